Background: an optimization exercise with open tools, aiming at small area. Do not read the settings as production practice.
Where RTL was checked, it was by simulation tests only, not by an equivalence proof against the original.
The runs stand in the order in which they began. Some may have run side by side, so a run need not build on the results above it, and the first need not be the original design.
The series may have gaps, and a smaller design here may also do less where the tests do not look.
The RTL of runs 2 to 7 and 9 was laid out without a check of its function.

--- run.sh ---
#!/bin/bash
# synth_recipe.tcl (not shown) runs the flow's synth.tcl, then flattens the netlist and writes it again
# the make line also repeats each setting of config.mk as NAME=value (left out here)
make -C /OpenROAD-flow-scripts/flow DESIGN_CONFIG=/design/flow/config.mk WORK_HOME=/design/flow/orfs CLKGATE_MAP_FILE= SYNTH_SCRIPT=/design/flow/synth_recipe.tcl finish
--- config.mk ---
export PLATFORM = sky130hd
export DESIGN_NAME = fft_dit_top
export DESIGN_NICKNAME = fft_dit_top
export VERILOG_FILES = /design/flow/design.v
export SDC_FILE = /design/flow/constraint.sdc
export NUM_CORES = 4
export LEC_CHECK = 0
export CAP_MARGIN = 20
export CORE_MARGIN = 2
export CORE_UTILIZATION = 40
export SLEW_MARGIN = 20
--- constraint.sdc ---
create_clock -name core_clock -period 10.0 [get_ports {clk}]
set_input_delay 2.0000 -clock core_clock [delete_from_list [all_inputs] [get_ports {clk}]]
set_output_delay 2.0000 -clock core_clock [all_outputs]
set_load 0.01 [all_outputs]
--- design.v ---
`default_nettype none
package fft_pkg;
   typedef struct packed {
      logic signed [12-1:0] im;
      logic signed [12-1:0] re;
   } sample_t;
   typedef logic [4-1:0] addr_t;
   typedef logic [4-2:0] tf_addr_t;
   typedef enum logic [1:0] {
      IDLE,
      STAGE,
      DRAIN,
      WAIT_OUT
   } ctrl_state_t;
endpackage
`default_nettype wire
`timescale 1ns/1ps
`default_nettype none
module fft_dit_top (
   input  wire        clk,
   input  wire        rst_n,
   input  wire [23:0] in_x,
   input  wire        in_nd,
   output wire [23:0] out_x,
   output wire        out_nd,
   output reg         overflow
);
   reg  [3:0] wr_ptr;
   reg        in_full;
   reg        busy;
   reg  [5:0] ph;
   reg        fill_bank, proc_bank, strm_bank;
   reg        bst;
   reg  [3:0] bcnt;
   reg  [1:0] nd_q;
   reg        acc_q;
   wire       accept = in_nd & ~in_full;
   wire       start  = ~busy & in_full;
   always @(posedge clk or negedge rst_n)
   begin
      if (!rst_n)
      begin
         wr_ptr    <= 4'd0;
         in_full   <= 1'b0;
         overflow  <= 1'b0;
         busy      <= 1'b0;
         ph        <= 6'd0;
         fill_bank <= 1'b0;
         proc_bank <= 1'b0;
         strm_bank <= 1'b0;
         bst       <= 1'b0;
         bcnt      <= 4'd0;
         nd_q      <= 2'd0;
         acc_q     <= 1'b0;
      end
      else
      begin
         acc_q <= accept;
         if (accept)
            wr_ptr <= wr_ptr + 4'd1;
         if (accept && (&wr_ptr))
         begin
            in_full   <= 1'b1;
            fill_bank <= ~fill_bank;
         end
         else if (busy && ph == 6'd11)
            in_full <= 1'b0;
         if (in_nd && in_full)
            overflow <= 1'b1;
         if (start)
         begin
            busy      <= 1'b1;
            ph        <= 6'd1;
            proc_bank <= ~fill_bank;
         end
         else if (busy)
         begin
            ph <= ph + 6'd1;
            if (ph == 6'd44)
               busy <= 1'b0;
         end
         if (busy && ph == 6'd42)
         begin
            bst       <= 1'b1;
            bcnt      <= 4'd0;
            strm_bank <= proc_bank;
         end
         else if (bst)
         begin
            bcnt <= bcnt + 4'd1;
            if (&bcnt)
               bst <= 1'b0;
         end
         nd_q <= {nd_q[0], bst};
      end
   end
   assign out_nd = nd_q[1];
   reg  [23:0] xq;
   always @(posedge clk)
      xq <= in_x;
   wire [3:0] n_q  = wr_ptr - 4'd1;
   wire       wbk  = (wr_ptr == 4'd0) ? ~fill_bank : fill_bank;
   wire       late = n_q[3] & n_q[2];
   reg  [5:0] ph_nx;
   always @(*)
   begin
      ph_nx = 6'd0;
      if (start)
         ph_nx = 6'd1;
      else if (busy && ph != 6'd44)
         ph_nx = ph + 6'd1;
   end
   reg e_rot, e_wr, e_s1, e_c1, e_ta, e_tb, e_tc, e_swap, e_sub, e_negre, e_negim;
   always @(posedge clk)
   begin
      {e_rot, e_wr, e_s1, e_c1, e_ta, e_tb, e_tc, e_swap, e_sub, e_negre, e_negim} <= 11'd0;
      case (ph_nx)
         6'd1: {e_rot, e_wr, e_s1, e_c1, e_ta, e_tb, e_tc, e_swap, e_sub, e_negre, e_negim} <= 11'b11000010000;
         6'd2: {e_rot, e_wr, e_s1, e_c1, e_ta, e_tb, e_tc, e_swap, e_sub, e_negre, e_negim} <= 11'b11000010000;
         6'd3: {e_rot, e_wr, e_s1, e_c1, e_ta, e_tb, e_tc, e_swap, e_sub, e_negre, e_negim} <= 11'b11100011001;
         6'd4: {e_rot, e_wr, e_s1, e_c1, e_ta, e_tb, e_tc, e_swap, e_sub, e_negre, e_negim} <= 11'b10000000000;
         6'd5: {e_rot, e_wr, e_s1, e_c1, e_ta, e_tb, e_tc, e_swap, e_sub, e_negre, e_negim} <= 11'b11000011001;
         6'd6: {e_rot, e_wr, e_s1, e_c1, e_ta, e_tb, e_tc, e_swap, e_sub, e_negre, e_negim} <= 11'b11000011001;
         6'd7: {e_rot, e_wr, e_s1, e_c1, e_ta, e_tb, e_tc, e_swap, e_sub, e_negre, e_negim} <= 11'b00110101100;
         6'd8: {e_rot, e_wr, e_s1, e_c1, e_ta, e_tb, e_tc, e_swap, e_sub, e_negre, e_negim} <= 11'b11100100001;
         6'd9: {e_rot, e_wr, e_s1, e_c1, e_ta, e_tb, e_tc, e_swap, e_sub, e_negre, e_negim} <= 11'b10000000000;
         6'd10: {e_rot, e_wr, e_s1, e_c1, e_ta, e_tb, e_tc, e_swap, e_sub, e_negre, e_negim} <= 11'b00010100000;
         6'd11: {e_rot, e_wr, e_s1, e_c1, e_ta, e_tb, e_tc, e_swap, e_sub, e_negre, e_negim} <= 11'b11000101100;
         6'd12: {e_rot, e_wr, e_s1, e_c1, e_ta, e_tb, e_tc, e_swap, e_sub, e_negre, e_negim} <= 11'b00010100000;
         6'd13: {e_rot, e_wr, e_s1, e_c1, e_ta, e_tb, e_tc, e_swap, e_sub, e_negre, e_negim} <= 11'b11000101100;
         6'd14: {e_rot, e_wr, e_s1, e_c1, e_ta, e_tb, e_tc, e_swap, e_sub, e_negre, e_negim} <= 11'b00111001100;
         6'd15: {e_rot, e_wr, e_s1, e_c1, e_ta, e_tb, e_tc, e_swap, e_sub, e_negre, e_negim} <= 11'b11101000001;
         6'd16: {e_rot, e_wr, e_s1, e_c1, e_ta, e_tb, e_tc, e_swap, e_sub, e_negre, e_negim} <= 11'b10000000000;
         6'd17: {e_rot, e_wr, e_s1, e_c1, e_ta, e_tb, e_tc, e_swap, e_sub, e_negre, e_negim} <= 11'b00010101100;
         6'd18: {e_rot, e_wr, e_s1, e_c1, e_ta, e_tb, e_tc, e_swap, e_sub, e_negre, e_negim} <= 11'b11000100001;
         6'd19: {e_rot, e_wr, e_s1, e_c1, e_ta, e_tb, e_tc, e_swap, e_sub, e_negre, e_negim} <= 11'b00010101100;
         6'd20: {e_rot, e_wr, e_s1, e_c1, e_ta, e_tb, e_tc, e_swap, e_sub, e_negre, e_negim} <= 11'b11000100001;
         6'd21: {e_rot, e_wr, e_s1, e_c1, e_ta, e_tb, e_tc, e_swap, e_sub, e_negre, e_negim} <= 11'b00111000100;
         6'd22: {e_rot, e_wr, e_s1, e_c1, e_ta, e_tb, e_tc, e_swap, e_sub, e_negre, e_negim} <= 11'b11101001011;
         6'd23: {e_rot, e_wr, e_s1, e_c1, e_ta, e_tb, e_tc, e_swap, e_sub, e_negre, e_negim} <= 11'b10000000000;
         6'd24: {e_rot, e_wr, e_s1, e_c1, e_ta, e_tb, e_tc, e_swap, e_sub, e_negre, e_negim} <= 11'b11100010000;
         6'd25: {e_rot, e_wr, e_s1, e_c1, e_ta, e_tb, e_tc, e_swap, e_sub, e_negre, e_negim} <= 11'b10000000000;
         6'd26: {e_rot, e_wr, e_s1, e_c1, e_ta, e_tb, e_tc, e_swap, e_sub, e_negre, e_negim} <= 11'b10000000000;
         6'd27: {e_rot, e_wr, e_s1, e_c1, e_ta, e_tb, e_tc, e_swap, e_sub, e_negre, e_negim} <= 11'b10000000000;
         6'd28: {e_rot, e_wr, e_s1, e_c1, e_ta, e_tb, e_tc, e_swap, e_sub, e_negre, e_negim} <= 11'b00110100000;
         6'd29: {e_rot, e_wr, e_s1, e_c1, e_ta, e_tb, e_tc, e_swap, e_sub, e_negre, e_negim} <= 11'b11100101100;
         6'd30: {e_rot, e_wr, e_s1, e_c1, e_ta, e_tb, e_tc, e_swap, e_sub, e_negre, e_negim} <= 11'b10000000000;
         6'd31: {e_rot, e_wr, e_s1, e_c1, e_ta, e_tb, e_tc, e_swap, e_sub, e_negre, e_negim} <= 11'b10000000000;
         6'd32: {e_rot, e_wr, e_s1, e_c1, e_ta, e_tb, e_tc, e_swap, e_sub, e_negre, e_negim} <= 11'b10000000000;
         6'd33: {e_rot, e_wr, e_s1, e_c1, e_ta, e_tb, e_tc, e_swap, e_sub, e_negre, e_negim} <= 11'b00111000000;
         6'd34: {e_rot, e_wr, e_s1, e_c1, e_ta, e_tb, e_tc, e_swap, e_sub, e_negre, e_negim} <= 11'b11101001100;
         6'd35: {e_rot, e_wr, e_s1, e_c1, e_ta, e_tb, e_tc, e_swap, e_sub, e_negre, e_negim} <= 11'b10000000000;
         6'd36: {e_rot, e_wr, e_s1, e_c1, e_ta, e_tb, e_tc, e_swap, e_sub, e_negre, e_negim} <= 11'b10000000000;
         6'd37: {e_rot, e_wr, e_s1, e_c1, e_ta, e_tb, e_tc, e_swap, e_sub, e_negre, e_negim} <= 11'b10000000000;
         6'd38: {e_rot, e_wr, e_s1, e_c1, e_ta, e_tb, e_tc, e_swap, e_sub, e_negre, e_negim} <= 11'b00111001000;
         6'd39: {e_rot, e_wr, e_s1, e_c1, e_ta, e_tb, e_tc, e_swap, e_sub, e_negre, e_negim} <= 11'b11101000101;
         default: ;
      endcase
   end
   reg       s_rot;
   reg [4:0] s_tap;
   always @(*)
   begin
      s_rot = 1'b0;
      s_tap = 5'd0;
      case (bcnt)
         4'd0: begin s_rot = 1'b0; s_tap = 5'b00010; end
         4'd1: begin s_rot = 1'b0; s_tap = 5'b01000; end
         4'd2: begin s_rot = 1'b1; s_tap = 5'b00100; end
         4'd3: begin s_rot = 1'b1; s_tap = 5'b10000; end
         4'd4: begin s_rot = 1'b0; s_tap = 5'b00010; end
         4'd5: begin s_rot = 1'b0; s_tap = 5'b01000; end
         4'd6: begin s_rot = 1'b1; s_tap = 5'b00100; end
         4'd7: begin s_rot = 1'b1; s_tap = 5'b10000; end
         4'd8: begin s_rot = 1'b1; s_tap = 5'b00001; end
         4'd9: begin s_rot = 1'b0; s_tap = 5'b00100; end
         4'd10: begin s_rot = 1'b0; s_tap = 5'b00010; end
         4'd11: begin s_rot = 1'b1; s_tap = 5'b01000; end
         4'd12: begin s_rot = 1'b1; s_tap = 5'b00001; end
         4'd13: begin s_rot = 1'b0; s_tap = 5'b00100; end
         4'd14: begin s_rot = 1'b0; s_tap = 5'b00010; end
         4'd15: begin s_rot = 1'b0; s_tap = 5'b01000; end
      endcase
   end
   reg [23:0] ba [0:15];
   reg [23:0] bb [0:15];
   wire [23:0] f8  = wbk ? bb[8]  : ba[8];
   wire [23:0] f4  = wbk ? bb[4]  : ba[4];
   wire [23:0] f12 = wbk ? bb[12] : ba[12];
   wire n_1 = f8[0] ^ xq[0] ^ 1'b0;
   wire n_2 = (f8[0] & xq[0]) | (1'b0 & (f8[0] ^ xq[0]));
   wire n_3 = f8[1] ^ xq[1] ^ n_2;
   wire n_4 = (f8[1] & xq[1]) | (n_2 & (f8[1] ^ xq[1]));
   wire n_5 = f8[2] ^ xq[2] ^ n_4;
   wire n_6 = (f8[2] & xq[2]) | (n_4 & (f8[2] ^ xq[2]));
   wire n_7 = f8[3] ^ xq[3] ^ n_6;
   wire n_8 = (f8[3] & xq[3]) | (n_6 & (f8[3] ^ xq[3]));
   wire n_9 = f8[4] ^ xq[4] ^ n_8;
   wire n_10 = (f8[4] & xq[4]) | (n_8 & (f8[4] ^ xq[4]));
   wire n_11 = f8[5] ^ xq[5] ^ n_10;
   wire n_12 = (f8[5] & xq[5]) | (n_10 & (f8[5] ^ xq[5]));
   wire n_13 = f8[6] ^ xq[6] ^ n_12;
   wire n_14 = (f8[6] & xq[6]) | (n_12 & (f8[6] ^ xq[6]));
   wire n_15 = f8[7] ^ xq[7] ^ n_14;
   wire n_16 = (f8[7] & xq[7]) | (n_14 & (f8[7] ^ xq[7]));
   wire n_17 = f8[8] ^ xq[8] ^ n_16;
   wire n_18 = (f8[8] & xq[8]) | (n_16 & (f8[8] ^ xq[8]));
   wire n_19 = f8[9] ^ xq[9] ^ n_18;
   wire n_20 = (f8[9] & xq[9]) | (n_18 & (f8[9] ^ xq[9]));
   wire n_21 = f8[10] ^ xq[10] ^ n_20;
   wire n_22 = (f8[10] & xq[10]) | (n_20 & (f8[10] ^ xq[10]));
   wire n_23 = f8[11] ^ xq[11] ^ n_22;
   wire n_24 = (f8[11] & xq[11]) | (n_22 & (f8[11] ^ xq[11]));
   wire n_25 = f8[11] ^ xq[11] ^ n_24;
   wire n_26 = (f8[11] & xq[11]) | (n_24 & (f8[11] ^ xq[11]));
   wire n_27 = f8[12] ^ xq[12] ^ 1'b0;
   wire n_28 = (f8[12] & xq[12]) | (1'b0 & (f8[12] ^ xq[12]));
   wire n_29 = f8[13] ^ xq[13] ^ n_28;
   wire n_30 = (f8[13] & xq[13]) | (n_28 & (f8[13] ^ xq[13]));
   wire n_31 = f8[14] ^ xq[14] ^ n_30;
   wire n_32 = (f8[14] & xq[14]) | (n_30 & (f8[14] ^ xq[14]));
   wire n_33 = f8[15] ^ xq[15] ^ n_32;
   wire n_34 = (f8[15] & xq[15]) | (n_32 & (f8[15] ^ xq[15]));
   wire n_35 = f8[16] ^ xq[16] ^ n_34;
   wire n_36 = (f8[16] & xq[16]) | (n_34 & (f8[16] ^ xq[16]));
   wire n_37 = f8[17] ^ xq[17] ^ n_36;
   wire n_38 = (f8[17] & xq[17]) | (n_36 & (f8[17] ^ xq[17]));
   wire n_39 = f8[18] ^ xq[18] ^ n_38;
   wire n_40 = (f8[18] & xq[18]) | (n_38 & (f8[18] ^ xq[18]));
   wire n_41 = f8[19] ^ xq[19] ^ n_40;
   wire n_42 = (f8[19] & xq[19]) | (n_40 & (f8[19] ^ xq[19]));
   wire n_43 = f8[20] ^ xq[20] ^ n_42;
   wire n_44 = (f8[20] & xq[20]) | (n_42 & (f8[20] ^ xq[20]));
   wire n_45 = f8[21] ^ xq[21] ^ n_44;
   wire n_46 = (f8[21] & xq[21]) | (n_44 & (f8[21] ^ xq[21]));
   wire n_47 = f8[22] ^ xq[22] ^ n_46;
   wire n_48 = (f8[22] & xq[22]) | (n_46 & (f8[22] ^ xq[22]));
   wire n_49 = f8[23] ^ xq[23] ^ n_48;
   wire n_50 = (f8[23] & xq[23]) | (n_48 & (f8[23] ^ xq[23]));
   wire n_51 = f8[23] ^ xq[23] ^ n_50;
   wire n_52 = (f8[23] & xq[23]) | (n_50 & (f8[23] ^ xq[23]));
   wire n_53 = ~xq[0];
   wire n_54 = ~xq[1];
   wire n_55 = ~xq[2];
   wire n_56 = ~xq[3];
   wire n_57 = ~xq[4];
   wire n_58 = ~xq[5];
   wire n_59 = ~xq[6];
   wire n_60 = ~xq[7];
   wire n_61 = ~xq[8];
   wire n_62 = ~xq[9];
   wire n_63 = ~xq[10];
   wire n_64 = ~xq[11];
   wire n_65 = ~xq[11];
   wire n_66 = ~(f8[0] ^ n_53);
   wire n_67 = f8[0] | n_53;
   wire n_68 = f8[1] ^ n_54 ^ n_67;
   wire n_69 = (f8[1] & n_54) | (n_67 & (f8[1] ^ n_54));
   wire n_70 = f8[2] ^ n_55 ^ n_69;
   wire n_71 = (f8[2] & n_55) | (n_69 & (f8[2] ^ n_55));
   wire n_72 = f8[3] ^ n_56 ^ n_71;
   wire n_73 = (f8[3] & n_56) | (n_71 & (f8[3] ^ n_56));
   wire n_74 = f8[4] ^ n_57 ^ n_73;
   wire n_75 = (f8[4] & n_57) | (n_73 & (f8[4] ^ n_57));
   wire n_76 = f8[5] ^ n_58 ^ n_75;
   wire n_77 = (f8[5] & n_58) | (n_75 & (f8[5] ^ n_58));
   wire n_78 = f8[6] ^ n_59 ^ n_77;
   wire n_79 = (f8[6] & n_59) | (n_77 & (f8[6] ^ n_59));
   wire n_80 = f8[7] ^ n_60 ^ n_79;
   wire n_81 = (f8[7] & n_60) | (n_79 & (f8[7] ^ n_60));
   wire n_82 = f8[8] ^ n_61 ^ n_81;
   wire n_83 = (f8[8] & n_61) | (n_81 & (f8[8] ^ n_61));
   wire n_84 = f8[9] ^ n_62 ^ n_83;
   wire n_85 = (f8[9] & n_62) | (n_83 & (f8[9] ^ n_62));
   wire n_86 = f8[10] ^ n_63 ^ n_85;
   wire n_87 = (f8[10] & n_63) | (n_85 & (f8[10] ^ n_63));
   wire n_88 = f8[11] ^ n_64 ^ n_87;
   wire n_89 = (f8[11] & n_64) | (n_87 & (f8[11] ^ n_64));
   wire n_90 = f8[11] ^ n_65 ^ n_89;
   wire n_91 = (f8[11] & n_65) | (n_89 & (f8[11] ^ n_65));
   wire n_92 = ~xq[12];
   wire n_93 = ~xq[13];
   wire n_94 = ~xq[14];
   wire n_95 = ~xq[15];
   wire n_96 = ~xq[16];
   wire n_97 = ~xq[17];
   wire n_98 = ~xq[18];
   wire n_99 = ~xq[19];
   wire n_100 = ~xq[20];
   wire n_101 = ~xq[21];
   wire n_102 = ~xq[22];
   wire n_103 = ~xq[23];
   wire n_104 = ~xq[23];
   wire n_105 = ~(f8[12] ^ n_92);
   wire n_106 = f8[12] | n_92;
   wire n_107 = f8[13] ^ n_93 ^ n_106;
   wire n_108 = (f8[13] & n_93) | (n_106 & (f8[13] ^ n_93));
   wire n_109 = f8[14] ^ n_94 ^ n_108;
   wire n_110 = (f8[14] & n_94) | (n_108 & (f8[14] ^ n_94));
   wire n_111 = f8[15] ^ n_95 ^ n_110;
   wire n_112 = (f8[15] & n_95) | (n_110 & (f8[15] ^ n_95));
   wire n_113 = f8[16] ^ n_96 ^ n_112;
   wire n_114 = (f8[16] & n_96) | (n_112 & (f8[16] ^ n_96));
   wire n_115 = f8[17] ^ n_97 ^ n_114;
   wire n_116 = (f8[17] & n_97) | (n_114 & (f8[17] ^ n_97));
   wire n_117 = f8[18] ^ n_98 ^ n_116;
   wire n_118 = (f8[18] & n_98) | (n_116 & (f8[18] ^ n_98));
   wire n_119 = f8[19] ^ n_99 ^ n_118;
   wire n_120 = (f8[19] & n_99) | (n_118 & (f8[19] ^ n_99));
   wire n_121 = f8[20] ^ n_100 ^ n_120;
   wire n_122 = (f8[20] & n_100) | (n_120 & (f8[20] ^ n_100));
   wire n_123 = f8[21] ^ n_101 ^ n_122;
   wire n_124 = (f8[21] & n_101) | (n_122 & (f8[21] ^ n_101));
   wire n_125 = f8[22] ^ n_102 ^ n_124;
   wire n_126 = (f8[22] & n_102) | (n_124 & (f8[22] ^ n_102));
   wire n_127 = f8[23] ^ n_103 ^ n_126;
   wire n_128 = (f8[23] & n_103) | (n_126 & (f8[23] ^ n_103));
   wire n_129 = f8[23] ^ n_104 ^ n_128;
   wire n_130 = (f8[23] & n_104) | (n_128 & (f8[23] ^ n_104));
   wire n_131 = f4[0] ^ n_3 ^ 1'b0;
   wire n_132 = (f4[0] & n_3) | (1'b0 & (f4[0] ^ n_3));
   wire n_133 = f4[1] ^ n_5 ^ n_132;
   wire n_134 = (f4[1] & n_5) | (n_132 & (f4[1] ^ n_5));
   wire n_135 = f4[2] ^ n_7 ^ n_134;
   wire n_136 = (f4[2] & n_7) | (n_134 & (f4[2] ^ n_7));
   wire n_137 = f4[3] ^ n_9 ^ n_136;
   wire n_138 = (f4[3] & n_9) | (n_136 & (f4[3] ^ n_9));
   wire n_139 = f4[4] ^ n_11 ^ n_138;
   wire n_140 = (f4[4] & n_11) | (n_138 & (f4[4] ^ n_11));
   wire n_141 = f4[5] ^ n_13 ^ n_140;
   wire n_142 = (f4[5] & n_13) | (n_140 & (f4[5] ^ n_13));
   wire n_143 = f4[6] ^ n_15 ^ n_142;
   wire n_144 = (f4[6] & n_15) | (n_142 & (f4[6] ^ n_15));
   wire n_145 = f4[7] ^ n_17 ^ n_144;
   wire n_146 = (f4[7] & n_17) | (n_144 & (f4[7] ^ n_17));
   wire n_147 = f4[8] ^ n_19 ^ n_146;
   wire n_148 = (f4[8] & n_19) | (n_146 & (f4[8] ^ n_19));
   wire n_149 = f4[9] ^ n_21 ^ n_148;
   wire n_150 = (f4[9] & n_21) | (n_148 & (f4[9] ^ n_21));
   wire n_151 = f4[10] ^ n_23 ^ n_150;
   wire n_152 = (f4[10] & n_23) | (n_150 & (f4[10] ^ n_23));
   wire n_153 = f4[11] ^ n_25 ^ n_152;
   wire n_154 = (f4[11] & n_25) | (n_152 & (f4[11] ^ n_25));
   wire n_155 = f4[11] ^ n_25 ^ n_154;
   wire n_156 = (f4[11] & n_25) | (n_154 & (f4[11] ^ n_25));
   wire n_157 = f4[12] ^ n_29 ^ 1'b0;
   wire n_158 = (f4[12] & n_29) | (1'b0 & (f4[12] ^ n_29));
   wire n_159 = f4[13] ^ n_31 ^ n_158;
   wire n_160 = (f4[13] & n_31) | (n_158 & (f4[13] ^ n_31));
   wire n_161 = f4[14] ^ n_33 ^ n_160;
   wire n_162 = (f4[14] & n_33) | (n_160 & (f4[14] ^ n_33));
   wire n_163 = f4[15] ^ n_35 ^ n_162;
   wire n_164 = (f4[15] & n_35) | (n_162 & (f4[15] ^ n_35));
   wire n_165 = f4[16] ^ n_37 ^ n_164;
   wire n_166 = (f4[16] & n_37) | (n_164 & (f4[16] ^ n_37));
   wire n_167 = f4[17] ^ n_39 ^ n_166;
   wire n_168 = (f4[17] & n_39) | (n_166 & (f4[17] ^ n_39));
   wire n_169 = f4[18] ^ n_41 ^ n_168;
   wire n_170 = (f4[18] & n_41) | (n_168 & (f4[18] ^ n_41));
   wire n_171 = f4[19] ^ n_43 ^ n_170;
   wire n_172 = (f4[19] & n_43) | (n_170 & (f4[19] ^ n_43));
   wire n_173 = f4[20] ^ n_45 ^ n_172;
   wire n_174 = (f4[20] & n_45) | (n_172 & (f4[20] ^ n_45));
   wire n_175 = f4[21] ^ n_47 ^ n_174;
   wire n_176 = (f4[21] & n_47) | (n_174 & (f4[21] ^ n_47));
   wire n_177 = f4[22] ^ n_49 ^ n_176;
   wire n_178 = (f4[22] & n_49) | (n_176 & (f4[22] ^ n_49));
   wire n_179 = f4[23] ^ n_51 ^ n_178;
   wire n_180 = (f4[23] & n_51) | (n_178 & (f4[23] ^ n_51));
   wire n_181 = f4[23] ^ n_51 ^ n_180;
   wire n_182 = (f4[23] & n_51) | (n_180 & (f4[23] ^ n_51));
   wire n_183 = ~n_3;
   wire n_184 = ~n_5;
   wire n_185 = ~n_7;
   wire n_186 = ~n_9;
   wire n_187 = ~n_11;
   wire n_188 = ~n_13;
   wire n_189 = ~n_15;
   wire n_190 = ~n_17;
   wire n_191 = ~n_19;
   wire n_192 = ~n_21;
   wire n_193 = ~n_23;
   wire n_194 = ~n_25;
   wire n_195 = ~n_25;
   wire n_196 = ~(f4[0] ^ n_183);
   wire n_197 = f4[0] | n_183;
   wire n_198 = f4[1] ^ n_184 ^ n_197;
   wire n_199 = (f4[1] & n_184) | (n_197 & (f4[1] ^ n_184));
   wire n_200 = f4[2] ^ n_185 ^ n_199;
   wire n_201 = (f4[2] & n_185) | (n_199 & (f4[2] ^ n_185));
   wire n_202 = f4[3] ^ n_186 ^ n_201;
   wire n_203 = (f4[3] & n_186) | (n_201 & (f4[3] ^ n_186));
   wire n_204 = f4[4] ^ n_187 ^ n_203;
   wire n_205 = (f4[4] & n_187) | (n_203 & (f4[4] ^ n_187));
   wire n_206 = f4[5] ^ n_188 ^ n_205;
   wire n_207 = (f4[5] & n_188) | (n_205 & (f4[5] ^ n_188));
   wire n_208 = f4[6] ^ n_189 ^ n_207;
   wire n_209 = (f4[6] & n_189) | (n_207 & (f4[6] ^ n_189));
   wire n_210 = f4[7] ^ n_190 ^ n_209;
   wire n_211 = (f4[7] & n_190) | (n_209 & (f4[7] ^ n_190));
   wire n_212 = f4[8] ^ n_191 ^ n_211;
   wire n_213 = (f4[8] & n_191) | (n_211 & (f4[8] ^ n_191));
   wire n_214 = f4[9] ^ n_192 ^ n_213;
   wire n_215 = (f4[9] & n_192) | (n_213 & (f4[9] ^ n_192));
   wire n_216 = f4[10] ^ n_193 ^ n_215;
   wire n_217 = (f4[10] & n_193) | (n_215 & (f4[10] ^ n_193));
   wire n_218 = f4[11] ^ n_194 ^ n_217;
   wire n_219 = (f4[11] & n_194) | (n_217 & (f4[11] ^ n_194));
   wire n_220 = f4[11] ^ n_195 ^ n_219;
   wire n_221 = (f4[11] & n_195) | (n_219 & (f4[11] ^ n_195));
   wire n_222 = ~n_29;
   wire n_223 = ~n_31;
   wire n_224 = ~n_33;
   wire n_225 = ~n_35;
   wire n_226 = ~n_37;
   wire n_227 = ~n_39;
   wire n_228 = ~n_41;
   wire n_229 = ~n_43;
   wire n_230 = ~n_45;
   wire n_231 = ~n_47;
   wire n_232 = ~n_49;
   wire n_233 = ~n_51;
   wire n_234 = ~n_51;
   wire n_235 = ~(f4[12] ^ n_222);
   wire n_236 = f4[12] | n_222;
   wire n_237 = f4[13] ^ n_223 ^ n_236;
   wire n_238 = (f4[13] & n_223) | (n_236 & (f4[13] ^ n_223));
   wire n_239 = f4[14] ^ n_224 ^ n_238;
   wire n_240 = (f4[14] & n_224) | (n_238 & (f4[14] ^ n_224));
   wire n_241 = f4[15] ^ n_225 ^ n_240;
   wire n_242 = (f4[15] & n_225) | (n_240 & (f4[15] ^ n_225));
   wire n_243 = f4[16] ^ n_226 ^ n_242;
   wire n_244 = (f4[16] & n_226) | (n_242 & (f4[16] ^ n_226));
   wire n_245 = f4[17] ^ n_227 ^ n_244;
   wire n_246 = (f4[17] & n_227) | (n_244 & (f4[17] ^ n_227));
   wire n_247 = f4[18] ^ n_228 ^ n_246;
   wire n_248 = (f4[18] & n_228) | (n_246 & (f4[18] ^ n_228));
   wire n_249 = f4[19] ^ n_229 ^ n_248;
   wire n_250 = (f4[19] & n_229) | (n_248 & (f4[19] ^ n_229));
   wire n_251 = f4[20] ^ n_230 ^ n_250;
   wire n_252 = (f4[20] & n_230) | (n_250 & (f4[20] ^ n_230));
   wire n_253 = f4[21] ^ n_231 ^ n_252;
   wire n_254 = (f4[21] & n_231) | (n_252 & (f4[21] ^ n_231));
   wire n_255 = f4[22] ^ n_232 ^ n_254;
   wire n_256 = (f4[22] & n_232) | (n_254 & (f4[22] ^ n_232));
   wire n_257 = f4[23] ^ n_233 ^ n_256;
   wire n_258 = (f4[23] & n_233) | (n_256 & (f4[23] ^ n_233));
   wire n_259 = f4[23] ^ n_234 ^ n_258;
   wire n_260 = (f4[23] & n_234) | (n_258 & (f4[23] ^ n_234));
   wire n_261 = f12[0] ^ n_107 ^ 1'b0;
   wire n_262 = (f12[0] & n_107) | (1'b0 & (f12[0] ^ n_107));
   wire n_263 = f12[1] ^ n_109 ^ n_262;
   wire n_264 = (f12[1] & n_109) | (n_262 & (f12[1] ^ n_109));
   wire n_265 = f12[2] ^ n_111 ^ n_264;
   wire n_266 = (f12[2] & n_111) | (n_264 & (f12[2] ^ n_111));
   wire n_267 = f12[3] ^ n_113 ^ n_266;
   wire n_268 = (f12[3] & n_113) | (n_266 & (f12[3] ^ n_113));
   wire n_269 = f12[4] ^ n_115 ^ n_268;
   wire n_270 = (f12[4] & n_115) | (n_268 & (f12[4] ^ n_115));
   wire n_271 = f12[5] ^ n_117 ^ n_270;
   wire n_272 = (f12[5] & n_117) | (n_270 & (f12[5] ^ n_117));
   wire n_273 = f12[6] ^ n_119 ^ n_272;
   wire n_274 = (f12[6] & n_119) | (n_272 & (f12[6] ^ n_119));
   wire n_275 = f12[7] ^ n_121 ^ n_274;
   wire n_276 = (f12[7] & n_121) | (n_274 & (f12[7] ^ n_121));
   wire n_277 = f12[8] ^ n_123 ^ n_276;
   wire n_278 = (f12[8] & n_123) | (n_276 & (f12[8] ^ n_123));
   wire n_279 = f12[9] ^ n_125 ^ n_278;
   wire n_280 = (f12[9] & n_125) | (n_278 & (f12[9] ^ n_125));
   wire n_281 = f12[10] ^ n_127 ^ n_280;
   wire n_282 = (f12[10] & n_127) | (n_280 & (f12[10] ^ n_127));
   wire n_283 = f12[11] ^ n_129 ^ n_282;
   wire n_284 = (f12[11] & n_129) | (n_282 & (f12[11] ^ n_129));
   wire n_285 = f12[11] ^ n_129 ^ n_284;
   wire n_286 = (f12[11] & n_129) | (n_284 & (f12[11] ^ n_129));
   wire n_287 = ~n_68;
   wire n_288 = ~n_70;
   wire n_289 = ~n_72;
   wire n_290 = ~n_74;
   wire n_291 = ~n_76;
   wire n_292 = ~n_78;
   wire n_293 = ~n_80;
   wire n_294 = ~n_82;
   wire n_295 = ~n_84;
   wire n_296 = ~n_86;
   wire n_297 = ~n_88;
   wire n_298 = ~n_90;
   wire n_299 = ~n_90;
   wire n_300 = ~(f12[12] ^ n_287);
   wire n_301 = f12[12] | n_287;
   wire n_302 = f12[13] ^ n_288 ^ n_301;
   wire n_303 = (f12[13] & n_288) | (n_301 & (f12[13] ^ n_288));
   wire n_304 = f12[14] ^ n_289 ^ n_303;
   wire n_305 = (f12[14] & n_289) | (n_303 & (f12[14] ^ n_289));
   wire n_306 = f12[15] ^ n_290 ^ n_305;
   wire n_307 = (f12[15] & n_290) | (n_305 & (f12[15] ^ n_290));
   wire n_308 = f12[16] ^ n_291 ^ n_307;
   wire n_309 = (f12[16] & n_291) | (n_307 & (f12[16] ^ n_291));
   wire n_310 = f12[17] ^ n_292 ^ n_309;
   wire n_311 = (f12[17] & n_292) | (n_309 & (f12[17] ^ n_292));
   wire n_312 = f12[18] ^ n_293 ^ n_311;
   wire n_313 = (f12[18] & n_293) | (n_311 & (f12[18] ^ n_293));
   wire n_314 = f12[19] ^ n_294 ^ n_313;
   wire n_315 = (f12[19] & n_294) | (n_313 & (f12[19] ^ n_294));
   wire n_316 = f12[20] ^ n_295 ^ n_315;
   wire n_317 = (f12[20] & n_295) | (n_315 & (f12[20] ^ n_295));
   wire n_318 = f12[21] ^ n_296 ^ n_317;
   wire n_319 = (f12[21] & n_296) | (n_317 & (f12[21] ^ n_296));
   wire n_320 = f12[22] ^ n_297 ^ n_319;
   wire n_321 = (f12[22] & n_297) | (n_319 & (f12[22] ^ n_297));
   wire n_322 = f12[23] ^ n_298 ^ n_321;
   wire n_323 = (f12[23] & n_298) | (n_321 & (f12[23] ^ n_298));
   wire n_324 = f12[23] ^ n_299 ^ n_323;
   wire n_325 = (f12[23] & n_299) | (n_323 & (f12[23] ^ n_299));
   wire n_326 = ~n_107;
   wire n_327 = ~n_109;
   wire n_328 = ~n_111;
   wire n_329 = ~n_113;
   wire n_330 = ~n_115;
   wire n_331 = ~n_117;
   wire n_332 = ~n_119;
   wire n_333 = ~n_121;
   wire n_334 = ~n_123;
   wire n_335 = ~n_125;
   wire n_336 = ~n_127;
   wire n_337 = ~n_129;
   wire n_338 = ~n_129;
   wire n_339 = ~(f12[0] ^ n_326);
   wire n_340 = f12[0] | n_326;
   wire n_341 = f12[1] ^ n_327 ^ n_340;
   wire n_342 = (f12[1] & n_327) | (n_340 & (f12[1] ^ n_327));
   wire n_343 = f12[2] ^ n_328 ^ n_342;
   wire n_344 = (f12[2] & n_328) | (n_342 & (f12[2] ^ n_328));
   wire n_345 = f12[3] ^ n_329 ^ n_344;
   wire n_346 = (f12[3] & n_329) | (n_344 & (f12[3] ^ n_329));
   wire n_347 = f12[4] ^ n_330 ^ n_346;
   wire n_348 = (f12[4] & n_330) | (n_346 & (f12[4] ^ n_330));
   wire n_349 = f12[5] ^ n_331 ^ n_348;
   wire n_350 = (f12[5] & n_331) | (n_348 & (f12[5] ^ n_331));
   wire n_351 = f12[6] ^ n_332 ^ n_350;
   wire n_352 = (f12[6] & n_332) | (n_350 & (f12[6] ^ n_332));
   wire n_353 = f12[7] ^ n_333 ^ n_352;
   wire n_354 = (f12[7] & n_333) | (n_352 & (f12[7] ^ n_333));
   wire n_355 = f12[8] ^ n_334 ^ n_354;
   wire n_356 = (f12[8] & n_334) | (n_354 & (f12[8] ^ n_334));
   wire n_357 = f12[9] ^ n_335 ^ n_356;
   wire n_358 = (f12[9] & n_335) | (n_356 & (f12[9] ^ n_335));
   wire n_359 = f12[10] ^ n_336 ^ n_358;
   wire n_360 = (f12[10] & n_336) | (n_358 & (f12[10] ^ n_336));
   wire n_361 = f12[11] ^ n_337 ^ n_360;
   wire n_362 = (f12[11] & n_337) | (n_360 & (f12[11] ^ n_337));
   wire n_363 = f12[11] ^ n_338 ^ n_362;
   wire n_364 = (f12[11] & n_338) | (n_362 & (f12[11] ^ n_338));
   wire n_365 = f12[12] ^ n_68 ^ 1'b0;
   wire n_366 = (f12[12] & n_68) | (1'b0 & (f12[12] ^ n_68));
   wire n_367 = f12[13] ^ n_70 ^ n_366;
   wire n_368 = (f12[13] & n_70) | (n_366 & (f12[13] ^ n_70));
   wire n_369 = f12[14] ^ n_72 ^ n_368;
   wire n_370 = (f12[14] & n_72) | (n_368 & (f12[14] ^ n_72));
   wire n_371 = f12[15] ^ n_74 ^ n_370;
   wire n_372 = (f12[15] & n_74) | (n_370 & (f12[15] ^ n_74));
   wire n_373 = f12[16] ^ n_76 ^ n_372;
   wire n_374 = (f12[16] & n_76) | (n_372 & (f12[16] ^ n_76));
   wire n_375 = f12[17] ^ n_78 ^ n_374;
   wire n_376 = (f12[17] & n_78) | (n_374 & (f12[17] ^ n_78));
   wire n_377 = f12[18] ^ n_80 ^ n_376;
   wire n_378 = (f12[18] & n_80) | (n_376 & (f12[18] ^ n_80));
   wire n_379 = f12[19] ^ n_82 ^ n_378;
   wire n_380 = (f12[19] & n_82) | (n_378 & (f12[19] ^ n_82));
   wire n_381 = f12[20] ^ n_84 ^ n_380;
   wire n_382 = (f12[20] & n_84) | (n_380 & (f12[20] ^ n_84));
   wire n_383 = f12[21] ^ n_86 ^ n_382;
   wire n_384 = (f12[21] & n_86) | (n_382 & (f12[21] ^ n_86));
   wire n_385 = f12[22] ^ n_88 ^ n_384;
   wire n_386 = (f12[22] & n_88) | (n_384 & (f12[22] ^ n_88));
   wire n_387 = f12[23] ^ n_90 ^ n_386;
   wire n_388 = (f12[23] & n_90) | (n_386 & (f12[23] ^ n_90));
   wire n_389 = f12[23] ^ n_90 ^ n_388;
   wire n_390 = (f12[23] & n_90) | (n_388 & (f12[23] ^ n_90));
   wire [11:0] u_re = {n_25, n_23, n_21, n_19, n_17, n_15, n_13, n_11, n_9, n_7, n_5, n_3}, u_im = {n_51, n_49, n_47, n_45, n_43, n_41, n_39, n_37, n_35, n_33, n_31, n_29};
   wire [11:0] v_re = {n_90, n_88, n_86, n_84, n_82, n_80, n_78, n_76, n_74, n_72, n_70, n_68}, v_im = {n_129, n_127, n_125, n_123, n_121, n_119, n_117, n_115, n_113, n_111, n_109, n_107};
   wire [23:0] w3_v   = {{n_181, n_179, n_177, n_175, n_173, n_171, n_169, n_167, n_165, n_163, n_161, n_159}, {n_155, n_153, n_151, n_149, n_147, n_145, n_143, n_141, n_139, n_137, n_135, n_133}};
   wire [23:0] w7_v   = late ? {{n_259, n_257, n_255, n_253, n_251, n_249, n_247, n_245, n_243, n_241, n_239, n_237}, {n_220, n_218, n_216, n_214, n_212, n_210, n_208, n_206, n_204, n_202, n_200, n_198}} : {u_im, u_re};
   wire [23:0] w11_v  = {{n_324, n_322, n_320, n_318, n_316, n_314, n_312, n_310, n_308, n_306, n_304, n_302}, {n_285, n_283, n_281, n_279, n_277, n_275, n_273, n_271, n_269, n_267, n_265, n_263}};
   wire [23:0] head_v = ~n_q[3] ? xq : (late ? {{n_389, n_387, n_385, n_383, n_381, n_379, n_377, n_375, n_373, n_371, n_369, n_367}, {n_363, n_361, n_359, n_357, n_355, n_353, n_351, n_349, n_347, n_345, n_343, n_341}} : {v_im, v_re});
   wire [23:0] ea = proc_bank ? bb[0] : ba[0];
   wire [23:0] eb = proc_bank ? (e_s1 ? bb[1] : bb[2]) : (e_s1 ? ba[1] : ba[2]);
   wire [11:0] x = e_swap ? eb[23:12] : eb[11:0];
   wire [11:0] y = e_swap ? eb[11:0]  : eb[23:12];
   wire n_391 = (e_ta & x[0]) | (e_tb & x[0]);
   wire n_392 = (e_ta & x[1]) | (e_tb & x[1]);
   wire n_393 = (e_ta & x[2]) | (e_tb & x[2]);
   wire n_394 = (e_ta & x[3]) | (e_tb & x[3]);
   wire n_395 = (e_ta & x[4]) | (e_tb & x[4]);
   wire n_396 = (e_ta & x[5]) | (e_tb & x[5]);
   wire n_397 = (e_ta & x[6]) | (e_tb & x[6]);
   wire n_398 = (e_ta & x[7]) | (e_tb & x[7]);
   wire n_399 = (e_ta & x[8]) | (e_tb & x[8]);
   wire n_400 = (e_ta & x[9]) | (e_tb & x[9]);
   wire n_401 = (e_ta & x[10]) | (e_tb & x[10]);
   wire n_402 = (e_ta & ~x[11]) | (e_tb & ~x[11]);
   wire n_403 = (e_ta & ~x[0]) | (e_tb & ~x[0]);
   wire n_404 = (e_ta & ~x[1]) | (e_tb & ~x[1]);
   wire n_405 = (e_ta & ~x[2]) | (e_tb & ~x[2]);
   wire n_406 = (e_ta & ~x[3]) | (e_tb & ~x[3]);
   wire n_407 = (e_ta & ~x[4]) | (e_tb & ~x[4]);
   wire n_408 = (e_ta & ~x[5]) | (e_tb & ~x[5]);
   wire n_409 = (e_ta & ~x[6]) | (e_tb & ~x[6]);
   wire n_410 = (e_ta & ~x[7]) | (e_tb & ~x[7]);
   wire n_411 = (e_ta & ~x[8]) | (e_tb & ~x[8]);
   wire n_412 = (e_ta & ~x[9]) | (e_tb & ~x[9]);
   wire n_413 = (e_ta & ~x[10]) | (e_tb & ~x[10]);
   wire n_414 = (e_ta & x[11]) | (e_tb & x[11]);
   wire n_415 = (e_ta & ~x[0]) | (e_tb & x[0]);
   wire n_416 = (e_ta & ~x[1]) | (e_tb & x[1]);
   wire n_417 = (e_ta & ~x[2]) | (e_tb & x[2]);
   wire n_418 = (e_ta & ~x[3]) | (e_tb & x[3]);
   wire n_419 = (e_ta & ~x[4]) | (e_tb & x[4]);
   wire n_420 = (e_ta & ~x[5]) | (e_tb & x[5]);
   wire n_421 = (e_ta & ~x[6]) | (e_tb & x[6]);
   wire n_422 = (e_ta & ~x[7]) | (e_tb & x[7]);
   wire n_423 = (e_ta & ~x[8]) | (e_tb & x[8]);
   wire n_424 = (e_ta & ~x[9]) | (e_tb & x[9]);
   wire n_425 = (e_ta & ~x[10]) | (e_tb & x[10]);
   wire n_426 = (e_ta & x[11]) | (e_tb & ~x[11]);
   wire n_427 = (e_ta & x[0]);
   wire n_428 = (e_ta & x[1]);
   wire n_429 = (e_ta & x[2]);
   wire n_430 = (e_ta & x[3]);
   wire n_431 = (e_ta & x[4]);
   wire n_432 = (e_ta & x[5]);
   wire n_433 = (e_ta & x[6]);
   wire n_434 = (e_ta & x[7]) | (e_tb & ~x[0]);
   wire n_435 = (e_ta & x[8]) | (e_tb & ~x[1]);
   wire n_436 = (e_ta & x[9]) | (e_tb & ~x[2]);
   wire n_437 = (e_ta & x[10]) | (e_tb & ~x[3]);
   wire n_438 = (e_ta & ~x[11]) | (e_tb & ~x[4]);
   wire n_439 = (e_tb & ~x[5]);
   wire n_440 = (e_tb & ~x[6]);
   wire n_441 = (e_tb & ~x[7]);
   wire n_442 = (e_tb & ~x[8]);
   wire n_443 = (e_tb & ~x[9]);
   wire n_444 = (e_tb & ~x[10]);
   wire n_445 = (e_tb & x[11]);
   wire n_446 = (e_tb & x[0]);
   wire n_447 = (e_tb & x[1]);
   wire n_448 = (e_tb & x[2]);
   wire n_449 = (e_tb & x[3]);
   wire n_450 = (e_tb & x[4]);
   wire n_451 = (e_tb & x[5]);
   wire n_452 = (e_tb & x[6]);
   wire n_453 = (e_tb & x[7]);
   wire n_454 = (e_tb & x[8]);
   wire n_455 = (e_tb & x[9]);
   wire n_456 = (e_tb & x[10]);
   wire n_457 = (e_tb & ~x[11]);
   wire n_458 = (e_ta & (y[0] ^ e_sub));
   wire n_459 = (e_ta & (y[1] ^ e_sub)) | (e_tb & (y[0] ^ e_sub)) | (e_tc & y[0]);
   wire n_460 = (e_ta & (y[2] ^ e_sub)) | (e_tb & (y[1] ^ e_sub)) | (e_tc & y[1]);
   wire n_461 = (e_ta & (y[3] ^ e_sub)) | (e_tb & (y[2] ^ e_sub)) | (e_tc & y[2]);
   wire n_462 = (e_ta & (y[4] ^ e_sub)) | (e_tb & (y[3] ^ e_sub)) | (e_tc & y[3]);
   wire n_463 = (e_ta & (y[5] ^ e_sub)) | (e_tb & (y[4] ^ e_sub)) | (e_tc & y[4]);
   wire n_464 = (e_ta & (y[6] ^ e_sub)) | (e_tb & (y[5] ^ e_sub)) | (e_tc & y[5]);
   wire n_465 = (e_ta & (y[7] ^ e_sub)) | (e_tb & (y[6] ^ e_sub)) | (e_tc & y[6]);
   wire n_466 = (e_ta & (y[8] ^ e_sub)) | (e_tb & (y[7] ^ e_sub)) | (e_tc & y[7]);
   wire n_467 = (e_ta & (y[9] ^ e_sub)) | (e_tb & (y[8] ^ e_sub)) | (e_tc & y[8]);
   wire n_468 = (e_ta & (y[10] ^ e_sub)) | (e_tb & (y[9] ^ e_sub)) | (e_tc & y[9]);
   wire n_469 = (e_ta & ~(y[11] ^ e_sub)) | (e_tb & (y[10] ^ e_sub)) | (e_tc & y[10]);
   wire n_470 = (e_tb & ~(y[11] ^ e_sub)) | (e_tc & ~y[11]);
   wire n_471 = (e_ta & (y[0] ^ ~e_sub)) | (e_tb & (y[1] ^ ~e_sub));
   wire n_472 = (e_ta & (y[1] ^ ~e_sub)) | (e_tb & (y[2] ^ ~e_sub));
   wire n_473 = (e_ta & (y[2] ^ ~e_sub)) | (e_tb & (y[3] ^ ~e_sub));
   wire n_474 = (e_ta & (y[3] ^ ~e_sub)) | (e_tb & (y[4] ^ ~e_sub));
   wire n_475 = (e_ta & (y[4] ^ ~e_sub)) | (e_tb & (y[5] ^ ~e_sub));
   wire n_476 = (e_ta & (y[5] ^ ~e_sub)) | (e_tb & (y[6] ^ ~e_sub));
   wire n_477 = (e_ta & (y[6] ^ ~e_sub)) | (e_tb & (y[7] ^ ~e_sub));
   wire n_478 = (e_ta & (y[7] ^ ~e_sub)) | (e_tb & (y[8] ^ ~e_sub));
   wire n_479 = (e_ta & (y[8] ^ ~e_sub)) | (e_tb & (y[9] ^ ~e_sub));
   wire n_480 = (e_ta & (y[9] ^ ~e_sub)) | (e_tb & (y[10] ^ ~e_sub));
   wire n_481 = (e_ta & (y[10] ^ ~e_sub)) | (e_tb & ~(y[11] ^ ~e_sub));
   wire n_482 = (e_ta & ~(y[11] ^ ~e_sub));
   wire n_483 = (e_tb & (y[0] ^ ~e_sub));
   wire n_484 = (e_ta & (y[0] ^ e_sub));
   wire n_485 = (e_ta & (y[1] ^ e_sub)) | (e_tb & (y[0] ^ e_sub));
   wire n_486 = (e_ta & (y[2] ^ e_sub)) | (e_tb & (y[1] ^ e_sub));
   wire n_487 = (e_ta & (y[3] ^ e_sub)) | (e_tb & (y[2] ^ e_sub));
   wire n_488 = (e_ta & (y[4] ^ e_sub)) | (e_tb & (y[3] ^ e_sub));
   wire n_489 = (e_ta & (y[5] ^ e_sub)) | (e_tb & (y[4] ^ e_sub));
   wire n_490 = (e_ta & (y[6] ^ e_sub)) | (e_tb & (y[5] ^ e_sub));
   wire n_491 = (e_ta & (y[7] ^ e_sub)) | (e_tb & (y[6] ^ e_sub));
   wire n_492 = (e_ta & (y[8] ^ e_sub)) | (e_tb & (y[7] ^ e_sub));
   wire n_493 = (e_ta & (y[9] ^ e_sub)) | (e_tb & (y[8] ^ e_sub));
   wire n_494 = (e_ta & (y[10] ^ e_sub)) | (e_tb & (y[9] ^ e_sub));
   wire n_495 = (e_ta & ~(y[11] ^ e_sub)) | (e_tb & (y[10] ^ e_sub));
   wire n_496 = (e_tb & ~(y[11] ^ e_sub));
   wire n_497 = (e_tb & (y[0] ^ ~e_sub));
   wire n_498 = (e_tb & (y[1] ^ ~e_sub));
   wire n_499 = (e_tb & (y[2] ^ ~e_sub));
   wire n_500 = (e_tb & (y[3] ^ ~e_sub));
   wire n_501 = (e_tb & (y[4] ^ ~e_sub));
   wire n_502 = (e_tb & (y[5] ^ ~e_sub));
   wire n_503 = (e_tb & (y[6] ^ ~e_sub));
   wire n_504 = (e_tb & (y[7] ^ ~e_sub));
   wire n_505 = (e_tb & (y[8] ^ ~e_sub));
   wire n_506 = (e_tb & (y[9] ^ ~e_sub));
   wire n_507 = (e_tb & (y[10] ^ ~e_sub));
   wire n_508 = (e_tb & ~(y[11] ^ ~e_sub));
   wire n_509 = (e_tb & (y[0] ^ e_sub));
   wire n_510 = (e_tb & (y[1] ^ e_sub));
   wire n_511 = (e_tb & (y[2] ^ e_sub));
   wire n_512 = (e_tb & (y[3] ^ e_sub));
   wire n_513 = (e_tb & (y[4] ^ e_sub));
   wire n_514 = (e_tb & (y[5] ^ e_sub));
   wire n_515 = (e_tb & (y[6] ^ e_sub));
   wire n_516 = (e_tb & (y[7] ^ e_sub));
   wire n_517 = (e_tb & (y[8] ^ e_sub));
   wire n_518 = (e_tb & (y[9] ^ e_sub));
   wire n_519 = (e_tb & (y[10] ^ e_sub));
   wire n_520 = (e_tb & ~(y[11] ^ e_sub));
   wire n_521 = (e_tb & e_sub);
   wire n_522 = (e_ta & e_sub);
   wire n_523 = e_ta | (e_tb & e_sub);
   wire n_524 = e_ta | (e_tb & e_sub);
   wire n_525 = (e_ta & ~e_sub) | (e_tb & ~e_sub);
   wire n_526 = (e_tb & e_sub);
   wire n_527 = (e_ta & e_sub) | (e_tb & ~e_sub);
   wire n_528 = (e_tb & e_sub);
   wire n_529 = e_ta;
   wire n_530 = e_ta;
   wire n_531 = e_tb;
   wire n_532 = e_tb;
   wire n_533 = e_ta;
   wire n_534 = e_tb;
   wire n_535 = e_ta | e_tb;
   wire n_536 = e_tb | e_tc;
   wire n_537 = e_ta | e_tc;
   wire n_538 = n_406 ^ n_420;
   wire n_539 = n_406 & n_420;
   wire n_540 = n_391 ^ n_407 ^ n_421;
   wire n_541 = (n_391 & n_407) | (n_421 & (n_391 ^ n_407));
   wire n_542 = n_436 ^ n_454;
   wire n_543 = n_436 & n_454;
   wire n_544 = n_392 ^ n_408 ^ n_422;
   wire n_545 = (n_392 & n_408) | (n_422 & (n_392 ^ n_408));
   wire n_546 = n_437 ^ n_455;
   wire n_547 = n_437 & n_455;
   wire n_548 = n_393 ^ n_409 ^ n_423;
   wire n_549 = (n_393 & n_409) | (n_423 & (n_393 ^ n_409));
   wire n_550 = n_438 ^ n_456 ^ n_461;
   wire n_551 = (n_438 & n_456) | (n_461 & (n_438 ^ n_456));
   wire n_552 = n_394 ^ n_410 ^ n_424;
   wire n_553 = (n_394 & n_410) | (n_424 & (n_394 ^ n_410));
   wire n_554 = n_439 ^ n_457 ^ n_462;
   wire n_555 = (n_439 & n_457) | (n_462 & (n_439 ^ n_457));
   wire n_556 = n_395 ^ n_411 ^ n_425;
   wire n_557 = (n_395 & n_411) | (n_425 & (n_395 ^ n_411));
   wire n_558 = n_396 ^ n_412;
   wire n_559 = n_396 & n_412;
   wire n_560 = n_403 ^ n_417 ^ n_432;
   wire n_561 = (n_403 & n_417) | (n_432 & (n_403 ^ n_417));
   wire n_562 = n_404 ^ n_418 ^ n_433;
   wire n_563 = (n_404 & n_418) | (n_433 & (n_404 ^ n_418));
   wire n_564 = n_451 ^ n_471;
   wire n_565 = n_451 & n_471;
   wire n_566 = n_405 ^ n_419 ^ n_434;
   wire n_567 = (n_405 & n_419) | (n_434 & (n_405 ^ n_419));
   wire n_568 = n_452 ^ n_472 ^ n_489;
   wire n_569 = (n_452 & n_472) | (n_489 & (n_452 ^ n_472));
   wire n_570 = n_497 ^ n_515;
   wire n_571 = n_497 & n_515;
   wire n_572 = n_435 ^ n_453 ^ n_458;
   wire n_573 = (n_435 & n_453) | (n_458 & (n_435 ^ n_453));
   wire n_574 = n_473 ^ n_490 ^ n_498;
   wire n_575 = (n_473 & n_490) | (n_498 & (n_473 ^ n_490));
   wire n_576 = n_516 ^ n_527 ^ n_538;
   wire n_577 = (n_516 & n_527) | (n_538 & (n_516 ^ n_527));
   wire n_578 = n_459 ^ n_474 ^ n_491;
   wire n_579 = (n_459 & n_474) | (n_491 & (n_459 ^ n_474));
   wire n_580 = n_499 ^ n_517 ^ n_528;
   wire n_581 = (n_499 & n_517) | (n_528 & (n_499 ^ n_517));
   wire n_582 = n_539 ^ n_540 ^ n_542;
   wire n_583 = (n_539 & n_540) | (n_542 & (n_539 ^ n_540));
   wire n_584 = n_460 ^ n_475 ^ n_492;
   wire n_585 = (n_460 & n_475) | (n_492 & (n_460 ^ n_475));
   wire n_586 = n_500 ^ n_518 ^ n_541;
   wire n_587 = (n_500 & n_518) | (n_541 & (n_500 ^ n_518));
   wire n_588 = n_543 ^ n_544 ^ n_546;
   wire n_589 = (n_543 & n_544) | (n_546 & (n_543 ^ n_544));
   wire n_590 = n_476 ^ n_493 ^ n_501;
   wire n_591 = (n_476 & n_493) | (n_501 & (n_476 ^ n_493));
   wire n_592 = n_519 ^ n_529 ^ n_545;
   wire n_593 = (n_519 & n_529) | (n_545 & (n_519 ^ n_529));
   wire n_594 = n_547 ^ n_548 ^ n_550;
   wire n_595 = (n_547 & n_548) | (n_550 & (n_547 ^ n_548));
   wire n_596 = n_477 ^ n_494 ^ n_502;
   wire n_597 = (n_477 & n_494) | (n_502 & (n_477 ^ n_494));
   wire n_598 = n_520 ^ n_530 ^ n_549;
   wire n_599 = (n_520 & n_530) | (n_549 & (n_520 ^ n_530));
   wire n_600 = n_551 ^ n_552 ^ n_554;
   wire n_601 = (n_551 & n_552) | (n_554 & (n_551 ^ n_552));
   wire n_602 = n_440 ^ n_463 ^ n_478;
   wire n_603 = (n_440 & n_463) | (n_478 & (n_440 ^ n_463));
   wire n_604 = n_495 ^ n_503 ^ n_531;
   wire n_605 = (n_495 & n_503) | (n_531 & (n_495 ^ n_503));
   wire n_606 = n_553 ^ n_555 ^ n_556;
   wire n_607 = (n_553 & n_555) | (n_556 & (n_553 ^ n_555));
   wire n_608 = n_426 ^ n_441 ^ n_464;
   wire n_609 = (n_426 & n_441) | (n_464 & (n_426 ^ n_441));
   wire n_610 = n_479 ^ n_496 ^ n_504;
   wire n_611 = (n_479 & n_496) | (n_504 & (n_479 ^ n_496));
   wire n_612 = n_532 ^ n_557 ^ n_558;
   wire n_613 = (n_532 & n_557) | (n_558 & (n_532 ^ n_557));
   wire n_614 = n_397 ^ n_413 ^ n_442;
   wire n_615 = (n_397 & n_413) | (n_442 & (n_397 ^ n_413));
   wire n_616 = n_465 ^ n_480 ^ n_505;
   wire n_617 = (n_465 & n_480) | (n_505 & (n_465 ^ n_480));
   wire n_618 = n_533 ^ n_559;
   wire n_619 = n_533 & n_559;
   wire n_620 = n_398 ^ n_414 ^ n_443;
   wire n_621 = (n_398 & n_414) | (n_443 & (n_398 ^ n_414));
   wire n_622 = n_466 ^ n_481 ^ n_506;
   wire n_623 = (n_466 & n_481) | (n_506 & (n_466 ^ n_481));
   wire n_624 = n_399 ^ n_444;
   wire n_625 = n_399 & n_444;
   wire n_626 = n_429 ^ n_447;
   wire n_627 = n_429 & n_447;
   wire n_628 = n_415 ^ n_430 ^ n_448;
   wire n_629 = (n_415 & n_430) | (n_448 & (n_415 ^ n_430));
   wire n_630 = n_485 ^ n_511;
   wire n_631 = n_485 & n_511;
   wire n_632 = n_416 ^ n_431 ^ n_449;
   wire n_633 = (n_416 & n_431) | (n_449 & (n_416 ^ n_431));
   wire n_634 = n_486 ^ n_512;
   wire n_635 = n_486 & n_512;
   wire n_636 = n_450 ^ n_483 ^ n_487;
   wire n_637 = (n_450 & n_483) | (n_487 & (n_450 ^ n_483));
   wire n_638 = n_513 ^ n_524 ^ n_560;
   wire n_639 = (n_513 & n_524) | (n_560 & (n_513 ^ n_524));
   wire n_640 = n_488 ^ n_514 ^ n_525;
   wire n_641 = (n_488 & n_514) | (n_525 & (n_488 ^ n_514));
   wire n_642 = n_561 ^ n_562 ^ n_564;
   wire n_643 = (n_561 & n_562) | (n_564 & (n_561 ^ n_562));
   wire n_644 = n_526 ^ n_563 ^ n_565;
   wire n_645 = (n_526 & n_563) | (n_565 & (n_526 ^ n_563));
   wire n_646 = n_566 ^ n_568 ^ n_570;
   wire n_647 = (n_566 & n_568) | (n_570 & (n_566 ^ n_568));
   wire n_648 = n_567 ^ n_569 ^ n_571;
   wire n_649 = (n_567 & n_569) | (n_571 & (n_567 ^ n_569));
   wire n_650 = n_572 ^ n_574 ^ n_576;
   wire n_651 = (n_572 & n_574) | (n_576 & (n_572 ^ n_574));
   wire n_652 = n_573 ^ n_575 ^ n_577;
   wire n_653 = (n_573 & n_575) | (n_577 & (n_573 ^ n_575));
   wire n_654 = n_578 ^ n_580 ^ n_582;
   wire n_655 = (n_578 & n_580) | (n_582 & (n_578 ^ n_580));
   wire n_656 = n_579 ^ n_581 ^ n_583;
   wire n_657 = (n_579 & n_581) | (n_583 & (n_579 ^ n_581));
   wire n_658 = n_584 ^ n_586 ^ n_588;
   wire n_659 = (n_584 & n_586) | (n_588 & (n_584 ^ n_586));
   wire n_660 = n_585 ^ n_587 ^ n_589;
   wire n_661 = (n_585 & n_587) | (n_589 & (n_585 ^ n_587));
   wire n_662 = n_590 ^ n_592 ^ n_594;
   wire n_663 = (n_590 & n_592) | (n_594 & (n_590 ^ n_592));
   wire n_664 = n_591 ^ n_593 ^ n_595;
   wire n_665 = (n_591 & n_593) | (n_595 & (n_591 ^ n_593));
   wire n_666 = n_596 ^ n_598 ^ n_600;
   wire n_667 = (n_596 & n_598) | (n_600 & (n_596 ^ n_598));
   wire n_668 = n_597 ^ n_599 ^ n_601;
   wire n_669 = (n_597 & n_599) | (n_601 & (n_597 ^ n_599));
   wire n_670 = n_602 ^ n_604 ^ n_606;
   wire n_671 = (n_602 & n_604) | (n_606 & (n_602 ^ n_604));
   wire n_672 = n_603 ^ n_605 ^ n_607;
   wire n_673 = (n_603 & n_605) | (n_607 & (n_603 ^ n_605));
   wire n_674 = n_608 ^ n_610 ^ n_612;
   wire n_675 = (n_608 & n_610) | (n_612 & (n_608 ^ n_610));
   wire n_676 = n_609 ^ n_611 ^ n_613;
   wire n_677 = (n_609 & n_611) | (n_613 & (n_609 ^ n_611));
   wire n_678 = n_614 ^ n_616 ^ n_618;
   wire n_679 = (n_614 & n_616) | (n_618 & (n_614 ^ n_616));
   wire n_680 = n_534 ^ n_615 ^ n_617;
   wire n_681 = (n_534 & n_615) | (n_617 & (n_534 ^ n_615));
   wire n_682 = n_619 ^ n_620 ^ n_622;
   wire n_683 = (n_619 & n_620) | (n_622 & (n_619 ^ n_620));
   wire n_684 = n_467 ^ n_482 ^ n_507;
   wire n_685 = (n_467 & n_482) | (n_507 & (n_467 ^ n_482));
   wire n_686 = n_621 ^ n_623 ^ n_624;
   wire n_687 = (n_621 & n_623) | (n_624 & (n_621 ^ n_623));
   wire n_688 = n_400 ^ n_445 ^ n_468;
   wire n_689 = (n_400 & n_445) | (n_468 & (n_400 ^ n_445));
   wire n_690 = n_508 ^ n_535 ^ n_625;
   wire n_691 = (n_508 & n_535) | (n_625 & (n_508 ^ n_535));
   wire n_692 = n_428 ^ n_446;
   wire n_693 = n_428 & n_446;
   wire n_694 = n_484 ^ n_510 ^ n_522;
   wire n_695 = (n_484 & n_510) | (n_522 & (n_484 ^ n_510));
   wire n_696 = n_523 ^ n_627 ^ n_628;
   wire n_697 = (n_523 & n_627) | (n_628 & (n_523 ^ n_627));
   wire n_698 = n_629 ^ n_631 ^ n_632;
   wire n_699 = (n_629 & n_631) | (n_632 & (n_629 ^ n_631));
   wire n_700 = n_633 ^ n_635 ^ n_636;
   wire n_701 = (n_633 & n_635) | (n_636 & (n_633 ^ n_635));
   wire n_702 = n_637 ^ n_639 ^ n_640;
   wire n_703 = (n_637 & n_639) | (n_640 & (n_637 ^ n_639));
   wire n_704 = n_641 ^ n_643 ^ n_644;
   wire n_705 = (n_641 & n_643) | (n_644 & (n_641 ^ n_643));
   wire n_706 = n_645 ^ n_647 ^ n_648;
   wire n_707 = (n_645 & n_647) | (n_648 & (n_645 ^ n_647));
   wire n_708 = n_649 ^ n_651 ^ n_652;
   wire n_709 = (n_649 & n_651) | (n_652 & (n_649 ^ n_651));
   wire n_710 = n_653 ^ n_655 ^ n_656;
   wire n_711 = (n_653 & n_655) | (n_656 & (n_653 ^ n_655));
   wire n_712 = n_657 ^ n_659 ^ n_660;
   wire n_713 = (n_657 & n_659) | (n_660 & (n_657 ^ n_659));
   wire n_714 = n_661 ^ n_663 ^ n_664;
   wire n_715 = (n_661 & n_663) | (n_664 & (n_661 ^ n_663));
   wire n_716 = n_665 ^ n_667 ^ n_668;
   wire n_717 = (n_665 & n_667) | (n_668 & (n_665 ^ n_667));
   wire n_718 = n_669 ^ n_671 ^ n_672;
   wire n_719 = (n_669 & n_671) | (n_672 & (n_669 ^ n_671));
   wire n_720 = n_673 ^ n_675 ^ n_676;
   wire n_721 = (n_673 & n_675) | (n_676 & (n_673 ^ n_675));
   wire n_722 = n_677 ^ n_679 ^ n_680;
   wire n_723 = (n_677 & n_679) | (n_680 & (n_677 ^ n_679));
   wire n_724 = n_681 ^ n_683 ^ n_684;
   wire n_725 = (n_681 & n_683) | (n_684 & (n_681 ^ n_683));
   wire n_726 = n_685 ^ n_687 ^ n_688;
   wire n_727 = (n_685 & n_687) | (n_688 & (n_685 ^ n_687));
   wire n_728 = n_401 ^ n_469 ^ n_689;
   wire n_729 = (n_401 & n_469) | (n_689 & (n_401 ^ n_469));
   wire n_730 = n_402 ^ n_470;
   wire n_731 = n_402 & n_470;
   wire n_732 = n_509 ^ n_521;
   wire n_733 = n_509 & n_521;
   wire n_734 = n_626 ^ n_693 ^ n_694;
   wire n_735 = (n_626 & n_693) | (n_694 & (n_626 ^ n_693));
   wire n_736 = n_630 ^ n_695 ^ n_696;
   wire n_737 = (n_630 & n_695) | (n_696 & (n_630 ^ n_695));
   wire n_738 = n_634 ^ n_697 ^ n_698;
   wire n_739 = (n_634 & n_697) | (n_698 & (n_634 ^ n_697));
   wire n_740 = n_638 ^ n_699 ^ n_700;
   wire n_741 = (n_638 & n_699) | (n_700 & (n_638 ^ n_699));
   wire n_742 = n_642 ^ n_701 ^ n_702;
   wire n_743 = (n_642 & n_701) | (n_702 & (n_642 ^ n_701));
   wire n_744 = n_646 ^ n_703 ^ n_704;
   wire n_745 = (n_646 & n_703) | (n_704 & (n_646 ^ n_703));
   wire n_746 = n_650 ^ n_705 ^ n_706;
   wire n_747 = (n_650 & n_705) | (n_706 & (n_650 ^ n_705));
   wire n_748 = n_654 ^ n_707 ^ n_708;
   wire n_749 = (n_654 & n_707) | (n_708 & (n_654 ^ n_707));
   wire n_750 = n_658 ^ n_709 ^ n_710;
   wire n_751 = (n_658 & n_709) | (n_710 & (n_658 ^ n_709));
   wire n_752 = n_662 ^ n_711 ^ n_712;
   wire n_753 = (n_662 & n_711) | (n_712 & (n_662 ^ n_711));
   wire n_754 = n_666 ^ n_713 ^ n_714;
   wire n_755 = (n_666 & n_713) | (n_714 & (n_666 ^ n_713));
   wire n_756 = n_670 ^ n_715 ^ n_716;
   wire n_757 = (n_670 & n_715) | (n_716 & (n_670 ^ n_715));
   wire n_758 = n_674 ^ n_717 ^ n_718;
   wire n_759 = (n_674 & n_717) | (n_718 & (n_674 ^ n_717));
   wire n_760 = n_678 ^ n_719 ^ n_720;
   wire n_761 = (n_678 & n_719) | (n_720 & (n_678 ^ n_719));
   wire n_762 = n_682 ^ n_721 ^ n_722;
   wire n_763 = (n_682 & n_721) | (n_722 & (n_682 ^ n_721));
   wire n_764 = n_686 ^ n_723 ^ n_724;
   wire n_765 = (n_686 & n_723) | (n_724 & (n_686 ^ n_723));
   wire n_766 = n_690 ^ n_725 ^ n_726;
   wire n_767 = (n_690 & n_725) | (n_726 & (n_690 ^ n_725));
   wire n_768 = n_691 ^ n_727 ^ n_728;
   wire n_769 = (n_691 & n_727) | (n_728 & (n_691 ^ n_727));
   wire n_770 = n_536 ^ n_729 ^ n_730;
   wire n_771 = (n_536 & n_729) | (n_730 & (n_536 ^ n_729));
   wire n_772 = n_537 ^ n_731;
   wire n_773 = n_537 & n_731;
   wire [22:0] rs = {n_771, n_769, n_767, n_765, n_763, n_761, n_759, n_757, n_755, n_753, n_751, n_749, n_747, n_745, n_743, n_741, n_739, n_737, n_735, n_733, n_692, n_427, 1'b0};
   wire [22:0] rc = {n_772, n_770, n_768, n_766, n_764, n_762, n_760, n_758, n_756, n_754, n_752, n_750, n_748, n_746, n_744, n_742, n_740, n_738, n_736, n_734, n_732, 1'b0, 1'b0};
   wire [10:0] rlo = {1'b0, rs[9:0]} + {1'b0, rc[9:0]};
   wire        c_lo = rlo[10];
   wire        z_lo = (rlo[9:0] == 10'd0);
   wire [12:0] ai = e_c1 ? 13'd0 : {ea[23], ea[23:12]};
   wire [12:0] sh = rs[22:10], ch = rc[22:10];
   wire [12:0] pp_s = ai ^ sh ^ ch;
   wire [12:0] pp_c = (ai & sh) | (ai & ch) | (sh & ch);
   wire [12:0] mm_s = ai ^ ~sh ^ ~ch;
   wire [12:0] mm_c = (ai & ~sh) | (ai & ~ch) | (~sh & ~ch);
   wire        pc2  = ~e_c1 & e_negim & ~z_lo;
   wire        mc2  = e_negim ? z_lo : 1'b1;
   wire [13:0] pp   = {pp_s, 1'b1} + {pp_c[11:0], c_lo, pc2};
   wire [13:0] mm   = {mm_s, 1'b1} + {mm_c[11:0], ~c_lo, mc2};
   wire [11:0] o0_im = e_negim ? mm[13:2] : pp[13:2];
   wire [11:0] o1_im = e_negim ? pp[13:2] : mm[13:2];
   reg  [12:0] r_re_q;
   reg         z_re_q;
   always @(posedge clk)
      if (e_c1)
      begin
         r_re_q <= pp[13:1];
         z_re_q <= z_lo;
      end
   wire [12:0] r_re = e_tc ? {x[11], x} : r_re_q;
   wire        z_re = e_tc | z_re_q;
   wire n_774 = r_re[0] ^ e_negre;
   wire n_775 = r_re[1] ^ e_negre;
   wire n_776 = r_re[2] ^ e_negre;
   wire n_777 = r_re[3] ^ e_negre;
   wire n_778 = r_re[4] ^ e_negre;
   wire n_779 = r_re[5] ^ e_negre;
   wire n_780 = r_re[6] ^ e_negre;
   wire n_781 = r_re[7] ^ e_negre;
   wire n_782 = r_re[8] ^ e_negre;
   wire n_783 = r_re[9] ^ e_negre;
   wire n_784 = r_re[10] ^ e_negre;
   wire n_785 = r_re[11] ^ e_negre;
   wire n_786 = r_re[12] ^ e_negre;
   wire n_787 = e_negre & z_re;
   wire n_788 = ea[0] ^ n_774 ^ n_787;
   wire n_789 = (ea[0] & n_774) | (n_787 & (ea[0] ^ n_774));
   wire n_790 = ea[1] ^ n_775 ^ n_789;
   wire n_791 = (ea[1] & n_775) | (n_789 & (ea[1] ^ n_775));
   wire n_792 = ea[2] ^ n_776 ^ n_791;
   wire n_793 = (ea[2] & n_776) | (n_791 & (ea[2] ^ n_776));
   wire n_794 = ea[3] ^ n_777 ^ n_793;
   wire n_795 = (ea[3] & n_777) | (n_793 & (ea[3] ^ n_777));
   wire n_796 = ea[4] ^ n_778 ^ n_795;
   wire n_797 = (ea[4] & n_778) | (n_795 & (ea[4] ^ n_778));
   wire n_798 = ea[5] ^ n_779 ^ n_797;
   wire n_799 = (ea[5] & n_779) | (n_797 & (ea[5] ^ n_779));
   wire n_800 = ea[6] ^ n_780 ^ n_799;
   wire n_801 = (ea[6] & n_780) | (n_799 & (ea[6] ^ n_780));
   wire n_802 = ea[7] ^ n_781 ^ n_801;
   wire n_803 = (ea[7] & n_781) | (n_801 & (ea[7] ^ n_781));
   wire n_804 = ea[8] ^ n_782 ^ n_803;
   wire n_805 = (ea[8] & n_782) | (n_803 & (ea[8] ^ n_782));
   wire n_806 = ea[9] ^ n_783 ^ n_805;
   wire n_807 = (ea[9] & n_783) | (n_805 & (ea[9] ^ n_783));
   wire n_808 = ea[10] ^ n_784 ^ n_807;
   wire n_809 = (ea[10] & n_784) | (n_807 & (ea[10] ^ n_784));
   wire n_810 = ea[11] ^ n_785 ^ n_809;
   wire n_811 = (ea[11] & n_785) | (n_809 & (ea[11] ^ n_785));
   wire n_812 = ea[11] ^ n_786 ^ n_811;
   wire n_813 = (ea[11] & n_786) | (n_811 & (ea[11] ^ n_786));
   wire n_814 = r_re[0] ^ ~e_negre;
   wire n_815 = r_re[1] ^ ~e_negre;
   wire n_816 = r_re[2] ^ ~e_negre;
   wire n_817 = r_re[3] ^ ~e_negre;
   wire n_818 = r_re[4] ^ ~e_negre;
   wire n_819 = r_re[5] ^ ~e_negre;
   wire n_820 = r_re[6] ^ ~e_negre;
   wire n_821 = r_re[7] ^ ~e_negre;
   wire n_822 = r_re[8] ^ ~e_negre;
   wire n_823 = r_re[9] ^ ~e_negre;
   wire n_824 = r_re[10] ^ ~e_negre;
   wire n_825 = r_re[11] ^ ~e_negre;
   wire n_826 = r_re[12] ^ ~e_negre;
   wire n_827 = e_negre ? ~z_re : 1'b1;
   wire n_828 = ea[0] ^ n_814 ^ n_827;
   wire n_829 = (ea[0] & n_814) | (n_827 & (ea[0] ^ n_814));
   wire n_830 = ea[1] ^ n_815 ^ n_829;
   wire n_831 = (ea[1] & n_815) | (n_829 & (ea[1] ^ n_815));
   wire n_832 = ea[2] ^ n_816 ^ n_831;
   wire n_833 = (ea[2] & n_816) | (n_831 & (ea[2] ^ n_816));
   wire n_834 = ea[3] ^ n_817 ^ n_833;
   wire n_835 = (ea[3] & n_817) | (n_833 & (ea[3] ^ n_817));
   wire n_836 = ea[4] ^ n_818 ^ n_835;
   wire n_837 = (ea[4] & n_818) | (n_835 & (ea[4] ^ n_818));
   wire n_838 = ea[5] ^ n_819 ^ n_837;
   wire n_839 = (ea[5] & n_819) | (n_837 & (ea[5] ^ n_819));
   wire n_840 = ea[6] ^ n_820 ^ n_839;
   wire n_841 = (ea[6] & n_820) | (n_839 & (ea[6] ^ n_820));
   wire n_842 = ea[7] ^ n_821 ^ n_841;
   wire n_843 = (ea[7] & n_821) | (n_841 & (ea[7] ^ n_821));
   wire n_844 = ea[8] ^ n_822 ^ n_843;
   wire n_845 = (ea[8] & n_822) | (n_843 & (ea[8] ^ n_822));
   wire n_846 = ea[9] ^ n_823 ^ n_845;
   wire n_847 = (ea[9] & n_823) | (n_845 & (ea[9] ^ n_823));
   wire n_848 = ea[10] ^ n_824 ^ n_847;
   wire n_849 = (ea[10] & n_824) | (n_847 & (ea[10] ^ n_824));
   wire n_850 = ea[11] ^ n_825 ^ n_849;
   wire n_851 = (ea[11] & n_825) | (n_849 & (ea[11] ^ n_825));
   wire n_852 = ea[11] ^ n_826 ^ n_851;
   wire n_853 = (ea[11] & n_826) | (n_851 & (ea[11] ^ n_826));
   wire [23:0] eo0 = {o0_im, {n_812, n_810, n_808, n_806, n_804, n_802, n_800, n_798, n_796, n_794, n_792, n_790}};
   wire [23:0] eo1 = {o1_im, {n_852, n_850, n_848, n_846, n_844, n_842, n_840, n_838, n_836, n_834, n_832, n_830}};
   wire fill_a = acc_q & (wbk == 1'b0);
   wire rot_a  = (e_rot & (proc_bank == 1'b0)) | (bst & s_rot & (strm_bank == 1'b0));
   wire ewr_a  = e_wr & (proc_bank == 1'b0);
   always @(posedge clk)
   begin
      if (fill_a)
      begin
         ba[0] <= ba[1];
         ba[1] <= ba[2];
         ba[2] <= ba[3];
         ba[3] <= late ? w3_v : ba[4];
         ba[4] <= ba[5];
         ba[5] <= ba[6];
         ba[6] <= ba[7];
         ba[7] <= n_q[3] ? w7_v : ba[8];
         ba[8] <= ba[9];
         ba[9] <= ba[10];
         ba[10] <= ba[11];
         ba[11] <= late ? w11_v : ba[12];
         ba[12] <= ba[13];
         ba[13] <= ba[14];
         ba[14] <= ba[15];
         ba[15] <= head_v;
      end
      else if (rot_a)
      begin
         ba[0] <= (ewr_a & e_s1) ? eo1 : ba[1];
         ba[1] <= (ewr_a & ~e_s1) ? eo1 : ba[2];
         ba[2] <= ba[3];
         ba[3] <= ba[4];
         ba[4] <= ba[5];
         ba[5] <= ba[6];
         ba[6] <= ba[7];
         ba[7] <= ba[8];
         ba[8] <= ba[9];
         ba[9] <= ba[10];
         ba[10] <= ba[11];
         ba[11] <= ba[12];
         ba[12] <= ba[13];
         ba[13] <= ba[14];
         ba[14] <= ba[15];
         ba[15] <= ewr_a ? eo0 : ba[0];
      end
   end
   wire fill_b = acc_q & (wbk == 1'b1);
   wire rot_b  = (e_rot & (proc_bank == 1'b1)) | (bst & s_rot & (strm_bank == 1'b1));
   wire ewr_b  = e_wr & (proc_bank == 1'b1);
   always @(posedge clk)
   begin
      if (fill_b)
      begin
         bb[0] <= bb[1];
         bb[1] <= bb[2];
         bb[2] <= bb[3];
         bb[3] <= late ? w3_v : bb[4];
         bb[4] <= bb[5];
         bb[5] <= bb[6];
         bb[6] <= bb[7];
         bb[7] <= n_q[3] ? w7_v : bb[8];
         bb[8] <= bb[9];
         bb[9] <= bb[10];
         bb[10] <= bb[11];
         bb[11] <= late ? w11_v : bb[12];
         bb[12] <= bb[13];
         bb[13] <= bb[14];
         bb[14] <= bb[15];
         bb[15] <= head_v;
      end
      else if (rot_b)
      begin
         bb[0] <= (ewr_b & e_s1) ? eo1 : bb[1];
         bb[1] <= (ewr_b & ~e_s1) ? eo1 : bb[2];
         bb[2] <= bb[3];
         bb[3] <= bb[4];
         bb[4] <= bb[5];
         bb[5] <= bb[6];
         bb[6] <= bb[7];
         bb[7] <= bb[8];
         bb[8] <= bb[9];
         bb[9] <= bb[10];
         bb[10] <= bb[11];
         bb[11] <= bb[12];
         bb[12] <= bb[13];
         bb[13] <= bb[14];
         bb[14] <= bb[15];
         bb[15] <= ewr_b ? eo0 : bb[0];
      end
   end
   reg [23:0] sa, sb;
   always @(*)
   begin
      sa = 24'd0;
      sb = 24'd0;
      if (s_tap[0]) begin sa = sa | ba[0]; sb = sb | bb[0]; end
      if (s_tap[1]) begin sa = sa | ba[3]; sb = sb | bb[3]; end
      if (s_tap[2]) begin sa = sa | ba[7]; sb = sb | bb[7]; end
      if (s_tap[3]) begin sa = sa | ba[11]; sb = sb | bb[11]; end
      if (s_tap[4]) begin sa = sa | ba[14]; sb = sb | bb[14]; end
   end
   reg [23:0] dq0, dq1;
   always @(posedge clk)
   begin
      dq0 <= strm_bank ? sb : sa;
      dq1 <= dq0;
   end
   assign out_x = dq1;
endmodule
`default_nettype wire
==> results.yml, run 1 <==
outcome:
  outcome: "finished clean"
final_layout:
  fillerInstances: 9881
  instances_no_fill: 5028
  mostFrequentLayoutCells: "edfxtp_1 (782), nand2_1 (346), inv_1 (281), fa_1 (268), o21ai_0 (249)"
  nets: 3841
  insertedDiodeCount: 0
  drive_gt1_share_pct: 9.41
  syn_to_final_growth_pct: 12.2
  layout_commonest_cell: "edfxtp_1"
  register_area_mm2: 0.0257
  multiInputGateArea_mm2: 0.0172
sta:
  min_period_ps: 8920
  final.setup.tns_ps: 0
  hold_viol_final: 0
  tightest_slew_ps: 1060
  rsz0062_at_grt: "no"
  max_freq_ghz: 0.112
  fin_skew_ps: 30.8
  setup_viol: 0
  slew-limit-headroom_pct: 29.5
  finalCritPeriodShare_pct: 89.2
  drv_slew: 0
worst_setup_path:
  end_kind: "register"
  arrival_ps: 9290
  startpoint_type: "register"
  path_class: "register to register"
  r2r_start: "wr_ptr[0]$_DFFE_PN0P_"
  critPathLaunch: "wr_ptr[0]$_DFFE_PN0P_"
  r2r_end: "bb[15][22]$_DFFE_PP_"
  worstSetupEndpoint: "bb[15][22]$_DFFE_PP_"
  crit_fanout: 10
  worstPathRequired_ps: 10370
  rr_worst_depth: 26
  r2r_slack_ps: 1080
job:
  cap_violations: 0
global_route:
  use_met3_pct: 3.83
  use_met1_pct: 31.3
  met2_usage_pct: 34.9
  track_usage_pct: 22.2
  busiest_layer: "met2"
  grt_pass1_wl_um: 185000
  grt_pass1_vias: 27700
  grt_antenna_before_repair: 6
  overflow: 0
  grt_max_degree: 158
yosys:
  synth-edff-count: 782
  synth_cell_types: 71
  avgSynthCellArea_um2: 13.0
  muxShareOfSynthArea_pct: 5.26
  yosysWarnings: 3
  syn_area_mm2: 0.0444
  synth-adder-area-share_pct: 14.4
  synth_comb_area_leader: "adder cells"
  synth-compound-area-share_pct: 9.80
  syn_inst: 3429
  dominantRegCellSynth: "edfxtp_1"
  synth-seq-area-share_pct: 57.9
  synthXorXnorAreaFrac_pct: 1.75
  syn_nets: 3806
  yosys.area_share.simple_pct: 6.98
  synth_seq_cells: 889
  synthArstFlopShare_pct: 2.70
place:
  portBuffers: 52
  place_congestion: 0.926
  dpl.cell_count: 4861
  hpwl_um: 87100
clock_tree:
  cts.path.max_buffers: 3
  cts_setup_buffers: 0
  numCtsBuffers: 89
  clkLatencyLatePin_ps: 660
  clk_pin_slew_ps: 60
  cts_max_level: 3
  cts_hold_buf: 0
  tritoncts: "done"
  cts.sinks: 889
  root_buffer: "clkbuf_16"
  cts_resized: 0
floorplanning:
  dieHeight_um: 337
  core-area_mm2: 0.110
  boundaryPins: 53
  die_area_mm2: 0.114
  chipWidth_um: 337
  start_util_pct: 40.3
  rows: 122
detailed_routing:
  wirelength_um: 125000
  vias: 27800
  via_per_inst: 5.54
  first_pass_iters: 5
  drc: 0
  ant_nets: 0
  drtIter0Drc: 3277
  wl_per_cell_um: 24.9
worst_hold_path:
  hold_path_class: "register to register"
  holdPathStages: 0
-- worst max-delay path: stages (launching register included) --
cell and delay [ps]:
dfrtp_1 390, inv_1 100, ha_1 190, nor3b_1 170, xnor2_2 650, buf_4 360
mux2_2 400, fa_1 620, inv_1 90, fa_1 430, fa_1 470, fa_1 460
fa_1 510, fa_1 480, fa_1 490, fa_1 470, fa_1 420, inv_1 80
fa_1 170, inv_1 60, fa_1 440, fa_1 540, a211oi_1 60, a21oi_1 230
nor2_1 70, a31oi_1 160, o21ai_0 110
-- logic make-up (layout without fill, tap and decap cells) --
family,Yosys count,count (layout)
flip-flops,889,889
AND/OR/NAND/NOR,736,736
AO/OA/AOI/OAI,717,717
buffers and inverters,450,561
adder cells (fa/ha/maj),353,353
multiplexers,195,195
XOR/XNOR,89,89
-- state kept, by name (all words and copies together), names as in the netlist, 2 cells and up --
signal / cells
ba: 384
bb: 384
dq0: 24
dq1: 24
xq: 24
r_re_q: 13
ph: 6
bcnt: 4
wr_ptr: 4
nd_q: 2
-- routing by layer --
layer	wire length, um	share of wire (%)
met5	23	0.018
met4	4060	3.2
met3	10900	8.7
met2	57600	46
met1	52600	42
-- stage by stage --
step           hold WS [ps]  setup slack (ps)  util (%)  cell area, um2
2_1_floorplan           310              1410         -           44500
3_3_place_gp            314              1150      42.4           46800
3_5_place_dp            314              1110      42.4           46800
4_1_cts                 326              1080      45.2           49900
5_1_grt                 334               695      45.2           49900
6_report                322              1080      45.2           49900
-- worst min-delay path by stage --
stage	start	endpoint	slack (ps)
6_report	dq0[10]$_DFF_P_	dq1[10]$_DFF_P_	320
3_3_place_gp	dq0[21]$_DFF_P_	dq1[21]$_DFF_P_	310
3_5_place_dp	dq0[6]$_DFF_P_	dq1[6]$_DFF_P_	310
2_1_floorplan	dq0[0]$_DFF_P_	dq1[0]$_DFF_P_	310
4_1_cts	dq0[10]$_DFF_P_	dq1[10]$_DFF_P_	330
5_1_grt	dq0[17]$_DFF_P_	dq1[17]$_DFF_P_	330
-- cell usage after synthesis, types with 6 or more instances --
| cell | number | share of area [%] |
|---|---|---|
| o31ai_1 | 8 | 0.14 |
| a31oi_1 | 22 | 0.31 |
| a21oi_1 | 176 | 2.0 |
| dfxtp_1 | 83 | 3.7 |
| fa_1 | 268 | 12 |
| ha_1 | 82 | 2.3 |
| mux4_2 | 24 | 1.2 |
| nand2b_1 | 16 | 0.23 |
| a221oi_1 | 25 | 0.49 |
| a22oi_1 | 74 | 1.2 |
| o21a_1 | 8 | 0.14 |
| o21ai_0 | 249 | 2.8 |
| xor2_1 | 41 | 0.81 |
| or2_2 | 6 | 0.084 |
| mux2i_1 | 107 | 2.4 |
| a21o_1 | 20 | 0.34 |
| and3_1 | 12 | 0.17 |
| o21bai_1 | 8 | 0.14 |
| xnor2_1 | 48 | 0.95 |
| dfrtp_1 | 24 | 1.4 |
| o21ai_1 | 8 | 0.090 |
| edfxtp_1 | 782 | 53 |
| mux2_2 | 62 | 1.6 |
| and2_1 | 19 | 0.27 |
| nand4_1 | 7 | 0.099 |
| inv_1 | 281 | 2.4 |
| buf_2 | 6 | 0.068 |
| nor2b_1 | 18 | 0.25 |
| o22ai_1 | 33 | 0.46 |
| clkbuf_1 | 146 | 1.2 |
| a211oi_1 | 17 | 0.29 |
| nor2_1 | 230 | 1.9 |
| nor3_1 | 17 | 0.19 |
| nand2_1 | 351 | 3.0 |
| buf_1 | 15 | 0.13 |
| nand3_1 | 43 | 0.48 |
| o211ai_1 | 35 | 0.59 |
-- area by class of cell --
cell class | instances | share of cell area [%]
clock inverters | 44 | 0.863
multi-input cells | 2090 | 34.4
inverters | 282 | 2.12
flip-flops and latches | 889 | 51.6
repair buffers | 112 | 2.02
clock buffers | 123 | 5.20
well taps | 1488 | 3.73
Power of run 1 is not shown: default switching activity piles up to over one toggle a cycle in this logic, so the estimate is an artifact.
==> inputs of run 2 (changes only) <==
==> design.v (replaced) <==
`default_nettype none
package fft_pkg;
   typedef struct packed {
      logic signed [12-1:0] im;
      logic signed [12-1:0] re;
   } sample_t;
   typedef logic [4-1:0] addr_t;
   typedef logic [4-2:0] tf_addr_t;
   typedef enum logic [1:0] {
      IDLE,
      STAGE,
      DRAIN,
      WAIT_OUT
   } ctrl_state_t;
endpackage
`default_nettype wire
`timescale 1ns/1ps
`default_nettype none
module fft_dit_top (
   input  wire        clk,
   input  wire        rst_n,
   input  wire [23:0] in_x,
   input  wire        in_nd,
   output wire [23:0] out_x,
   output wire        out_nd,
   output reg         overflow
);
   reg  [3:0] wr_ptr;
   reg        in_full;
   reg        busy;
   reg  [5:0] ph;
   reg        fill_bank, proc_bank, strm_bank;
   reg        bst;
   reg  [3:0] bcnt;
   reg        acc_q;
   reg        nd_q;
   wire       accept = in_nd & ~in_full;
   wire       start  = ~busy & in_full;
   always @(posedge clk or negedge rst_n)
   begin
      if (!rst_n)
      begin
         wr_ptr    <= 4'd0;
         in_full   <= 1'b0;
         overflow  <= 1'b0;
         busy      <= 1'b0;
         ph        <= 6'd0;
         fill_bank <= 1'b0;
         proc_bank <= 1'b0;
         strm_bank <= 1'b0;
         bst       <= 1'b0;
         bcnt      <= 4'd0;
         acc_q     <= 1'b0;
         nd_q      <= 1'b0;
      end
      else
      begin
         acc_q <= accept;
         nd_q  <= bst;
         if (accept)
            wr_ptr <= wr_ptr + 4'd1;
         if (accept && (&wr_ptr))
         begin
            in_full   <= 1'b1;
            fill_bank <= ~fill_bank;
         end
         else if (busy && ph == 6'd11)
            in_full <= 1'b0;
         if (in_nd && in_full)
            overflow <= 1'b1;
         if (start)
         begin
            busy      <= 1'b1;
            ph        <= 6'd1;
            proc_bank <= ~fill_bank;
         end
         else if (busy)
         begin
            ph <= ph + 6'd1;
            if (ph == 6'd44)
               busy <= 1'b0;
         end
         if (busy && ph == 6'd43)
         begin
            bst       <= 1'b1;
            bcnt      <= 4'd0;
            strm_bank <= proc_bank;
         end
         else if (bst)
         begin
            bcnt <= bcnt + 4'd1;
            if (&bcnt)
               bst <= 1'b0;
         end
      end
   end
   assign out_nd = nd_q;
   reg  [23:0] xq;
   always @(posedge clk)
      xq <= in_x;
   wire [3:0] n_q  = wr_ptr - 4'd1;
   wire       wbk  = (wr_ptr == 4'd0) ? ~fill_bank : fill_bank;
   wire       late = n_q[3] & n_q[2];
   reg  [5:0] ph_nx;
   always @(*)
   begin
      ph_nx = 6'd0;
      if (start)
         ph_nx = 6'd1;
      else if (busy && ph != 6'd44)
         ph_nx = ph + 6'd1;
   end
   reg e_rot, e_wr, e_s1, e_s4, e_c1, e_ta, e_tb, e_tc, e_swap, e_sub, e_negre, e_negim;
   always @(posedge clk)
   begin
      {e_rot, e_wr, e_s1, e_s4, e_c1, e_ta, e_tb, e_tc, e_swap, e_sub, e_negre, e_negim} <= 12'd0;
      case (ph_nx)
         6'd1: {e_rot, e_wr, e_s1, e_s4, e_c1, e_ta, e_tb, e_tc, e_swap, e_sub, e_negre, e_negim} <= 12'b110100010000;
         6'd2: {e_rot, e_wr, e_s1, e_s4, e_c1, e_ta, e_tb, e_tc, e_swap, e_sub, e_negre, e_negim} <= 12'b110100010000;
         6'd3: {e_rot, e_wr, e_s1, e_s4, e_c1, e_ta, e_tb, e_tc, e_swap, e_sub, e_negre, e_negim} <= 12'b110100010000;
         6'd4: {e_rot, e_wr, e_s1, e_s4, e_c1, e_ta, e_tb, e_tc, e_swap, e_sub, e_negre, e_negim} <= 12'b110100010000;
         6'd5: {e_rot, e_wr, e_s1, e_s4, e_c1, e_ta, e_tb, e_tc, e_swap, e_sub, e_negre, e_negim} <= 12'b110000011001;
         6'd6: {e_rot, e_wr, e_s1, e_s4, e_c1, e_ta, e_tb, e_tc, e_swap, e_sub, e_negre, e_negim} <= 12'b110000011001;
         6'd7: {e_rot, e_wr, e_s1, e_s4, e_c1, e_ta, e_tb, e_tc, e_swap, e_sub, e_negre, e_negim} <= 12'b001010101100;
         6'd8: {e_rot, e_wr, e_s1, e_s4, e_c1, e_ta, e_tb, e_tc, e_swap, e_sub, e_negre, e_negim} <= 12'b111000100001;
         6'd9: {e_rot, e_wr, e_s1, e_s4, e_c1, e_ta, e_tb, e_tc, e_swap, e_sub, e_negre, e_negim} <= 12'b100000000000;
         6'd10: {e_rot, e_wr, e_s1, e_s4, e_c1, e_ta, e_tb, e_tc, e_swap, e_sub, e_negre, e_negim} <= 12'b000010100000;
         6'd11: {e_rot, e_wr, e_s1, e_s4, e_c1, e_ta, e_tb, e_tc, e_swap, e_sub, e_negre, e_negim} <= 12'b110000101100;
         6'd12: {e_rot, e_wr, e_s1, e_s4, e_c1, e_ta, e_tb, e_tc, e_swap, e_sub, e_negre, e_negim} <= 12'b000010100000;
         6'd13: {e_rot, e_wr, e_s1, e_s4, e_c1, e_ta, e_tb, e_tc, e_swap, e_sub, e_negre, e_negim} <= 12'b110000101100;
         6'd14: {e_rot, e_wr, e_s1, e_s4, e_c1, e_ta, e_tb, e_tc, e_swap, e_sub, e_negre, e_negim} <= 12'b001011001100;
         6'd15: {e_rot, e_wr, e_s1, e_s4, e_c1, e_ta, e_tb, e_tc, e_swap, e_sub, e_negre, e_negim} <= 12'b111001000001;
         6'd16: {e_rot, e_wr, e_s1, e_s4, e_c1, e_ta, e_tb, e_tc, e_swap, e_sub, e_negre, e_negim} <= 12'b100000000000;
         6'd17: {e_rot, e_wr, e_s1, e_s4, e_c1, e_ta, e_tb, e_tc, e_swap, e_sub, e_negre, e_negim} <= 12'b000010101100;
         6'd18: {e_rot, e_wr, e_s1, e_s4, e_c1, e_ta, e_tb, e_tc, e_swap, e_sub, e_negre, e_negim} <= 12'b110000100001;
         6'd19: {e_rot, e_wr, e_s1, e_s4, e_c1, e_ta, e_tb, e_tc, e_swap, e_sub, e_negre, e_negim} <= 12'b000010101100;
         6'd20: {e_rot, e_wr, e_s1, e_s4, e_c1, e_ta, e_tb, e_tc, e_swap, e_sub, e_negre, e_negim} <= 12'b110000100001;
         6'd21: {e_rot, e_wr, e_s1, e_s4, e_c1, e_ta, e_tb, e_tc, e_swap, e_sub, e_negre, e_negim} <= 12'b001011000100;
         6'd22: {e_rot, e_wr, e_s1, e_s4, e_c1, e_ta, e_tb, e_tc, e_swap, e_sub, e_negre, e_negim} <= 12'b111001001011;
         6'd23: {e_rot, e_wr, e_s1, e_s4, e_c1, e_ta, e_tb, e_tc, e_swap, e_sub, e_negre, e_negim} <= 12'b100000000000;
         6'd24: {e_rot, e_wr, e_s1, e_s4, e_c1, e_ta, e_tb, e_tc, e_swap, e_sub, e_negre, e_negim} <= 12'b110000010000;
         6'd25: {e_rot, e_wr, e_s1, e_s4, e_c1, e_ta, e_tb, e_tc, e_swap, e_sub, e_negre, e_negim} <= 12'b110000010000;
         6'd26: {e_rot, e_wr, e_s1, e_s4, e_c1, e_ta, e_tb, e_tc, e_swap, e_sub, e_negre, e_negim} <= 12'b111000011001;
         6'd27: {e_rot, e_wr, e_s1, e_s4, e_c1, e_ta, e_tb, e_tc, e_swap, e_sub, e_negre, e_negim} <= 12'b100000000000;
         6'd28: {e_rot, e_wr, e_s1, e_s4, e_c1, e_ta, e_tb, e_tc, e_swap, e_sub, e_negre, e_negim} <= 12'b001010100000;
         6'd29: {e_rot, e_wr, e_s1, e_s4, e_c1, e_ta, e_tb, e_tc, e_swap, e_sub, e_negre, e_negim} <= 12'b111000101100;
         6'd30: {e_rot, e_wr, e_s1, e_s4, e_c1, e_ta, e_tb, e_tc, e_swap, e_sub, e_negre, e_negim} <= 12'b100000000000;
         6'd31: {e_rot, e_wr, e_s1, e_s4, e_c1, e_ta, e_tb, e_tc, e_swap, e_sub, e_negre, e_negim} <= 12'b100000000000;
         6'd32: {e_rot, e_wr, e_s1, e_s4, e_c1, e_ta, e_tb, e_tc, e_swap, e_sub, e_negre, e_negim} <= 12'b100000000000;
         6'd33: {e_rot, e_wr, e_s1, e_s4, e_c1, e_ta, e_tb, e_tc, e_swap, e_sub, e_negre, e_negim} <= 12'b001011000000;
         6'd34: {e_rot, e_wr, e_s1, e_s4, e_c1, e_ta, e_tb, e_tc, e_swap, e_sub, e_negre, e_negim} <= 12'b111001001100;
         6'd35: {e_rot, e_wr, e_s1, e_s4, e_c1, e_ta, e_tb, e_tc, e_swap, e_sub, e_negre, e_negim} <= 12'b100000000000;
         6'd36: {e_rot, e_wr, e_s1, e_s4, e_c1, e_ta, e_tb, e_tc, e_swap, e_sub, e_negre, e_negim} <= 12'b100000000000;
         6'd37: {e_rot, e_wr, e_s1, e_s4, e_c1, e_ta, e_tb, e_tc, e_swap, e_sub, e_negre, e_negim} <= 12'b100000000000;
         6'd38: {e_rot, e_wr, e_s1, e_s4, e_c1, e_ta, e_tb, e_tc, e_swap, e_sub, e_negre, e_negim} <= 12'b001011001000;
         6'd39: {e_rot, e_wr, e_s1, e_s4, e_c1, e_ta, e_tb, e_tc, e_swap, e_sub, e_negre, e_negim} <= 12'b111001000101;
         6'd40: {e_rot, e_wr, e_s1, e_s4, e_c1, e_ta, e_tb, e_tc, e_swap, e_sub, e_negre, e_negim} <= 12'b100000000000;
         6'd41: {e_rot, e_wr, e_s1, e_s4, e_c1, e_ta, e_tb, e_tc, e_swap, e_sub, e_negre, e_negim} <= 12'b100000000000;
         6'd42: {e_rot, e_wr, e_s1, e_s4, e_c1, e_ta, e_tb, e_tc, e_swap, e_sub, e_negre, e_negim} <= 12'b100000000000;
         6'd43: {e_rot, e_wr, e_s1, e_s4, e_c1, e_ta, e_tb, e_tc, e_swap, e_sub, e_negre, e_negim} <= 12'b111000010000;
         default: ;
      endcase
   end
   reg       s_rot;
   reg [5:0] s_tap;
   always @(*)
   begin
      s_rot = 1'b0;
      s_tap = 6'd0;
      case (bcnt)
         4'd0: begin s_rot = 1'b1; s_tap = 6'b100000; end
         4'd1: begin s_rot = 1'b1; s_tap = 6'b000100; end
         4'd2: begin s_rot = 1'b0; s_tap = 6'b000001; end
         4'd3: begin s_rot = 1'b0; s_tap = 6'b001000; end
         4'd4: begin s_rot = 1'b1; s_tap = 6'b100000; end
         4'd5: begin s_rot = 1'b1; s_tap = 6'b000100; end
         4'd6: begin s_rot = 1'b0; s_tap = 6'b000001; end
         4'd7: begin s_rot = 1'b1; s_tap = 6'b001000; end
         4'd8: begin s_rot = 1'b0; s_tap = 6'b010000; end
         4'd9: begin s_rot = 1'b0; s_tap = 6'b000010; end
         4'd10: begin s_rot = 1'b1; s_tap = 6'b100000; end
         4'd11: begin s_rot = 1'b1; s_tap = 6'b000100; end
         4'd12: begin s_rot = 1'b0; s_tap = 6'b010000; end
         4'd13: begin s_rot = 1'b0; s_tap = 6'b000010; end
         4'd14: begin s_rot = 1'b1; s_tap = 6'b100000; end
         4'd15: begin s_rot = 1'b0; s_tap = 6'b000100; end
      endcase
   end
   reg [23:0] ba [0:15];
   reg [23:0] bb [0:15];
   wire [23:0] f8  = wbk ? bb[8]  : ba[8];
   wire [23:0] f4  = wbk ? bb[4]  : ba[4];
   wire [23:0] f12 = wbk ? bb[12] : ba[12];
   wire n_1 = f8[0] ^ xq[0] ^ 1'b0;
   wire n_2 = (f8[0] & xq[0]) | (1'b0 & (f8[0] ^ xq[0]));
   wire n_3 = f8[1] ^ xq[1] ^ n_2;
   wire n_4 = (f8[1] & xq[1]) | (n_2 & (f8[1] ^ xq[1]));
   wire n_5 = f8[2] ^ xq[2] ^ n_4;
   wire n_6 = (f8[2] & xq[2]) | (n_4 & (f8[2] ^ xq[2]));
   wire n_7 = f8[3] ^ xq[3] ^ n_6;
   wire n_8 = (f8[3] & xq[3]) | (n_6 & (f8[3] ^ xq[3]));
   wire n_9 = f8[4] ^ xq[4] ^ n_8;
   wire n_10 = (f8[4] & xq[4]) | (n_8 & (f8[4] ^ xq[4]));
   wire n_11 = f8[5] ^ xq[5] ^ n_10;
   wire n_12 = (f8[5] & xq[5]) | (n_10 & (f8[5] ^ xq[5]));
   wire n_13 = f8[6] ^ xq[6] ^ n_12;
   wire n_14 = (f8[6] & xq[6]) | (n_12 & (f8[6] ^ xq[6]));
   wire n_15 = f8[7] ^ xq[7] ^ n_14;
   wire n_16 = (f8[7] & xq[7]) | (n_14 & (f8[7] ^ xq[7]));
   wire n_17 = f8[8] ^ xq[8] ^ n_16;
   wire n_18 = (f8[8] & xq[8]) | (n_16 & (f8[8] ^ xq[8]));
   wire n_19 = f8[9] ^ xq[9] ^ n_18;
   wire n_20 = (f8[9] & xq[9]) | (n_18 & (f8[9] ^ xq[9]));
   wire n_21 = f8[10] ^ xq[10] ^ n_20;
   wire n_22 = (f8[10] & xq[10]) | (n_20 & (f8[10] ^ xq[10]));
   wire n_23 = f8[11] ^ xq[11] ^ n_22;
   wire n_24 = (f8[11] & xq[11]) | (n_22 & (f8[11] ^ xq[11]));
   wire n_25 = f8[11] ^ xq[11] ^ n_24;
   wire n_26 = (f8[11] & xq[11]) | (n_24 & (f8[11] ^ xq[11]));
   wire n_27 = f8[12] ^ xq[12] ^ 1'b0;
   wire n_28 = (f8[12] & xq[12]) | (1'b0 & (f8[12] ^ xq[12]));
   wire n_29 = f8[13] ^ xq[13] ^ n_28;
   wire n_30 = (f8[13] & xq[13]) | (n_28 & (f8[13] ^ xq[13]));
   wire n_31 = f8[14] ^ xq[14] ^ n_30;
   wire n_32 = (f8[14] & xq[14]) | (n_30 & (f8[14] ^ xq[14]));
   wire n_33 = f8[15] ^ xq[15] ^ n_32;
   wire n_34 = (f8[15] & xq[15]) | (n_32 & (f8[15] ^ xq[15]));
   wire n_35 = f8[16] ^ xq[16] ^ n_34;
   wire n_36 = (f8[16] & xq[16]) | (n_34 & (f8[16] ^ xq[16]));
   wire n_37 = f8[17] ^ xq[17] ^ n_36;
   wire n_38 = (f8[17] & xq[17]) | (n_36 & (f8[17] ^ xq[17]));
   wire n_39 = f8[18] ^ xq[18] ^ n_38;
   wire n_40 = (f8[18] & xq[18]) | (n_38 & (f8[18] ^ xq[18]));
   wire n_41 = f8[19] ^ xq[19] ^ n_40;
   wire n_42 = (f8[19] & xq[19]) | (n_40 & (f8[19] ^ xq[19]));
   wire n_43 = f8[20] ^ xq[20] ^ n_42;
   wire n_44 = (f8[20] & xq[20]) | (n_42 & (f8[20] ^ xq[20]));
   wire n_45 = f8[21] ^ xq[21] ^ n_44;
   wire n_46 = (f8[21] & xq[21]) | (n_44 & (f8[21] ^ xq[21]));
   wire n_47 = f8[22] ^ xq[22] ^ n_46;
   wire n_48 = (f8[22] & xq[22]) | (n_46 & (f8[22] ^ xq[22]));
   wire n_49 = f8[23] ^ xq[23] ^ n_48;
   wire n_50 = (f8[23] & xq[23]) | (n_48 & (f8[23] ^ xq[23]));
   wire n_51 = f8[23] ^ xq[23] ^ n_50;
   wire n_52 = (f8[23] & xq[23]) | (n_50 & (f8[23] ^ xq[23]));
   wire n_53 = ~xq[0];
   wire n_54 = ~xq[1];
   wire n_55 = ~xq[2];
   wire n_56 = ~xq[3];
   wire n_57 = ~xq[4];
   wire n_58 = ~xq[5];
   wire n_59 = ~xq[6];
   wire n_60 = ~xq[7];
   wire n_61 = ~xq[8];
   wire n_62 = ~xq[9];
   wire n_63 = ~xq[10];
   wire n_64 = ~xq[11];
   wire n_65 = ~xq[11];
   wire n_66 = ~(f8[0] ^ n_53);
   wire n_67 = f8[0] | n_53;
   wire n_68 = f8[1] ^ n_54 ^ n_67;
   wire n_69 = (f8[1] & n_54) | (n_67 & (f8[1] ^ n_54));
   wire n_70 = f8[2] ^ n_55 ^ n_69;
   wire n_71 = (f8[2] & n_55) | (n_69 & (f8[2] ^ n_55));
   wire n_72 = f8[3] ^ n_56 ^ n_71;
   wire n_73 = (f8[3] & n_56) | (n_71 & (f8[3] ^ n_56));
   wire n_74 = f8[4] ^ n_57 ^ n_73;
   wire n_75 = (f8[4] & n_57) | (n_73 & (f8[4] ^ n_57));
   wire n_76 = f8[5] ^ n_58 ^ n_75;
   wire n_77 = (f8[5] & n_58) | (n_75 & (f8[5] ^ n_58));
   wire n_78 = f8[6] ^ n_59 ^ n_77;
   wire n_79 = (f8[6] & n_59) | (n_77 & (f8[6] ^ n_59));
   wire n_80 = f8[7] ^ n_60 ^ n_79;
   wire n_81 = (f8[7] & n_60) | (n_79 & (f8[7] ^ n_60));
   wire n_82 = f8[8] ^ n_61 ^ n_81;
   wire n_83 = (f8[8] & n_61) | (n_81 & (f8[8] ^ n_61));
   wire n_84 = f8[9] ^ n_62 ^ n_83;
   wire n_85 = (f8[9] & n_62) | (n_83 & (f8[9] ^ n_62));
   wire n_86 = f8[10] ^ n_63 ^ n_85;
   wire n_87 = (f8[10] & n_63) | (n_85 & (f8[10] ^ n_63));
   wire n_88 = f8[11] ^ n_64 ^ n_87;
   wire n_89 = (f8[11] & n_64) | (n_87 & (f8[11] ^ n_64));
   wire n_90 = f8[11] ^ n_65 ^ n_89;
   wire n_91 = (f8[11] & n_65) | (n_89 & (f8[11] ^ n_65));
   wire n_92 = ~xq[12];
   wire n_93 = ~xq[13];
   wire n_94 = ~xq[14];
   wire n_95 = ~xq[15];
   wire n_96 = ~xq[16];
   wire n_97 = ~xq[17];
   wire n_98 = ~xq[18];
   wire n_99 = ~xq[19];
   wire n_100 = ~xq[20];
   wire n_101 = ~xq[21];
   wire n_102 = ~xq[22];
   wire n_103 = ~xq[23];
   wire n_104 = ~xq[23];
   wire n_105 = ~(f8[12] ^ n_92);
   wire n_106 = f8[12] | n_92;
   wire n_107 = f8[13] ^ n_93 ^ n_106;
   wire n_108 = (f8[13] & n_93) | (n_106 & (f8[13] ^ n_93));
   wire n_109 = f8[14] ^ n_94 ^ n_108;
   wire n_110 = (f8[14] & n_94) | (n_108 & (f8[14] ^ n_94));
   wire n_111 = f8[15] ^ n_95 ^ n_110;
   wire n_112 = (f8[15] & n_95) | (n_110 & (f8[15] ^ n_95));
   wire n_113 = f8[16] ^ n_96 ^ n_112;
   wire n_114 = (f8[16] & n_96) | (n_112 & (f8[16] ^ n_96));
   wire n_115 = f8[17] ^ n_97 ^ n_114;
   wire n_116 = (f8[17] & n_97) | (n_114 & (f8[17] ^ n_97));
   wire n_117 = f8[18] ^ n_98 ^ n_116;
   wire n_118 = (f8[18] & n_98) | (n_116 & (f8[18] ^ n_98));
   wire n_119 = f8[19] ^ n_99 ^ n_118;
   wire n_120 = (f8[19] & n_99) | (n_118 & (f8[19] ^ n_99));
   wire n_121 = f8[20] ^ n_100 ^ n_120;
   wire n_122 = (f8[20] & n_100) | (n_120 & (f8[20] ^ n_100));
   wire n_123 = f8[21] ^ n_101 ^ n_122;
   wire n_124 = (f8[21] & n_101) | (n_122 & (f8[21] ^ n_101));
   wire n_125 = f8[22] ^ n_102 ^ n_124;
   wire n_126 = (f8[22] & n_102) | (n_124 & (f8[22] ^ n_102));
   wire n_127 = f8[23] ^ n_103 ^ n_126;
   wire n_128 = (f8[23] & n_103) | (n_126 & (f8[23] ^ n_103));
   wire n_129 = f8[23] ^ n_104 ^ n_128;
   wire n_130 = (f8[23] & n_104) | (n_128 & (f8[23] ^ n_104));
   wire n_131 = f12[0] ^ n_107 ^ 1'b0;
   wire n_132 = (f12[0] & n_107) | (1'b0 & (f12[0] ^ n_107));
   wire n_133 = f12[1] ^ n_109 ^ n_132;
   wire n_134 = (f12[1] & n_109) | (n_132 & (f12[1] ^ n_109));
   wire n_135 = f12[2] ^ n_111 ^ n_134;
   wire n_136 = (f12[2] & n_111) | (n_134 & (f12[2] ^ n_111));
   wire n_137 = f12[3] ^ n_113 ^ n_136;
   wire n_138 = (f12[3] & n_113) | (n_136 & (f12[3] ^ n_113));
   wire n_139 = f12[4] ^ n_115 ^ n_138;
   wire n_140 = (f12[4] & n_115) | (n_138 & (f12[4] ^ n_115));
   wire n_141 = f12[5] ^ n_117 ^ n_140;
   wire n_142 = (f12[5] & n_117) | (n_140 & (f12[5] ^ n_117));
   wire n_143 = f12[6] ^ n_119 ^ n_142;
   wire n_144 = (f12[6] & n_119) | (n_142 & (f12[6] ^ n_119));
   wire n_145 = f12[7] ^ n_121 ^ n_144;
   wire n_146 = (f12[7] & n_121) | (n_144 & (f12[7] ^ n_121));
   wire n_147 = f12[8] ^ n_123 ^ n_146;
   wire n_148 = (f12[8] & n_123) | (n_146 & (f12[8] ^ n_123));
   wire n_149 = f12[9] ^ n_125 ^ n_148;
   wire n_150 = (f12[9] & n_125) | (n_148 & (f12[9] ^ n_125));
   wire n_151 = f12[10] ^ n_127 ^ n_150;
   wire n_152 = (f12[10] & n_127) | (n_150 & (f12[10] ^ n_127));
   wire n_153 = f12[11] ^ n_129 ^ n_152;
   wire n_154 = (f12[11] & n_129) | (n_152 & (f12[11] ^ n_129));
   wire n_155 = f12[11] ^ n_129 ^ n_154;
   wire n_156 = (f12[11] & n_129) | (n_154 & (f12[11] ^ n_129));
   wire n_157 = ~n_68;
   wire n_158 = ~n_70;
   wire n_159 = ~n_72;
   wire n_160 = ~n_74;
   wire n_161 = ~n_76;
   wire n_162 = ~n_78;
   wire n_163 = ~n_80;
   wire n_164 = ~n_82;
   wire n_165 = ~n_84;
   wire n_166 = ~n_86;
   wire n_167 = ~n_88;
   wire n_168 = ~n_90;
   wire n_169 = ~n_90;
   wire n_170 = ~(f12[12] ^ n_157);
   wire n_171 = f12[12] | n_157;
   wire n_172 = f12[13] ^ n_158 ^ n_171;
   wire n_173 = (f12[13] & n_158) | (n_171 & (f12[13] ^ n_158));
   wire n_174 = f12[14] ^ n_159 ^ n_173;
   wire n_175 = (f12[14] & n_159) | (n_173 & (f12[14] ^ n_159));
   wire n_176 = f12[15] ^ n_160 ^ n_175;
   wire n_177 = (f12[15] & n_160) | (n_175 & (f12[15] ^ n_160));
   wire n_178 = f12[16] ^ n_161 ^ n_177;
   wire n_179 = (f12[16] & n_161) | (n_177 & (f12[16] ^ n_161));
   wire n_180 = f12[17] ^ n_162 ^ n_179;
   wire n_181 = (f12[17] & n_162) | (n_179 & (f12[17] ^ n_162));
   wire n_182 = f12[18] ^ n_163 ^ n_181;
   wire n_183 = (f12[18] & n_163) | (n_181 & (f12[18] ^ n_163));
   wire n_184 = f12[19] ^ n_164 ^ n_183;
   wire n_185 = (f12[19] & n_164) | (n_183 & (f12[19] ^ n_164));
   wire n_186 = f12[20] ^ n_165 ^ n_185;
   wire n_187 = (f12[20] & n_165) | (n_185 & (f12[20] ^ n_165));
   wire n_188 = f12[21] ^ n_166 ^ n_187;
   wire n_189 = (f12[21] & n_166) | (n_187 & (f12[21] ^ n_166));
   wire n_190 = f12[22] ^ n_167 ^ n_189;
   wire n_191 = (f12[22] & n_167) | (n_189 & (f12[22] ^ n_167));
   wire n_192 = f12[23] ^ n_168 ^ n_191;
   wire n_193 = (f12[23] & n_168) | (n_191 & (f12[23] ^ n_168));
   wire n_194 = f12[23] ^ n_169 ^ n_193;
   wire n_195 = (f12[23] & n_169) | (n_193 & (f12[23] ^ n_169));
   wire n_196 = ~n_107;
   wire n_197 = ~n_109;
   wire n_198 = ~n_111;
   wire n_199 = ~n_113;
   wire n_200 = ~n_115;
   wire n_201 = ~n_117;
   wire n_202 = ~n_119;
   wire n_203 = ~n_121;
   wire n_204 = ~n_123;
   wire n_205 = ~n_125;
   wire n_206 = ~n_127;
   wire n_207 = ~n_129;
   wire n_208 = ~n_129;
   wire n_209 = ~(f12[0] ^ n_196);
   wire n_210 = f12[0] | n_196;
   wire n_211 = f12[1] ^ n_197 ^ n_210;
   wire n_212 = (f12[1] & n_197) | (n_210 & (f12[1] ^ n_197));
   wire n_213 = f12[2] ^ n_198 ^ n_212;
   wire n_214 = (f12[2] & n_198) | (n_212 & (f12[2] ^ n_198));
   wire n_215 = f12[3] ^ n_199 ^ n_214;
   wire n_216 = (f12[3] & n_199) | (n_214 & (f12[3] ^ n_199));
   wire n_217 = f12[4] ^ n_200 ^ n_216;
   wire n_218 = (f12[4] & n_200) | (n_216 & (f12[4] ^ n_200));
   wire n_219 = f12[5] ^ n_201 ^ n_218;
   wire n_220 = (f12[5] & n_201) | (n_218 & (f12[5] ^ n_201));
   wire n_221 = f12[6] ^ n_202 ^ n_220;
   wire n_222 = (f12[6] & n_202) | (n_220 & (f12[6] ^ n_202));
   wire n_223 = f12[7] ^ n_203 ^ n_222;
   wire n_224 = (f12[7] & n_203) | (n_222 & (f12[7] ^ n_203));
   wire n_225 = f12[8] ^ n_204 ^ n_224;
   wire n_226 = (f12[8] & n_204) | (n_224 & (f12[8] ^ n_204));
   wire n_227 = f12[9] ^ n_205 ^ n_226;
   wire n_228 = (f12[9] & n_205) | (n_226 & (f12[9] ^ n_205));
   wire n_229 = f12[10] ^ n_206 ^ n_228;
   wire n_230 = (f12[10] & n_206) | (n_228 & (f12[10] ^ n_206));
   wire n_231 = f12[11] ^ n_207 ^ n_230;
   wire n_232 = (f12[11] & n_207) | (n_230 & (f12[11] ^ n_207));
   wire n_233 = f12[11] ^ n_208 ^ n_232;
   wire n_234 = (f12[11] & n_208) | (n_232 & (f12[11] ^ n_208));
   wire n_235 = f12[12] ^ n_68 ^ 1'b0;
   wire n_236 = (f12[12] & n_68) | (1'b0 & (f12[12] ^ n_68));
   wire n_237 = f12[13] ^ n_70 ^ n_236;
   wire n_238 = (f12[13] & n_70) | (n_236 & (f12[13] ^ n_70));
   wire n_239 = f12[14] ^ n_72 ^ n_238;
   wire n_240 = (f12[14] & n_72) | (n_238 & (f12[14] ^ n_72));
   wire n_241 = f12[15] ^ n_74 ^ n_240;
   wire n_242 = (f12[15] & n_74) | (n_240 & (f12[15] ^ n_74));
   wire n_243 = f12[16] ^ n_76 ^ n_242;
   wire n_244 = (f12[16] & n_76) | (n_242 & (f12[16] ^ n_76));
   wire n_245 = f12[17] ^ n_78 ^ n_244;
   wire n_246 = (f12[17] & n_78) | (n_244 & (f12[17] ^ n_78));
   wire n_247 = f12[18] ^ n_80 ^ n_246;
   wire n_248 = (f12[18] & n_80) | (n_246 & (f12[18] ^ n_80));
   wire n_249 = f12[19] ^ n_82 ^ n_248;
   wire n_250 = (f12[19] & n_82) | (n_248 & (f12[19] ^ n_82));
   wire n_251 = f12[20] ^ n_84 ^ n_250;
   wire n_252 = (f12[20] & n_84) | (n_250 & (f12[20] ^ n_84));
   wire n_253 = f12[21] ^ n_86 ^ n_252;
   wire n_254 = (f12[21] & n_86) | (n_252 & (f12[21] ^ n_86));
   wire n_255 = f12[22] ^ n_88 ^ n_254;
   wire n_256 = (f12[22] & n_88) | (n_254 & (f12[22] ^ n_88));
   wire n_257 = f12[23] ^ n_90 ^ n_256;
   wire n_258 = (f12[23] & n_90) | (n_256 & (f12[23] ^ n_90));
   wire n_259 = f12[23] ^ n_90 ^ n_258;
   wire n_260 = (f12[23] & n_90) | (n_258 & (f12[23] ^ n_90));
   wire [11:0] u_re = {n_25, n_23, n_21, n_19, n_17, n_15, n_13, n_11, n_9, n_7, n_5, n_3}, u_im = {n_51, n_49, n_47, n_45, n_43, n_41, n_39, n_37, n_35, n_33, n_31, n_29};
   wire [11:0] v_re = {n_90, n_88, n_86, n_84, n_82, n_80, n_78, n_76, n_74, n_72, n_70, n_68}, v_im = {n_129, n_127, n_125, n_123, n_121, n_119, n_117, n_115, n_113, n_111, n_109, n_107};
   wire [23:0] w7_v   = {u_im, u_re};
   wire [23:0] w11_v  = {{n_194, n_192, n_190, n_188, n_186, n_184, n_182, n_180, n_178, n_176, n_174, n_172}, {n_155, n_153, n_151, n_149, n_147, n_145, n_143, n_141, n_139, n_137, n_135, n_133}};
   wire [23:0] head_v = ~n_q[3] ? xq : (late ? {{n_259, n_257, n_255, n_253, n_251, n_249, n_247, n_245, n_243, n_241, n_239, n_237}, {n_233, n_231, n_229, n_227, n_225, n_223, n_221, n_219, n_217, n_215, n_213, n_211}} : {v_im, v_re});
   wire [23:0] ea = proc_bank ? bb[0] : ba[0];
   wire [23:0] eb = proc_bank ? (e_s4 ? bb[4] : e_s1 ? bb[1] : bb[2]) : (e_s4 ? ba[4] : e_s1 ? ba[1] : ba[2]);
   wire [11:0] x = e_swap ? eb[23:12] : eb[11:0];
   wire [11:0] y = e_swap ? eb[11:0]  : eb[23:12];
   wire n_261 = (e_ta & x[0]) | (e_tb & x[0]);
   wire n_262 = (e_ta & x[1]) | (e_tb & x[1]);
   wire n_263 = (e_ta & x[2]) | (e_tb & x[2]);
   wire n_264 = (e_ta & x[3]) | (e_tb & x[3]);
   wire n_265 = (e_ta & x[4]) | (e_tb & x[4]);
   wire n_266 = (e_ta & x[5]) | (e_tb & x[5]);
   wire n_267 = (e_ta & x[6]) | (e_tb & x[6]);
   wire n_268 = (e_ta & x[7]) | (e_tb & x[7]);
   wire n_269 = (e_ta & x[8]) | (e_tb & x[8]);
   wire n_270 = (e_ta & x[9]) | (e_tb & x[9]);
   wire n_271 = (e_ta & x[10]) | (e_tb & x[10]);
   wire n_272 = (e_ta & ~x[11]) | (e_tb & ~x[11]);
   wire n_273 = (e_ta & ~x[0]) | (e_tb & ~x[0]);
   wire n_274 = (e_ta & ~x[1]) | (e_tb & ~x[1]);
   wire n_275 = (e_ta & ~x[2]) | (e_tb & ~x[2]);
   wire n_276 = (e_ta & ~x[3]) | (e_tb & ~x[3]);
   wire n_277 = (e_ta & ~x[4]) | (e_tb & ~x[4]);
   wire n_278 = (e_ta & ~x[5]) | (e_tb & ~x[5]);
   wire n_279 = (e_ta & ~x[6]) | (e_tb & ~x[6]);
   wire n_280 = (e_ta & ~x[7]) | (e_tb & ~x[7]);
   wire n_281 = (e_ta & ~x[8]) | (e_tb & ~x[8]);
   wire n_282 = (e_ta & ~x[9]) | (e_tb & ~x[9]);
   wire n_283 = (e_ta & ~x[10]) | (e_tb & ~x[10]);
   wire n_284 = (e_ta & x[11]) | (e_tb & x[11]);
   wire n_285 = (e_ta & ~x[0]) | (e_tb & x[0]);
   wire n_286 = (e_ta & ~x[1]) | (e_tb & x[1]);
   wire n_287 = (e_ta & ~x[2]) | (e_tb & x[2]);
   wire n_288 = (e_ta & ~x[3]) | (e_tb & x[3]);
   wire n_289 = (e_ta & ~x[4]) | (e_tb & x[4]);
   wire n_290 = (e_ta & ~x[5]) | (e_tb & x[5]);
   wire n_291 = (e_ta & ~x[6]) | (e_tb & x[6]);
   wire n_292 = (e_ta & ~x[7]) | (e_tb & x[7]);
   wire n_293 = (e_ta & ~x[8]) | (e_tb & x[8]);
   wire n_294 = (e_ta & ~x[9]) | (e_tb & x[9]);
   wire n_295 = (e_ta & ~x[10]) | (e_tb & x[10]);
   wire n_296 = (e_ta & x[11]) | (e_tb & ~x[11]);
   wire n_297 = (e_ta & x[0]);
   wire n_298 = (e_ta & x[1]);
   wire n_299 = (e_ta & x[2]);
   wire n_300 = (e_ta & x[3]);
   wire n_301 = (e_ta & x[4]);
   wire n_302 = (e_ta & x[5]);
   wire n_303 = (e_ta & x[6]);
   wire n_304 = (e_ta & x[7]) | (e_tb & ~x[0]);
   wire n_305 = (e_ta & x[8]) | (e_tb & ~x[1]);
   wire n_306 = (e_ta & x[9]) | (e_tb & ~x[2]);
   wire n_307 = (e_ta & x[10]) | (e_tb & ~x[3]);
   wire n_308 = (e_ta & ~x[11]) | (e_tb & ~x[4]);
   wire n_309 = (e_tb & ~x[5]);
   wire n_310 = (e_tb & ~x[6]);
   wire n_311 = (e_tb & ~x[7]);
   wire n_312 = (e_tb & ~x[8]);
   wire n_313 = (e_tb & ~x[9]);
   wire n_314 = (e_tb & ~x[10]);
   wire n_315 = (e_tb & x[11]);
   wire n_316 = (e_tb & x[0]);
   wire n_317 = (e_tb & x[1]);
   wire n_318 = (e_tb & x[2]);
   wire n_319 = (e_tb & x[3]);
   wire n_320 = (e_tb & x[4]);
   wire n_321 = (e_tb & x[5]);
   wire n_322 = (e_tb & x[6]);
   wire n_323 = (e_tb & x[7]);
   wire n_324 = (e_tb & x[8]);
   wire n_325 = (e_tb & x[9]);
   wire n_326 = (e_tb & x[10]);
   wire n_327 = (e_tb & ~x[11]);
   wire n_328 = (e_ta & (y[0] ^ e_sub));
   wire n_329 = (e_ta & (y[1] ^ e_sub)) | (e_tb & (y[0] ^ e_sub)) | (e_tc & y[0]);
   wire n_330 = (e_ta & (y[2] ^ e_sub)) | (e_tb & (y[1] ^ e_sub)) | (e_tc & y[1]);
   wire n_331 = (e_ta & (y[3] ^ e_sub)) | (e_tb & (y[2] ^ e_sub)) | (e_tc & y[2]);
   wire n_332 = (e_ta & (y[4] ^ e_sub)) | (e_tb & (y[3] ^ e_sub)) | (e_tc & y[3]);
   wire n_333 = (e_ta & (y[5] ^ e_sub)) | (e_tb & (y[4] ^ e_sub)) | (e_tc & y[4]);
   wire n_334 = (e_ta & (y[6] ^ e_sub)) | (e_tb & (y[5] ^ e_sub)) | (e_tc & y[5]);
   wire n_335 = (e_ta & (y[7] ^ e_sub)) | (e_tb & (y[6] ^ e_sub)) | (e_tc & y[6]);
   wire n_336 = (e_ta & (y[8] ^ e_sub)) | (e_tb & (y[7] ^ e_sub)) | (e_tc & y[7]);
   wire n_337 = (e_ta & (y[9] ^ e_sub)) | (e_tb & (y[8] ^ e_sub)) | (e_tc & y[8]);
   wire n_338 = (e_ta & (y[10] ^ e_sub)) | (e_tb & (y[9] ^ e_sub)) | (e_tc & y[9]);
   wire n_339 = (e_ta & ~(y[11] ^ e_sub)) | (e_tb & (y[10] ^ e_sub)) | (e_tc & y[10]);
   wire n_340 = (e_tb & ~(y[11] ^ e_sub)) | (e_tc & ~y[11]);
   wire n_341 = (e_ta & (y[0] ^ ~e_sub)) | (e_tb & (y[1] ^ ~e_sub));
   wire n_342 = (e_ta & (y[1] ^ ~e_sub)) | (e_tb & (y[2] ^ ~e_sub));
   wire n_343 = (e_ta & (y[2] ^ ~e_sub)) | (e_tb & (y[3] ^ ~e_sub));
   wire n_344 = (e_ta & (y[3] ^ ~e_sub)) | (e_tb & (y[4] ^ ~e_sub));
   wire n_345 = (e_ta & (y[4] ^ ~e_sub)) | (e_tb & (y[5] ^ ~e_sub));
   wire n_346 = (e_ta & (y[5] ^ ~e_sub)) | (e_tb & (y[6] ^ ~e_sub));
   wire n_347 = (e_ta & (y[6] ^ ~e_sub)) | (e_tb & (y[7] ^ ~e_sub));
   wire n_348 = (e_ta & (y[7] ^ ~e_sub)) | (e_tb & (y[8] ^ ~e_sub));
   wire n_349 = (e_ta & (y[8] ^ ~e_sub)) | (e_tb & (y[9] ^ ~e_sub));
   wire n_350 = (e_ta & (y[9] ^ ~e_sub)) | (e_tb & (y[10] ^ ~e_sub));
   wire n_351 = (e_ta & (y[10] ^ ~e_sub)) | (e_tb & ~(y[11] ^ ~e_sub));
   wire n_352 = (e_ta & ~(y[11] ^ ~e_sub));
   wire n_353 = (e_tb & (y[0] ^ ~e_sub));
   wire n_354 = (e_ta & (y[0] ^ e_sub));
   wire n_355 = (e_ta & (y[1] ^ e_sub)) | (e_tb & (y[0] ^ e_sub));
   wire n_356 = (e_ta & (y[2] ^ e_sub)) | (e_tb & (y[1] ^ e_sub));
   wire n_357 = (e_ta & (y[3] ^ e_sub)) | (e_tb & (y[2] ^ e_sub));
   wire n_358 = (e_ta & (y[4] ^ e_sub)) | (e_tb & (y[3] ^ e_sub));
   wire n_359 = (e_ta & (y[5] ^ e_sub)) | (e_tb & (y[4] ^ e_sub));
   wire n_360 = (e_ta & (y[6] ^ e_sub)) | (e_tb & (y[5] ^ e_sub));
   wire n_361 = (e_ta & (y[7] ^ e_sub)) | (e_tb & (y[6] ^ e_sub));
   wire n_362 = (e_ta & (y[8] ^ e_sub)) | (e_tb & (y[7] ^ e_sub));
   wire n_363 = (e_ta & (y[9] ^ e_sub)) | (e_tb & (y[8] ^ e_sub));
   wire n_364 = (e_ta & (y[10] ^ e_sub)) | (e_tb & (y[9] ^ e_sub));
   wire n_365 = (e_ta & ~(y[11] ^ e_sub)) | (e_tb & (y[10] ^ e_sub));
   wire n_366 = (e_tb & ~(y[11] ^ e_sub));
   wire n_367 = (e_tb & (y[0] ^ ~e_sub));
   wire n_368 = (e_tb & (y[1] ^ ~e_sub));
   wire n_369 = (e_tb & (y[2] ^ ~e_sub));
   wire n_370 = (e_tb & (y[3] ^ ~e_sub));
   wire n_371 = (e_tb & (y[4] ^ ~e_sub));
   wire n_372 = (e_tb & (y[5] ^ ~e_sub));
   wire n_373 = (e_tb & (y[6] ^ ~e_sub));
   wire n_374 = (e_tb & (y[7] ^ ~e_sub));
   wire n_375 = (e_tb & (y[8] ^ ~e_sub));
   wire n_376 = (e_tb & (y[9] ^ ~e_sub));
   wire n_377 = (e_tb & (y[10] ^ ~e_sub));
   wire n_378 = (e_tb & ~(y[11] ^ ~e_sub));
   wire n_379 = (e_tb & (y[0] ^ e_sub));
   wire n_380 = (e_tb & (y[1] ^ e_sub));
   wire n_381 = (e_tb & (y[2] ^ e_sub));
   wire n_382 = (e_tb & (y[3] ^ e_sub));
   wire n_383 = (e_tb & (y[4] ^ e_sub));
   wire n_384 = (e_tb & (y[5] ^ e_sub));
   wire n_385 = (e_tb & (y[6] ^ e_sub));
   wire n_386 = (e_tb & (y[7] ^ e_sub));
   wire n_387 = (e_tb & (y[8] ^ e_sub));
   wire n_388 = (e_tb & (y[9] ^ e_sub));
   wire n_389 = (e_tb & (y[10] ^ e_sub));
   wire n_390 = (e_tb & ~(y[11] ^ e_sub));
   wire n_391 = (e_tb & e_sub);
   wire n_392 = (e_ta & e_sub);
   wire n_393 = e_ta | (e_tb & e_sub);
   wire n_394 = e_ta | (e_tb & e_sub);
   wire n_395 = (e_ta & ~e_sub) | (e_tb & ~e_sub);
   wire n_396 = (e_tb & e_sub);
   wire n_397 = (e_ta & e_sub) | (e_tb & ~e_sub);
   wire n_398 = (e_tb & e_sub);
   wire n_399 = e_ta;
   wire n_400 = e_ta;
   wire n_401 = e_tb;
   wire n_402 = e_tb;
   wire n_403 = e_ta;
   wire n_404 = e_tb;
   wire n_405 = e_ta | e_tb;
   wire n_406 = e_tb | e_tc;
   wire n_407 = e_ta | e_tc;
   wire n_408 = n_276 ^ n_290;
   wire n_409 = n_276 & n_290;
   wire n_410 = n_261 ^ n_277 ^ n_291;
   wire n_411 = (n_261 & n_277) | (n_291 & (n_261 ^ n_277));
   wire n_412 = n_306 ^ n_324;
   wire n_413 = n_306 & n_324;
   wire n_414 = n_262 ^ n_278 ^ n_292;
   wire n_415 = (n_262 & n_278) | (n_292 & (n_262 ^ n_278));
   wire n_416 = n_307 ^ n_325;
   wire n_417 = n_307 & n_325;
   wire n_418 = n_263 ^ n_279 ^ n_293;
   wire n_419 = (n_263 & n_279) | (n_293 & (n_263 ^ n_279));
   wire n_420 = n_308 ^ n_326 ^ n_331;
   wire n_421 = (n_308 & n_326) | (n_331 & (n_308 ^ n_326));
   wire n_422 = n_264 ^ n_280 ^ n_294;
   wire n_423 = (n_264 & n_280) | (n_294 & (n_264 ^ n_280));
   wire n_424 = n_309 ^ n_327 ^ n_332;
   wire n_425 = (n_309 & n_327) | (n_332 & (n_309 ^ n_327));
   wire n_426 = n_265 ^ n_281 ^ n_295;
   wire n_427 = (n_265 & n_281) | (n_295 & (n_265 ^ n_281));
   wire n_428 = n_266 ^ n_282;
   wire n_429 = n_266 & n_282;
   wire n_430 = n_273 ^ n_287 ^ n_302;
   wire n_431 = (n_273 & n_287) | (n_302 & (n_273 ^ n_287));
   wire n_432 = n_274 ^ n_288 ^ n_303;
   wire n_433 = (n_274 & n_288) | (n_303 & (n_274 ^ n_288));
   wire n_434 = n_321 ^ n_341;
   wire n_435 = n_321 & n_341;
   wire n_436 = n_275 ^ n_289 ^ n_304;
   wire n_437 = (n_275 & n_289) | (n_304 & (n_275 ^ n_289));
   wire n_438 = n_322 ^ n_342 ^ n_359;
   wire n_439 = (n_322 & n_342) | (n_359 & (n_322 ^ n_342));
   wire n_440 = n_367 ^ n_385;
   wire n_441 = n_367 & n_385;
   wire n_442 = n_305 ^ n_323 ^ n_328;
   wire n_443 = (n_305 & n_323) | (n_328 & (n_305 ^ n_323));
   wire n_444 = n_343 ^ n_360 ^ n_368;
   wire n_445 = (n_343 & n_360) | (n_368 & (n_343 ^ n_360));
   wire n_446 = n_386 ^ n_397 ^ n_408;
   wire n_447 = (n_386 & n_397) | (n_408 & (n_386 ^ n_397));
   wire n_448 = n_329 ^ n_344 ^ n_361;
   wire n_449 = (n_329 & n_344) | (n_361 & (n_329 ^ n_344));
   wire n_450 = n_369 ^ n_387 ^ n_398;
   wire n_451 = (n_369 & n_387) | (n_398 & (n_369 ^ n_387));
   wire n_452 = n_409 ^ n_410 ^ n_412;
   wire n_453 = (n_409 & n_410) | (n_412 & (n_409 ^ n_410));
   wire n_454 = n_330 ^ n_345 ^ n_362;
   wire n_455 = (n_330 & n_345) | (n_362 & (n_330 ^ n_345));
   wire n_456 = n_370 ^ n_388 ^ n_411;
   wire n_457 = (n_370 & n_388) | (n_411 & (n_370 ^ n_388));
   wire n_458 = n_413 ^ n_414 ^ n_416;
   wire n_459 = (n_413 & n_414) | (n_416 & (n_413 ^ n_414));
   wire n_460 = n_346 ^ n_363 ^ n_371;
   wire n_461 = (n_346 & n_363) | (n_371 & (n_346 ^ n_363));
   wire n_462 = n_389 ^ n_399 ^ n_415;
   wire n_463 = (n_389 & n_399) | (n_415 & (n_389 ^ n_399));
   wire n_464 = n_417 ^ n_418 ^ n_420;
   wire n_465 = (n_417 & n_418) | (n_420 & (n_417 ^ n_418));
   wire n_466 = n_347 ^ n_364 ^ n_372;
   wire n_467 = (n_347 & n_364) | (n_372 & (n_347 ^ n_364));
   wire n_468 = n_390 ^ n_400 ^ n_419;
   wire n_469 = (n_390 & n_400) | (n_419 & (n_390 ^ n_400));
   wire n_470 = n_421 ^ n_422 ^ n_424;
   wire n_471 = (n_421 & n_422) | (n_424 & (n_421 ^ n_422));
   wire n_472 = n_310 ^ n_333 ^ n_348;
   wire n_473 = (n_310 & n_333) | (n_348 & (n_310 ^ n_333));
   wire n_474 = n_365 ^ n_373 ^ n_401;
   wire n_475 = (n_365 & n_373) | (n_401 & (n_365 ^ n_373));
   wire n_476 = n_423 ^ n_425 ^ n_426;
   wire n_477 = (n_423 & n_425) | (n_426 & (n_423 ^ n_425));
   wire n_478 = n_296 ^ n_311 ^ n_334;
   wire n_479 = (n_296 & n_311) | (n_334 & (n_296 ^ n_311));
   wire n_480 = n_349 ^ n_366 ^ n_374;
   wire n_481 = (n_349 & n_366) | (n_374 & (n_349 ^ n_366));
   wire n_482 = n_402 ^ n_427 ^ n_428;
   wire n_483 = (n_402 & n_427) | (n_428 & (n_402 ^ n_427));
   wire n_484 = n_267 ^ n_283 ^ n_312;
   wire n_485 = (n_267 & n_283) | (n_312 & (n_267 ^ n_283));
   wire n_486 = n_335 ^ n_350 ^ n_375;
   wire n_487 = (n_335 & n_350) | (n_375 & (n_335 ^ n_350));
   wire n_488 = n_403 ^ n_429;
   wire n_489 = n_403 & n_429;
   wire n_490 = n_268 ^ n_284 ^ n_313;
   wire n_491 = (n_268 & n_284) | (n_313 & (n_268 ^ n_284));
   wire n_492 = n_336 ^ n_351 ^ n_376;
   wire n_493 = (n_336 & n_351) | (n_376 & (n_336 ^ n_351));
   wire n_494 = n_269 ^ n_314;
   wire n_495 = n_269 & n_314;
   wire n_496 = n_299 ^ n_317;
   wire n_497 = n_299 & n_317;
   wire n_498 = n_285 ^ n_300 ^ n_318;
   wire n_499 = (n_285 & n_300) | (n_318 & (n_285 ^ n_300));
   wire n_500 = n_355 ^ n_381;
   wire n_501 = n_355 & n_381;
   wire n_502 = n_286 ^ n_301 ^ n_319;
   wire n_503 = (n_286 & n_301) | (n_319 & (n_286 ^ n_301));
   wire n_504 = n_356 ^ n_382;
   wire n_505 = n_356 & n_382;
   wire n_506 = n_320 ^ n_353 ^ n_357;
   wire n_507 = (n_320 & n_353) | (n_357 & (n_320 ^ n_353));
   wire n_508 = n_383 ^ n_394 ^ n_430;
   wire n_509 = (n_383 & n_394) | (n_430 & (n_383 ^ n_394));
   wire n_510 = n_358 ^ n_384 ^ n_395;
   wire n_511 = (n_358 & n_384) | (n_395 & (n_358 ^ n_384));
   wire n_512 = n_431 ^ n_432 ^ n_434;
   wire n_513 = (n_431 & n_432) | (n_434 & (n_431 ^ n_432));
   wire n_514 = n_396 ^ n_433 ^ n_435;
   wire n_515 = (n_396 & n_433) | (n_435 & (n_396 ^ n_433));
   wire n_516 = n_436 ^ n_438 ^ n_440;
   wire n_517 = (n_436 & n_438) | (n_440 & (n_436 ^ n_438));
   wire n_518 = n_437 ^ n_439 ^ n_441;
   wire n_519 = (n_437 & n_439) | (n_441 & (n_437 ^ n_439));
   wire n_520 = n_442 ^ n_444 ^ n_446;
   wire n_521 = (n_442 & n_444) | (n_446 & (n_442 ^ n_444));
   wire n_522 = n_443 ^ n_445 ^ n_447;
   wire n_523 = (n_443 & n_445) | (n_447 & (n_443 ^ n_445));
   wire n_524 = n_448 ^ n_450 ^ n_452;
   wire n_525 = (n_448 & n_450) | (n_452 & (n_448 ^ n_450));
   wire n_526 = n_449 ^ n_451 ^ n_453;
   wire n_527 = (n_449 & n_451) | (n_453 & (n_449 ^ n_451));
   wire n_528 = n_454 ^ n_456 ^ n_458;
   wire n_529 = (n_454 & n_456) | (n_458 & (n_454 ^ n_456));
   wire n_530 = n_455 ^ n_457 ^ n_459;
   wire n_531 = (n_455 & n_457) | (n_459 & (n_455 ^ n_457));
   wire n_532 = n_460 ^ n_462 ^ n_464;
   wire n_533 = (n_460 & n_462) | (n_464 & (n_460 ^ n_462));
   wire n_534 = n_461 ^ n_463 ^ n_465;
   wire n_535 = (n_461 & n_463) | (n_465 & (n_461 ^ n_463));
   wire n_536 = n_466 ^ n_468 ^ n_470;
   wire n_537 = (n_466 & n_468) | (n_470 & (n_466 ^ n_468));
   wire n_538 = n_467 ^ n_469 ^ n_471;
   wire n_539 = (n_467 & n_469) | (n_471 & (n_467 ^ n_469));
   wire n_540 = n_472 ^ n_474 ^ n_476;
   wire n_541 = (n_472 & n_474) | (n_476 & (n_472 ^ n_474));
   wire n_542 = n_473 ^ n_475 ^ n_477;
   wire n_543 = (n_473 & n_475) | (n_477 & (n_473 ^ n_475));
   wire n_544 = n_478 ^ n_480 ^ n_482;
   wire n_545 = (n_478 & n_480) | (n_482 & (n_478 ^ n_480));
   wire n_546 = n_479 ^ n_481 ^ n_483;
   wire n_547 = (n_479 & n_481) | (n_483 & (n_479 ^ n_481));
   wire n_548 = n_484 ^ n_486 ^ n_488;
   wire n_549 = (n_484 & n_486) | (n_488 & (n_484 ^ n_486));
   wire n_550 = n_404 ^ n_485 ^ n_487;
   wire n_551 = (n_404 & n_485) | (n_487 & (n_404 ^ n_485));
   wire n_552 = n_489 ^ n_490 ^ n_492;
   wire n_553 = (n_489 & n_490) | (n_492 & (n_489 ^ n_490));
   wire n_554 = n_337 ^ n_352 ^ n_377;
   wire n_555 = (n_337 & n_352) | (n_377 & (n_337 ^ n_352));
   wire n_556 = n_491 ^ n_493 ^ n_494;
   wire n_557 = (n_491 & n_493) | (n_494 & (n_491 ^ n_493));
   wire n_558 = n_270 ^ n_315 ^ n_338;
   wire n_559 = (n_270 & n_315) | (n_338 & (n_270 ^ n_315));
   wire n_560 = n_378 ^ n_405 ^ n_495;
   wire n_561 = (n_378 & n_405) | (n_495 & (n_378 ^ n_405));
   wire n_562 = n_298 ^ n_316;
   wire n_563 = n_298 & n_316;
   wire n_564 = n_354 ^ n_380 ^ n_392;
   wire n_565 = (n_354 & n_380) | (n_392 & (n_354 ^ n_380));
   wire n_566 = n_393 ^ n_497 ^ n_498;
   wire n_567 = (n_393 & n_497) | (n_498 & (n_393 ^ n_497));
   wire n_568 = n_499 ^ n_501 ^ n_502;
   wire n_569 = (n_499 & n_501) | (n_502 & (n_499 ^ n_501));
   wire n_570 = n_503 ^ n_505 ^ n_506;
   wire n_571 = (n_503 & n_505) | (n_506 & (n_503 ^ n_505));
   wire n_572 = n_507 ^ n_509 ^ n_510;
   wire n_573 = (n_507 & n_509) | (n_510 & (n_507 ^ n_509));
   wire n_574 = n_511 ^ n_513 ^ n_514;
   wire n_575 = (n_511 & n_513) | (n_514 & (n_511 ^ n_513));
   wire n_576 = n_515 ^ n_517 ^ n_518;
   wire n_577 = (n_515 & n_517) | (n_518 & (n_515 ^ n_517));
   wire n_578 = n_519 ^ n_521 ^ n_522;
   wire n_579 = (n_519 & n_521) | (n_522 & (n_519 ^ n_521));
   wire n_580 = n_523 ^ n_525 ^ n_526;
   wire n_581 = (n_523 & n_525) | (n_526 & (n_523 ^ n_525));
   wire n_582 = n_527 ^ n_529 ^ n_530;
   wire n_583 = (n_527 & n_529) | (n_530 & (n_527 ^ n_529));
   wire n_584 = n_531 ^ n_533 ^ n_534;
   wire n_585 = (n_531 & n_533) | (n_534 & (n_531 ^ n_533));
   wire n_586 = n_535 ^ n_537 ^ n_538;
   wire n_587 = (n_535 & n_537) | (n_538 & (n_535 ^ n_537));
   wire n_588 = n_539 ^ n_541 ^ n_542;
   wire n_589 = (n_539 & n_541) | (n_542 & (n_539 ^ n_541));
   wire n_590 = n_543 ^ n_545 ^ n_546;
   wire n_591 = (n_543 & n_545) | (n_546 & (n_543 ^ n_545));
   wire n_592 = n_547 ^ n_549 ^ n_550;
   wire n_593 = (n_547 & n_549) | (n_550 & (n_547 ^ n_549));
   wire n_594 = n_551 ^ n_553 ^ n_554;
   wire n_595 = (n_551 & n_553) | (n_554 & (n_551 ^ n_553));
   wire n_596 = n_555 ^ n_557 ^ n_558;
   wire n_597 = (n_555 & n_557) | (n_558 & (n_555 ^ n_557));
   wire n_598 = n_271 ^ n_339 ^ n_559;
   wire n_599 = (n_271 & n_339) | (n_559 & (n_271 ^ n_339));
   wire n_600 = n_272 ^ n_340;
   wire n_601 = n_272 & n_340;
   wire n_602 = n_379 ^ n_391;
   wire n_603 = n_379 & n_391;
   wire n_604 = n_496 ^ n_563 ^ n_564;
   wire n_605 = (n_496 & n_563) | (n_564 & (n_496 ^ n_563));
   wire n_606 = n_500 ^ n_565 ^ n_566;
   wire n_607 = (n_500 & n_565) | (n_566 & (n_500 ^ n_565));
   wire n_608 = n_504 ^ n_567 ^ n_568;
   wire n_609 = (n_504 & n_567) | (n_568 & (n_504 ^ n_567));
   wire n_610 = n_508 ^ n_569 ^ n_570;
   wire n_611 = (n_508 & n_569) | (n_570 & (n_508 ^ n_569));
   wire n_612 = n_512 ^ n_571 ^ n_572;
   wire n_613 = (n_512 & n_571) | (n_572 & (n_512 ^ n_571));
   wire n_614 = n_516 ^ n_573 ^ n_574;
   wire n_615 = (n_516 & n_573) | (n_574 & (n_516 ^ n_573));
   wire n_616 = n_520 ^ n_575 ^ n_576;
   wire n_617 = (n_520 & n_575) | (n_576 & (n_520 ^ n_575));
   wire n_618 = n_524 ^ n_577 ^ n_578;
   wire n_619 = (n_524 & n_577) | (n_578 & (n_524 ^ n_577));
   wire n_620 = n_528 ^ n_579 ^ n_580;
   wire n_621 = (n_528 & n_579) | (n_580 & (n_528 ^ n_579));
   wire n_622 = n_532 ^ n_581 ^ n_582;
   wire n_623 = (n_532 & n_581) | (n_582 & (n_532 ^ n_581));
   wire n_624 = n_536 ^ n_583 ^ n_584;
   wire n_625 = (n_536 & n_583) | (n_584 & (n_536 ^ n_583));
   wire n_626 = n_540 ^ n_585 ^ n_586;
   wire n_627 = (n_540 & n_585) | (n_586 & (n_540 ^ n_585));
   wire n_628 = n_544 ^ n_587 ^ n_588;
   wire n_629 = (n_544 & n_587) | (n_588 & (n_544 ^ n_587));
   wire n_630 = n_548 ^ n_589 ^ n_590;
   wire n_631 = (n_548 & n_589) | (n_590 & (n_548 ^ n_589));
   wire n_632 = n_552 ^ n_591 ^ n_592;
   wire n_633 = (n_552 & n_591) | (n_592 & (n_552 ^ n_591));
   wire n_634 = n_556 ^ n_593 ^ n_594;
   wire n_635 = (n_556 & n_593) | (n_594 & (n_556 ^ n_593));
   wire n_636 = n_560 ^ n_595 ^ n_596;
   wire n_637 = (n_560 & n_595) | (n_596 & (n_560 ^ n_595));
   wire n_638 = n_561 ^ n_597 ^ n_598;
   wire n_639 = (n_561 & n_597) | (n_598 & (n_561 ^ n_597));
   wire n_640 = n_406 ^ n_599 ^ n_600;
   wire n_641 = (n_406 & n_599) | (n_600 & (n_406 ^ n_599));
   wire n_642 = n_407 ^ n_601;
   wire n_643 = n_407 & n_601;
   wire [22:0] rs = {n_641, n_639, n_637, n_635, n_633, n_631, n_629, n_627, n_625, n_623, n_621, n_619, n_617, n_615, n_613, n_611, n_609, n_607, n_605, n_603, n_562, n_297, 1'b0};
   wire [22:0] rc = {n_642, n_640, n_638, n_636, n_634, n_632, n_630, n_628, n_626, n_624, n_622, n_620, n_618, n_616, n_614, n_612, n_610, n_608, n_606, n_604, n_602, 1'b0, 1'b0};
   wire [10:0] rlo = {1'b0, rs[9:0]} + {1'b0, rc[9:0]};
   wire        c_lo = rlo[10];
   wire        z_lo = (rlo[9:0] == 10'd0);
   wire [12:0] ai = e_c1 ? 13'd0 : {ea[23], ea[23:12]};
   wire [12:0] sh = rs[22:10], ch = rc[22:10];
   wire [12:0] pp_s = ai ^ sh ^ ch;
   wire [12:0] pp_c = (ai & sh) | (ai & ch) | (sh & ch);
   wire [12:0] mm_s = ai ^ ~sh ^ ~ch;
   wire [12:0] mm_c = (ai & ~sh) | (ai & ~ch) | (~sh & ~ch);
   wire        pc2  = ~e_c1 & e_negim & ~z_lo;
   wire        mc2  = e_negim ? z_lo : 1'b1;
   wire [13:0] pp   = {pp_s, 1'b1} + {pp_c[11:0], c_lo, pc2};
   wire [13:0] mm   = {mm_s, 1'b1} + {mm_c[11:0], ~c_lo, mc2};
   wire [11:0] o0_im = e_negim ? mm[13:2] : pp[13:2];
   wire [11:0] o1_im = e_negim ? pp[13:2] : mm[13:2];
   reg  [12:0] r_re_q;
   reg         z_re_q;
   always @(posedge clk)
      if (e_c1)
      begin
         r_re_q <= pp[13:1];
         z_re_q <= z_lo;
      end
   wire [12:0] r_re = e_tc ? {x[11], x} : r_re_q;
   wire        z_re = e_tc | z_re_q;
   wire n_644 = r_re[0] ^ e_negre;
   wire n_645 = r_re[1] ^ e_negre;
   wire n_646 = r_re[2] ^ e_negre;
   wire n_647 = r_re[3] ^ e_negre;
   wire n_648 = r_re[4] ^ e_negre;
   wire n_649 = r_re[5] ^ e_negre;
   wire n_650 = r_re[6] ^ e_negre;
   wire n_651 = r_re[7] ^ e_negre;
   wire n_652 = r_re[8] ^ e_negre;
   wire n_653 = r_re[9] ^ e_negre;
   wire n_654 = r_re[10] ^ e_negre;
   wire n_655 = r_re[11] ^ e_negre;
   wire n_656 = r_re[12] ^ e_negre;
   wire n_657 = e_negre & z_re;
   wire n_658 = ea[0] ^ n_644 ^ n_657;
   wire n_659 = (ea[0] & n_644) | (n_657 & (ea[0] ^ n_644));
   wire n_660 = ea[1] ^ n_645 ^ n_659;
   wire n_661 = (ea[1] & n_645) | (n_659 & (ea[1] ^ n_645));
   wire n_662 = ea[2] ^ n_646 ^ n_661;
   wire n_663 = (ea[2] & n_646) | (n_661 & (ea[2] ^ n_646));
   wire n_664 = ea[3] ^ n_647 ^ n_663;
   wire n_665 = (ea[3] & n_647) | (n_663 & (ea[3] ^ n_647));
   wire n_666 = ea[4] ^ n_648 ^ n_665;
   wire n_667 = (ea[4] & n_648) | (n_665 & (ea[4] ^ n_648));
   wire n_668 = ea[5] ^ n_649 ^ n_667;
   wire n_669 = (ea[5] & n_649) | (n_667 & (ea[5] ^ n_649));
   wire n_670 = ea[6] ^ n_650 ^ n_669;
   wire n_671 = (ea[6] & n_650) | (n_669 & (ea[6] ^ n_650));
   wire n_672 = ea[7] ^ n_651 ^ n_671;
   wire n_673 = (ea[7] & n_651) | (n_671 & (ea[7] ^ n_651));
   wire n_674 = ea[8] ^ n_652 ^ n_673;
   wire n_675 = (ea[8] & n_652) | (n_673 & (ea[8] ^ n_652));
   wire n_676 = ea[9] ^ n_653 ^ n_675;
   wire n_677 = (ea[9] & n_653) | (n_675 & (ea[9] ^ n_653));
   wire n_678 = ea[10] ^ n_654 ^ n_677;
   wire n_679 = (ea[10] & n_654) | (n_677 & (ea[10] ^ n_654));
   wire n_680 = ea[11] ^ n_655 ^ n_679;
   wire n_681 = (ea[11] & n_655) | (n_679 & (ea[11] ^ n_655));
   wire n_682 = ea[11] ^ n_656 ^ n_681;
   wire n_683 = (ea[11] & n_656) | (n_681 & (ea[11] ^ n_656));
   wire n_684 = r_re[0] ^ ~e_negre;
   wire n_685 = r_re[1] ^ ~e_negre;
   wire n_686 = r_re[2] ^ ~e_negre;
   wire n_687 = r_re[3] ^ ~e_negre;
   wire n_688 = r_re[4] ^ ~e_negre;
   wire n_689 = r_re[5] ^ ~e_negre;
   wire n_690 = r_re[6] ^ ~e_negre;
   wire n_691 = r_re[7] ^ ~e_negre;
   wire n_692 = r_re[8] ^ ~e_negre;
   wire n_693 = r_re[9] ^ ~e_negre;
   wire n_694 = r_re[10] ^ ~e_negre;
   wire n_695 = r_re[11] ^ ~e_negre;
   wire n_696 = r_re[12] ^ ~e_negre;
   wire n_697 = e_negre ? ~z_re : 1'b1;
   wire n_698 = ea[0] ^ n_684 ^ n_697;
   wire n_699 = (ea[0] & n_684) | (n_697 & (ea[0] ^ n_684));
   wire n_700 = ea[1] ^ n_685 ^ n_699;
   wire n_701 = (ea[1] & n_685) | (n_699 & (ea[1] ^ n_685));
   wire n_702 = ea[2] ^ n_686 ^ n_701;
   wire n_703 = (ea[2] & n_686) | (n_701 & (ea[2] ^ n_686));
   wire n_704 = ea[3] ^ n_687 ^ n_703;
   wire n_705 = (ea[3] & n_687) | (n_703 & (ea[3] ^ n_687));
   wire n_706 = ea[4] ^ n_688 ^ n_705;
   wire n_707 = (ea[4] & n_688) | (n_705 & (ea[4] ^ n_688));
   wire n_708 = ea[5] ^ n_689 ^ n_707;
   wire n_709 = (ea[5] & n_689) | (n_707 & (ea[5] ^ n_689));
   wire n_710 = ea[6] ^ n_690 ^ n_709;
   wire n_711 = (ea[6] & n_690) | (n_709 & (ea[6] ^ n_690));
   wire n_712 = ea[7] ^ n_691 ^ n_711;
   wire n_713 = (ea[7] & n_691) | (n_711 & (ea[7] ^ n_691));
   wire n_714 = ea[8] ^ n_692 ^ n_713;
   wire n_715 = (ea[8] & n_692) | (n_713 & (ea[8] ^ n_692));
   wire n_716 = ea[9] ^ n_693 ^ n_715;
   wire n_717 = (ea[9] & n_693) | (n_715 & (ea[9] ^ n_693));
   wire n_718 = ea[10] ^ n_694 ^ n_717;
   wire n_719 = (ea[10] & n_694) | (n_717 & (ea[10] ^ n_694));
   wire n_720 = ea[11] ^ n_695 ^ n_719;
   wire n_721 = (ea[11] & n_695) | (n_719 & (ea[11] ^ n_695));
   wire n_722 = ea[11] ^ n_696 ^ n_721;
   wire n_723 = (ea[11] & n_696) | (n_721 & (ea[11] ^ n_696));
   wire [23:0] eo0 = {o0_im, {n_682, n_680, n_678, n_676, n_674, n_672, n_670, n_668, n_666, n_664, n_662, n_660}};
   wire [23:0] eo1 = {o1_im, {n_722, n_720, n_718, n_716, n_714, n_712, n_710, n_708, n_706, n_704, n_702, n_700}};
   wire fill_a = acc_q & (wbk == 1'b0);
   wire rot_a  = (e_rot & (proc_bank == 1'b0)) | (bst & s_rot & (strm_bank == 1'b0));
   wire ewr_a  = e_wr & (proc_bank == 1'b0);
   always @(posedge clk)
   begin
      if (fill_a)
      begin
         ba[0] <= ba[1];
         ba[1] <= ba[2];
         ba[2] <= ba[3];
         ba[3] <= ba[4];
         ba[4] <= ba[5];
         ba[5] <= ba[6];
         ba[6] <= ba[7];
         ba[7] <= n_q[3] ? w7_v : ba[8];
         ba[8] <= ba[9];
         ba[9] <= ba[10];
         ba[10] <= ba[11];
         ba[11] <= late ? w11_v : ba[12];
         ba[12] <= ba[13];
         ba[13] <= ba[14];
         ba[14] <= ba[15];
         ba[15] <= head_v;
      end
      else if (rot_a)
      begin
         ba[0] <= (ewr_a & e_s1) ? eo1 : ba[1];
         ba[1] <= (ewr_a & ~e_s1 & ~e_s4) ? eo1 : ba[2];
         ba[2] <= ba[3];
         ba[3] <= (ewr_a & e_s4) ? eo1 : ba[4];
         ba[4] <= ba[5];
         ba[5] <= ba[6];
         ba[6] <= ba[7];
         ba[7] <= ba[8];
         ba[8] <= ba[9];
         ba[9] <= ba[10];
         ba[10] <= ba[11];
         ba[11] <= ba[12];
         ba[12] <= ba[13];
         ba[13] <= ba[14];
         ba[14] <= ba[15];
         ba[15] <= ewr_a ? eo0 : ba[0];
      end
   end
   wire fill_b = acc_q & (wbk == 1'b1);
   wire rot_b  = (e_rot & (proc_bank == 1'b1)) | (bst & s_rot & (strm_bank == 1'b1));
   wire ewr_b  = e_wr & (proc_bank == 1'b1);
   always @(posedge clk)
   begin
      if (fill_b)
      begin
         bb[0] <= bb[1];
         bb[1] <= bb[2];
         bb[2] <= bb[3];
         bb[3] <= bb[4];
         bb[4] <= bb[5];
         bb[5] <= bb[6];
         bb[6] <= bb[7];
         bb[7] <= n_q[3] ? w7_v : bb[8];
         bb[8] <= bb[9];
         bb[9] <= bb[10];
         bb[10] <= bb[11];
         bb[11] <= late ? w11_v : bb[12];
         bb[12] <= bb[13];
         bb[13] <= bb[14];
         bb[14] <= bb[15];
         bb[15] <= head_v;
      end
      else if (rot_b)
      begin
         bb[0] <= (ewr_b & e_s1) ? eo1 : bb[1];
         bb[1] <= (ewr_b & ~e_s1 & ~e_s4) ? eo1 : bb[2];
         bb[2] <= bb[3];
         bb[3] <= (ewr_b & e_s4) ? eo1 : bb[4];
         bb[4] <= bb[5];
         bb[5] <= bb[6];
         bb[6] <= bb[7];
         bb[7] <= bb[8];
         bb[8] <= bb[9];
         bb[9] <= bb[10];
         bb[10] <= bb[11];
         bb[11] <= bb[12];
         bb[12] <= bb[13];
         bb[13] <= bb[14];
         bb[14] <= bb[15];
         bb[15] <= ewr_b ? eo0 : bb[0];
      end
   end
   reg [23:0] sa, sb;
   always @(*)
   begin
      sa = 24'd0;
      sb = 24'd0;
      if (s_tap[0]) begin sa = sa | ba[1]; sb = sb | bb[1]; end
      if (s_tap[1]) begin sa = sa | ba[3]; sb = sb | bb[3]; end
      if (s_tap[2]) begin sa = sa | ba[6]; sb = sb | bb[6]; end
      if (s_tap[3]) begin sa = sa | ba[9]; sb = sb | bb[9]; end
      if (s_tap[4]) begin sa = sa | ba[11]; sb = sb | bb[11]; end
      if (s_tap[5]) begin sa = sa | ba[15]; sb = sb | bb[15]; end
   end
   reg [23:0] dq;
   always @(posedge clk)
      dq <= strm_bank ? sb : sa;
   assign out_x = dq;
endmodule
`default_nettype wire
--- a/config.mk
+++ b/config.mk
@@ -7,5 +7,6 @@
 export LEC_CHECK = 0
 export CAP_MARGIN = 20
 export CORE_MARGIN = 2
-export CORE_UTILIZATION = 40
+export CORE_UTILIZATION = 55
+export CTS_BUF_LIST = sky130_fd_sc_hd__clkbuf_8
 export SLEW_MARGIN = 20
==> results.yml, run 2 <==
sta:
  fin_skew_ps: 62.0
  tightest_slew_ps: 1100
  max_freq_ghz: 0.107
  slew-limit-headroom_pct: 25.6
  min_period_ps: 9340
  drv_slew: 0
  final.setup.tns_ps: 0
  rsz0062_at_grt: "no"
  setup_viol: 0
  hold_viol_final: 0
  layout_setup_ws_ps: 665
  finalCritPeriodShare_pct: 93.4
clock_tree:
  cts.path.max_buffers: 3
  clk_pin_slew_ps: 70
  cts_max_level: 4
  tritoncts: "done"
  clkLatencyLatePin_ps: 830
  root_buffer: "clkbuf_8"
  numCtsBuffers: 146
  cts.sinks: 865
floorplanning:
  dieHeight_um: 286
  rows: 103
  boundaryPins: 53
  die_area_mm2: 0.0817
  chipWidth_um: 286
  core-area_mm2: 0.0787
  start_util_pct: 55.5
outcome:
  outcome: "finished clean"
worst_setup_path:
  slowest_delay_ps: 700
  r2r_start: "e_s1$_DFF_P_"
  startpoint_type: "register"
  r2r_slack_ps: 660
  critPathLaunch: "e_s1$_DFF_P_"
  worstPathRequired_ps: 10490
  crit_top_cell: "fa_1"
  crit_fanout: 11
  r2r_end: "ba[15][23]$_DFFE_PP_"
  arrival_ps: 9820
  path_class: "register to register"
  worstSetupEndpoint: "ba[15][23]$_DFFE_PP_"
  crit_slowest_cell: "dfxtp_2"
  end_kind: "register"
  rr_worst_depth: 26
final_layout:
  syn_to_final_growth_pct: 11.5
  mostFrequentLayoutCells: "edfxtp_1 (782), nand2_1 (355), inv_1 (310), o21ai_0 (268), a21oi_1 (234)"
  final_util_pct: 61.9
  nets: 3927
  reg_top3: "ba: 384 flops, bb: 384 flops"
  drive_gt1_share_pct: 10.9
  layout_commonest_cell: "edfxtp_1"
job:
  cap_violations: 0
yosys:
  syn_inst: 3488
  yosysWarnings: 3
  synth_top_area_cell: "edfxtp_1"
  synth.area.top_cells: "edfxtp_1 (54%), fa_1 (11%), nand2_1 (3.1%)"
  dominantRegCellSynth: "edfxtp_1"
  syn_area_mm2: 0.0437
  synth_seq_cells: 865
  synth_most_common_cell: "edfxtp_1"
  synthArstFlopShare_pct: 2.66
  synth-seq-area-share_pct: 57.8
  synthTopCellsByCount: "edfxtp_1 (782), nand2_1 (361), o21ai_0 (270)"
  avgSynthCellArea_um2: 12.5
  synth_top_area_share_pct: 53.8
  synth_cell_types: 75
  synth-edff-count: 782
  syn_nets: 3817
detailed_routing:
  via_per_inst: 6.26
  first_pass_iters: 7
  ant_nets: 0
  wirelength_um: 136000
  vias: 29900
  drtIter0Drc: 3661
  wl_per_cell_um: 28.6
  drc: 0
place:
  dp_slack_ps: 378
  portBuffers: 52
  hpwl_um: 92700
  place_congestion: 0.941
global_route:
  overflow: 0
  grt_pass1_vias: 30000
  track_usage_pct: 33.8
  grt_pass1_wl_um: 199000
  grt_antenna_before_repair: 1
  grt_max_degree: 167
worst_hold_path:
  worstHoldStart: "bb[7][5]$_DFFE_PP_"
  hold_path_class: "register to register"
run 2: cell types whose count changed after synthesis, moves of 12 or more:
cell,delta
a21oi_1,+59
a221oi_1,-21
a22oi_1,+32
dfxtp_1,-23
fa_1,-36
ha_1,-12
inv_1,-13
nand3_1,+26
o21ai_0,+21
xnor2_1,+17
xor2_1,-16
run 2: stage by stage:
stage / hold slack (ps) / instance area (um2) / instances
2_1_floorplan: 352 / 43700 / 3488
3_5_place_dp: 405 / 45700 / 4499
6_report: 409 / 48700 / 4773
4_1_cts: 394 / 48700 / 4767
3_3_place_gp: 400 / 45700 / 4499
5_1_grt: 402 / 48700 / 4773
run 2: worst min-delay path by stage:
stage,cells after the start,to
CTS,0,bb[6][5]$_DFFE_PP_
detailed placement,0,ba[12][19]$_DFFE_PP_
floorplan,0,nd_q$_DFF_PN0_
global route,0,bb[6][5]$_DFFE_PP_
finish,0,bb[6][5]$_DFFE_PP_
global placement,0,ba[13][17]$_DFFE_PP_
run 2: final cells by class:
type / count / area [um2]
Antenna cell: 5 / 12.5
Clock buffer: 155 / 2130
Clock inverter: 113 / 843
Fill cell: 6216 / 30000
Inverter: 273 / 1020
Multi-Input combinational cell: 2175 / 16900
Sequential cell: 865 / 25300
Tap cell: 1050 / 1310
Timing Repair Buffer: 137 / 1220
run 2: layer usage:
layer  vias up  part of all wire (%)  track usage [%]
met5         -                     0                0
met1     15100                    40             47.8
met4         0                   3.9             12.5
met2      1740                    46             52.6
li1      12800                     -                -
met3       260                   9.6             6.28
run 2: worst max-delay path: cells and delay by family (launching register included):
kind	cells	cell delay, ps
xor gates and xnor gates	1	240
AOI/OAI and AO/OA	7	2160
adders and majority gates	6	3000
buffers and inverters	5	770
DFF	1	700
and+or+nand+nor	4	740
muxes	3	1410
run 2: cell families (layout without fill, tap and decap cells):
kind of cell	Yosys count	count (layout)	synth area share [%]
AO/OA/AOI/OAI	821	821	11.2
XOR/XNOR	90	90	1.81
adder cells (fa/ha/maj)	305	305	12.7
buffers and inverters	448	678	3.87
flip-flops	865	865	57.8
multiplexers	173	173	4.77
other	0	5	0
AND/OR/NAND/NOR	786	786	7.82
run 2: what timing repair did:
action | in CTS | in global routing
hold buffers | 0 | 0
resized for setup | 0 | 1
endpoints found under the setup margin | 0 | 21
setup buffers | 0 | 1
Power of run 2 is left out for the same reason.
==> inputs of run 3 (changes only) <==
--- a/config.mk
+++ b/config.mk
@@ -7,6 +7,5 @@
 export LEC_CHECK = 0
 export CAP_MARGIN = 20
 export CORE_MARGIN = 2
-export CORE_UTILIZATION = 55
-export CTS_BUF_LIST = sky130_fd_sc_hd__clkbuf_8
+export CORE_UTILIZATION = 40
 export SLEW_MARGIN = 20
==> results.yml, run 3 <==
outcome:
  outcome: "finished clean"
sta:
  finalCritPeriodShare_pct: 94.5
  fin_hold_ws_ps: 398
  hold_viol_final: 0
  slew-limit-headroom_pct: 14.5
  max_freq_ghz: 0.106
  rsz0062_at_grt: "no"
  drv_slew: 0
  final.setup.tns_ps: 0
  setup_viol: 0
  tightest_slew_ps: 1280
  min_period_ps: 9450
  fin_skew_ps: 36.3
  layout_setup_ws_ps: 553
clock_tree:
  root_buffer: "clkbuf_16"
  cts_hold_buf: 0
  clk_pin_slew_ps: 60
  cts.path.max_buffers: 3
  cts_max_level: 3
  tritoncts: "done"
  clkLatencyLatePin_ps: 680
  numCtsBuffers: 92
  cts.sinks: 865
yosys:
  synth_top_area_share_pct: 53.8
  synth-edff-count: 782
  synth_seq_cells: 865
  synth_most_common_cell: "edfxtp_1"
  synthArstFlopShare_pct: 2.66
  synth_top_area_cell: "edfxtp_1"
  synthTopCellsByCount: "edfxtp_1 (782), nand2_1 (361), o21ai_0 (270)"
  avgSynthCellArea_um2: 12.5
  dominantRegCellSynth: "edfxtp_1"
  synth-seq-area-share_pct: 57.8
  syn_nets: 3817
  synth.area.top_cells: "edfxtp_1 (54%), fa_1 (11%), nand2_1 (3.1%)"
  yosysWarnings: 3
  synth_cell_types: 75
  syn_area_mm2: 0.0437
  syn_inst: 3488
final_layout:
  drive_gt1_share_pct: 10.1
  layout_commonest_cell: "edfxtp_1"
  reg_top3: "ba: 384 flops, bb: 384 flops"
  mostFrequentLayoutCells: "edfxtp_1 (782), nand2_1 (352), o21ai_0 (268), inv_1 (268), a21oi_1 (235)"
  instances_no_fill: 5045
  nets: 3877
  syn_to_final_growth_pct: 13.4
  fillerInstances: 9651
detailed_routing:
  ant_nets: 0
  wirelength_um: 137000
  first_pass_iters: 7
  drtIter0Drc: 3158
  vias: 29000
  via_per_inst: 5.75
  wl_per_cell_um: 27.1
  drc: 0
global_route:
  overflow: 0
  grt_max_degree: 176
  grt_pass1_vias: 28800
  grt_pass1_wl_um: 199000
  grt_antenna_before_repair: 1
  track_usage_pct: 24.4
worst_setup_path:
  path_class: "register to register"
  end_kind: "register"
  startpoint_type: "register"
  r2r_slack_ps: 550
  slowest_delay_ps: 720
  r2r_end: "bb[0][22]$_DFFE_PP_"
  crit_top_cell: "fa_1"
  crit_family: "compound AO/OA/AOI/OAI gates"
  worstPathRequired_ps: 10380
  r2r_start: "e_s1$_DFF_P_"
  arrival_ps: 9830
  path_buf_inv: 3
  crit_slowest_cell: "o21ai_0"
  rr_worst_depth: 29
  crit_fanout: 11
place:
  portBuffers: 52
  dp_slack_ps: 549
  hpwl_um: 94300
  place_congestion: 0.968
  dpl.cell_count: 4866
floorplanning:
  chipWidth_um: 334
  core-area_mm2: 0.109
  start_util_pct: 40.2
  rows: 121
  die_area_mm2: 0.112
  boundaryPins: 53
  dieHeight_um: 334
worst_hold_path:
  worstHoldStart: "ba[14][23]$_DFFE_PP_"
  holdPathStages: 0
  hold_path_class: "register to register"
  whs_endpoint: "ba[13][23]$_DFFE_PP_"
job:
  cap_violations: 0
## run 3: worst max-delay path by stage
stage / startpoint / slack [ps] / cells after the start / endpoint
floorplan: proc_bank$_DFFE_PN0P_ / 1580 / 7 / ba[0][0]$_DFFE_PP_
global route: e_s1$_DFF_P_ / 30 / 29 / bb[0][22]$_DFFE_PP_
detailed placement: proc_bank$_DFFE_PN0P_ / 550 / 26 / ba[1][23]$_DFFE_PP_
global placement: proc_bank$_DFFE_PN0P_ / 560 / 26 / bb[3][21]$_DFFE_PP_
CTS: proc_bank$_DFFE_PN0P_ / 520 / 26 / ba[1][23]$_DFFE_PP_
finish: e_s1$_DFF_P_ / 550 / 29 / bb[0][22]$_DFFE_PP_
## run 3: area by class of cell
class | count | area (um2) | share of cell area (%)
Sequential cell | 865 | 25300 | 51.0
Multi-Input combinational cell | 2175 | 16900 | 34.1
Clock buffer | 120 | 2540 | 5.13
Tap cell | 1414 | 1770 | 3.57
Timing Repair Buffer | 141 | 1250 | 2.53
Inverter | 273 | 1020 | 2.07
Clock inverter | 54 | 749 | 1.51
Antenna cell | 3 | 7.51 | 0.0152
## run 3: logic make-up after synthesis
group | after synthesis | share of synthesized area [%]
xor gates and xnor gates | 90 | 1.81
adders and majority gates | 305 | 12.7
AOI/OAI and AO/OA | 821 | 11.2
buffers and inverters | 448 | 3.87
DFF | 865 | 57.8
muxes | 173 | 4.77
and+or+nand+nor | 786 | 7.82
## run 3: routing by layer
layer / vias to the layer above / track usage [%] / wire length, um
met5: - / 0 / 9
met4: 2 / 11.5 / 6960
met3: 282 / 3.90 / 10900
met2: 1343 / 38.1 / 62600
met1: 14700 / 33.6 / 56200
li1: 12600 / - / -
## run 3: stage by stage
stage | cell area [um2] | utilization, %
final | 49500 | 45.6
after floorplan | 43700 | -
after CTS | 49500 | 45.6
after global routing | 49500 | 45.6
after global placement | 46100 | 42.5
after detailed placement | 46200 | 42.5
## run 3: what timing repair did
action | in CTS | in global routing
gates resized for setup | 0 | 0
setup endpoints to repair | 0 | 17
hold endpoints to repair | 0 | 0
setup buffers | 0 | 1
Power of run 3 is left out for the same reason.
==> inputs of run 4 (changes only) <==
--- a/config.mk
+++ b/config.mk
@@ -7,5 +7,7 @@
 export LEC_CHECK = 0
 export CAP_MARGIN = 20
 export CORE_MARGIN = 2
-export CORE_UTILIZATION = 40
+export CORE_UTILIZATION = 55
+export CTS_CLUSTER_DIAMETER = 50
+export CTS_CLUSTER_SIZE = 30
 export SLEW_MARGIN = 20
==> results.yml, run 4 <==
outcome:
  outcome: "finished clean"
worst_setup_path:
  r2r_end: "ba[15][23]$_DFFE_PP_"
  rr_worst_depth: 26
  crit_family: "adder cells"
  arrival_ps: 9790
  crit_fanout: 11
  startpoint_type: "register"
  worstPathRequired_ps: 10380
  end_kind: "register"
  slowest_delay_ps: 700
  r2r_slack_ps: 590
  crit_slowest_cell: "dfxtp_2"
  critPathLaunch: "e_s1$_DFF_P_"
  critical_path_cell_count: 26
  path_buf_inv: 5
  r2r_start: "e_s1$_DFF_P_"
  worstSetupEndpoint: "ba[15][23]$_DFFE_PP_"
  crit_top_cell: "fa_1"
  path_class: "register to register"
sta:
  slew-limit-headroom_pct: 21.7
  rsz0062_at_grt: "no"
  setup_viol: 0
  tightest_slew_ps: 1160
  layout_setup_ws_ps: 590
  hold_viol_final: 0
  drv_slew: 0
  final.setup.tns_ps: 0
  min_period_ps: 9410
  max_freq_ghz: 0.106
  finalCritPeriodShare_pct: 94.1
  fin_skew_ps: 67.1
job:
  cap_violations: 0
yosys:
  synth_cell_types: 75
  syn_area_mm2: 0.0437
  synth_most_common_cell: "edfxtp_1"
  synth-seq-area-share_pct: 57.8
  dominantRegCellSynth: "edfxtp_1"
  synth_top_area_share_pct: 53.8
  avgSynthCellArea_um2: 12.5
  synthArstFlopShare_pct: 2.66
  synth_seq_cells: 865
  synth_top_area_cell: "edfxtp_1"
  yosysWarnings: 3
  syn_nets: 3817
  synth-edff-count: 782
  synthTopCellsByCount: "edfxtp_1 (782), nand2_1 (361), o21ai_0 (270)"
  syn_inst: 3488
  synth.area.top_cells: "edfxtp_1 (54%), fa_1 (11%), nand2_1 (3.1%)"
final_layout:
  fillerInstances: 6128
  final_util_pct: 62.4
  reg_top3: "ba: 384 flops, bb: 384 flops"
  drive_gt1_share_pct: 10.6
  mostFrequentLayoutCells: "edfxtp_1 (782), nand2_1 (355), o21ai_0 (268), inv_1 (268), a21oi_1 (234)"
  syn_to_final_growth_pct: 12.5
  layout_commonest_cell: "edfxtp_1"
  instances_no_fill: 4677
  nets: 3874
clock_tree:
  clk_pin_slew_ps: 70
  tritoncts: "done"
  root_buffer: "clkbuf_16"
  clkLatencyLatePin_ps: 690
  cts_max_level: 3
  cts.sinks: 865
  cts.path.max_buffers: 3
  numCtsBuffers: 93
detailed_routing:
  vias: 29500
  ant_nets: 0
  first_pass_iters: 6
  wirelength_um: 135000
  drc: 0
  via_per_inst: 6.31
  wl_per_cell_um: 28.9
  drtIter0Drc: 3396
global_route:
  grt_pass1_wl_um: 198000
  grt_pass1_vias: 29600
  grt_max_degree: 167
  overflow: 0
  grt_antenna_before_repair: 0
  track_usage_pct: 33.4
place:
  hpwl_um: 92700
  dpl.cell_count: 4499
  place_congestion: 0.941
  portBuffers: 52
  dp_slack_ps: 378
floorplanning:
  core-area_mm2: 0.0787
  rows: 103
  chipWidth_um: 286
  start_util_pct: 55.5
  die_area_mm2: 0.0817
  dieHeight_um: 286
  boundaryPins: 53
worst_hold_path:
  holdPathStages: 0
  hold_path_class: "register to register"
run 4: timing repair:
action | 4_1_cts | 5_1_grt
setup endpoints to repair | 0 | 21
hold buffers | 0 | 0
gates resized for setup | 0 | 1
setup buffers | 0 | 1
run 4: stage by stage:
stage | hold slack [ps] | instance area (um2)
2_1_floorplan | 352 | 43700
3_3_place_gp | 400 | 45700
3_5_place_dp | 405 | 45700
4_1_cts | 413 | 49100
5_1_grt | 416 | 49100
6_report | 413 | 49100
run 4: how the worst min path moves through the flow:
stage,startpoint,endpoint,slack [ps]
after CTS,bb[13][4]$_DFFE_PP_,bb[12][4]$_DFFE_PP_,410
after global routing,bb[5][10]$_DFFE_PP_,bb[4][10]$_DFFE_PP_,420
final,bb[13][17]$_DFFE_PP_,bb[12][17]$_DFFE_PP_,410
after detailed placement,ba[13][19]$_DFFE_PP_,ba[12][19]$_DFFE_PP_,400
after floorplan,bst$_DFF_PN0_,nd_q$_DFF_PN0_,350
after global placement,ba[14][17]$_DFFE_PP_,ba[13][17]$_DFFE_PP_,400
run 4: metal layers:
metal	GRT usage [%]	up-vias	share of wire [%]
met4	11.8	0	3.8
met3	5.93	249	9.6
met2	52.5	1597	46
li1	-	12600	-
met5	0	-	0
met1	47.4	15000	40
run 4: final cells by class:
cell class              instances  area, um2  area share, %
repair buffers                137       1220           2.48
inverters                     273       1020           2.09
clock inverters                77       1020           2.08
clock buffers                  99       2380           4.84
flip-flops and latches        865      25300           51.4
well taps                    1050       1310           2.67
multi-input cells            2175      16900           34.4
diodes                          1       2.50        0.00509
run 4: cell families after synthesis:
kind of cell	share of synthesized area, %
flops	57.8
mux	4.77
compound gates	11.2
xor+xnor	1.81
fa+ha+maj	12.7
simple gates	7.82
buf+inv	3.87
Power of run 4 is left out for the same reason.
==> inputs of run 5 (changes only) <==
--- a/config.mk
+++ b/config.mk
@@ -8,6 +8,6 @@
 export CAP_MARGIN = 20
 export CORE_MARGIN = 2
 export CORE_UTILIZATION = 55
-export CTS_CLUSTER_DIAMETER = 50
-export CTS_CLUSTER_SIZE = 30
+export CTS_CLUSTER_DIAMETER = 100
+export CTS_CLUSTER_SIZE = 24
 export SLEW_MARGIN = 20
==> results.yml, run 5 <==
clock_tree:
  tritoncts: "done"
  numCtsBuffers: 43
  clkLatencyLatePin_ps: 640
  cts_max_level: 2
  cts.path.max_buffers: 3
  clk_pin_slew_ps: 100
  cts.sinks: 865
  root_buffer: "clkbuf_16"
yosys:
  synth.area.top_cells: "edfxtp_1 (54%), fa_1 (11%), nand2_1 (3.1%)"
  synth-edff-count: 782
  dominantRegCellSynth: "edfxtp_1"
  yosysWarnings: 3
  synth-seq-area-share_pct: 57.8
  syn_area_mm2: 0.0437
  synth_most_common_cell: "edfxtp_1"
  syn_nets: 3817
  synth_seq_cells: 865
  synthTopCellsByCount: "edfxtp_1 (782), nand2_1 (361), o21ai_0 (270)"
  synth_top_area_cell: "edfxtp_1"
  synthArstFlopShare_pct: 2.66
  syn_inst: 3488
  synth_cell_types: 75
  synth_top_area_share_pct: 53.8
  avgSynthCellArea_um2: 12.5
global_route:
  grt_pass1_vias: 28800
  track_usage_pct: 33.0
  grt_pass1_wl_um: 195000
  grt_max_degree: 167
  overflow: 0
  grt_antenna_before_repair: 1
detailed_routing:
  first_pass_iters: 6
  ant_nets: 0
  drtIter0Drc: 3532
  drc: 0
  wl_per_cell_um: 29.2
  via_per_inst: 6.35
  vias: 29100
  wirelength_um: 134000
worst_setup_path:
  crit_family: "adder cells"
  r2r_start: "e_s1$_DFF_P_"
  slowest_delay_ps: 730
  startpoint_type: "register"
  crit_top_cell: "fa_1"
  end_kind: "register"
  arrival_ps: 9810
  r2r_slack_ps: 650
  critPathLaunch: "e_s1$_DFF_P_"
  crit_fanout: 11
  crit_slowest_cell: "dfxtp_2"
  path_class: "register to register"
  path_buf_inv: 5
  worstPathRequired_ps: 10450
place:
  place_congestion: 0.941
  dpl.cell_count: 4499
  hpwl_um: 92700
  dpl_cell_area_mm2: 0.0457
  portBuffers: 52
job:
  cap_violations: 0
final_layout:
  layout_commonest_cell: "edfxtp_1"
  reg_top3: "ba: 384 flops, bb: 384 flops"
  nets: 3824
  insertedDiodeCount: 0
  syn_to_final_growth_pct: 7.66
  mostFrequentLayoutCells: "edfxtp_1 (782), nand2_1 (355), o21ai_0 (268), inv_1 (268), a21oi_1 (234)"
  fillerInstances: 6356
  drive_gt1_share_pct: 7.46
  instances_no_fill: 4577
  design_area_mm2: 0.0470
sta:
  hold_viol_final: 0
  slew-limit-headroom_pct: 19.2
  fin_skew_ps: 37.9
  min_period_ps: 9350
  finalCritPeriodShare_pct: 93.5
  fin_hold_ws_ps: 406
  rsz0062_at_grt: "no"
  max_freq_ghz: 0.107
  setup_viol: 0
  tightest_slew_ps: 1200
  final.setup.tns_ps: 0
  drv_slew: 0
worst_hold_path:
  hold_path_class: "register to register"
  worstHoldStart: "ba[7][6]$_DFFE_PP_"
floorplanning:
  core-area_mm2: 0.0787
  start_util_pct: 55.5
  chipWidth_um: 286
  die_area_mm2: 0.0817
  rows: 103
  boundaryPins: 53
  dieHeight_um: 286
outcome:
  outcome: "finished clean"
-- run 5: layout make-up --
cell class,instances,area (um2),share of cell area (%)
tap,1050,1310,2.79
clock inverter,7,104,0.221
inverter,273,1020,2.18
multi-input combinational,2175,16900,35.9
clock buffer,70,1200,2.55
timing repair buffer,137,1220,2.59
sequential,865,25300,53.7
-- run 5: final timing paths --
kind / endpoint / depth (start not counted)
worst min register to register: ba[6][6]$_DFFE_PP_ / 0
min in group asynchronous: wr_ptr[3]$_DFFE_PN0P_ / 1
worst max-delay path: bb[1][21]$_DFFE_PP_ / 26
max in group asynchronous: proc_bank$_DFFE_PN0P_ / 1
worst max register to register: bb[1][21]$_DFFE_PP_ / 26
worst min-delay path: ba[6][6]$_DFFE_PP_ / 0
-- run 5: cells by family (layout without fill, tap and decap cells) --
logic type	after synthesis	count (layout)	share of synthesized area, %
DFF	865	865	57.8
muxes	173	173	4.77
xor gates and xnor gates	90	90	1.81
buffers and inverters	448	487	3.87
adders and majority gates	305	305	12.7
and+or+nand+nor	786	786	7.82
AOI/OAI and AO/OA	821	821	11.2
-- run 5: through the flow --
step	utilization, %	setup WS (ps)
finish	59.7	649
CTS	59.7	368
global placement	58.0	510
detailed placement	58.0	378
global route	59.7	121
floorplan	-	1580
-- run 5: repair_timing --
action,in CTS,in global routing
hold buffers,0,0
setup endpoints to repair,0,21
resized for setup,0,1
setup buffers,0,1
-- run 5: layer usage --
metal  vias up  global-route usage, %  wire, um
met3       244                   5.17     12900
met4         0                   10.3      5120
li1      12500                      -         -
met5         -                      0         0
met1     14700                   47.6     54100
met2      1618                   52.0     61500
Power of run 5 is left out for the same reason.
==> inputs of run 6 (changes only) <==
--- a/config.mk
+++ b/config.mk
@@ -7,7 +7,7 @@
 export LEC_CHECK = 0
 export CAP_MARGIN = 20
 export CORE_MARGIN = 2
-export CORE_UTILIZATION = 55
-export CTS_CLUSTER_DIAMETER = 100
+export CORE_UTILIZATION = 65
+export CTS_CLUSTER_DIAMETER = 120
 export CTS_CLUSTER_SIZE = 24
 export SLEW_MARGIN = 20
==> results.yml, run 6 <==
yosys:
  synth_seq_cells: 865
  dominantRegCellSynth: "edfxtp_1"
  avgSynthCellArea_um2: 12.5
  synthTopCellsByCount: "edfxtp_1 (782), nand2_1 (361), o21ai_0 (270)"
  yosysWarnings: 3
  synth_cell_types: 75
  syn_area_mm2: 0.0437
  synth-seq-area-share_pct: 57.8
  synth_most_common_cell: "edfxtp_1"
  syn_nets: 3817
  synthArstFlopShare_pct: 2.66
  synth-edff-count: 782
  syn_inst: 3488
  synth.area.top_cells: "edfxtp_1 (54%), fa_1 (11%), nand2_1 (3.1%)"
  synth_top_area_share_pct: 53.8
  synth_top_area_cell: "edfxtp_1"
worst_setup_path:
  worstPathRequired_ps: 10350
  crit_fanout: 25
  rr_worst_depth: 30
  r2r_slack_ps: 430
  crit_slowest_cell: "dfrtp_4"
  crit_top_cell: "fa_1"
  arrival_ps: 9920
  end_kind: "register"
  slowest_delay_ps: 820
  startpoint_type: "register"
  r2r_end: "bb[0][22]$_DFFE_PP_"
  worstSetupEndpoint: "bb[0][22]$_DFFE_PP_"
  r2r_start: "proc_bank$_DFFE_PN0P_"
  critPathLaunch: "proc_bank$_DFFE_PN0P_"
  path_class: "register to register"
floorplanning:
  dieHeight_um: 263
  die_area_mm2: 0.0693
  chipWidth_um: 263
  start_util_pct: 65.4
  boundaryPins: 53
  rows: 95
  core-area_mm2: 0.0668
clock_tree:
  numCtsBuffers: 42
  cts.path.max_buffers: 3
  cts_hold_buf: 0
  clk_pin_slew_ps: 110
  cts.sinks: 865
  clkLatencyLatePin_ps: 630
  cts_max_level: 2
  tritoncts: "done"
  root_buffer: "clkbuf_16"
final_layout:
  mostFrequentLayoutCells: "edfxtp_1 (782), nand2_1 (359), inv_1 (268), o21ai_0 (267), a21oi_1 (234)"
  layout_commonest_cell: "edfxtp_1"
  nets: 3828
  drive_gt1_share_pct: 7.45
  multiInputGateArea_mm2: 0.0169
  fillerInstances: 4623
  final_util_pct: 70.0
  register_area_mm2: 0.0253
  reg_top3: "ba: 384 flops, bb: 384 flops"
  syn_to_final_growth_pct: 7.06
  design_area_mm2: 0.0468
sta:
  setup_viol: 0
  hold_viol_final: 0
  drv_slew: 0
  slew-limit-headroom_pct: 23.6
  min_period_ps: 9570
  rsz0062_at_grt: "no"
  layout_setup_ws_ps: 426
  final.setup.tns_ps: 0
  finalCritPeriodShare_pct: 95.7
  max_freq_ghz: 0.104
  fin_skew_ps: 35.2
  tightest_slew_ps: 1150
place:
  hpwl_um: 90900
  dpl_cell_area_mm2: 0.0455
  dp_slack_ps: 479
  portBuffers: 52
  place_congestion: 0.999
detailed_routing:
  via_per_inst: 6.72
  drtIter0Drc: 4707
  vias: 29600
  wl_per_cell_um: 29.5
  drc: 0
  wirelength_um: 130000
  first_pass_iters: 8
  ant_nets: 0
outcome:
  outcome: "finished clean"
global_route:
  grt_antenna_before_repair: 1
  grt_pass1_wl_um: 190000
  grt_max_degree: 172
  grt_pass1_vias: 29200
  overflow: 0
  track_usage_pct: 37.8
worst_hold_path:
  hold_path_class: "register to register"
  holdPathStages: 0
job:
  cap_violations: 0
run 6: cell counts after synthesis:
No cell type changed its count.
run 6: worst min-delay path by stage:
stage / from / end / slack, ps
2_1_floorplan: bst$_DFF_PN0_ / nd_q$_DFF_PN0_ / 350
3_3_place_gp: bb[10][6]$_DFFE_PP_ / bb[9][6]$_DFFE_PP_ / 400
3_5_place_dp: ba[13][21]$_DFFE_PP_ / ba[12][21]$_DFFE_PP_ / 400
4_1_cts: ba[7][5]$_DFFE_PP_ / ba[6][5]$_DFFE_PP_ / 410
5_1_grt: bb[10][0]$_DFFE_PP_ / bb[9][0]$_DFFE_PP_ / 420
6_report: bb[10][14]$_DFFE_PP_ / bb[9][14]$_DFFE_PP_ / 410
run 6: final cells by class:
cell class,count,area share [%]
clock buffers,74,2.55
diodes,1,0.00535
multi-input cells,2175,36.1
clock inverters,3,0.0776
well taps,873,2.34
inverters,273,2.19
flip-flops and latches,865,54.0
repair buffers,142,2.71
run 6: per-stage QoR:
| stage | hold slack, ps | cells |
|---|---|---|
| 6_report | 413 | 4406 |
| 5_1_grt | 424 | 4405 |
| 4_1_cts | 412 | 4403 |
| 3_5_place_dp | 405 | 4326 |
| 3_3_place_gp | 400 | 4326 |
| 2_1_floorplan | 352 | 3488 |
run 6: worst max-delay path, delay by kind of cell, from the launching register on:
family / cells / cell delay [ps]
DFF: 1 / 820
buffers and inverters: 2 / 260
muxes: 2 / 640
xor gates and xnor gates: 2 / 690
and+or+nand+nor: 6 / 820
adders and majority gates: 6 / 2840
AOI/OAI and AO/OA: 12 / 3190
run 6: cells by family after synthesis:
logic type | synth area share (%)
buffers and inverters | 3.87
muxes | 4.77
DFF | 57.8
adders and majority gates | 12.7
AOI/OAI and AO/OA | 11.2
xor gates and xnor gates | 1.81
and+or+nand+nor | 7.82
run 6: repair_timing:
| action | CTS | global route |
|---|---|---|
| resized for setup | 0 | 4 |
| endpoints found under the setup margin | 0 | 6 |
| setup buffers | 0 | 1 |
run 6: layer usage:
metal  routed length [um]  vias up  track usage [%]
met2                58400     2260             57.0
met5                  102        -             1.04
met4                 6760        4             17.0
li1                     -    12400                -
met1                47400    14500             52.4
met3                17500      379             9.69
Power of run 6 is left out for the same reason.
==> inputs of run 7 (changes only) <==
--- a/config.mk
+++ b/config.mk
@@ -7,7 +7,7 @@
 export LEC_CHECK = 0
 export CAP_MARGIN = 20
 export CORE_MARGIN = 2
-export CORE_UTILIZATION = 65
-export CTS_CLUSTER_DIAMETER = 120
-export CTS_CLUSTER_SIZE = 24
+export CORE_UTILIZATION = 55
+export CTS_CLUSTER_DIAMETER = 100
+export CTS_CLUSTER_SIZE = 28
 export SLEW_MARGIN = 20
==> results.yml, run 7 <==
floorplanning:
  chipWidth_um: 286
  boundaryPins: 53
  start_util_pct: 55.5
  dieHeight_um: 286
  core-area_mm2: 0.0787
  rows: 103
  die_area_mm2: 0.0817
sta:
  min_period_ps: 9330
  max_freq_ghz: 0.107
  finalCritPeriodShare_pct: 93.3
  final.setup.tns_ps: 0
  fin_skew_ps: 45.2
  slew-limit-headroom_pct: 24.7
  drv_slew: 0
  tightest_slew_ps: 1130
  hold_viol_final: 0
  rsz0062_at_grt: "no"
  setup_viol: 0
worst_setup_path:
  worstPathRequired_ps: 10460
  startpoint_type: "register"
  arrival_ps: 9790
  path_class: "register to register"
  crit_fanout: 11
  end_kind: "register"
final_layout:
  reg_top3: "ba: 384 flops, bb: 384 flops"
  drive_gt1_share_pct: 7.37
  mostFrequentLayoutCells: "edfxtp_1 (782), nand2_1 (355), inv_1 (268), o21ai_0 (267), a21oi_1 (234)"
  syn_to_final_growth_pct: 7.32
  layout_commonest_cell: "edfxtp_1"
  insertedDiodeCount: 0
  nets: 3819
yosys:
  avgSynthCellArea_um2: 12.5
  dominantRegCellSynth: "edfxtp_1"
  synth_cell_types: 75
  syn_inst: 3488
  syn_area_mm2: 0.0437
  synth_seq_cells: 865
  synthArstFlopShare_pct: 2.66
  synth_top_area_share_pct: 53.8
  synth_top_area_cell: "edfxtp_1"
  syn_nets: 3817
  synthTopCellsByCount: "edfxtp_1 (782), nand2_1 (361), o21ai_0 (270)"
  synth-seq-area-share_pct: 57.8
  synth-edff-count: 782
  synth.area.top_cells: "edfxtp_1 (54%), fa_1 (11%), nand2_1 (3.1%)"
  synth_most_common_cell: "edfxtp_1"
  yosysWarnings: 3
clock_tree:
  cts_hold_buf: 0
  numCtsBuffers: 38
  root_buffer: "clkbuf_16"
  cts_max_level: 2
  cts.sinks: 865
  tritoncts: "done"
  clk_pin_slew_ps: 110
  clkLatencyLatePin_ps: 650
  cts.path.max_buffers: 3
detailed_routing:
  first_pass_iters: 9
  wirelength_um: 134000
  via_per_inst: 6.35
  drtIter0Drc: 3624
  drc: 0
  wl_per_cell_um: 29.3
  vias: 29000
  ant_nets: 0
global_route:
  track_usage_pct: 33.0
  overflow: 0
  grt_max_degree: 167
  grt_pass1_wl_um: 195000
  grt_pass1_vias: 28800
  grt_antenna_before_repair: 1
place:
  hpwl_um: 92700
  place_congestion: 0.941
  portBuffers: 52
job:
  cap_violations: 0
outcome:
  outcome: "finished clean"
worst_hold_path:
  hold_path_class: "register to register"
-- run 7: routing by layer --
layer | track usage, % | vias to the layer above | part of all wire, %
met2 | 52.0 | 1564 | 46
li1 | - | 12400 | -
met1 | 47.7 | 14700 | 41
met5 | 0 | - | 0.0097
met3 | 4.85 | 219 | 9.2
met4 | 10.6 | 2 | 3.9
-- run 7: cells by family (layout without fill, tap and decap cells) --
kind of cell    Yosys count  in the layout  synth area share (%)
compound gates          821            821                  11.2
xor+xnor                 90             90                  1.81
fa+ha+maj               305            305                  12.7
buf+inv                 448            474                  3.87
flops                   865            865                  57.8
mux                     173            173                  4.77
simple gates            786            786                  7.82
-- run 7: area by class of cell --
cell class,count,area (um2)
Multi-Input combinational cell,2175,16900
Fill cell,6344,31900
Tap cell,1050,1310
Timing Repair Buffer,137,1220
Sequential cell,865,25300
Clock inverter,9,139
Inverter,273,1020
Clock buffer,55,1010
-- run 7: metrics by stage --
step	util, %	hold WS, ps	setup WS [ps]	instance area (um2)	std cells
2_1_floorplan	-	352	1580	43700	3488
3_3_place_gp	58.0	400	510	45700	4499
3_5_place_dp	58.0	405	378	45700	4499
4_1_cts	59.5	426	365	46800	4563
5_1_grt	59.5	434	110	46900	4564
6_report	59.5	418	668	46900	4564
-- run 7: timing repair --
action,CTS,global route
setup buffers,0,1
resized for setup,0,1
endpoints found under the setup margin,0,22
-- run 7: final timing paths --
path | depth (start not counted) | slack (ps) | startpoint | end
worst max-delay path | 26 | 670 | e_s1$_DFF_P_ | bb[1][21]$_DFFE_PP_
worst min-delay path | 0 | 420 | ba[5][1]$_DFFE_PP_ | ba[4][1]$_DFFE_PP_
worst max register to register | 26 | 670 | e_s1$_DFF_P_ | bb[1][21]$_DFFE_PP_
worst min register to register | 0 | 420 | ba[5][1]$_DFFE_PP_ | ba[4][1]$_DFFE_PP_
max in group asynchronous | 1 | 8190 | rst_n | proc_bank$_DFFE_PN0P_
min in group asynchronous | 1 | 1370 | rst_n | wr_ptr[3]$_DFFE_PN0P_
-- run 7: worst max-delay path, stage by stage (launching register included) --
cell,delay (ps)
dfxtp_2,720
buf_4,300
buf_4,270
mux4_2,520
o21ai_0,390
inv_1,80
mux2i_1,470
xnor2_1,240
nor2_1,300
a21oi_1,170
fa_1,470
fa_1,510
inv_1,50
fa_1,520
fa_1,610
inv_1,70
fa_1,520
ha_1,390
a21oi_1,170
nor2_1,60
a211oi_1,400
nand2_1,230
a31oi_1,520
o31ai_1,180
xnor2_1,450
mux2i_1,300
o21ai_0,250
Power of run 7 is left out for the same reason.
==> inputs of run 8 (changes only) <==
--- a/design.v
+++ b/design.v
@@ -110,54 +110,54 @@
       else if (busy && ph != 6'd44)
          ph_nx = ph + 6'd1;
    end
-   reg e_rot, e_wr, e_s1, e_s4, e_c1, e_ta, e_tb, e_tc, e_swap, e_sub, e_negre, e_negim;
+   reg e_rot, e_wr, e_s1, e_s2, e_s4, e_c1, e_ta, e_tb, e_tc, e_swap, e_sub, e_negre, e_negim;
    always @(posedge clk)
    begin
-      {e_rot, e_wr, e_s1, e_s4, e_c1, e_ta, e_tb, e_tc, e_swap, e_sub, e_negre, e_negim} <= 12'd0;
+      {e_rot, e_wr, e_s1, e_s2, e_s4, e_c1, e_ta, e_tb, e_tc, e_swap, e_sub, e_negre, e_negim} <= 13'd0;
       case (ph_nx)
-         6'd1: {e_rot, e_wr, e_s1, e_s4, e_c1, e_ta, e_tb, e_tc, e_swap, e_sub, e_negre, e_negim} <= 12'b110100010000;
-         6'd2: {e_rot, e_wr, e_s1, e_s4, e_c1, e_ta, e_tb, e_tc, e_swap, e_sub, e_negre, e_negim} <= 12'b110100010000;
-         6'd3: {e_rot, e_wr, e_s1, e_s4, e_c1, e_ta, e_tb, e_tc, e_swap, e_sub, e_negre, e_negim} <= 12'b110100010000;
-         6'd4: {e_rot, e_wr, e_s1, e_s4, e_c1, e_ta, e_tb, e_tc, e_swap, e_sub, e_negre, e_negim} <= 12'b110100010000;
-         6'd5: {e_rot, e_wr, e_s1, e_s4, e_c1, e_ta, e_tb, e_tc, e_swap, e_sub, e_negre, e_negim} <= 12'b110000011001;
-         6'd6: {e_rot, e_wr, e_s1, e_s4, e_c1, e_ta, e_tb, e_tc, e_swap, e_sub, e_negre, e_negim} <= 12'b110000011001;
-         6'd7: {e_rot, e_wr, e_s1, e_s4, e_c1, e_ta, e_tb, e_tc, e_swap, e_sub, e_negre, e_negim} <= 12'b001010101100;
-         6'd8: {e_rot, e_wr, e_s1, e_s4, e_c1, e_ta, e_tb, e_tc, e_swap, e_sub, e_negre, e_negim} <= 12'b111000100001;
-         6'd9: {e_rot, e_wr, e_s1, e_s4, e_c1, e_ta, e_tb, e_tc, e_swap, e_sub, e_negre, e_negim} <= 12'b100000000000;
-         6'd10: {e_rot, e_wr, e_s1, e_s4, e_c1, e_ta, e_tb, e_tc, e_swap, e_sub, e_negre, e_negim} <= 12'b000010100000;
-         6'd11: {e_rot, e_wr, e_s1, e_s4, e_c1, e_ta, e_tb, e_tc, e_swap, e_sub, e_negre, e_negim} <= 12'b110000101100;
-         6'd12: {e_rot, e_wr, e_s1, e_s4, e_c1, e_ta, e_tb, e_tc, e_swap, e_sub, e_negre, e_negim} <= 12'b000010100000;
-         6'd13: {e_rot, e_wr, e_s1, e_s4, e_c1, e_ta, e_tb, e_tc, e_swap, e_sub, e_negre, e_negim} <= 12'b110000101100;
-         6'd14: {e_rot, e_wr, e_s1, e_s4, e_c1, e_ta, e_tb, e_tc, e_swap, e_sub, e_negre, e_negim} <= 12'b001011001100;
-         6'd15: {e_rot, e_wr, e_s1, e_s4, e_c1, e_ta, e_tb, e_tc, e_swap, e_sub, e_negre, e_negim} <= 12'b111001000001;
-         6'd16: {e_rot, e_wr, e_s1, e_s4, e_c1, e_ta, e_tb, e_tc, e_swap, e_sub, e_negre, e_negim} <= 12'b100000000000;
-         6'd17: {e_rot, e_wr, e_s1, e_s4, e_c1, e_ta, e_tb, e_tc, e_swap, e_sub, e_negre, e_negim} <= 12'b000010101100;
-         6'd18: {e_rot, e_wr, e_s1, e_s4, e_c1, e_ta, e_tb, e_tc, e_swap, e_sub, e_negre, e_negim} <= 12'b110000100001;
-         6'd19: {e_rot, e_wr, e_s1, e_s4, e_c1, e_ta, e_tb, e_tc, e_swap, e_sub, e_negre, e_negim} <= 12'b000010101100;
-         6'd20: {e_rot, e_wr, e_s1, e_s4, e_c1, e_ta, e_tb, e_tc, e_swap, e_sub, e_negre, e_negim} <= 12'b110000100001;
-         6'd21: {e_rot, e_wr, e_s1, e_s4, e_c1, e_ta, e_tb, e_tc, e_swap, e_sub, e_negre, e_negim} <= 12'b001011000100;
-         6'd22: {e_rot, e_wr, e_s1, e_s4, e_c1, e_ta, e_tb, e_tc, e_swap, e_sub, e_negre, e_negim} <= 12'b111001001011;
-         6'd23: {e_rot, e_wr, e_s1, e_s4, e_c1, e_ta, e_tb, e_tc, e_swap, e_sub, e_negre, e_negim} <= 12'b100000000000;
-         6'd24: {e_rot, e_wr, e_s1, e_s4, e_c1, e_ta, e_tb, e_tc, e_swap, e_sub, e_negre, e_negim} <= 12'b110000010000;
-         6'd25: {e_rot, e_wr, e_s1, e_s4, e_c1, e_ta, e_tb, e_tc, e_swap, e_sub, e_negre, e_negim} <= 12'b110000010000;
-         6'd26: {e_rot, e_wr, e_s1, e_s4, e_c1, e_ta, e_tb, e_tc, e_swap, e_sub, e_negre, e_negim} <= 12'b111000011001;
-         6'd27: {e_rot, e_wr, e_s1, e_s4, e_c1, e_ta, e_tb, e_tc, e_swap, e_sub, e_negre, e_negim} <= 12'b100000000000;
-         6'd28: {e_rot, e_wr, e_s1, e_s4, e_c1, e_ta, e_tb, e_tc, e_swap, e_sub, e_negre, e_negim} <= 12'b001010100000;
-         6'd29: {e_rot, e_wr, e_s1, e_s4, e_c1, e_ta, e_tb, e_tc, e_swap, e_sub, e_negre, e_negim} <= 12'b111000101100;
-         6'd30: {e_rot, e_wr, e_s1, e_s4, e_c1, e_ta, e_tb, e_tc, e_swap, e_sub, e_negre, e_negim} <= 12'b100000000000;
-         6'd31: {e_rot, e_wr, e_s1, e_s4, e_c1, e_ta, e_tb, e_tc, e_swap, e_sub, e_negre, e_negim} <= 12'b100000000000;
-         6'd32: {e_rot, e_wr, e_s1, e_s4, e_c1, e_ta, e_tb, e_tc, e_swap, e_sub, e_negre, e_negim} <= 12'b100000000000;
-         6'd33: {e_rot, e_wr, e_s1, e_s4, e_c1, e_ta, e_tb, e_tc, e_swap, e_sub, e_negre, e_negim} <= 12'b001011000000;
-         6'd34: {e_rot, e_wr, e_s1, e_s4, e_c1, e_ta, e_tb, e_tc, e_swap, e_sub, e_negre, e_negim} <= 12'b111001001100;
-         6'd35: {e_rot, e_wr, e_s1, e_s4, e_c1, e_ta, e_tb, e_tc, e_swap, e_sub, e_negre, e_negim} <= 12'b100000000000;
-         6'd36: {e_rot, e_wr, e_s1, e_s4, e_c1, e_ta, e_tb, e_tc, e_swap, e_sub, e_negre, e_negim} <= 12'b100000000000;
-         6'd37: {e_rot, e_wr, e_s1, e_s4, e_c1, e_ta, e_tb, e_tc, e_swap, e_sub, e_negre, e_negim} <= 12'b100000000000;
-         6'd38: {e_rot, e_wr, e_s1, e_s4, e_c1, e_ta, e_tb, e_tc, e_swap, e_sub, e_negre, e_negim} <= 12'b001011001000;
-         6'd39: {e_rot, e_wr, e_s1, e_s4, e_c1, e_ta, e_tb, e_tc, e_swap, e_sub, e_negre, e_negim} <= 12'b111001000101;
-         6'd40: {e_rot, e_wr, e_s1, e_s4, e_c1, e_ta, e_tb, e_tc, e_swap, e_sub, e_negre, e_negim} <= 12'b100000000000;
-         6'd41: {e_rot, e_wr, e_s1, e_s4, e_c1, e_ta, e_tb, e_tc, e_swap, e_sub, e_negre, e_negim} <= 12'b100000000000;
-         6'd42: {e_rot, e_wr, e_s1, e_s4, e_c1, e_ta, e_tb, e_tc, e_swap, e_sub, e_negre, e_negim} <= 12'b100000000000;
-         6'd43: {e_rot, e_wr, e_s1, e_s4, e_c1, e_ta, e_tb, e_tc, e_swap, e_sub, e_negre, e_negim} <= 12'b111000010000;
+         6'd1: {e_rot, e_wr, e_s1, e_s2, e_s4, e_c1, e_ta, e_tb, e_tc, e_swap, e_sub, e_negre, e_negim} <= 13'b1100100010000;
+         6'd2: {e_rot, e_wr, e_s1, e_s2, e_s4, e_c1, e_ta, e_tb, e_tc, e_swap, e_sub, e_negre, e_negim} <= 13'b1100100010000;
+         6'd3: {e_rot, e_wr, e_s1, e_s2, e_s4, e_c1, e_ta, e_tb, e_tc, e_swap, e_sub, e_negre, e_negim} <= 13'b1100100010000;
+         6'd4: {e_rot, e_wr, e_s1, e_s2, e_s4, e_c1, e_ta, e_tb, e_tc, e_swap, e_sub, e_negre, e_negim} <= 13'b1100100010000;
+         6'd5: {e_rot, e_wr, e_s1, e_s2, e_s4, e_c1, e_ta, e_tb, e_tc, e_swap, e_sub, e_negre, e_negim} <= 13'b1101000011001;
+         6'd6: {e_rot, e_wr, e_s1, e_s2, e_s4, e_c1, e_ta, e_tb, e_tc, e_swap, e_sub, e_negre, e_negim} <= 13'b1101000011001;
+         6'd7: {e_rot, e_wr, e_s1, e_s2, e_s4, e_c1, e_ta, e_tb, e_tc, e_swap, e_sub, e_negre, e_negim} <= 13'b0010010101100;
+         6'd8: {e_rot, e_wr, e_s1, e_s2, e_s4, e_c1, e_ta, e_tb, e_tc, e_swap, e_sub, e_negre, e_negim} <= 13'b1110000100001;
+         6'd9: {e_rot, e_wr, e_s1, e_s2, e_s4, e_c1, e_ta, e_tb, e_tc, e_swap, e_sub, e_negre, e_negim} <= 13'b1000000000000;
+         6'd10: {e_rot, e_wr, e_s1, e_s2, e_s4, e_c1, e_ta, e_tb, e_tc, e_swap, e_sub, e_negre, e_negim} <= 13'b0001010100000;
+         6'd11: {e_rot, e_wr, e_s1, e_s2, e_s4, e_c1, e_ta, e_tb, e_tc, e_swap, e_sub, e_negre, e_negim} <= 13'b1101000101100;
+         6'd12: {e_rot, e_wr, e_s1, e_s2, e_s4, e_c1, e_ta, e_tb, e_tc, e_swap, e_sub, e_negre, e_negim} <= 13'b0001010100000;
+         6'd13: {e_rot, e_wr, e_s1, e_s2, e_s4, e_c1, e_ta, e_tb, e_tc, e_swap, e_sub, e_negre, e_negim} <= 13'b1101000101100;
+         6'd14: {e_rot, e_wr, e_s1, e_s2, e_s4, e_c1, e_ta, e_tb, e_tc, e_swap, e_sub, e_negre, e_negim} <= 13'b0010011001100;
+         6'd15: {e_rot, e_wr, e_s1, e_s2, e_s4, e_c1, e_ta, e_tb, e_tc, e_swap, e_sub, e_negre, e_negim} <= 13'b1110001000001;
+         6'd16: {e_rot, e_wr, e_s1, e_s2, e_s4, e_c1, e_ta, e_tb, e_tc, e_swap, e_sub, e_negre, e_negim} <= 13'b1000000000000;
+         6'd17: {e_rot, e_wr, e_s1, e_s2, e_s4, e_c1, e_ta, e_tb, e_tc, e_swap, e_sub, e_negre, e_negim} <= 13'b0001010101100;
+         6'd18: {e_rot, e_wr, e_s1, e_s2, e_s4, e_c1, e_ta, e_tb, e_tc, e_swap, e_sub, e_negre, e_negim} <= 13'b1101000100001;
+         6'd19: {e_rot, e_wr, e_s1, e_s2, e_s4, e_c1, e_ta, e_tb, e_tc, e_swap, e_sub, e_negre, e_negim} <= 13'b0001010101100;
+         6'd20: {e_rot, e_wr, e_s1, e_s2, e_s4, e_c1, e_ta, e_tb, e_tc, e_swap, e_sub, e_negre, e_negim} <= 13'b1101000100001;
+         6'd21: {e_rot, e_wr, e_s1, e_s2, e_s4, e_c1, e_ta, e_tb, e_tc, e_swap, e_sub, e_negre, e_negim} <= 13'b0010011000100;
+         6'd22: {e_rot, e_wr, e_s1, e_s2, e_s4, e_c1, e_ta, e_tb, e_tc, e_swap, e_sub, e_negre, e_negim} <= 13'b1110001001011;
+         6'd23: {e_rot, e_wr, e_s1, e_s2, e_s4, e_c1, e_ta, e_tb, e_tc, e_swap, e_sub, e_negre, e_negim} <= 13'b1000000000000;
+         6'd24: {e_rot, e_wr, e_s1, e_s2, e_s4, e_c1, e_ta, e_tb, e_tc, e_swap, e_sub, e_negre, e_negim} <= 13'b1101000010000;
+         6'd25: {e_rot, e_wr, e_s1, e_s2, e_s4, e_c1, e_ta, e_tb, e_tc, e_swap, e_sub, e_negre, e_negim} <= 13'b1101000010000;
+         6'd26: {e_rot, e_wr, e_s1, e_s2, e_s4, e_c1, e_ta, e_tb, e_tc, e_swap, e_sub, e_negre, e_negim} <= 13'b1110000011001;
+         6'd27: {e_rot, e_wr, e_s1, e_s2, e_s4, e_c1, e_ta, e_tb, e_tc, e_swap, e_sub, e_negre, e_negim} <= 13'b1000000000000;
+         6'd28: {e_rot, e_wr, e_s1, e_s2, e_s4, e_c1, e_ta, e_tb, e_tc, e_swap, e_sub, e_negre, e_negim} <= 13'b0010010100000;
+         6'd29: {e_rot, e_wr, e_s1, e_s2, e_s4, e_c1, e_ta, e_tb, e_tc, e_swap, e_sub, e_negre, e_negim} <= 13'b1110000101100;
+         6'd30: {e_rot, e_wr, e_s1, e_s2, e_s4, e_c1, e_ta, e_tb, e_tc, e_swap, e_sub, e_negre, e_negim} <= 13'b1000000000000;
+         6'd31: {e_rot, e_wr, e_s1, e_s2, e_s4, e_c1, e_ta, e_tb, e_tc, e_swap, e_sub, e_negre, e_negim} <= 13'b1000000000000;
+         6'd32: {e_rot, e_wr, e_s1, e_s2, e_s4, e_c1, e_ta, e_tb, e_tc, e_swap, e_sub, e_negre, e_negim} <= 13'b1000000000000;
+         6'd33: {e_rot, e_wr, e_s1, e_s2, e_s4, e_c1, e_ta, e_tb, e_tc, e_swap, e_sub, e_negre, e_negim} <= 13'b0010011000000;
+         6'd34: {e_rot, e_wr, e_s1, e_s2, e_s4, e_c1, e_ta, e_tb, e_tc, e_swap, e_sub, e_negre, e_negim} <= 13'b1110001001100;
+         6'd35: {e_rot, e_wr, e_s1, e_s2, e_s4, e_c1, e_ta, e_tb, e_tc, e_swap, e_sub, e_negre, e_negim} <= 13'b1000000000000;
+         6'd36: {e_rot, e_wr, e_s1, e_s2, e_s4, e_c1, e_ta, e_tb, e_tc, e_swap, e_sub, e_negre, e_negim} <= 13'b1000000000000;
+         6'd37: {e_rot, e_wr, e_s1, e_s2, e_s4, e_c1, e_ta, e_tb, e_tc, e_swap, e_sub, e_negre, e_negim} <= 13'b1000000000000;
+         6'd38: {e_rot, e_wr, e_s1, e_s2, e_s4, e_c1, e_ta, e_tb, e_tc, e_swap, e_sub, e_negre, e_negim} <= 13'b0010011001000;
+         6'd39: {e_rot, e_wr, e_s1, e_s2, e_s4, e_c1, e_ta, e_tb, e_tc, e_swap, e_sub, e_negre, e_negim} <= 13'b1110001000101;
+         6'd40: {e_rot, e_wr, e_s1, e_s2, e_s4, e_c1, e_ta, e_tb, e_tc, e_swap, e_sub, e_negre, e_negim} <= 13'b1000000000000;
+         6'd41: {e_rot, e_wr, e_s1, e_s2, e_s4, e_c1, e_ta, e_tb, e_tc, e_swap, e_sub, e_negre, e_negim} <= 13'b1000000000000;
+         6'd42: {e_rot, e_wr, e_s1, e_s2, e_s4, e_c1, e_ta, e_tb, e_tc, e_swap, e_sub, e_negre, e_negim} <= 13'b1000000000000;
+         6'd43: {e_rot, e_wr, e_s1, e_s2, e_s4, e_c1, e_ta, e_tb, e_tc, e_swap, e_sub, e_negre, e_negim} <= 13'b1110000010000;
          default: ;
       endcase
    end
@@ -175,22 +175,39 @@
          4'd4: begin s_rot = 1'b1; s_tap = 6'b100000; end
          4'd5: begin s_rot = 1'b1; s_tap = 6'b000100; end
          4'd6: begin s_rot = 1'b0; s_tap = 6'b000001; end
-         4'd7: begin s_rot = 1'b1; s_tap = 6'b001000; end
+         4'd7: begin s_rot = 1'b0; s_tap = 6'b001000; end
          4'd8: begin s_rot = 1'b0; s_tap = 6'b010000; end
-         4'd9: begin s_rot = 1'b0; s_tap = 6'b000010; end
+         4'd9: begin s_rot = 1'b1; s_tap = 6'b000010; end
          4'd10: begin s_rot = 1'b1; s_tap = 6'b100000; end
-         4'd11: begin s_rot = 1'b1; s_tap = 6'b000100; end
+         4'd11: begin s_rot = 1'b0; s_tap = 6'b000100; end
          4'd12: begin s_rot = 1'b0; s_tap = 6'b010000; end
-         4'd13: begin s_rot = 1'b0; s_tap = 6'b000010; end
+         4'd13: begin s_rot = 1'b1; s_tap = 6'b000010; end
          4'd14: begin s_rot = 1'b1; s_tap = 6'b100000; end
          4'd15: begin s_rot = 1'b0; s_tap = 6'b000100; end
       endcase
    end
    reg [23:0] ba [0:15];
    reg [23:0] bb [0:15];
+   wire f12rd = acc_q & late;
+   wire pa_1 = (e_s1 & (proc_bank == 1'b0)) | (s_tap[0] & bst & (strm_bank == 1'b0));
+   wire pa_2 = (e_s2 & (proc_bank == 1'b0));
+   wire pa_4 = (e_s4 & (proc_bank == 1'b0)) | (s_tap[1] & bst & (strm_bank == 1'b0));
+   wire pa_6 = (s_tap[2] & bst & (strm_bank == 1'b0));
+   wire pa_9 = (s_tap[3] & bst & (strm_bank == 1'b0));
+   wire pa_12 = (s_tap[4] & bst & (strm_bank == 1'b0)) | (f12rd & (wbk == 1'b0));
+   wire pa_15 = (s_tap[5] & bst & (strm_bank == 1'b0));
+   wire [23:0] pa = ({24{pa_1}} & ba[1]) | ({24{pa_2}} & ba[2]) | ({24{pa_4}} & ba[4]) | ({24{pa_6}} & ba[6]) | ({24{pa_9}} & ba[9]) | ({24{pa_12}} & ba[12]) | ({24{pa_15}} & ba[15]);
+   wire pb_1 = (e_s1 & (proc_bank == 1'b1)) | (s_tap[0] & bst & (strm_bank == 1'b1));
+   wire pb_2 = (e_s2 & (proc_bank == 1'b1));
+   wire pb_4 = (e_s4 & (proc_bank == 1'b1)) | (s_tap[1] & bst & (strm_bank == 1'b1));
+   wire pb_6 = (s_tap[2] & bst & (strm_bank == 1'b1));
+   wire pb_9 = (s_tap[3] & bst & (strm_bank == 1'b1));
+   wire pb_12 = (s_tap[4] & bst & (strm_bank == 1'b1)) | (f12rd & (wbk == 1'b1));
+   wire pb_15 = (s_tap[5] & bst & (strm_bank == 1'b1));
+   wire [23:0] pb = ({24{pb_1}} & bb[1]) | ({24{pb_2}} & bb[2]) | ({24{pb_4}} & bb[4]) | ({24{pb_6}} & bb[6]) | ({24{pb_9}} & bb[9]) | ({24{pb_12}} & bb[12]) | ({24{pb_15}} & bb[15]);
    wire [23:0] f8  = wbk ? bb[8]  : ba[8];
    wire [23:0] f4  = wbk ? bb[4]  : ba[4];
-   wire [23:0] f12 = wbk ? bb[12] : ba[12];
+   wire [23:0] f12 = wbk ? pb : pa;
    wire n_1 = f8[0] ^ xq[0] ^ 1'b0;
    wire n_2 = (f8[0] & xq[0]) | (1'b0 & (f8[0] ^ xq[0]));
    wire n_3 = f8[1] ^ xq[1] ^ n_2;
@@ -457,7 +474,7 @@
    wire [23:0] w11_v  = {{n_194, n_192, n_190, n_188, n_186, n_184, n_182, n_180, n_178, n_176, n_174, n_172}, {n_155, n_153, n_151, n_149, n_147, n_145, n_143, n_141, n_139, n_137, n_135, n_133}};
    wire [23:0] head_v = ~n_q[3] ? xq : (late ? {{n_259, n_257, n_255, n_253, n_251, n_249, n_247, n_245, n_243, n_241, n_239, n_237}, {n_233, n_231, n_229, n_227, n_225, n_223, n_221, n_219, n_217, n_215, n_213, n_211}} : {v_im, v_re});
    wire [23:0] ea = proc_bank ? bb[0] : ba[0];
-   wire [23:0] eb = proc_bank ? (e_s4 ? bb[4] : e_s1 ? bb[1] : bb[2]) : (e_s4 ? ba[4] : e_s1 ? ba[1] : ba[2]);
+   wire [23:0] eb = proc_bank ? pb : pa;
    wire [11:0] x = e_swap ? eb[23:12] : eb[11:0];
    wire [11:0] y = e_swap ? eb[11:0]  : eb[23:12];
    wire n_261 = (e_ta & x[0]) | (e_tb & x[0]);
@@ -1040,21 +1057,9 @@
          bb[15] <= ewr_b ? eo0 : bb[0];
       end
    end
-   reg [23:0] sa, sb;
-   always @(*)
-   begin
-      sa = 24'd0;
-      sb = 24'd0;
-      if (s_tap[0]) begin sa = sa | ba[1]; sb = sb | bb[1]; end
-      if (s_tap[1]) begin sa = sa | ba[3]; sb = sb | bb[3]; end
-      if (s_tap[2]) begin sa = sa | ba[6]; sb = sb | bb[6]; end
-      if (s_tap[3]) begin sa = sa | ba[9]; sb = sb | bb[9]; end
-      if (s_tap[4]) begin sa = sa | ba[11]; sb = sb | bb[11]; end
-      if (s_tap[5]) begin sa = sa | ba[15]; sb = sb | bb[15]; end
-   end
    reg [23:0] dq;
    always @(posedge clk)
-      dq <= strm_bank ? sb : sa;
+      dq <= strm_bank ? pb : pa;
    assign out_x = dq;
 endmodule
 `default_nettype wire
--- a/config.mk
+++ b/config.mk
@@ -9,5 +9,5 @@
 export CORE_MARGIN = 2
 export CORE_UTILIZATION = 55
 export CTS_CLUSTER_DIAMETER = 100
-export CTS_CLUSTER_SIZE = 28
+export CTS_CLUSTER_SIZE = 24
 export SLEW_MARGIN = 20
==> results.yml, run 8 <==
worst_setup_path:
  end_kind: "register"
  path_class: "register to register"
  crit_top_cell: "fa_1"
  rr_worst_depth: 31
  crit_slowest_cell: "fa_1"
  worstPathRequired_ps: 10370
  startpoint_type: "register"
  arrival_ps: 9900
  crit_fanout: 38
  slowest_delay_ps: 590
floorplanning:
  start_util_pct: 55.4
  rows: 103
  boundaryPins: 53
  die_area_mm2: 0.0816
  dieHeight_um: 286
  core-area_mm2: 0.0787
  chipWidth_um: 286
sta:
  slew-limit-headroom_pct: 15.6
  fin_skew_ps: 56.1
  hold_viol_final: 0
  fin_hold_ws_ps: 408
  setup_viol: 0
  layout_setup_ws_ps: 465
  finalCritPeriodShare_pct: 95.4
  max_freq_ghz: 0.105
  min_period_ps: 9540
  tightest_slew_ps: 1270
  final.setup.tns_ps: 0
  drv_slew: 0
yosys:
  synth-edff-count: 782
  synthArstFlopShare_pct: 2.66
  dominantRegCellSynth: "edfxtp_1"
  synth_cell_types: 86
  synth_top_area_share_pct: 53.8
  synth-seq-area-share_pct: 58.0
  syn_inst: 3405
  synth_top_area_cell: "edfxtp_1"
  synth_most_common_cell: "edfxtp_1"
  syn_nets: 3727
  syn_area_mm2: 0.0436
  synthTopCellsByCount: "edfxtp_1 (782), nand2_1 (360), inv_1 (252)"
  synth_seq_cells: 866
  avgSynthCellArea_um2: 12.8
  yosysWarnings: 3
  synth.area.top_cells: "edfxtp_1 (54%), fa_1 (11%), nand2_1 (3.1%)"
clock_tree:
  cts.sinks: 866
  cts_max_level: 2
  numCtsBuffers: 43
  cts_hold_buf: 0
  clk_pin_slew_ps: 100
  clkLatencyLatePin_ps: 660
  tritoncts: "done"
  cts.path.max_buffers: 3
  root_buffer: "clkbuf_16"
place:
  dp_slack_ps: 277
  hpwl_um: 99600
  portBuffers: 52
  dpl.cell_count: 4498
  place_congestion: 0.979
final_layout:
  multiInputGateArea_mm2: 0.0169
  syn_to_final_growth_pct: 9.30
  fillerInstances: 6302
  layout_commonest_cell: "edfxtp_1"
  drive_gt1_share_pct: 10.7
  instances_no_fill: 4581
  reg_top3: "ba: 384 flops, bb: 384 flops"
  register_area_mm2: 0.0253
  nets: 3816
  mostFrequentLayoutCells: "edfxtp_1 (782), nand2_1 (352), inv_1 (252), o21ai_0 (238), fa_1 (231)"
worst_hold_path:
  holdPathStages: 0
  hold_path_class: "register to register"
global_route:
  grt_max_degree: 198
  grt_antenna_before_repair: 3
  overflow: 0
  grt_pass1_wl_um: 203000
  track_usage_pct: 34.8
  grt_pass1_vias: 28700
detailed_routing:
  wl_per_cell_um: 30.8
  vias: 29400
  ant_nets: 0
  via_per_inst: 6.43
  drc: 0
  drtIter0Drc: 3985
  first_pass_iters: 6
  wirelength_um: 141000
outcome:
  outcome: "finished clean"
job:
  cap_violations: 0
## run 8: what timing repair did
| item | in CTS | in global routing |
|---|---|---|
| gates resized for setup | 0 | 12 |
| setup buffers | 0 | 0 |
| endpoints found under the setup margin | 0 | 31 |
## run 8: layout make-up
| class | instances | area share [%] |
|---|---|---|
| Antenna cell | 3 | 0.0157 |
| Tap cell | 1050 | 2.76 |
| Clock inverter | 6 | 0.184 |
| Timing Repair Buffer | 219 | 4.06 |
| Multi-Input combinational cell | 2111 | 35.5 |
| Inverter | 253 | 2.00 |
| Sequential cell | 866 | 53.0 |
| Clock buffer | 73 | 2.49 |
## run 8: routing by layer
metal | global-route usage (%) | part of all wire, %
met5 | 0 | 0.0092
met4 | 16.0 | 5.3
met3 | 6.12 | 10
met2 | 51.9 | 44
met1 | 50.4 | 40
## run 8: final timing paths
| path | slack, ps | startpoint | end |
|---|---|---|---|
| setup / recovery | 460 | wr_ptr[0]$_DFFE_PN0P_ | bb[15][10]$_DFFE_PP_ |
| min in group asynchronous | 1740 | rst_n | nd_q$_DFF_PN0_ |
| hold / removal | 410 | ba[3][1]$_DFFE_PP_ | ba[2][1]$_DFFE_PP_ |
| hold reg to reg | 410 | ba[3][1]$_DFFE_PP_ | ba[2][1]$_DFFE_PP_ |
| setup reg to reg | 460 | wr_ptr[0]$_DFFE_PN0P_ | bb[15][10]$_DFFE_PP_ |
| max in group asynchronous | 7930 | rst_n | proc_bank$_DFFE_PN0P_ |
## run 8: per-stage QoR
stage               area [um2]  utilization [%]
finish                   47700             60.5
global route             47700             60.5
CTS                      47600             60.4
detailed placement       46300             58.8
global placement         46300             58.8
floorplan                43600                -
## run 8: cell families (layout without fill, tap and decap cells)
kind of cell	count (synthesis)	in the layout	synth area share [%]
compound gates	769	769	11.0
xor+xnor	85	85	1.72
fa+ha+maj	299	299	12.5
buf+inv	428	551	3.75
flops	866	866	58.0
mux	192	192	5.17
other cells	0	3	0
simple gates	766	766	7.83
## run 8: worst max-delay path: cells and delay by family, from the launching register on
family,cells,cell delay [ps]
DFF,1,440
buffers and inverters,5,910
AOI/OAI and AO/OA,5,530
adders and majority gates,13,5570
and+or+nand+nor,5,970
muxes,2,480
xor gates and xnor gates,1,350
Power of run 8 is left out for the same reason.
==> inputs of run 9 (changes only) <==
--- a/design.v
+++ b/design.v
@@ -880,11 +880,10 @@
    reg  [12:0] r_re_q;
    reg         z_re_q;
    always @(posedge clk)
-      if (e_c1)
-      begin
-         r_re_q <= pp[13:1];
-         z_re_q <= z_lo;
-      end
+   begin
+      r_re_q <= pp[13:1];
+      z_re_q <= z_lo;
+   end
    wire [12:0] r_re = e_tc ? {x[11], x} : r_re_q;
    wire        z_re = e_tc | z_re_q;
    wire n_644 = r_re[0] ^ e_negre;
==> results.yml, run 9 <==
outcome:
  outcome: "finished clean"
place:
  place_congestion: 0.918
  portBuffers: 52
  dpl_cell_area_mm2: 0.0457
  dpl.cell_count: 4421
  hpwl_um: 94000
worst_setup_path:
  arrival_ps: 9990
  crit_top_cell: "fa_1"
  crit_slowest_cell: "fa_1"
  worstPathRequired_ps: 10330
  path_class: "register to register"
  startpoint_type: "register"
  end_kind: "register"
  slowest_delay_ps: 560
  crit_fanout: 16
final_layout:
  mostFrequentLayoutCells: "edfxtp_1 (768), nand2_1 (304), inv_1 (247), o21ai_0 (237), fa_1 (231)"
  instances_no_fill: 4504
  insertedDiodeCount: 0
  layout_commonest_cell: "edfxtp_1"
  design_area_mm2: 0.0472
  reg_top3: "ba: 384 flops, bb: 384 flops"
  nets: 3751
  syn_to_final_growth_pct: 9.26
  drive_gt1_share_pct: 10.9
sta:
  finalCritPeriodShare_pct: 96.6
  tightest_slew_ps: 1150
  hold_viol_final: 0
  slew-limit-headroom_pct: 23.3
  drv_slew: 0
  setup_viol: 0
  fin_skew_ps: 46.0
  max_freq_ghz: 0.104
  min_period_ps: 9660
floorplanning:
  core-area_mm2: 0.0776
  boundaryPins: 53
  start_util_pct: 55.6
  chipWidth_um: 284
  dieHeight_um: 284
  die_area_mm2: 0.0807
  rows: 102
yosys:
  synth-seq-area-share_pct: 58.2
  synth.area.top_cells: "edfxtp_1 (53%), fa_1 (11%), dfxtp_1 (3.5%)"
  yosysWarnings: 3
  dominantRegCellSynth: "edfxtp_1"
  synth_seq_cells: 866
  syn_area_mm2: 0.0432
  synth_most_common_cell: "edfxtp_1"
  syn_inst: 3340
  synthTopCellsByCount: "edfxtp_1 (768), nand2_1 (308), inv_1 (247)"
  synthArstFlopShare_pct: 2.66
  avgSynthCellArea_um2: 12.9
  synth_cell_types: 85
  synth-edff-count: 768
  synth_top_area_cell: "edfxtp_1"
  syn_nets: 3662
  synth_top_area_share_pct: 53.4
detailed_routing:
  drtIter0Drc: 3452
  drc: 0
  wirelength_um: 134000
  wl_per_cell_um: 29.8
  ant_nets: 0
  first_pass_iters: 6
  vias: 28600
  via_per_inst: 6.34
clock_tree:
  clkLatencyLatePin_ps: 650
  numCtsBuffers: 43
  tritoncts: "done"
  cts_max_level: 2
  cts.path.max_buffers: 3
  cts.sinks: 866
  cts_hold_buf: 0
  clk_pin_slew_ps: 100
  root_buffer: "clkbuf_16"
global_route:
  grt_antenna_before_repair: 4
  grt_pass1_wl_um: 194000
  track_usage_pct: 33.3
  grt_pass1_vias: 27900
  grt_max_degree: 193
  overflow: 0
job:
  cap_violations: 0
worst_hold_path:
  hold_path_class: "register to register"
==> run 9: changes by cell type in the layout (fill, tap and decap cells not counted), sizes merged, moves of 22 or more <==
cell,delta
o21ai,-40
mux2,+22
nand2,-53
mux2i,+36
==> run 9: metrics by stage <==
step	setup TNS, ps	worst slack [ps]	utilization (%)	hold WS [ps]
after global placement	0	78.2	58.9	400
after floorplan	0	1180	-	400
after CTS	0	54.5	60.6	397
after global routing	-8.89	-8.89	60.8	419
after detailed placement	0	66.4	58.9	405
final	0	343	60.8	394
==> run 9: worst max-delay path, delay by kind of cell, from the launching register on <==
kind	cells	cell delay (ps)
buf+inv	5	850
fa+ha+maj	14	6480
flops	1	480
mux	1	450
compound gates	4	630
simple gates	3	270
xor+xnor	1	160
==> run 9: cell families after synthesis <==
group | count (synthesis) | share of synthesized area [%]
AO/OA/AOI/OAI | 718 | 10.5
XOR/XNOR | 80 | 1.64
adder cells (fa/ha/maj) | 299 | 12.7
buffers and inverters | 410 | 3.61
flip-flops | 866 | 58.2
multiplexers | 233 | 5.76
AND/OR/NAND/NOR | 734 | 7.62
==> run 9: cell type report <==
| type | instances | area [um2] |
|---|---|---|
| Fill cell | 6174 | 30400 |
| Sequential cell | 866 | 25100 |
| Multi-Input combinational cell | 2064 | 16700 |
| Timing Repair Buffer | 204 | 1740 |
| Tap cell | 1040 | 1300 |
| Clock buffer | 73 | 1190 |
| Inverter | 250 | 938 |
| Clock inverter | 7 | 114 |
==> run 9: final timing paths <==
kind                                        from                    end  slack, ps  cells after the start
setup / recovery           wr_ptr[0]$_DFFE_PN0P_   ba[15][22]$_DFFE_PP_        340                     28
hold / removal              bb[13][12]$_DFFE_PP_   bb[12][12]$_DFFE_PP_        390                      0
setup reg to reg           wr_ptr[0]$_DFFE_PN0P_   ba[15][22]$_DFFE_PP_        340                     28
hold reg to reg             bb[13][12]$_DFFE_PP_   bb[12][12]$_DFFE_PP_        390                      0
max in group asynchronous                  rst_n  strm_bank$_DFFE_PN0P_       7910                      2
min in group asynchronous                  rst_n   overflow$_DFFE_PN0P_       1760                      2
==> run 9: timing repair <==
| item | 4_1_cts | 5_1_grt |
|---|---|---|
| setup buffers | 0 | 3 |
| setup endpoints to repair | 0 | 58 |
| gates resized for setup | 0 | 30 |
==> run 9: layer usage <==
layer,track usage [%],part of all wire (%)
met1,47.8,41
met4,10.9,3.5
met2,52.0,46
met3,5.82,9.9
met5,0,0.020
Power of run 9 is left out for the same reason.
==> inputs of run 10 (changes only) <==
--- a/design.v
+++ b/design.v
@@ -110,54 +110,54 @@
       else if (busy && ph != 6'd44)
          ph_nx = ph + 6'd1;
    end
-   reg e_rot, e_wr, e_s1, e_s2, e_s4, e_c1, e_ta, e_tb, e_tc, e_swap, e_sub, e_negre, e_negim;
+   reg e_rot, e_wr, e_s1, e_s4, e_c1, e_ta, e_tb, e_tc, e_swap, e_sub, e_negre, e_negim;
    always @(posedge clk)
    begin
-      {e_rot, e_wr, e_s1, e_s2, e_s4, e_c1, e_ta, e_tb, e_tc, e_swap, e_sub, e_negre, e_negim} <= 13'd0;
+      {e_rot, e_wr, e_s1, e_s4, e_c1, e_ta, e_tb, e_tc, e_swap, e_sub, e_negre, e_negim} <= 12'd0;
       case (ph_nx)
-         6'd1: {e_rot, e_wr, e_s1, e_s2, e_s4, e_c1, e_ta, e_tb, e_tc, e_swap, e_sub, e_negre, e_negim} <= 13'b1100100010000;
-         6'd2: {e_rot, e_wr, e_s1, e_s2, e_s4, e_c1, e_ta, e_tb, e_tc, e_swap, e_sub, e_negre, e_negim} <= 13'b1100100010000;
-         6'd3: {e_rot, e_wr, e_s1, e_s2, e_s4, e_c1, e_ta, e_tb, e_tc, e_swap, e_sub, e_negre, e_negim} <= 13'b1100100010000;
-         6'd4: {e_rot, e_wr, e_s1, e_s2, e_s4, e_c1, e_ta, e_tb, e_tc, e_swap, e_sub, e_negre, e_negim} <= 13'b1100100010000;
-         6'd5: {e_rot, e_wr, e_s1, e_s2, e_s4, e_c1, e_ta, e_tb, e_tc, e_swap, e_sub, e_negre, e_negim} <= 13'b1101000011001;
-         6'd6: {e_rot, e_wr, e_s1, e_s2, e_s4, e_c1, e_ta, e_tb, e_tc, e_swap, e_sub, e_negre, e_negim} <= 13'b1101000011001;
-         6'd7: {e_rot, e_wr, e_s1, e_s2, e_s4, e_c1, e_ta, e_tb, e_tc, e_swap, e_sub, e_negre, e_negim} <= 13'b0010010101100;
-         6'd8: {e_rot, e_wr, e_s1, e_s2, e_s4, e_c1, e_ta, e_tb, e_tc, e_swap, e_sub, e_negre, e_negim} <= 13'b1110000100001;
-         6'd9: {e_rot, e_wr, e_s1, e_s2, e_s4, e_c1, e_ta, e_tb, e_tc, e_swap, e_sub, e_negre, e_negim} <= 13'b1000000000000;
-         6'd10: {e_rot, e_wr, e_s1, e_s2, e_s4, e_c1, e_ta, e_tb, e_tc, e_swap, e_sub, e_negre, e_negim} <= 13'b0001010100000;
-         6'd11: {e_rot, e_wr, e_s1, e_s2, e_s4, e_c1, e_ta, e_tb, e_tc, e_swap, e_sub, e_negre, e_negim} <= 13'b1101000101100;
-         6'd12: {e_rot, e_wr, e_s1, e_s2, e_s4, e_c1, e_ta, e_tb, e_tc, e_swap, e_sub, e_negre, e_negim} <= 13'b0001010100000;
-         6'd13: {e_rot, e_wr, e_s1, e_s2, e_s4, e_c1, e_ta, e_tb, e_tc, e_swap, e_sub, e_negre, e_negim} <= 13'b1101000101100;
-         6'd14: {e_rot, e_wr, e_s1, e_s2, e_s4, e_c1, e_ta, e_tb, e_tc, e_swap, e_sub, e_negre, e_negim} <= 13'b0010011001100;
-         6'd15: {e_rot, e_wr, e_s1, e_s2, e_s4, e_c1, e_ta, e_tb, e_tc, e_swap, e_sub, e_negre, e_negim} <= 13'b1110001000001;
-         6'd16: {e_rot, e_wr, e_s1, e_s2, e_s4, e_c1, e_ta, e_tb, e_tc, e_swap, e_sub, e_negre, e_negim} <= 13'b1000000000000;
-         6'd17: {e_rot, e_wr, e_s1, e_s2, e_s4, e_c1, e_ta, e_tb, e_tc, e_swap, e_sub, e_negre, e_negim} <= 13'b0001010101100;
-         6'd18: {e_rot, e_wr, e_s1, e_s2, e_s4, e_c1, e_ta, e_tb, e_tc, e_swap, e_sub, e_negre, e_negim} <= 13'b1101000100001;
-         6'd19: {e_rot, e_wr, e_s1, e_s2, e_s4, e_c1, e_ta, e_tb, e_tc, e_swap, e_sub, e_negre, e_negim} <= 13'b0001010101100;
-         6'd20: {e_rot, e_wr, e_s1, e_s2, e_s4, e_c1, e_ta, e_tb, e_tc, e_swap, e_sub, e_negre, e_negim} <= 13'b1101000100001;
-         6'd21: {e_rot, e_wr, e_s1, e_s2, e_s4, e_c1, e_ta, e_tb, e_tc, e_swap, e_sub, e_negre, e_negim} <= 13'b0010011000100;
-         6'd22: {e_rot, e_wr, e_s1, e_s2, e_s4, e_c1, e_ta, e_tb, e_tc, e_swap, e_sub, e_negre, e_negim} <= 13'b1110001001011;
-         6'd23: {e_rot, e_wr, e_s1, e_s2, e_s4, e_c1, e_ta, e_tb, e_tc, e_swap, e_sub, e_negre, e_negim} <= 13'b1000000000000;
-         6'd24: {e_rot, e_wr, e_s1, e_s2, e_s4, e_c1, e_ta, e_tb, e_tc, e_swap, e_sub, e_negre, e_negim} <= 13'b1101000010000;
-         6'd25: {e_rot, e_wr, e_s1, e_s2, e_s4, e_c1, e_ta, e_tb, e_tc, e_swap, e_sub, e_negre, e_negim} <= 13'b1101000010000;
-         6'd26: {e_rot, e_wr, e_s1, e_s2, e_s4, e_c1, e_ta, e_tb, e_tc, e_swap, e_sub, e_negre, e_negim} <= 13'b1110000011001;
-         6'd27: {e_rot, e_wr, e_s1, e_s2, e_s4, e_c1, e_ta, e_tb, e_tc, e_swap, e_sub, e_negre, e_negim} <= 13'b1000000000000;
-         6'd28: {e_rot, e_wr, e_s1, e_s2, e_s4, e_c1, e_ta, e_tb, e_tc, e_swap, e_sub, e_negre, e_negim} <= 13'b0010010100000;
-         6'd29: {e_rot, e_wr, e_s1, e_s2, e_s4, e_c1, e_ta, e_tb, e_tc, e_swap, e_sub, e_negre, e_negim} <= 13'b1110000101100;
-         6'd30: {e_rot, e_wr, e_s1, e_s2, e_s4, e_c1, e_ta, e_tb, e_tc, e_swap, e_sub, e_negre, e_negim} <= 13'b1000000000000;
-         6'd31: {e_rot, e_wr, e_s1, e_s2, e_s4, e_c1, e_ta, e_tb, e_tc, e_swap, e_sub, e_negre, e_negim} <= 13'b1000000000000;
-         6'd32: {e_rot, e_wr, e_s1, e_s2, e_s4, e_c1, e_ta, e_tb, e_tc, e_swap, e_sub, e_negre, e_negim} <= 13'b1000000000000;
-         6'd33: {e_rot, e_wr, e_s1, e_s2, e_s4, e_c1, e_ta, e_tb, e_tc, e_swap, e_sub, e_negre, e_negim} <= 13'b0010011000000;
-         6'd34: {e_rot, e_wr, e_s1, e_s2, e_s4, e_c1, e_ta, e_tb, e_tc, e_swap, e_sub, e_negre, e_negim} <= 13'b1110001001100;
-         6'd35: {e_rot, e_wr, e_s1, e_s2, e_s4, e_c1, e_ta, e_tb, e_tc, e_swap, e_sub, e_negre, e_negim} <= 13'b1000000000000;
-         6'd36: {e_rot, e_wr, e_s1, e_s2, e_s4, e_c1, e_ta, e_tb, e_tc, e_swap, e_sub, e_negre, e_negim} <= 13'b1000000000000;
-         6'd37: {e_rot, e_wr, e_s1, e_s2, e_s4, e_c1, e_ta, e_tb, e_tc, e_swap, e_sub, e_negre, e_negim} <= 13'b1000000000000;
-         6'd38: {e_rot, e_wr, e_s1, e_s2, e_s4, e_c1, e_ta, e_tb, e_tc, e_swap, e_sub, e_negre, e_negim} <= 13'b0010011001000;
-         6'd39: {e_rot, e_wr, e_s1, e_s2, e_s4, e_c1, e_ta, e_tb, e_tc, e_swap, e_sub, e_negre, e_negim} <= 13'b1110001000101;
-         6'd40: {e_rot, e_wr, e_s1, e_s2, e_s4, e_c1, e_ta, e_tb, e_tc, e_swap, e_sub, e_negre, e_negim} <= 13'b1000000000000;
-         6'd41: {e_rot, e_wr, e_s1, e_s2, e_s4, e_c1, e_ta, e_tb, e_tc, e_swap, e_sub, e_negre, e_negim} <= 13'b1000000000000;
-         6'd42: {e_rot, e_wr, e_s1, e_s2, e_s4, e_c1, e_ta, e_tb, e_tc, e_swap, e_sub, e_negre, e_negim} <= 13'b1000000000000;
-         6'd43: {e_rot, e_wr, e_s1, e_s2, e_s4, e_c1, e_ta, e_tb, e_tc, e_swap, e_sub, e_negre, e_negim} <= 13'b1110000010000;
+         6'd1: {e_rot, e_wr, e_s1, e_s4, e_c1, e_ta, e_tb, e_tc, e_swap, e_sub, e_negre, e_negim} <= 12'b110100010000;
+         6'd2: {e_rot, e_wr, e_s1, e_s4, e_c1, e_ta, e_tb, e_tc, e_swap, e_sub, e_negre, e_negim} <= 12'b110100010000;
+         6'd3: {e_rot, e_wr, e_s1, e_s4, e_c1, e_ta, e_tb, e_tc, e_swap, e_sub, e_negre, e_negim} <= 12'b110100010000;
+         6'd4: {e_rot, e_wr, e_s1, e_s4, e_c1, e_ta, e_tb, e_tc, e_swap, e_sub, e_negre, e_negim} <= 12'b110100010000;
+         6'd5: {e_rot, e_wr, e_s1, e_s4, e_c1, e_ta, e_tb, e_tc, e_swap, e_sub, e_negre, e_negim} <= 12'b110000011001;
+         6'd6: {e_rot, e_wr, e_s1, e_s4, e_c1, e_ta, e_tb, e_tc, e_swap, e_sub, e_negre, e_negim} <= 12'b110000011001;
+         6'd7: {e_rot, e_wr, e_s1, e_s4, e_c1, e_ta, e_tb, e_tc, e_swap, e_sub, e_negre, e_negim} <= 12'b001010101100;
+         6'd8: {e_rot, e_wr, e_s1, e_s4, e_c1, e_ta, e_tb, e_tc, e_swap, e_sub, e_negre, e_negim} <= 12'b111000100001;
+         6'd9: {e_rot, e_wr, e_s1, e_s4, e_c1, e_ta, e_tb, e_tc, e_swap, e_sub, e_negre, e_negim} <= 12'b100000000000;
+         6'd10: {e_rot, e_wr, e_s1, e_s4, e_c1, e_ta, e_tb, e_tc, e_swap, e_sub, e_negre, e_negim} <= 12'b000010100000;
+         6'd11: {e_rot, e_wr, e_s1, e_s4, e_c1, e_ta, e_tb, e_tc, e_swap, e_sub, e_negre, e_negim} <= 12'b110000101100;
+         6'd12: {e_rot, e_wr, e_s1, e_s4, e_c1, e_ta, e_tb, e_tc, e_swap, e_sub, e_negre, e_negim} <= 12'b000010100000;
+         6'd13: {e_rot, e_wr, e_s1, e_s4, e_c1, e_ta, e_tb, e_tc, e_swap, e_sub, e_negre, e_negim} <= 12'b110000101100;
+         6'd14: {e_rot, e_wr, e_s1, e_s4, e_c1, e_ta, e_tb, e_tc, e_swap, e_sub, e_negre, e_negim} <= 12'b001011001100;
+         6'd15: {e_rot, e_wr, e_s1, e_s4, e_c1, e_ta, e_tb, e_tc, e_swap, e_sub, e_negre, e_negim} <= 12'b111001000001;
+         6'd16: {e_rot, e_wr, e_s1, e_s4, e_c1, e_ta, e_tb, e_tc, e_swap, e_sub, e_negre, e_negim} <= 12'b100000000000;
+         6'd17: {e_rot, e_wr, e_s1, e_s4, e_c1, e_ta, e_tb, e_tc, e_swap, e_sub, e_negre, e_negim} <= 12'b000010101100;
+         6'd18: {e_rot, e_wr, e_s1, e_s4, e_c1, e_ta, e_tb, e_tc, e_swap, e_sub, e_negre, e_negim} <= 12'b110000100001;
+         6'd19: {e_rot, e_wr, e_s1, e_s4, e_c1, e_ta, e_tb, e_tc, e_swap, e_sub, e_negre, e_negim} <= 12'b000010101100;
+         6'd20: {e_rot, e_wr, e_s1, e_s4, e_c1, e_ta, e_tb, e_tc, e_swap, e_sub, e_negre, e_negim} <= 12'b110000100001;
+         6'd21: {e_rot, e_wr, e_s1, e_s4, e_c1, e_ta, e_tb, e_tc, e_swap, e_sub, e_negre, e_negim} <= 12'b001011000100;
+         6'd22: {e_rot, e_wr, e_s1, e_s4, e_c1, e_ta, e_tb, e_tc, e_swap, e_sub, e_negre, e_negim} <= 12'b111001001011;
+         6'd23: {e_rot, e_wr, e_s1, e_s4, e_c1, e_ta, e_tb, e_tc, e_swap, e_sub, e_negre, e_negim} <= 12'b100000000000;
+         6'd24: {e_rot, e_wr, e_s1, e_s4, e_c1, e_ta, e_tb, e_tc, e_swap, e_sub, e_negre, e_negim} <= 12'b110000010000;
+         6'd25: {e_rot, e_wr, e_s1, e_s4, e_c1, e_ta, e_tb, e_tc, e_swap, e_sub, e_negre, e_negim} <= 12'b110000010000;
+         6'd26: {e_rot, e_wr, e_s1, e_s4, e_c1, e_ta, e_tb, e_tc, e_swap, e_sub, e_negre, e_negim} <= 12'b111000011001;
+         6'd27: {e_rot, e_wr, e_s1, e_s4, e_c1, e_ta, e_tb, e_tc, e_swap, e_sub, e_negre, e_negim} <= 12'b100000000000;
+         6'd28: {e_rot, e_wr, e_s1, e_s4, e_c1, e_ta, e_tb, e_tc, e_swap, e_sub, e_negre, e_negim} <= 12'b001010100000;
+         6'd29: {e_rot, e_wr, e_s1, e_s4, e_c1, e_ta, e_tb, e_tc, e_swap, e_sub, e_negre, e_negim} <= 12'b111000101100;
+         6'd30: {e_rot, e_wr, e_s1, e_s4, e_c1, e_ta, e_tb, e_tc, e_swap, e_sub, e_negre, e_negim} <= 12'b100000000000;
+         6'd31: {e_rot, e_wr, e_s1, e_s4, e_c1, e_ta, e_tb, e_tc, e_swap, e_sub, e_negre, e_negim} <= 12'b100000000000;
+         6'd32: {e_rot, e_wr, e_s1, e_s4, e_c1, e_ta, e_tb, e_tc, e_swap, e_sub, e_negre, e_negim} <= 12'b100000000000;
+         6'd33: {e_rot, e_wr, e_s1, e_s4, e_c1, e_ta, e_tb, e_tc, e_swap, e_sub, e_negre, e_negim} <= 12'b001011000000;
+         6'd34: {e_rot, e_wr, e_s1, e_s4, e_c1, e_ta, e_tb, e_tc, e_swap, e_sub, e_negre, e_negim} <= 12'b111001001100;
+         6'd35: {e_rot, e_wr, e_s1, e_s4, e_c1, e_ta, e_tb, e_tc, e_swap, e_sub, e_negre, e_negim} <= 12'b100000000000;
+         6'd36: {e_rot, e_wr, e_s1, e_s4, e_c1, e_ta, e_tb, e_tc, e_swap, e_sub, e_negre, e_negim} <= 12'b100000000000;
+         6'd37: {e_rot, e_wr, e_s1, e_s4, e_c1, e_ta, e_tb, e_tc, e_swap, e_sub, e_negre, e_negim} <= 12'b100000000000;
+         6'd38: {e_rot, e_wr, e_s1, e_s4, e_c1, e_ta, e_tb, e_tc, e_swap, e_sub, e_negre, e_negim} <= 12'b001011001000;
+         6'd39: {e_rot, e_wr, e_s1, e_s4, e_c1, e_ta, e_tb, e_tc, e_swap, e_sub, e_negre, e_negim} <= 12'b111001000101;
+         6'd40: {e_rot, e_wr, e_s1, e_s4, e_c1, e_ta, e_tb, e_tc, e_swap, e_sub, e_negre, e_negim} <= 12'b100000000000;
+         6'd41: {e_rot, e_wr, e_s1, e_s4, e_c1, e_ta, e_tb, e_tc, e_swap, e_sub, e_negre, e_negim} <= 12'b100000000000;
+         6'd42: {e_rot, e_wr, e_s1, e_s4, e_c1, e_ta, e_tb, e_tc, e_swap, e_sub, e_negre, e_negim} <= 12'b100000000000;
+         6'd43: {e_rot, e_wr, e_s1, e_s4, e_c1, e_ta, e_tb, e_tc, e_swap, e_sub, e_negre, e_negim} <= 12'b111000010000;
          default: ;
       endcase
    end
@@ -175,39 +175,22 @@
          4'd4: begin s_rot = 1'b1; s_tap = 6'b100000; end
          4'd5: begin s_rot = 1'b1; s_tap = 6'b000100; end
          4'd6: begin s_rot = 1'b0; s_tap = 6'b000001; end
-         4'd7: begin s_rot = 1'b0; s_tap = 6'b001000; end
+         4'd7: begin s_rot = 1'b1; s_tap = 6'b001000; end
          4'd8: begin s_rot = 1'b0; s_tap = 6'b010000; end
-         4'd9: begin s_rot = 1'b1; s_tap = 6'b000010; end
+         4'd9: begin s_rot = 1'b0; s_tap = 6'b000010; end
          4'd10: begin s_rot = 1'b1; s_tap = 6'b100000; end
-         4'd11: begin s_rot = 1'b0; s_tap = 6'b000100; end
+         4'd11: begin s_rot = 1'b1; s_tap = 6'b000100; end
          4'd12: begin s_rot = 1'b0; s_tap = 6'b010000; end
-         4'd13: begin s_rot = 1'b1; s_tap = 6'b000010; end
+         4'd13: begin s_rot = 1'b0; s_tap = 6'b000010; end
          4'd14: begin s_rot = 1'b1; s_tap = 6'b100000; end
          4'd15: begin s_rot = 1'b0; s_tap = 6'b000100; end
       endcase
    end
    reg [23:0] ba [0:15];
    reg [23:0] bb [0:15];
-   wire f12rd = acc_q & late;
-   wire pa_1 = (e_s1 & (proc_bank == 1'b0)) | (s_tap[0] & bst & (strm_bank == 1'b0));
-   wire pa_2 = (e_s2 & (proc_bank == 1'b0));
-   wire pa_4 = (e_s4 & (proc_bank == 1'b0)) | (s_tap[1] & bst & (strm_bank == 1'b0));
-   wire pa_6 = (s_tap[2] & bst & (strm_bank == 1'b0));
-   wire pa_9 = (s_tap[3] & bst & (strm_bank == 1'b0));
-   wire pa_12 = (s_tap[4] & bst & (strm_bank == 1'b0)) | (f12rd & (wbk == 1'b0));
-   wire pa_15 = (s_tap[5] & bst & (strm_bank == 1'b0));
-   wire [23:0] pa = ({24{pa_1}} & ba[1]) | ({24{pa_2}} & ba[2]) | ({24{pa_4}} & ba[4]) | ({24{pa_6}} & ba[6]) | ({24{pa_9}} & ba[9]) | ({24{pa_12}} & ba[12]) | ({24{pa_15}} & ba[15]);
-   wire pb_1 = (e_s1 & (proc_bank == 1'b1)) | (s_tap[0] & bst & (strm_bank == 1'b1));
-   wire pb_2 = (e_s2 & (proc_bank == 1'b1));
-   wire pb_4 = (e_s4 & (proc_bank == 1'b1)) | (s_tap[1] & bst & (strm_bank == 1'b1));
-   wire pb_6 = (s_tap[2] & bst & (strm_bank == 1'b1));
-   wire pb_9 = (s_tap[3] & bst & (strm_bank == 1'b1));
-   wire pb_12 = (s_tap[4] & bst & (strm_bank == 1'b1)) | (f12rd & (wbk == 1'b1));
-   wire pb_15 = (s_tap[5] & bst & (strm_bank == 1'b1));
-   wire [23:0] pb = ({24{pb_1}} & bb[1]) | ({24{pb_2}} & bb[2]) | ({24{pb_4}} & bb[4]) | ({24{pb_6}} & bb[6]) | ({24{pb_9}} & bb[9]) | ({24{pb_12}} & bb[12]) | ({24{pb_15}} & bb[15]);
    wire [23:0] f8  = wbk ? bb[8]  : ba[8];
    wire [23:0] f4  = wbk ? bb[4]  : ba[4];
-   wire [23:0] f12 = wbk ? pb : pa;
+   wire [23:0] f12 = wbk ? bb[12] : ba[12];
    wire n_1 = f8[0] ^ xq[0] ^ 1'b0;
    wire n_2 = (f8[0] & xq[0]) | (1'b0 & (f8[0] ^ xq[0]));
    wire n_3 = f8[1] ^ xq[1] ^ n_2;
@@ -474,7 +457,7 @@
    wire [23:0] w11_v  = {{n_194, n_192, n_190, n_188, n_186, n_184, n_182, n_180, n_178, n_176, n_174, n_172}, {n_155, n_153, n_151, n_149, n_147, n_145, n_143, n_141, n_139, n_137, n_135, n_133}};
    wire [23:0] head_v = ~n_q[3] ? xq : (late ? {{n_259, n_257, n_255, n_253, n_251, n_249, n_247, n_245, n_243, n_241, n_239, n_237}, {n_233, n_231, n_229, n_227, n_225, n_223, n_221, n_219, n_217, n_215, n_213, n_211}} : {v_im, v_re});
    wire [23:0] ea = proc_bank ? bb[0] : ba[0];
-   wire [23:0] eb = proc_bank ? pb : pa;
+   wire [23:0] eb = proc_bank ? (e_s4 ? bb[4] : e_s1 ? bb[1] : bb[2]) : (e_s4 ? ba[4] : e_s1 ? ba[1] : ba[2]);
    wire [11:0] x = e_swap ? eb[23:12] : eb[11:0];
    wire [11:0] y = e_swap ? eb[11:0]  : eb[23:12];
    wire n_261 = (e_ta & x[0]) | (e_tb & x[0]);
@@ -1056,9 +1039,21 @@
          bb[15] <= ewr_b ? eo0 : bb[0];
       end
    end
+   reg [23:0] sa, sb;
+   always @(*)
+   begin
+      sa = 24'd0;
+      sb = 24'd0;
+      if (s_tap[0]) begin sa = sa | ba[1]; sb = sb | bb[1]; end
+      if (s_tap[1]) begin sa = sa | ba[3]; sb = sb | bb[3]; end
+      if (s_tap[2]) begin sa = sa | ba[6]; sb = sb | bb[6]; end
+      if (s_tap[3]) begin sa = sa | ba[9]; sb = sb | bb[9]; end
+      if (s_tap[4]) begin sa = sa | ba[11]; sb = sb | bb[11]; end
+      if (s_tap[5]) begin sa = sa | ba[15]; sb = sb | bb[15]; end
+   end
    reg [23:0] dq;
    always @(posedge clk)
-      dq <= strm_bank ? pb : pa;
+      dq <= strm_bank ? sb : sa;
    assign out_x = dq;
 endmodule
 `default_nettype wire
==> results.yml, run 10 <==
global_route:
  track_usage_pct: 31.5
  grt_max_degree: 80
  grt_antenna_before_repair: 2
  grt_pass1_vias: 27900
  grt_pass1_wl_um: 187000
  overflow: 0
yosys:
  synth_top_area_share_pct: 53.2
  synthTopCellsByCount: "edfxtp_1 (768), nand2_1 (318), inv_1 (273)"
  avgSynthCellArea_um2: 12.6
  yosysWarnings: 3
  synth_seq_cells: 865
  dominantRegCellSynth: "edfxtp_1"
  synth_most_common_cell: "edfxtp_1"
  synth.area.top_cells: "edfxtp_1 (53%), fa_1 (11%), dfxtp_1 (3.4%)"
  syn_inst: 3429
  syn_area_mm2: 0.0433
  synth-seq-area-share_pct: 58.0
  syn_nets: 3758
  synth_cell_types: 77
  synth_top_area_cell: "edfxtp_1"
  synthArstFlopShare_pct: 2.66
  synth-edff-count: 768
worst_setup_path:
  r2r_slack_ps: 600
  r2r_end: "ba[3][20]$_DFFE_PP_"
  startpoint_type: "register"
  crit_family: "compound AO/OA/AOI/OAI gates"
  crit_top_cell: "fa_1"
  path_buf_inv: 4
  arrival_ps: 9780
  worstPathRequired_ps: 10380
  worstSetupEndpoint: "ba[3][20]$_DFFE_PP_"
  critical_path_cell_count: 31
  critPathLaunch: "proc_bank$_DFFE_PN0P_"
  end_kind: "register"
  crit_slowest_cell: "dfrtp_4"
  path_class: "register to register"
  slowest_delay_ps: 720
  rr_worst_depth: 31
  crit_fanout: 36
  r2r_start: "proc_bank$_DFFE_PN0P_"
detailed_routing:
  vias: 28200
  wirelength_um: 127000
  ant_nets: 0
  wl_per_cell_um: 28.1
  drc: 0
  drtIter0Drc: 3472
  via_per_inst: 6.24
  first_pass_iters: 8
floorplanning:
  rows: 102
  core-area_mm2: 0.0777
  dieHeight_um: 285
  start_util_pct: 55.7
  die_area_mm2: 0.0810
  boundaryPins: 53
  chipWidth_um: 285
sta:
  rsz0062_at_grt: "no"
  fin_hold_ws_ps: 403
  final.setup.tns_ps: 0
  max_freq_ghz: 0.106
  slew-limit-headroom_pct: 21.4
  tightest_slew_ps: 1180
  drv_slew: 0
  fin_skew_ps: 38.3
  hold_viol_final: 0
  setup_viol: 0
  min_period_ps: 9400
  finalCritPeriodShare_pct: 94.0
place:
  portBuffers: 52
  hpwl_um: 87800
  place_congestion: 0.968
clock_tree:
  cts_max_level: 2
  cts_hold_buf: 0
  tritoncts: "done"
  numCtsBuffers: 43
  clkLatencyLatePin_ps: 660
  cts.sinks: 865
  clk_pin_slew_ps: 110
  cts.path.max_buffers: 3
  root_buffer: "clkbuf_16"
final_layout:
  syn_to_final_growth_pct: 7.61
  mostFrequentLayoutCells: "edfxtp_1 (768), nand2_1 (314), inv_1 (273), a21oi_1 (247), o21ai_0 (246)"
  nets: 3769
  layout_commonest_cell: "edfxtp_1"
  drive_gt1_share_pct: 7.37
  reg_top3: "ba: 384 flops, bb: 384 flops"
job:
  cap_violations: 0
worst_hold_path:
  hold_path_class: "register to register"
outcome:
  outcome: "finished clean"
## run 10: cell count changes after synthesis, moves of 12 or more
cell / delta
mux4_2: +22
a21o_1: -12
inv_1: +26
o22ai_1: +24
nand3_1: +37
a21oi_1: +112
nand4_1: -30
mux2_2: -56
mux2i_1: -19
a22oi_1: -38
## run 10: logic make-up after synthesis
kind of cell / share of synthesized area, %
flip-flops: 58.0
AO/OA/AOI/OAI: 11.1
AND/OR/NAND/NOR: 7.52
buffers and inverters: 3.92
adder cells (fa/ha/maj): 12.8
multiplexers: 4.98
XOR/XNOR: 1.65
## run 10: metal layers
metal	track usage (%)	part of all wire [%]	up-vias
met4	9.20	3.2	2
met1	47.2	43	14200
met5	0	0.010	-
li1	-	-	12300
met2	47.8	45	1492
met3	5.00	9.3	193
## run 10: worst min-delay path by stage
stage / from / to / slack (ps) / depth (start not counted)
global placement: bb[13][19]$_DFFE_PP_ / bb[12][19]$_DFFE_PP_ / 400 / 0
detailed placement: ba[13][0]$_DFFE_PP_ / ba[12][0]$_DFFE_PP_ / 400 / 0
floorplan: bst$_DFF_PN0_ / nd_q$_DFF_PN0_ / 350 / 0
global route: bb[10][23]$_DFFE_PP_ / bb[9][23]$_DFFE_PP_ / 420 / 0
finish: bb[13][22]$_DFFE_PP_ / bb[12][22]$_DFFE_PP_ / 400 / 0
CTS: bb[10][23]$_DFFE_PP_ / bb[9][23]$_DFFE_PP_ / 410 / 0
## run 10: stage by stage
stage	setup WS, ps	util (%)	instances	instance area (um2)
after global placement	723	58.2	4433	45200
after CTS	442	59.9	4513	46600
after floorplan	1700	-	3429	43400
final	596	60.0	4516	46600
after global routing	64.2	60.0	4515	46600
after detailed placement	509	58.2	4433	45300
## run 10: what timing repair did
item / CTS / global route
setup buffers: 0 / 1
gates resized for setup: 0 / 2
setup endpoints to repair: 0 / 14
## run 10: layout make-up
class                      instances  area, um2
clock buffer                      73       1190
tap                             1040       1300
multi-input combinational       2117      16600
clock inverter                     7        126
antenna                            1       2.50
sequential                       865      25100
fill                            6242      31100
timing repair buffer             136       1200
inverter                         277       1040
Power of run 10 is left out for the same reason.
==> inputs of run 11 (changes only) <==
--- a/config.mk
+++ b/config.mk
@@ -7,7 +7,7 @@
 export LEC_CHECK = 0
 export CAP_MARGIN = 20
 export CORE_MARGIN = 2
-export CORE_UTILIZATION = 55
-export CTS_CLUSTER_DIAMETER = 100
-export CTS_CLUSTER_SIZE = 24
+export CORE_UTILIZATION = 50
+export CTS_CLUSTER_DIAMETER = 110
+export CTS_CLUSTER_SIZE = 22
 export SLEW_MARGIN = 20
==> results.yml, run 11 <==
outcome:
  outcome: "finished clean"
yosys:
  synthArstFlopShare_pct: 2.66
  syn_nets: 3758
  synthTopCellsByCount: "edfxtp_1 (768), nand2_1 (318), inv_1 (273)"
  synth_top_area_cell: "edfxtp_1"
  yosysWarnings: 3
  syn_inst: 3429
  synth_top_area_share_pct: 53.2
  avgSynthCellArea_um2: 12.6
  synth-edff-count: 768
  synth_most_common_cell: "edfxtp_1"
  synth_seq_cells: 865
  syn_area_mm2: 0.0433
  synth-seq-area-share_pct: 58.0
  synth_cell_types: 77
  synth.area.top_cells: "edfxtp_1 (53%), fa_1 (11%), dfxtp_1 (3.4%)"
  dominantRegCellSynth: "edfxtp_1"
sta:
  drv_slew: 0
  layout_setup_ws_ps: 731
  tightest_slew_ps: 1170
  setup_viol: 0
  hold_viol_final: 0
  slew-limit-headroom_pct: 22.0
  final.setup.tns_ps: 0
  fin_skew_ps: 41.3
  min_period_ps: 9270
  finalCritPeriodShare_pct: 92.7
  max_freq_ghz: 0.108
  rsz0062_at_grt: "no"
global_route:
  use_met3_pct: 5.05
  grt_antenna_before_repair: 1
  busiest_layer: "met2"
  grt_pass1_wl_um: 192000
  grt_max_degree: 132
  met2_usage_pct: 45.3
  overflow: 0
  use_met1_pct: 42.5
  grt_pass1_vias: 28500
  track_usage_pct: 29.3
worst_hold_path:
  hold_path_class: "register to register"
  whs_endpoint: "bb[4][20]$_DFFE_PP_"
  worstHoldStart: "bb[5][20]$_DFFE_PP_"
  holdPathStages: 0
worst_setup_path:
  worstPathRequired_ps: 10350
  crit_top_cell: "fa_1"
  path_class: "register to register"
  crit_slowest_cell: "dfrtp_4"
  r2r_start: "proc_bank$_DFFE_PN0P_"
  startpoint_type: "register"
  rr_worst_depth: 30
  arrival_ps: 9620
  r2r_end: "ba[1][22]$_DFFE_PP_"
  end_kind: "register"
  slowest_delay_ps: 830
  crit_fanout: 29
  r2r_slack_ps: 730
clock_tree:
  clk_pin_slew_ps: 100
  cts_resized: 0
  root_buffer: "clkbuf_16"
  clkLatencyLatePin_ps: 650
  cts_hold_buf: 0
  cts_setup_buffers: 0
  tritoncts: "done"
  cts_max_level: 2
  numCtsBuffers: 45
  cts.path.max_buffers: 3
  cts.sinks: 865
final_layout:
  final_util_pct: 54.7
  syn_to_final_growth_pct: 8.05
  fillerInstances: 7064
  layout_commonest_cell: "edfxtp_1"
  mostFrequentLayoutCells: "edfxtp_1 (768), nand2_1 (313), inv_1 (273), a21oi_1 (247), o21ai_0 (246)"
  insertedDiodeCount: 0
  reg_top3: "ba: 384 flops, bb: 384 flops"
  nets: 3777
  drive_gt1_share_pct: 7.52
detailed_routing:
  via_per_inst: 6.10
  drc: 0
  first_pass_iters: 7
  ant_nets: 0
  wirelength_um: 130000
  vias: 28200
  wl_per_cell_um: 28.1
  drtIter0Drc: 3422
floorplanning:
  core-area_mm2: 0.0855
  dieHeight_um: 298
  boundaryPins: 53
  chipWidth_um: 298
  start_util_pct: 50.6
  rows: 107
  die_area_mm2: 0.0890
place:
  hpwl_um: 92000
  dp_slack_ps: 889
  portBuffers: 52
  place_congestion: 0.958
job:
  cap_violations: 0
-- run 11: cell counts after synthesis --
No cell type changed its count.
-- run 11: kinds of logic (layout without fill, tap and decap cells) --
family | Yosys count | in the layout | share of synthesized area (%)
buffers and inverters | 447 | 502 | 3.92
xor gates and xnor gates | 80 | 80 | 1.65
muxes | 180 | 180 | 4.98
adders and majority gates | 306 | 306 | 12.8
AOI/OAI and AO/OA | 802 | 802 | 11.1
and+or+nand+nor | 749 | 749 | 7.52
DFF | 865 | 865 | 58.0
-- run 11: worst max-delay path, delay by kind of cell, from the launching register on --
family | cells | cell delay [ps]
flops | 1 | 830
compound gates | 11 | 2640
buf+inv | 2 | 180
xor+xnor | 2 | 630
fa+ha+maj | 6 | 2810
simple gates | 6 | 830
mux | 3 | 1080
-- run 11: worst max-delay path by stage --
stage / start / end / slack, ps / cells past startpoint
after floorplan: wr_ptr[0]$_DFFE_PN0P_ / bb[15][22]$_DFFE_PP_ / 1700 / 29
after global placement: proc_bank$_DFFE_PN0P_ / ba[15][20]$_DFFE_PP_ / 1110 / 31
after detailed placement: proc_bank$_DFFE_PN0P_ / ba[1][22]$_DFFE_PP_ / 890 / 31
after CTS: proc_bank$_DFFE_PN0P_ / ba[1][22]$_DFFE_PP_ / 830 / 31
after global routing: proc_bank$_DFFE_PN0P_ / bb[1][22]$_DFFE_PP_ / 230 / 31
final: proc_bank$_DFFE_PN0P_ / ba[1][22]$_DFFE_PP_ / 730 / 30
-- run 11: metal layers --
layer | wire, um | part of all wire (%) | up-vias
li1 | - | - | 12300
met1 | 54200 | 42 | 14400
met4 | 4630 | 3.6 | 0
met3 | 11400 | 8.8 | 219
met5 | 0 | 0 | -
met2 | 59600 | 46 | 1387
-- run 11: through the flow --
| step | hold WS, ps | instance area, um2 | std cells |
|---|---|---|---|
| after floorplan | 352 | 43400 | 3429 |
| after global routing | 424 | 46800 | 4628 |
| after CTS | 415 | 46800 | 4627 |
| final | 410 | 46800 | 4628 |
| after detailed placement | 405 | 45400 | 4544 |
| after global placement | 400 | 45400 | 4544 |
-- run 11: final cells by class --
class / count / area [um2] / share of cell area [%]
Timing Repair Buffer: 142 / 1240 / 2.65
Sequential cell: 865 / 25100 / 53.7
Inverter: 277 / 1040 / 2.22
Tap cell: 1144 / 1430 / 3.06
Multi-Input combinational cell: 2117 / 16600 / 35.5
Clock inverter: 5 / 82.6 / 0.176
Clock buffer: 78 / 1260 / 2.69
Power of run 11 is left out for the same reason.
==> inputs of run 12 (changes only) <==
==> config.mk (replaced) <==
export PLATFORM = sky130hd
export DESIGN_NAME = fft_dit_top
export DESIGN_NICKNAME = fft_dit_top
export VERILOG_FILES = /design/flow/design.v
export SDC_FILE = /design/flow/constraint.sdc
export NUM_CORES = 4
export LEC_CHECK = 0
export CAP_MARGIN = 0
export CORE_MARGIN = 2
export CORE_UTILIZATION = 55
export CTS_CLUSTER_DIAMETER = 100
export CTS_CLUSTER_SIZE = 24
export SLEW_MARGIN = 0
==> results.yml, run 12 <==
final_layout:
  insertedDiodeCount: 0
  mostFrequentLayoutCells: "edfxtp_1 (768), nand2_1 (314), inv_1 (273), a21oi_1 (247), o21ai_0 (246)"
  fillerInstances: 6201
  multiInputGateArea_mm2: 0.0166
  reg_top3: "ba: 384 flops, bb: 384 flops"
  register_area_mm2: 0.0251
  final_util_pct: 59.9
  syn_to_final_growth_pct: 7.50
  nets: 3768
  drive_gt1_share_pct: 7.31
  layout_commonest_cell: "edfxtp_1"
sta:
  fin_skew_ps: 50.5
  slew-limit-headroom_pct: 20.8
  rsz0062_at_grt: "no"
  setup_viol: 0
  hold_viol_final: 0
  min_period_ps: 9460
  drv_slew: 0
  finalCritPeriodShare_pct: 94.6
  final.setup.tns_ps: 0
  tightest_slew_ps: 1190
  max_freq_ghz: 0.106
floorplanning:
  chipWidth_um: 285
  core-area_mm2: 0.0777
  die_area_mm2: 0.0810
  rows: 102
  boundaryPins: 53
  dieHeight_um: 285
  start_util_pct: 55.7
yosys:
  synth_most_common_cell: "edfxtp_1"
  synth_top_area_share_pct: 53.2
  syn_inst: 3429
  avgSynthCellArea_um2: 12.6
  synthTopCellsByCount: "edfxtp_1 (768), nand2_1 (318), inv_1 (273)"
  syn_nets: 3758
  synth_top_area_cell: "edfxtp_1"
  yosysWarnings: 3
  synth_seq_cells: 865
  syn_area_mm2: 0.0433
  synth-seq-area-share_pct: 58.0
  synth.area.top_cells: "edfxtp_1 (53%), fa_1 (11%), dfxtp_1 (3.4%)"
  synth-edff-count: 768
  dominantRegCellSynth: "edfxtp_1"
  synthArstFlopShare_pct: 2.66
  synth_cell_types: 77
place:
  place_congestion: 0.968
  portBuffers: 52
  hpwl_um: 87800
global_route:
  track_usage_pct: 31.4
  grt_max_degree: 80
  overflow: 0
  grt_pass1_vias: 27800
  grt_antenna_before_repair: 3
  grt_pass1_wl_um: 186000
worst_setup_path:
  crit_slowest_cell: "dfrtp_4"
  crit_top_cell: "fa_1"
  arrival_ps: 9820
  worstPathRequired_ps: 10360
  crit_fanout: 36
  startpoint_type: "register"
  path_class: "register to register"
  slowest_delay_ps: 710
  path_buf_inv: 3
  end_kind: "register"
  crit_family: "compound AO/OA/AOI/OAI gates"
clock_tree:
  clk_pin_slew_ps: 100
  cts_max_level: 2
  cts.path.max_buffers: 3
  cts.sinks: 865
  root_buffer: "clkbuf_16"
  tritoncts: "done"
  numCtsBuffers: 43
  clkLatencyLatePin_ps: 660
detailed_routing:
  wirelength_um: 127000
  via_per_inst: 6.27
  ant_nets: 0
  wl_per_cell_um: 28.0
  vias: 28300
  first_pass_iters: 7
  drc: 0
  drtIter0Drc: 3675
outcome:
  outcome: "finished clean"
job:
  cap_violations: 0
worst_hold_path:
  hold_path_class: "register to register"
[run 12: per-layer routing]
| metal | wire length (um) | part of all wire (%) | vias up | track usage [%] |
|---|---|---|---|---|
| li1 | - | - | 12300 | - |
| met1 | 53600 | 42 | 14300 | 46.7 |
| met2 | 56800 | 45 | 1506 | 47.4 |
| met3 | 11500 | 9.1 | 224 | 5.40 |
| met4 | 4660 | 3.7 | 4 | 10.3 |
| met5 | 21 | 0.017 | - | 0 |
[run 12: cell type report]
type,instances,area share (%)
clock inverter,8,0.244
timing repair buffer,135,2.53
multi-input combinational,2117,35.7
tap,1040,2.79
sequential,865,53.9
inverter,277,2.23
clock buffer,71,2.54
[run 12: worst register-to-register path, delay by kind of cell, from the launching register on]
kind / cells / cell delay (ps)
compound gates: 11 / 2810
fa+ha+maj: 6 / 2780
simple gates: 7 / 1160
mux: 2 / 840
flops: 1 / 710
buf+inv: 3 / 520
xor+xnor: 2 / 400
[run 12: final timing paths]
check	start	end	slack (ps)	cells after the start
min in group asynchronous	rst_n	acc_q$_DFF_PN0_	1970	1
min	ba[14][3]$_DFFE_PP_	ba[13][3]$_DFFE_PP_	410	0
min reg2reg	ba[14][3]$_DFFE_PP_	ba[13][3]$_DFFE_PP_	410	0
max	proc_bank$_DFFE_PN0P_	bb[0][20]$_DFFE_PP_	540	31
max in group asynchronous	rst_n	proc_bank$_DFFE_PN0P_	7220	1
max reg2reg	proc_bank$_DFFE_PN0P_	bb[0][20]$_DFFE_PP_	540	31
[run 12: what timing repair did]
| action | in CTS | in global routing |
|---|---|---|
| setup buffers | 0 | 1 |
| setup endpoints to repair | 0 | 14 |
| hold buffers | 0 | 0 |
| hold endpoints to repair | 0 | 0 |
| gates resized for setup | 0 | 2 |
[run 12: cell families (layout without fill, tap and decap cells)]
logic type / count (synthesis) / count (layout) / synth area share, %
flip-flops: 865 / 865 / 58.0
AND/OR/NAND/NOR: 749 / 749 / 7.52
multiplexers: 180 / 180 / 4.98
adder cells (fa/ha/maj): 306 / 306 / 12.8
XOR/XNOR: 80 / 80 / 1.65
buffers and inverters: 447 / 491 / 3.92
AO/OA/AOI/OAI: 802 / 802 / 11.1
[run 12: metrics by stage]
stage | hold slack [ps] | worst slack [ps] | instances | instance area [um2]
2_1_floorplan | 352 | 1700 | 3429 | 43400
3_3_place_gp | 400 | 723 | 4433 | 45200
3_5_place_dp | 405 | 495 | 4433 | 45200
4_1_cts | 413 | 410 | 4512 | 46500
5_1_grt | 420 | 29.5 | 4513 | 46600
6_report | 412 | 541 | 4513 | 46600
Power of run 12 is left out for the same reason.
==> inputs of run 13 (changes only) <==
--- a/design.v
+++ b/design.v
@@ -115,12 +115,12 @@
    begin
       {e_rot, e_wr, e_s1, e_s4, e_c1, e_ta, e_tb, e_tc, e_swap, e_sub, e_negre, e_negim} <= 12'd0;
       case (ph_nx)
-         6'd1: {e_rot, e_wr, e_s1, e_s4, e_c1, e_ta, e_tb, e_tc, e_swap, e_sub, e_negre, e_negim} <= 12'b110100010000;
-         6'd2: {e_rot, e_wr, e_s1, e_s4, e_c1, e_ta, e_tb, e_tc, e_swap, e_sub, e_negre, e_negim} <= 12'b110100010000;
-         6'd3: {e_rot, e_wr, e_s1, e_s4, e_c1, e_ta, e_tb, e_tc, e_swap, e_sub, e_negre, e_negim} <= 12'b110100010000;
-         6'd4: {e_rot, e_wr, e_s1, e_s4, e_c1, e_ta, e_tb, e_tc, e_swap, e_sub, e_negre, e_negim} <= 12'b110100010000;
-         6'd5: {e_rot, e_wr, e_s1, e_s4, e_c1, e_ta, e_tb, e_tc, e_swap, e_sub, e_negre, e_negim} <= 12'b110000011001;
-         6'd6: {e_rot, e_wr, e_s1, e_s4, e_c1, e_ta, e_tb, e_tc, e_swap, e_sub, e_negre, e_negim} <= 12'b110000011001;
+         6'd1: {e_rot, e_wr, e_s1, e_s4, e_c1, e_ta, e_tb, e_tc, e_swap, e_sub, e_negre, e_negim} <= 12'b110100011000;
+         6'd2: {e_rot, e_wr, e_s1, e_s4, e_c1, e_ta, e_tb, e_tc, e_swap, e_sub, e_negre, e_negim} <= 12'b110100011000;
+         6'd3: {e_rot, e_wr, e_s1, e_s4, e_c1, e_ta, e_tb, e_tc, e_swap, e_sub, e_negre, e_negim} <= 12'b110100011000;
+         6'd4: {e_rot, e_wr, e_s1, e_s4, e_c1, e_ta, e_tb, e_tc, e_swap, e_sub, e_negre, e_negim} <= 12'b110100011000;
+         6'd5: {e_rot, e_wr, e_s1, e_s4, e_c1, e_ta, e_tb, e_tc, e_swap, e_sub, e_negre, e_negim} <= 12'b110000010001;
+         6'd6: {e_rot, e_wr, e_s1, e_s4, e_c1, e_ta, e_tb, e_tc, e_swap, e_sub, e_negre, e_negim} <= 12'b110000010001;
          6'd7: {e_rot, e_wr, e_s1, e_s4, e_c1, e_ta, e_tb, e_tc, e_swap, e_sub, e_negre, e_negim} <= 12'b001010101100;
          6'd8: {e_rot, e_wr, e_s1, e_s4, e_c1, e_ta, e_tb, e_tc, e_swap, e_sub, e_negre, e_negim} <= 12'b111000100001;
          6'd9: {e_rot, e_wr, e_s1, e_s4, e_c1, e_ta, e_tb, e_tc, e_swap, e_sub, e_negre, e_negim} <= 12'b100000000000;
@@ -138,9 +138,9 @@
          6'd21: {e_rot, e_wr, e_s1, e_s4, e_c1, e_ta, e_tb, e_tc, e_swap, e_sub, e_negre, e_negim} <= 12'b001011000100;
          6'd22: {e_rot, e_wr, e_s1, e_s4, e_c1, e_ta, e_tb, e_tc, e_swap, e_sub, e_negre, e_negim} <= 12'b111001001011;
          6'd23: {e_rot, e_wr, e_s1, e_s4, e_c1, e_ta, e_tb, e_tc, e_swap, e_sub, e_negre, e_negim} <= 12'b100000000000;
-         6'd24: {e_rot, e_wr, e_s1, e_s4, e_c1, e_ta, e_tb, e_tc, e_swap, e_sub, e_negre, e_negim} <= 12'b110000010000;
-         6'd25: {e_rot, e_wr, e_s1, e_s4, e_c1, e_ta, e_tb, e_tc, e_swap, e_sub, e_negre, e_negim} <= 12'b110000010000;
-         6'd26: {e_rot, e_wr, e_s1, e_s4, e_c1, e_ta, e_tb, e_tc, e_swap, e_sub, e_negre, e_negim} <= 12'b111000011001;
+         6'd24: {e_rot, e_wr, e_s1, e_s4, e_c1, e_ta, e_tb, e_tc, e_swap, e_sub, e_negre, e_negim} <= 12'b110000011000;
+         6'd25: {e_rot, e_wr, e_s1, e_s4, e_c1, e_ta, e_tb, e_tc, e_swap, e_sub, e_negre, e_negim} <= 12'b110000011000;
+         6'd26: {e_rot, e_wr, e_s1, e_s4, e_c1, e_ta, e_tb, e_tc, e_swap, e_sub, e_negre, e_negim} <= 12'b111000010001;
          6'd27: {e_rot, e_wr, e_s1, e_s4, e_c1, e_ta, e_tb, e_tc, e_swap, e_sub, e_negre, e_negim} <= 12'b100000000000;
          6'd28: {e_rot, e_wr, e_s1, e_s4, e_c1, e_ta, e_tb, e_tc, e_swap, e_sub, e_negre, e_negim} <= 12'b001010100000;
          6'd29: {e_rot, e_wr, e_s1, e_s4, e_c1, e_ta, e_tb, e_tc, e_swap, e_sub, e_negre, e_negim} <= 12'b111000101100;
@@ -157,7 +157,7 @@
          6'd40: {e_rot, e_wr, e_s1, e_s4, e_c1, e_ta, e_tb, e_tc, e_swap, e_sub, e_negre, e_negim} <= 12'b100000000000;
          6'd41: {e_rot, e_wr, e_s1, e_s4, e_c1, e_ta, e_tb, e_tc, e_swap, e_sub, e_negre, e_negim} <= 12'b100000000000;
          6'd42: {e_rot, e_wr, e_s1, e_s4, e_c1, e_ta, e_tb, e_tc, e_swap, e_sub, e_negre, e_negim} <= 12'b100000000000;
-         6'd43: {e_rot, e_wr, e_s1, e_s4, e_c1, e_ta, e_tb, e_tc, e_swap, e_sub, e_negre, e_negim} <= 12'b111000010000;
+         6'd43: {e_rot, e_wr, e_s1, e_s4, e_c1, e_ta, e_tb, e_tc, e_swap, e_sub, e_negre, e_negim} <= 12'b111000011000;
          default: ;
       endcase
    end
@@ -460,30 +460,30 @@
    wire [23:0] eb = proc_bank ? (e_s4 ? bb[4] : e_s1 ? bb[1] : bb[2]) : (e_s4 ? ba[4] : e_s1 ? ba[1] : ba[2]);
    wire [11:0] x = e_swap ? eb[23:12] : eb[11:0];
    wire [11:0] y = e_swap ? eb[11:0]  : eb[23:12];
-   wire n_261 = (e_ta & x[0]) | (e_tb & x[0]);
-   wire n_262 = (e_ta & x[1]) | (e_tb & x[1]);
-   wire n_263 = (e_ta & x[2]) | (e_tb & x[2]);
-   wire n_264 = (e_ta & x[3]) | (e_tb & x[3]);
-   wire n_265 = (e_ta & x[4]) | (e_tb & x[4]);
-   wire n_266 = (e_ta & x[5]) | (e_tb & x[5]);
-   wire n_267 = (e_ta & x[6]) | (e_tb & x[6]);
-   wire n_268 = (e_ta & x[7]) | (e_tb & x[7]);
-   wire n_269 = (e_ta & x[8]) | (e_tb & x[8]);
-   wire n_270 = (e_ta & x[9]) | (e_tb & x[9]);
-   wire n_271 = (e_ta & x[10]) | (e_tb & x[10]);
-   wire n_272 = (e_ta & ~x[11]) | (e_tb & ~x[11]);
-   wire n_273 = (e_ta & ~x[0]) | (e_tb & ~x[0]);
-   wire n_274 = (e_ta & ~x[1]) | (e_tb & ~x[1]);
-   wire n_275 = (e_ta & ~x[2]) | (e_tb & ~x[2]);
-   wire n_276 = (e_ta & ~x[3]) | (e_tb & ~x[3]);
-   wire n_277 = (e_ta & ~x[4]) | (e_tb & ~x[4]);
-   wire n_278 = (e_ta & ~x[5]) | (e_tb & ~x[5]);
-   wire n_279 = (e_ta & ~x[6]) | (e_tb & ~x[6]);
-   wire n_280 = (e_ta & ~x[7]) | (e_tb & ~x[7]);
-   wire n_281 = (e_ta & ~x[8]) | (e_tb & ~x[8]);
-   wire n_282 = (e_ta & ~x[9]) | (e_tb & ~x[9]);
-   wire n_283 = (e_ta & ~x[10]) | (e_tb & ~x[10]);
-   wire n_284 = (e_ta & x[11]) | (e_tb & x[11]);
+   wire n_261 = x[0];
+   wire n_262 = x[1];
+   wire n_263 = x[2];
+   wire n_264 = x[3];
+   wire n_265 = x[4];
+   wire n_266 = x[5];
+   wire n_267 = x[6];
+   wire n_268 = x[7];
+   wire n_269 = x[8];
+   wire n_270 = x[9];
+   wire n_271 = x[10];
+   wire n_272 = ~x[11];
+   wire n_273 = (~e_tc & ~x[0]);
+   wire n_274 = (~e_tc & ~x[1]);
+   wire n_275 = (~e_tc & ~x[2]);
+   wire n_276 = (~e_tc & ~x[3]);
+   wire n_277 = (~e_tc & ~x[4]);
+   wire n_278 = (~e_tc & ~x[5]);
+   wire n_279 = (~e_tc & ~x[6]);
+   wire n_280 = (~e_tc & ~x[7]);
+   wire n_281 = (~e_tc & ~x[8]);
+   wire n_282 = (~e_tc & ~x[9]);
+   wire n_283 = (~e_tc & ~x[10]);
+   wire n_284 = (~e_tc & x[11]);
    wire n_285 = (e_ta & ~x[0]) | (e_tb & x[0]);
    wire n_286 = (e_ta & ~x[1]) | (e_tb & x[1]);
    wire n_287 = (e_ta & ~x[2]) | (e_tb & x[2]);
@@ -527,246 +527,246 @@
    wire n_325 = (e_tb & x[9]);
    wire n_326 = (e_tb & x[10]);
    wire n_327 = (e_tb & ~x[11]);
-   wire n_328 = (e_ta & (y[0] ^ e_sub));
-   wire n_329 = (e_ta & (y[1] ^ e_sub)) | (e_tb & (y[0] ^ e_sub)) | (e_tc & y[0]);
-   wire n_330 = (e_ta & (y[2] ^ e_sub)) | (e_tb & (y[1] ^ e_sub)) | (e_tc & y[1]);
-   wire n_331 = (e_ta & (y[3] ^ e_sub)) | (e_tb & (y[2] ^ e_sub)) | (e_tc & y[2]);
-   wire n_332 = (e_ta & (y[4] ^ e_sub)) | (e_tb & (y[3] ^ e_sub)) | (e_tc & y[3]);
-   wire n_333 = (e_ta & (y[5] ^ e_sub)) | (e_tb & (y[4] ^ e_sub)) | (e_tc & y[4]);
-   wire n_334 = (e_ta & (y[6] ^ e_sub)) | (e_tb & (y[5] ^ e_sub)) | (e_tc & y[5]);
-   wire n_335 = (e_ta & (y[7] ^ e_sub)) | (e_tb & (y[6] ^ e_sub)) | (e_tc & y[6]);
-   wire n_336 = (e_ta & (y[8] ^ e_sub)) | (e_tb & (y[7] ^ e_sub)) | (e_tc & y[7]);
-   wire n_337 = (e_ta & (y[9] ^ e_sub)) | (e_tb & (y[8] ^ e_sub)) | (e_tc & y[8]);
-   wire n_338 = (e_ta & (y[10] ^ e_sub)) | (e_tb & (y[9] ^ e_sub)) | (e_tc & y[9]);
-   wire n_339 = (e_ta & ~(y[11] ^ e_sub)) | (e_tb & (y[10] ^ e_sub)) | (e_tc & y[10]);
-   wire n_340 = (e_tb & ~(y[11] ^ e_sub)) | (e_tc & ~y[11]);
-   wire n_341 = (e_ta & (y[0] ^ ~e_sub)) | (e_tb & (y[1] ^ ~e_sub));
-   wire n_342 = (e_ta & (y[1] ^ ~e_sub)) | (e_tb & (y[2] ^ ~e_sub));
-   wire n_343 = (e_ta & (y[2] ^ ~e_sub)) | (e_tb & (y[3] ^ ~e_sub));
-   wire n_344 = (e_ta & (y[3] ^ ~e_sub)) | (e_tb & (y[4] ^ ~e_sub));
-   wire n_345 = (e_ta & (y[4] ^ ~e_sub)) | (e_tb & (y[5] ^ ~e_sub));
-   wire n_346 = (e_ta & (y[5] ^ ~e_sub)) | (e_tb & (y[6] ^ ~e_sub));
-   wire n_347 = (e_ta & (y[6] ^ ~e_sub)) | (e_tb & (y[7] ^ ~e_sub));
-   wire n_348 = (e_ta & (y[7] ^ ~e_sub)) | (e_tb & (y[8] ^ ~e_sub));
-   wire n_349 = (e_ta & (y[8] ^ ~e_sub)) | (e_tb & (y[9] ^ ~e_sub));
-   wire n_350 = (e_ta & (y[9] ^ ~e_sub)) | (e_tb & (y[10] ^ ~e_sub));
-   wire n_351 = (e_ta & (y[10] ^ ~e_sub)) | (e_tb & ~(y[11] ^ ~e_sub));
-   wire n_352 = (e_ta & ~(y[11] ^ ~e_sub));
-   wire n_353 = (e_tb & (y[0] ^ ~e_sub));
-   wire n_354 = (e_ta & (y[0] ^ e_sub));
-   wire n_355 = (e_ta & (y[1] ^ e_sub)) | (e_tb & (y[0] ^ e_sub));
-   wire n_356 = (e_ta & (y[2] ^ e_sub)) | (e_tb & (y[1] ^ e_sub));
-   wire n_357 = (e_ta & (y[3] ^ e_sub)) | (e_tb & (y[2] ^ e_sub));
-   wire n_358 = (e_ta & (y[4] ^ e_sub)) | (e_tb & (y[3] ^ e_sub));
-   wire n_359 = (e_ta & (y[5] ^ e_sub)) | (e_tb & (y[4] ^ e_sub));
-   wire n_360 = (e_ta & (y[6] ^ e_sub)) | (e_tb & (y[5] ^ e_sub));
-   wire n_361 = (e_ta & (y[7] ^ e_sub)) | (e_tb & (y[6] ^ e_sub));
-   wire n_362 = (e_ta & (y[8] ^ e_sub)) | (e_tb & (y[7] ^ e_sub));
-   wire n_363 = (e_ta & (y[9] ^ e_sub)) | (e_tb & (y[8] ^ e_sub));
-   wire n_364 = (e_ta & (y[10] ^ e_sub)) | (e_tb & (y[9] ^ e_sub));
-   wire n_365 = (e_ta & ~(y[11] ^ e_sub)) | (e_tb & (y[10] ^ e_sub));
-   wire n_366 = (e_tb & ~(y[11] ^ e_sub));
-   wire n_367 = (e_tb & (y[0] ^ ~e_sub));
-   wire n_368 = (e_tb & (y[1] ^ ~e_sub));
-   wire n_369 = (e_tb & (y[2] ^ ~e_sub));
-   wire n_370 = (e_tb & (y[3] ^ ~e_sub));
-   wire n_371 = (e_tb & (y[4] ^ ~e_sub));
-   wire n_372 = (e_tb & (y[5] ^ ~e_sub));
-   wire n_373 = (e_tb & (y[6] ^ ~e_sub));
-   wire n_374 = (e_tb & (y[7] ^ ~e_sub));
-   wire n_375 = (e_tb & (y[8] ^ ~e_sub));
-   wire n_376 = (e_tb & (y[9] ^ ~e_sub));
-   wire n_377 = (e_tb & (y[10] ^ ~e_sub));
-   wire n_378 = (e_tb & ~(y[11] ^ ~e_sub));
-   wire n_379 = (e_tb & (y[0] ^ e_sub));
-   wire n_380 = (e_tb & (y[1] ^ e_sub));
-   wire n_381 = (e_tb & (y[2] ^ e_sub));
-   wire n_382 = (e_tb & (y[3] ^ e_sub));
-   wire n_383 = (e_tb & (y[4] ^ e_sub));
-   wire n_384 = (e_tb & (y[5] ^ e_sub));
-   wire n_385 = (e_tb & (y[6] ^ e_sub));
-   wire n_386 = (e_tb & (y[7] ^ e_sub));
-   wire n_387 = (e_tb & (y[8] ^ e_sub));
-   wire n_388 = (e_tb & (y[9] ^ e_sub));
-   wire n_389 = (e_tb & (y[10] ^ e_sub));
-   wire n_390 = (e_tb & ~(y[11] ^ e_sub));
-   wire n_391 = (e_tb & e_sub);
-   wire n_392 = (e_ta & e_sub);
-   wire n_393 = e_ta | (e_tb & e_sub);
-   wire n_394 = e_ta | (e_tb & e_sub);
-   wire n_395 = (e_ta & ~e_sub) | (e_tb & ~e_sub);
-   wire n_396 = (e_tb & e_sub);
-   wire n_397 = (e_ta & e_sub) | (e_tb & ~e_sub);
-   wire n_398 = (e_tb & e_sub);
+   wire n_328 = (~e_tc & (y[0] ^ e_sub));
+   wire n_329 = (~e_tc & (y[1] ^ e_sub));
+   wire n_330 = (~e_tc & (y[2] ^ e_sub));
+   wire n_331 = (~e_tc & (y[3] ^ e_sub));
+   wire n_332 = (~e_tc & (y[4] ^ e_sub));
+   wire n_333 = (~e_tc & (y[5] ^ e_sub));
+   wire n_334 = (~e_tc & (y[6] ^ e_sub));
+   wire n_335 = (~e_tc & (y[7] ^ e_sub));
+   wire n_336 = (~e_tc & (y[8] ^ e_sub));
+   wire n_337 = (~e_tc & (y[9] ^ e_sub));
+   wire n_338 = (~e_tc & (y[10] ^ e_sub));
+   wire n_339 = (~e_tc & ~(y[11] ^ e_sub));
+   wire n_340 = (e_ta & (y[0] ^ e_sub)) | (e_tb & (y[0] ^ ~e_sub));
+   wire n_341 = (e_ta & (y[1] ^ e_sub)) | (e_tb & (y[1] ^ ~e_sub));
+   wire n_342 = (e_ta & (y[2] ^ e_sub)) | (e_tb & (y[2] ^ ~e_sub));
+   wire n_343 = (e_ta & (y[3] ^ e_sub)) | (e_tb & (y[3] ^ ~e_sub));
+   wire n_344 = (e_ta & (y[4] ^ e_sub)) | (e_tb & (y[4] ^ ~e_sub));
+   wire n_345 = (e_ta & (y[5] ^ e_sub)) | (e_tb & (y[5] ^ ~e_sub));
+   wire n_346 = (e_ta & (y[6] ^ e_sub)) | (e_tb & (y[6] ^ ~e_sub));
+   wire n_347 = (e_ta & (y[7] ^ e_sub)) | (e_tb & (y[7] ^ ~e_sub));
+   wire n_348 = (e_ta & (y[8] ^ e_sub)) | (e_tb & (y[8] ^ ~e_sub));
+   wire n_349 = (e_ta & (y[9] ^ e_sub)) | (e_tb & (y[9] ^ ~e_sub));
+   wire n_350 = (e_ta & (y[10] ^ e_sub)) | (e_tb & (y[10] ^ ~e_sub));
+   wire n_351 = (e_ta & ~(y[11] ^ e_sub)) | (e_tb & ~(y[11] ^ ~e_sub));
+   wire n_352 = (e_ta & (y[0] ^ ~e_sub));
+   wire n_353 = (e_ta & (y[1] ^ ~e_sub)) | (e_tb & (y[0] ^ e_sub));
+   wire n_354 = (e_ta & (y[2] ^ ~e_sub)) | (e_tb & (y[1] ^ e_sub));
+   wire n_355 = (e_ta & (y[3] ^ ~e_sub)) | (e_tb & (y[2] ^ e_sub));
+   wire n_356 = (e_ta & (y[4] ^ ~e_sub)) | (e_tb & (y[3] ^ e_sub));
+   wire n_357 = (e_ta & (y[5] ^ ~e_sub)) | (e_tb & (y[4] ^ e_sub));
+   wire n_358 = (e_ta & (y[6] ^ ~e_sub)) | (e_tb & (y[5] ^ e_sub));
+   wire n_359 = (e_ta & (y[7] ^ ~e_sub)) | (e_tb & (y[6] ^ e_sub));
+   wire n_360 = (e_ta & (y[8] ^ ~e_sub)) | (e_tb & (y[7] ^ e_sub));
+   wire n_361 = (e_ta & (y[9] ^ ~e_sub)) | (e_tb & (y[8] ^ e_sub));
+   wire n_362 = (e_ta & (y[10] ^ ~e_sub)) | (e_tb & (y[9] ^ e_sub));
+   wire n_363 = (e_ta & ~(y[11] ^ ~e_sub)) | (e_tb & (y[10] ^ e_sub));
+   wire n_364 = (e_tb & ~(y[11] ^ e_sub));
+   wire n_365 = (e_tb & (y[0] ^ ~e_sub));
+   wire n_366 = (e_tb & (y[1] ^ ~e_sub));
+   wire n_367 = (e_tb & (y[2] ^ ~e_sub));
+   wire n_368 = (e_tb & (y[3] ^ ~e_sub));
+   wire n_369 = (e_tb & (y[4] ^ ~e_sub));
+   wire n_370 = (e_tb & (y[5] ^ ~e_sub));
+   wire n_371 = (e_tb & (y[6] ^ ~e_sub));
+   wire n_372 = (e_tb & (y[7] ^ ~e_sub));
+   wire n_373 = (e_tb & (y[8] ^ ~e_sub));
+   wire n_374 = (e_tb & (y[9] ^ ~e_sub));
+   wire n_375 = (e_tb & (y[10] ^ ~e_sub));
+   wire n_376 = (e_tb & ~(y[11] ^ ~e_sub));
+   wire n_377 = (e_tb & (y[0] ^ ~e_sub));
+   wire n_378 = (e_tb & (y[1] ^ ~e_sub));
+   wire n_379 = (e_tb & (y[2] ^ ~e_sub));
+   wire n_380 = (e_tb & (y[3] ^ ~e_sub));
+   wire n_381 = (e_tb & (y[4] ^ ~e_sub));
+   wire n_382 = (e_tb & (y[5] ^ ~e_sub));
+   wire n_383 = (e_tb & (y[6] ^ ~e_sub));
+   wire n_384 = (e_tb & (y[7] ^ ~e_sub));
+   wire n_385 = (e_tb & (y[8] ^ ~e_sub));
+   wire n_386 = (e_tb & (y[9] ^ ~e_sub));
+   wire n_387 = (e_tb & (y[10] ^ ~e_sub));
+   wire n_388 = (e_tb & ~(y[11] ^ ~e_sub));
+   wire n_389 = (e_tb & ~e_sub);
+   wire n_390 = (e_ta & e_sub) | (e_tb & ~e_sub);
+   wire n_391 = e_ta;
+   wire n_392 = (e_tb & ~e_sub);
+   wire n_393 = e_ta | e_tb;
+   wire n_394 = (e_ta & ~e_sub);
+   wire n_395 = (e_tb & ~e_sub);
+   wire n_396 = (e_ta & e_sub);
+   wire n_397 = (e_tb & e_sub);
+   wire n_398 = e_ta;
    wire n_399 = e_ta;
    wire n_400 = e_ta;
    wire n_401 = e_tb;
-   wire n_402 = e_tb;
-   wire n_403 = e_ta;
-   wire n_404 = e_tb;
-   wire n_405 = e_ta | e_tb;
-   wire n_406 = e_tb | e_tc;
-   wire n_407 = e_ta | e_tc;
-   wire n_408 = n_276 ^ n_290;
-   wire n_409 = n_276 & n_290;
-   wire n_410 = n_261 ^ n_277 ^ n_291;
-   wire n_411 = (n_261 & n_277) | (n_291 & (n_261 ^ n_277));
-   wire n_412 = n_306 ^ n_324;
-   wire n_413 = n_306 & n_324;
-   wire n_414 = n_262 ^ n_278 ^ n_292;
-   wire n_415 = (n_262 & n_278) | (n_292 & (n_262 ^ n_278));
-   wire n_416 = n_307 ^ n_325;
-   wire n_417 = n_307 & n_325;
-   wire n_418 = n_263 ^ n_279 ^ n_293;
-   wire n_419 = (n_263 & n_279) | (n_293 & (n_263 ^ n_279));
-   wire n_420 = n_308 ^ n_326 ^ n_331;
-   wire n_421 = (n_308 & n_326) | (n_331 & (n_308 ^ n_326));
-   wire n_422 = n_264 ^ n_280 ^ n_294;
-   wire n_423 = (n_264 & n_280) | (n_294 & (n_264 ^ n_280));
-   wire n_424 = n_309 ^ n_327 ^ n_332;
-   wire n_425 = (n_309 & n_327) | (n_332 & (n_309 ^ n_327));
-   wire n_426 = n_265 ^ n_281 ^ n_295;
-   wire n_427 = (n_265 & n_281) | (n_295 & (n_265 ^ n_281));
-   wire n_428 = n_266 ^ n_282;
-   wire n_429 = n_266 & n_282;
-   wire n_430 = n_273 ^ n_287 ^ n_302;
-   wire n_431 = (n_273 & n_287) | (n_302 & (n_273 ^ n_287));
+   wire n_402 = e_ta | e_tb;
+   wire n_403 = e_tb;
+   wire n_404 = e_tb | e_tc;
+   wire n_405 = e_ta | e_tc;
+   wire n_406 = n_276 ^ n_290;
+   wire n_407 = n_276 & n_290;
+   wire n_408 = n_261 ^ n_277 ^ n_291;
+   wire n_409 = (n_261 & n_277) | (n_291 & (n_261 ^ n_277));
+   wire n_410 = n_306 ^ n_324;
+   wire n_411 = n_306 & n_324;
+   wire n_412 = n_262 ^ n_278 ^ n_292;
+   wire n_413 = (n_262 & n_278) | (n_292 & (n_262 ^ n_278));
+   wire n_414 = n_307 ^ n_325;
+   wire n_415 = n_307 & n_325;
+   wire n_416 = n_263 ^ n_279 ^ n_293;
+   wire n_417 = (n_263 & n_279) | (n_293 & (n_263 ^ n_279));
+   wire n_418 = n_308 ^ n_326 ^ n_331;
+   wire n_419 = (n_308 & n_326) | (n_331 & (n_308 ^ n_326));
+   wire n_420 = n_264 ^ n_280 ^ n_294;
+   wire n_421 = (n_264 & n_280) | (n_294 & (n_264 ^ n_280));
+   wire n_422 = n_309 ^ n_327 ^ n_332;
+   wire n_423 = (n_309 & n_327) | (n_332 & (n_309 ^ n_327));
+   wire n_424 = n_265 ^ n_281;
+   wire n_425 = n_265 & n_281;
+   wire n_426 = n_286 ^ n_301;
+   wire n_427 = n_286 & n_301;
+   wire n_428 = n_273 ^ n_287 ^ n_302;
+   wire n_429 = (n_273 & n_287) | (n_302 & (n_273 ^ n_287));
+   wire n_430 = n_320 ^ n_343;
+   wire n_431 = n_320 & n_343;
    wire n_432 = n_274 ^ n_288 ^ n_303;
    wire n_433 = (n_274 & n_288) | (n_303 & (n_274 ^ n_288));
-   wire n_434 = n_321 ^ n_341;
-   wire n_435 = n_321 & n_341;
-   wire n_436 = n_275 ^ n_289 ^ n_304;
-   wire n_437 = (n_275 & n_289) | (n_304 & (n_275 ^ n_289));
-   wire n_438 = n_322 ^ n_342 ^ n_359;
-   wire n_439 = (n_322 & n_342) | (n_359 & (n_322 ^ n_342));
-   wire n_440 = n_367 ^ n_385;
-   wire n_441 = n_367 & n_385;
-   wire n_442 = n_305 ^ n_323 ^ n_328;
-   wire n_443 = (n_305 & n_323) | (n_328 & (n_305 ^ n_323));
-   wire n_444 = n_343 ^ n_360 ^ n_368;
-   wire n_445 = (n_343 & n_360) | (n_368 & (n_343 ^ n_360));
-   wire n_446 = n_386 ^ n_397 ^ n_408;
-   wire n_447 = (n_386 & n_397) | (n_408 & (n_386 ^ n_397));
-   wire n_448 = n_329 ^ n_344 ^ n_361;
-   wire n_449 = (n_329 & n_344) | (n_361 & (n_329 ^ n_344));
-   wire n_450 = n_369 ^ n_387 ^ n_398;
-   wire n_451 = (n_369 & n_387) | (n_398 & (n_369 ^ n_387));
-   wire n_452 = n_409 ^ n_410 ^ n_412;
-   wire n_453 = (n_409 & n_410) | (n_412 & (n_409 ^ n_410));
-   wire n_454 = n_330 ^ n_345 ^ n_362;
-   wire n_455 = (n_330 & n_345) | (n_362 & (n_330 ^ n_345));
-   wire n_456 = n_370 ^ n_388 ^ n_411;
-   wire n_457 = (n_370 & n_388) | (n_411 & (n_370 ^ n_388));
-   wire n_458 = n_413 ^ n_414 ^ n_416;
-   wire n_459 = (n_413 & n_414) | (n_416 & (n_413 ^ n_414));
-   wire n_460 = n_346 ^ n_363 ^ n_371;
-   wire n_461 = (n_346 & n_363) | (n_371 & (n_346 ^ n_363));
-   wire n_462 = n_389 ^ n_399 ^ n_415;
-   wire n_463 = (n_389 & n_399) | (n_415 & (n_389 ^ n_399));
-   wire n_464 = n_417 ^ n_418 ^ n_420;
-   wire n_465 = (n_417 & n_418) | (n_420 & (n_417 ^ n_418));
-   wire n_466 = n_347 ^ n_364 ^ n_372;
-   wire n_467 = (n_347 & n_364) | (n_372 & (n_347 ^ n_364));
-   wire n_468 = n_390 ^ n_400 ^ n_419;
-   wire n_469 = (n_390 & n_400) | (n_419 & (n_390 ^ n_400));
-   wire n_470 = n_421 ^ n_422 ^ n_424;
-   wire n_471 = (n_421 & n_422) | (n_424 & (n_421 ^ n_422));
-   wire n_472 = n_310 ^ n_333 ^ n_348;
-   wire n_473 = (n_310 & n_333) | (n_348 & (n_310 ^ n_333));
-   wire n_474 = n_365 ^ n_373 ^ n_401;
-   wire n_475 = (n_365 & n_373) | (n_401 & (n_365 ^ n_373));
-   wire n_476 = n_423 ^ n_425 ^ n_426;
-   wire n_477 = (n_423 & n_425) | (n_426 & (n_423 ^ n_425));
-   wire n_478 = n_296 ^ n_311 ^ n_334;
-   wire n_479 = (n_296 & n_311) | (n_334 & (n_296 ^ n_311));
-   wire n_480 = n_349 ^ n_366 ^ n_374;
-   wire n_481 = (n_349 & n_366) | (n_374 & (n_349 ^ n_366));
-   wire n_482 = n_402 ^ n_427 ^ n_428;
-   wire n_483 = (n_402 & n_427) | (n_428 & (n_402 ^ n_427));
-   wire n_484 = n_267 ^ n_283 ^ n_312;
-   wire n_485 = (n_267 & n_283) | (n_312 & (n_267 ^ n_283));
-   wire n_486 = n_335 ^ n_350 ^ n_375;
-   wire n_487 = (n_335 & n_350) | (n_375 & (n_335 ^ n_350));
-   wire n_488 = n_403 ^ n_429;
-   wire n_489 = n_403 & n_429;
-   wire n_490 = n_268 ^ n_284 ^ n_313;
-   wire n_491 = (n_268 & n_284) | (n_313 & (n_268 ^ n_284));
-   wire n_492 = n_336 ^ n_351 ^ n_376;
-   wire n_493 = (n_336 & n_351) | (n_376 & (n_336 ^ n_351));
-   wire n_494 = n_269 ^ n_314;
-   wire n_495 = n_269 & n_314;
-   wire n_496 = n_299 ^ n_317;
-   wire n_497 = n_299 & n_317;
-   wire n_498 = n_285 ^ n_300 ^ n_318;
-   wire n_499 = (n_285 & n_300) | (n_318 & (n_285 ^ n_300));
-   wire n_500 = n_355 ^ n_381;
-   wire n_501 = n_355 & n_381;
-   wire n_502 = n_286 ^ n_301 ^ n_319;
-   wire n_503 = (n_286 & n_301) | (n_319 & (n_286 ^ n_301));
-   wire n_504 = n_356 ^ n_382;
-   wire n_505 = n_356 & n_382;
-   wire n_506 = n_320 ^ n_353 ^ n_357;
-   wire n_507 = (n_320 & n_353) | (n_357 & (n_320 ^ n_353));
-   wire n_508 = n_383 ^ n_394 ^ n_430;
-   wire n_509 = (n_383 & n_394) | (n_430 & (n_383 ^ n_394));
-   wire n_510 = n_358 ^ n_384 ^ n_395;
-   wire n_511 = (n_358 & n_384) | (n_395 & (n_358 ^ n_384));
-   wire n_512 = n_431 ^ n_432 ^ n_434;
-   wire n_513 = (n_431 & n_432) | (n_434 & (n_431 ^ n_432));
-   wire n_514 = n_396 ^ n_433 ^ n_435;
-   wire n_515 = (n_396 & n_433) | (n_435 & (n_396 ^ n_433));
-   wire n_516 = n_436 ^ n_438 ^ n_440;
-   wire n_517 = (n_436 & n_438) | (n_440 & (n_436 ^ n_438));
-   wire n_518 = n_437 ^ n_439 ^ n_441;
-   wire n_519 = (n_437 & n_439) | (n_441 & (n_437 ^ n_439));
-   wire n_520 = n_442 ^ n_444 ^ n_446;
-   wire n_521 = (n_442 & n_444) | (n_446 & (n_442 ^ n_444));
-   wire n_522 = n_443 ^ n_445 ^ n_447;
-   wire n_523 = (n_443 & n_445) | (n_447 & (n_443 ^ n_445));
-   wire n_524 = n_448 ^ n_450 ^ n_452;
-   wire n_525 = (n_448 & n_450) | (n_452 & (n_448 ^ n_450));
-   wire n_526 = n_449 ^ n_451 ^ n_453;
-   wire n_527 = (n_449 & n_451) | (n_453 & (n_449 ^ n_451));
-   wire n_528 = n_454 ^ n_456 ^ n_458;
-   wire n_529 = (n_454 & n_456) | (n_458 & (n_454 ^ n_456));
-   wire n_530 = n_455 ^ n_457 ^ n_459;
-   wire n_531 = (n_455 & n_457) | (n_459 & (n_455 ^ n_457));
-   wire n_532 = n_460 ^ n_462 ^ n_464;
-   wire n_533 = (n_460 & n_462) | (n_464 & (n_460 ^ n_462));
-   wire n_534 = n_461 ^ n_463 ^ n_465;
-   wire n_535 = (n_461 & n_463) | (n_465 & (n_461 ^ n_463));
-   wire n_536 = n_466 ^ n_468 ^ n_470;
-   wire n_537 = (n_466 & n_468) | (n_470 & (n_466 ^ n_468));
-   wire n_538 = n_467 ^ n_469 ^ n_471;
-   wire n_539 = (n_467 & n_469) | (n_471 & (n_467 ^ n_469));
-   wire n_540 = n_472 ^ n_474 ^ n_476;
-   wire n_541 = (n_472 & n_474) | (n_476 & (n_472 ^ n_474));
-   wire n_542 = n_473 ^ n_475 ^ n_477;
-   wire n_543 = (n_473 & n_475) | (n_477 & (n_473 ^ n_475));
-   wire n_544 = n_478 ^ n_480 ^ n_482;
-   wire n_545 = (n_478 & n_480) | (n_482 & (n_478 ^ n_480));
-   wire n_546 = n_479 ^ n_481 ^ n_483;
-   wire n_547 = (n_479 & n_481) | (n_483 & (n_479 ^ n_481));
-   wire n_548 = n_484 ^ n_486 ^ n_488;
-   wire n_549 = (n_484 & n_486) | (n_488 & (n_484 ^ n_486));
-   wire n_550 = n_404 ^ n_485 ^ n_487;
-   wire n_551 = (n_404 & n_485) | (n_487 & (n_404 ^ n_485));
-   wire n_552 = n_489 ^ n_490 ^ n_492;
-   wire n_553 = (n_489 & n_490) | (n_492 & (n_489 ^ n_490));
-   wire n_554 = n_337 ^ n_352 ^ n_377;
-   wire n_555 = (n_337 & n_352) | (n_377 & (n_337 ^ n_352));
-   wire n_556 = n_491 ^ n_493 ^ n_494;
-   wire n_557 = (n_491 & n_493) | (n_494 & (n_491 ^ n_493));
-   wire n_558 = n_270 ^ n_315 ^ n_338;
-   wire n_559 = (n_270 & n_315) | (n_338 & (n_270 ^ n_315));
-   wire n_560 = n_378 ^ n_405 ^ n_495;
-   wire n_561 = (n_378 & n_405) | (n_495 & (n_378 ^ n_405));
-   wire n_562 = n_298 ^ n_316;
-   wire n_563 = n_298 & n_316;
-   wire n_564 = n_354 ^ n_380 ^ n_392;
-   wire n_565 = (n_354 & n_380) | (n_392 & (n_354 ^ n_380));
-   wire n_566 = n_393 ^ n_497 ^ n_498;
-   wire n_567 = (n_393 & n_497) | (n_498 & (n_393 ^ n_497));
+   wire n_434 = n_321 ^ n_344 ^ n_352;
+   wire n_435 = (n_321 & n_344) | (n_352 & (n_321 ^ n_344));
+   wire n_436 = n_367 ^ n_382;
+   wire n_437 = n_367 & n_382;
+   wire n_438 = n_275 ^ n_289 ^ n_304;
+   wire n_439 = (n_275 & n_289) | (n_304 & (n_275 ^ n_289));
+   wire n_440 = n_322 ^ n_345 ^ n_353;
+   wire n_441 = (n_322 & n_345) | (n_353 & (n_322 ^ n_345));
+   wire n_442 = n_368 ^ n_383 ^ n_395;
+   wire n_443 = (n_368 & n_383) | (n_395 & (n_368 ^ n_383));
+   wire n_444 = n_305 ^ n_323 ^ n_328;
+   wire n_445 = (n_305 & n_323) | (n_328 & (n_305 ^ n_323));
+   wire n_446 = n_346 ^ n_354 ^ n_369;
+   wire n_447 = (n_346 & n_354) | (n_369 & (n_346 ^ n_354));
+   wire n_448 = n_384 ^ n_396 ^ n_406;
+   wire n_449 = (n_384 & n_396) | (n_406 & (n_384 ^ n_396));
+   wire n_450 = n_329 ^ n_347 ^ n_355;
+   wire n_451 = (n_329 & n_347) | (n_355 & (n_329 ^ n_347));
+   wire n_452 = n_370 ^ n_385 ^ n_397;
+   wire n_453 = (n_370 & n_385) | (n_397 & (n_370 ^ n_385));
+   wire n_454 = n_407 ^ n_408 ^ n_410;
+   wire n_455 = (n_407 & n_408) | (n_410 & (n_407 ^ n_408));
+   wire n_456 = n_330 ^ n_348 ^ n_356;
+   wire n_457 = (n_330 & n_348) | (n_356 & (n_330 ^ n_348));
+   wire n_458 = n_371 ^ n_386 ^ n_409;
+   wire n_459 = (n_371 & n_386) | (n_409 & (n_371 ^ n_386));
+   wire n_460 = n_411 ^ n_412 ^ n_414;
+   wire n_461 = (n_411 & n_412) | (n_414 & (n_411 ^ n_412));
+   wire n_462 = n_349 ^ n_357 ^ n_372;
+   wire n_463 = (n_349 & n_357) | (n_372 & (n_349 ^ n_357));
+   wire n_464 = n_387 ^ n_398 ^ n_413;
+   wire n_465 = (n_387 & n_398) | (n_413 & (n_387 ^ n_398));
+   wire n_466 = n_415 ^ n_416 ^ n_418;
+   wire n_467 = (n_415 & n_416) | (n_418 & (n_415 ^ n_416));
+   wire n_468 = n_350 ^ n_358 ^ n_373;
+   wire n_469 = (n_350 & n_358) | (n_373 & (n_350 ^ n_358));
+   wire n_470 = n_388 ^ n_399 ^ n_417;
+   wire n_471 = (n_388 & n_399) | (n_417 & (n_388 ^ n_399));
+   wire n_472 = n_419 ^ n_420 ^ n_422;
+   wire n_473 = (n_419 & n_420) | (n_422 & (n_419 ^ n_420));
+   wire n_474 = n_295 ^ n_310 ^ n_333;
+   wire n_475 = (n_295 & n_310) | (n_333 & (n_295 ^ n_310));
+   wire n_476 = n_351 ^ n_359 ^ n_374;
+   wire n_477 = (n_351 & n_359) | (n_374 & (n_351 ^ n_359));
+   wire n_478 = n_421 ^ n_423 ^ n_424;
+   wire n_479 = (n_421 & n_423) | (n_424 & (n_421 ^ n_423));
+   wire n_480 = n_266 ^ n_282 ^ n_296;
+   wire n_481 = (n_266 & n_282) | (n_296 & (n_266 ^ n_282));
+   wire n_482 = n_311 ^ n_334 ^ n_360;
+   wire n_483 = (n_311 & n_334) | (n_360 & (n_311 ^ n_334));
+   wire n_484 = n_375 ^ n_425;
+   wire n_485 = n_375 & n_425;
+   wire n_486 = n_267 ^ n_283 ^ n_312;
+   wire n_487 = (n_267 & n_283) | (n_312 & (n_267 ^ n_283));
+   wire n_488 = n_335 ^ n_361 ^ n_376;
+   wire n_489 = (n_335 & n_361) | (n_376 & (n_335 ^ n_361));
+   wire n_490 = n_268 ^ n_284;
+   wire n_491 = n_268 & n_284;
+   wire n_492 = n_299 ^ n_317;
+   wire n_493 = n_299 & n_317;
+   wire n_494 = n_285 ^ n_300 ^ n_318;
+   wire n_495 = (n_285 & n_300) | (n_318 & (n_285 ^ n_300));
+   wire n_496 = n_341 ^ n_379;
+   wire n_497 = n_341 & n_379;
+   wire n_498 = n_319 ^ n_342 ^ n_365;
+   wire n_499 = (n_319 & n_342) | (n_365 & (n_319 ^ n_342));
+   wire n_500 = n_380 ^ n_392 ^ n_426;
+   wire n_501 = (n_380 & n_392) | (n_426 & (n_380 ^ n_392));
+   wire n_502 = n_366 ^ n_381 ^ n_393;
+   wire n_503 = (n_366 & n_381) | (n_393 & (n_366 ^ n_381));
+   wire n_504 = n_427 ^ n_428 ^ n_430;
+   wire n_505 = (n_427 & n_428) | (n_430 & (n_427 ^ n_428));
+   wire n_506 = n_394 ^ n_429 ^ n_431;
+   wire n_507 = (n_394 & n_429) | (n_431 & (n_394 ^ n_429));
+   wire n_508 = n_432 ^ n_434 ^ n_436;
+   wire n_509 = (n_432 & n_434) | (n_436 & (n_432 ^ n_434));
+   wire n_510 = n_433 ^ n_435 ^ n_437;
+   wire n_511 = (n_433 & n_435) | (n_437 & (n_433 ^ n_435));
+   wire n_512 = n_438 ^ n_440 ^ n_442;
+   wire n_513 = (n_438 & n_440) | (n_442 & (n_438 ^ n_440));
+   wire n_514 = n_439 ^ n_441 ^ n_443;
+   wire n_515 = (n_439 & n_441) | (n_443 & (n_439 ^ n_441));
+   wire n_516 = n_444 ^ n_446 ^ n_448;
+   wire n_517 = (n_444 & n_446) | (n_448 & (n_444 ^ n_446));
+   wire n_518 = n_445 ^ n_447 ^ n_449;
+   wire n_519 = (n_445 & n_447) | (n_449 & (n_445 ^ n_447));
+   wire n_520 = n_450 ^ n_452 ^ n_454;
+   wire n_521 = (n_450 & n_452) | (n_454 & (n_450 ^ n_452));
+   wire n_522 = n_451 ^ n_453 ^ n_455;
+   wire n_523 = (n_451 & n_453) | (n_455 & (n_451 ^ n_453));
+   wire n_524 = n_456 ^ n_458 ^ n_460;
+   wire n_525 = (n_456 & n_458) | (n_460 & (n_456 ^ n_458));
+   wire n_526 = n_457 ^ n_459 ^ n_461;
+   wire n_527 = (n_457 & n_459) | (n_461 & (n_457 ^ n_459));
+   wire n_528 = n_462 ^ n_464 ^ n_466;
+   wire n_529 = (n_462 & n_464) | (n_466 & (n_462 ^ n_464));
+   wire n_530 = n_463 ^ n_465 ^ n_467;
+   wire n_531 = (n_463 & n_465) | (n_467 & (n_463 ^ n_465));
+   wire n_532 = n_468 ^ n_470 ^ n_472;
+   wire n_533 = (n_468 & n_470) | (n_472 & (n_468 ^ n_470));
+   wire n_534 = n_469 ^ n_471 ^ n_473;
+   wire n_535 = (n_469 & n_471) | (n_473 & (n_469 ^ n_471));
+   wire n_536 = n_474 ^ n_476 ^ n_478;
+   wire n_537 = (n_474 & n_476) | (n_478 & (n_474 ^ n_476));
+   wire n_538 = n_475 ^ n_477 ^ n_479;
+   wire n_539 = (n_475 & n_477) | (n_479 & (n_475 ^ n_477));
+   wire n_540 = n_480 ^ n_482 ^ n_484;
+   wire n_541 = (n_480 & n_482) | (n_484 & (n_480 ^ n_482));
+   wire n_542 = n_400 ^ n_481 ^ n_483;
+   wire n_543 = (n_400 & n_481) | (n_483 & (n_400 ^ n_481));
+   wire n_544 = n_485 ^ n_486 ^ n_488;
+   wire n_545 = (n_485 & n_486) | (n_488 & (n_485 ^ n_486));
+   wire n_546 = n_313 ^ n_336 ^ n_362;
+   wire n_547 = (n_313 & n_336) | (n_362 & (n_313 ^ n_336));
+   wire n_548 = n_487 ^ n_489 ^ n_490;
+   wire n_549 = (n_487 & n_489) | (n_490 & (n_487 ^ n_489));
+   wire n_550 = n_269 ^ n_314 ^ n_337;
+   wire n_551 = (n_269 & n_314) | (n_337 & (n_269 ^ n_314));
+   wire n_552 = n_363 ^ n_401 ^ n_491;
+   wire n_553 = (n_363 & n_401) | (n_491 & (n_363 ^ n_401));
+   wire n_554 = n_270 ^ n_315 ^ n_338;
+   wire n_555 = (n_270 & n_315) | (n_338 & (n_270 ^ n_315));
+   wire n_556 = n_364 ^ n_402;
+   wire n_557 = n_364 & n_402;
+   wire n_558 = n_271 ^ n_339;
+   wire n_559 = n_271 & n_339;
+   wire n_560 = n_298 ^ n_316;
+   wire n_561 = n_298 & n_316;
+   wire n_562 = n_340 ^ n_378 ^ n_390;
+   wire n_563 = (n_340 & n_378) | (n_390 & (n_340 ^ n_378));
+   wire n_564 = n_391 ^ n_493 ^ n_494;
+   wire n_565 = (n_391 & n_493) | (n_494 & (n_391 ^ n_493));
+   wire n_566 = n_495 ^ n_497 ^ n_498;
+   wire n_567 = (n_495 & n_497) | (n_498 & (n_495 ^ n_497));
    wire n_568 = n_499 ^ n_501 ^ n_502;
    wire n_569 = (n_499 & n_501) | (n_502 & (n_499 ^ n_501));
    wire n_570 = n_503 ^ n_505 ^ n_506;
@@ -795,14 +795,14 @@
    wire n_593 = (n_547 & n_549) | (n_550 & (n_547 ^ n_549));
    wire n_594 = n_551 ^ n_553 ^ n_554;
    wire n_595 = (n_551 & n_553) | (n_554 & (n_551 ^ n_553));
-   wire n_596 = n_555 ^ n_557 ^ n_558;
-   wire n_597 = (n_555 & n_557) | (n_558 & (n_555 ^ n_557));
-   wire n_598 = n_271 ^ n_339 ^ n_559;
-   wire n_599 = (n_271 & n_339) | (n_559 & (n_271 ^ n_339));
-   wire n_600 = n_272 ^ n_340;
-   wire n_601 = n_272 & n_340;
-   wire n_602 = n_379 ^ n_391;
-   wire n_603 = n_379 & n_391;
+   wire n_596 = n_403 ^ n_555 ^ n_557;
+   wire n_597 = (n_403 & n_555) | (n_557 & (n_403 ^ n_555));
+   wire n_598 = n_272 ^ n_404;
+   wire n_599 = n_272 & n_404;
+   wire n_600 = n_377 ^ n_389;
+   wire n_601 = n_377 & n_389;
+   wire n_602 = n_492 ^ n_561 ^ n_562;
+   wire n_603 = (n_492 & n_561) | (n_562 & (n_492 ^ n_561));
    wire n_604 = n_496 ^ n_563 ^ n_564;
    wire n_605 = (n_496 & n_563) | (n_564 & (n_496 ^ n_563));
    wire n_606 = n_500 ^ n_565 ^ n_566;
@@ -835,16 +835,14 @@
    wire n_633 = (n_552 & n_591) | (n_592 & (n_552 ^ n_591));
    wire n_634 = n_556 ^ n_593 ^ n_594;
    wire n_635 = (n_556 & n_593) | (n_594 & (n_556 ^ n_593));
-   wire n_636 = n_560 ^ n_595 ^ n_596;
-   wire n_637 = (n_560 & n_595) | (n_596 & (n_560 ^ n_595));
-   wire n_638 = n_561 ^ n_597 ^ n_598;
-   wire n_639 = (n_561 & n_597) | (n_598 & (n_561 ^ n_597));
-   wire n_640 = n_406 ^ n_599 ^ n_600;
-   wire n_641 = (n_406 & n_599) | (n_600 & (n_406 ^ n_599));
-   wire n_642 = n_407 ^ n_601;
-   wire n_643 = n_407 & n_601;
-   wire [22:0] rs = {n_641, n_639, n_637, n_635, n_633, n_631, n_629, n_627, n_625, n_623, n_621, n_619, n_617, n_615, n_613, n_611, n_609, n_607, n_605, n_603, n_562, n_297, 1'b0};
-   wire [22:0] rc = {n_642, n_640, n_638, n_636, n_634, n_632, n_630, n_628, n_626, n_624, n_622, n_620, n_618, n_616, n_614, n_612, n_610, n_608, n_606, n_604, n_602, 1'b0, 1'b0};
+   wire n_636 = n_558 ^ n_595 ^ n_596;
+   wire n_637 = (n_558 & n_595) | (n_596 & (n_558 ^ n_595));
+   wire n_638 = n_559 ^ n_597 ^ n_598;
+   wire n_639 = (n_559 & n_597) | (n_598 & (n_559 ^ n_597));
+   wire n_640 = n_405 ^ n_599;
+   wire n_641 = n_405 & n_599;
+   wire [22:0] rs = {n_639, n_637, n_635, n_633, n_631, n_629, n_627, n_625, n_623, n_621, n_619, n_617, n_615, n_613, n_611, n_609, n_607, n_605, n_603, n_601, n_560, n_297, 1'b0};
+   wire [22:0] rc = {n_640, n_638, n_636, n_634, n_632, n_630, n_628, n_626, n_624, n_622, n_620, n_618, n_616, n_614, n_612, n_610, n_608, n_606, n_604, n_602, n_600, 1'b0, 1'b0};
    wire [10:0] rlo = {1'b0, rs[9:0]} + {1'b0, rc[9:0]};
    wire        c_lo = rlo[10];
    wire        z_lo = (rlo[9:0] == 10'd0);
@@ -867,90 +865,90 @@
       r_re_q <= pp[13:1];
       z_re_q <= z_lo;
    end
-   wire [12:0] r_re = e_tc ? {x[11], x} : r_re_q;
+   wire [12:0] r_re = e_tc ? {y[11], y} : r_re_q;
    wire        z_re = e_tc | z_re_q;
-   wire n_644 = r_re[0] ^ e_negre;
-   wire n_645 = r_re[1] ^ e_negre;
-   wire n_646 = r_re[2] ^ e_negre;
-   wire n_647 = r_re[3] ^ e_negre;
-   wire n_648 = r_re[4] ^ e_negre;
-   wire n_649 = r_re[5] ^ e_negre;
-   wire n_650 = r_re[6] ^ e_negre;
-   wire n_651 = r_re[7] ^ e_negre;
-   wire n_652 = r_re[8] ^ e_negre;
-   wire n_653 = r_re[9] ^ e_negre;
-   wire n_654 = r_re[10] ^ e_negre;
-   wire n_655 = r_re[11] ^ e_negre;
-   wire n_656 = r_re[12] ^ e_negre;
-   wire n_657 = e_negre & z_re;
-   wire n_658 = ea[0] ^ n_644 ^ n_657;
-   wire n_659 = (ea[0] & n_644) | (n_657 & (ea[0] ^ n_644));
-   wire n_660 = ea[1] ^ n_645 ^ n_659;
-   wire n_661 = (ea[1] & n_645) | (n_659 & (ea[1] ^ n_645));
-   wire n_662 = ea[2] ^ n_646 ^ n_661;
-   wire n_663 = (ea[2] & n_646) | (n_661 & (ea[2] ^ n_646));
-   wire n_664 = ea[3] ^ n_647 ^ n_663;
-   wire n_665 = (ea[3] & n_647) | (n_663 & (ea[3] ^ n_647));
-   wire n_666 = ea[4] ^ n_648 ^ n_665;
-   wire n_667 = (ea[4] & n_648) | (n_665 & (ea[4] ^ n_648));
-   wire n_668 = ea[5] ^ n_649 ^ n_667;
-   wire n_669 = (ea[5] & n_649) | (n_667 & (ea[5] ^ n_649));
-   wire n_670 = ea[6] ^ n_650 ^ n_669;
-   wire n_671 = (ea[6] & n_650) | (n_669 & (ea[6] ^ n_650));
-   wire n_672 = ea[7] ^ n_651 ^ n_671;
-   wire n_673 = (ea[7] & n_651) | (n_671 & (ea[7] ^ n_651));
-   wire n_674 = ea[8] ^ n_652 ^ n_673;
-   wire n_675 = (ea[8] & n_652) | (n_673 & (ea[8] ^ n_652));
-   wire n_676 = ea[9] ^ n_653 ^ n_675;
-   wire n_677 = (ea[9] & n_653) | (n_675 & (ea[9] ^ n_653));
-   wire n_678 = ea[10] ^ n_654 ^ n_677;
-   wire n_679 = (ea[10] & n_654) | (n_677 & (ea[10] ^ n_654));
-   wire n_680 = ea[11] ^ n_655 ^ n_679;
-   wire n_681 = (ea[11] & n_655) | (n_679 & (ea[11] ^ n_655));
-   wire n_682 = ea[11] ^ n_656 ^ n_681;
-   wire n_683 = (ea[11] & n_656) | (n_681 & (ea[11] ^ n_656));
-   wire n_684 = r_re[0] ^ ~e_negre;
-   wire n_685 = r_re[1] ^ ~e_negre;
-   wire n_686 = r_re[2] ^ ~e_negre;
-   wire n_687 = r_re[3] ^ ~e_negre;
-   wire n_688 = r_re[4] ^ ~e_negre;
-   wire n_689 = r_re[5] ^ ~e_negre;
-   wire n_690 = r_re[6] ^ ~e_negre;
-   wire n_691 = r_re[7] ^ ~e_negre;
-   wire n_692 = r_re[8] ^ ~e_negre;
-   wire n_693 = r_re[9] ^ ~e_negre;
-   wire n_694 = r_re[10] ^ ~e_negre;
-   wire n_695 = r_re[11] ^ ~e_negre;
-   wire n_696 = r_re[12] ^ ~e_negre;
-   wire n_697 = e_negre ? ~z_re : 1'b1;
-   wire n_698 = ea[0] ^ n_684 ^ n_697;
-   wire n_699 = (ea[0] & n_684) | (n_697 & (ea[0] ^ n_684));
-   wire n_700 = ea[1] ^ n_685 ^ n_699;
-   wire n_701 = (ea[1] & n_685) | (n_699 & (ea[1] ^ n_685));
-   wire n_702 = ea[2] ^ n_686 ^ n_701;
-   wire n_703 = (ea[2] & n_686) | (n_701 & (ea[2] ^ n_686));
-   wire n_704 = ea[3] ^ n_687 ^ n_703;
-   wire n_705 = (ea[3] & n_687) | (n_703 & (ea[3] ^ n_687));
-   wire n_706 = ea[4] ^ n_688 ^ n_705;
-   wire n_707 = (ea[4] & n_688) | (n_705 & (ea[4] ^ n_688));
-   wire n_708 = ea[5] ^ n_689 ^ n_707;
-   wire n_709 = (ea[5] & n_689) | (n_707 & (ea[5] ^ n_689));
-   wire n_710 = ea[6] ^ n_690 ^ n_709;
-   wire n_711 = (ea[6] & n_690) | (n_709 & (ea[6] ^ n_690));
-   wire n_712 = ea[7] ^ n_691 ^ n_711;
-   wire n_713 = (ea[7] & n_691) | (n_711 & (ea[7] ^ n_691));
-   wire n_714 = ea[8] ^ n_692 ^ n_713;
-   wire n_715 = (ea[8] & n_692) | (n_713 & (ea[8] ^ n_692));
-   wire n_716 = ea[9] ^ n_693 ^ n_715;
-   wire n_717 = (ea[9] & n_693) | (n_715 & (ea[9] ^ n_693));
-   wire n_718 = ea[10] ^ n_694 ^ n_717;
-   wire n_719 = (ea[10] & n_694) | (n_717 & (ea[10] ^ n_694));
-   wire n_720 = ea[11] ^ n_695 ^ n_719;
-   wire n_721 = (ea[11] & n_695) | (n_719 & (ea[11] ^ n_695));
-   wire n_722 = ea[11] ^ n_696 ^ n_721;
-   wire n_723 = (ea[11] & n_696) | (n_721 & (ea[11] ^ n_696));
-   wire [23:0] eo0 = {o0_im, {n_682, n_680, n_678, n_676, n_674, n_672, n_670, n_668, n_666, n_664, n_662, n_660}};
-   wire [23:0] eo1 = {o1_im, {n_722, n_720, n_718, n_716, n_714, n_712, n_710, n_708, n_706, n_704, n_702, n_700}};
+   wire n_642 = r_re[0] ^ e_negre;
+   wire n_643 = r_re[1] ^ e_negre;
+   wire n_644 = r_re[2] ^ e_negre;
+   wire n_645 = r_re[3] ^ e_negre;
+   wire n_646 = r_re[4] ^ e_negre;
+   wire n_647 = r_re[5] ^ e_negre;
+   wire n_648 = r_re[6] ^ e_negre;
+   wire n_649 = r_re[7] ^ e_negre;
+   wire n_650 = r_re[8] ^ e_negre;
+   wire n_651 = r_re[9] ^ e_negre;
+   wire n_652 = r_re[10] ^ e_negre;
+   wire n_653 = r_re[11] ^ e_negre;
+   wire n_654 = r_re[12] ^ e_negre;
+   wire n_655 = e_negre & z_re;
+   wire n_656 = ea[0] ^ n_642 ^ n_655;
+   wire n_657 = (ea[0] & n_642) | (n_655 & (ea[0] ^ n_642));
+   wire n_658 = ea[1] ^ n_643 ^ n_657;
+   wire n_659 = (ea[1] & n_643) | (n_657 & (ea[1] ^ n_643));
+   wire n_660 = ea[2] ^ n_644 ^ n_659;
+   wire n_661 = (ea[2] & n_644) | (n_659 & (ea[2] ^ n_644));
+   wire n_662 = ea[3] ^ n_645 ^ n_661;
+   wire n_663 = (ea[3] & n_645) | (n_661 & (ea[3] ^ n_645));
+   wire n_664 = ea[4] ^ n_646 ^ n_663;
+   wire n_665 = (ea[4] & n_646) | (n_663 & (ea[4] ^ n_646));
+   wire n_666 = ea[5] ^ n_647 ^ n_665;
+   wire n_667 = (ea[5] & n_647) | (n_665 & (ea[5] ^ n_647));
+   wire n_668 = ea[6] ^ n_648 ^ n_667;
+   wire n_669 = (ea[6] & n_648) | (n_667 & (ea[6] ^ n_648));
+   wire n_670 = ea[7] ^ n_649 ^ n_669;
+   wire n_671 = (ea[7] & n_649) | (n_669 & (ea[7] ^ n_649));
+   wire n_672 = ea[8] ^ n_650 ^ n_671;
+   wire n_673 = (ea[8] & n_650) | (n_671 & (ea[8] ^ n_650));
+   wire n_674 = ea[9] ^ n_651 ^ n_673;
+   wire n_675 = (ea[9] & n_651) | (n_673 & (ea[9] ^ n_651));
+   wire n_676 = ea[10] ^ n_652 ^ n_675;
+   wire n_677 = (ea[10] & n_652) | (n_675 & (ea[10] ^ n_652));
+   wire n_678 = ea[11] ^ n_653 ^ n_677;
+   wire n_679 = (ea[11] & n_653) | (n_677 & (ea[11] ^ n_653));
+   wire n_680 = ea[11] ^ n_654 ^ n_679;
+   wire n_681 = (ea[11] & n_654) | (n_679 & (ea[11] ^ n_654));
+   wire n_682 = r_re[0] ^ ~e_negre;
+   wire n_683 = r_re[1] ^ ~e_negre;
+   wire n_684 = r_re[2] ^ ~e_negre;
+   wire n_685 = r_re[3] ^ ~e_negre;
+   wire n_686 = r_re[4] ^ ~e_negre;
+   wire n_687 = r_re[5] ^ ~e_negre;
+   wire n_688 = r_re[6] ^ ~e_negre;
+   wire n_689 = r_re[7] ^ ~e_negre;
+   wire n_690 = r_re[8] ^ ~e_negre;
+   wire n_691 = r_re[9] ^ ~e_negre;
+   wire n_692 = r_re[10] ^ ~e_negre;
+   wire n_693 = r_re[11] ^ ~e_negre;
+   wire n_694 = r_re[12] ^ ~e_negre;
+   wire n_695 = e_negre ? ~z_re : 1'b1;
+   wire n_696 = ea[0] ^ n_682 ^ n_695;
+   wire n_697 = (ea[0] & n_682) | (n_695 & (ea[0] ^ n_682));
+   wire n_698 = ea[1] ^ n_683 ^ n_697;
+   wire n_699 = (ea[1] & n_683) | (n_697 & (ea[1] ^ n_683));
+   wire n_700 = ea[2] ^ n_684 ^ n_699;
+   wire n_701 = (ea[2] & n_684) | (n_699 & (ea[2] ^ n_684));
+   wire n_702 = ea[3] ^ n_685 ^ n_701;
+   wire n_703 = (ea[3] & n_685) | (n_701 & (ea[3] ^ n_685));
+   wire n_704 = ea[4] ^ n_686 ^ n_703;
+   wire n_705 = (ea[4] & n_686) | (n_703 & (ea[4] ^ n_686));
+   wire n_706 = ea[5] ^ n_687 ^ n_705;
+   wire n_707 = (ea[5] & n_687) | (n_705 & (ea[5] ^ n_687));
+   wire n_708 = ea[6] ^ n_688 ^ n_707;
+   wire n_709 = (ea[6] & n_688) | (n_707 & (ea[6] ^ n_688));
+   wire n_710 = ea[7] ^ n_689 ^ n_709;
+   wire n_711 = (ea[7] & n_689) | (n_709 & (ea[7] ^ n_689));
+   wire n_712 = ea[8] ^ n_690 ^ n_711;
+   wire n_713 = (ea[8] & n_690) | (n_711 & (ea[8] ^ n_690));
+   wire n_714 = ea[9] ^ n_691 ^ n_713;
+   wire n_715 = (ea[9] & n_691) | (n_713 & (ea[9] ^ n_691));
+   wire n_716 = ea[10] ^ n_692 ^ n_715;
+   wire n_717 = (ea[10] & n_692) | (n_715 & (ea[10] ^ n_692));
+   wire n_718 = ea[11] ^ n_693 ^ n_717;
+   wire n_719 = (ea[11] & n_693) | (n_717 & (ea[11] ^ n_693));
+   wire n_720 = ea[11] ^ n_694 ^ n_719;
+   wire n_721 = (ea[11] & n_694) | (n_719 & (ea[11] ^ n_694));
+   wire [23:0] eo0 = {o0_im, {n_680, n_678, n_676, n_674, n_672, n_670, n_668, n_666, n_664, n_662, n_660, n_658}};
+   wire [23:0] eo1 = {o1_im, {n_720, n_718, n_716, n_714, n_712, n_710, n_708, n_706, n_704, n_702, n_700, n_698}};
    wire fill_a = acc_q & (wbk == 1'b0);
    wire rot_a  = (e_rot & (proc_bank == 1'b0)) | (bst & s_rot & (strm_bank == 1'b0));
    wire ewr_a  = e_wr & (proc_bank == 1'b0);
--- a/config.mk
+++ b/config.mk
@@ -5,9 +5,9 @@
 export SDC_FILE = /design/flow/constraint.sdc
 export NUM_CORES = 4
 export LEC_CHECK = 0
-export CAP_MARGIN = 0
+export CAP_MARGIN = 20
 export CORE_MARGIN = 2
 export CORE_UTILIZATION = 55
 export CTS_CLUSTER_DIAMETER = 100
 export CTS_CLUSTER_SIZE = 24
-export SLEW_MARGIN = 0
+export SLEW_MARGIN = 20
==> results.yml, run 13 <==
detailed_routing:
  drtIter0Drc: 3525
  wirelength_um: 125000
  vias: 27700
  via_per_inst: 6.21
  first_pass_iters: 6
  ant_nets: 0
  drc: 0
  wl_per_cell_um: 28.0
worst_setup_path:
  r2r_end: "ba[3][20]$_DFFE_PP_"
  r2r_start: "e_s1$_DFF_P_"
  startpoint_type: "register"
  path_class: "register to register"
  crit_slowest_cell: "dfxtp_4"
  crit_fanout: 13
  worstPathRequired_ps: 10360
  slowest_delay_ps: 560
  rr_worst_depth: 33
  r2r_slack_ps: 520
  crit_top_cell: "fa_1"
  end_kind: "register"
  arrival_ps: 9850
worst_hold_path:
  worstHoldStart: "ba[13][21]$_DFFE_PP_"
  hold_path_class: "register to register"
  whs_endpoint: "ba[12][21]$_DFFE_PP_"
  holdPathStages: 0
yosys:
  synth_top_area_cell: "edfxtp_1"
  synth_cell_types: 77
  synth.area.top_cells: "edfxtp_1 (53%), fa_1 (11%), dfxtp_1 (3.4%)"
  avgSynthCellArea_um2: 12.8
  synth_most_common_cell: "edfxtp_1"
  synthTopCellsByCount: "edfxtp_1 (768), nand2_1 (326), inv_1 (281)"
  yosysWarnings: 3
  synth_seq_cells: 865
  synth_top_area_share_pct: 53.3
  syn_area_mm2: 0.0433
  dominantRegCellSynth: "edfxtp_1"
  synth-edff-count: 768
  synth-seq-area-share_pct: 58.1
  syn_nets: 3718
  syn_inst: 3389
  synthArstFlopShare_pct: 2.66
sta:
  max_freq_ghz: 0.105
  fin_hold_ws_ps: 415
  fin_skew_ps: 61.9
  rsz0062_at_grt: "no"
  slew-limit-headroom_pct: 22.7
  setup_viol: 0
  tightest_slew_ps: 1160
  finalCritPeriodShare_pct: 94.8
  hold_viol_final: 0
  final.setup.tns_ps: 0
  drv_slew: 0
  min_period_ps: 9480
outcome:
  outcome: "finished clean"
global_route:
  overflow: 0
  use_met3_pct: 5.76
  grt_antenna_before_repair: 1
  grt_pass1_wl_um: 184000
  met2_usage_pct: 47.5
  grt_pass1_vias: 27700
  grt_max_degree: 162
  use_met1_pct: 45.3
  busiest_layer: "met2"
  track_usage_pct: 31.1
floorplanning:
  start_util_pct: 55.7
  chipWidth_um: 284
  dieHeight_um: 284
  die_area_mm2: 0.0809
  core-area_mm2: 0.0777
  rows: 102
  boundaryPins: 53
clock_tree:
  numCtsBuffers: 44
  clk_pin_slew_ps: 100
  tritoncts: "done"
  root_buffer: "clkbuf_16"
  cts_max_level: 2
  cts.sinks: 865
  cts_hold_buf: 0
  cts.path.max_buffers: 3
  clkLatencyLatePin_ps: 650
place:
  place_congestion: 0.912
  portBuffers: 52
  hpwl_um: 84200
  dpl_cell_area_mm2: 0.0451
final_layout:
  final_util_pct: 59.9
  nets: 3712
  drive_gt1_share_pct: 7.93
  insertedDiodeCount: 0
  design_area_mm2: 0.0465
  syn_to_final_growth_pct: 7.59
  layout_commonest_cell: "edfxtp_1"
  mostFrequentLayoutCells: "edfxtp_1 (768), nand2_1 (322), inv_1 (280), fa_1 (241), o21ai_0 (225)"
  reg_top3: "ba: 384 flops, bb: 384 flops"
job:
  cap_violations: 0
-- run 13: timing repair --
item	CTS	global route
endpoints found under the setup margin	0	15
gates resized for setup	0	6
setup buffers	0	1
-- run 13: logic make-up (layout without fill, tap and decap cells) --
| family | after synthesis | count (layout) | synth area share, % |
|---|---|---|---|
| buffers and inverters | 457 | 487 | 3.98 |
| XOR/XNOR | 79 | 79 | 1.60 |
| flip-flops | 865 | 865 | 58.1 |
| multiplexers | 203 | 203 | 5.61 |
| AO/OA/AOI/OAI | 753 | 753 | 10.6 |
| AND/OR/NAND/NOR | 730 | 730 | 7.26 |
| adder cells (fa/ha/maj) | 302 | 302 | 12.9 |
-- run 13: layout make-up --
class	count	area (um2)
Inverter	284	1070
Clock buffer	73	1220
Sequential cell	865	25100
Tap cell	1040	1300
Fill cell	6154	31200
Multi-Input combinational cell	2067	16600
Timing Repair Buffer	121	1110
Clock inverter	9	138
-- run 13: stage by stage --
step,cells,setup WS (ps)
after floorplan,3389,1120
after global routing,4459,10.1
after global placement,4376,411
final,4459,516
after CTS,4458,372
after detailed placement,4376,393
-- run 13: per-layer routing --
metal	up-vias	share of wire [%]
met5	-	0
met3	214	9.1
met2	1334	45
li1	12000	-
met1	14100	42
met4	0	4.1
-- run 13: worst max-delay path by stage --
| stage | start | end | slack, ps | depth (start not counted) |
|---|---|---|---|---|
| 2_1_floorplan | e_s1$_DFF_P_ | ba[1][22]$_DFFE_PP_ | 1120 | 33 |
| 3_3_place_gp | e_s1$_DFF_P_ | ba[0][22]$_DFFE_PP_ | 410 | 31 |
| 3_5_place_dp | e_s1$_DFF_P_ | ba[3][20]$_DFFE_PP_ | 390 | 30 |
| 4_1_cts | e_s1$_DFF_P_ | ba[3][20]$_DFFE_PP_ | 370 | 30 |
| 5_1_grt | e_s1$_DFF_P_ | ba[3][20]$_DFFE_PP_ | 10 | 33 |
| 6_report | e_s1$_DFF_P_ | ba[3][20]$_DFFE_PP_ | 520 | 33 |
-- run 13: critical path: cells and delay by family (launching register included) --
family | cells | cell delay (ps)
fa+ha+maj | 6 | 2570
compound gates | 11 | 2140
mux | 3 | 1310
simple gates | 6 | 1290
buf+inv | 5 | 760
xor+xnor | 2 | 600
flops | 1 | 560
Power of run 13 is left out for the same reason.
==> inputs of run 14 (changes only) <==
--- a/config.mk
+++ b/config.mk
@@ -9,5 +9,6 @@
 export CORE_MARGIN = 2
 export CORE_UTILIZATION = 55
 export CTS_CLUSTER_DIAMETER = 100
-export CTS_CLUSTER_SIZE = 24
+export CTS_CLUSTER_SIZE = 26
+export PLACE_DENSITY = 0.7
 export SLEW_MARGIN = 20
==> results.yml, run 14 <==
sta:
  hold_viol_final: 0
  finalCritPeriodShare_pct: 93.5
  fin_skew_ps: 61.5
  tightest_slew_ps: 1090
  drv_slew: 0
  setup_viol: 0
  final.setup.tns_ps: 0
  slew-limit-headroom_pct: 26.3
  rsz0062_at_grt: "no"
  fin_hold_ws_ps: 409
  max_freq_ghz: 0.107
  min_period_ps: 9350
worst_setup_path:
  crit_fanout: 9
  r2r_start: "e_s4$_DFF_P_"
  slowest_delay_ps: 610
  startpoint_type: "register"
  arrival_ps: 9680
  critPathLaunch: "e_s4$_DFF_P_"
  worstPathRequired_ps: 10340
  crit_top_cell: "fa_1"
  crit_slowest_cell: "o21ai_0"
  end_kind: "register"
  path_class: "register to register"
yosys:
  synthArstFlopShare_pct: 2.66
  synthTopCellsByCount: "edfxtp_1 (768), nand2_1 (326), inv_1 (281)"
  synth_cell_types: 77
  synth_seq_cells: 865
  yosysWarnings: 3
  synth_top_area_cell: "edfxtp_1"
  dominantRegCellSynth: "edfxtp_1"
  synth_most_common_cell: "edfxtp_1"
  syn_area_mm2: 0.0433
  synth_top_area_share_pct: 53.3
  syn_inst: 3389
  syn_nets: 3718
  synth-seq-area-share_pct: 58.1
  synth.area.top_cells: "edfxtp_1 (53%), fa_1 (11%), dfxtp_1 (3.4%)"
  synth-edff-count: 768
  avgSynthCellArea_um2: 12.8
final_layout:
  insertedDiodeCount: 0
  final_util_pct: 59.8
  nets: 3723
  fillerInstances: 5992
  mostFrequentLayoutCells: "edfxtp_1 (768), nand2_1 (323), inv_1 (280), fa_1 (241), o21ai_0 (224)"
  drive_gt1_share_pct: 8.18
  design_area_mm2: 0.0465
  layout_commonest_cell: "edfxtp_1"
  reg_top3: "ba: 384 flops, bb: 384 flops"
  syn_to_final_growth_pct: 7.50
worst_hold_path:
  hold_path_class: "register to register"
  worstHoldStart: "bb[5][18]$_DFFE_PP_"
clock_tree:
  cts_max_level: 2
  cts.sinks: 865
  clkLatencyLatePin_ps: 640
  tritoncts: "done"
  numCtsBuffers: 40
  root_buffer: "clkbuf_16"
  clk_pin_slew_ps: 110
  cts_hold_buf: 0
  cts.path.max_buffers: 3
place:
  dpl_cell_area_mm2: 0.0452
  hpwl_um: 84800
  portBuffers: 52
  place_congestion: 0.945
job:
  cap_violations: 0
detailed_routing:
  drc: 0
  wl_per_cell_um: 27.1
  drtIter0Drc: 4104
  first_pass_iters: 7
  ant_nets: 0
  vias: 28100
  wirelength_um: 121000
  via_per_inst: 6.29
floorplanning:
  chipWidth_um: 284
  core-area_mm2: 0.0777
  dieHeight_um: 284
  die_area_mm2: 0.0809
  boundaryPins: 53
  start_util_pct: 55.7
  rows: 102
global_route:
  grt_pass1_wl_um: 180000
  track_usage_pct: 30.0
  grt_antenna_before_repair: 2
  overflow: 0
  grt_pass1_vias: 28400
  grt_max_degree: 200
outcome:
  outcome: "finished clean"
==> run 14: cell counts after synthesis <==
No cell type changed its count.
==> run 14: worst paths after layout <==
path	cells after the start	slack (ps)	to
max reg2reg	32	650	ba[3][20]$_DFFE_PP_
min reg2reg	0	410	bb[4][18]$_DFFE_PP_
min in group asynchronous	1	1320	bst$_DFF_PN0_
max	32	650	ba[3][20]$_DFFE_PP_
max in group asynchronous	1	8280	ph[4]$_DFFE_PN0P_
min	0	410	bb[4][18]$_DFFE_PP_
==> run 14: critical path: cells and delay by family (launching register included) <==
family | cells | cell delay, ps
adder cells (fa/ha/maj) | 6 | 2790
AO/OA/AOI/OAI | 12 | 2560
AND/OR/NAND/NOR | 5 | 1220
buffers and inverters | 5 | 780
multiplexers | 2 | 690
flip-flops | 1 | 580
XOR/XNOR | 2 | 420
==> run 14: what timing repair did <==
action / 4_1_cts / 5_1_grt
gates resized for setup: 0 / 2
endpoints found under the setup margin: 0 / 16
setup buffers: 0 / 3
==> run 14: cell families after synthesis <==
kind of cell	share of synthesized area (%)
flip-flops	58.1
AO/OA/AOI/OAI	10.6
AND/OR/NAND/NOR	7.26
buffers and inverters	3.98
adder cells (fa/ha/maj)	12.9
multiplexers	5.61
XOR/XNOR	1.60
==> run 14: final cells by class <==
class / count / area (um2) / area share [%]
Sequential cell: 865 / 25100 / 54.0
Multi-Input combinational cell: 2067 / 16600 / 35.6
Tap cell: 1040 / 1300 / 2.80
Timing Repair Buffer: 136 / 1250 / 2.68
Clock buffer: 64 / 1090 / 2.35
Inverter: 284 / 1070 / 2.30
Clock inverter: 9 / 106 / 0.229
==> run 14: per-stage QoR <==
stage / std cells / setup slack, ps
after floorplan: 3389 / 1120
after global placement: 4386 / 658
after detailed placement: 4386 / 550
after CTS: 4459 / 467
after global routing: 4465 / 64.5
final: 4465 / 653
==> run 14: metal layers <==
metal / vias to the layer above / wire length (um) / track usage, %
met5: - / 12 / 0
li1: 12100 / - / -
met2: 1647 / 55100 / 45.6
met4: 2 / 4560 / 10.5
met1: 14100 / 47800 / 42.5
met3: 251 / 13400 / 7.45
Power of run 14 is left out for the same reason.
==> inputs of run 15 (changes only) <==
--- a/config.mk
+++ b/config.mk
@@ -7,8 +7,7 @@
 export LEC_CHECK = 0
 export CAP_MARGIN = 20
 export CORE_MARGIN = 2
-export CORE_UTILIZATION = 55
+export CORE_UTILIZATION = 60
 export CTS_CLUSTER_DIAMETER = 100
-export CTS_CLUSTER_SIZE = 26
-export PLACE_DENSITY = 0.7
+export CTS_CLUSTER_SIZE = 24
 export SLEW_MARGIN = 20
==> results.yml, run 15 <==
outcome:
  outcome: "finished clean"
worst_setup_path:
  worstPathRequired_ps: 10350
  crit_fanout: 8
  startpoint_type: "register"
  slowest_delay_ps: 560
  rr_worst_depth: 31
  path_class: "register to register"
  arrival_ps: 9870
  end_kind: "register"
  crit_slowest_cell: "dfxtp_2"
worst_hold_path:
  hold_path_class: "register to register"
  holdPathStages: 0
yosys:
  synth-edff-count: 768
  syn_inst: 3389
  yosysWarnings: 3
  synth-seq-area-share_pct: 58.1
  synth_top_area_cell: "edfxtp_1"
  synthArstFlopShare_pct: 2.66
  synthTopCellsByCount: "edfxtp_1 (768), nand2_1 (326), inv_1 (281)"
  synth_cell_types: 77
  synth_most_common_cell: "edfxtp_1"
  dominantRegCellSynth: "edfxtp_1"
  synth_seq_cells: 865
  synth_top_area_share_pct: 53.3
  syn_area_mm2: 0.0433
  syn_nets: 3718
  synth.area.top_cells: "edfxtp_1 (53%), fa_1 (11%), dfxtp_1 (3.4%)"
  avgSynthCellArea_um2: 12.8
floorplanning:
  core-area_mm2: 0.0715
  chipWidth_um: 273
  die_area_mm2: 0.0743
  dieHeight_um: 273
  boundaryPins: 53
  rows: 98
  start_util_pct: 60.5
clock_tree:
  cts_setup_buffers: 0
  clk_pin_slew_ps: 100
  cts_max_level: 2
  clkLatencyLatePin_ps: 620
  numCtsBuffers: 42
  cts.sinks: 865
  root_buffer: "clkbuf_16"
  tritoncts: "done"
  cts.path.max_buffers: 3
final_layout:
  fillerInstances: 5414
  reg_top3: "ba: 384 flops, bb: 384 flops"
  drive_gt1_share_pct: 7.97
  mostFrequentLayoutCells: "edfxtp_1 (768), nand2_1 (320), inv_1 (280), fa_1 (241), o21ai_0 (224)"
  nets: 3712
  layout_commonest_cell: "edfxtp_1"
  syn_to_final_growth_pct: 7.07
detailed_routing:
  via_per_inst: 6.34
  drc: 0
  ant_nets: 0
  drtIter0Drc: 4015
  wl_per_cell_um: 27.3
  wirelength_um: 119000
  first_pass_iters: 6
  vias: 27700
sta:
  setup_viol: 0
  drv_slew: 0
  tightest_slew_ps: 1130
  final.setup.tns_ps: 0
  rsz0062_at_grt: "no"
  hold_viol_final: 0
  fin_skew_ps: 44.8
  min_period_ps: 9530
  max_freq_ghz: 0.105
  slew-limit-headroom_pct: 24.8
  finalCritPeriodShare_pct: 95.3
global_route:
  overflow: 0
  grt_pass1_wl_um: 178000
  track_usage_pct: 32.6
  grt_pass1_vias: 27600
  grt_max_degree: 164
  grt_antenna_before_repair: 2
job:
  cap_violations: 0
place:
  hpwl_um: 81800
  place_congestion: 0.908
  portBuffers: 52
run 15: cell counts after synthesis:
No cell type changed its count.
run 15: routing by layer:
metal | routed length, um | vias to the layer above | part of all wire [%] | global-route usage (%)
met1 | 49300 | 13900 | 41 | 48.9
met5 | 0 | - | 0 | 0
met2 | 54300 | 1470 | 46 | 49.9
met3 | 11500 | 221 | 9.7 | 4.96
li1 | - | 12000 | - | -
met4 | 4050 | 0 | 3.4 | 9.69
run 15: cell type report:
class	instances	area (um2)	share of cell area [%]
Clock buffer	71	1180	2.55
Timing Repair Buffer	123	1130	2.43
Tap cell	950	1190	2.57
Antenna cell	2	5.00	0.0108
Multi-Input combinational cell	2067	16600	35.8
Sequential cell	865	25100	54.2
Clock inverter	2	36.3	0.0783
Inverter	284	1070	2.30
run 15: per-stage QoR:
stage                     area [um2]  hold slack, ps  worst slack [ps]  std cells  utilization (%)
after global routing           46300             430              22.2       4364             64.8
after detailed placement       45100             405               552       4288             63.0
final                          46300             415               472       4364             64.8
after global placement         45000             400               593       4287             63.0
after floorplan                43300             352              1120       3389                -
after CTS                      46300             411               502       4361             64.7
run 15: cells by family after synthesis:
| logic type | after synthesis | synth area share (%) |
|---|---|---|
| AOI/OAI and AO/OA | 753 | 10.6 |
| xor gates and xnor gates | 79 | 1.60 |
| adders and majority gates | 302 | 12.9 |
| buffers and inverters | 457 | 3.98 |
| DFF | 865 | 58.1 |
| muxes | 203 | 5.61 |
| and+or+nand+nor | 730 | 7.26 |
run 15: what timing repair did:
item                                    CTS  global route
hold buffers                              0             0
endpoints found under the setup margin    0            12
endpoints found under the hold margin     0             0
resized for setup                         0             7
run 15: final timing paths:
check                      slack [ps]                     to                 from
max reg2reg                       470    ba[1][22]$_DFFE_PP_         e_s1$_DFF_P_
max                               470    ba[1][22]$_DFFE_PP_         e_s1$_DFF_P_
min in group asynchronous        1390   overflow$_DFFE_PN0P_                rst_n
max in group asynchronous        8200  proc_bank$_DFFE_PN0P_                rst_n
min                               420    bb[12][3]$_DFFE_PP_  bb[13][3]$_DFFE_PP_
min reg2reg                       420    bb[12][3]$_DFFE_PP_  bb[13][3]$_DFFE_PP_
run 15: critical path, delay by kind of cell (launching register included):
kind | cells | cell delay [ps]
AOI/OAI and AO/OA | 14 | 3010
muxes | 2 | 880
adders and majority gates | 6 | 2790
DFF | 1 | 560
xor gates and xnor gates | 1 | 370
and+or+nand+nor | 5 | 1290
buffers and inverters | 3 | 330
Power of run 15 is left out for the same reason.

## afterwards: timing with drivers on the ports
The results above use ideal ports. As a check the final layouts listed here were re-extracted and re-timed, cells and wires unchanged. Step 1 sets driving cells, clkbuf_16 on the clock port and buf_2 on the other inputs (assumed; they add their load-dependent delay and slew). Step 2, shift: input delay + t, output delay - t, t = (earliest + latest rising clock arrival at the registers) / 2. This alone moves slack from input paths to output paths. a / b / c = no drivers / after step 1 / after step 2; a / b = the first two.
| run | t (ns) | setup WS [ns] | hold WS [ns] | worst setup path after step 2 | worst register clock-pin slew, ns |
|---|---|---|---|---|---|
| run 1 | 0.708 | 1.083 / 1.083 / 1.083 | 0.322 / 0.322 / 0.322 | register to register | 0.07 / 0.07 |
| run 2 | 0.863 | 0.665 / 0.665 / 0.665 | 0.409 / 0.409 / 0.409 | register to register | 0.08 / 0.08 |
| run 3 | 0.740 | 0.553 / 0.553 / 0.553 | 0.398 / 0.398 / 0.398 | register to register | 0.07 / 0.07 |
| run 4 | 0.733 | 0.590 / 0.590 / 0.590 | 0.413 / 0.413 / 0.413 | register to register | 0.08 / 0.08 |
| run 5 | 0.697 | 0.649 / 0.649 / 0.649 | 0.406 / 0.406 / 0.406 | register to register | 0.11 / 0.11 |
| run 6 | 0.682 | 0.426 / 0.426 / 0.426 | 0.413 / 0.413 / 0.413 | register to register | 0.11 / 0.11 |
| run 7 | 0.697 | 0.668 / 0.668 / 0.668 | 0.418 / 0.418 / 0.418 | register to register | 0.12 / 0.12 |
| run 8 | 0.705 | 0.465 / 0.465 / 0.465 | 0.408 / 0.408 / 0.408 | register to register | 0.12 / 0.12 |
| run 9 | 0.698 | 0.343 / 0.343 / 0.343 | 0.394 / 0.394 / 0.394 | register to register | 0.10 / 0.10 |
| run 10 | 0.705 | 0.596 / 0.596 / 0.596 | 0.403 / 0.403 / 0.403 | register to register | 0.11 / 0.11 |
| run 11 | 0.697 | 0.731 / 0.731 / 0.731 | 0.410 / 0.410 / 0.410 | register to register | 0.11 / 0.11 |
| run 12 | 0.703 | 0.541 / 0.541 / 0.541 | 0.412 / 0.412 / 0.412 | register to register | 0.12 / 0.12 |
| run 13 | 0.691 | 0.516 / 0.516 / 0.516 | 0.415 / 0.415 / 0.415 | register to register | 0.11 / 0.11 |
| run 14 | 0.678 | 0.653 / 0.653 / 0.653 | 0.409 / 0.409 / 0.409 | register to register | 0.11 / 0.11 |
| run 15 | 0.661 | 0.472 / 0.472 / 0.472 | 0.415 / 0.415 / 0.415 | register to register | 0.10 / 0.10 |
After both steps setup and hold are still met in every run listed.
